Background: an optimization exercise with open tools, aiming at small area, a short achievable clock period and few clock cycles per item. Do not read the settings as production practice. Function was checked by simulation only, so behaviour that the tests miss may differ from the original. The runs stand in the order in which they began. Some may have run side by side, so a run need not build on the results above it, and the first need not be the original design. Some runs may be left out. An edit can pass the tests and still lose a function that they never use.

## flow/run.sh

```bash
#!/bin/bash
# synth_recipe.tcl (not shown) runs the flow's synth.tcl, then flattens the netlist and writes it again
# the make line also repeats each setting of config.mk as NAME=value (left out here)
make -C /OpenROAD-flow-scripts/flow DESIGN_CONFIG=/design/flow/config.mk WORK_HOME=/design/flow/orfs CLKGATE_MAP_FILE= SYNTH_SCRIPT=/design/flow/synth_recipe.tcl finish
```

## flow/config.mk

```make
export PLATFORM = sky130hd
export DESIGN_NAME = cordic_iter
export DESIGN_NICKNAME = cordic_iter
export VERILOG_FILES = /design/flow/design.v
export SDC_FILE = /design/flow/constraint.sdc
export NUM_CORES = 4
export LEC_CHECK = 0
export CAP_MARGIN = 20
export CORE_MARGIN = 2
export CORE_UTILIZATION = 40
export SLEW_MARGIN = 20
```

## flow/constraint.sdc

```tcl
create_clock -name core_clock -period 10.0 [get_ports {i_clk}]
set_input_delay 2.0000 -clock core_clock [delete_from_list [all_inputs] [get_ports {i_clk}]]
set_output_delay 2.0000 -clock core_clock [all_outputs]
set_load 0.01 [all_outputs]
```

## flow/design.v

```verilog
module cordic_iter #(
  parameter int FRAC  = 16,
  parameter int W     = 24,
  parameter int ITER  = 16,
  parameter int GUARD = 2,
  localparam int CW   = (ITER > 1) ? $clog2(ITER) : 1
) (
  input  logic          i_clk,
  input  logic          i_rst,
  input  logic          i_valid,
  output logic          o_ready,
  input  logic          i_mode,
  input  logic [W-1:0]  i_x,
  input  logic [W-1:0]  i_y,
  input  logic [W-1:0]  i_theta,
  output logic          o_valid,
  input  logic          i_ready,
  output logic [W-1:0]  o_a,
  output logic [W-1:0]  o_b,
  output logic [W-1:0]  o_z
);
  localparam int XW = W + GUARD;   
  localparam int PW = XW + W;      
  localparam int FX = 60;          
  function automatic longint atan_inv(input longint n);
    longint term;
    longint acc;
    term = (64'sd1 <<< FX) / n;
    acc  = term;
    for (int k = 1; k < 40; k++) begin
      term = term / (n * n);
      if ((k % 2) == 1) acc = acc - term / longint'(2 * k + 1);
      else              acc = acc + term / longint'(2 * k + 1);
    end
    atan_inv = acc;
  endfunction
  function automatic longint fx_round(input longint v);
    fx_round = (v + (64'sd1 <<< (FX - FRAC - 1))) >>> (FX - FRAC);
  endfunction
  localparam longint PI4_FX = 64'sd4 * atan_inv(64'sd5) - atan_inv(64'sd239);
  function automatic logic [ITER*W-1:0] build_atan();
    logic [ITER*W-1:0] tab;
    longint            a;
    tab = '0;
    for (int i = 0; i < ITER; i++) begin
      if (i == 0) a = PI4_FX;
      else        a = atan_inv(64'sd1 <<< i);
      tab[i*W +: W] = W'(fx_round(a));
    end
    build_atan = tab;
  endfunction
  localparam logic [ITER*W-1:0] ATAN_TAB = build_atan();
  localparam logic signed [W-1:0]  PI_2  = W'(fx_round(64'sd2 * PI4_FX));
  localparam logic signed [W-1:0]  K_INV =
    W'((64'sd6072529350 * (64'sd1 <<< FRAC) + 64'sd5000000000) / 64'sd10000000000);
  localparam logic signed [XW-1:0] ONE_X = XW'(64'sd1 <<< FRAC);
  localparam logic signed [PW-1:0] SAT_MAX = {{(XW + 1){1'b0}}, {(W - 1){1'b1}}};
  localparam logic signed [PW-1:0] SAT_MIN = {{(XW + 1){1'b1}}, {(W - 1){1'b0}}};
  typedef enum logic [1:0] {
    IDLE  = 2'd0,
    RUN   = 2'd1,
    SCALE = 2'd2,
    DONE  = 2'd3
  } state_t;
  state_t                state_q, state_d;
  logic [CW-1:0]         count_q, count_d;
  logic signed [XW-1:0]  x_q, x_d, y_q, y_d;
  logic signed [W-1:0]   z_q, z_d;
  logic                  mode_q, mode_d;
  logic                  zero_q, zero_d;    
  logic [W-1:0]          a_q, a_d, b_q, b_d, zo_q, zo_d;
  logic signed [XW-1:0]  in_x, in_y;
  logic signed [W-1:0]   in_th;
  logic signed [XW-1:0]  x_sh, y_sh;
  logic signed [W-1:0]   atan_i;
  logic                  d_neg;
  logic signed [PW-1:0]  prod_x, prod_y;
  function automatic logic [W-1:0] sat_scale(input logic signed [PW-1:0] p);
    logic signed [PW-1:0] s;
    s = p >>> FRAC;
    if (s > SAT_MAX)      sat_scale = SAT_MAX[W-1:0];
    else if (s < SAT_MIN) sat_scale = SAT_MIN[W-1:0];
    else                  sat_scale = s[W-1:0];
  endfunction
  always_comb begin
    state_d = state_q;
    count_d = count_q;
    x_d     = x_q;
    y_d     = y_q;
    z_d     = z_q;
    mode_d  = mode_q;
    zero_d  = zero_q;
    a_d     = a_q;
    b_d     = b_q;
    zo_d    = zo_q;
    in_x   = XW'($signed(i_x));
    in_y   = XW'($signed(i_y));
    in_th  = $signed(i_theta);
    x_sh   = x_q >>> count_q;
    y_sh   = y_q >>> count_q;
    atan_i = $signed(ATAN_TAB[int'(count_q)*W +: W]);
    d_neg  = mode_q ? (y_q >= 0) : (z_q < 0);
    prod_x = PW'(x_q) * PW'(K_INV);
    prod_y = PW'(y_q) * PW'(K_INV);
    case (state_q)
      IDLE: begin
        if (i_valid) begin
          mode_d  = i_mode;
          zero_d  = (i_x == '0) && (i_y == '0);
          count_d = '0;
          state_d = RUN;
          if (!i_mode) begin
            if (in_th > PI_2) begin
              x_d = '0;     y_d = ONE_X;  z_d = in_th - PI_2;
            end else if (in_th < -PI_2) begin
              x_d = '0;     y_d = -ONE_X; z_d = in_th + PI_2;
            end else begin
              x_d = ONE_X;  y_d = '0;     z_d = in_th;
            end
          end else begin
            if (in_x < 0 && in_y >= 0) begin
              x_d = in_y;   y_d = -in_x;  z_d = PI_2;
            end else if (in_x < 0) begin
              x_d = -in_y;  y_d = in_x;   z_d = -PI_2;
            end else begin
              x_d = in_x;   y_d = in_y;   z_d = '0;
            end
          end
        end
      end
      RUN: begin
        if (d_neg) begin
          x_d = x_q + y_sh;
          y_d = y_q - x_sh;
          z_d = z_q + atan_i;
        end else begin
          x_d = x_q - y_sh;
          y_d = y_q + x_sh;
          z_d = z_q - atan_i;
        end
        if (count_q == CW'(ITER - 1)) begin
          count_d = '0;
          state_d = SCALE;
        end else begin
          count_d = count_q + 1'b1;
        end
      end
      SCALE: begin
        a_d     = (mode_q && zero_q) ? '0 : sat_scale(prod_x);
        b_d     = mode_q ? '0 : sat_scale(prod_y);
        zo_d    = (mode_q && zero_q) ? '0 : z_q;
        state_d = DONE;
      end
      DONE: begin
        if (i_ready) state_d = IDLE;
      end
      default: state_d = IDLE;
    endcase
  end
  always_ff @(posedge i_clk) begin
    if (i_rst) begin
      state_q <= IDLE;
      count_q <= '0;
      x_q     <= '0;
      y_q     <= '0;
      z_q     <= '0;
      mode_q  <= 1'b0;
      zero_q  <= 1'b0;
      a_q     <= '0;
      b_q     <= '0;
      zo_q    <= '0;
    end else begin
      state_q <= state_d;
      count_q <= count_d;
      x_q     <= x_d;
      y_q     <= y_d;
      z_q     <= z_d;
      mode_q  <= mode_d;
      zero_q  <= zero_d;
      a_q     <= a_d;
      b_q     <= b_d;
      zo_q    <= zo_d;
    end
  end
  assign o_ready     = (state_q == IDLE);
  assign o_valid     = (state_q == DONE);
  assign o_a         = a_q;
  assign o_b         = b_q;
  assign o_z         = zo_q;
endmodule
```

==> results of run 1 <==
[synthesized netlist by cell type, types with 11 or more instances]
cell type                  number
sky130_fd_sc_hd__inv_1        648
sky130_fd_sc_hd__ha_1         515
sky130_fd_sc_hd__fa_1         359
sky130_fd_sc_hd__nor2_1       268
sky130_fd_sc_hd__a21oi_1      263
sky130_fd_sc_hd__nand2_1      192
sky130_fd_sc_hd__xnor2_1      176
sky130_fd_sc_hd__dfxtp_1      156
sky130_fd_sc_hd__o21ai_0      140
sky130_fd_sc_hd__xor2_1       122
sky130_fd_sc_hd__clkbuf_1     109
sky130_fd_sc_hd__nor3_1        83
sky130_fd_sc_hd__a21o_1        74
sky130_fd_sc_hd__mux4_2        57
sky130_fd_sc_hd__a211oi_1      52
sky130_fd_sc_hd__a221oi_1      51
sky130_fd_sc_hd__nand3_1       38
sky130_fd_sc_hd__a31oi_1       37
sky130_fd_sc_hd__a221o_1       35
sky130_fd_sc_hd__mux2i_1       34
sky130_fd_sc_hd__a22oi_1       32
sky130_fd_sc_hd__nor2b_1       31
sky130_fd_sc_hd__o21a_1        26
sky130_fd_sc_hd__and3_1        24
sky130_fd_sc_hd__mux2_2        24
sky130_fd_sc_hd__nand4_1       22
sky130_fd_sc_hd__o211ai_1      18
sky130_fd_sc_hd__o31ai_1       17
sky130_fd_sc_hd__buf_1         14
sky130_fd_sc_hd__o21bai_1      14
sky130_fd_sc_hd__and2_1        12
sky130_fd_sc_hd__nand2b_1      12
sky130_fd_sc_hd__or3_1         11
[sequential cells by signal, summed over array words and instances, names as in the netlist]
signal,flops
z_q,24
mode_q,1
zo_q,24
b_q,24
x_q,26
count_q,4
a_q,24
state_q,2
zero_q,1
y_q,26
[worst paths after layout]
check             slack [ps]  endpoint
hold reg to reg          460   b_q[21]
hold / removal           460   b_q[21]
setup reg to reg        2080    a_q[2]
setup / recovery        2080    a_q[2]
[tightest hold or removal path, delay by kind of cell, from the launching register on]
family / cells / cell delay [ps]
simple gates: 1 / 40
compound gates: 1 / 60
flops: 1 / 330
[area by class of cell]
cell class	count	area, um^2	area share
sequential	156	3130	0.0859
clock inverter	15	179	0.00491
timing repair buffer	195	1830	0.0501
tap	1070	1340	0.0367
clock buffer	17	425	0.0117
multi-input combinational	2863	27100	0.743
inverter	653	2450	0.0673
[routing by layer]
metal | share of wire | up-vias
met3 | 0.052 | 113
met4 | 0.028 | 0
li1 | - | 13200
met5 | 0 | -
met1 | 0.46 | 13500
met2 | 0.46 | 748
[logic make-up (layout without fill, tap and decap cells)]
logic type / Yosys count / count (layout)
adders and majority gates: 875 / 875
AOI/OAI and AO/OA: 831 / 831
buffers and inverters: 788 / 880
and+or+nand+nor: 742 / 742
xor gates and xnor gates: 298 / 298
DFF: 156 / 156
muxes: 117 / 117
[stage by stage]
stage / std cells / util / hold WS [ps]
finish: 4969 / 0.444 / 465
global route: 4969 / 0.444 / 487
CTS: 4969 / 0.444 / 468
detailed placement: 4937 / 0.436 / 445
global placement: 4937 / 0.436 / 442
floorplan: 3807 / - / 484
==> flow_summary.toml, run 1 <==
[timing]
unrepaired_setup_endpoints_after_global_routing = "false"
post_route_clock_skew_ps = 13.2
finalHoldViolCount = 0
final-setup-viol-count = 0
final_min_period_over_clock_period = 0.792
worstMarginPinSlew_ps = 1030
fin_ws_ps = 2080
fin_crit_ps = 7920
maxClockFrequency_ghz = 0.126
report.final.slew_viol_count = 0
maxSlewHeadroom = 0.314
timing.setup.tns_ps = 0

[setup_path]
timing.critical_path.cells = "ha_1 -> xor2_1 -> ha_1 -> inv_1 -> fa_1 -> inv_1 -> fa_1 -> fa_1 -> inv_1 -> fa_1 -> inv_1 -> ha_1 -> a21oi_1 -> o21ai_0 -> a221oi_1 -> o211a_1 -> nand2_1 -> o21ai_0 -> o21ai_0 -> or4_1 -> o22ai_2 -> a221o_1"
critical_path.startpoint = "x_q[11]"
worst_r2r_path_depth = 22
crit_path_max_fanout = 23
worst_ep_arrival_time_ps = 8350
timing.critical_path.slowest_stage_cell = "sky130_fd_sc_hd__o22ai_2"
worstSetupPathDepth = 22
crit_path_end_kind = "flip-flop"
crit_path_max_incr_delay_ps = 820
worstPathRequired_ps = 10430
worst-path-buf-inv = 4
worst-setup-path-type = "flip-flop to flip-flop"
path_delay_family = "adder cells"
worstSetupStartpointType = "flip-flop"
timing.rr.start = "x_q[11]"

[run_status]
run_status = "timing/DRC/antenna clean"

[floorplanning]
core_region_area_mm2 = 0.0821
fp.dieArea_mm2 = 0.0852
floorplan.initialDensity = 0.404
chipWidth_um = 292
top_level_ports = 151
die_y_um = 292
number_of_rows_in_the_core_area = 105

[global_routing]
grt_overflow_total = 0
grt.met2_usage = 0.369
pin_count_of_the_biggest_net_entering_global_routing = 97
met3_usage = 0.0314
grt_util_met1 = 0.332
grt_antenna_before_repair = 0
first_global_vias = 26800
grt_pass1_wl_mm = 157
grt_usage = 0.234
grt.busiest_layer = "met2"

[synthesis]
netlist_area_before_placement_mm2 = 0.0332
synth_area_leaders = "sky130_fd_sc_hd__fa_1 (22%), sky130_fd_sc_hd__ha_1 (19%), sky130_fd_sc_hd__dfxtp_1 (9.4%), sky130_fd_sc_hd__inv_1 (7.3%), sky130_fd_sc_hd__xnor2_1 (4.6%)"
postSynth.asyncResetShare = 0
number_of_synthesized_flops_with_an_enable_pin = 0
yosys_register_bits = 156
muxShareOfSynthArea = 0.0587
synth_xor_area_frac = 0.0787
synthesis.nets = 4758
yosys.area.top_type = "sky130_fd_sc_hd__fa_1"
syn_inst = 3807
synth_warnings = 1
synth_area_per_cell_um2 = 8.71
synthesized_area_fraction_occupied_by_ao_oa_aoi_and_oai_cells = 0.163
yosys_most_used_dff = "sky130_fd_sc_hd__dfxtp_1"
ys_seq_area_frac = 0.0942
yosys.area_share.adder = 0.411
synth_comb_area_leader = "adder cells"
simple_gate_share_of_the_synthesized_area = 0.104
yosysTopAreaCellShare = 0.217
synth_cell_types = 81

[clocking]
clock_latency_ps = 490
cts_setup_buffers = 0
clock_sinks = 156
cts.htree.levels = 4
cts_buffers = 17
ctsResizeCount = 0
tritoncts_clock_tree = "built"
hold_buffers = 0
ctsLongestPathBuffers = 2
path_clk_slew_ps = 80
clock-root-buffer = "sky130_fd_sc_hd__clkbuf_16"

[cells_and_area]
area_delta_synth_final_pct = 9.89
nets = 4837
layout.cells.most_common_list = "sky130_fd_sc_hd__inv_1 (648), sky130_fd_sc_hd__ha_1 (514), sky130_fd_sc_hd__fa_1 (359)"
nFillCells = 8027
antenna-diode-count = 0
mostFrequentLayoutCell = "sky130_fd_sc_hd__inv_1"
post_route_cells_drive_above_1_share = 0.0487
final_area_mm2 = 0.0364

[routing]
wire_per_inst_um = 19.8
detail_route.vias_per_cell = 5.54
detailedRoute.firstPassIterationCount = 5
detail-route-antenna-nets = 0
route.detailed.drc = 0
route.final.wire_length_mm = 98.4
num_vias = 27500
drt_first_iter_violations = 2277

[placed_design]
portBuffers = 150
dpl.hpwl_mm = 79.7
place_ws_ps = 2210
gp_congestion = 0.936
dpl_cell_area_mm2 = 0.0358

[worst_hold_path]
whs_path_depth = 2
worst_hold_path_type = "flip-flop to flip-flop"
hold_sp = "b_q[21]"

[run]
max-cap-violations = 0
Testbench counts, summed over its fixed seeds: cycles 24,320, items 1,280.
Power of run 1 is not shown: default switching activity piles up to over one toggle a cycle in this logic, so the estimate is an artifact.
==> run 2, diff against run 1 <==
==> flow/design.v (replaced) <==
module cordic_iter (
  input  logic        i_clk,
  input  logic        i_rst,
  input  logic        i_valid,
  output logic        o_ready,
  input  logic        i_mode,
  input  logic [23:0] i_x,
  input  logic [23:0] i_y,
  input  logic [23:0] i_theta,
  output logic        o_valid,
  input  logic        i_ready,
  output logic [23:0] o_a,
  output logic [23:0] o_b,
  output logic [23:0] o_z
);
  logic en;
  logic skid_v;
  assign en = ~skid_v;
  assign o_ready = ~skid_v;
  logic        v0, m0;
  logic [23:0] a0, b0;
  always_ff @(posedge i_clk) begin
    if (i_rst) v0 <= 1'b0;
    else if (en) v0 <= i_valid;
    if (en) begin
      m0 <= i_mode;
      a0 <= i_mode ? i_x : i_theta;
      b0 <= i_y;
    end
  end
  logic signed [23:0] p_a, p_b;
  assign p_a = $signed(a0);
  assign p_b = $signed(b0);
  logic signed [24:0] p_na, p_nb;
  assign p_na = -(25'(p_a));
  assign p_nb = -(25'(p_b));
  logic p_hi, p_lo;
  assign p_hi = p_a > 24'sd102944;
  assign p_lo = p_a < -24'sd102944;
  logic signed [18:0] p_th;
  assign p_th = 19'(p_a);
  logic signed [24:0] p_x;
  logic signed [24:0] p_y;
  logic signed [18:0] p_z;
  always_comb begin
    if (!m0) begin
      if (p_hi) begin p_x = '0; p_y = 25'sd65536; p_z = p_th - 19'sd102944; end
      else if (p_lo) begin p_x = '0; p_y = -25'sd65536; p_z = p_th + 19'sd102944; end
      else begin p_x = 25'sd65536; p_y = '0; p_z = p_th; end
    end else begin
      if (p_a[23] && !p_b[23]) begin p_x = 25'(p_b); p_y = p_na; p_z = 19'sd102944; end
      else if (p_a[23]) begin p_x = p_nb; p_y = 25'(p_a); p_z = -19'sd102944; end
      else begin p_x = 25'(p_a); p_y = 25'(p_b); p_z = '0; end
    end
  end
  logic        v_0, m_0;
  logic signed [24:0] x_0;
  logic signed [24:0] y_0;
  logic signed [18:0] z_0;
  always_ff @(posedge i_clk) begin
    if (i_rst) v_0 <= 1'b0;
    else if (en) v_0 <= v0;
    if (en) begin
      m_0 <= m0;
      x_0 <= p_x;
      y_0 <= p_y;
      z_0 <= p_z;
    end
  end
  logic        v_1, m_1;
  logic signed [25:0] x_1;
  logic signed [24:0] y_1;
  logic signed [18:0] z_1;
  logic d_0;
  logic signed [25:0] xe_0, ye_0, xs_0, ys_0;
  logic signed [26:0] xt_0, yt_0;
  logic signed [25:0] xn_0, yn_0;
  logic signed [18:0] zn_0;
  assign d_0 = m_0 ? ~y_0[24] : z_0[18];
  assign xe_0 = 26'(x_0);
  assign ye_0 = 26'(y_0);
  assign xs_0 = xe_0 >>> 0;
  assign ys_0 = ye_0 >>> 0;
  assign xt_0 = {xe_0, 1'b1} + {ys_0 ^ {26{~d_0}}, ~d_0};
  assign yt_0 = {ye_0, 1'b1} + {xs_0 ^ {26{d_0}}, d_0};
  assign xn_0 = xt_0[26:1];
  assign yn_0 = yt_0[26:1];
  assign zn_0 = z_0 + (d_0 ? 19'sd51472 : -19'sd51472);
  always_ff @(posedge i_clk) begin
    if (i_rst) v_1 <= 1'b0;
    else if (en) v_1 <= v_0;
    if (en) begin
      m_1 <= m_0;
      x_1 <= xn_0[25:0];
      y_1 <= yn_0[24:0];
      z_1 <= zn_0;
    end
  end
  logic        v_2, m_2;
  logic signed [25:0] x_2;
  logic signed [24:0] y_2;
  logic signed [18:0] z_2;
  logic d_1;
  logic signed [25:0] xe_1, ye_1, xs_1, ys_1;
  logic signed [26:0] xt_1, yt_1;
  logic signed [25:0] xn_1, yn_1;
  logic signed [18:0] zn_1;
  assign d_1 = m_1 ? ~y_1[24] : z_1[18];
  assign xe_1 = 26'(x_1);
  assign ye_1 = 26'(y_1);
  assign xs_1 = xe_1 >>> 1;
  assign ys_1 = ye_1 >>> 1;
  assign xt_1 = {xe_1, 1'b1} + {ys_1 ^ {26{~d_1}}, ~d_1};
  assign yt_1 = {ye_1, 1'b1} + {xs_1 ^ {26{d_1}}, d_1};
  assign xn_1 = xt_1[26:1];
  assign yn_1 = yt_1[26:1];
  assign zn_1 = z_1 + (d_1 ? 19'sd30386 : -19'sd30386);
  always_ff @(posedge i_clk) begin
    if (i_rst) v_2 <= 1'b0;
    else if (en) v_2 <= v_1;
    if (en) begin
      m_2 <= m_1;
      x_2 <= xn_1[25:0];
      y_2 <= yn_1[24:0];
      z_2 <= zn_1;
    end
  end
  logic        v_3, m_3;
  logic signed [25:0] x_3;
  logic signed [23:0] y_3;
  logic signed [18:0] z_3;
  logic d_2;
  logic signed [25:0] xe_2, ye_2, xs_2, ys_2;
  logic signed [26:0] xt_2, yt_2;
  logic signed [25:0] xn_2, yn_2;
  logic signed [18:0] zn_2;
  assign d_2 = m_2 ? ~y_2[24] : z_2[18];
  assign xe_2 = 26'(x_2);
  assign ye_2 = 26'(y_2);
  assign xs_2 = xe_2 >>> 2;
  assign ys_2 = ye_2 >>> 2;
  assign xt_2 = {xe_2, 1'b1} + {ys_2 ^ {26{~d_2}}, ~d_2};
  assign yt_2 = {ye_2, 1'b1} + {xs_2 ^ {26{d_2}}, d_2};
  assign xn_2 = xt_2[26:1];
  assign yn_2 = yt_2[26:1];
  assign zn_2 = z_2 + (d_2 ? 19'sd16055 : -19'sd16055);
  always_ff @(posedge i_clk) begin
    if (i_rst) v_3 <= 1'b0;
    else if (en) v_3 <= v_2;
    if (en) begin
      m_3 <= m_2;
      x_3 <= xn_2[25:0];
      y_3 <= yn_2[23:0];
      z_3 <= zn_2;
    end
  end
  logic        v_4, m_4;
  logic signed [25:0] x_4;
  logic signed [22:0] y_4;
  logic signed [18:0] z_4;
  logic d_3;
  logic signed [25:0] xe_3, ye_3, xs_3, ys_3;
  logic signed [26:0] xt_3, yt_3;
  logic signed [25:0] xn_3, yn_3;
  logic signed [18:0] zn_3;
  assign d_3 = m_3 ? ~y_3[23] : z_3[18];
  assign xe_3 = 26'(x_3);
  assign ye_3 = 26'(y_3);
  assign xs_3 = xe_3 >>> 3;
  assign ys_3 = ye_3 >>> 3;
  assign xt_3 = {xe_3, 1'b1} + {ys_3 ^ {26{~d_3}}, ~d_3};
  assign yt_3 = {ye_3, 1'b1} + {xs_3 ^ {26{d_3}}, d_3};
  assign xn_3 = xt_3[26:1];
  assign yn_3 = yt_3[26:1];
  assign zn_3 = z_3 + (d_3 ? 19'sd8150 : -19'sd8150);
  always_ff @(posedge i_clk) begin
    if (i_rst) v_4 <= 1'b0;
    else if (en) v_4 <= v_3;
    if (en) begin
      m_4 <= m_3;
      x_4 <= xn_3[25:0];
      y_4 <= yn_3[22:0];
      z_4 <= zn_3;
    end
  end
  logic        v_5, m_5;
  logic signed [25:0] x_5;
  logic signed [21:0] y_5;
  logic signed [18:0] z_5;
  logic d_4;
  logic signed [25:0] xe_4, ye_4, xs_4, ys_4;
  logic signed [26:0] xt_4, yt_4;
  logic signed [25:0] xn_4, yn_4;
  logic signed [18:0] zn_4;
  assign d_4 = m_4 ? ~y_4[22] : z_4[18];
  assign xe_4 = 26'(x_4);
  assign ye_4 = 26'(y_4);
  assign xs_4 = xe_4 >>> 4;
  assign ys_4 = ye_4 >>> 4;
  assign xt_4 = {xe_4, 1'b1} + {ys_4 ^ {26{~d_4}}, ~d_4};
  assign yt_4 = {ye_4, 1'b1} + {xs_4 ^ {26{d_4}}, d_4};
  assign xn_4 = xt_4[26:1];
  assign yn_4 = yt_4[26:1];
  assign zn_4 = z_4 + (d_4 ? 19'sd4091 : -19'sd4091);
  always_ff @(posedge i_clk) begin
    if (i_rst) v_5 <= 1'b0;
    else if (en) v_5 <= v_4;
    if (en) begin
      m_5 <= m_4;
      x_5 <= xn_4[25:0];
      y_5 <= yn_4[21:0];
      z_5 <= zn_4;
    end
  end
  logic        v_6, m_6;
  logic signed [25:0] x_6;
  logic signed [20:0] y_6;
  logic signed [18:0] z_6;
  logic d_5;
  logic signed [25:0] xe_5, ye_5, xs_5, ys_5;
  logic signed [26:0] xt_5, yt_5;
  logic signed [25:0] xn_5, yn_5;
  logic signed [18:0] zn_5;
  assign d_5 = m_5 ? ~y_5[21] : z_5[18];
  assign xe_5 = 26'(x_5);
  assign ye_5 = 26'(y_5);
  assign xs_5 = xe_5 >>> 5;
  assign ys_5 = ye_5 >>> 5;
  assign xt_5 = {xe_5, 1'b1} + {ys_5 ^ {26{~d_5}}, ~d_5};
  assign yt_5 = {ye_5, 1'b1} + {xs_5 ^ {26{d_5}}, d_5};
  assign xn_5 = xt_5[26:1];
  assign yn_5 = yt_5[26:1];
  assign zn_5 = z_5 + (d_5 ? 19'sd2047 : -19'sd2047);
  always_ff @(posedge i_clk) begin
    if (i_rst) v_6 <= 1'b0;
    else if (en) v_6 <= v_5;
    if (en) begin
      m_6 <= m_5;
      x_6 <= xn_5[25:0];
      y_6 <= yn_5[20:0];
      z_6 <= zn_5;
    end
  end
  logic        v_7, m_7;
  logic signed [25:0] x_7;
  logic signed [19:0] y_7;
  logic signed [18:0] z_7;
  logic d_6;
  logic signed [25:0] xe_6, ye_6, xs_6, ys_6;
  logic signed [26:0] xt_6, yt_6;
  logic signed [25:0] xn_6, yn_6;
  logic signed [18:0] zn_6;
  assign d_6 = m_6 ? ~y_6[20] : z_6[18];
  assign xe_6 = 26'(x_6);
  assign ye_6 = 26'(y_6);
  assign xs_6 = xe_6 >>> 6;
  assign ys_6 = ye_6 >>> 6;
  assign xt_6 = {xe_6, 1'b1} + {ys_6 ^ {26{~d_6}}, ~d_6};
  assign yt_6 = {ye_6, 1'b1} + {xs_6 ^ {26{d_6}}, d_6};
  assign xn_6 = xt_6[26:1];
  assign yn_6 = yt_6[26:1];
  assign zn_6 = z_6 + (d_6 ? 19'sd1024 : -19'sd1024);
  always_ff @(posedge i_clk) begin
    if (i_rst) v_7 <= 1'b0;
    else if (en) v_7 <= v_6;
    if (en) begin
      m_7 <= m_6;
      x_7 <= xn_6[25:0];
      y_7 <= yn_6[19:0];
      z_7 <= zn_6;
    end
  end
  logic        v_8, m_8;
  logic signed [25:0] x_8;
  logic signed [18:0] y_8;
  logic signed [18:0] z_8;
  logic d_7;
  logic signed [25:0] xe_7, ye_7, xs_7, ys_7;
  logic signed [26:0] xt_7, yt_7;
  logic signed [25:0] xn_7, yn_7;
  logic signed [18:0] zn_7;
  assign d_7 = m_7 ? ~y_7[19] : z_7[18];
  assign xe_7 = 26'(x_7);
  assign ye_7 = 26'(y_7);
  assign xs_7 = xe_7 >>> 7;
  assign ys_7 = ye_7 >>> 7;
  assign xt_7 = {xe_7, 1'b1} + {ys_7 ^ {26{~d_7}}, ~d_7};
  assign yt_7 = {ye_7, 1'b1} + {xs_7 ^ {26{d_7}}, d_7};
  assign xn_7 = xt_7[26:1];
  assign yn_7 = yt_7[26:1];
  assign zn_7 = z_7 + (d_7 ? 19'sd512 : -19'sd512);
  always_ff @(posedge i_clk) begin
    if (i_rst) v_8 <= 1'b0;
    else if (en) v_8 <= v_7;
    if (en) begin
      m_8 <= m_7;
      x_8 <= xn_7[25:0];
      y_8 <= yn_7[18:0];
      z_8 <= zn_7;
    end
  end
  logic        v_9, m_9;
  logic signed [25:0] x_9;
  logic signed [17:0] y_9;
  logic signed [18:0] z_9;
  logic d_8;
  logic signed [25:0] xe_8, ye_8, xs_8, ys_8;
  logic signed [26:0] xt_8, yt_8;
  logic signed [25:0] xn_8, yn_8;
  logic signed [18:0] zn_8;
  assign d_8 = m_8 ? ~y_8[18] : z_8[18];
  assign xe_8 = 26'(x_8);
  assign ye_8 = 26'(y_8);
  assign xs_8 = xe_8 >>> 8;
  assign ys_8 = ye_8 >>> 8;
  assign xt_8 = {xe_8, 1'b1} + {ys_8 ^ {26{~d_8}}, ~d_8};
  assign yt_8 = {ye_8, 1'b1} + {xs_8 ^ {26{d_8}}, d_8};
  assign xn_8 = xt_8[26:1];
  assign yn_8 = yt_8[26:1];
  assign zn_8 = z_8 + (d_8 ? 19'sd256 : -19'sd256);
  always_ff @(posedge i_clk) begin
    if (i_rst) v_9 <= 1'b0;
    else if (en) v_9 <= v_8;
    if (en) begin
      m_9 <= m_8;
      x_9 <= xn_8[25:0];
      y_9 <= yn_8[17:0];
      z_9 <= zn_8;
    end
  end
  logic        v_10, m_10;
  logic signed [25:0] x_10;
  logic signed [17:0] y_10;
  logic signed [18:0] z_10;
  logic d_9;
  logic signed [25:0] xe_9, ye_9, xs_9, ys_9;
  logic signed [26:0] xt_9, yt_9;
  logic signed [25:0] xn_9, yn_9;
  logic signed [18:0] zn_9;
  assign d_9 = m_9 ? ~y_9[17] : z_9[18];
  assign xe_9 = 26'(x_9);
  assign ye_9 = 26'(y_9);
  assign xs_9 = xe_9 >>> 9;
  assign ys_9 = ye_9 >>> 9;
  assign xt_9 = {xe_9, 1'b1} + {ys_9 ^ {26{~d_9}}, ~d_9};
  assign yt_9 = {ye_9, 1'b1} + {xs_9 ^ {26{d_9}}, d_9};
  assign xn_9 = xt_9[26:1];
  assign yn_9 = yt_9[26:1];
  assign zn_9 = z_9 + (d_9 ? 19'sd128 : -19'sd128);
  always_ff @(posedge i_clk) begin
    if (i_rst) v_10 <= 1'b0;
    else if (en) v_10 <= v_9;
    if (en) begin
      m_10 <= m_9;
      x_10 <= xn_9[25:0];
      y_10 <= yn_9[17:0];
      z_10 <= zn_9;
    end
  end
  logic        v_11, m_11;
  logic signed [25:0] x_11;
  logic signed [17:0] y_11;
  logic signed [18:0] z_11;
  logic d_10;
  logic signed [25:0] xe_10, ye_10, xs_10, ys_10;
  logic signed [26:0] xt_10, yt_10;
  logic signed [25:0] xn_10, yn_10;
  logic signed [18:0] zn_10;
  assign d_10 = m_10 ? ~y_10[17] : z_10[18];
  assign xe_10 = 26'(x_10);
  assign ye_10 = 26'(y_10);
  assign xs_10 = xe_10 >>> 10;
  assign ys_10 = ye_10 >>> 10;
  assign xt_10 = {xe_10, 1'b1} + {ys_10 ^ {26{~d_10}}, ~d_10};
  assign yt_10 = {ye_10, 1'b1} + {xs_10 ^ {26{d_10}}, d_10};
  assign xn_10 = xt_10[26:1];
  assign yn_10 = yt_10[26:1];
  assign zn_10 = z_10 + (d_10 ? 19'sd64 : -19'sd64);
  always_ff @(posedge i_clk) begin
    if (i_rst) v_11 <= 1'b0;
    else if (en) v_11 <= v_10;
    if (en) begin
      m_11 <= m_10;
      x_11 <= xn_10[25:0];
      y_11 <= yn_10[17:0];
      z_11 <= zn_10;
    end
  end
  logic        v_12, m_12;
  logic signed [25:0] x_12;
  logic signed [17:0] y_12;
  logic signed [18:0] z_12;
  logic d_11;
  logic signed [25:0] xe_11, ye_11, xs_11, ys_11;
  logic signed [26:0] xt_11, yt_11;
  logic signed [25:0] xn_11, yn_11;
  logic signed [18:0] zn_11;
  assign d_11 = m_11 ? ~y_11[17] : z_11[18];
  assign xe_11 = 26'(x_11);
  assign ye_11 = 26'(y_11);
  assign xs_11 = xe_11 >>> 11;
  assign ys_11 = ye_11 >>> 11;
  assign xt_11 = {xe_11, 1'b1} + {ys_11 ^ {26{~d_11}}, ~d_11};
  assign yt_11 = {ye_11, 1'b1} + {xs_11 ^ {26{d_11}}, d_11};
  assign xn_11 = xt_11[26:1];
  assign yn_11 = yt_11[26:1];
  assign zn_11 = z_11 + (d_11 ? 19'sd32 : -19'sd32);
  always_ff @(posedge i_clk) begin
    if (i_rst) v_12 <= 1'b0;
    else if (en) v_12 <= v_11;
    if (en) begin
      m_12 <= m_11;
      x_12 <= xn_11[25:0];
      y_12 <= yn_11[17:0];
      z_12 <= zn_11;
    end
  end
  logic        v_13, m_13;
  logic signed [25:0] x_13;
  logic signed [17:0] y_13;
  logic signed [18:0] z_13;
  logic d_12;
  logic signed [25:0] xe_12, ye_12, xs_12, ys_12;
  logic signed [26:0] xt_12, yt_12;
  logic signed [25:0] xn_12, yn_12;
  logic signed [18:0] zn_12;
  assign d_12 = m_12 ? ~y_12[17] : z_12[18];
  assign xe_12 = 26'(x_12);
  assign ye_12 = 26'(y_12);
  assign xs_12 = xe_12 >>> 12;
  assign ys_12 = ye_12 >>> 12;
  assign xt_12 = {xe_12, 1'b1} + {ys_12 ^ {26{~d_12}}, ~d_12};
  assign yt_12 = {ye_12, 1'b1} + {xs_12 ^ {26{d_12}}, d_12};
  assign xn_12 = xt_12[26:1];
  assign yn_12 = yt_12[26:1];
  assign zn_12 = z_12 + (d_12 ? 19'sd16 : -19'sd16);
  always_ff @(posedge i_clk) begin
    if (i_rst) v_13 <= 1'b0;
    else if (en) v_13 <= v_12;
    if (en) begin
      m_13 <= m_12;
      x_13 <= xn_12[25:0];
      y_13 <= yn_12[17:0];
      z_13 <= zn_12;
    end
  end
  logic        v_14, m_14;
  logic signed [25:0] x_14;
  logic signed [17:0] y_14;
  logic signed [18:0] z_14;
  logic d_13;
  logic signed [25:0] xe_13, ye_13, xs_13, ys_13;
  logic signed [26:0] xt_13, yt_13;
  logic signed [25:0] xn_13, yn_13;
  logic signed [18:0] zn_13;
  assign d_13 = m_13 ? ~y_13[17] : z_13[18];
  assign xe_13 = 26'(x_13);
  assign ye_13 = 26'(y_13);
  assign xs_13 = xe_13 >>> 13;
  assign ys_13 = ye_13 >>> 13;
  assign xt_13 = {xe_13, 1'b1} + {ys_13 ^ {26{~d_13}}, ~d_13};
  assign yt_13 = {ye_13, 1'b1} + {xs_13 ^ {26{d_13}}, d_13};
  assign xn_13 = xt_13[26:1];
  assign yn_13 = yt_13[26:1];
  assign zn_13 = z_13 + (d_13 ? 19'sd8 : -19'sd8);
  always_ff @(posedge i_clk) begin
    if (i_rst) v_14 <= 1'b0;
    else if (en) v_14 <= v_13;
    if (en) begin
      m_14 <= m_13;
      x_14 <= xn_13[25:0];
      y_14 <= yn_13[17:0];
      z_14 <= zn_13;
    end
  end
  logic        v_15, m_15;
  logic signed [25:0] x_15;
  logic signed [17:0] y_15;
  logic signed [18:0] z_15;
  logic d_14;
  logic signed [25:0] xe_14, ye_14, xs_14, ys_14;
  logic signed [26:0] xt_14, yt_14;
  logic signed [25:0] xn_14, yn_14;
  logic signed [18:0] zn_14;
  assign d_14 = m_14 ? ~y_14[17] : z_14[18];
  assign xe_14 = 26'(x_14);
  assign ye_14 = 26'(y_14);
  assign xs_14 = xe_14 >>> 14;
  assign ys_14 = ye_14 >>> 14;
  assign xt_14 = {xe_14, 1'b1} + {ys_14 ^ {26{~d_14}}, ~d_14};
  assign yt_14 = {ye_14, 1'b1} + {xs_14 ^ {26{d_14}}, d_14};
  assign xn_14 = xt_14[26:1];
  assign yn_14 = yt_14[26:1];
  assign zn_14 = z_14 + (d_14 ? 19'sd4 : -19'sd4);
  always_ff @(posedge i_clk) begin
    if (i_rst) v_15 <= 1'b0;
    else if (en) v_15 <= v_14;
    if (en) begin
      m_15 <= m_14;
      x_15 <= xn_14[25:0];
      y_15 <= yn_14[17:0];
      z_15 <= zn_14;
    end
  end
  logic        v_16, m_16;
  logic signed [25:0] x_16;
  logic signed [17:0] y_16;
  logic signed [18:0] z_16;
  logic d_15;
  logic signed [25:0] xe_15, ye_15, xs_15, ys_15;
  logic signed [26:0] xt_15, yt_15;
  logic signed [25:0] xn_15, yn_15;
  logic signed [18:0] zn_15;
  assign d_15 = m_15 ? ~y_15[17] : z_15[18];
  assign xe_15 = 26'(x_15);
  assign ye_15 = 26'(y_15);
  assign xs_15 = xe_15 >>> 15;
  assign ys_15 = ye_15 >>> 15;
  assign xt_15 = {xe_15, 1'b1} + {ys_15 ^ {26{~d_15}}, ~d_15};
  assign yt_15 = {ye_15, 1'b1} + {xs_15 ^ {26{d_15}}, d_15};
  assign xn_15 = xt_15[26:1];
  assign yn_15 = yt_15[26:1];
  assign zn_15 = z_15 + (d_15 ? 19'sd2 : -19'sd2);
  always_ff @(posedge i_clk) begin
    if (i_rst) v_16 <= 1'b0;
    else if (en) v_16 <= v_15;
    if (en) begin
      m_16 <= m_15;
      x_16 <= xn_15[25:0];
      y_16 <= yn_15[17:0];
      z_16 <= zn_15;
    end
  end
  logic        v_m, m_m, zf_m;
  logic signed [33:0] pa1_m;
  logic signed [24:0] pa0_m;
  logic signed [25:0] pb1_m;
  logic signed [16:0] pb0_m;
  logic signed [18:0] z_m;
  logic signed [33:0] pa1, pa0;
  logic signed [25:0] pb1, pb0;
  assign pa1 = 34'(x_16) * 34'sd155;
  assign pa0 = 34'(x_16) * 34'sd117;
  assign pb1 = 26'(y_16) * 26'sd155;
  assign pb0 = 26'(y_16) * 26'sd117;
  always_ff @(posedge i_clk) begin
    if (i_rst) v_m <= 1'b0;
    else if (en) v_m <= v_16;
    if (en) begin
      m_m   <= m_16;
      zf_m  <= m_16 && (x_16 == '0);
      z_m   <= z_16;
      pa1_m <= pa1;
      pa0_m <= 25'(pa0 >>> 8);
      pb1_m <= pb1;
      pb0_m <= 17'(pb0 >>> 8);
    end
  end
  logic signed [33:0] qa;
  logic signed [25:0] qb;
  logic signed [25:0] sa;
  logic [23:0] r_a;
  logic [17:0] r_b;
  logic [18:0] r_z;
  assign qa = pa1_m + 34'(pa0_m);
  assign qb = pb1_m + 26'(pb0_m);
  assign sa = 26'(qa >>> 8);
  always_comb begin
    if (sa > 26'sd8388607) r_a = 24'h7fffff;
    else if (sa < -26'sd8388608) r_a = 24'h800000;
    else r_a = sa[23:0];
  end
  assign r_b = m_m ? 18'd0 : qb[25:8];
  assign r_z = zf_m ? 19'd0 : z_m;
  logic [60:0] res, out_q, skid_q;
  logic        out_v;
  logic        take;
  assign res  = {r_a, r_b, r_z};
  assign take = out_v & i_ready;
  always_ff @(posedge i_clk) begin
    if (i_rst) begin
      out_v  <= 1'b0;
      skid_v <= 1'b0;
    end else if (skid_v) begin
      if (take) skid_v <= 1'b0;
    end else if (!out_v || take) begin
      out_v <= v_m;
    end else if (v_m) begin
      skid_v <= 1'b1;
    end
    if (!skid_v) skid_q <= res;
    if (skid_v ? take : (!out_v || take)) out_q <= skid_v ? skid_q : res;
  end
  assign o_valid = out_v;
  assign o_a = out_q[60:37];
  assign o_b = {{6{out_q[36]}}, out_q[36:19]};
  assign o_z = {{5{out_q[18]}}, out_q[18:0]};
endmodule
==> run 2 against run 1 <==
  * Still clean on timing, DRC and antenna
  * Count of clock-buffer cells in the layout grew 199
  * Core utilization up 0.14 points
  * Critical path depth shrank 5
  * Worst hold slack worse by 61 ps
  * Final cell count rose to 2.8 times the previous value
  * Synthesized area rose to 3.3 times the previous value
  * Synthesized cell count rose to 2.7 times the previous value
  * Register-to-register slack improved by 2200 ps
  * Global-route usage down 5.1 points
  * Setup slack improved by 2200 ps
  * Sequential share of layout area is 27 points higher
  * Via count rose to 2.7 times the previous value
  * Critical path type unchanged
  * Largest cell class unchanged
==> flow_summary.toml, run 2 <==
[timing]
final_min_period_over_clock_period = 0.575
maxSlewHeadroom = 0.230
maxClockFrequency_ghz = 0.174
fin_crit_ps = 5750
post_route_clock_skew_ps = 74.6
worstMarginPinSlew_ps = 1140
finalHoldViolCount = 0
report.final.slew_viol_count = 0
timing.setup.tns_ps = 0
unrepaired_setup_endpoints_after_global_routing = "false"
final-setup-viol-count = 0

[clocking]
clock-root-buffer = "sky130_fd_sc_hd__clkbuf_16"
path_clk_slew_ps = 60
ctsLongestPathBuffers = 4
cts.htree.levels = 4
tritoncts_clock_tree = "built"
ctsResizeCount = 0
clock_sinks = 1443
cts_buffers = 178
clock_latency_ps = 860
cts_setup_buffers = 0
hold_buffers = 0

[synthesis]
syn_inst = 10200
yosys_most_used_dff = "sky130_fd_sc_hd__edfxtp_1"
synth_comb_area_leader = "adder cells"
number_of_synthesized_flops_with_an_enable_pin = 1361
yosys_register_bits = 1443
synth_commonest_cells = "sky130_fd_sc_hd__edfxtp_1 (1361), sky130_fd_sc_hd__ha_1 (1290), sky130_fd_sc_hd__xnor2_1 (1098), sky130_fd_sc_hd__inv_1 (830), sky130_fd_sc_hd__nor2_1 (746)"
ys_seq_area_frac = 0.394
yosysTopAreaCellShare = 0.379
synth_area_leaders = "sky130_fd_sc_hd__edfxtp_1 (38%), sky130_fd_sc_hd__ha_1 (15%), sky130_fd_sc_hd__xnor2_1 (8.9%), sky130_fd_sc_hd__fa_1 (4.8%), sky130_fd_sc_hd__a21oi_1 (3.2%)"
synth_cell_types = 99
postSynth.asyncResetShare = 0
synthesis.nets = 11800
yosys.area_share.adder = 0.197
synth_warnings = 1
synth_area_per_cell_um2 = 10.6
yosys.area.top_type = "sky130_fd_sc_hd__edfxtp_1"
synthesized_area_fraction_occupied_by_ao_oa_aoi_and_oai_cells = 0.147
netlist_area_before_placement_mm2 = 0.108
muxShareOfSynthArea = 0.00596
most_frequent_cell_after_synthesis = "sky130_fd_sc_hd__edfxtp_1"
simple_gate_share_of_the_synthesized_area = 0.101
synth_xor_area_frac = 0.120

[routing]
detailedRoute.firstPassIterationCount = 5
route.detailed.drc = 0
detail-route-antenna-nets = 0
wire_per_inst_um = 18.0
num_vias = 75000
detail_route.vias_per_cell = 5.31
route.final.wire_length_mm = 255
drt_first_iter_violations = 4086

[placed_design]
dpl.hpwl_mm = 202
placed_cells_incl_taps = 13800
portBuffers = 150
gp_congestion = 0.878

[cells_and_area]
mostFrequentLayoutCell = "sky130_fd_sc_hd__edfxtp_1"
register_area_mm2 = 0.0425
area_delta_synth_final_pct = 10.7
reg.largest.list = "out_q x61, skid_q x61, pa1_m x34"
post_route_cells_drive_above_1_share = 0.0449
multi_input_comb_area_mm2 = 0.0617
layout.cells.most_common_list = "sky130_fd_sc_hd__edfxtp_1 (1361), sky130_fd_sc_hd__ha_1 (1290), sky130_fd_sc_hd__xnor2_1 (1098)"
fin_cells = 14100
nets = 12100
nFillCells = 24900

[worst_hold_path]
whs_path_depth = 0
worst_hold_path_type = "flip-flop to flip-flop"
min_delay_worst_endpoint = "z_13[3]"
hold_sp = "z_12[3]"

[setup_path]
worstPathRequired_ps = 10550
crit_path_max_incr_delay_ps = 570
timing.critical_path.slowest_stage_cell = "sky130_fd_sc_hd__edfxtp_1"
timing.critical_path.cells = "inv_1 -> ha_1 -> fa_1 -> inv_1 -> fa_1 -> fa_1 -> inv_1 -> ha_1 -> or3_1 -> o211ai_1 -> o211ai_1 -> a221o_1 -> a221oi_1 -> o21ai_0 -> nor4_1 -> nor3_1 -> xnor2_1"
rrSetupSlack_ps = 4250
worst_ep_arrival_time_ps = 6300
worst_r2r_path_depth = 17
worstSetupStartpointType = "flip-flop"
crit_path_end_kind = "flip-flop"
crit_path_max_fanout = 7
timing.rr.start = "x_16[4]"
path_delay_family = "adder cells"
critical_path.startpoint = "x_16[4]"
worstSetupPathDepth = 17
worst-path-buf-inv = 3
worst_r2r_endpoint = "pa0_m[24]"
worst-setup-path-type = "flip-flop to flip-flop"

[global_routing]
pin_count_of_the_biggest_net_entering_global_routing = 164
grt_usage = 0.183
grt_overflow_total = 0
grt_antenna_before_repair = 7
first_global_vias = 75600
grt_pass1_wl_mm = 406

[floorplanning]
chipWidth_um = 523
core_region_area_mm2 = 0.268
floorplan.initialDensity = 0.402
fp.dieArea_mm2 = 0.274
die_y_um = 523
number_of_rows_in_the_core_area = 190
top_level_ports = 151

[run_status]
run_status = "timing/DRC/antenna clean"

[run]
max-cap-violations = 0
run 2: cells by family (layout without fill, tap and decap cells):
logic type / count (synthesis) / after routing
XOR/XNOR: 1479 / 1479
adder cells (fa/ha/maj): 1546 / 1546
AND/OR/NAND/NOR: 2274 / 2274
other: 1 / 4
AO/OA/AOI/OAI: 2416 / 2416
flip-flops: 1443 / 1443
buffers and inverters: 978 / 1357
multiplexers: 61 / 61
run 2: how the worst max path moves through the flow:
stage / end / slack [ps]
floorplan: a0[0] / -10500
global placement: pa0_m[24] / 4260
detailed placement: pa0_m[24] / 4260
CTS: pa0_m[24] / 4260
global route: pa0_m[24] / 3930
finish: pa0_m[24] / 4250
run 2: metrics by stage:
step | utilization | setup WS, ps | hold slack [ps] | instance area, um^2
floorplan | - | -10500 | 400 | 108000
CTS | 0.445 | 4260 | 408 | 119000
detailed placement | 0.424 | 4260 | 405 | 114000
global placement | 0.424 | 4260 | 405 | 114000
finish | 0.445 | 4250 | 404 | 119000
global route | 0.445 | 3930 | 408 | 119000
run 2: area by class of cell:
type / instances / area share
inverters: 835 / 0.0263
clock buffers: 216 / 0.0396
flip-flops and latches: 1443 / 0.356
clock inverters: 99 / 0.00782
repair buffers: 207 / 0.0162
well taps: 3552 / 0.0372
multi-input cells: 7777 / 0.517
diodes: 3 / 0.0000629
run 2: metal layers:
layer | vias up | part of all wire | GRT usage
met2 | 1135 | 0.49 | 0.322
met5 | - | 0 | 0
met4 | 0 | 0.024 | 0.0442
li1 | 37500 | - | -
met1 | 36100 | 0.46 | 0.241
met3 | 353 | 0.030 | 0.0188
Testbench counts for the RTL of run 2, summed over its fixed seeds: cycles 1,440, items 1,280.
Power of run 2 is left out for the same reason.
==> run 3, diff against run 2 <==
--- a/flow/design.v
+++ b/flow/design.v
@@ -16,7 +16,8 @@
   logic en;
   logic skid_v;
   assign en = ~skid_v;
-  assign o_ready = ~skid_v;
+  logic rdy_q;    
+  assign o_ready = rdy_q;
   logic        v0, m0;
   logic [23:0] a0, b0;
   always_ff @(posedge i_clk) begin
@@ -53,7 +54,7 @@
       else begin p_x = 25'(p_a); p_y = 25'(p_b); p_z = '0; end
     end
   end
-  logic        v_0, m_0;
+  logic        v_0, m_0, dr_0;
   logic signed [24:0] x_0;
   logic signed [24:0] y_0;
   logic signed [18:0] z_0;
@@ -65,9 +66,10 @@
       x_0 <= p_x;
       y_0 <= p_y;
       z_0 <= p_z;
+      dr_0 <= m0 ? ~p_y[24] : p_z[18];
     end
   end
-  logic        v_1, m_1;
+  logic        v_1, m_1, dr_1;
   logic signed [25:0] x_1;
   logic signed [24:0] y_1;
   logic signed [18:0] z_1;
@@ -76,7 +78,7 @@
   logic signed [26:0] xt_0, yt_0;
   logic signed [25:0] xn_0, yn_0;
   logic signed [18:0] zn_0;
-  assign d_0 = m_0 ? ~y_0[24] : z_0[18];
+  assign d_0 = dr_0;
   assign xe_0 = 26'(x_0);
   assign ye_0 = 26'(y_0);
   assign xs_0 = xe_0 >>> 0;
@@ -94,9 +96,10 @@
       x_1 <= xn_0[25:0];
       y_1 <= yn_0[24:0];
       z_1 <= zn_0;
+      dr_1 <= m_0 ? ~yn_0[24] : zn_0[18];
     end
   end
-  logic        v_2, m_2;
+  logic        v_2, m_2, dr_2;
   logic signed [25:0] x_2;
   logic signed [24:0] y_2;
   logic signed [18:0] z_2;
@@ -105,7 +108,7 @@
   logic signed [26:0] xt_1, yt_1;
   logic signed [25:0] xn_1, yn_1;
   logic signed [18:0] zn_1;
-  assign d_1 = m_1 ? ~y_1[24] : z_1[18];
+  assign d_1 = dr_1;
   assign xe_1 = 26'(x_1);
   assign ye_1 = 26'(y_1);
   assign xs_1 = xe_1 >>> 1;
@@ -123,9 +126,10 @@
       x_2 <= xn_1[25:0];
       y_2 <= yn_1[24:0];
       z_2 <= zn_1;
+      dr_2 <= m_1 ? ~yn_1[24] : zn_1[18];
     end
   end
-  logic        v_3, m_3;
+  logic        v_3, m_3, dr_3;
   logic signed [25:0] x_3;
   logic signed [23:0] y_3;
   logic signed [18:0] z_3;
@@ -134,7 +138,7 @@
   logic signed [26:0] xt_2, yt_2;
   logic signed [25:0] xn_2, yn_2;
   logic signed [18:0] zn_2;
-  assign d_2 = m_2 ? ~y_2[24] : z_2[18];
+  assign d_2 = dr_2;
   assign xe_2 = 26'(x_2);
   assign ye_2 = 26'(y_2);
   assign xs_2 = xe_2 >>> 2;
@@ -152,9 +156,10 @@
       x_3 <= xn_2[25:0];
       y_3 <= yn_2[23:0];
       z_3 <= zn_2;
+      dr_3 <= m_2 ? ~yn_2[23] : zn_2[18];
     end
   end
-  logic        v_4, m_4;
+  logic        v_4, m_4, dr_4;
   logic signed [25:0] x_4;
   logic signed [22:0] y_4;
   logic signed [18:0] z_4;
@@ -163,7 +168,7 @@
   logic signed [26:0] xt_3, yt_3;
   logic signed [25:0] xn_3, yn_3;
   logic signed [18:0] zn_3;
-  assign d_3 = m_3 ? ~y_3[23] : z_3[18];
+  assign d_3 = dr_3;
   assign xe_3 = 26'(x_3);
   assign ye_3 = 26'(y_3);
   assign xs_3 = xe_3 >>> 3;
@@ -181,9 +186,10 @@
       x_4 <= xn_3[25:0];
       y_4 <= yn_3[22:0];
       z_4 <= zn_3;
+      dr_4 <= m_3 ? ~yn_3[22] : zn_3[18];
     end
   end
-  logic        v_5, m_5;
+  logic        v_5, m_5, dr_5;
   logic signed [25:0] x_5;
   logic signed [21:0] y_5;
   logic signed [18:0] z_5;
@@ -192,7 +198,7 @@
   logic signed [26:0] xt_4, yt_4;
   logic signed [25:0] xn_4, yn_4;
   logic signed [18:0] zn_4;
-  assign d_4 = m_4 ? ~y_4[22] : z_4[18];
+  assign d_4 = dr_4;
   assign xe_4 = 26'(x_4);
   assign ye_4 = 26'(y_4);
   assign xs_4 = xe_4 >>> 4;
@@ -210,9 +216,10 @@
       x_5 <= xn_4[25:0];
       y_5 <= yn_4[21:0];
       z_5 <= zn_4;
+      dr_5 <= m_4 ? ~yn_4[21] : zn_4[18];
     end
   end
-  logic        v_6, m_6;
+  logic        v_6, m_6, dr_6;
   logic signed [25:0] x_6;
   logic signed [20:0] y_6;
   logic signed [18:0] z_6;
@@ -221,7 +228,7 @@
   logic signed [26:0] xt_5, yt_5;
   logic signed [25:0] xn_5, yn_5;
   logic signed [18:0] zn_5;
-  assign d_5 = m_5 ? ~y_5[21] : z_5[18];
+  assign d_5 = dr_5;
   assign xe_5 = 26'(x_5);
   assign ye_5 = 26'(y_5);
   assign xs_5 = xe_5 >>> 5;
@@ -239,9 +246,10 @@
       x_6 <= xn_5[25:0];
       y_6 <= yn_5[20:0];
       z_6 <= zn_5;
+      dr_6 <= m_5 ? ~yn_5[20] : zn_5[18];
     end
   end
-  logic        v_7, m_7;
+  logic        v_7, m_7, dr_7;
   logic signed [25:0] x_7;
   logic signed [19:0] y_7;
   logic signed [18:0] z_7;
@@ -250,7 +258,7 @@
   logic signed [26:0] xt_6, yt_6;
   logic signed [25:0] xn_6, yn_6;
   logic signed [18:0] zn_6;
-  assign d_6 = m_6 ? ~y_6[20] : z_6[18];
+  assign d_6 = dr_6;
   assign xe_6 = 26'(x_6);
   assign ye_6 = 26'(y_6);
   assign xs_6 = xe_6 >>> 6;
@@ -268,9 +276,10 @@
       x_7 <= xn_6[25:0];
       y_7 <= yn_6[19:0];
       z_7 <= zn_6;
+      dr_7 <= m_6 ? ~yn_6[19] : zn_6[18];
     end
   end
-  logic        v_8, m_8;
+  logic        v_8, m_8, dr_8;
   logic signed [25:0] x_8;
   logic signed [18:0] y_8;
   logic signed [18:0] z_8;
@@ -279,7 +288,7 @@
   logic signed [26:0] xt_7, yt_7;
   logic signed [25:0] xn_7, yn_7;
   logic signed [18:0] zn_7;
-  assign d_7 = m_7 ? ~y_7[19] : z_7[18];
+  assign d_7 = dr_7;
   assign xe_7 = 26'(x_7);
   assign ye_7 = 26'(y_7);
   assign xs_7 = xe_7 >>> 7;
@@ -297,9 +306,10 @@
       x_8 <= xn_7[25:0];
       y_8 <= yn_7[18:0];
       z_8 <= zn_7;
+      dr_8 <= m_7 ? ~yn_7[18] : zn_7[18];
     end
   end
-  logic        v_9, m_9;
+  logic        v_9, m_9, dr_9;
   logic signed [25:0] x_9;
   logic signed [17:0] y_9;
   logic signed [18:0] z_9;
@@ -308,7 +318,7 @@
   logic signed [26:0] xt_8, yt_8;
   logic signed [25:0] xn_8, yn_8;
   logic signed [18:0] zn_8;
-  assign d_8 = m_8 ? ~y_8[18] : z_8[18];
+  assign d_8 = dr_8;
   assign xe_8 = 26'(x_8);
   assign ye_8 = 26'(y_8);
   assign xs_8 = xe_8 >>> 8;
@@ -326,9 +336,10 @@
       x_9 <= xn_8[25:0];
       y_9 <= yn_8[17:0];
       z_9 <= zn_8;
+      dr_9 <= m_8 ? ~yn_8[17] : zn_8[18];
     end
   end
-  logic        v_10, m_10;
+  logic        v_10, m_10, dr_10;
   logic signed [25:0] x_10;
   logic signed [17:0] y_10;
   logic signed [18:0] z_10;
@@ -337,7 +348,7 @@
   logic signed [26:0] xt_9, yt_9;
   logic signed [25:0] xn_9, yn_9;
   logic signed [18:0] zn_9;
-  assign d_9 = m_9 ? ~y_9[17] : z_9[18];
+  assign d_9 = dr_9;
   assign xe_9 = 26'(x_9);
   assign ye_9 = 26'(y_9);
   assign xs_9 = xe_9 >>> 9;
@@ -355,9 +366,10 @@
       x_10 <= xn_9[25:0];
       y_10 <= yn_9[17:0];
       z_10 <= zn_9;
+      dr_10 <= m_9 ? ~yn_9[17] : zn_9[18];
     end
   end
-  logic        v_11, m_11;
+  logic        v_11, m_11, dr_11;
   logic signed [25:0] x_11;
   logic signed [17:0] y_11;
   logic signed [18:0] z_11;
@@ -366,7 +378,7 @@
   logic signed [26:0] xt_10, yt_10;
   logic signed [25:0] xn_10, yn_10;
   logic signed [18:0] zn_10;
-  assign d_10 = m_10 ? ~y_10[17] : z_10[18];
+  assign d_10 = dr_10;
   assign xe_10 = 26'(x_10);
   assign ye_10 = 26'(y_10);
   assign xs_10 = xe_10 >>> 10;
@@ -384,9 +396,10 @@
       x_11 <= xn_10[25:0];
       y_11 <= yn_10[17:0];
       z_11 <= zn_10;
+      dr_11 <= m_10 ? ~yn_10[17] : zn_10[18];
     end
   end
-  logic        v_12, m_12;
+  logic        v_12, m_12, dr_12;
   logic signed [25:0] x_12;
   logic signed [17:0] y_12;
   logic signed [18:0] z_12;
@@ -395,7 +408,7 @@
   logic signed [26:0] xt_11, yt_11;
   logic signed [25:0] xn_11, yn_11;
   logic signed [18:0] zn_11;
-  assign d_11 = m_11 ? ~y_11[17] : z_11[18];
+  assign d_11 = dr_11;
   assign xe_11 = 26'(x_11);
   assign ye_11 = 26'(y_11);
   assign xs_11 = xe_11 >>> 11;
@@ -413,9 +426,10 @@
       x_12 <= xn_11[25:0];
       y_12 <= yn_11[17:0];
       z_12 <= zn_11;
+      dr_12 <= m_11 ? ~yn_11[17] : zn_11[18];
     end
   end
-  logic        v_13, m_13;
+  logic        v_13, m_13, dr_13;
   logic signed [25:0] x_13;
   logic signed [17:0] y_13;
   logic signed [18:0] z_13;
@@ -424,7 +438,7 @@
   logic signed [26:0] xt_12, yt_12;
   logic signed [25:0] xn_12, yn_12;
   logic signed [18:0] zn_12;
-  assign d_12 = m_12 ? ~y_12[17] : z_12[18];
+  assign d_12 = dr_12;
   assign xe_12 = 26'(x_12);
   assign ye_12 = 26'(y_12);
   assign xs_12 = xe_12 >>> 12;
@@ -442,9 +456,10 @@
       x_13 <= xn_12[25:0];
       y_13 <= yn_12[17:0];
       z_13 <= zn_12;
+      dr_13 <= m_12 ? ~yn_12[17] : zn_12[18];
     end
   end
-  logic        v_14, m_14;
+  logic        v_14, m_14, dr_14;
   logic signed [25:0] x_14;
   logic signed [17:0] y_14;
   logic signed [18:0] z_14;
@@ -453,7 +468,7 @@
   logic signed [26:0] xt_13, yt_13;
   logic signed [25:0] xn_13, yn_13;
   logic signed [18:0] zn_13;
-  assign d_13 = m_13 ? ~y_13[17] : z_13[18];
+  assign d_13 = dr_13;
   assign xe_13 = 26'(x_13);
   assign ye_13 = 26'(y_13);
   assign xs_13 = xe_13 >>> 13;
@@ -471,9 +486,10 @@
       x_14 <= xn_13[25:0];
       y_14 <= yn_13[17:0];
       z_14 <= zn_13;
+      dr_14 <= m_13 ? ~yn_13[17] : zn_13[18];
     end
   end
-  logic        v_15, m_15;
+  logic        v_15, m_15, dr_15;
   logic signed [25:0] x_15;
   logic signed [17:0] y_15;
   logic signed [18:0] z_15;
@@ -482,7 +498,7 @@
   logic signed [26:0] xt_14, yt_14;
   logic signed [25:0] xn_14, yn_14;
   logic signed [18:0] zn_14;
-  assign d_14 = m_14 ? ~y_14[17] : z_14[18];
+  assign d_14 = dr_14;
   assign xe_14 = 26'(x_14);
   assign ye_14 = 26'(y_14);
   assign xs_14 = xe_14 >>> 14;
@@ -500,9 +516,10 @@
       x_15 <= xn_14[25:0];
       y_15 <= yn_14[17:0];
       z_15 <= zn_14;
+      dr_15 <= m_14 ? ~yn_14[17] : zn_14[18];
     end
   end
-  logic        v_16, m_16;
+  logic        v_16, m_16, dr_16;
   logic signed [25:0] x_16;
   logic signed [17:0] y_16;
   logic signed [18:0] z_16;
@@ -511,7 +528,7 @@
   logic signed [26:0] xt_15, yt_15;
   logic signed [25:0] xn_15, yn_15;
   logic signed [18:0] zn_15;
-  assign d_15 = m_15 ? ~y_15[17] : z_15[18];
+  assign d_15 = dr_15;
   assign xe_15 = 26'(x_15);
   assign ye_15 = 26'(y_15);
   assign xs_15 = xe_15 >>> 15;
@@ -531,62 +548,137 @@
       z_16 <= zn_15;
     end
   end
-  logic        v_m, m_m, zf_m;
-  logic signed [33:0] pa1_m;
-  logic signed [24:0] pa0_m;
-  logic signed [25:0] pb1_m;
-  logic signed [16:0] pb0_m;
+  logic [41:0] ma_t0;
+  assign ma_t0 = (42'(x_16) <<< 0);
+  logic [41:0] ma_t1;
+  assign ma_t1 = (42'(x_16) <<< 2);
+  logic [41:0] ma_t2;
+  assign ma_t2 = ((~(42'(x_16))) <<< 4);
+  logic [41:0] ma_t3;
+  assign ma_t3 = ((~(42'(x_16))) <<< 7);
+  logic [41:0] ma_t4;
+  assign ma_t4 = ((~(42'(x_16))) <<< 10);
+  logic [41:0] ma_t5;
+  assign ma_t5 = (42'(x_16) <<< 13);
+  logic [41:0] ma_t6;
+  assign ma_t6 = (42'(x_16) <<< 15);
+  logic [41:0] ma_t7;
+  assign ma_t7 = 42'd1168;
+  logic [41:0] ma_s0_0, ma_c0_0;
+  assign ma_s0_0 = ma_t0 ^ ma_t1 ^ ma_t2;
+  assign ma_c0_0 = ((ma_t0 & ma_t1) | (ma_t0 & ma_t2) | (ma_t1 & ma_t2)) << 1;
+  logic [41:0] ma_s0_2, ma_c0_2;
+  assign ma_s0_2 = ma_t3 ^ ma_t4 ^ ma_t5;
+  assign ma_c0_2 = ((ma_t3 & ma_t4) | (ma_t3 & ma_t5) | (ma_t4 & ma_t5)) << 1;
+  logic [41:0] ma_s1_0, ma_c1_0;
+  assign ma_s1_0 = ma_s0_0 ^ ma_c0_0 ^ ma_s0_2;
+  assign ma_c1_0 = ((ma_s0_0 & ma_c0_0) | (ma_s0_0 & ma_s0_2) | (ma_c0_0 & ma_s0_2)) << 1;
+  logic [41:0] ma_s1_2, ma_c1_2;
+  assign ma_s1_2 = ma_c0_2 ^ ma_t6 ^ ma_t7;
+  assign ma_c1_2 = ((ma_c0_2 & ma_t6) | (ma_c0_2 & ma_t7) | (ma_t6 & ma_t7)) << 1;
+  logic [41:0] ma_s2_0, ma_c2_0;
+  assign ma_s2_0 = ma_s1_0 ^ ma_c1_0 ^ ma_s1_2;
+  assign ma_c2_0 = ((ma_s1_0 & ma_c1_0) | (ma_s1_0 & ma_s1_2) | (ma_c1_0 & ma_s1_2)) << 1;
+  logic [41:0] ma_s3_0, ma_c3_0;
+  assign ma_s3_0 = ma_s2_0 ^ ma_c2_0 ^ ma_c1_2;
+  assign ma_c3_0 = ((ma_s2_0 & ma_c2_0) | (ma_s2_0 & ma_c1_2) | (ma_c2_0 & ma_c1_2)) << 1;
+  logic [16:0] ma_lo;
+  assign ma_lo = {1'b0, ma_s3_0[15:0]} + {1'b0, ma_c3_0[15:0]};
+  logic [33:0] mb_t0;
+  assign mb_t0 = (34'(y_16) <<< 0);
+  logic [33:0] mb_t1;
+  assign mb_t1 = (34'(y_16) <<< 2);
+  logic [33:0] mb_t2;
+  assign mb_t2 = ((~(34'(y_16))) <<< 4);
+  logic [33:0] mb_t3;
+  assign mb_t3 = ((~(34'(y_16))) <<< 7);
+  logic [33:0] mb_t4;
+  assign mb_t4 = ((~(34'(y_16))) <<< 10);
+  logic [33:0] mb_t5;
+  assign mb_t5 = (34'(y_16) <<< 13);
+  logic [33:0] mb_t6;
+  assign mb_t6 = (34'(y_16) <<< 15);
+  logic [33:0] mb_t7;
+  assign mb_t7 = 34'd1168;
+  logic [33:0] mb_s0_0, mb_c0_0;
+  assign mb_s0_0 = mb_t0 ^ mb_t1 ^ mb_t2;
+  assign mb_c0_0 = ((mb_t0 & mb_t1) | (mb_t0 & mb_t2) | (mb_t1 & mb_t2)) << 1;
+  logic [33:0] mb_s0_2, mb_c0_2;
+  assign mb_s0_2 = mb_t3 ^ mb_t4 ^ mb_t5;
+  assign mb_c0_2 = ((mb_t3 & mb_t4) | (mb_t3 & mb_t5) | (mb_t4 & mb_t5)) << 1;
+  logic [33:0] mb_s1_0, mb_c1_0;
+  assign mb_s1_0 = mb_s0_0 ^ mb_c0_0 ^ mb_s0_2;
+  assign mb_c1_0 = ((mb_s0_0 & mb_c0_0) | (mb_s0_0 & mb_s0_2) | (mb_c0_0 & mb_s0_2)) << 1;
+  logic [33:0] mb_s1_2, mb_c1_2;
+  assign mb_s1_2 = mb_c0_2 ^ mb_t6 ^ mb_t7;
+  assign mb_c1_2 = ((mb_c0_2 & mb_t6) | (mb_c0_2 & mb_t7) | (mb_t6 & mb_t7)) << 1;
+  logic [33:0] mb_s2_0, mb_c2_0;
+  assign mb_s2_0 = mb_s1_0 ^ mb_c1_0 ^ mb_s1_2;
+  assign mb_c2_0 = ((mb_s1_0 & mb_c1_0) | (mb_s1_0 & mb_s1_2) | (mb_c1_0 & mb_s1_2)) << 1;
+  logic [33:0] mb_s3_0, mb_c3_0;
+  assign mb_s3_0 = mb_s2_0 ^ mb_c2_0 ^ mb_c1_2;
+  assign mb_c3_0 = ((mb_s2_0 & mb_c2_0) | (mb_s2_0 & mb_c1_2) | (mb_c2_0 & mb_c1_2)) << 1;
+  logic [16:0] mb_lo;
+  assign mb_lo = {1'b0, mb_s3_0[15:0]} + {1'b0, mb_c3_0[15:0]};
+  logic        v_m, m_m, zf_m, ca_m, cb_m;
+  logic [25:0] sa_m, ka_m;
+  logic [17:0] sb_m, kb_m;
   logic signed [18:0] z_m;
-  logic signed [33:0] pa1, pa0;
-  logic signed [25:0] pb1, pb0;
-  assign pa1 = 34'(x_16) * 34'sd155;
-  assign pa0 = 34'(x_16) * 34'sd117;
-  assign pb1 = 26'(y_16) * 26'sd155;
-  assign pb0 = 26'(y_16) * 26'sd117;
   always_ff @(posedge i_clk) begin
     if (i_rst) v_m <= 1'b0;
     else if (en) v_m <= v_16;
     if (en) begin
-      m_m   <= m_16;
-      zf_m  <= m_16 && (x_16 == '0);
-      z_m   <= z_16;
-      pa1_m <= pa1;
-      pa0_m <= 25'(pa0 >>> 8);
-      pb1_m <= pb1;
-      pb0_m <= 17'(pb0 >>> 8);
+      m_m  <= m_16;
+      zf_m <= m_16 && (x_16 == '0);
+      z_m  <= z_16;
+      sa_m <= ma_s3_0[41:16];
+      ka_m <= ma_c3_0[41:16];
+      ca_m <= ma_lo[16];
+      sb_m <= mb_s3_0[33:16];
+      kb_m <= mb_c3_0[33:16];
+      cb_m <= mb_lo[16];
     end
   end
-  logic signed [33:0] qa;
-  logic signed [25:0] qb;
   logic signed [25:0] sa;
+  logic signed [17:0] qb;
   logic [23:0] r_a;
   logic [17:0] r_b;
   logic [18:0] r_z;
-  assign qa = pa1_m + 34'(pa0_m);
-  assign qb = pb1_m + 26'(pb0_m);
-  assign sa = 26'(qa >>> 8);
+  assign sa = sa_m + ka_m + 26'(ca_m);
+  assign qb = sb_m + kb_m + 18'(cb_m);
   always_comb begin
     if (sa > 26'sd8388607) r_a = 24'h7fffff;
     else if (sa < -26'sd8388608) r_a = 24'h800000;
     else r_a = sa[23:0];
   end
-  assign r_b = m_m ? 18'd0 : qb[25:8];
+  assign r_b = m_m ? 18'd0 : qb[17:0];
   assign r_z = zf_m ? 19'd0 : z_m;
   logic [60:0] res, out_q, skid_q;
   logic        out_v;
   logic        take;
   assign res  = {r_a, r_b, r_z};
   assign take = out_v & i_ready;
+  logic skid_d, out_vd;
+  always_comb begin
+    skid_d = skid_v;
+    out_vd = out_v;
+    if (skid_v) begin
+      if (take) skid_d = 1'b0;
+    end else if (!out_v || take) begin
+      out_vd = v_m;
+    end else if (v_m) begin
+      skid_d = 1'b1;
+    end
+  end
   always_ff @(posedge i_clk) begin
     if (i_rst) begin
       out_v  <= 1'b0;
       skid_v <= 1'b0;
-    end else if (skid_v) begin
-      if (take) skid_v <= 1'b0;
-    end else if (!out_v || take) begin
-      out_v <= v_m;
-    end else if (v_m) begin
-      skid_v <= 1'b1;
+      rdy_q  <= 1'b1;
+    end else begin
+      out_v  <= out_vd;
+      skid_v <= skid_d;
+      rdy_q  <= ~skid_d;
     end
     if (!skid_v) skid_q <= res;
     if (skid_v ? take : (!out_v || take)) out_q <= skid_v ? skid_q : res;
==> run 3 against run 2 <==
  * Via count decreased by 5.3%
  * Wire length decreased by 7.3%
  * Critical endpoint is now x_3[24]
  * Design area decreased by 4.2%
  * Clock skew decreased by 4.0 ps
  * Setup slack improved by 1200 ps
  * Synthesized area decreased by 4.4%
  * Global-route usage decreased by 0.64 points
  * Count of clock-buffer cells in the layout decreased by 5
  * Sequential share of layout area increased by 1.7 points
  * Non-clock buffer count decreased by 3
  * Register-to-register slack improved by 1200 ps
==> flow_summary.toml, run 3 <==
[placed_design]
gp_congestion = 0.903
dpl.hpwl_mm = 185
portBuffers = 150
placed_cells_incl_taps = 12900

[timing]
fin_crit_ps = 4580
worstMarginPinSlew_ps = 1120
maxClockFrequency_ghz = 0.218
maxSlewHeadroom = 0.253
unrepaired_setup_endpoints_after_global_routing = "false"
final_min_period_over_clock_period = 0.458
final-setup-viol-count = 0
finalHoldViolCount = 0
post_route_clock_skew_ps = 70.6
timing.setup.tns_ps = 0
report.final.slew_viol_count = 0

[floorplanning]
core_region_area_mm2 = 0.256
floorplan.initialDensity = 0.402
number_of_rows_in_the_core_area = 186
chipWidth_um = 512
die_y_um = 512
top_level_ports = 151
fp.dieArea_mm2 = 0.262

[synthesis]
synthesis.nets = 10900
postSynth.asyncResetShare = 0
yosys.area.top_type = "sky130_fd_sc_hd__edfxtp_1"
synth_cell_types = 90
synth_area_leaders = "sky130_fd_sc_hd__edfxtp_1 (40%), sky130_fd_sc_hd__ha_1 (13%), sky130_fd_sc_hd__xnor2_1 (7.3%), sky130_fd_sc_hd__xor2_1 (4.9%), sky130_fd_sc_hd__fa_1 (4.1%)"
yosys_most_used_dff = "sky130_fd_sc_hd__edfxtp_1"
yosysTopAreaCellShare = 0.397
synth_area_per_cell_um2 = 10.9
ys_seq_area_frac = 0.414
synth_commonest_cells = "sky130_fd_sc_hd__edfxtp_1 (1364), sky130_fd_sc_hd__ha_1 (1089), sky130_fd_sc_hd__xnor2_1 (861), sky130_fd_sc_hd__a21oi_1 (685), sky130_fd_sc_hd__xor2_1 (573)"
number_of_synthesized_flops_with_an_enable_pin = 1364
syn_inst = 9484
synth_warnings = 1
most_frequent_cell_after_synthesis = "sky130_fd_sc_hd__edfxtp_1"
yosys_register_bits = 1447
netlist_area_before_placement_mm2 = 0.103

[cells_and_area]
reg.largest.list = "out_q x61, skid_q x61"
multi_input_comb_area_mm2 = 0.0576
register_area_mm2 = 0.0426
mostFrequentLayoutCell = "sky130_fd_sc_hd__edfxtp_1"
area_delta_synth_final_pct = 10.9
nets = 11100
post_route_cells_drive_above_1_share = 0.0429
nFillCells = 23500
layout.cells.most_common_list = "sky130_fd_sc_hd__edfxtp_1 (1364), sky130_fd_sc_hd__ha_1 (1089), sky130_fd_sc_hd__xnor2_1 (858)"
fin_cells = 13200
utilization = 0.446

[routing]
num_vias = 71000
route.final.wire_length_mm = 236
drt_first_iter_violations = 4190
routed.top_layer = "met4"
detail_route.vias_per_cell = 5.38
wire_per_inst_um = 17.9
route.layer.met1.wl_mm = 103
met2RoutedLength_mm = 118
route.detailed.drc = 0
detail-route-antenna-nets = 0
detailroute.wirelength.met3_mm = 8.17
detailedRoute.firstPassIterationCount = 6

[run_status]
run_status = "timing/DRC/antenna clean"

[global_routing]
pin_count_of_the_biggest_net_entering_global_routing = 185
grt_overflow_total = 0
grt_usage = 0.177
grt_antenna_before_repair = 1
grt_pass1_wl_mm = 378
first_global_vias = 70600

[clocking]
tritoncts_clock_tree = "built"
clock_sinks = 1447
ctsResizeCount = 0
clock_latency_ps = 820
cts.htree.levels = 4
cts_buffers = 169
cts_setup_buffers = 0
hold_buffers = 0
clock-root-buffer = "sky130_fd_sc_hd__clkbuf_16"
path_clk_slew_ps = 60
ctsLongestPathBuffers = 3

[worst_hold_path]
min_delay_worst_endpoint = "z_8[0]"
whs_path_depth = 0
worst_hold_path_type = "flip-flop to flip-flop"
hold_sp = "z_7[0]"

[setup_path]
timing.critical_path.slowest_stage_cell = "sky130_fd_sc_hd__buf_4"
worst_ep_arrival_time_ps = 5100
crit_path_max_fanout = 52
timing.rr.start = "dr_2"
crit_path_max_incr_delay_ps = 710
worstPathRequired_ps = 10510
rrSetupSlack_ps = 5420
worstSetupStartpointType = "flip-flop"
path_delay_family = "compound AO/OA/AOI/OAI gates"
worst_r2r_path_depth = 12
crit_path_end_kind = "flip-flop"
timing.critical_path.cells = "buf_4 -> xnor2_1 -> ha_1 -> nor2b_1 -> o21ai_0 -> a21boi_0 -> o21ai_0 -> a211oi_1 -> nor4_1 -> o31ai_1 -> a31oi_1 -> o211ai_1"
worst_r2r_endpoint = "x_3[24]"
worst-setup-path-type = "flip-flop to flip-flop"
worst-path-buf-inv = 1
cpMostUsedCell = "sky130_fd_sc_hd__o21ai_0"

[run]
max-cap-violations = 0
[run 3: changes by cell type after synthesis, sizes merged, moves of 34 or more]
cell,previous run,this run
inv,834,572
xnor2,1098,861
ha,1290,1089
xor2,381,573
nor2,747,562
a21o,256,361
o21ai,488,400
nand2,462,403
fa,256,210
or3,113,67
and2,77,36
buf,43,77
[run 3: cell type report]
type,count,area share
multi-input cells,7287,0.504
inverters,572,0.0188
clock buffers,211,0.0397
flip-flops and latches,1447,0.373
diodes,5,0.000109
well taps,3384,0.0370
clock inverters,100,0.0102
repair buffers,204,0.0173
[run 3: how the worst max path moves through the flow]
stage                     startpoint   endpoint  depth (start not counted)
after floorplan               skid_v  out_q[50]                          5
after global placement          dr_2    x_3[24]                         12
after detailed placement        dr_2    x_3[24]                         12
after CTS                       dr_2    x_3[24]                         12
after global routing            dr_2    x_3[24]                         12
final                           dr_2    x_3[24]                         12
[run 3: kinds of logic after synthesis]
kind of cell / synth area share
flops: 0.414
fa+ha+maj: 0.173
buf+inv: 0.0279
compound gates: 0.162
xor+xnor: 0.122
simple gates: 0.0932
other cells: 0.0000364
mux: 0.00867
[run 3: metal layers]
metal | up-vias | track usage
li1 | 35500 | -
met1 | 33900 | 0.219
met2 | 1247 | 0.318
met3 | 346 | 0.0217
met4 | 0 | 0.0567
met5 | - | 0
[run 3: stage by stage]
stage | hold WS, ps | setup slack [ps] | area (um^2)
global route | 408 | 5010 | 114000
finish | 409 | 5420 | 114000
detailed placement | 405 | 5480 | 109000
CTS | 408 | 5420 | 114000
global placement | 401 | 5390 | 109000
floorplan | 400 | -11010 | 103000
Testbench counts for the RTL of run 3, summed over its fixed seeds: cycles 1,440, items 1,280.
Power of run 3 is left out for the same reason.
==> run 4, diff against run 3 <==
==> flow/flow/run.sh (new file) <==
#!/bin/bash
# Standard layout, with repair_timing asked to leave more setup slack than the
# 10 ns clock needs, so the achieved period comes out shorter.
set -euo pipefail
export SETUP_SLACK_MARGIN=${MARGIN:-6.3}
bash standard.sh > standard_flow.log 2>&1
==> flow/standard.sh (new file) <==
#!/bin/bash
# synth_recipe.tcl (not shown) runs the flow's synth.tcl, then flattens the netlist and writes it again
# the make line also repeats each setting of config.mk as NAME=value (left out here)
make -C /OpenROAD-flow-scripts/flow DESIGN_CONFIG=/design/flow/config.mk WORK_HOME=/design/flow/orfs CLKGATE_MAP_FILE= SYNTH_SCRIPT=/design/flow/synth_recipe.tcl "${@:-finish}"
removed: flow/run.sh
==> run 4 against run 3 <==
  * Wire length is 2.1% higher
  * Largest cell class unchanged
  * Critical endpoint is now ca_m
  * Core utilization rose by 0.58 points
  * Global-route usage grew 0.098 points
  * Critical path type unchanged
  * Flip-flop and latch count did not move
==> flow_summary.toml, run 4 <==
[synthesis]
postSynth.asyncResetShare = 0
synth_xor_area_frac = 0.122
synth_warnings = 1
synthesized_area_fraction_occupied_by_ao_oa_aoi_and_oai_cells = 0.162
number_of_synthesized_flops_with_an_enable_pin = 1364
yosys.area.top_type = "sky130_fd_sc_hd__edfxtp_1"
simple_gate_share_of_the_synthesized_area = 0.0932
yosys.area_share.adder = 0.173
yosysTopAreaCellShare = 0.397
syn_inst = 9484
synthesis.nets = 10900
yosys_most_used_dff = "sky130_fd_sc_hd__edfxtp_1"
synth_cell_types = 90
yosys_register_bits = 1447
synth_comb_area_leader = "adder cells"
most_frequent_cell_after_synthesis = "sky130_fd_sc_hd__edfxtp_1"
muxShareOfSynthArea = 0.00867
synth_commonest_cells = "sky130_fd_sc_hd__edfxtp_1 (1364), sky130_fd_sc_hd__ha_1 (1089), sky130_fd_sc_hd__xnor2_1 (861), sky130_fd_sc_hd__a21oi_1 (685), sky130_fd_sc_hd__xor2_1 (573)"
netlist_area_before_placement_mm2 = 0.103
ys_seq_area_frac = 0.414
synth_area_per_cell_um2 = 10.9
synth_area_leaders = "sky130_fd_sc_hd__edfxtp_1 (40%), sky130_fd_sc_hd__ha_1 (13%), sky130_fd_sc_hd__xnor2_1 (7.3%), sky130_fd_sc_hd__xor2_1 (4.9%), sky130_fd_sc_hd__fa_1 (4.1%)"

[setup_path]
worst-path-buf-inv = 4
crit_path_max_incr_delay_ps = 550
rrSetupSlack_ps = 6190
worst-setup-path-type = "flip-flop to flip-flop"
timing.rr.start = "x_16[5]"
worst_r2r_path_depth = 16
worst_r2r_endpoint = "ca_m"
worstSetupStartpointType = "flip-flop"
worstPathRequired_ps = 10590
crit_path_max_fanout = 2
timing.critical_path.slowest_stage_cell = "sky130_fd_sc_hd__fa_1"
path_delay_family = "adder cells"
timing.critical_path.cells = "inv_2 -> fa_1 -> inv_2 -> fa_1 -> inv_1 -> ha_1 -> inv_1 -> ha_1 -> ha_1 -> a41o_1 -> a21o_1 -> a21o_1 -> a21o_1 -> a21oi_2 -> o21ai_1 -> a31o_2"
crit_path_end_kind = "flip-flop"
worst_ep_arrival_time_ps = 4390

[run]
max-cap-violations = 0

[run_status]
run_status = "timing/DRC/antenna clean"

[placed_design]
portBuffers = 150
gp_congestion = 0.903
dpl.hpwl_mm = 185

[routing]
drt_first_iter_violations = 4272
detail_route.vias_per_cell = 5.39
num_vias = 71600
route.detailed.drc = 0
route.final.wire_length_mm = 241
wire_per_inst_um = 18.1
detailedRoute.firstPassIterationCount = 5
detail-route-antenna-nets = 0

[global_routing]
grt_pass1_wl_mm = 379
first_global_vias = 70900
grt_usage = 0.178
grt_antenna_before_repair = 2
pin_count_of_the_biggest_net_entering_global_routing = 185
grt_overflow_total = 0

[worst_hold_path]
worst_hold_path_type = "flip-flop to flip-flop"
whs_path_depth = 0
min_delay_worst_endpoint = "z_8[0]"
hold_sp = "z_7[0]"

[timing]
maxClockFrequency_ghz = 0.263
final-setup-viol-count = 0
post_route_clock_skew_ps = 71.0
timing.setup.tns_ps = 0
worstMarginPinSlew_ps = 1110
finalHoldViolCount = 0
final_min_period_over_clock_period = 0.381
unrepaired_setup_endpoints_after_global_routing = "true"
report.final.slew_viol_count = 0
timing.hold.ws_ps = 408
maxSlewHeadroom = 0.263
fin_crit_ps = 3810

[floorplanning]
core_region_area_mm2 = 0.256
floorplan.initialDensity = 0.402
die_y_um = 512
fp.dieArea_mm2 = 0.262
number_of_rows_in_the_core_area = 186
top_level_ports = 151
chipWidth_um = 512

[cells_and_area]
layout.cells.most_common_list = "sky130_fd_sc_hd__edfxtp_1 (1364), sky130_fd_sc_hd__ha_1 (1087), sky130_fd_sc_hd__xnor2_1 (852)"
multi_input_comb_area_mm2 = 0.0582
nets = 11100
area_delta_synth_final_pct = 12.4
reg.largest.list = "out_q x61, skid_q x61"
mostFrequentLayoutCell = "sky130_fd_sc_hd__edfxtp_1"
register_area_mm2 = 0.0426
post_route_cells_drive_above_1_share = 0.0606
nFillCells = 23400

[clocking]
cts_buffers = 169
tritoncts_clock_tree = "built"
cts.htree.levels = 4
ctsLongestPathBuffers = 3
path_clk_slew_ps = 60
clock_sinks = 1447
hold_buffers = 0
clock_latency_ps = 820
clock-root-buffer = "sky130_fd_sc_hd__clkbuf_16"
run 4: changes by cell type in the layout (fill, tap and decap cells not counted), moves of 11 or more:
cell                              delta
sky130_fd_sc_hd__clkdlybuf4s50_1    -74
sky130_fd_sc_hd__inv_1              -13
sky130_fd_sc_hd__o21ai_0            -11
sky130_fd_sc_hd__dlygate4sd2_1      +66
sky130_fd_sc_hd__buf_4              +40
sky130_fd_sc_hd__a21oi_2            +18
sky130_fd_sc_hd__buf_6              +16
sky130_fd_sc_hd__a21oi_1            -20
run 4: area by class of cell:
type | count | area share
Multi-Input combinational cell | 7287 | 0.503
Sequential cell | 1447 | 0.368
Clock buffer | 211 | 0.0392
Tap cell | 3384 | 0.0366
Timing Repair Buffer | 285 | 0.0245
Inverter | 572 | 0.0188
Clock inverter | 100 | 0.0101
Antenna cell | 2 | 0.0000432
run 4: routing by layer:
layer / global-route usage / part of all wire / wire, um / vias up
li1: - / - / - / 35700
met1: 0.220 / 0.43 / 105000 / 34300
met2: 0.319 / 0.50 / 120000 / 1231
met3: 0.0216 / 0.033 / 7850 / 375
met4: 0.0598 / 0.034 / 8110 / 2
met5: 0 / 0.000054 / 13 / -
run 4: what timing repair did:
| item | in CTS | in global routing |
|---|---|---|
| pin swaps | 27 | 13 |
| setup buffers | 39 | 31 |
| gates resized for setup | 147 | 129 |
| gates cloned | 1 | 10 |
| setup endpoints to repair | 277 | 279 |
run 4: through the flow:
stage / std cells / instance area [um^2] / util / setup slack (ps)
finish: 13300 / 116000 / 0.452 / 6190
global route: 13300 / 116000 / 0.452 / 6020
CTS: 13200 / 115000 / 0.448 / 6150
detailed placement: 12900 / 109000 / 0.423 / 5480
global placement: 12900 / 109000 / 0.423 / 5390
floorplan: 9484 / 103000 / - / -11010
run 4: cells by family after synthesis:
group / after synthesis
buffers and inverters: 750
other: 1
adder cells (fa/ha/maj): 1299
flip-flops: 1447
AND/OR/NAND/NOR: 1968
AO/OA/AOI/OAI: 2500
XOR/XNOR: 1434
multiplexers: 85
run 4: worst max path at each step:
stage,start,to,slack [ps],cells after the start
after floorplan,skid_v,out_q[50],-11010,5
after detailed placement,dr_2,x_3[24],5480,12
after CTS,x_16[5],ca_m,6150,16
final,x_16[5],ca_m,6190,16
after global routing,x_16[5],ca_m,6020,16
after global placement,dr_2,x_3[24],5390,12
Power of run 4 is left out for the same reason.
==> run 5: too many edits to list; what changed since run 4 <==
flow/design.v: 690 -> 7929 lines; modules unchanged: 0
  cordic_iter: edited, 690 -> 7929 lines, shown in part
==> module cordic_iter, changes in run 5, first 59 of 8217 lines <==
@@ -15,553 +15,7786 @@
 );
   logic en;
   logic skid_v;
-  assign en = ~skid_v;
   logic rdy_q;    
+  assign en = ~skid_v;
   assign o_ready = rdy_q;
-  logic        v0, m0;
+  logic        v0, m0, f1_0, f2_0;
   logic [23:0] a0, b0;
+  logic [23:0] i_nx, i_ny;
+  assign i_nx = -i_x;
+  assign i_ny = -i_y;
   always_ff @(posedge i_clk) begin
     if (i_rst) v0 <= 1'b0;
     else if (en) v0 <= i_valid;
     if (en) begin
-      m0 <= i_mode;
-      a0 <= i_mode ? i_x : i_theta;
-      b0 <= i_y;
-    end
-  end
-  logic signed [23:0] p_a, p_b;
-  assign p_a = $signed(a0);
-  assign p_b = $signed(b0);
-  logic signed [24:0] p_na, p_nb;
-  assign p_na = -(25'(p_a));
-  assign p_nb = -(25'(p_b));
-  logic p_hi, p_lo;
-  assign p_hi = p_a > 24'sd102944;
-  assign p_lo = p_a < -24'sd102944;
-  logic signed [18:0] p_th;
-  assign p_th = 19'(p_a);
-  logic signed [24:0] p_x;
-  logic signed [24:0] p_y;
-  logic signed [18:0] p_z;
+      m0   <= i_mode;
+      a0   <= i_mode ? (i_x[23] ? i_nx : i_x) : i_theta;
+      b0   <= i_y[23] ? i_ny : i_y;
+      f1_0 <= i_mode ? i_x[23] : ($signed(i_theta) > 24'sd102944);
+      f2_0 <= i_mode ? i_y[23] : ($signed(i_theta) < -24'sd102944);
+    end
+  end
+  logic        q_swap;
+  logic [24:0] q_p, q_q;
+  assign q_swap = (f1_0 == f2_0);
+  assign q_p = q_swap ? {1'b0, b0} : {1'b0, a0};
+  assign q_q = q_swap ? {1'b0, a0} : {1'b0, b0};
+  logic [25:0] q_xs_a, q_xs_b, q_xs_s;
+  assign q_xs_a = {2'b00, a0};
+  assign q_xs_b = {2'b00, b0};
+  logic [25:0] q_xs_p, q_xs_g;
+  assign q_xs_p = q_xs_a ^ q_xs_b;
+  assign q_xs_g = q_xs_a & q_xs_b;
+  logic q_xs_g0c;
+  assign q_xs_g0c = q_xs_g[0] | (q_xs_p[0] & 1'b0);
+  logic q_xs_G0_1, q_xs_P0_1;
+  assign q_xs_G0_1 = q_xs_g[1] | (q_xs_p[1] & q_xs_g0c);
removed: flow/flow/run.sh
removed: flow/standard.sh
==> flow/run.sh (new file) <==
#!/bin/bash
# synth_recipe.tcl (not shown) runs the flow's synth.tcl, then flattens the netlist and writes it again
# the make line also repeats each setting of config.mk as NAME=value (left out here)
make -C /OpenROAD-flow-scripts/flow DESIGN_CONFIG=/design/flow/config.mk WORK_HOME=/design/flow/orfs CLKGATE_MAP_FILE= SYNTH_SCRIPT=/design/flow/synth_recipe.tcl finish
==> run 5 against run 4 <==
  * Critical path type unchanged
  * Via count shrank 23%
  * Critical endpoint unchanged
  * Core utilization shrank 0.25 points
  * Wire length shrank 23%
==> flow_summary.toml, run 5 <==
[cells_and_area]
reg.largest.list = "out_q x61, skid_q x61"
nFillCells = 20500
area_delta_synth_final_pct = 11.5
fin_cells = 11000
mostFrequentLayoutCell = "sky130_fd_sc_hd__edfxtp_1"
layout.cells.most_common_list = "sky130_fd_sc_hd__edfxtp_1 (1232), sky130_fd_sc_hd__ha_1 (984), sky130_fd_sc_hd__inv_1 (951)"
post_route_cells_drive_above_1_share = 0.0506
utilization = 0.449
nets = 9463

[routing]
detail_route.vias_per_cell = 4.98
wire_per_inst_um = 16.9
num_vias = 55000
detail-route-antenna-nets = 0
route.detailed.drc = 0
detailedRoute.firstPassIterationCount = 6
drt_first_iter_violations = 2291
route.final.wire_length_mm = 187

[floorplanning]
top_level_ports = 151
floorplan.initialDensity = 0.403
chipWidth_um = 480
core_region_area_mm2 = 0.225
fp.dieArea_mm2 = 0.231
die_y_um = 480
number_of_rows_in_the_core_area = 174

[synthesis]
postSynth.asyncResetShare = 0
most_frequent_cell_after_synthesis = "sky130_fd_sc_hd__edfxtp_1"
yosys.area.top_type = "sky130_fd_sc_hd__edfxtp_1"
synth_area_per_cell_um2 = 11.8
number_of_synthesized_flops_with_an_enable_pin = 1232
synth_warnings = 1
synth_area_leaders = "sky130_fd_sc_hd__edfxtp_1 (41%), sky130_fd_sc_hd__ha_1 (14%), sky130_fd_sc_hd__fa_1 (10%), sky130_fd_sc_hd__xnor2_1 (6.5%), sky130_fd_sc_hd__xor2_1 (4.6%)"
syn_inst = 7703
synthesis.nets = 9236
ys_seq_area_frac = 0.426
yosysTopAreaCellShare = 0.408
yosys_register_bits = 1313
synth_commonest_cells = "sky130_fd_sc_hd__edfxtp_1 (1232), sky130_fd_sc_hd__ha_1 (984), sky130_fd_sc_hd__inv_1 (952), sky130_fd_sc_hd__xnor2_1 (675)"
yosys_most_used_dff = "sky130_fd_sc_hd__edfxtp_1"
netlist_area_before_placement_mm2 = 0.0907
synth_cell_types = 97

[timing]
post_route_clock_skew_ps = 43.4
fin_crit_ps = 6010
maxClockFrequency_ghz = 0.167
timing.setup.tns_ps = 0
final-setup-viol-count = 0
unrepaired_setup_endpoints_after_global_routing = "false"
final_min_period_over_clock_period = 0.601
maxSlewHeadroom = 0.322
finalHoldViolCount = 0
worstMarginPinSlew_ps = 1020
fin_ws_ps = 3990
report.final.slew_viol_count = 0

[clocking]
clock_sinks = 1313
ctsResizeCount = 0
ctsLongestPathBuffers = 3
cts_setup_buffers = 0
tritoncts_clock_tree = "built"
cts.htree.levels = 4
cts_buffers = 155
clock_latency_ps = 800
path_clk_slew_ps = 60
clock-root-buffer = "sky130_fd_sc_hd__clkbuf_16"
hold_buffers = 0

[placed_design]
placed_cells_incl_taps = 10800
place_ws_ps = 3990
dpl.hpwl_mm = 149
portBuffers = 150
gp_congestion = 0.886

[worst_hold_path]
whs_path_depth = 0
min_delay_worst_endpoint = "z_8[5]"
worst_hold_path_type = "flip-flop to flip-flop"
hold_sp = "z_7[5]"

[setup_path]
worst_ep_arrival_time_ps = 6550
timing.critical_path.slowest_stage_cell = "sky130_fd_sc_hd__clkinv_1"
crit_path_max_incr_delay_ps = 550
timing.rr.start = "y_15[17]"
cpMostUsedCell = "sky130_fd_sc_hd__a21o_1"
worst_r2r_path_depth = 21
crit_path_end_kind = "flip-flop"
timing.critical_path.cells = "buf_4 -> clkinv_1 -> ha_1 -> a21oi_1 -> xnor2_1 -> inv_1 -> buf_4 -> nor2_1 -> nor3_1 -> a31oi_1 -> ha_1 -> fa_1 -> ha_1 -> ha_1 -> a21o_1 -> a21o_1 -> a21o_1 -> a21o_1 -> a21oi_1 -> o211ai_1 -> a21o_1"
worst-setup-path-type = "flip-flop to flip-flop"
worstPathRequired_ps = 10550
worst_r2r_endpoint = "ca_m"
crit_path_max_fanout = 29
rrSetupSlack_ps = 3990
worstSetupStartpointType = "flip-flop"

[global_routing]
grt_antenna_before_repair = 2
grt_pass1_wl_mm = 303
first_global_vias = 58100
grt_usage = 0.164
grt_overflow_total = 0
pin_count_of_the_biggest_net_entering_global_routing = 162

[run]
max-cap-violations = 0

[run_status]
run_status = "timing/DRC/antenna clean"
==> run 5: logic make-up (layout without fill, tap and decap cells) <==
logic type                 after synthesis  in the layout  synth area share
buffers and inverters                 1079           1432            0.0454
AOI/OAI and AO/OA                     1345           1345             0.102
adders and majority gates             1456           1456             0.240
DFF                                   1313           1313             0.426
muxes                                   50             50           0.00560
and+or+nand+nor                       1310           1310            0.0693
other                                    0              1                 0
xor gates and xnor gates              1150           1150             0.112
==> run 5: metrics by stage <==
step / instance area, um^2 / hold WS [ps]
floorplan: 90700 / 400
global placement: 95800 / 401
detailed placement: 95800 / 405
CTS: 101000 / 417
global route: 101000 / 427
finish: 101000 / 415
==> run 5: final cells by class <==
class / count / area (um^2) / area share
clock inverter: 89 / 1090 / 0.0108
tap: 2992 / 3740 / 0.0370
antenna: 1 / 2.50 / 0.0000248
clock buffer: 194 / 4170 / 0.0412
timing repair buffer: 195 / 1890 / 0.0187
multi-input combinational: 5311 / 48000 / 0.475
sequential: 1313 / 38600 / 0.382
inverter: 954 / 3580 / 0.0355
==> run 5: how the worst max path moves through the flow <==
stage              from     to  slack (ps)
2_1_floorplan    skid_v  a0[0]       -8510
3_3_place_gp   y_15[17]   ca_m        3950
3_5_place_dp   y_15[17]   ca_m        3990
4_1_cts        y_15[17]   ca_m        3940
5_1_grt        y_15[17]   ca_m        3600
6_report       y_15[17]   ca_m        3990
==> run 5: layer usage <==
layer,up-vias,share of wire,GRT usage
met5,-,0,0
met4,0,0.029,0.0500
li1,27400,-,-
met3,300,0.030,0.0230
met2,702,0.54,0.314
met1,26600,0.41,0.185
==> run 5: critical path, delay by kind of cell (launching register included) <==
kind            cells  cell delay, ps
fa+ha+maj           5            1810
simple gates        2             180
buf+inv             4            1410
xor+xnor            1             450
flops               1             320
compound gates      9            1570
Testbench counts for the RTL of run 5, summed over its fixed seeds: cycles 1,424, items 1,280.
Power of run 5 is left out for the same reason.
==> run 6, diff against run 5 <==
==> flow/flow/run.sh (new file) <==
#!/bin/bash
# Standard layout, with repair_timing asked to leave more setup slack than the
# 10 ns clock needs, so the achieved period comes out shorter.
set -euo pipefail
export SETUP_SLACK_MARGIN=${MARGIN:-6.5}
bash standard.sh > standard_flow.log 2>&1
==> flow/standard.sh (new file) <==
#!/bin/bash
# synth_recipe.tcl (not shown) runs the flow's synth.tcl, then flattens the netlist and writes it again
# the make line also repeats each setting of config.mk as NAME=value (left out here)
make -C /OpenROAD-flow-scripts/flow DESIGN_CONFIG=/design/flow/config.mk WORK_HOME=/design/flow/orfs CLKGATE_MAP_FILE= SYNTH_SCRIPT=/design/flow/synth_recipe.tcl "${@:-finish}"
removed: flow/run.sh
==> run 6 against run 5 <==
  * Still clean
  * Flip-flop and latch count unchanged
  * Synthesized cell count unchanged
  * Die area unchanged
  * Core utilization up 5.0 points
  * Critical path depth down 1
  * Register-to-register slack better by 1500 ps
  * First-iteration DRC count up 6.4%
  * Fmax up 34%
  * Global-route usage up 1.5 points
  * Clock skew about the same
  * Critical endpoint unchanged
==> flow_summary.toml, run 6 <==
[synthesis]
ys_seq_area_frac = 0.426
yosys_register_bits = 1313
synth_warnings = 1
synth_cell_types = 97
synthesis.nets = 9236
yosysTopAreaCellShare = 0.408
most_frequent_cell_after_synthesis = "sky130_fd_sc_hd__edfxtp_1"
syn_inst = 7703
yosys.area.top_type = "sky130_fd_sc_hd__edfxtp_1"
postSynth.asyncResetShare = 0
synth_area_per_cell_um2 = 11.8
number_of_synthesized_flops_with_an_enable_pin = 1232
yosys_most_used_dff = "sky130_fd_sc_hd__edfxtp_1"
netlist_area_before_placement_mm2 = 0.0907
synth_area_leaders = "sky130_fd_sc_hd__edfxtp_1 (41%), sky130_fd_sc_hd__ha_1 (14%), sky130_fd_sc_hd__fa_1 (10%), sky130_fd_sc_hd__xnor2_1 (6.5%), sky130_fd_sc_hd__xor2_1 (4.6%)"
synth_commonest_cells = "sky130_fd_sc_hd__edfxtp_1 (1232), sky130_fd_sc_hd__ha_1 (984), sky130_fd_sc_hd__inv_1 (952), sky130_fd_sc_hd__xnor2_1 (675)"

[cells_and_area]
nets = 10100
reg.largest.list = "out_q x61, skid_q x61"
area_delta_synth_final_pct = 23.8
post_route_cells_drive_above_1_share = 0.198
mostFrequentLayoutCell = "sky130_fd_sc_hd__edfxtp_1"
layout.cells.most_common_list = "sky130_fd_sc_hd__edfxtp_1 (1232), sky130_fd_sc_hd__ha_1 (902), sky130_fd_sc_hd__inv_1 (895)"

[global_routing]
grt_pass1_wl_mm = 327
pin_count_of_the_biggest_net_entering_global_routing = 157
grt_overflow_total = 0
grt_antenna_before_repair = 2
grt_usage = 0.178
first_global_vias = 61400

[timing]
fin_crit_ps = 4470
maxSlewHeadroom = 0.247
final_min_period_over_clock_period = 0.447
finalHoldViolCount = 0
maxClockFrequency_ghz = 0.224
timing.setup.tns_ps = 0
worstMarginPinSlew_ps = 1130
unrepaired_setup_endpoints_after_global_routing = "true"
final-setup-viol-count = 0
post_route_clock_skew_ps = 43.7
report.final.slew_viol_count = 0

[routing]
detailedRoute.firstPassIterationCount = 5
detail-route-antenna-nets = 0
wire_per_inst_um = 18.1
route.detailed.drc = 0
route.final.wire_length_mm = 211
drt_first_iter_violations = 2438
num_vias = 58500
detail_route.vias_per_cell = 5.02

[setup_path]
worstPathRequired_ps = 10550
timing.critical_path.slowest_stage_cell = "sky130_fd_sc_hd__fa_2"
worst-setup-path-type = "flip-flop to flip-flop"
worst_ep_arrival_time_ps = 5020
rrSetupSlack_ps = 5530
timing.critical_path.cells = "buf_12 -> clkinvlp_4 -> ha_4 -> mux2_4 -> ha_4 -> nor2_4 -> nor2_1 -> a21oi_1 -> o21ai_2 -> ha_1 -> fa_2 -> ha_1 -> ha_1 -> a21o_1 -> a21o_1 -> a21o_1 -> a21o_1 -> a21oi_2 -> o211ai_1 -> a21o_1"
crit_path_end_kind = "flip-flop"
crit_path_max_incr_delay_ps = 530
crit_path_max_fanout = 4
worstSetupStartpointType = "flip-flop"
cpMostUsedCell = "sky130_fd_sc_hd__a21o_1"

[floorplanning]
die_y_um = 480
core_region_area_mm2 = 0.225
number_of_rows_in_the_core_area = 174
floorplan.initialDensity = 0.403
top_level_ports = 151
fp.dieArea_mm2 = 0.231
chipWidth_um = 480

[placed_design]
dpl.hpwl_mm = 149
gp_congestion = 0.886
portBuffers = 150

[clocking]
ctsLongestPathBuffers = 3
tritoncts_clock_tree = "built"
clock-root-buffer = "sky130_fd_sc_hd__clkbuf_16"
cts.htree.levels = 4
clock_sinks = 1313
path_clk_slew_ps = 60
clock_latency_ps = 810
cts_buffers = 155

[worst_hold_path]
worst_hold_path_type = "flip-flop to flip-flop"

[run_status]
run_status = "timing/DRC/antenna clean"

[run]
max-cap-violations = 0
-- run 6: changes by cell type in the layout (fill, tap and decap cells not counted), sizes merged, moves of 19 or more --
cell and change:
clkdlybuf4s50 -90, clkinvlp +20, clkdlybuf4s15 +47, clkbuf +19, buf +581
-- run 6: final timing paths --
check	from	cells after the start	endpoint
worst max-delay path	y_15[15]	20	ca_m
worst min-delay path	z_7[5]	0	z_8[5]
worst min register to register	z_7[5]	0	z_8[5]
worst max register to register	y_15[15]	20	ca_m
-- run 6: kinds of logic after synthesis --
family	share of synthesized area
compound gates	0.102
fa+ha+maj	0.240
flops	0.426
xor+xnor	0.112
simple gates	0.0693
buf+inv	0.0454
mux	0.00560
-- run 6: critical path: cells and delay by family (launching register included) --
| family | cells | cell delay, ps |
|---|---|---|
| DFF | 1 | 410 |
| AOI/OAI and AO/OA | 9 | 1350 |
| buffers and inverters | 2 | 260 |
| muxes | 1 | 310 |
| and+or+nand+nor | 2 | 120 |
| adders and majority gates | 6 | 1740 |
-- run 6: cell type report --
class / count / area [um^2]
clock buffers: 194 / 4170
multi-input cells: 5318 / 53000
diodes: 2 / 5.00
repair inverters: 2 / 15.0
fillers: 19400 / 113000
flip-flops and latches: 1313 / 38600
repair buffers: 785 / 7990
inverters: 954 / 3690
clock inverters: 89 / 1090
well taps: 2992 / 3740
-- run 6: metrics by stage --
step	area [um^2]	std cells	hold slack, ps	setup slack [ps]	utilization
global route	112000	11600	427	5420	0.499
global placement	95800	10800	401	3950	0.426
finish	112000	11600	416	5530	0.499
CTS	108000	11400	417	5550	0.478
detailed placement	95800	10800	405	3990	0.426
floorplan	90700	7703	400	-8510	-
-- run 6: timing repair --
| item | in CTS | in global routing |
|---|---|---|
| gates resized for setup | 911 | 515 |
| setup buffers | 309 | 246 |
| hold buffers | 0 | 0 |
| endpoints found under the setup margin | 1143 | 448 |
| gates cloned | 33 | 11 |
| pin swaps | 280 | 333 |
-- run 6: metal layers --
metal	wire, um	GRT usage	up-vias
li1	-	-	28600
met1	81600	0.196	28600
met2	116000	0.350	825
met3	5810	0.0234	383
met4	7290	0.0550	0
met5	0	0	-
Power of run 6 is left out for the same reason.
## Run 7: large edit since run 6, in outline
flow/design.v: 7929 -> 7234 lines; modules unchanged: 0
  cordic_iter: edited, 7929 -> 7234 lines, shown in part
==> module cordic_iter, changes in run 7, first 53 of 1949 lines <==
@@ -535,27 +535,22 @@
   assign q_zr = q_zs_s;
   logic signed [25:0] q_x;
   logic signed [24:0] q_y;
-  logic signed [18:0] q_z;
+  logic [16:0] q_z;
   always_comb begin
     if (m0) begin
       q_x = q_xs_s;
       q_y = q_ys_s[24:0];
-      case ({f1_0, f2_0})
-        2'b00: q_z = 19'sd51472;
-        2'b01: q_z = -19'sd51472;
-        2'b10: q_z = 19'sd154416;
-        default: q_z = -19'sd154416;
-      endcase
+      q_z = {15'd0, f1_0, f2_0};
     end else begin
       q_x = (f1_0 || f2_0) ? -26'sd65536 : 26'sd65536;
       q_y = (f2_0 || (!f1_0 && a0[23])) ? -25'sd65536 : 25'sd65536;
-      q_z = q_zr;
+      q_z = q_zr[16:0];
     end
   end
-  logic        v_1, m_1, dr_1;
+  logic        v_1, m_1, dr_1, drn_1;
   logic signed [25:0] x_1;
   logic signed [24:0] y_1;
-  logic signed [18:0] z_1;
+  logic [16:0] z_1;
   always_ff @(posedge i_clk) begin
     if (i_rst) v_1 <= 1'b0;
     else if (en) v_1 <= v0;
@@ -564,7 +559,7 @@
       x_1  <= q_x;
       y_1  <= q_y;
       z_1  <= q_z;
-      dr_1 <= m0 ? ~q_y[24] : q_z[18];
+      dr_1 <= m0 ? ~q_y[24] : q_zr[16];
     end
   end
   logic signed [25:0] xe_1, ye_1, xs_1, ys_1;
@@ -936,10 +931,10 @@
   logic [25:0] ay1_c;
   assign ay1_c = {ay1_G4_24, ay1_G4_23, ay1_G4_22, ay1_G4_21, ay1_G4_20, ay1_G4_19, ay1_G4_18, ay1_G4_17, ay1_G4_16, ay1_G3_15, ay1_G3_14, ay1_G3_13, ay1_G3_12, ay1_G3_11, ay1_G3_10, ay1_G3_9, ay1_G3_8, ay1_G2_7, ay1_G2_6, ay1_G2_5, ay1_G2_4, ay1_G1_3, ay1_G1_2, ay1_G0_1, ay1_g0c, dr_1};
   assign ay1_s = ay1_p ^ ay1_c;
-  logic [18:0] az1_a, az1_b, az1_s;
-  assign az1_a = z_1;
-  assign az1_b = dr_1 ? 19'sd30386 : -19'sd30386;
-  logic [18:0] az1_p, az1_g;
+  logic [16:0] az1_a, az1_b, az1_s;
+  assign az1_a = z_1[16:0];
+  assign az1_b = dr_1 ? 17'sd30386 : -17'sd30386;
==> flow/flow/run.sh (replaced) <==
#!/bin/bash
# Standard layout, with repair_timing asked to leave more setup slack than the
# 10 ns clock needs, so the achieved period comes out shorter.
set -euo pipefail
export SETUP_SLACK_MARGIN=${MARGIN:-6.4}
bash standard.sh > standard_flow.log 2>&1
==> run 7 against run 6 <==
  * Critical path depth is 3 lower
  * Global-route usage increased by 0.17 points
  * First-iteration DRC count is 21% higher
  * Wire length decreased by 5.8%
  * Final cell count is 7.1% lower
  * Count of clock-buffer cells in the layout decreased by 10
  * Sequential share of layout area grew 1.3 points
  * Fmax rose by 5.8%
  * Core utilization fell by 2.1 points
  * Synthesized area is 5.9% lower
  * Critical path type unchanged
==> flow_summary.toml, run 7 <==
[timing]
post_route_clock_skew_ps = 52.6
final-setup-viol-count = 0
finalHoldViolCount = 0
worstMarginPinSlew_ps = 936
timing.setup.tns_ps = 0
fin_ws_ps = 5780
report.final.slew_viol_count = 0
maxSlewHeadroom = 0.374
final_min_period_over_clock_period = 0.422
unrepaired_setup_endpoints_after_global_routing = "true"
fin_crit_ps = 4220
maxClockFrequency_ghz = 0.237

[cells_and_area]
layout.cells.most_common_list = "sky130_fd_sc_hd__edfxtp_1 (1138), sky130_fd_sc_hd__inv_1 (818), sky130_fd_sc_hd__ha_1 (800)"
post_route_cells_drive_above_1_share = 0.132
utilization = 0.478
nets = 9260
nFillCells = 18800
area_delta_synth_final_pct = 18.9
reg.largest.list = "out_q x61, skid_q x61"
mostFrequentLayoutCell = "sky130_fd_sc_hd__edfxtp_1"

[routing]
drt_first_iter_violations = 2956
wire_per_inst_um = 18.3
route.detailed.drc = 0
num_vias = 55600
detail_route.vias_per_cell = 5.13
detailedRoute.firstPassIterationCount = 7
detail-route-antenna-nets = 0
route.final.wire_length_mm = 198

[synthesis]
most_frequent_cell_after_synthesis = "sky130_fd_sc_hd__edfxtp_1"
postSynth.asyncResetShare = 0
synthesis.nets = 8770
synth_cell_types = 91
synth_area_per_cell_um2 = 11.5
syn_inst = 7393
yosys_register_bits = 1237
yosysTopAreaCellShare = 0.400
netlist_area_before_placement_mm2 = 0.0853
synth_warnings = 1
ys_seq_area_frac = 0.424
yosys.area.top_type = "sky130_fd_sc_hd__edfxtp_1"
synth_area_leaders = "sky130_fd_sc_hd__edfxtp_1 (40%), sky130_fd_sc_hd__ha_1 (13%), sky130_fd_sc_hd__fa_1 (10%), sky130_fd_sc_hd__xnor2_1 (6.0%), sky130_fd_sc_hd__xor2_1 (4.8%)"
yosys_most_used_dff = "sky130_fd_sc_hd__edfxtp_1"
number_of_synthesized_flops_with_an_enable_pin = 1138
synth_commonest_cells = "sky130_fd_sc_hd__edfxtp_1 (1138), sky130_fd_sc_hd__ha_1 (863), sky130_fd_sc_hd__inv_1 (856), sky130_fd_sc_hd__xnor2_1 (587), sky130_fd_sc_hd__xor2_1 (467)"

[clocking]
cts_buffers = 147
clock_sinks = 1237
tritoncts_clock_tree = "built"
path_clk_slew_ps = 60
ctsLongestPathBuffers = 3
clock_latency_ps = 800
hold_buffers = 0
cts.htree.levels = 4
clock-root-buffer = "sky130_fd_sc_hd__clkbuf_16"

[worst_hold_path]
whs_path_depth = 0
worst_hold_path_type = "flip-flop to flip-flop"

[floorplanning]
fp.dieArea_mm2 = 0.217
die_y_um = 466
floorplan.initialDensity = 0.402
number_of_rows_in_the_core_area = 169
chipWidth_um = 466
core_region_area_mm2 = 0.212
top_level_ports = 151

[global_routing]
pin_count_of_the_biggest_net_entering_global_routing = 91
grt_usage = 0.180
grt_antenna_before_repair = 5
grt.busiest_layer = "met2"
grt_util_met1 = 0.227
met3_usage = 0.0243
grt.met2_usage = 0.321
first_global_vias = 57600
grt_pass1_wl_mm = 312
grt_overflow_total = 0

[setup_path]
worst_r2r_path_depth = 17
worst-setup-path-type = "flip-flop to flip-flop"
crit_path_max_fanout = 9
worstPathRequired_ps = 10550
crit_path_end_kind = "flip-flop"
worst_ep_arrival_time_ps = 4770
worstSetupStartpointType = "flip-flop"

[run]
max-cap-violations = 0

[placed_design]
dpl.hpwl_mm = 145
gp_congestion = 0.856
place_ws_ps = 4260
portBuffers = 150

[run_status]
run_status = "timing/DRC/antenna clean"
## run 7: layer usage
layer | routed length, um | up-vias
met3 | 6930 | 286
met2 | 101000 | 925
li1 | - | 27000
met4 | 4790 | 2
met1 | 86100 | 27400
met5 | 13 | -
## run 7: final cells by class
cell class                 count  area, um^2  area share
timing repair buffer         489        5050      0.0498
antenna                        3        7.51   0.0000740
multi-input combinational   5146       48400       0.477
inverter                     859        3310      0.0327
timing repair inverter         3        41.3    0.000407
clock inverter                84         981     0.00967
clock buffer                 184        3970      0.0392
tap                         2821        3530      0.0348
sequential                  1237       36200       0.357
## run 7: path summary, 6_finish.rpt
kind	start	endpoint	slack, ps
worst min-delay path	az6_a[8]	az7_a[8]	370
worst max register to register	y_15[15]	ca_m	5780
worst max-delay path	y_15[15]	ca_m	5780
worst min register to register	az6_a[8]	az7_a[8]	370
## run 7: worst max-delay path, stage by stage, from the launching register on
cell and delay [ps]:
sky130_fd_sc_hd__edfxtp_1 440, sky130_fd_sc_hd__clkinvlp_4 140, sky130_fd_sc_hd__buf_4 240, sky130_fd_sc_hd__ha_2 320
sky130_fd_sc_hd__nand2_1 90, sky130_fd_sc_hd__o21ai_1 100, sky130_fd_sc_hd__xnor2_1 90, sky130_fd_sc_hd__buf_4 140
sky130_fd_sc_hd__buf_4 130, sky130_fd_sc_hd__fa_1 490, sky130_fd_sc_hd__fa_2 380, sky130_fd_sc_hd__fa_2 350
sky130_fd_sc_hd__ha_1 290, sky130_fd_sc_hd__a21o_1 180, sky130_fd_sc_hd__a21o_1 180, sky130_fd_sc_hd__a21oi_2 160
sky130_fd_sc_hd__nand2_1 70, sky130_fd_sc_hd__o21a_1 160
## run 7: cell families (layout without fill, tap and decap cells)
kind of cell               after synthesis  after routing  share of synthesized area
DFF                                   1237           1237                      0.424
other                                    0              3                          0
xor gates and xnor gates              1056           1057                      0.109
adders and majority gates             1300           1300                      0.229
buffers and inverters                 1012           1619                     0.0451
and+or+nand+nor                       1334           1334                     0.0757
muxes                                   71             71                    0.00856
AOI/OAI and AO/OA                     1383           1384                      0.109
## run 7: through the flow
step	instance area [um^2]	std cells	hold slack, ps
2_1_floorplan	85500	7393	400
3_3_place_gp	90300	10300	402
3_5_place_dp	90300	10300	405
4_1_cts	98800	10700	366
5_1_grt	101000	10800	369
6_report	101000	10800	373
## run 7: repair_timing
| item | in CTS | in global routing |
|---|---|---|
| gates resized for setup | 547 | 300 |
| pin swaps | 132 | 157 |
| setup buffers | 148 | 115 |
| cloned | 17 | 15 |
| setup endpoints to repair | 1002 | 253 |
Testbench counts for the RTL of run 7, summed over its fixed seeds: cycles 1,424, items 1,280.
Power of run 7 is left out for the same reason.
==> run 8, diff against run 7 <==
==> flow/design.v (replaced) <==
module cordic_iter (
  input  logic        i_clk,
  input  logic        i_rst,
  input  logic        i_valid,
  output logic        o_ready,
  input  logic        i_mode,
  input  logic [23:0] i_x,
  input  logic [23:0] i_y,
  input  logic [23:0] i_theta,
  output logic        o_valid,
  input  logic        i_ready,
  output logic [23:0] o_a,
  output logic [23:0] o_b,
  output logic [23:0] o_z
);
  logic en;
  logic skid_v;
  logic rdy_q;    
  assign en = ~skid_v;
  assign o_ready = rdy_q;
  logic        v0, m0, f1_0, f2_0;
  logic [23:0] a0, b0;
  logic [23:0] i_nx, i_ny;
  assign i_nx = -i_x;
  assign i_ny = -i_y;
  always_ff @(posedge i_clk) begin
    if (i_rst) v0 <= 1'b0;
    else if (en) v0 <= i_valid;
    if (en) begin
      m0   <= i_mode;
      a0   <= i_mode ? (i_x[23] ? i_nx : i_x) : i_theta;
      b0   <= i_y[23] ? i_ny : i_y;
      f1_0 <= i_mode ? i_x[23] : ($signed(i_theta) > 24'sd102944);
      f2_0 <= i_mode ? i_y[23] : ($signed(i_theta) < -24'sd102944);
    end
  end
  logic        q_swap;
  logic [24:0] q_p, q_q;
  assign q_swap = (f1_0 == f2_0);
  assign q_p = q_swap ? {1'b0, b0} : {1'b0, a0};
  assign q_q = q_swap ? {1'b0, a0} : {1'b0, b0};
  logic [25:0] q_xs_a, q_xs_b, q_xs_s;
  assign q_xs_a = {2'b00, a0};
  assign q_xs_b = {2'b00, b0};
  logic [26:0] q_xs_t;
  assign q_xs_t = {q_xs_a, 1'b1} + {q_xs_b, 1'b0};
  assign q_xs_s = q_xs_t[26:1];
  logic [25:0] q_ys_a, q_ys_b, q_ys_s;
  assign q_ys_a = {q_p[24], q_p};
  assign q_ys_b = ~{q_q[24], q_q};
  logic [26:0] q_ys_t;
  assign q_ys_t = {q_ys_a, 1'b1} + {q_ys_b, 1'b1};
  assign q_ys_s = q_ys_t[26:1];
  logic signed [18:0] q_zc, q_zr;
  always_comb begin
    if (f1_0) q_zc = -19'sd154416;
    else if (f2_0) q_zc = 19'sd154416;
    else if (a0[23]) q_zc = 19'sd51472;
    else q_zc = -19'sd51472;
  end
  logic [18:0] q_zs_a, q_zs_b, q_zs_s;
  assign q_zs_a = a0[18:0];
  assign q_zs_b = q_zc;
  logic [19:0] q_zs_t;
  assign q_zs_t = {q_zs_a, 1'b1} + {q_zs_b, 1'b0};
  assign q_zs_s = q_zs_t[19:1];
  assign q_zr = q_zs_s;
  logic signed [24:0] q_x;
  logic signed [24:0] q_y;
  logic [16:0] q_z;
  always_comb begin
    if (m0) begin
      q_x = q_xs_s;
      q_y = q_ys_s[24:0];
      q_z = {15'd0, f1_0, f2_0};
    end else begin
      q_x = (f1_0 || f2_0) ? -25'sd65536 : 25'sd65536;
      q_y = (f2_0 || (!f1_0 && a0[23])) ? -25'sd65536 : 25'sd65536;
      q_z = q_zr[16:0];
    end
  end
  logic        v_1, m_1, dr_1, drn_1;
  logic signed [24:0] x_1;
  logic signed [24:0] y_1;
  logic [16:0] z_1;
  always_ff @(posedge i_clk) begin
    if (i_rst) v_1 <= 1'b0;
    else if (en) v_1 <= v0;
    if (en) begin
      m_1  <= m0;
      x_1  <= q_x;
      y_1  <= q_y;
      z_1  <= q_z;
      dr_1 <= m0 ? ~q_y[24] : q_zr[16];
    end
  end
  logic signed [25:0] xe_1, ye_1, xs_1, ys_1;
  assign xe_1 = {m_1 ? 1'b0 : x_1[24], x_1};
  assign ye_1 = 26'(y_1);
  assign xs_1 = xe_1 >>> 1;
  assign ys_1 = ye_1 >>> 1;
  logic [25:0] ax1_a, ax1_b, ax1_s;
  assign ax1_a = xe_1;
  assign ax1_b = ys_1 ^ {26{~dr_1}};
  logic [26:0] ax1_t;
  assign ax1_t = {ax1_a, 1'b1} + {ax1_b, ~dr_1};
  assign ax1_s = ax1_t[26:1];
  logic [25:0] ay1_a, ay1_b, ay1_s;
  assign ay1_a = ye_1;
  assign ay1_b = xs_1 ^ {26{dr_1}};
  logic [26:0] ay1_t;
  assign ay1_t = {ay1_a, 1'b1} + {ay1_b, dr_1};
  assign ay1_s = ay1_t[26:1];
  logic [16:0] az1_a, az1_b, az1_s;
  assign az1_a = z_1[16:0];
  assign az1_b = dr_1 ? 17'sd30386 : -17'sd30386;
  logic [17:0] az1_t;
  assign az1_t = {az1_a, 1'b1} + {az1_b, 1'b0};
  assign az1_s = az1_t[17:1];
  logic signed [24:0] xn_1;
  logic signed [24:0] yn_1;
  logic [15:0] zn_1;
  assign xn_1 = ax1_s[24:0];
  assign yn_1 = ay1_s[24:0];
  assign zn_1 = {az1_s[15], az1_s[14], az1_s[13], az1_s[12], az1_s[11], az1_s[10], az1_s[9], az1_s[8], az1_s[7], az1_s[6], az1_s[5], az1_s[4], az1_s[3], (m_1 ? dr_1 : az1_s[2]), (m_1 ? z_1[1] : az1_s[1]), (m_1 ? z_1[0] : az1_s[0])};
  logic        v_2, m_2, dr_2, drn_2;
  logic signed [24:0] x_2;
  logic signed [24:0] y_2;
  logic [15:0] z_2;
  always_ff @(posedge i_clk) begin
    if (i_rst) v_2 <= 1'b0;
    else if (en) v_2 <= v_1;
    if (en) begin
      m_2  <= m_1;
      x_2  <= xn_1;
      y_2  <= yn_1;
      z_2  <= zn_1;
      dr_2 <= m_1 ? ~yn_1[24] : az1_s[15];
    end
  end
  logic signed [25:0] xe_2, ye_2, xs_2, ys_2;
  assign xe_2 = {m_2 ? 1'b0 : x_2[24], x_2};
  assign ye_2 = 26'(y_2);
  assign xs_2 = xe_2 >>> 2;
  assign ys_2 = ye_2 >>> 2;
  logic [25:0] ax2_a, ax2_b, ax2_s;
  assign ax2_a = xe_2;
  assign ax2_b = ys_2 ^ {26{~dr_2}};
  logic [26:0] ax2_t;
  assign ax2_t = {ax2_a, 1'b1} + {ax2_b, ~dr_2};
  assign ax2_s = ax2_t[26:1];
  logic [25:0] ay2_a, ay2_b, ay2_s;
  assign ay2_a = ye_2;
  assign ay2_b = xs_2 ^ {26{dr_2}};
  logic [26:0] ay2_t;
  assign ay2_t = {ay2_a, 1'b1} + {ay2_b, dr_2};
  assign ay2_s = ay2_t[26:1];
  logic [15:0] az2_a, az2_b, az2_s;
  assign az2_a = z_2[15:0];
  assign az2_b = dr_2 ? 16'sd16055 : -16'sd16055;
  logic [16:0] az2_t;
  assign az2_t = {az2_a, 1'b1} + {az2_b, 1'b0};
  assign az2_s = az2_t[16:1];
  logic signed [24:0] xn_2;
  logic signed [23:0] yn_2;
  logic [14:0] zn_2;
  assign xn_2 = ax2_s[24:0];
  assign yn_2 = ay2_s[23:0];
  assign zn_2 = {az2_s[14], az2_s[13], az2_s[12], az2_s[11], az2_s[10], az2_s[9], az2_s[8], az2_s[7], az2_s[6], az2_s[5], az2_s[4], (m_2 ? dr_2 : az2_s[3]), (m_2 ? z_2[2] : az2_s[2]), (m_2 ? z_2[1] : az2_s[1]), (m_2 ? z_2[0] : az2_s[0])};
  logic        v_3, m_3, dr_3, drn_3;
  logic signed [24:0] x_3;
  logic signed [23:0] y_3;
  logic [14:0] z_3;
  always_ff @(posedge i_clk) begin
    if (i_rst) v_3 <= 1'b0;
    else if (en) v_3 <= v_2;
    if (en) begin
      m_3  <= m_2;
      x_3  <= xn_2;
      y_3  <= yn_2;
      z_3  <= zn_2;
      dr_3 <= m_2 ? ~yn_2[23] : az2_s[14];
    end
  end
  logic signed [25:0] xe_3, ye_3, xs_3, ys_3;
  assign xe_3 = {m_3 ? 1'b0 : x_3[24], x_3};
  assign ye_3 = 26'(y_3);
  assign xs_3 = xe_3 >>> 3;
  assign ys_3 = ye_3 >>> 3;
  logic [25:0] ax3_a, ax3_b, ax3_s;
  assign ax3_a = xe_3;
  assign ax3_b = ys_3 ^ {26{~dr_3}};
  logic [26:0] ax3_t;
  assign ax3_t = {ax3_a, 1'b1} + {ax3_b, ~dr_3};
  assign ax3_s = ax3_t[26:1];
  logic [25:0] ay3_a, ay3_b, ay3_s;
  assign ay3_a = ye_3;
  assign ay3_b = xs_3 ^ {26{dr_3}};
  logic [26:0] ay3_t;
  assign ay3_t = {ay3_a, 1'b1} + {ay3_b, dr_3};
  assign ay3_s = ay3_t[26:1];
  logic [14:0] az3_a, az3_b, az3_s;
  assign az3_a = z_3[14:0];
  assign az3_b = dr_3 ? 15'sd8150 : -15'sd8150;
  logic [15:0] az3_t;
  assign az3_t = {az3_a, 1'b1} + {az3_b, 1'b0};
  assign az3_s = az3_t[15:1];
  logic signed [24:0] xn_3;
  logic signed [22:0] yn_3;
  logic [13:0] zn_3;
  assign xn_3 = ax3_s[24:0];
  assign yn_3 = ay3_s[22:0];
  assign zn_3 = {az3_s[13], az3_s[12], az3_s[11], az3_s[10], az3_s[9], az3_s[8], az3_s[7], az3_s[6], az3_s[5], (m_3 ? dr_3 : az3_s[4]), (m_3 ? z_3[3] : az3_s[3]), (m_3 ? z_3[2] : az3_s[2]), (m_3 ? z_3[1] : az3_s[1]), (m_3 ? z_3[0] : az3_s[0])};
  logic        v_4, m_4, dr_4, drn_4;
  logic signed [24:0] x_4;
  logic signed [22:0] y_4;
  logic [13:0] z_4;
  always_ff @(posedge i_clk) begin
    if (i_rst) v_4 <= 1'b0;
    else if (en) v_4 <= v_3;
    if (en) begin
      m_4  <= m_3;
      x_4  <= xn_3;
      y_4  <= yn_3;
      z_4  <= zn_3;
      dr_4 <= m_3 ? ~yn_3[22] : az3_s[13];
    end
  end
  logic signed [25:0] xe_4, ye_4, xs_4, ys_4;
  assign xe_4 = {m_4 ? 1'b0 : x_4[24], x_4};
  assign ye_4 = 26'(y_4);
  assign xs_4 = xe_4 >>> 4;
  assign ys_4 = ye_4 >>> 4;
  logic [25:0] ax4_a, ax4_b, ax4_s;
  assign ax4_a = xe_4;
  assign ax4_b = ys_4 ^ {26{~dr_4}};
  logic [26:0] ax4_t;
  assign ax4_t = {ax4_a, 1'b1} + {ax4_b, ~dr_4};
  assign ax4_s = ax4_t[26:1];
  logic [25:0] ay4_a, ay4_b, ay4_s;
  assign ay4_a = ye_4;
  assign ay4_b = xs_4 ^ {26{dr_4}};
  logic [26:0] ay4_t;
  assign ay4_t = {ay4_a, 1'b1} + {ay4_b, dr_4};
  assign ay4_s = ay4_t[26:1];
  logic [13:0] az4_a, az4_b, az4_s;
  assign az4_a = z_4[13:0];
  assign az4_b = dr_4 ? 14'sd4091 : -14'sd4091;
  logic [14:0] az4_t;
  assign az4_t = {az4_a, 1'b1} + {az4_b, 1'b0};
  assign az4_s = az4_t[14:1];
  logic signed [24:0] xn_4;
  logic signed [21:0] yn_4;
  logic [12:0] zn_4;
  assign xn_4 = ax4_s[24:0];
  assign yn_4 = ay4_s[21:0];
  assign zn_4 = {az4_s[12], az4_s[11], az4_s[10], az4_s[9], az4_s[8], az4_s[7], az4_s[6], (m_4 ? dr_4 : az4_s[5]), (m_4 ? z_4[4] : az4_s[4]), (m_4 ? z_4[3] : az4_s[3]), (m_4 ? z_4[2] : az4_s[2]), (m_4 ? z_4[1] : az4_s[1]), (m_4 ? z_4[0] : az4_s[0])};
  logic        v_5, m_5, dr_5, drn_5;
  logic signed [24:0] x_5;
  logic signed [21:0] y_5;
  logic [12:0] z_5;
  always_ff @(posedge i_clk) begin
    if (i_rst) v_5 <= 1'b0;
    else if (en) v_5 <= v_4;
    if (en) begin
      m_5  <= m_4;
      x_5  <= xn_4;
      y_5  <= yn_4;
      z_5  <= zn_4;
      dr_5 <= m_4 ? ~yn_4[21] : az4_s[12];
    end
  end
  logic signed [25:0] xe_5, ye_5, xs_5, ys_5;
  assign xe_5 = {m_5 ? 1'b0 : x_5[24], x_5};
  assign ye_5 = 26'(y_5);
  assign xs_5 = xe_5 >>> 5;
  assign ys_5 = ye_5 >>> 5;
  logic [25:0] ax5_a, ax5_b, ax5_s;
  assign ax5_a = xe_5;
  assign ax5_b = ys_5 ^ {26{~dr_5}};
  logic [26:0] ax5_t;
  assign ax5_t = {ax5_a, 1'b1} + {ax5_b, ~dr_5};
  assign ax5_s = ax5_t[26:1];
  logic [25:0] ay5_a, ay5_b, ay5_s;
  assign ay5_a = ye_5;
  assign ay5_b = xs_5 ^ {26{dr_5}};
  logic [26:0] ay5_t;
  assign ay5_t = {ay5_a, 1'b1} + {ay5_b, dr_5};
  assign ay5_s = ay5_t[26:1];
  logic [12:0] az5_a, az5_b, az5_s;
  assign az5_a = z_5[12:0];
  assign az5_b = dr_5 ? 13'sd2047 : -13'sd2047;
  logic [13:0] az5_t;
  assign az5_t = {az5_a, 1'b1} + {az5_b, 1'b0};
  assign az5_s = az5_t[13:1];
  logic signed [24:0] xn_5;
  logic signed [20:0] yn_5;
  logic [11:0] zn_5;
  assign xn_5 = ax5_s[24:0];
  assign yn_5 = ay5_s[20:0];
  assign zn_5 = {az5_s[11], az5_s[10], az5_s[9], az5_s[8], az5_s[7], (m_5 ? dr_5 : az5_s[6]), (m_5 ? z_5[5] : az5_s[5]), (m_5 ? z_5[4] : az5_s[4]), (m_5 ? z_5[3] : az5_s[3]), (m_5 ? z_5[2] : az5_s[2]), (m_5 ? z_5[1] : az5_s[1]), (m_5 ? z_5[0] : az5_s[0])};
  logic        v_6, m_6, dr_6, drn_6;
  logic signed [24:0] x_6;
  logic signed [20:0] y_6;
  logic [11:0] z_6;
  always_ff @(posedge i_clk) begin
    if (i_rst) v_6 <= 1'b0;
    else if (en) v_6 <= v_5;
    if (en) begin
      m_6  <= m_5;
      x_6  <= xn_5;
      y_6  <= yn_5;
      z_6  <= zn_5;
      dr_6 <= m_5 ? ~yn_5[20] : az5_s[11];
    end
  end
  logic signed [25:0] xe_6, ye_6, xs_6, ys_6;
  assign xe_6 = {m_6 ? 1'b0 : x_6[24], x_6};
  assign ye_6 = 26'(y_6);
  assign xs_6 = xe_6 >>> 6;
  assign ys_6 = ye_6 >>> 6;
  logic [25:0] ax6_a, ax6_b, ax6_s;
  assign ax6_a = xe_6;
  assign ax6_b = ys_6 ^ {26{~dr_6}};
  logic [26:0] ax6_t;
  assign ax6_t = {ax6_a, 1'b1} + {ax6_b, ~dr_6};
  assign ax6_s = ax6_t[26:1];
  logic [25:0] ay6_a, ay6_b, ay6_s;
  assign ay6_a = ye_6;
  assign ay6_b = xs_6 ^ {26{dr_6}};
  logic [26:0] ay6_t;
  assign ay6_t = {ay6_a, 1'b1} + {ay6_b, dr_6};
  assign ay6_s = ay6_t[26:1];
  logic [11:0] az6_a, az6_b, az6_s;
  assign az6_a = z_6[11:0];
  assign az6_b = dr_6 ? 12'sd1024 : -12'sd1024;
  logic [12:0] az6_t;
  assign az6_t = {az6_a, 1'b1} + {az6_b, 1'b0};
  assign az6_s = az6_t[12:1];
  logic signed [24:0] xn_6;
  logic signed [19:0] yn_6;
  logic [10:0] zn_6;
  assign xn_6 = ax6_s[24:0];
  assign yn_6 = ay6_s[19:0];
  assign zn_6 = {az6_s[10], az6_s[9], az6_s[8], (m_6 ? dr_6 : az6_s[7]), (m_6 ? z_6[6] : az6_s[6]), (m_6 ? z_6[5] : az6_s[5]), (m_6 ? z_6[4] : az6_s[4]), (m_6 ? z_6[3] : az6_s[3]), (m_6 ? z_6[2] : az6_s[2]), (m_6 ? z_6[1] : az6_s[1]), (m_6 ? z_6[0] : az6_s[0])};
  logic        v_7, m_7, dr_7, drn_7;
  logic signed [24:0] x_7;
  logic signed [19:0] y_7;
  logic [10:0] z_7;
  always_ff @(posedge i_clk) begin
    if (i_rst) v_7 <= 1'b0;
    else if (en) v_7 <= v_6;
    if (en) begin
      m_7  <= m_6;
      x_7  <= xn_6;
      y_7  <= yn_6;
      z_7  <= zn_6;
      dr_7 <= m_6 ? ~yn_6[19] : az6_s[10];
    end
  end
  logic signed [25:0] xe_7, ye_7, xs_7, ys_7;
  assign xe_7 = {m_7 ? 1'b0 : x_7[24], x_7};
  assign ye_7 = 26'(y_7);
  assign xs_7 = xe_7 >>> 7;
  assign ys_7 = ye_7 >>> 7;
  logic [25:0] ax7_a, ax7_b, ax7_s;
  assign ax7_a = xe_7;
  assign ax7_b = ys_7 ^ {26{~dr_7}};
  logic [26:0] ax7_t;
  assign ax7_t = {ax7_a, 1'b1} + {ax7_b, ~dr_7};
  assign ax7_s = ax7_t[26:1];
  logic [25:0] ay7_a, ay7_b, ay7_s;
  assign ay7_a = ye_7;
  assign ay7_b = xs_7 ^ {26{dr_7}};
  logic [26:0] ay7_t;
  assign ay7_t = {ay7_a, 1'b1} + {ay7_b, dr_7};
  assign ay7_s = ay7_t[26:1];
  logic [10:0] az7_a, az7_b, az7_s;
  assign az7_a = z_7[10:0];
  assign az7_b = dr_7 ? 11'sd512 : -11'sd512;
  logic [11:0] az7_t;
  assign az7_t = {az7_a, 1'b1} + {az7_b, 1'b0};
  assign az7_s = az7_t[11:1];
  logic signed [24:0] xn_7;
  logic signed [18:0] yn_7;
  logic [9:0] zn_7;
  assign xn_7 = ax7_s[24:0];
  assign yn_7 = ay7_s[18:0];
  assign zn_7 = {az7_s[9], (m_7 ? dr_7 : az7_s[8]), (m_7 ? z_7[7] : az7_s[7]), (m_7 ? z_7[6] : az7_s[6]), (m_7 ? z_7[5] : az7_s[5]), (m_7 ? z_7[4] : az7_s[4]), (m_7 ? z_7[3] : az7_s[3]), (m_7 ? z_7[2] : az7_s[2]), (m_7 ? z_7[1] : az7_s[1]), (m_7 ? z_7[0] : az7_s[0])};
  logic        v_8, m_8, dr_8, drn_8;
  logic signed [24:0] x_8;
  logic signed [18:0] y_8;
  logic [9:0] z_8;
  always_ff @(posedge i_clk) begin
    if (i_rst) v_8 <= 1'b0;
    else if (en) v_8 <= v_7;
    if (en) begin
      m_8  <= m_7;
      x_8  <= xn_7;
      y_8  <= yn_7;
      z_8  <= zn_7;
      dr_8 <= m_7 ? ~yn_7[18] : az7_s[9];
    end
  end
  logic signed [25:0] xe_8, ye_8, xs_8, ys_8;
  assign xe_8 = {m_8 ? 1'b0 : x_8[24], x_8};
  assign ye_8 = 26'(y_8);
  assign xs_8 = xe_8 >>> 8;
  assign ys_8 = ye_8 >>> 8;
  logic [25:0] ax8_a, ax8_b, ax8_s;
  assign ax8_a = xe_8;
  assign ax8_b = ys_8 ^ {26{~dr_8}};
  logic [26:0] ax8_t;
  assign ax8_t = {ax8_a, 1'b1} + {ax8_b, ~dr_8};
  assign ax8_s = ax8_t[26:1];
  logic [25:0] ay8_a, ay8_b, ay8_s;
  assign ay8_a = ye_8;
  assign ay8_b = xs_8 ^ {26{dr_8}};
  logic [26:0] ay8_t;
  assign ay8_t = {ay8_a, 1'b1} + {ay8_b, dr_8};
  assign ay8_s = ay8_t[26:1];
  logic [9:0] az8_a, az8_b, az8_s;
  assign az8_a = z_8[9:0];
  assign az8_b = dr_8 ? 10'sd256 : -10'sd256;
  logic [10:0] az8_t;
  assign az8_t = {az8_a, 1'b1} + {az8_b, 1'b0};
  assign az8_s = az8_t[10:1];
  logic signed [24:0] xn_8;
  logic signed [17:0] yn_8;
  logic [9:0] zn_8;
  assign xn_8 = ax8_s[24:0];
  assign yn_8 = ay8_s[17:0];
  assign zn_8 = {dr_8, (m_8 ? z_8[8] : az8_s[8]), (m_8 ? z_8[7] : az8_s[7]), (m_8 ? z_8[6] : az8_s[6]), (m_8 ? z_8[5] : az8_s[5]), (m_8 ? z_8[4] : az8_s[4]), (m_8 ? z_8[3] : az8_s[3]), (m_8 ? z_8[2] : az8_s[2]), (m_8 ? z_8[1] : az8_s[1]), (m_8 ? z_8[0] : az8_s[0])};
  logic        v_9, m_9, dr_9, drn_9;
  logic signed [24:0] x_9;
  logic signed [17:0] y_9;
  logic [9:0] z_9;
  always_ff @(posedge i_clk) begin
    if (i_rst) v_9 <= 1'b0;
    else if (en) v_9 <= v_8;
    if (en) begin
      m_9  <= m_8;
      x_9  <= xn_8;
      y_9  <= yn_8;
      z_9  <= zn_8;
      dr_9 <= m_8 ? ~yn_8[17] : az8_s[8];
    end
  end
  logic signed [25:0] xe_9, ye_9, xs_9, ys_9;
  assign xe_9 = {m_9 ? 1'b0 : x_9[24], x_9};
  assign ye_9 = 26'(y_9);
  assign xs_9 = xe_9 >>> 9;
  assign ys_9 = ye_9 >>> 9;
  logic [25:0] ax9_a, ax9_b, ax9_s;
  assign ax9_a = xe_9;
  assign ax9_b = ys_9 ^ {26{~dr_9}};
  logic [26:0] ax9_t;
  assign ax9_t = {ax9_a, 1'b1} + {ax9_b, ~dr_9};
  assign ax9_s = ax9_t[26:1];
  logic [25:0] ay9_a, ay9_b, ay9_s;
  assign ay9_a = ye_9;
  assign ay9_b = xs_9 ^ {26{dr_9}};
  logic [26:0] ay9_t;
  assign ay9_t = {ay9_a, 1'b1} + {ay9_b, dr_9};
  assign ay9_s = ay9_t[26:1];
  logic [8:0] az9_a, az9_b, az9_s;
  assign az9_a = z_9[8:0];
  assign az9_b = dr_9 ? 9'sd128 : -9'sd128;
  logic [9:0] az9_t;
  assign az9_t = {az9_a, 1'b1} + {az9_b, 1'b0};
  assign az9_s = az9_t[9:1];
  logic signed [24:0] xn_9;
  logic signed [17:0] yn_9;
  logic [10:0] zn_9;
  assign xn_9 = ax9_s[24:0];
  assign yn_9 = ay9_s[17:0];
  assign zn_9 = {dr_9, z_9[9], z_9[8], (m_9 ? z_9[7] : az9_s[7]), (m_9 ? z_9[6] : az9_s[6]), (m_9 ? z_9[5] : az9_s[5]), (m_9 ? z_9[4] : az9_s[4]), (m_9 ? z_9[3] : az9_s[3]), (m_9 ? z_9[2] : az9_s[2]), (m_9 ? z_9[1] : az9_s[1]), (m_9 ? z_9[0] : az9_s[0])};
  logic        v_10, m_10, dr_10, drn_10;
  logic signed [24:0] x_10;
  logic signed [17:0] y_10;
  logic [10:0] z_10;
  always_ff @(posedge i_clk) begin
    if (i_rst) v_10 <= 1'b0;
    else if (en) v_10 <= v_9;
    if (en) begin
      m_10  <= m_9;
      x_10  <= xn_9;
      y_10  <= yn_9;
      z_10  <= zn_9;
      dr_10 <= m_9 ? ~yn_9[17] : az9_s[7];
    end
  end
  logic signed [25:0] xe_10, ye_10, xs_10, ys_10;
  assign xe_10 = {m_10 ? 1'b0 : x_10[24], x_10};
  assign ye_10 = 26'(y_10);
  assign xs_10 = xe_10 >>> 10;
  assign ys_10 = ye_10 >>> 10;
  logic [25:0] ax10_a, ax10_b, ax10_s;
  assign ax10_a = xe_10;
  assign ax10_b = ys_10 ^ {26{~dr_10}};
  logic [26:0] ax10_t;
  assign ax10_t = {ax10_a, 1'b1} + {ax10_b, ~dr_10};
  assign ax10_s = ax10_t[26:1];
  logic [25:0] ay10_a, ay10_b, ay10_s;
  assign ay10_a = ye_10;
  assign ay10_b = xs_10 ^ {26{dr_10}};
  logic [26:0] ay10_t;
  assign ay10_t = {ay10_a, 1'b1} + {ay10_b, dr_10};
  assign ay10_s = ay10_t[26:1];
  logic [7:0] az10_a, az10_b, az10_s;
  assign az10_a = z_10[7:0];
  assign az10_b = dr_10 ? 8'sd64 : -8'sd64;
  logic [8:0] az10_t;
  assign az10_t = {az10_a, 1'b1} + {az10_b, 1'b0};
  assign az10_s = az10_t[8:1];
  logic signed [24:0] xn_10;
  logic signed [17:0] yn_10;
  logic [11:0] zn_10;
  assign xn_10 = ax10_s[24:0];
  assign yn_10 = ay10_s[17:0];
  assign zn_10 = {dr_10, z_10[10], z_10[9], z_10[8], z_10[7], (m_10 ? z_10[6] : az10_s[6]), (m_10 ? z_10[5] : az10_s[5]), (m_10 ? z_10[4] : az10_s[4]), (m_10 ? z_10[3] : az10_s[3]), (m_10 ? z_10[2] : az10_s[2]), (m_10 ? z_10[1] : az10_s[1]), (m_10 ? z_10[0] : az10_s[0])};
  logic        v_11, m_11, dr_11, drn_11;
  logic signed [24:0] x_11;
  logic signed [17:0] y_11;
  logic [11:0] z_11;
  always_ff @(posedge i_clk) begin
    if (i_rst) v_11 <= 1'b0;
    else if (en) v_11 <= v_10;
    if (en) begin
      m_11  <= m_10;
      x_11  <= xn_10;
      y_11  <= yn_10;
      z_11  <= zn_10;
      dr_11 <= m_10 ? ~yn_10[17] : az10_s[6];
    end
  end
  logic signed [25:0] xe_11, ye_11, xs_11, ys_11;
  assign xe_11 = {m_11 ? 1'b0 : x_11[24], x_11};
  assign ye_11 = 26'(y_11);
  assign xs_11 = xe_11 >>> 11;
  assign ys_11 = ye_11 >>> 11;
  logic [25:0] ax11_a, ax11_b, ax11_s;
  assign ax11_a = xe_11;
  assign ax11_b = ys_11 ^ {26{~dr_11}};
  logic [26:0] ax11_t;
  assign ax11_t = {ax11_a, 1'b1} + {ax11_b, ~dr_11};
  assign ax11_s = ax11_t[26:1];
  logic [25:0] ay11_a, ay11_b, ay11_s;
  assign ay11_a = ye_11;
  assign ay11_b = xs_11 ^ {26{dr_11}};
  logic [26:0] ay11_t;
  assign ay11_t = {ay11_a, 1'b1} + {ay11_b, dr_11};
  assign ay11_s = ay11_t[26:1];
  logic [6:0] az11_a, az11_b, az11_s;
  assign az11_a = z_11[6:0];
  assign az11_b = dr_11 ? 7'sd32 : -7'sd32;
  logic [7:0] az11_t;
  assign az11_t = {az11_a, 1'b1} + {az11_b, 1'b0};
  assign az11_s = az11_t[7:1];
  logic signed [24:0] xn_11;
  logic signed [17:0] yn_11;
  logic [12:0] zn_11;
  assign xn_11 = ax11_s[24:0];
  assign yn_11 = ay11_s[17:0];
  assign zn_11 = {dr_11, z_11[11], z_11[10], z_11[9], z_11[8], z_11[7], z_11[6], (m_11 ? z_11[5] : az11_s[5]), (m_11 ? z_11[4] : az11_s[4]), (m_11 ? z_11[3] : az11_s[3]), (m_11 ? z_11[2] : az11_s[2]), (m_11 ? z_11[1] : az11_s[1]), (m_11 ? z_11[0] : az11_s[0])};
  logic        v_12, m_12, dr_12, drn_12;
  logic signed [24:0] x_12;
  logic signed [17:0] y_12;
  logic [12:0] z_12;
  always_ff @(posedge i_clk) begin
    if (i_rst) v_12 <= 1'b0;
    else if (en) v_12 <= v_11;
    if (en) begin
      m_12  <= m_11;
      x_12  <= xn_11;
      y_12  <= yn_11;
      z_12  <= zn_11;
      dr_12 <= m_11 ? ~yn_11[17] : az11_s[5];
    end
  end
  logic signed [25:0] xe_12, ye_12, xs_12, ys_12;
  assign xe_12 = {m_12 ? 1'b0 : x_12[24], x_12};
  assign ye_12 = 26'(y_12);
  assign xs_12 = xe_12 >>> 12;
  assign ys_12 = ye_12 >>> 12;
  logic [25:0] ax12_a, ax12_b, ax12_s;
  assign ax12_a = xe_12;
  assign ax12_b = ys_12 ^ {26{~dr_12}};
  logic [26:0] ax12_t;
  assign ax12_t = {ax12_a, 1'b1} + {ax12_b, ~dr_12};
  assign ax12_s = ax12_t[26:1];
  logic [25:0] ay12_a, ay12_b, ay12_s;
  assign ay12_a = ye_12;
  assign ay12_b = xs_12 ^ {26{dr_12}};
  logic [26:0] ay12_t;
  assign ay12_t = {ay12_a, 1'b1} + {ay12_b, dr_12};
  assign ay12_s = ay12_t[26:1];
  logic [5:0] az12_a, az12_b, az12_s;
  assign az12_a = z_12[5:0];
  assign az12_b = dr_12 ? 6'sd16 : -6'sd16;
  logic [6:0] az12_t;
  assign az12_t = {az12_a, 1'b1} + {az12_b, 1'b0};
  assign az12_s = az12_t[6:1];
  logic signed [24:0] xn_12;
  logic signed [17:0] yn_12;
  logic [13:0] zn_12;
  assign xn_12 = ax12_s[24:0];
  assign yn_12 = ay12_s[17:0];
  assign zn_12 = {dr_12, z_12[12], z_12[11], z_12[10], z_12[9], z_12[8], z_12[7], z_12[6], z_12[5], (m_12 ? z_12[4] : az12_s[4]), (m_12 ? z_12[3] : az12_s[3]), (m_12 ? z_12[2] : az12_s[2]), (m_12 ? z_12[1] : az12_s[1]), (m_12 ? z_12[0] : az12_s[0])};
  logic        v_13, m_13, dr_13, drn_13;
  logic signed [24:0] x_13;
  logic signed [17:0] y_13;
  logic [13:0] z_13;
  always_ff @(posedge i_clk) begin
    if (i_rst) v_13 <= 1'b0;
    else if (en) v_13 <= v_12;
    if (en) begin
      m_13  <= m_12;
      x_13  <= xn_12;
      y_13  <= yn_12;
      z_13  <= zn_12;
      dr_13 <= m_12 ? ~yn_12[17] : az12_s[4];
    end
  end
  logic signed [25:0] xe_13, ye_13, xs_13, ys_13;
  assign xe_13 = {m_13 ? 1'b0 : x_13[24], x_13};
  assign ye_13 = 26'(y_13);
  assign xs_13 = xe_13 >>> 13;
  assign ys_13 = ye_13 >>> 13;
  logic [25:0] ax13_a, ax13_b, ax13_s;
  assign ax13_a = xe_13;
  assign ax13_b = ys_13 ^ {26{~dr_13}};
  logic [26:0] ax13_t;
  assign ax13_t = {ax13_a, 1'b1} + {ax13_b, ~dr_13};
  assign ax13_s = ax13_t[26:1];
  logic [25:0] ay13_a, ay13_b, ay13_s;
  assign ay13_a = ye_13;
  assign ay13_b = xs_13 ^ {26{dr_13}};
  logic [26:0] ay13_t;
  assign ay13_t = {ay13_a, 1'b1} + {ay13_b, dr_13};
  assign ay13_s = ay13_t[26:1];
  logic [4:0] az13_a, az13_b, az13_s;
  assign az13_a = z_13[4:0];
  assign az13_b = dr_13 ? 5'sd8 : -5'sd8;
  logic [5:0] az13_t;
  assign az13_t = {az13_a, 1'b1} + {az13_b, 1'b0};
  assign az13_s = az13_t[5:1];
  logic signed [24:0] xn_13;
  logic signed [17:0] yn_13;
  logic [14:0] zn_13;
  assign xn_13 = ax13_s[24:0];
  assign yn_13 = ay13_s[17:0];
  assign zn_13 = {dr_13, z_13[13], z_13[12], z_13[11], z_13[10], z_13[9], z_13[8], z_13[7], z_13[6], z_13[5], z_13[4], (m_13 ? z_13[3] : az13_s[3]), (m_13 ? z_13[2] : az13_s[2]), (m_13 ? z_13[1] : az13_s[1]), (m_13 ? z_13[0] : az13_s[0])};
  logic        v_14, m_14, dr_14, drn_14;
  logic signed [24:0] x_14;
  logic signed [17:0] y_14;
  logic [14:0] z_14;
  always_ff @(posedge i_clk) begin
    if (i_rst) v_14 <= 1'b0;
    else if (en) v_14 <= v_13;
    if (en) begin
      m_14  <= m_13;
      x_14  <= xn_13;
      y_14  <= yn_13;
      z_14  <= zn_13;
      dr_14 <= m_13 ? ~yn_13[17] : az13_s[3];
    end
  end
  logic signed [25:0] xe_14, ye_14, xs_14, ys_14;
  assign xe_14 = {m_14 ? 1'b0 : x_14[24], x_14};
  assign ye_14 = 26'(y_14);
  assign xs_14 = xe_14 >>> 14;
  assign ys_14 = ye_14 >>> 14;
  logic [25:0] ax14_a, ax14_b, ax14_s;
  assign ax14_a = xe_14;
  assign ax14_b = ys_14 ^ {26{~dr_14}};
  logic [26:0] ax14_t;
  assign ax14_t = {ax14_a, 1'b1} + {ax14_b, ~dr_14};
  assign ax14_s = ax14_t[26:1];
  logic [25:0] ay14_a, ay14_b, ay14_s;
  assign ay14_a = ye_14;
  assign ay14_b = xs_14 ^ {26{dr_14}};
  logic [26:0] ay14_t;
  assign ay14_t = {ay14_a, 1'b1} + {ay14_b, dr_14};
  assign ay14_s = ay14_t[26:1];
  logic [3:0] az14_a, az14_b, az14_s;
  assign az14_a = z_14[3:0];
  assign az14_b = dr_14 ? 4'sd4 : -4'sd4;
  logic [4:0] az14_t;
  assign az14_t = {az14_a, 1'b1} + {az14_b, 1'b0};
  assign az14_s = az14_t[4:1];
  logic signed [24:0] xn_14;
  logic signed [17:0] yn_14;
  logic [15:0] zn_14;
  assign xn_14 = ax14_s[24:0];
  assign yn_14 = ay14_s[17:0];
  assign zn_14 = {dr_14, z_14[14], z_14[13], z_14[12], z_14[11], z_14[10], z_14[9], z_14[8], z_14[7], z_14[6], z_14[5], z_14[4], z_14[3], (m_14 ? z_14[2] : az14_s[2]), (m_14 ? z_14[1] : az14_s[1]), (m_14 ? z_14[0] : az14_s[0])};
  logic        v_15, m_15, dr_15, drn_15;
  logic signed [24:0] x_15;
  logic signed [17:0] y_15;
  logic [15:0] z_15;
  always_ff @(posedge i_clk) begin
    if (i_rst) v_15 <= 1'b0;
    else if (en) v_15 <= v_14;
    if (en) begin
      m_15  <= m_14;
      x_15  <= xn_14;
      y_15  <= yn_14;
      z_15  <= zn_14;
      dr_15 <= m_14 ? ~yn_14[17] : az14_s[2];
    end
  end
  logic signed [2:0] t_x, t_y;    
  assign t_x = y_15[17:15];
  assign t_y = x_15[17:15];
  logic [3:0] k_xi, k_yi;
  assign k_xi = {dr_15, t_x};
  assign k_yi = {dr_15, t_y};
  logic [41:0] k_x;
  logic [33:0] k_y;
  always_comb begin
    case (k_xi)
      4'd0: k_x = 42'h490;
      4'd1: k_x = 42'h3ffffff691b;
      4'd2: k_x = 42'h3fffffecda6;
      4'd3: k_x = 42'h3fffffe3231;
      4'd4: k_x = 42'h27264;
      4'd5: k_x = 42'h1d6ef;
      4'd6: k_x = 42'h13b7a;
      4'd7: k_x = 42'ha005;
      4'd8: k_x = 42'h490;
      4'd9: k_x = 42'ha005;
      4'd10: k_x = 42'h13b7a;
      4'd11: k_x = 42'h1d6ef;
      4'd12: k_x = 42'h3fffffd96bc;
      4'd13: k_x = 42'h3fffffe3231;
      4'd14: k_x = 42'h3fffffecda6;
      4'd15: k_x = 42'h3ffffff691b;
    endcase
    case (k_yi)
      4'd0: k_y = 34'h490;
      4'd1: k_y = 34'ha005;
      4'd2: k_y = 34'h13b7a;
      4'd3: k_y = 34'h1d6ef;
      4'd4: k_y = 34'h3fffd96bc;
      4'd5: k_y = 34'h3fffe3231;
      4'd6: k_y = 34'h3fffecda6;
      4'd7: k_y = 34'h3ffff691b;
      4'd8: k_y = 34'h490;
      4'd9: k_y = 34'h3ffff691b;
      4'd10: k_y = 34'h3fffecda6;
      4'd11: k_y = 34'h3fffe3231;
      4'd12: k_y = 34'h27264;
      4'd13: k_y = 34'h1d6ef;
      4'd14: k_y = 34'h13b7a;
      4'd15: k_y = 34'ha005;
    endcase
  end
  logic signed [25:0] xe_15;
  assign xe_15 = {m_15 ? 1'b0 : x_15[24], x_15};
  logic [41:0] ma_t0;
  assign ma_t0 = (42'(xe_15) <<< 0);
  logic [41:0] ma_t1;
  assign ma_t1 = (42'(xe_15) <<< 2);
  logic [41:0] ma_t2;
  assign ma_t2 = ((~(42'(xe_15))) <<< 4);
  logic [41:0] ma_t3;
  assign ma_t3 = ((~(42'(xe_15))) <<< 7);
  logic [41:0] ma_t4;
  assign ma_t4 = ((~(42'(xe_15))) <<< 10);
  logic [41:0] ma_t5;
  assign ma_t5 = (42'(xe_15) <<< 13);
  logic [41:0] ma_t6;
  assign ma_t6 = (42'(xe_15) <<< 15);
  logic [41:0] ma_s0_0, ma_c0_0;
  assign ma_s0_0 = ma_t0 ^ ma_t1 ^ ma_t2;
  assign ma_c0_0 = ((ma_t0 & ma_t1) | (ma_t0 & ma_t2) | (ma_t1 & ma_t2)) << 1;
  logic [41:0] ma_s0_2, ma_c0_2;
  assign ma_s0_2 = ma_t3 ^ ma_t4 ^ ma_t5;
  assign ma_c0_2 = ((ma_t3 & ma_t4) | (ma_t3 & ma_t5) | (ma_t4 & ma_t5)) << 1;
  logic [41:0] ma_s1_0, ma_c1_0;
  assign ma_s1_0 = ma_s0_0 ^ ma_c0_0 ^ ma_s0_2;
  assign ma_c1_0 = ((ma_s0_0 & ma_c0_0) | (ma_s0_0 & ma_s0_2) | (ma_c0_0 & ma_s0_2)) << 1;
  logic [41:0] ma_s1_2, ma_c1_2;
  assign ma_s1_2 = ma_c0_2 ^ ma_t6 ^ k_x;
  assign ma_c1_2 = ((ma_c0_2 & ma_t6) | (ma_c0_2 & k_x) | (ma_t6 & k_x)) << 1;
  logic [41:0] ma_s2_0, ma_c2_0;
  assign ma_s2_0 = ma_s1_0 ^ ma_c1_0 ^ ma_s1_2;
  assign ma_c2_0 = ((ma_s1_0 & ma_c1_0) | (ma_s1_0 & ma_s1_2) | (ma_c1_0 & ma_s1_2)) << 1;
  logic [41:0] ma_s3_0, ma_c3_0;
  assign ma_s3_0 = ma_s2_0 ^ ma_c2_0 ^ ma_c1_2;
  assign ma_c3_0 = ((ma_s2_0 & ma_c2_0) | (ma_s2_0 & ma_c1_2) | (ma_c2_0 & ma_c1_2)) << 1;
  logic [15:0] ma_lg, ma_lp;
  assign ma_lg = ma_s3_0[15:0] & ma_c3_0[15:0];
  assign ma_lp = ma_s3_0[15:0] ^ ma_c3_0[15:0];
  logic ma_cg0_0, ma_cp0_0;
  assign ma_cg0_0 = ma_lg[1] | (ma_lp[1] & ma_lg[0]);
  assign ma_cp0_0 = ma_lp[1] & ma_lp[0];
  logic ma_cg0_2, ma_cp0_2;
  assign ma_cg0_2 = ma_lg[3] | (ma_lp[3] & ma_lg[2]);
  assign ma_cp0_2 = ma_lp[3] & ma_lp[2];
  logic ma_cg0_4, ma_cp0_4;
  assign ma_cg0_4 = ma_lg[5] | (ma_lp[5] & ma_lg[4]);
  assign ma_cp0_4 = ma_lp[5] & ma_lp[4];
  logic ma_cg0_6, ma_cp0_6;
  assign ma_cg0_6 = ma_lg[7] | (ma_lp[7] & ma_lg[6]);
  assign ma_cp0_6 = ma_lp[7] & ma_lp[6];
  logic ma_cg0_8, ma_cp0_8;
  assign ma_cg0_8 = ma_lg[9] | (ma_lp[9] & ma_lg[8]);
  assign ma_cp0_8 = ma_lp[9] & ma_lp[8];
  logic ma_cg0_10, ma_cp0_10;
  assign ma_cg0_10 = ma_lg[11] | (ma_lp[11] & ma_lg[10]);
  assign ma_cp0_10 = ma_lp[11] & ma_lp[10];
  logic ma_cg0_12, ma_cp0_12;
  assign ma_cg0_12 = ma_lg[13] | (ma_lp[13] & ma_lg[12]);
  assign ma_cp0_12 = ma_lp[13] & ma_lp[12];
  logic ma_cg0_14, ma_cp0_14;
  assign ma_cg0_14 = ma_lg[15] | (ma_lp[15] & ma_lg[14]);
  assign ma_cp0_14 = ma_lp[15] & ma_lp[14];
  logic ma_cg1_0, ma_cp1_0;
  assign ma_cg1_0 = ma_cg0_2 | (ma_cp0_2 & ma_cg0_0);
  assign ma_cp1_0 = ma_cp0_2 & ma_cp0_0;
  logic ma_cg1_2, ma_cp1_2;
  assign ma_cg1_2 = ma_cg0_6 | (ma_cp0_6 & ma_cg0_4);
  assign ma_cp1_2 = ma_cp0_6 & ma_cp0_4;
  logic ma_cg1_4, ma_cp1_4;
  assign ma_cg1_4 = ma_cg0_10 | (ma_cp0_10 & ma_cg0_8);
  assign ma_cp1_4 = ma_cp0_10 & ma_cp0_8;
  logic ma_cg1_6, ma_cp1_6;
  assign ma_cg1_6 = ma_cg0_14 | (ma_cp0_14 & ma_cg0_12);
  assign ma_cp1_6 = ma_cp0_14 & ma_cp0_12;
  logic ma_cg2_0, ma_cp2_0;
  assign ma_cg2_0 = ma_cg1_2 | (ma_cp1_2 & ma_cg1_0);
  assign ma_cp2_0 = ma_cp1_2 & ma_cp1_0;
  logic ma_cg2_2, ma_cp2_2;
  assign ma_cg2_2 = ma_cg1_6 | (ma_cp1_6 & ma_cg1_4);
  assign ma_cp2_2 = ma_cp1_6 & ma_cp1_4;
  logic ma_cg3_0, ma_cp3_0;
  assign ma_cg3_0 = ma_cg2_2 | (ma_cp2_2 & ma_cg2_0);
  assign ma_cp3_0 = ma_cp2_2 & ma_cp2_0;
  logic [33:0] mb_t0;
  assign mb_t0 = (34'(y_15) <<< 0);
  logic [33:0] mb_t1;
  assign mb_t1 = (34'(y_15) <<< 2);
  logic [33:0] mb_t2;
  assign mb_t2 = ((~(34'(y_15))) <<< 4);
  logic [33:0] mb_t3;
  assign mb_t3 = ((~(34'(y_15))) <<< 7);
  logic [33:0] mb_t4;
  assign mb_t4 = ((~(34'(y_15))) <<< 10);
  logic [33:0] mb_t5;
  assign mb_t5 = (34'(y_15) <<< 13);
  logic [33:0] mb_t6;
  assign mb_t6 = (34'(y_15) <<< 15);
  logic [33:0] mb_s0_0, mb_c0_0;
  assign mb_s0_0 = mb_t0 ^ mb_t1 ^ mb_t2;
  assign mb_c0_0 = ((mb_t0 & mb_t1) | (mb_t0 & mb_t2) | (mb_t1 & mb_t2)) << 1;
  logic [33:0] mb_s0_2, mb_c0_2;
  assign mb_s0_2 = mb_t3 ^ mb_t4 ^ mb_t5;
  assign mb_c0_2 = ((mb_t3 & mb_t4) | (mb_t3 & mb_t5) | (mb_t4 & mb_t5)) << 1;
  logic [33:0] mb_s1_0, mb_c1_0;
  assign mb_s1_0 = mb_s0_0 ^ mb_c0_0 ^ mb_s0_2;
  assign mb_c1_0 = ((mb_s0_0 & mb_c0_0) | (mb_s0_0 & mb_s0_2) | (mb_c0_0 & mb_s0_2)) << 1;
  logic [33:0] mb_s1_2, mb_c1_2;
  assign mb_s1_2 = mb_c0_2 ^ mb_t6 ^ k_y;
  assign mb_c1_2 = ((mb_c0_2 & mb_t6) | (mb_c0_2 & k_y) | (mb_t6 & k_y)) << 1;
  logic [33:0] mb_s2_0, mb_c2_0;
  assign mb_s2_0 = mb_s1_0 ^ mb_c1_0 ^ mb_s1_2;
  assign mb_c2_0 = ((mb_s1_0 & mb_c1_0) | (mb_s1_0 & mb_s1_2) | (mb_c1_0 & mb_s1_2)) << 1;
  logic [33:0] mb_s3_0, mb_c3_0;
  assign mb_s3_0 = mb_s2_0 ^ mb_c2_0 ^ mb_c1_2;
  assign mb_c3_0 = ((mb_s2_0 & mb_c2_0) | (mb_s2_0 & mb_c1_2) | (mb_c2_0 & mb_c1_2)) << 1;
  logic [15:0] mb_lg, mb_lp;
  assign mb_lg = mb_s3_0[15:0] & mb_c3_0[15:0];
  assign mb_lp = mb_s3_0[15:0] ^ mb_c3_0[15:0];
  logic mb_cg0_0, mb_cp0_0;
  assign mb_cg0_0 = mb_lg[1] | (mb_lp[1] & mb_lg[0]);
  assign mb_cp0_0 = mb_lp[1] & mb_lp[0];
  logic mb_cg0_2, mb_cp0_2;
  assign mb_cg0_2 = mb_lg[3] | (mb_lp[3] & mb_lg[2]);
  assign mb_cp0_2 = mb_lp[3] & mb_lp[2];
  logic mb_cg0_4, mb_cp0_4;
  assign mb_cg0_4 = mb_lg[5] | (mb_lp[5] & mb_lg[4]);
  assign mb_cp0_4 = mb_lp[5] & mb_lp[4];
  logic mb_cg0_6, mb_cp0_6;
  assign mb_cg0_6 = mb_lg[7] | (mb_lp[7] & mb_lg[6]);
  assign mb_cp0_6 = mb_lp[7] & mb_lp[6];
  logic mb_cg0_8, mb_cp0_8;
  assign mb_cg0_8 = mb_lg[9] | (mb_lp[9] & mb_lg[8]);
  assign mb_cp0_8 = mb_lp[9] & mb_lp[8];
  logic mb_cg0_10, mb_cp0_10;
  assign mb_cg0_10 = mb_lg[11] | (mb_lp[11] & mb_lg[10]);
  assign mb_cp0_10 = mb_lp[11] & mb_lp[10];
  logic mb_cg0_12, mb_cp0_12;
  assign mb_cg0_12 = mb_lg[13] | (mb_lp[13] & mb_lg[12]);
  assign mb_cp0_12 = mb_lp[13] & mb_lp[12];
  logic mb_cg0_14, mb_cp0_14;
  assign mb_cg0_14 = mb_lg[15] | (mb_lp[15] & mb_lg[14]);
  assign mb_cp0_14 = mb_lp[15] & mb_lp[14];
  logic mb_cg1_0, mb_cp1_0;
  assign mb_cg1_0 = mb_cg0_2 | (mb_cp0_2 & mb_cg0_0);
  assign mb_cp1_0 = mb_cp0_2 & mb_cp0_0;
  logic mb_cg1_2, mb_cp1_2;
  assign mb_cg1_2 = mb_cg0_6 | (mb_cp0_6 & mb_cg0_4);
  assign mb_cp1_2 = mb_cp0_6 & mb_cp0_4;
  logic mb_cg1_4, mb_cp1_4;
  assign mb_cg1_4 = mb_cg0_10 | (mb_cp0_10 & mb_cg0_8);
  assign mb_cp1_4 = mb_cp0_10 & mb_cp0_8;
  logic mb_cg1_6, mb_cp1_6;
  assign mb_cg1_6 = mb_cg0_14 | (mb_cp0_14 & mb_cg0_12);
  assign mb_cp1_6 = mb_cp0_14 & mb_cp0_12;
  logic mb_cg2_0, mb_cp2_0;
  assign mb_cg2_0 = mb_cg1_2 | (mb_cp1_2 & mb_cg1_0);
  assign mb_cp2_0 = mb_cp1_2 & mb_cp1_0;
  logic mb_cg2_2, mb_cp2_2;
  assign mb_cg2_2 = mb_cg1_6 | (mb_cp1_6 & mb_cg1_4);
  assign mb_cp2_2 = mb_cp1_6 & mb_cp1_4;
  logic mb_cg3_0, mb_cp3_0;
  assign mb_cg3_0 = mb_cg2_2 | (mb_cp2_2 & mb_cg2_0);
  assign mb_cp3_0 = mb_cp2_2 & mb_cp2_0;
  logic [6:0] zk;
  assign zk = z_15[6:0];    
  logic [18:0] zt, zv;
  always_comb begin
    case (zk)
      7'd0: zt = 19'h7d3d9;
      7'd1: zt = 19'h641b9;
      7'd2: zt = 19'h165f9;
      7'd3: zt = 19'h4af99;
      7'd4: zt = 19'hc13d;
      7'd5: zt = 19'h72f1d;
      7'd6: zt = 19'h2535d;
      7'd7: zt = 19'h59cfd;
      7'd8: zt = 19'h5147;
      7'd9: zt = 19'h6bf27;
      7'd10: zt = 19'h1e367;
      7'd11: zt = 19'h52d07;
      7'd12: zt = 19'h13eab;
      7'd13: zt = 19'h7ac8b;
      7'd14: zt = 19'h2d0cb;
      7'd15: zt = 19'h61a6b;
      7'd16: zt = 19'h1385;
      7'd17: zt = 19'h68165;
      7'd18: zt = 19'h1a5a5;
      7'd19: zt = 19'h4ef45;
      7'd20: zt = 19'h100e9;
      7'd21: zt = 19'h76ec9;
      7'd22: zt = 19'h29309;
      7'd23: zt = 19'h5dca9;
      7'd24: zt = 19'h90f3;
      7'd25: zt = 19'h6fed3;
      7'd26: zt = 19'h22313;
      7'd27: zt = 19'h56cb3;
      7'd28: zt = 19'h17e57;
      7'd29: zt = 19'h7ec37;
      7'd30: zt = 19'h31077;
      7'd31: zt = 19'h65a17;
      7'd32: zt = 19'h7f3cf;
      7'd33: zt = 19'h661af;
      7'd34: zt = 19'h185ef;
      7'd35: zt = 19'h4cf8f;
      7'd36: zt = 19'he133;
      7'd37: zt = 19'h74f13;
      7'd38: zt = 19'h27353;
      7'd39: zt = 19'h5bcf3;
      7'd40: zt = 19'h713d;
      7'd41: zt = 19'h6df1d;
      7'd42: zt = 19'h2035d;
      7'd43: zt = 19'h54cfd;
      7'd44: zt = 19'h15ea1;
      7'd45: zt = 19'h7cc81;
      7'd46: zt = 19'h2f0c1;
      7'd47: zt = 19'h63a61;
      7'd48: zt = 19'h337b;
      7'd49: zt = 19'h6a15b;
      7'd50: zt = 19'h1c59b;
      7'd51: zt = 19'h50f3b;
      7'd52: zt = 19'h120df;
      7'd53: zt = 19'h78ebf;
      7'd54: zt = 19'h2b2ff;
      7'd55: zt = 19'h5fc9f;
      7'd56: zt = 19'hb0e9;
      7'd57: zt = 19'h71ec9;
      7'd58: zt = 19'h24309;
      7'd59: zt = 19'h58ca9;
      7'd60: zt = 19'h19e4d;
      7'd61: zt = 19'hc2d;
      7'd62: zt = 19'h3306d;
      7'd63: zt = 19'h67a0d;
      7'd64: zt = 19'h7e3d7;
      7'd65: zt = 19'h651b7;
      7'd66: zt = 19'h175f7;
      7'd67: zt = 19'h4bf97;
      7'd68: zt = 19'hd13b;
      7'd69: zt = 19'h73f1b;
      7'd70: zt = 19'h2635b;
      7'd71: zt = 19'h5acfb;
      7'd72: zt = 19'h6145;
      7'd73: zt = 19'h6cf25;
      7'd74: zt = 19'h1f365;
      7'd75: zt = 19'h53d05;
      7'd76: zt = 19'h14ea9;
      7'd77: zt = 19'h7bc89;
      7'd78: zt = 19'h2e0c9;
      7'd79: zt = 19'h62a69;
      7'd80: zt = 19'h2383;
      7'd81: zt = 19'h69163;
      7'd82: zt = 19'h1b5a3;
      7'd83: zt = 19'h4ff43;
      7'd84: zt = 19'h110e7;
      7'd85: zt = 19'h77ec7;
      7'd86: zt = 19'h2a307;
      7'd87: zt = 19'h5eca7;
      7'd88: zt = 19'ha0f1;
      7'd89: zt = 19'h70ed1;
      7'd90: zt = 19'h23311;
      7'd91: zt = 19'h57cb1;
      7'd92: zt = 19'h18e55;
      7'd93: zt = 19'h7fc35;
      7'd94: zt = 19'h32075;
      7'd95: zt = 19'h66a15;
      7'd96: zt = 19'h3cd;
      7'd97: zt = 19'h671ad;
      7'd98: zt = 19'h195ed;
      7'd99: zt = 19'h4df8d;
      7'd100: zt = 19'hf131;
      7'd101: zt = 19'h75f11;
      7'd102: zt = 19'h28351;
      7'd103: zt = 19'h5ccf1;
      7'd104: zt = 19'h813b;
      7'd105: zt = 19'h6ef1b;
      7'd106: zt = 19'h2135b;
      7'd107: zt = 19'h55cfb;
      7'd108: zt = 19'h16e9f;
      7'd109: zt = 19'h7dc7f;
      7'd110: zt = 19'h300bf;
      7'd111: zt = 19'h64a5f;
      7'd112: zt = 19'h4379;
      7'd113: zt = 19'h6b159;
      7'd114: zt = 19'h1d599;
      7'd115: zt = 19'h51f39;
      7'd116: zt = 19'h130dd;
      7'd117: zt = 19'h79ebd;
      7'd118: zt = 19'h2c2fd;
      7'd119: zt = 19'h60c9d;
      7'd120: zt = 19'hc0e7;
      7'd121: zt = 19'h72ec7;
      7'd122: zt = 19'h25307;
      7'd123: zt = 19'h59ca7;
      7'd124: zt = 19'h1ae4b;
      7'd125: zt = 19'h1c2b;
      7'd126: zt = 19'h3406b;
      7'd127: zt = 19'h68a0b;
    endcase
  end
  assign zv = zt + {7'd0, z_15[7], z_15[8], z_15[9], z_15[10], z_15[11], z_15[12], z_15[13], z_15[14], z_15[15], dr_15, 2'b00};
  logic [1:0] zr16;
  assign zr16 = z_15[1:0] + (dr_15 ? 2'd2 : 2'd2);
  logic        v_m, m_m, zf_m, ca_m, cb_m;
  logic [25:0] sa_m, ka_m;
  logic [17:0] sb_m, kb_m;
  logic signed [18:0] z_m;
  always_ff @(posedge i_clk) begin
    if (i_rst) v_m <= 1'b0;
    else if (en) v_m <= v_15;
    if (en) begin
      m_m  <= m_15;
      zf_m <= m_15 && (x_15 == '0);    
      z_m  <= m_15 ? zv : {{17{zr16[1]}}, zr16};
      sa_m <= ma_s3_0[41:16];
      ka_m <= ma_c3_0[41:16];
      ca_m <= ma_cg3_0;
      sb_m <= mb_s3_0[33:16];
      kb_m <= mb_c3_0[33:16];
      cb_m <= mb_cg3_0;
    end
  end
  logic signed [25:0] sa;
  logic signed [17:0] qb;
  logic [23:0] r_a;
  logic [17:0] r_b;
  logic [18:0] r_z;
  assign sa = sa_m + ka_m + 26'(ca_m);
  assign qb = sb_m + kb_m + 18'(cb_m);
  always_comb begin
    if (sa > 26'sd8388607) r_a = 24'h7fffff;
    else if (sa < -26'sd8388608) r_a = 24'h800000;
    else r_a = sa[23:0];
  end
  assign r_b = m_m ? 18'd0 : qb[17:0];
  assign r_z = zf_m ? 19'd0 : z_m;
  logic [60:0] res, out_q, skid_q;
  logic        out_v;
  logic        take;
  assign res  = {r_a, r_b, r_z};
  assign take = out_v & i_ready;
  logic skid_d, out_vd;
  always_comb begin
    skid_d = skid_v;
    out_vd = out_v;
    if (skid_v) begin
      if (take) skid_d = 1'b0;
    end else if (!out_v || take) begin
      out_vd = v_m;
    end else if (v_m) begin
      skid_d = 1'b1;
    end
  end
  always_ff @(posedge i_clk) begin
    if (i_rst) begin
      out_v  <= 1'b0;
      skid_v <= 1'b0;
      rdy_q  <= 1'b1;
    end else begin
      out_v  <= out_vd;
      skid_v <= skid_d;
      rdy_q  <= ~skid_d;
    end
    if (!skid_v) skid_q <= res;
    if (skid_v ? take : (!out_v || take)) out_q <= skid_v ? skid_q : res;
  end
  assign o_valid = out_v;
  assign o_a = out_q[60:37];
  assign o_b = {{6{out_q[36]}}, out_q[36:19]};
  assign o_z = {{5{out_q[18]}}, out_q[18:0]};
endmodule
--- a/flow/config.mk
+++ b/flow/config.mk
@@ -7,5 +7,7 @@
 export LEC_CHECK = 0
 export CAP_MARGIN = 20
 export CORE_MARGIN = 2
-export CORE_UTILIZATION = 40
+export CORE_UTILIZATION = 60
+export CTS_BUF_LIST = sky130_fd_sc_hd__clkbuf_4 sky130_fd_sc_hd__clkbuf_8
+export PLACE_DENSITY = 0.72
 export SLEW_MARGIN = 20
==> run 8 against run 7 <==
  * Still clean on timing, DRC and antenna
  * Fmax rose by 8.1%
  * Via count increased by 17%
  * Global-route usage grew 9.5 points
  * Synthesized cell count up 14%
  * Design area rose by 1.2%
  * Setup slack better by 320 ps
  * Clock skew fell by 5.9 ps
  * Wire length increased by 9.8%
  * First-iteration DRC count increased by 66%
==> flow_summary.toml, run 8 <==
[cells_and_area]
reg.largest.list = "out_q x61, skid_q x61"
layout.cells.most_common_list = "sky130_fd_sc_hd__edfxtp_1 (1123), sky130_fd_sc_hd__ha_1 (842), sky130_fd_sc_hd__xnor2_1 (763)"
nFillCells = 11200
nets = 10200
register_area_mm2 = 0.0363
mostFrequentLayoutCell = "sky130_fd_sc_hd__edfxtp_1"
post_route_cells_drive_above_1_share = 0.127
area_delta_synth_final_pct = 14.3
multi_input_comb_area_mm2 = 0.0525

[synthesis]
synth_cell_types = 90
yosys_register_bits = 1252
yosys.area.top_type = "sky130_fd_sc_hd__edfxtp_1"
synth_area_leaders = "sky130_fd_sc_hd__edfxtp_1 (38%), sky130_fd_sc_hd__ha_1 (12%), sky130_fd_sc_hd__xnor2_1 (7.6%), sky130_fd_sc_hd__fa_1 (6.0%), sky130_fd_sc_hd__xor2_1 (4.3%)"
netlist_area_before_placement_mm2 = 0.0898
ys_seq_area_frac = 0.404
yosys_most_used_dff = "sky130_fd_sc_hd__edfxtp_1"
synthesis.nets = 9679
number_of_synthesized_flops_with_an_enable_pin = 1123
yosysTopAreaCellShare = 0.376
synth_commonest_cells = "sky130_fd_sc_hd__edfxtp_1 (1123), sky130_fd_sc_hd__ha_1 (877), sky130_fd_sc_hd__xnor2_1 (779), sky130_fd_sc_hd__inv_1 (672), sky130_fd_sc_hd__nor2_1 (589)"
postSynth.asyncResetShare = 0
synth_area_per_cell_um2 = 10.6
syn_inst = 8457
most_frequent_cell_after_synthesis = "sky130_fd_sc_hd__edfxtp_1"
synth_warnings = 1

[global_routing]
pin_count_of_the_biggest_net_entering_global_routing = 154
grt_overflow_total = 0
grt_usage = 0.276
first_global_vias = 62700
grt_pass1_wl_mm = 336
grt_antenna_before_repair = 5

[timing]
report.final.slew_viol_count = 0
timing.setup.tns_ps = 0
maxClockFrequency_ghz = 0.256
fin_crit_ps = 3900
finalHoldViolCount = 0
final-setup-viol-count = 0
unrepaired_setup_endpoints_after_global_routing = "true"
final_min_period_over_clock_period = 0.390
post_route_clock_skew_ps = 46.6
maxSlewHeadroom = 0.299
worstMarginPinSlew_ps = 1050

[setup_path]
crit_path_end_kind = "flip-flop"
worst-setup-path-type = "flip-flop to flip-flop"
worstPathRequired_ps = 10830
timing.critical_path.cells = "buf_12 -> xor2_4 -> clkinv_8 -> ha_4 -> o21a_1 -> o211ai_1 -> buf_4 -> a31oi_4 -> o211ai_1 -> a31oi_2 -> a21oi_2 -> xnor2_2 -> mux2_4 -> clkinvlp_4 -> ha_4 -> mux2i_1 -> a221o_1"
crit_path_max_fanout = 7
worst_ep_arrival_time_ps = 4730
worstSetupStartpointType = "flip-flop"
crit_path_max_incr_delay_ps = 450
path_delay_family = "compound AO/OA/AOI/OAI gates"
timing.critical_path.slowest_stage_cell = "sky130_fd_sc_hd__edfxtp_1"
worst-path-buf-inv = 4

[routing]
route.final.wire_length_mm = 218
detailedRoute.firstPassIterationCount = 8
num_vias = 65100
drt_first_iter_violations = 4911
detail_route.vias_per_cell = 5.88
route.detailed.drc = 0
wire_per_inst_um = 19.7
detail-route-antenna-nets = 0

[floorplanning]
number_of_rows_in_the_core_area = 141
chipWidth_um = 391
die_y_um = 391
core_region_area_mm2 = 0.148
floorplan.initialDensity = 0.606
top_level_ports = 151
fp.dieArea_mm2 = 0.153

[clocking]
clock_sinks = 1252
path_clk_slew_ps = 70
clock-root-buffer = "sky130_fd_sc_hd__clkbuf_8"
tritoncts_clock_tree = "built"
cts.htree.levels = 4
cts_buffers = 208
clock_latency_ps = 940
ctsLongestPathBuffers = 3

[worst_hold_path]
worst_hold_path_type = "flip-flop to flip-flop"

[placed_design]
dpl.hpwl_mm = 159
portBuffers = 150
gp_congestion = 0.934

[run]
max-cap-violations = 0

[run_status]
run_status = "timing/DRC/antenna clean"
## run 8: changes by cell type in the layout (fill, tap and decap cells not counted), moves of 148 or more
| cell | delta |
|---|---|
| sky130_fd_sc_hd__clkbuf_8 | +215 |
| sky130_fd_sc_hd__o21ai_0 | +148 |
| sky130_fd_sc_hd__inv_1 | -186 |
| sky130_fd_sc_hd__a21oi_1 | +206 |
| sky130_fd_sc_hd__clkbuf_16 | -153 |
| sky130_fd_sc_hd__xnor2_1 | +210 |
## run 8: cell families (layout without fill, tap and decap cells)
group | after synthesis | after routing | share of synthesized area
mux | 82 | 82 | 0.00942
buf+inv | 846 | 1523 | 0.0363
fa+ha+maj | 1145 | 1145 | 0.182
other cells | 0 | 4 | 0
compound gates | 2039 | 2039 | 0.148
flops | 1252 | 1252 | 0.404
xor+xnor | 1219 | 1219 | 0.119
simple gates | 1874 | 1877 | 0.100
## run 8: path summary, 6_finish.rpt
check,start,to,slack (ps),cells after the start
max,dr_14,k_y[14],6100,17
max reg2reg,dr_14,k_y[14],6100,17
min reg2reg,z_11[3],z_12[3],380,0
min,z_11[3],z_12[3],380,0
## run 8: per-stage QoR
step	hold WS [ps]	instances	setup WS, ps	util	instance area, um^2
2_1_floorplan	400	8457	5260	-	90000
3_3_place_gp	401	10400	4840	0.632	93600
3_5_place_dp	405	10400	4880	0.632	93600
4_1_cts	373	10900	6150	0.678	100000
5_1_grt	391	11100	5940	0.693	103000
6_report	382	11100	6100	0.693	103000
## run 8: cell type report
cell class	count	area share
inverters	677	0.0258
well taps	1930	0.0235
repair buffers	457	0.0408
clock buffers	278	0.0339
repair inverters	2	0.000134
multi-input cells	6362	0.511
diodes	4	0.0000975
flip-flops and latches	1252	0.354
clock inverters	109	0.0110
## run 8: metal layers
layer / up-vias / global-route usage / routed length [um]
met5: - / 0 / 11
met4: 2 / 0.0740 / 5290
met3: 345 / 0.0436 / 12100
met2: 1631 / 0.446 / 102000
met1: 31500 / 0.386 / 98700
li1: 31600 / - / -
## run 8: timing repair
action,in CTS,in global routing
setup buffers,128,108
hold buffers,0,0
setup endpoints to repair,511,387
cloned,11,14
gates resized for setup,595,278
pin swaps,104,145
## run 8: worst reg2reg max path, delay by kind of cell (launching register included)
family / cells / cell delay [ps]
buf+inv: 4 / 630
fa+ha+maj: 2 / 580
mux: 2 / 320
compound gates: 7 / 1450
xor+xnor: 2 / 390
flops: 1 / 450
Testbench counts for the RTL of run 8, summed over its fixed seeds: cycles 1,424, items 1,280.
Power of run 8 is left out for the same reason.
==> run 9: too many edits to list; what changed since run 8 <==
flow/design.v: 1126 -> 7318 lines; modules unchanged: 0
  cordic_iter: edited, 1126 -> 7318 lines, shown in part
==> module cordic_iter, changes in run 9, first 41 of 6661 lines <==
@@ -42,15 +42,367 @@
   logic [25:0] q_xs_a, q_xs_b, q_xs_s;
   assign q_xs_a = {2'b00, a0};
   assign q_xs_b = {2'b00, b0};
-  logic [26:0] q_xs_t;
-  assign q_xs_t = {q_xs_a, 1'b1} + {q_xs_b, 1'b0};
-  assign q_xs_s = q_xs_t[26:1];
+  logic [25:0] q_xs_p, q_xs_g;
+  assign q_xs_p = q_xs_a ^ q_xs_b;
+  assign q_xs_g = q_xs_a & q_xs_b;
+  logic q_xs_g0c;
+  assign q_xs_g0c = q_xs_g[0] | (q_xs_p[0] & 1'b0);
+  logic q_xs_G0_1, q_xs_P0_1;
+  assign q_xs_G0_1 = q_xs_g[1] | (q_xs_p[1] & q_xs_g0c);
+  assign q_xs_P0_1 = q_xs_p[1] & q_xs_p[0];
+  logic q_xs_G0_3, q_xs_P0_3;
+  assign q_xs_G0_3 = q_xs_g[3] | (q_xs_p[3] & q_xs_g[2]);
+  assign q_xs_P0_3 = q_xs_p[3] & q_xs_p[2];
+  logic q_xs_G0_5, q_xs_P0_5;
+  assign q_xs_G0_5 = q_xs_g[5] | (q_xs_p[5] & q_xs_g[4]);
+  assign q_xs_P0_5 = q_xs_p[5] & q_xs_p[4];
+  logic q_xs_G0_7, q_xs_P0_7;
+  assign q_xs_G0_7 = q_xs_g[7] | (q_xs_p[7] & q_xs_g[6]);
+  assign q_xs_P0_7 = q_xs_p[7] & q_xs_p[6];
+  logic q_xs_G0_9, q_xs_P0_9;
+  assign q_xs_G0_9 = q_xs_g[9] | (q_xs_p[9] & q_xs_g[8]);
+  assign q_xs_P0_9 = q_xs_p[9] & q_xs_p[8];
+  logic q_xs_G0_11, q_xs_P0_11;
+  assign q_xs_G0_11 = q_xs_g[11] | (q_xs_p[11] & q_xs_g[10]);
+  assign q_xs_P0_11 = q_xs_p[11] & q_xs_p[10];
+  logic q_xs_G0_13, q_xs_P0_13;
+  assign q_xs_G0_13 = q_xs_g[13] | (q_xs_p[13] & q_xs_g[12]);
+  assign q_xs_P0_13 = q_xs_p[13] & q_xs_p[12];
+  logic q_xs_G0_15, q_xs_P0_15;
+  assign q_xs_G0_15 = q_xs_g[15] | (q_xs_p[15] & q_xs_g[14]);
+  assign q_xs_P0_15 = q_xs_p[15] & q_xs_p[14];
+  logic q_xs_G0_17, q_xs_P0_17;
+  assign q_xs_G0_17 = q_xs_g[17] | (q_xs_p[17] & q_xs_g[16]);
+  assign q_xs_P0_17 = q_xs_p[17] & q_xs_p[16];
+  logic q_xs_G0_19, q_xs_P0_19;
+  assign q_xs_G0_19 = q_xs_g[19] | (q_xs_p[19] & q_xs_g[18]);
--- a/flow/config.mk
+++ b/flow/config.mk
@@ -7,7 +7,5 @@
 export LEC_CHECK = 0
 export CAP_MARGIN = 20
 export CORE_MARGIN = 2
-export CORE_UTILIZATION = 60
-export CTS_BUF_LIST = sky130_fd_sc_hd__clkbuf_4 sky130_fd_sc_hd__clkbuf_8
-export PLACE_DENSITY = 0.72
+export CORE_UTILIZATION = 40
 export SLEW_MARGIN = 20
==> run 9 against run 8 <==
  * Wire length fell by 8.9%
  * Critical path depth is 5 higher
  * Global-route usage shrank 9.5 points
  * Still clean
  * Non-clock buffer count up 75
  * Synthesized cell count is 11% lower
==> flow_summary.toml, run 9 <==
[timing]
worstMarginPinSlew_ps = 1060
fin_crit_ps = 4310
maxSlewHeadroom = 0.289
final-setup-viol-count = 0
report.final.slew_viol_count = 0
unrepaired_setup_endpoints_after_global_routing = "true"
timing.setup.tns_ps = 0
post_route_clock_skew_ps = 44.4
final_min_period_over_clock_period = 0.431
fin_ws_ps = 5690
finalHoldViolCount = 0
maxClockFrequency_ghz = 0.232

[global_routing]
grt_pass1_wl_mm = 312
grt_antenna_before_repair = 6
grt_usage = 0.180
pin_count_of_the_biggest_net_entering_global_routing = 190
first_global_vias = 58000
grt_overflow_total = 0

[synthesis]
synth_cell_types = 95
yosysTopAreaCellShare = 0.394
yosys_register_bits = 1252
synth_area_leaders = "sky130_fd_sc_hd__edfxtp_1 (39%), sky130_fd_sc_hd__ha_1 (12%), sky130_fd_sc_hd__fa_1 (10%), sky130_fd_sc_hd__xnor2_1 (6.7%), sky130_fd_sc_hd__xor2_1 (4.4%)"
synth_commonest_cells = "sky130_fd_sc_hd__edfxtp_1 (1123), sky130_fd_sc_hd__inv_1 (985), sky130_fd_sc_hd__ha_1 (813), sky130_fd_sc_hd__xnor2_1 (650), sky130_fd_sc_hd__nor2_1 (463)"
yosys.area.top_type = "sky130_fd_sc_hd__edfxtp_1"
synthesis.nets = 8880
ys_seq_area_frac = 0.425
netlist_area_before_placement_mm2 = 0.0855
yosys_most_used_dff = "sky130_fd_sc_hd__edfxtp_1"
number_of_synthesized_flops_with_an_enable_pin = 1123
synth_warnings = 1
synth_area_per_cell_um2 = 11.3
most_frequent_cell_after_synthesis = "sky130_fd_sc_hd__edfxtp_1"
postSynth.asyncResetShare = 0
syn_inst = 7563

[placed_design]
portBuffers = 150
gp_congestion = 0.862
dpl.hpwl_mm = 146
place_ws_ps = 4690

[floorplanning]
die_y_um = 466
number_of_rows_in_the_core_area = 169
chipWidth_um = 466
fp.dieArea_mm2 = 0.217
core_region_area_mm2 = 0.212
top_level_ports = 151
floorplan.initialDensity = 0.403

[routing]
met2RoutedLength_mm = 100
detailedRoute.firstPassIterationCount = 5
drt_first_iter_violations = 2995
route.detailed.drc = 0
num_vias = 56100
route.layer.met1.wl_mm = 85.7
routed.top_layer = "met5"
detail-route-antenna-nets = 0
detail_route.vias_per_cell = 5.08
wire_per_inst_um = 18.0
detailroute.wirelength.met3_mm = 7.19
route.final.wire_length_mm = 198

[run_status]
run_status = "timing/DRC/antenna clean"

[cells_and_area]
post_route_cells_drive_above_1_share = 0.133
nFillCells = 19100
nets = 9410
reg.largest.list = "out_q x61, skid_q x61"
layout.cells.most_common_list = "sky130_fd_sc_hd__edfxtp_1 (1123), sky130_fd_sc_hd__inv_1 (938), sky130_fd_sc_hd__ha_1 (790)"
multi_input_comb_area_mm2 = 0.0472
register_area_mm2 = 0.0363
area_delta_synth_final_pct = 18.2
mostFrequentLayoutCell = "sky130_fd_sc_hd__edfxtp_1"

[clocking]
cts_buffers = 146
clock-root-buffer = "sky130_fd_sc_hd__clkbuf_16"
cts.htree.levels = 4
hold_buffers = 0
ctsLongestPathBuffers = 3
path_clk_slew_ps = 60
clock_latency_ps = 830
clock_sinks = 1252
tritoncts_clock_tree = "built"

[setup_path]
rrSetupSlack_ps = 5690
worst-setup-path-type = "flip-flop to flip-flop"
timing.rr.start = "dr_14"
crit_path_end_kind = "flip-flop"
worst_r2r_path_depth = 22
worstSetupStartpointType = "flip-flop"
crit_path_max_fanout = 5
worst_ep_arrival_time_ps = 5020
worst_r2r_endpoint = "k_x[13]"
worstPathRequired_ps = 10710

[run]
max-cap-violations = 0

[worst_hold_path]
hold_sp = "z_9[2]"
worst_hold_path_type = "flip-flop to flip-flop"
whs_path_depth = 0
min_delay_worst_endpoint = "z_10[2]"
-- run 9: metrics by stage --
stage,std cells,instance area [um^2],util,hold slack (ps)
2_1_floorplan,7563,85900,-,400
3_3_place_gp,10400,90500,0.426,401
3_5_place_dp,10400,90500,0.426,405
4_1_cts,10900,98800,0.465,414
5_1_grt,11000,101000,0.476,413
6_report,11000,101000,0.476,416
-- run 9: cells by family (layout without fill, tap and decap cells) --
| kind of cell | Yosys count | in the layout | share of synthesized area |
|---|---|---|---|
| AND/OR/NAND/NOR | 1401 | 1401 | 0.0777 |
| AO/OA/AOI/OAI | 1360 | 1365 | 0.106 |
| other | 0 | 2 | 0 |
| multiplexers | 80 | 83 | 0.00979 |
| flip-flops | 1252 | 1252 | 0.425 |
| buffers and inverters | 1149 | 1792 | 0.0513 |
| XOR/XNOR | 1081 | 1082 | 0.111 |
| adder cells (fa/ha/maj) | 1240 | 1240 | 0.219 |
-- run 9: layout make-up --
cell class                      instances  area share
Multi-Input combinational cell       5171       0.467
Sequential cell                      1252       0.359
Timing Repair Buffer                  532      0.0507
Clock buffer                          175      0.0385
Inverter                              988      0.0380
Tap cell                             2821      0.0349
Clock inverter                         95      0.0118
Timing Repair inverter                  2    0.000124
Antenna cell                            2   0.0000495
-- run 9: worst max-delay path, cell delays in order, from the launching register on --
cell	delay, ps
sky130_fd_sc_hd__edfxtp_1	520
sky130_fd_sc_hd__buf_6	190
sky130_fd_sc_hd__xnor2_2	130
sky130_fd_sc_hd__fa_2	350
sky130_fd_sc_hd__nor2b_2	120
sky130_fd_sc_hd__o21a_1	170
sky130_fd_sc_hd__o21ai_2	70
sky130_fd_sc_hd__a21o_1	210
sky130_fd_sc_hd__a21oi_4	200
sky130_fd_sc_hd__nor4_4	60
sky130_fd_sc_hd__nor3b_2	210
sky130_fd_sc_hd__nor2_2	70
sky130_fd_sc_hd__fa_2	380
sky130_fd_sc_hd__xnor2_2	160
sky130_fd_sc_hd__xnor2_2	180
sky130_fd_sc_hd__buf_4	150
sky130_fd_sc_hd__nand2_2	60
sky130_fd_sc_hd__a21boi_4	270
sky130_fd_sc_hd__inv_4	70
sky130_fd_sc_hd__buf_6	120
sky130_fd_sc_hd__nor2_4	140
sky130_fd_sc_hd__nor2_4	70
sky130_fd_sc_hd__a221o_1	300
-- run 9: worst max path at each step --
stage / from / to / slack (ps) / cells after the start
final: dr_14 / k_x[13] / 5690 / 22
after detailed placement: dr_14 / k_x[2] / 4690 / 18
after CTS: dr_14 / k_x[2] / 5780 / 19
after floorplan: dr_5 / y_6[17] / 5570 / 15
after global placement: dr_14 / k_x[2] / 4610 / 18
after global routing: dr_14 / k_x[13] / 5480 / 22
-- run 9: routing by layer --
| metal | vias to the layer above | track usage |
|---|---|---|
| li1 | 27400 | - |
| met1 | 27500 | 0.226 |
| met2 | 912 | 0.321 |
| met3 | 296 | 0.0264 |
| met4 | 4 | 0.0525 |
| met5 | - | 0 |
-- run 9: timing repair --
| item | CTS | global route |
|---|---|---|
| endpoints found under the setup margin | 654 | 439 |
| resized for setup | 477 | 268 |
| pin swaps | 146 | 165 |
| cloned | 18 | 8 |
| setup buffers | 212 | 113 |
Testbench counts for the RTL of run 9, summed over its fixed seeds: cycles 1,424, items 1,280.
Power of run 9 is left out for the same reason.
==> run 10, diff against run 9 <==
==> flow/design.v (replaced) <==
module cordic_iter (
  input  logic        i_clk,
  input  logic        i_rst,
  input  logic        i_valid,
  output logic        o_ready,
  input  logic        i_mode,
  input  logic [23:0] i_x,
  input  logic [23:0] i_y,
  input  logic [23:0] i_theta,
  output logic        o_valid,
  input  logic        i_ready,
  output logic [23:0] o_a,
  output logic [23:0] o_b,
  output logic [23:0] o_z
);
  logic en;
  logic skid_v;
  logic rdy_q;    
  assign en = ~skid_v;
  assign o_ready = rdy_q;
  logic        v0, m0, f1_0, f2_0;
  logic [23:0] a0, b0;
  logic [23:0] i_nx, i_ny;
  assign i_nx = -i_x;
  assign i_ny = -i_y;
  always_ff @(posedge i_clk) begin
    if (i_rst) v0 <= 1'b0;
    else if (en) v0 <= i_valid;
    if (en) begin
      m0   <= i_mode;
      a0   <= i_mode ? (i_x[23] ? i_nx : i_x) : i_theta;
      b0   <= i_y[23] ? i_ny : i_y;
      f1_0 <= i_mode ? i_x[23] : ($signed(i_theta) > 24'sd102944);
      f2_0 <= i_mode ? i_y[23] : ($signed(i_theta) < -24'sd102944);
    end
  end
  logic        q_swap;
  logic [24:0] q_p, q_q;
  assign q_swap = (f1_0 == f2_0);
  assign q_p = q_swap ? {1'b0, b0} : {1'b0, a0};
  assign q_q = q_swap ? {1'b0, a0} : {1'b0, b0};
  logic [25:0] q_xs_a, q_xs_b, q_xs_s;
  assign q_xs_a = {2'b00, a0};
  assign q_xs_b = {2'b00, b0};
  logic [26:0] q_xs_t;
  assign q_xs_t = {q_xs_a, 1'b1} + {q_xs_b, 1'b0};
  assign q_xs_s = q_xs_t[26:1];
  logic [25:0] q_ys_a, q_ys_b, q_ys_s;
  assign q_ys_a = {q_p[24], q_p};
  assign q_ys_b = ~{q_q[24], q_q};
  logic [26:0] q_ys_t;
  assign q_ys_t = {q_ys_a, 1'b1} + {q_ys_b, 1'b1};
  assign q_ys_s = q_ys_t[26:1];
  logic signed [18:0] q_zc, q_zr;
  always_comb begin
    if (f1_0) q_zc = -19'sd154416;
    else if (f2_0) q_zc = 19'sd154416;
    else if (a0[23]) q_zc = 19'sd51472;
    else q_zc = -19'sd51472;
  end
  logic [18:0] q_zs_a, q_zs_b, q_zs_s;
  assign q_zs_a = a0[18:0];
  assign q_zs_b = q_zc;
  logic [19:0] q_zs_t;
  assign q_zs_t = {q_zs_a, 1'b1} + {q_zs_b, 1'b0};
  assign q_zs_s = q_zs_t[19:1];
  assign q_zr = q_zs_s;
  logic signed [24:0] q_x;
  logic signed [24:0] q_y;
  logic [16:0] q_z;
  always_comb begin
    if (m0) begin
      q_x = q_xs_s;
      q_y = q_ys_s[24:0];
      q_z = {15'd0, f1_0, f2_0};
    end else begin
      q_x = (f1_0 || f2_0) ? -25'sd65536 : 25'sd65536;
      q_y = (f2_0 || (!f1_0 && a0[23])) ? -25'sd65536 : 25'sd65536;
      q_z = q_zr[16:0];
    end
  end
  logic        v_1, m_1, dr_1, drn_1;
  logic signed [24:0] x_1;
  logic signed [24:0] y_1;
  logic [16:0] z_1;
  always_ff @(posedge i_clk) begin
    if (i_rst) v_1 <= 1'b0;
    else if (en) v_1 <= v0;
    if (en) begin
      m_1  <= m0;
      x_1  <= q_x;
      y_1  <= q_y;
      z_1  <= q_z;
      dr_1 <= m0 ? ~q_y[24] : q_zr[16];
    end
  end
  logic signed [25:0] xe_1, ye_1, xs_1, ys_1;
  assign xe_1 = {m_1 ? 1'b0 : x_1[24], x_1};
  assign ye_1 = 26'(y_1);
  assign xs_1 = xe_1 >>> 1;
  assign ys_1 = ye_1 >>> 1;
  logic [25:0] ax1_a, ax1_b, ax1_s;
  assign ax1_a = xe_1;
  assign ax1_b = ys_1 ^ {26{~dr_1}};
  logic [26:0] ax1_t;
  assign ax1_t = {ax1_a, 1'b1} + {ax1_b, ~dr_1};
  assign ax1_s = ax1_t[26:1];
  logic [25:0] ay1_a, ay1_b, ay1_s;
  assign ay1_a = ye_1;
  assign ay1_b = xs_1 ^ {26{dr_1}};
  logic [26:0] ay1_t;
  assign ay1_t = {ay1_a, 1'b1} + {ay1_b, dr_1};
  assign ay1_s = ay1_t[26:1];
  logic [16:0] az1_a, az1_b, az1_s;
  assign az1_a = z_1[16:0];
  assign az1_b = dr_1 ? 17'sd30386 : -17'sd30386;
  logic [17:0] az1_t;
  assign az1_t = {az1_a, 1'b1} + {az1_b, 1'b0};
  assign az1_s = az1_t[17:1];
  logic signed [24:0] xn_1;
  logic signed [24:0] yn_1;
  logic [15:0] zn_1;
  assign xn_1 = ax1_s[24:0];
  assign yn_1 = ay1_s[24:0];
  assign zn_1 = {az1_s[15], az1_s[14], az1_s[13], az1_s[12], az1_s[11], az1_s[10], az1_s[9], az1_s[8], az1_s[7], az1_s[6], az1_s[5], az1_s[4], az1_s[3], (m_1 ? dr_1 : az1_s[2]), (m_1 ? z_1[1] : az1_s[1]), (m_1 ? z_1[0] : az1_s[0])};
  logic        v_2, m_2, dr_2, drn_2;
  logic signed [24:0] x_2;
  logic signed [24:0] y_2;
  logic [15:0] z_2;
  always_ff @(posedge i_clk) begin
    if (i_rst) v_2 <= 1'b0;
    else if (en) v_2 <= v_1;
    if (en) begin
      m_2  <= m_1;
      x_2  <= xn_1;
      y_2  <= yn_1;
      z_2  <= zn_1;
      dr_2 <= m_1 ? ~yn_1[24] : az1_s[15];
    end
  end
  logic signed [25:0] xe_2, ye_2, xs_2, ys_2;
  assign xe_2 = {m_2 ? 1'b0 : x_2[24], x_2};
  assign ye_2 = 26'(y_2);
  assign xs_2 = xe_2 >>> 2;
  assign ys_2 = ye_2 >>> 2;
  logic [25:0] ax2_a, ax2_b, ax2_s;
  assign ax2_a = xe_2;
  assign ax2_b = ys_2 ^ {26{~dr_2}};
  logic [26:0] ax2_t;
  assign ax2_t = {ax2_a, 1'b1} + {ax2_b, ~dr_2};
  assign ax2_s = ax2_t[26:1];
  logic [25:0] ay2_a, ay2_b, ay2_s;
  assign ay2_a = ye_2;
  assign ay2_b = xs_2 ^ {26{dr_2}};
  logic [26:0] ay2_t;
  assign ay2_t = {ay2_a, 1'b1} + {ay2_b, dr_2};
  assign ay2_s = ay2_t[26:1];
  logic [15:0] az2_a, az2_b, az2_s;
  assign az2_a = z_2[15:0];
  assign az2_b = dr_2 ? 16'sd16055 : -16'sd16055;
  logic [16:0] az2_t;
  assign az2_t = {az2_a, 1'b1} + {az2_b, 1'b0};
  assign az2_s = az2_t[16:1];
  logic signed [24:0] xn_2;
  logic signed [23:0] yn_2;
  logic [14:0] zn_2;
  assign xn_2 = ax2_s[24:0];
  assign yn_2 = ay2_s[23:0];
  assign zn_2 = {az2_s[14], az2_s[13], az2_s[12], az2_s[11], az2_s[10], az2_s[9], az2_s[8], az2_s[7], az2_s[6], az2_s[5], az2_s[4], (m_2 ? dr_2 : az2_s[3]), (m_2 ? z_2[2] : az2_s[2]), (m_2 ? z_2[1] : az2_s[1]), (m_2 ? z_2[0] : az2_s[0])};
  logic        v_3, m_3, dr_3, drn_3;
  logic signed [24:0] x_3;
  logic signed [23:0] y_3;
  logic [14:0] z_3;
  always_ff @(posedge i_clk) begin
    if (i_rst) v_3 <= 1'b0;
    else if (en) v_3 <= v_2;
    if (en) begin
      m_3  <= m_2;
      x_3  <= xn_2;
      y_3  <= yn_2;
      z_3  <= zn_2;
      dr_3 <= m_2 ? ~yn_2[23] : az2_s[14];
    end
  end
  logic signed [25:0] xe_3, ye_3, xs_3, ys_3;
  assign xe_3 = {m_3 ? 1'b0 : x_3[24], x_3};
  assign ye_3 = 26'(y_3);
  assign xs_3 = xe_3 >>> 3;
  assign ys_3 = ye_3 >>> 3;
  logic [25:0] ax3_a, ax3_b, ax3_s;
  assign ax3_a = xe_3;
  assign ax3_b = ys_3 ^ {26{~dr_3}};
  logic [26:0] ax3_t;
  assign ax3_t = {ax3_a, 1'b1} + {ax3_b, ~dr_3};
  assign ax3_s = ax3_t[26:1];
  logic [25:0] ay3_a, ay3_b, ay3_s;
  assign ay3_a = ye_3;
  assign ay3_b = xs_3 ^ {26{dr_3}};
  logic [26:0] ay3_t;
  assign ay3_t = {ay3_a, 1'b1} + {ay3_b, dr_3};
  assign ay3_s = ay3_t[26:1];
  logic [14:0] az3_a, az3_b, az3_s;
  assign az3_a = z_3[14:0];
  assign az3_b = dr_3 ? 15'sd8150 : -15'sd8150;
  logic [15:0] az3_t;
  assign az3_t = {az3_a, 1'b1} + {az3_b, 1'b0};
  assign az3_s = az3_t[15:1];
  logic signed [24:0] xn_3;
  logic signed [22:0] yn_3;
  logic [13:0] zn_3;
  assign xn_3 = ax3_s[24:0];
  assign yn_3 = ay3_s[22:0];
  assign zn_3 = {az3_s[13], az3_s[12], az3_s[11], az3_s[10], az3_s[9], az3_s[8], az3_s[7], az3_s[6], az3_s[5], (m_3 ? dr_3 : az3_s[4]), (m_3 ? z_3[3] : az3_s[3]), (m_3 ? z_3[2] : az3_s[2]), (m_3 ? z_3[1] : az3_s[1]), (m_3 ? z_3[0] : az3_s[0])};
  logic        v_4, m_4, dr_4, drn_4;
  logic signed [24:0] x_4;
  logic signed [22:0] y_4;
  logic [13:0] z_4;
  always_ff @(posedge i_clk) begin
    if (i_rst) v_4 <= 1'b0;
    else if (en) v_4 <= v_3;
    if (en) begin
      m_4  <= m_3;
      x_4  <= xn_3;
      y_4  <= yn_3;
      z_4  <= zn_3;
      dr_4 <= m_3 ? ~yn_3[22] : az3_s[13];
    end
  end
  logic signed [25:0] xe_4, ye_4, xs_4, ys_4;
  assign xe_4 = {m_4 ? 1'b0 : x_4[24], x_4};
  assign ye_4 = 26'(y_4);
  assign xs_4 = xe_4 >>> 4;
  assign ys_4 = ye_4 >>> 4;
  logic [25:0] ax4_a, ax4_b, ax4_s;
  assign ax4_a = xe_4;
  assign ax4_b = ys_4 ^ {26{~dr_4}};
  logic [26:0] ax4_t;
  assign ax4_t = {ax4_a, 1'b1} + {ax4_b, ~dr_4};
  assign ax4_s = ax4_t[26:1];
  logic [25:0] ay4_a, ay4_b, ay4_s;
  assign ay4_a = ye_4;
  assign ay4_b = xs_4 ^ {26{dr_4}};
  logic [26:0] ay4_t;
  assign ay4_t = {ay4_a, 1'b1} + {ay4_b, dr_4};
  assign ay4_s = ay4_t[26:1];
  logic [13:0] az4_a, az4_b, az4_s;
  assign az4_a = z_4[13:0];
  assign az4_b = dr_4 ? 14'sd4091 : -14'sd4091;
  logic [14:0] az4_t;
  assign az4_t = {az4_a, 1'b1} + {az4_b, 1'b0};
  assign az4_s = az4_t[14:1];
  logic signed [24:0] xn_4;
  logic signed [21:0] yn_4;
  logic [12:0] zn_4;
  assign xn_4 = ax4_s[24:0];
  assign yn_4 = ay4_s[21:0];
  assign zn_4 = {az4_s[12], az4_s[11], az4_s[10], az4_s[9], az4_s[8], az4_s[7], az4_s[6], (m_4 ? dr_4 : az4_s[5]), (m_4 ? z_4[4] : az4_s[4]), (m_4 ? z_4[3] : az4_s[3]), (m_4 ? z_4[2] : az4_s[2]), (m_4 ? z_4[1] : az4_s[1]), (m_4 ? z_4[0] : az4_s[0])};
  logic        v_5, m_5, dr_5, drn_5;
  logic signed [24:0] x_5;
  logic signed [21:0] y_5;
  logic [12:0] z_5;
  always_ff @(posedge i_clk) begin
    if (i_rst) v_5 <= 1'b0;
    else if (en) v_5 <= v_4;
    if (en) begin
      m_5  <= m_4;
      x_5  <= xn_4;
      y_5  <= yn_4;
      z_5  <= zn_4;
      dr_5 <= m_4 ? ~yn_4[21] : az4_s[12];
    end
  end
  logic signed [25:0] xe_5, ye_5, xs_5, ys_5;
  assign xe_5 = {m_5 ? 1'b0 : x_5[24], x_5};
  assign ye_5 = 26'(y_5);
  assign xs_5 = xe_5 >>> 5;
  assign ys_5 = ye_5 >>> 5;
  logic [25:0] ax5_a, ax5_b, ax5_s;
  assign ax5_a = xe_5;
  assign ax5_b = ys_5 ^ {26{~dr_5}};
  logic [26:0] ax5_t;
  assign ax5_t = {ax5_a, 1'b1} + {ax5_b, ~dr_5};
  assign ax5_s = ax5_t[26:1];
  logic [25:0] ay5_a, ay5_b, ay5_s;
  assign ay5_a = ye_5;
  assign ay5_b = xs_5 ^ {26{dr_5}};
  logic [26:0] ay5_t;
  assign ay5_t = {ay5_a, 1'b1} + {ay5_b, dr_5};
  assign ay5_s = ay5_t[26:1];
  logic [12:0] az5_a, az5_b, az5_s;
  assign az5_a = z_5[12:0];
  assign az5_b = dr_5 ? 13'sd2047 : -13'sd2047;
  logic [13:0] az5_t;
  assign az5_t = {az5_a, 1'b1} + {az5_b, 1'b0};
  assign az5_s = az5_t[13:1];
  logic signed [24:0] xn_5;
  logic signed [20:0] yn_5;
  logic [11:0] zn_5;
  assign xn_5 = ax5_s[24:0];
  assign yn_5 = ay5_s[20:0];
  assign zn_5 = {az5_s[11], az5_s[10], az5_s[9], az5_s[8], az5_s[7], (m_5 ? dr_5 : az5_s[6]), (m_5 ? z_5[5] : az5_s[5]), (m_5 ? z_5[4] : az5_s[4]), (m_5 ? z_5[3] : az5_s[3]), (m_5 ? z_5[2] : az5_s[2]), (m_5 ? z_5[1] : az5_s[1]), (m_5 ? z_5[0] : az5_s[0])};
  logic        v_6, m_6, dr_6, drn_6;
  logic signed [24:0] x_6;
  logic signed [20:0] y_6;
  logic [11:0] z_6;
  always_ff @(posedge i_clk) begin
    if (i_rst) v_6 <= 1'b0;
    else if (en) v_6 <= v_5;
    if (en) begin
      m_6  <= m_5;
      x_6  <= xn_5;
      y_6  <= yn_5;
      z_6  <= zn_5;
      dr_6 <= m_5 ? ~yn_5[20] : az5_s[11];
    end
  end
  logic signed [25:0] xe_6, ye_6, xs_6, ys_6;
  assign xe_6 = {m_6 ? 1'b0 : x_6[24], x_6};
  assign ye_6 = 26'(y_6);
  assign xs_6 = xe_6 >>> 6;
  assign ys_6 = ye_6 >>> 6;
  logic [25:0] ax6_a, ax6_b, ax6_s;
  assign ax6_a = xe_6;
  assign ax6_b = ys_6 ^ {26{~dr_6}};
  logic [26:0] ax6_t;
  assign ax6_t = {ax6_a, 1'b1} + {ax6_b, ~dr_6};
  assign ax6_s = ax6_t[26:1];
  logic [25:0] ay6_a, ay6_b, ay6_s;
  assign ay6_a = ye_6;
  assign ay6_b = xs_6 ^ {26{dr_6}};
  logic [26:0] ay6_t;
  assign ay6_t = {ay6_a, 1'b1} + {ay6_b, dr_6};
  assign ay6_s = ay6_t[26:1];
  logic [11:0] az6_a, az6_b, az6_s;
  assign az6_a = z_6[11:0];
  assign az6_b = dr_6 ? 12'sd1024 : -12'sd1024;
  logic [12:0] az6_t;
  assign az6_t = {az6_a, 1'b1} + {az6_b, 1'b0};
  assign az6_s = az6_t[12:1];
  logic signed [24:0] xn_6;
  logic signed [19:0] yn_6;
  logic [10:0] zn_6;
  assign xn_6 = ax6_s[24:0];
  assign yn_6 = ay6_s[19:0];
  assign zn_6 = {az6_s[10], az6_s[9], az6_s[8], (m_6 ? dr_6 : az6_s[7]), (m_6 ? z_6[6] : az6_s[6]), (m_6 ? z_6[5] : az6_s[5]), (m_6 ? z_6[4] : az6_s[4]), (m_6 ? z_6[3] : az6_s[3]), (m_6 ? z_6[2] : az6_s[2]), (m_6 ? z_6[1] : az6_s[1]), (m_6 ? z_6[0] : az6_s[0])};
  logic        v_7, m_7, dr_7, drn_7;
  logic signed [24:0] x_7;
  logic signed [19:0] y_7;
  logic [10:0] z_7;
  always_ff @(posedge i_clk) begin
    if (i_rst) v_7 <= 1'b0;
    else if (en) v_7 <= v_6;
    if (en) begin
      m_7  <= m_6;
      x_7  <= xn_6;
      y_7  <= yn_6;
      z_7  <= zn_6;
      dr_7 <= m_6 ? ~yn_6[19] : az6_s[10];
    end
  end
  logic signed [25:0] xe_7, ye_7, xs_7, ys_7;
  assign xe_7 = {m_7 ? 1'b0 : x_7[24], x_7};
  assign ye_7 = 26'(y_7);
  assign xs_7 = xe_7 >>> 7;
  assign ys_7 = ye_7 >>> 7;
  logic [25:0] ax7_a, ax7_b, ax7_s;
  assign ax7_a = xe_7;
  assign ax7_b = ys_7 ^ {26{~dr_7}};
  logic [26:0] ax7_t;
  assign ax7_t = {ax7_a, 1'b1} + {ax7_b, ~dr_7};
  assign ax7_s = ax7_t[26:1];
  logic [25:0] ay7_a, ay7_b, ay7_s;
  assign ay7_a = ye_7;
  assign ay7_b = xs_7 ^ {26{dr_7}};
  logic [26:0] ay7_t;
  assign ay7_t = {ay7_a, 1'b1} + {ay7_b, dr_7};
  assign ay7_s = ay7_t[26:1];
  logic [10:0] az7_a, az7_b, az7_s;
  assign az7_a = z_7[10:0];
  assign az7_b = dr_7 ? 11'sd512 : -11'sd512;
  logic [11:0] az7_t;
  assign az7_t = {az7_a, 1'b1} + {az7_b, 1'b0};
  assign az7_s = az7_t[11:1];
  logic signed [24:0] xn_7;
  logic signed [18:0] yn_7;
  logic [9:0] zn_7;
  assign xn_7 = ax7_s[24:0];
  assign yn_7 = ay7_s[18:0];
  assign zn_7 = {az7_s[9], (m_7 ? dr_7 : az7_s[8]), (m_7 ? z_7[7] : az7_s[7]), (m_7 ? z_7[6] : az7_s[6]), (m_7 ? z_7[5] : az7_s[5]), (m_7 ? z_7[4] : az7_s[4]), (m_7 ? z_7[3] : az7_s[3]), (m_7 ? z_7[2] : az7_s[2]), (m_7 ? z_7[1] : az7_s[1]), (m_7 ? z_7[0] : az7_s[0])};
  logic        v_8, m_8, dr_8, drn_8;
  logic signed [24:0] x_8;
  logic signed [18:0] y_8;
  logic [9:0] z_8;
  always_ff @(posedge i_clk) begin
    if (i_rst) v_8 <= 1'b0;
    else if (en) v_8 <= v_7;
    if (en) begin
      m_8  <= m_7;
      x_8  <= xn_7;
      y_8  <= yn_7;
      z_8  <= zn_7;
      dr_8 <= m_7 ? ~yn_7[18] : az7_s[9];
    end
  end
  logic signed [25:0] xe_8, ye_8, xs_8, ys_8;
  assign xe_8 = {m_8 ? 1'b0 : x_8[24], x_8};
  assign ye_8 = 26'(y_8);
  assign xs_8 = xe_8 >>> 8;
  assign ys_8 = ye_8 >>> 8;
  logic [25:0] ax8_a, ax8_b, ax8_s;
  assign ax8_a = xe_8;
  assign ax8_b = ys_8 ^ {26{~dr_8}};
  logic [26:0] ax8_t;
  assign ax8_t = {ax8_a, 1'b1} + {ax8_b, ~dr_8};
  assign ax8_s = ax8_t[26:1];
  logic [25:0] ay8_a, ay8_b, ay8_s;
  assign ay8_a = ye_8;
  assign ay8_b = xs_8 ^ {26{dr_8}};
  logic [26:0] ay8_t;
  assign ay8_t = {ay8_a, 1'b1} + {ay8_b, dr_8};
  assign ay8_s = ay8_t[26:1];
  logic [9:0] az8_a, az8_b, az8_s;
  assign az8_a = z_8[9:0];
  assign az8_b = dr_8 ? 10'sd256 : -10'sd256;
  logic [10:0] az8_t;
  assign az8_t = {az8_a, 1'b1} + {az8_b, 1'b0};
  assign az8_s = az8_t[10:1];
  logic signed [24:0] xn_8;
  logic signed [17:0] yn_8;
  logic [9:0] zn_8;
  assign xn_8 = ax8_s[24:0];
  assign yn_8 = ay8_s[17:0];
  assign zn_8 = {dr_8, (m_8 ? z_8[8] : az8_s[8]), (m_8 ? z_8[7] : az8_s[7]), (m_8 ? z_8[6] : az8_s[6]), (m_8 ? z_8[5] : az8_s[5]), (m_8 ? z_8[4] : az8_s[4]), (m_8 ? z_8[3] : az8_s[3]), (m_8 ? z_8[2] : az8_s[2]), (m_8 ? z_8[1] : az8_s[1]), (m_8 ? z_8[0] : az8_s[0])};
  logic        v_9, m_9, dr_9, drn_9;
  logic signed [24:0] x_9;
  logic signed [17:0] y_9;
  logic [9:0] z_9;
  always_ff @(posedge i_clk) begin
    if (i_rst) v_9 <= 1'b0;
    else if (en) v_9 <= v_8;
    if (en) begin
      m_9  <= m_8;
      x_9  <= xn_8;
      y_9  <= yn_8;
      z_9  <= zn_8;
      dr_9 <= m_8 ? ~yn_8[17] : az8_s[8];
    end
  end
  logic signed [25:0] xe_9, ye_9, xs_9, ys_9;
  assign xe_9 = {m_9 ? 1'b0 : x_9[24], x_9};
  assign ye_9 = 26'(y_9);
  assign xs_9 = xe_9 >>> 9;
  assign ys_9 = ye_9 >>> 9;
  logic [25:0] ax9_a, ax9_b, ax9_s;
  assign ax9_a = xe_9;
  assign ax9_b = ys_9 ^ {26{~dr_9}};
  logic [26:0] ax9_t;
  assign ax9_t = {ax9_a, 1'b1} + {ax9_b, ~dr_9};
  assign ax9_s = ax9_t[26:1];
  logic [25:0] ay9_a, ay9_b, ay9_s;
  assign ay9_a = ye_9;
  assign ay9_b = xs_9 ^ {26{dr_9}};
  logic [26:0] ay9_t;
  assign ay9_t = {ay9_a, 1'b1} + {ay9_b, dr_9};
  assign ay9_s = ay9_t[26:1];
  logic [8:0] az9_a, az9_b, az9_s;
  assign az9_a = z_9[8:0];
  assign az9_b = dr_9 ? 9'sd128 : -9'sd128;
  logic [9:0] az9_t;
  assign az9_t = {az9_a, 1'b1} + {az9_b, 1'b0};
  assign az9_s = az9_t[9:1];
  logic signed [24:0] xn_9;
  logic signed [17:0] yn_9;
  logic [10:0] zn_9;
  assign xn_9 = ax9_s[24:0];
  assign yn_9 = ay9_s[17:0];
  assign zn_9 = {dr_9, z_9[9], z_9[8], (m_9 ? z_9[7] : az9_s[7]), (m_9 ? z_9[6] : az9_s[6]), (m_9 ? z_9[5] : az9_s[5]), (m_9 ? z_9[4] : az9_s[4]), (m_9 ? z_9[3] : az9_s[3]), (m_9 ? z_9[2] : az9_s[2]), (m_9 ? z_9[1] : az9_s[1]), (m_9 ? z_9[0] : az9_s[0])};
  logic        v_10, m_10, dr_10, drn_10;
  logic signed [24:0] x_10;
  logic signed [17:0] y_10;
  logic [10:0] z_10;
  always_ff @(posedge i_clk) begin
    if (i_rst) v_10 <= 1'b0;
    else if (en) v_10 <= v_9;
    if (en) begin
      m_10  <= m_9;
      x_10  <= xn_9;
      y_10  <= yn_9;
      z_10  <= zn_9;
      dr_10 <= m_9 ? ~yn_9[17] : az9_s[7];
    end
  end
  logic signed [25:0] xe_10, ye_10, xs_10, ys_10;
  assign xe_10 = {m_10 ? 1'b0 : x_10[24], x_10};
  assign ye_10 = 26'(y_10);
  assign xs_10 = xe_10 >>> 10;
  assign ys_10 = ye_10 >>> 10;
  logic [25:0] ax10_a, ax10_b, ax10_s;
  assign ax10_a = xe_10;
  assign ax10_b = ys_10 ^ {26{~dr_10}};
  logic [26:0] ax10_t;
  assign ax10_t = {ax10_a, 1'b1} + {ax10_b, ~dr_10};
  assign ax10_s = ax10_t[26:1];
  logic [25:0] ay10_a, ay10_b, ay10_s;
  assign ay10_a = ye_10;
  assign ay10_b = xs_10 ^ {26{dr_10}};
  logic [26:0] ay10_t;
  assign ay10_t = {ay10_a, 1'b1} + {ay10_b, dr_10};
  assign ay10_s = ay10_t[26:1];
  logic [7:0] az10_a, az10_b, az10_s;
  assign az10_a = z_10[7:0];
  assign az10_b = dr_10 ? 8'sd64 : -8'sd64;
  logic [8:0] az10_t;
  assign az10_t = {az10_a, 1'b1} + {az10_b, 1'b0};
  assign az10_s = az10_t[8:1];
  logic signed [24:0] xn_10;
  logic signed [17:0] yn_10;
  logic [11:0] zn_10;
  assign xn_10 = ax10_s[24:0];
  assign yn_10 = ay10_s[17:0];
  assign zn_10 = {dr_10, z_10[10], z_10[9], z_10[8], z_10[7], (m_10 ? z_10[6] : az10_s[6]), (m_10 ? z_10[5] : az10_s[5]), (m_10 ? z_10[4] : az10_s[4]), (m_10 ? z_10[3] : az10_s[3]), (m_10 ? z_10[2] : az10_s[2]), (m_10 ? z_10[1] : az10_s[1]), (m_10 ? z_10[0] : az10_s[0])};
  logic        v_11, m_11, dr_11, drn_11;
  logic signed [24:0] x_11;
  logic signed [17:0] y_11;
  logic [11:0] z_11;
  always_ff @(posedge i_clk) begin
    if (i_rst) v_11 <= 1'b0;
    else if (en) v_11 <= v_10;
    if (en) begin
      m_11  <= m_10;
      x_11  <= xn_10;
      y_11  <= yn_10;
      z_11  <= zn_10;
      dr_11 <= m_10 ? ~yn_10[17] : az10_s[6];
    end
  end
  logic signed [25:0] xe_11, ye_11, xs_11, ys_11;
  assign xe_11 = {m_11 ? 1'b0 : x_11[24], x_11};
  assign ye_11 = 26'(y_11);
  assign xs_11 = xe_11 >>> 11;
  assign ys_11 = ye_11 >>> 11;
  logic [25:0] ax11_a, ax11_b, ax11_s;
  assign ax11_a = xe_11;
  assign ax11_b = ys_11 ^ {26{~dr_11}};
  logic [26:0] ax11_t;
  assign ax11_t = {ax11_a, 1'b1} + {ax11_b, ~dr_11};
  assign ax11_s = ax11_t[26:1];
  logic [25:0] ay11_a, ay11_b, ay11_s;
  assign ay11_a = ye_11;
  assign ay11_b = xs_11 ^ {26{dr_11}};
  logic [26:0] ay11_t;
  assign ay11_t = {ay11_a, 1'b1} + {ay11_b, dr_11};
  assign ay11_s = ay11_t[26:1];
  logic [6:0] az11_a, az11_b, az11_s;
  assign az11_a = z_11[6:0];
  assign az11_b = dr_11 ? 7'sd32 : -7'sd32;
  logic [7:0] az11_t;
  assign az11_t = {az11_a, 1'b1} + {az11_b, 1'b0};
  assign az11_s = az11_t[7:1];
  logic signed [24:0] xn_11;
  logic signed [17:0] yn_11;
  logic [12:0] zn_11;
  assign xn_11 = ax11_s[24:0];
  assign yn_11 = ay11_s[17:0];
  assign zn_11 = {dr_11, z_11[11], z_11[10], z_11[9], z_11[8], z_11[7], z_11[6], (m_11 ? z_11[5] : az11_s[5]), (m_11 ? z_11[4] : az11_s[4]), (m_11 ? z_11[3] : az11_s[3]), (m_11 ? z_11[2] : az11_s[2]), (m_11 ? z_11[1] : az11_s[1]), (m_11 ? z_11[0] : az11_s[0])};
  logic        v_12, m_12, dr_12, drn_12;
  logic signed [24:0] x_12;
  logic signed [17:0] y_12;
  logic [12:0] z_12;
  always_ff @(posedge i_clk) begin
    if (i_rst) v_12 <= 1'b0;
    else if (en) v_12 <= v_11;
    if (en) begin
      m_12  <= m_11;
      x_12  <= xn_11;
      y_12  <= yn_11;
      z_12  <= zn_11;
      dr_12 <= m_11 ? ~yn_11[17] : az11_s[5];
    end
  end
  logic signed [25:0] xe_12, ye_12, xs_12, ys_12;
  assign xe_12 = {m_12 ? 1'b0 : x_12[24], x_12};
  assign ye_12 = 26'(y_12);
  assign xs_12 = xe_12 >>> 12;
  assign ys_12 = ye_12 >>> 12;
  logic [25:0] ax12_a, ax12_b, ax12_s;
  assign ax12_a = xe_12;
  assign ax12_b = ys_12 ^ {26{~dr_12}};
  logic [26:0] ax12_t;
  assign ax12_t = {ax12_a, 1'b1} + {ax12_b, ~dr_12};
  assign ax12_s = ax12_t[26:1];
  logic [25:0] ay12_a, ay12_b, ay12_s;
  assign ay12_a = ye_12;
  assign ay12_b = xs_12 ^ {26{dr_12}};
  logic [26:0] ay12_t;
  assign ay12_t = {ay12_a, 1'b1} + {ay12_b, dr_12};
  assign ay12_s = ay12_t[26:1];
  logic [5:0] az12_a, az12_b, az12_s;
  assign az12_a = z_12[5:0];
  assign az12_b = dr_12 ? 6'sd16 : -6'sd16;
  logic [6:0] az12_t;
  assign az12_t = {az12_a, 1'b1} + {az12_b, 1'b0};
  assign az12_s = az12_t[6:1];
  logic signed [24:0] xn_12;
  logic signed [17:0] yn_12;
  logic [13:0] zn_12;
  assign xn_12 = ax12_s[24:0];
  assign yn_12 = ay12_s[17:0];
  assign zn_12 = {dr_12, z_12[12], z_12[11], z_12[10], z_12[9], z_12[8], z_12[7], z_12[6], z_12[5], (m_12 ? z_12[4] : az12_s[4]), (m_12 ? z_12[3] : az12_s[3]), (m_12 ? z_12[2] : az12_s[2]), (m_12 ? z_12[1] : az12_s[1]), (m_12 ? z_12[0] : az12_s[0])};
  logic        v_13, m_13, dr_13, drn_13;
  logic signed [24:0] x_13;
  logic signed [17:0] y_13;
  logic [13:0] z_13;
  always_ff @(posedge i_clk) begin
    if (i_rst) v_13 <= 1'b0;
    else if (en) v_13 <= v_12;
    if (en) begin
      m_13  <= m_12;
      x_13  <= xn_12;
      y_13  <= yn_12;
      z_13  <= zn_12;
      dr_13 <= m_12 ? ~yn_12[17] : az12_s[4];
    end
  end
  logic signed [25:0] xe_13, ye_13, xs_13, ys_13;
  assign xe_13 = {m_13 ? 1'b0 : x_13[24], x_13};
  assign ye_13 = 26'(y_13);
  assign xs_13 = xe_13 >>> 13;
  assign ys_13 = ye_13 >>> 13;
  logic [25:0] ax13_a, ax13_b, ax13_s;
  assign ax13_a = xe_13;
  assign ax13_b = ys_13 ^ {26{~dr_13}};
  logic [26:0] ax13_t;
  assign ax13_t = {ax13_a, 1'b1} + {ax13_b, ~dr_13};
  assign ax13_s = ax13_t[26:1];
  logic [25:0] ay13_a, ay13_b, ay13_s;
  assign ay13_a = ye_13;
  assign ay13_b = xs_13 ^ {26{dr_13}};
  logic [26:0] ay13_t;
  assign ay13_t = {ay13_a, 1'b1} + {ay13_b, dr_13};
  assign ay13_s = ay13_t[26:1];
  logic [4:0] az13_a, az13_b, az13_s;
  assign az13_a = z_13[4:0];
  assign az13_b = dr_13 ? 5'sd8 : -5'sd8;
  logic [5:0] az13_t;
  assign az13_t = {az13_a, 1'b1} + {az13_b, 1'b0};
  assign az13_s = az13_t[5:1];
  logic signed [24:0] xn_13;
  logic signed [17:0] yn_13;
  logic [14:0] zn_13;
  assign xn_13 = ax13_s[24:0];
  assign yn_13 = ay13_s[17:0];
  assign zn_13 = {dr_13, z_13[13], z_13[12], z_13[11], z_13[10], z_13[9], z_13[8], z_13[7], z_13[6], z_13[5], z_13[4], (m_13 ? z_13[3] : az13_s[3]), (m_13 ? z_13[2] : az13_s[2]), (m_13 ? z_13[1] : az13_s[1]), (m_13 ? z_13[0] : az13_s[0])};
  logic        v_14, m_14, dr_14, drn_14;
  logic signed [24:0] x_14;
  logic signed [17:0] y_14;
  logic [14:0] z_14;
  always_ff @(posedge i_clk) begin
    if (i_rst) v_14 <= 1'b0;
    else if (en) v_14 <= v_13;
    if (en) begin
      m_14  <= m_13;
      x_14  <= xn_13;
      y_14  <= yn_13;
      z_14  <= zn_13;
      dr_14 <= m_13 ? ~yn_13[17] : az13_s[3];
    end
  end
  logic signed [25:0] xe_14, ye_14, xs_14, ys_14;
  assign xe_14 = {m_14 ? 1'b0 : x_14[24], x_14};
  assign ye_14 = 26'(y_14);
  assign xs_14 = xe_14 >>> 14;
  assign ys_14 = ye_14 >>> 14;
  logic [25:0] ax14_a, ax14_b, ax14_s;
  assign ax14_a = xe_14;
  assign ax14_b = ys_14 ^ {26{~dr_14}};
  logic [26:0] ax14_t;
  assign ax14_t = {ax14_a, 1'b1} + {ax14_b, ~dr_14};
  assign ax14_s = ax14_t[26:1];
  logic [25:0] ay14_a, ay14_b, ay14_s;
  assign ay14_a = ye_14;
  assign ay14_b = xs_14 ^ {26{dr_14}};
  logic [26:0] ay14_t;
  assign ay14_t = {ay14_a, 1'b1} + {ay14_b, dr_14};
  assign ay14_s = ay14_t[26:1];
  logic [3:0] az14_a, az14_b, az14_s;
  assign az14_a = z_14[3:0];
  assign az14_b = dr_14 ? 4'sd4 : -4'sd4;
  logic [4:0] az14_t;
  assign az14_t = {az14_a, 1'b1} + {az14_b, 1'b0};
  assign az14_s = az14_t[4:1];
  logic signed [24:0] xn_14;
  logic signed [17:0] yn_14;
  logic [15:0] zn_14;
  assign xn_14 = ax14_s[24:0];
  assign yn_14 = ay14_s[17:0];
  assign zn_14 = {dr_14, z_14[14], z_14[13], z_14[12], z_14[11], z_14[10], z_14[9], z_14[8], z_14[7], z_14[6], z_14[5], z_14[4], z_14[3], (m_14 ? z_14[2] : az14_s[2]), (m_14 ? z_14[1] : az14_s[1]), (m_14 ? z_14[0] : az14_s[0])};
  logic        v_15, m_15, dr_15, drn_15;
  logic signed [24:0] x_15;
  logic signed [17:0] y_15;
  logic [15:0] z_15;
  always_ff @(posedge i_clk) begin
    if (i_rst) v_15 <= 1'b0;
    else if (en) v_15 <= v_14;
    if (en) begin
      m_15  <= m_14;
      x_15  <= xn_14;
      y_15  <= yn_14;
      z_15  <= zn_14;
      dr_15 <= m_14 ? ~yn_14[17] : az14_s[2];
    end
  end
  logic signed [2:0] t_x, t_y;    
  assign t_x = y_15[17:15];
  assign t_y = x_15[17:15];
  logic [3:0] k_xi, k_yi;
  assign k_xi = {dr_15, t_x};
  assign k_yi = {dr_15, t_y};
  logic [41:0] k_x;
  logic [33:0] k_y;
  assign k_x =
    (k_xi == 4'd0) ? 42'h490 :
    (k_xi == 4'd1) ? 42'h3ffffff691b :
    (k_xi == 4'd2) ? 42'h3fffffecda6 :
    (k_xi == 4'd3) ? 42'h3fffffe3231 :
    (k_xi == 4'd4) ? 42'h27264 :
    (k_xi == 4'd5) ? 42'h1d6ef :
    (k_xi == 4'd6) ? 42'h13b7a :
    (k_xi == 4'd7) ? 42'ha005 :
    (k_xi == 4'd8) ? 42'h490 :
    (k_xi == 4'd9) ? 42'ha005 :
    (k_xi == 4'd10) ? 42'h13b7a :
    (k_xi == 4'd11) ? 42'h1d6ef :
    (k_xi == 4'd12) ? 42'h3fffffd96bc :
    (k_xi == 4'd13) ? 42'h3fffffe3231 :
    (k_xi == 4'd14) ? 42'h3fffffecda6 :
    42'h3ffffff691b;
  assign k_y =
    (k_yi == 4'd0) ? 34'h490 :
    (k_yi == 4'd1) ? 34'ha005 :
    (k_yi == 4'd2) ? 34'h13b7a :
    (k_yi == 4'd3) ? 34'h1d6ef :
    (k_yi == 4'd4) ? 34'h3fffd96bc :
    (k_yi == 4'd5) ? 34'h3fffe3231 :
    (k_yi == 4'd6) ? 34'h3fffecda6 :
    (k_yi == 4'd7) ? 34'h3ffff691b :
    (k_yi == 4'd8) ? 34'h490 :
    (k_yi == 4'd9) ? 34'h3ffff691b :
    (k_yi == 4'd10) ? 34'h3fffecda6 :
    (k_yi == 4'd11) ? 34'h3fffe3231 :
    (k_yi == 4'd12) ? 34'h27264 :
    (k_yi == 4'd13) ? 34'h1d6ef :
    (k_yi == 4'd14) ? 34'h13b7a :
    34'ha005;
  logic signed [25:0] xe_15;
  assign xe_15 = {m_15 ? 1'b0 : x_15[24], x_15};
  logic [41:0] ma_t0;
  assign ma_t0 = (42'(xe_15) <<< 0);
  logic [41:0] ma_t1;
  assign ma_t1 = (42'(xe_15) <<< 2);
  logic [41:0] ma_t2;
  assign ma_t2 = ((~(42'(xe_15))) <<< 4);
  logic [41:0] ma_t3;
  assign ma_t3 = ((~(42'(xe_15))) <<< 7);
  logic [41:0] ma_t4;
  assign ma_t4 = ((~(42'(xe_15))) <<< 10);
  logic [41:0] ma_t5;
  assign ma_t5 = (42'(xe_15) <<< 13);
  logic [41:0] ma_t6;
  assign ma_t6 = (42'(xe_15) <<< 15);
  logic [41:0] ma_s0_0, ma_c0_0;
  assign ma_s0_0 = ma_t0 ^ ma_t1 ^ ma_t2;
  assign ma_c0_0 = ((ma_t0 & ma_t1) | (ma_t0 & ma_t2) | (ma_t1 & ma_t2)) << 1;
  logic [41:0] ma_s0_2, ma_c0_2;
  assign ma_s0_2 = ma_t3 ^ ma_t4 ^ ma_t5;
  assign ma_c0_2 = ((ma_t3 & ma_t4) | (ma_t3 & ma_t5) | (ma_t4 & ma_t5)) << 1;
  logic [41:0] ma_s1_0, ma_c1_0;
  assign ma_s1_0 = ma_s0_0 ^ ma_c0_0 ^ ma_s0_2;
  assign ma_c1_0 = ((ma_s0_0 & ma_c0_0) | (ma_s0_0 & ma_s0_2) | (ma_c0_0 & ma_s0_2)) << 1;
  logic [41:0] ma_s1_2, ma_c1_2;
  assign ma_s1_2 = ma_c0_2 ^ ma_t6 ^ k_x;
  assign ma_c1_2 = ((ma_c0_2 & ma_t6) | (ma_c0_2 & k_x) | (ma_t6 & k_x)) << 1;
  logic [41:0] ma_s2_0, ma_c2_0;
  assign ma_s2_0 = ma_s1_0 ^ ma_c1_0 ^ ma_s1_2;
  assign ma_c2_0 = ((ma_s1_0 & ma_c1_0) | (ma_s1_0 & ma_s1_2) | (ma_c1_0 & ma_s1_2)) << 1;
  logic [41:0] ma_s3_0, ma_c3_0;
  assign ma_s3_0 = ma_s2_0 ^ ma_c2_0 ^ ma_c1_2;
  assign ma_c3_0 = ((ma_s2_0 & ma_c2_0) | (ma_s2_0 & ma_c1_2) | (ma_c2_0 & ma_c1_2)) << 1;
  logic [15:0] ma_lg, ma_lp;
  assign ma_lg = ma_s3_0[15:0] & ma_c3_0[15:0];
  assign ma_lp = ma_s3_0[15:0] ^ ma_c3_0[15:0];
  logic ma_cg0_0, ma_cp0_0;
  assign ma_cg0_0 = ma_lg[1] | (ma_lp[1] & ma_lg[0]);
  assign ma_cp0_0 = ma_lp[1] & ma_lp[0];
  logic ma_cg0_2, ma_cp0_2;
  assign ma_cg0_2 = ma_lg[3] | (ma_lp[3] & ma_lg[2]);
  assign ma_cp0_2 = ma_lp[3] & ma_lp[2];
  logic ma_cg0_4, ma_cp0_4;
  assign ma_cg0_4 = ma_lg[5] | (ma_lp[5] & ma_lg[4]);
  assign ma_cp0_4 = ma_lp[5] & ma_lp[4];
  logic ma_cg0_6, ma_cp0_6;
  assign ma_cg0_6 = ma_lg[7] | (ma_lp[7] & ma_lg[6]);
  assign ma_cp0_6 = ma_lp[7] & ma_lp[6];
  logic ma_cg0_8, ma_cp0_8;
  assign ma_cg0_8 = ma_lg[9] | (ma_lp[9] & ma_lg[8]);
  assign ma_cp0_8 = ma_lp[9] & ma_lp[8];
  logic ma_cg0_10, ma_cp0_10;
  assign ma_cg0_10 = ma_lg[11] | (ma_lp[11] & ma_lg[10]);
  assign ma_cp0_10 = ma_lp[11] & ma_lp[10];
  logic ma_cg0_12, ma_cp0_12;
  assign ma_cg0_12 = ma_lg[13] | (ma_lp[13] & ma_lg[12]);
  assign ma_cp0_12 = ma_lp[13] & ma_lp[12];
  logic ma_cg0_14, ma_cp0_14;
  assign ma_cg0_14 = ma_lg[15] | (ma_lp[15] & ma_lg[14]);
  assign ma_cp0_14 = ma_lp[15] & ma_lp[14];
  logic ma_cg1_0, ma_cp1_0;
  assign ma_cg1_0 = ma_cg0_2 | (ma_cp0_2 & ma_cg0_0);
  assign ma_cp1_0 = ma_cp0_2 & ma_cp0_0;
  logic ma_cg1_2, ma_cp1_2;
  assign ma_cg1_2 = ma_cg0_6 | (ma_cp0_6 & ma_cg0_4);
  assign ma_cp1_2 = ma_cp0_6 & ma_cp0_4;
  logic ma_cg1_4, ma_cp1_4;
  assign ma_cg1_4 = ma_cg0_10 | (ma_cp0_10 & ma_cg0_8);
  assign ma_cp1_4 = ma_cp0_10 & ma_cp0_8;
  logic ma_cg1_6, ma_cp1_6;
  assign ma_cg1_6 = ma_cg0_14 | (ma_cp0_14 & ma_cg0_12);
  assign ma_cp1_6 = ma_cp0_14 & ma_cp0_12;
  logic ma_cg2_0, ma_cp2_0;
  assign ma_cg2_0 = ma_cg1_2 | (ma_cp1_2 & ma_cg1_0);
  assign ma_cp2_0 = ma_cp1_2 & ma_cp1_0;
  logic ma_cg2_2, ma_cp2_2;
  assign ma_cg2_2 = ma_cg1_6 | (ma_cp1_6 & ma_cg1_4);
  assign ma_cp2_2 = ma_cp1_6 & ma_cp1_4;
  logic ma_cg3_0, ma_cp3_0;
  assign ma_cg3_0 = ma_cg2_2 | (ma_cp2_2 & ma_cg2_0);
  assign ma_cp3_0 = ma_cp2_2 & ma_cp2_0;
  logic [33:0] mb_t0;
  assign mb_t0 = (34'(y_15) <<< 0);
  logic [33:0] mb_t1;
  assign mb_t1 = (34'(y_15) <<< 2);
  logic [33:0] mb_t2;
  assign mb_t2 = ((~(34'(y_15))) <<< 4);
  logic [33:0] mb_t3;
  assign mb_t3 = ((~(34'(y_15))) <<< 7);
  logic [33:0] mb_t4;
  assign mb_t4 = ((~(34'(y_15))) <<< 10);
  logic [33:0] mb_t5;
  assign mb_t5 = (34'(y_15) <<< 13);
  logic [33:0] mb_t6;
  assign mb_t6 = (34'(y_15) <<< 15);
  logic [33:0] mb_s0_0, mb_c0_0;
  assign mb_s0_0 = mb_t0 ^ mb_t1 ^ mb_t2;
  assign mb_c0_0 = ((mb_t0 & mb_t1) | (mb_t0 & mb_t2) | (mb_t1 & mb_t2)) << 1;
  logic [33:0] mb_s0_2, mb_c0_2;
  assign mb_s0_2 = mb_t3 ^ mb_t4 ^ mb_t5;
  assign mb_c0_2 = ((mb_t3 & mb_t4) | (mb_t3 & mb_t5) | (mb_t4 & mb_t5)) << 1;
  logic [33:0] mb_s1_0, mb_c1_0;
  assign mb_s1_0 = mb_s0_0 ^ mb_c0_0 ^ mb_s0_2;
  assign mb_c1_0 = ((mb_s0_0 & mb_c0_0) | (mb_s0_0 & mb_s0_2) | (mb_c0_0 & mb_s0_2)) << 1;
  logic [33:0] mb_s1_2, mb_c1_2;
  assign mb_s1_2 = mb_c0_2 ^ mb_t6 ^ k_y;
  assign mb_c1_2 = ((mb_c0_2 & mb_t6) | (mb_c0_2 & k_y) | (mb_t6 & k_y)) << 1;
  logic [33:0] mb_s2_0, mb_c2_0;
  assign mb_s2_0 = mb_s1_0 ^ mb_c1_0 ^ mb_s1_2;
  assign mb_c2_0 = ((mb_s1_0 & mb_c1_0) | (mb_s1_0 & mb_s1_2) | (mb_c1_0 & mb_s1_2)) << 1;
  logic [33:0] mb_s3_0, mb_c3_0;
  assign mb_s3_0 = mb_s2_0 ^ mb_c2_0 ^ mb_c1_2;
  assign mb_c3_0 = ((mb_s2_0 & mb_c2_0) | (mb_s2_0 & mb_c1_2) | (mb_c2_0 & mb_c1_2)) << 1;
  logic [15:0] mb_lg, mb_lp;
  assign mb_lg = mb_s3_0[15:0] & mb_c3_0[15:0];
  assign mb_lp = mb_s3_0[15:0] ^ mb_c3_0[15:0];
  logic mb_cg0_0, mb_cp0_0;
  assign mb_cg0_0 = mb_lg[1] | (mb_lp[1] & mb_lg[0]);
  assign mb_cp0_0 = mb_lp[1] & mb_lp[0];
  logic mb_cg0_2, mb_cp0_2;
  assign mb_cg0_2 = mb_lg[3] | (mb_lp[3] & mb_lg[2]);
  assign mb_cp0_2 = mb_lp[3] & mb_lp[2];
  logic mb_cg0_4, mb_cp0_4;
  assign mb_cg0_4 = mb_lg[5] | (mb_lp[5] & mb_lg[4]);
  assign mb_cp0_4 = mb_lp[5] & mb_lp[4];
  logic mb_cg0_6, mb_cp0_6;
  assign mb_cg0_6 = mb_lg[7] | (mb_lp[7] & mb_lg[6]);
  assign mb_cp0_6 = mb_lp[7] & mb_lp[6];
  logic mb_cg0_8, mb_cp0_8;
  assign mb_cg0_8 = mb_lg[9] | (mb_lp[9] & mb_lg[8]);
  assign mb_cp0_8 = mb_lp[9] & mb_lp[8];
  logic mb_cg0_10, mb_cp0_10;
  assign mb_cg0_10 = mb_lg[11] | (mb_lp[11] & mb_lg[10]);
  assign mb_cp0_10 = mb_lp[11] & mb_lp[10];
  logic mb_cg0_12, mb_cp0_12;
  assign mb_cg0_12 = mb_lg[13] | (mb_lp[13] & mb_lg[12]);
  assign mb_cp0_12 = mb_lp[13] & mb_lp[12];
  logic mb_cg0_14, mb_cp0_14;
  assign mb_cg0_14 = mb_lg[15] | (mb_lp[15] & mb_lg[14]);
  assign mb_cp0_14 = mb_lp[15] & mb_lp[14];
  logic mb_cg1_0, mb_cp1_0;
  assign mb_cg1_0 = mb_cg0_2 | (mb_cp0_2 & mb_cg0_0);
  assign mb_cp1_0 = mb_cp0_2 & mb_cp0_0;
  logic mb_cg1_2, mb_cp1_2;
  assign mb_cg1_2 = mb_cg0_6 | (mb_cp0_6 & mb_cg0_4);
  assign mb_cp1_2 = mb_cp0_6 & mb_cp0_4;
  logic mb_cg1_4, mb_cp1_4;
  assign mb_cg1_4 = mb_cg0_10 | (mb_cp0_10 & mb_cg0_8);
  assign mb_cp1_4 = mb_cp0_10 & mb_cp0_8;
  logic mb_cg1_6, mb_cp1_6;
  assign mb_cg1_6 = mb_cg0_14 | (mb_cp0_14 & mb_cg0_12);
  assign mb_cp1_6 = mb_cp0_14 & mb_cp0_12;
  logic mb_cg2_0, mb_cp2_0;
  assign mb_cg2_0 = mb_cg1_2 | (mb_cp1_2 & mb_cg1_0);
  assign mb_cp2_0 = mb_cp1_2 & mb_cp1_0;
  logic mb_cg2_2, mb_cp2_2;
  assign mb_cg2_2 = mb_cg1_6 | (mb_cp1_6 & mb_cg1_4);
  assign mb_cp2_2 = mb_cp1_6 & mb_cp1_4;
  logic mb_cg3_0, mb_cp3_0;
  assign mb_cg3_0 = mb_cg2_2 | (mb_cp2_2 & mb_cg2_0);
  assign mb_cp3_0 = mb_cp2_2 & mb_cp2_0;
  logic [6:0] zk;
  assign zk = z_15[6:0];    
  logic [18:0] zt, zv;
  assign zt =
    (zk == 7'd0) ? 19'h7d3d9 :
    (zk == 7'd1) ? 19'h641b9 :
    (zk == 7'd2) ? 19'h165f9 :
    (zk == 7'd3) ? 19'h4af99 :
    (zk == 7'd4) ? 19'hc13d :
    (zk == 7'd5) ? 19'h72f1d :
    (zk == 7'd6) ? 19'h2535d :
    (zk == 7'd7) ? 19'h59cfd :
    (zk == 7'd8) ? 19'h5147 :
    (zk == 7'd9) ? 19'h6bf27 :
    (zk == 7'd10) ? 19'h1e367 :
    (zk == 7'd11) ? 19'h52d07 :
    (zk == 7'd12) ? 19'h13eab :
    (zk == 7'd13) ? 19'h7ac8b :
    (zk == 7'd14) ? 19'h2d0cb :
    (zk == 7'd15) ? 19'h61a6b :
    (zk == 7'd16) ? 19'h1385 :
    (zk == 7'd17) ? 19'h68165 :
    (zk == 7'd18) ? 19'h1a5a5 :
    (zk == 7'd19) ? 19'h4ef45 :
    (zk == 7'd20) ? 19'h100e9 :
    (zk == 7'd21) ? 19'h76ec9 :
    (zk == 7'd22) ? 19'h29309 :
    (zk == 7'd23) ? 19'h5dca9 :
    (zk == 7'd24) ? 19'h90f3 :
    (zk == 7'd25) ? 19'h6fed3 :
    (zk == 7'd26) ? 19'h22313 :
    (zk == 7'd27) ? 19'h56cb3 :
    (zk == 7'd28) ? 19'h17e57 :
    (zk == 7'd29) ? 19'h7ec37 :
    (zk == 7'd30) ? 19'h31077 :
    (zk == 7'd31) ? 19'h65a17 :
    (zk == 7'd32) ? 19'h7f3cf :
    (zk == 7'd33) ? 19'h661af :
    (zk == 7'd34) ? 19'h185ef :
    (zk == 7'd35) ? 19'h4cf8f :
    (zk == 7'd36) ? 19'he133 :
    (zk == 7'd37) ? 19'h74f13 :
    (zk == 7'd38) ? 19'h27353 :
    (zk == 7'd39) ? 19'h5bcf3 :
    (zk == 7'd40) ? 19'h713d :
    (zk == 7'd41) ? 19'h6df1d :
    (zk == 7'd42) ? 19'h2035d :
    (zk == 7'd43) ? 19'h54cfd :
    (zk == 7'd44) ? 19'h15ea1 :
    (zk == 7'd45) ? 19'h7cc81 :
    (zk == 7'd46) ? 19'h2f0c1 :
    (zk == 7'd47) ? 19'h63a61 :
    (zk == 7'd48) ? 19'h337b :
    (zk == 7'd49) ? 19'h6a15b :
    (zk == 7'd50) ? 19'h1c59b :
    (zk == 7'd51) ? 19'h50f3b :
    (zk == 7'd52) ? 19'h120df :
    (zk == 7'd53) ? 19'h78ebf :
    (zk == 7'd54) ? 19'h2b2ff :
    (zk == 7'd55) ? 19'h5fc9f :
    (zk == 7'd56) ? 19'hb0e9 :
    (zk == 7'd57) ? 19'h71ec9 :
    (zk == 7'd58) ? 19'h24309 :
    (zk == 7'd59) ? 19'h58ca9 :
    (zk == 7'd60) ? 19'h19e4d :
    (zk == 7'd61) ? 19'hc2d :
    (zk == 7'd62) ? 19'h3306d :
    (zk == 7'd63) ? 19'h67a0d :
    (zk == 7'd64) ? 19'h7e3d7 :
    (zk == 7'd65) ? 19'h651b7 :
    (zk == 7'd66) ? 19'h175f7 :
    (zk == 7'd67) ? 19'h4bf97 :
    (zk == 7'd68) ? 19'hd13b :
    (zk == 7'd69) ? 19'h73f1b :
    (zk == 7'd70) ? 19'h2635b :
    (zk == 7'd71) ? 19'h5acfb :
    (zk == 7'd72) ? 19'h6145 :
    (zk == 7'd73) ? 19'h6cf25 :
    (zk == 7'd74) ? 19'h1f365 :
    (zk == 7'd75) ? 19'h53d05 :
    (zk == 7'd76) ? 19'h14ea9 :
    (zk == 7'd77) ? 19'h7bc89 :
    (zk == 7'd78) ? 19'h2e0c9 :
    (zk == 7'd79) ? 19'h62a69 :
    (zk == 7'd80) ? 19'h2383 :
    (zk == 7'd81) ? 19'h69163 :
    (zk == 7'd82) ? 19'h1b5a3 :
    (zk == 7'd83) ? 19'h4ff43 :
    (zk == 7'd84) ? 19'h110e7 :
    (zk == 7'd85) ? 19'h77ec7 :
    (zk == 7'd86) ? 19'h2a307 :
    (zk == 7'd87) ? 19'h5eca7 :
    (zk == 7'd88) ? 19'ha0f1 :
    (zk == 7'd89) ? 19'h70ed1 :
    (zk == 7'd90) ? 19'h23311 :
    (zk == 7'd91) ? 19'h57cb1 :
    (zk == 7'd92) ? 19'h18e55 :
    (zk == 7'd93) ? 19'h7fc35 :
    (zk == 7'd94) ? 19'h32075 :
    (zk == 7'd95) ? 19'h66a15 :
    (zk == 7'd96) ? 19'h3cd :
    (zk == 7'd97) ? 19'h671ad :
    (zk == 7'd98) ? 19'h195ed :
    (zk == 7'd99) ? 19'h4df8d :
    (zk == 7'd100) ? 19'hf131 :
    (zk == 7'd101) ? 19'h75f11 :
    (zk == 7'd102) ? 19'h28351 :
    (zk == 7'd103) ? 19'h5ccf1 :
    (zk == 7'd104) ? 19'h813b :
    (zk == 7'd105) ? 19'h6ef1b :
    (zk == 7'd106) ? 19'h2135b :
    (zk == 7'd107) ? 19'h55cfb :
    (zk == 7'd108) ? 19'h16e9f :
    (zk == 7'd109) ? 19'h7dc7f :
    (zk == 7'd110) ? 19'h300bf :
    (zk == 7'd111) ? 19'h64a5f :
    (zk == 7'd112) ? 19'h4379 :
    (zk == 7'd113) ? 19'h6b159 :
    (zk == 7'd114) ? 19'h1d599 :
    (zk == 7'd115) ? 19'h51f39 :
    (zk == 7'd116) ? 19'h130dd :
    (zk == 7'd117) ? 19'h79ebd :
    (zk == 7'd118) ? 19'h2c2fd :
    (zk == 7'd119) ? 19'h60c9d :
    (zk == 7'd120) ? 19'hc0e7 :
    (zk == 7'd121) ? 19'h72ec7 :
    (zk == 7'd122) ? 19'h25307 :
    (zk == 7'd123) ? 19'h59ca7 :
    (zk == 7'd124) ? 19'h1ae4b :
    (zk == 7'd125) ? 19'h1c2b :
    (zk == 7'd126) ? 19'h3406b :
    19'h68a0b;
  assign zv = zt + {7'd0, z_15[7], z_15[8], z_15[9], z_15[10], z_15[11], z_15[12], z_15[13], z_15[14], z_15[15], dr_15, 2'b00};
  logic [1:0] zr16;
  assign zr16 = z_15[1:0] + (dr_15 ? 2'd2 : 2'd2);
  logic        v_m, m_m, zf_m, ca_m, cb_m;
  logic [25:0] sa_m, ka_m;
  logic [17:0] sb_m, kb_m;
  logic signed [18:0] z_m;
  always_ff @(posedge i_clk) begin
    if (i_rst) v_m <= 1'b0;
    else if (en) v_m <= v_15;
    if (en) begin
      m_m  <= m_15;
      zf_m <= m_15 && (x_15 == '0);    
      z_m  <= m_15 ? zv : {{17{zr16[1]}}, zr16};
      sa_m <= ma_s3_0[41:16];
      ka_m <= ma_c3_0[41:16];
      ca_m <= ma_cg3_0;
      sb_m <= mb_s3_0[33:16];
      kb_m <= mb_c3_0[33:16];
      cb_m <= mb_cg3_0;
    end
  end
  logic signed [25:0] sa;
  logic signed [17:0] qb;
  logic [23:0] r_a;
  logic [17:0] r_b;
  logic [18:0] r_z;
  assign sa = sa_m + ka_m + 26'(ca_m);
  assign qb = sb_m + kb_m + 18'(cb_m);
  always_comb begin
    if (sa > 26'sd8388607) r_a = 24'h7fffff;
    else if (sa < -26'sd8388608) r_a = 24'h800000;
    else r_a = sa[23:0];
  end
  assign r_b = m_m ? 18'd0 : qb[17:0];
  assign r_z = zf_m ? 19'd0 : z_m;
  logic [60:0] res, out_q, skid_q;
  logic        out_v;
  logic        take;
  assign res  = {r_a, r_b, r_z};
  assign take = out_v & i_ready;
  logic skid_d, out_vd;
  always_comb begin
    skid_d = skid_v;
    out_vd = out_v;
    if (skid_v) begin
      if (take) skid_d = 1'b0;
    end else if (!out_v || take) begin
      out_vd = v_m;
    end else if (v_m) begin
      skid_d = 1'b1;
    end
  end
  always_ff @(posedge i_clk) begin
    if (i_rst) begin
      out_v  <= 1'b0;
      skid_v <= 1'b0;
      rdy_q  <= 1'b1;
    end else begin
      out_v  <= out_vd;
      skid_v <= skid_d;
      rdy_q  <= ~skid_d;
    end
    if (!skid_v) skid_q <= res;
    if (skid_v ? take : (!out_v || take)) out_q <= skid_v ? skid_q : res;
  end
  assign o_valid = out_v;
  assign o_a = out_q[60:37];
  assign o_b = {{6{out_q[36]}}, out_q[36:19]};
  assign o_z = {{5{out_q[18]}}, out_q[18:0]};
endmodule
--- a/flow/config.mk
+++ b/flow/config.mk
@@ -7,5 +7,7 @@
 export LEC_CHECK = 0
 export CAP_MARGIN = 20
 export CORE_MARGIN = 2
-export CORE_UTILIZATION = 40
+export CORE_UTILIZATION = 60
+export CTS_BUF_LIST = sky130_fd_sc_hd__clkbuf_4 sky130_fd_sc_hd__clkbuf_8
+export PLACE_DENSITY = 0.72
 export SLEW_MARGIN = 20
==> run 10 against run 9 <==
  * Setup slack worse by 190 ps
  * Wire length is 21% higher
  * Worst hold slack worse by 7.9 ps
  * Design area is 3.9% higher
  * Count of clock-buffer cells in the layout is 93 higher
  * Critical endpoint is now z_m[16]
  * Non-clock buffer count is 198 higher
  * Via count is 20% higher
  * Final cell count is 1.5% higher
  * Core utilization is 24 points higher
  * Register-to-register slack worse by 190 ps
==> flow_summary.toml, run 10 <==
[synthesis]
synth_commonest_cells = "sky130_fd_sc_hd__edfxtp_1 (1123), sky130_fd_sc_hd__ha_1 (850), sky130_fd_sc_hd__xnor2_1 (759), sky130_fd_sc_hd__nor2_1 (591), sky130_fd_sc_hd__inv_1 (583)"
synthesis.nets = 9567
yosys.area.top_type = "sky130_fd_sc_hd__edfxtp_1"
synth_comb_area_leader = "adder cells"
synth_cell_types = 98
yosys_most_used_dff = "sky130_fd_sc_hd__edfxtp_1"
simple_gate_share_of_the_synthesized_area = 0.106
number_of_synthesized_flops_with_an_enable_pin = 1123
ys_seq_area_frac = 0.399
yosys.area_share.adder = 0.181
synth_warnings = 1
synth_xor_area_frac = 0.123
synth_area_per_cell_um2 = 10.6
postSynth.asyncResetShare = 0
synthesized_area_fraction_occupied_by_ao_oa_aoi_and_oai_cells = 0.150
yosysTopAreaCellShare = 0.380
muxShareOfSynthArea = 0.00629
synth_area_leaders = "sky130_fd_sc_hd__edfxtp_1 (38%), sky130_fd_sc_hd__ha_1 (12%), sky130_fd_sc_hd__xnor2_1 (7.5%), sky130_fd_sc_hd__fa_1 (6.1%), sky130_fd_sc_hd__xor2_1 (4.8%)"
yosys_register_bits = 1204
syn_inst = 8372
netlist_area_before_placement_mm2 = 0.0886
most_frequent_cell_after_synthesis = "sky130_fd_sc_hd__edfxtp_1"

[global_routing]
first_global_vias = 64800
grt_usage = 0.303
grt_overflow_total = 0
pin_count_of_the_biggest_net_entering_global_routing = 166
grt_pass1_wl_mm = 360
grt_antenna_before_repair = 3

[clocking]
path_clk_slew_ps = 70
tritoncts_clock_tree = "built"
clock_sinks = 1204
ctsLongestPathBuffers = 3
clock_latency_ps = 980
hold_buffers = 0
clock-root-buffer = "sky130_fd_sc_hd__clkbuf_8"
cts.htree.levels = 4
cts_buffers = 204

[setup_path]
crit_path_max_fanout = 7
timing.rr.start = "z_15[5]"
worst_ep_arrival_time_ps = 5210
crit_path_max_incr_delay_ps = 510
worstPathRequired_ps = 10710
crit_path_end_kind = "flip-flop"
timing.critical_path.cells = "buf_12 -> or2_4 -> o32a_1 -> o22ai_4 -> nor4_4 -> nand3_2 -> ha_4 -> inv_2 -> fa_2 -> nor2b_4 -> o21ai_2 -> a21boi_2 -> o21ai_2 -> a21boi_2 -> o21ai_1 -> nand2b_1 -> and3_4 -> o211ai_1 -> or3_1 -> a31o_2"
worstSetupStartpointType = "flip-flop"
rrSetupSlack_ps = 5500
worst-path-buf-inv = 2
worst-setup-path-type = "flip-flop to flip-flop"
worst_r2r_path_depth = 20
worst_r2r_endpoint = "z_m[16]"
path_delay_family = "compound AO/OA/AOI/OAI gates"
timing.critical_path.slowest_stage_cell = "sky130_fd_sc_hd__edfxtp_1"

[worst_hold_path]
whs_path_depth = 0
hold_sp = "z_10[1]"
min_delay_worst_endpoint = "z_11[1]"
worst_hold_path_type = "flip-flop to flip-flop"

[floorplanning]
top_level_ports = 151
die_y_um = 388
chipWidth_um = 388
floorplan.initialDensity = 0.602
fp.dieArea_mm2 = 0.151
core_region_area_mm2 = 0.147
number_of_rows_in_the_core_area = 141

[cells_and_area]
post_route_cells_drive_above_1_share = 0.170
layout.cells.most_common_list = "sky130_fd_sc_hd__edfxtp_1 (1123), sky130_fd_sc_hd__ha_1 (827), sky130_fd_sc_hd__xnor2_1 (727)"
nets = 10300
multi_input_comb_area_mm2 = 0.0533
register_area_mm2 = 0.0353
mostFrequentLayoutCell = "sky130_fd_sc_hd__edfxtp_1"
nFillCells = 10600
area_delta_synth_final_pct = 18.4
reg.largest.list = "out_q x61, skid_q x61"

[timing]
finalHoldViolCount = 0
unrepaired_setup_endpoints_after_global_routing = "true"
fin_crit_ps = 4500
post_route_clock_skew_ps = 65.6
worstMarginPinSlew_ps = 1050
timing.setup.tns_ps = 0
report.final.slew_viol_count = 0
maxClockFrequency_ghz = 0.222
maxSlewHeadroom = 0.299
final_min_period_over_clock_period = 0.450
final-setup-viol-count = 0

[run]
max-cap-violations = 0

[routing]
route.detailed.drc = 0
route.final.wire_length_mm = 241
drt_first_iter_violations = 5756
detail-route-antenna-nets = 0
detail_route.vias_per_cell = 6.01
num_vias = 67300
wire_per_inst_um = 21.5
detailedRoute.firstPassIterationCount = 6

[placed_design]
gp_congestion = 0.986
dpl.hpwl_mm = 167
portBuffers = 150

[run_status]
run_status = "timing/DRC/antenna clean"
run 10: what timing repair did:
action                                  in CTS  in global routing
setup buffers                              261                216
gates resized for setup                    779                417
pin swaps                                  152                264
gates cloned                                26                 19
endpoints found under the setup margin     465                243
run 10: stage by stage:
stage | setup slack [ps] | utilization | instance area [um^2] | cells | hold slack (ps)
global placement | 4380 | 0.627 | 92200 | 10300 | 400
detailed placement | 4430 | 0.627 | 92200 | 10300 | 405
global route | 5420 | 0.713 | 105000 | 11200 | 411
finish | 5500 | 0.713 | 105000 | 11200 | 408
floorplan | 5570 | - | 88700 | 8372 | 400
CTS | 5730 | 0.687 | 101000 | 11000 | 411
run 10: cell type report:
type / instances / share of cell area
Clock inverter: 111 / 0.00938
Clock buffer: 268 / 0.0322
Timing Repair inverter: 3 / 0.000191
Multi-Input combinational cell: 6366 / 0.508
Timing Repair Buffer: 730 / 0.0684
Antenna cell: 3 / 0.0000715
Tap cell: 1930 / 0.0230
Inverter: 586 / 0.0221
Sequential cell: 1204 / 0.337
run 10: layer usage:
metal	global-route usage	vias to the layer above	share of wire
li1	-	31700	-
met1	0.407	32600	0.42
met2	0.492	2359	0.47
met3	0.0546	541	0.072
met4	0.107	0	0.036
met5	0	-	0
run 10: cells by family after synthesis:
kind of cell / count (synthesis)
flops: 1204
compound gates: 2010
buf+inv: 803
mux: 55
simple gates: 1935
fa+ha+maj: 1119
xor+xnor: 1246
run 10: how the worst max path moves through the flow:
| stage | end | slack (ps) | start | cells after the start |
|---|---|---|---|---|
| floorplan | sb_m[10] | 5570 | x_15[17] | 8 |
| global route | z_m[16] | 5420 | z_15[5] | 24 |
| CTS | z_m[16] | 5730 | z_15[5] | 22 |
| finish | z_m[16] | 5500 | z_15[5] | 20 |
| global placement | z_m[16] | 4380 | z_15[2] | 19 |
| detailed placement | z_m[16] | 4430 | z_15[2] | 16 |
run 10: worst reg2reg max path, stage by stage, from the launching register on:
cell and delay [ps]:
sky130_fd_sc_hd__edfxtp_1 510, sky130_fd_sc_hd__buf_12 210, sky130_fd_sc_hd__or2_4 290, sky130_fd_sc_hd__o32a_1 380, sky130_fd_sc_hd__o22ai_4 200, sky130_fd_sc_hd__nor4_4 80, sky130_fd_sc_hd__nand3_2 130, sky130_fd_sc_hd__ha_4 150
sky130_fd_sc_hd__inv_2 40, sky130_fd_sc_hd__fa_2 390, sky130_fd_sc_hd__nor2b_4 130, sky130_fd_sc_hd__o21ai_2 80, sky130_fd_sc_hd__a21boi_2 180, sky130_fd_sc_hd__o21ai_2 100, sky130_fd_sc_hd__a21boi_2 190, sky130_fd_sc_hd__o21ai_1 120
sky130_fd_sc_hd__nand2b_1 150, sky130_fd_sc_hd__and3_4 220, sky130_fd_sc_hd__o211ai_1 140, sky130_fd_sc_hd__or3_1 340, sky130_fd_sc_hd__a31o_2 240
Testbench counts for the RTL of run 10, summed over its fixed seeds: cycles 1,424, items 1,280.
Power of run 10 is left out for the same reason.
==> run 11, diff against run 10 <==
--- a/flow/design.v
+++ b/flow/design.v
@@ -20,9 +20,221 @@
   assign o_ready = rdy_q;
   logic        v0, m0, f1_0, f2_0;
   logic [23:0] a0, b0;
+  logic i_lx_o0_1;
+  assign i_lx_o0_1 = i_x[1] | i_x[0];
+  logic i_lx_o0_3;
+  assign i_lx_o0_3 = i_x[3] | i_x[2];
+  logic i_lx_o0_5;
+  assign i_lx_o0_5 = i_x[5] | i_x[4];
+  logic i_lx_o0_7;
+  assign i_lx_o0_7 = i_x[7] | i_x[6];
+  logic i_lx_o0_9;
+  assign i_lx_o0_9 = i_x[9] | i_x[8];
+  logic i_lx_o0_11;
+  assign i_lx_o0_11 = i_x[11] | i_x[10];
+  logic i_lx_o0_13;
+  assign i_lx_o0_13 = i_x[13] | i_x[12];
+  logic i_lx_o0_15;
+  assign i_lx_o0_15 = i_x[15] | i_x[14];
+  logic i_lx_o0_17;
+  assign i_lx_o0_17 = i_x[17] | i_x[16];
+  logic i_lx_o0_19;
+  assign i_lx_o0_19 = i_x[19] | i_x[18];
+  logic i_lx_o0_21;
+  assign i_lx_o0_21 = i_x[21] | i_x[20];
+  logic i_lx_o0_23;
+  assign i_lx_o0_23 = i_x[23] | i_x[22];
+  logic i_lx_o1_2;
+  assign i_lx_o1_2 = i_x[2] | i_lx_o0_1;
+  logic i_lx_o1_3;
+  assign i_lx_o1_3 = i_lx_o0_3 | i_lx_o0_1;
+  logic i_lx_o1_6;
+  assign i_lx_o1_6 = i_x[6] | i_lx_o0_5;
+  logic i_lx_o1_7;
+  assign i_lx_o1_7 = i_lx_o0_7 | i_lx_o0_5;
+  logic i_lx_o1_10;
+  assign i_lx_o1_10 = i_x[10] | i_lx_o0_9;
+  logic i_lx_o1_11;
+  assign i_lx_o1_11 = i_lx_o0_11 | i_lx_o0_9;
+  logic i_lx_o1_14;
+  assign i_lx_o1_14 = i_x[14] | i_lx_o0_13;
+  logic i_lx_o1_15;
+  assign i_lx_o1_15 = i_lx_o0_15 | i_lx_o0_13;
+  logic i_lx_o1_18;
+  assign i_lx_o1_18 = i_x[18] | i_lx_o0_17;
+  logic i_lx_o1_19;
+  assign i_lx_o1_19 = i_lx_o0_19 | i_lx_o0_17;
+  logic i_lx_o1_22;
+  assign i_lx_o1_22 = i_x[22] | i_lx_o0_21;
+  logic i_lx_o1_23;
+  assign i_lx_o1_23 = i_lx_o0_23 | i_lx_o0_21;
+  logic i_lx_o2_4;
+  assign i_lx_o2_4 = i_x[4] | i_lx_o1_3;
+  logic i_lx_o2_5;
+  assign i_lx_o2_5 = i_lx_o0_5 | i_lx_o1_3;
+  logic i_lx_o2_6;
+  assign i_lx_o2_6 = i_lx_o1_6 | i_lx_o1_3;
+  logic i_lx_o2_7;
+  assign i_lx_o2_7 = i_lx_o1_7 | i_lx_o1_3;
+  logic i_lx_o2_12;
+  assign i_lx_o2_12 = i_x[12] | i_lx_o1_11;
+  logic i_lx_o2_13;
+  assign i_lx_o2_13 = i_lx_o0_13 | i_lx_o1_11;
+  logic i_lx_o2_14;
+  assign i_lx_o2_14 = i_lx_o1_14 | i_lx_o1_11;
+  logic i_lx_o2_15;
+  assign i_lx_o2_15 = i_lx_o1_15 | i_lx_o1_11;
+  logic i_lx_o2_20;
+  assign i_lx_o2_20 = i_x[20] | i_lx_o1_19;
+  logic i_lx_o2_21;
+  assign i_lx_o2_21 = i_lx_o0_21 | i_lx_o1_19;
+  logic i_lx_o2_22;
+  assign i_lx_o2_22 = i_lx_o1_22 | i_lx_o1_19;
+  logic i_lx_o2_23;
+  assign i_lx_o2_23 = i_lx_o1_23 | i_lx_o1_19;
+  logic i_lx_o3_8;
+  assign i_lx_o3_8 = i_x[8] | i_lx_o2_7;
+  logic i_lx_o3_9;
+  assign i_lx_o3_9 = i_lx_o0_9 | i_lx_o2_7;
+  logic i_lx_o3_10;
+  assign i_lx_o3_10 = i_lx_o1_10 | i_lx_o2_7;
+  logic i_lx_o3_11;
+  assign i_lx_o3_11 = i_lx_o1_11 | i_lx_o2_7;
+  logic i_lx_o3_12;
+  assign i_lx_o3_12 = i_lx_o2_12 | i_lx_o2_7;
+  logic i_lx_o3_13;
+  assign i_lx_o3_13 = i_lx_o2_13 | i_lx_o2_7;
+  logic i_lx_o3_14;
+  assign i_lx_o3_14 = i_lx_o2_14 | i_lx_o2_7;
+  logic i_lx_o3_15;
+  assign i_lx_o3_15 = i_lx_o2_15 | i_lx_o2_7;
+  logic i_lx_o4_16;
+  assign i_lx_o4_16 = i_x[16] | i_lx_o3_15;
+  logic i_lx_o4_17;
+  assign i_lx_o4_17 = i_lx_o0_17 | i_lx_o3_15;
+  logic i_lx_o4_18;
+  assign i_lx_o4_18 = i_lx_o1_18 | i_lx_o3_15;
+  logic i_lx_o4_19;
+  assign i_lx_o4_19 = i_lx_o1_19 | i_lx_o3_15;
+  logic i_lx_o4_20;
+  assign i_lx_o4_20 = i_lx_o2_20 | i_lx_o3_15;
+  logic i_lx_o4_21;
+  assign i_lx_o4_21 = i_lx_o2_21 | i_lx_o3_15;
+  logic i_lx_o4_22;
+  assign i_lx_o4_22 = i_lx_o2_22 | i_lx_o3_15;
+  logic i_lx_o4_23;
+  assign i_lx_o4_23 = i_lx_o2_23 | i_lx_o3_15;
+  logic [23:0] i_lx;
+  assign i_lx = {i_lx_o4_22, i_lx_o4_21, i_lx_o4_20, i_lx_o4_19, i_lx_o4_18, i_lx_o4_17, i_lx_o4_16, i_lx_o3_15, i_lx_o3_14, i_lx_o3_13, i_lx_o3_12, i_lx_o3_11, i_lx_o3_10, i_lx_o3_9, i_lx_o3_8, i_lx_o2_7, i_lx_o2_6, i_lx_o2_5, i_lx_o2_4, i_lx_o1_3, i_lx_o1_2, i_lx_o0_1, i_x[0], 1'b0};
+  logic i_ly_o0_1;
+  assign i_ly_o0_1 = i_y[1] | i_y[0];
+  logic i_ly_o0_3;
+  assign i_ly_o0_3 = i_y[3] | i_y[2];
+  logic i_ly_o0_5;
+  assign i_ly_o0_5 = i_y[5] | i_y[4];
+  logic i_ly_o0_7;
+  assign i_ly_o0_7 = i_y[7] | i_y[6];
+  logic i_ly_o0_9;
+  assign i_ly_o0_9 = i_y[9] | i_y[8];
+  logic i_ly_o0_11;
+  assign i_ly_o0_11 = i_y[11] | i_y[10];
+  logic i_ly_o0_13;
+  assign i_ly_o0_13 = i_y[13] | i_y[12];
+  logic i_ly_o0_15;
+  assign i_ly_o0_15 = i_y[15] | i_y[14];
+  logic i_ly_o0_17;
+  assign i_ly_o0_17 = i_y[17] | i_y[16];
+  logic i_ly_o0_19;
+  assign i_ly_o0_19 = i_y[19] | i_y[18];
+  logic i_ly_o0_21;
+  assign i_ly_o0_21 = i_y[21] | i_y[20];
+  logic i_ly_o0_23;
+  assign i_ly_o0_23 = i_y[23] | i_y[22];
+  logic i_ly_o1_2;
+  assign i_ly_o1_2 = i_y[2] | i_ly_o0_1;
+  logic i_ly_o1_3;
+  assign i_ly_o1_3 = i_ly_o0_3 | i_ly_o0_1;
+  logic i_ly_o1_6;
+  assign i_ly_o1_6 = i_y[6] | i_ly_o0_5;
+  logic i_ly_o1_7;
+  assign i_ly_o1_7 = i_ly_o0_7 | i_ly_o0_5;
+  logic i_ly_o1_10;
+  assign i_ly_o1_10 = i_y[10] | i_ly_o0_9;
+  logic i_ly_o1_11;
+  assign i_ly_o1_11 = i_ly_o0_11 | i_ly_o0_9;
+  logic i_ly_o1_14;
+  assign i_ly_o1_14 = i_y[14] | i_ly_o0_13;
+  logic i_ly_o1_15;
+  assign i_ly_o1_15 = i_ly_o0_15 | i_ly_o0_13;
+  logic i_ly_o1_18;
+  assign i_ly_o1_18 = i_y[18] | i_ly_o0_17;
+  logic i_ly_o1_19;
+  assign i_ly_o1_19 = i_ly_o0_19 | i_ly_o0_17;
+  logic i_ly_o1_22;
+  assign i_ly_o1_22 = i_y[22] | i_ly_o0_21;
+  logic i_ly_o1_23;
+  assign i_ly_o1_23 = i_ly_o0_23 | i_ly_o0_21;
+  logic i_ly_o2_4;
+  assign i_ly_o2_4 = i_y[4] | i_ly_o1_3;
+  logic i_ly_o2_5;
+  assign i_ly_o2_5 = i_ly_o0_5 | i_ly_o1_3;
+  logic i_ly_o2_6;
+  assign i_ly_o2_6 = i_ly_o1_6 | i_ly_o1_3;
+  logic i_ly_o2_7;
+  assign i_ly_o2_7 = i_ly_o1_7 | i_ly_o1_3;
+  logic i_ly_o2_12;
+  assign i_ly_o2_12 = i_y[12] | i_ly_o1_11;
+  logic i_ly_o2_13;
+  assign i_ly_o2_13 = i_ly_o0_13 | i_ly_o1_11;
+  logic i_ly_o2_14;
+  assign i_ly_o2_14 = i_ly_o1_14 | i_ly_o1_11;
+  logic i_ly_o2_15;
+  assign i_ly_o2_15 = i_ly_o1_15 | i_ly_o1_11;
+  logic i_ly_o2_20;
+  assign i_ly_o2_20 = i_y[20] | i_ly_o1_19;
+  logic i_ly_o2_21;
+  assign i_ly_o2_21 = i_ly_o0_21 | i_ly_o1_19;
+  logic i_ly_o2_22;
+  assign i_ly_o2_22 = i_ly_o1_22 | i_ly_o1_19;
+  logic i_ly_o2_23;
+  assign i_ly_o2_23 = i_ly_o1_23 | i_ly_o1_19;
+  logic i_ly_o3_8;
+  assign i_ly_o3_8 = i_y[8] | i_ly_o2_7;
+  logic i_ly_o3_9;
+  assign i_ly_o3_9 = i_ly_o0_9 | i_ly_o2_7;
+  logic i_ly_o3_10;
+  assign i_ly_o3_10 = i_ly_o1_10 | i_ly_o2_7;
+  logic i_ly_o3_11;
+  assign i_ly_o3_11 = i_ly_o1_11 | i_ly_o2_7;
+  logic i_ly_o3_12;
+  assign i_ly_o3_12 = i_ly_o2_12 | i_ly_o2_7;
+  logic i_ly_o3_13;
+  assign i_ly_o3_13 = i_ly_o2_13 | i_ly_o2_7;
+  logic i_ly_o3_14;
+  assign i_ly_o3_14 = i_ly_o2_14 | i_ly_o2_7;
+  logic i_ly_o3_15;
+  assign i_ly_o3_15 = i_ly_o2_15 | i_ly_o2_7;
+  logic i_ly_o4_16;
+  assign i_ly_o4_16 = i_y[16] | i_ly_o3_15;
+  logic i_ly_o4_17;
+  assign i_ly_o4_17 = i_ly_o0_17 | i_ly_o3_15;
+  logic i_ly_o4_18;
+  assign i_ly_o4_18 = i_ly_o1_18 | i_ly_o3_15;
+  logic i_ly_o4_19;
+  assign i_ly_o4_19 = i_ly_o1_19 | i_ly_o3_15;
+  logic i_ly_o4_20;
+  assign i_ly_o4_20 = i_ly_o2_20 | i_ly_o3_15;
+  logic i_ly_o4_21;
+  assign i_ly_o4_21 = i_ly_o2_21 | i_ly_o3_15;
+  logic i_ly_o4_22;
+  assign i_ly_o4_22 = i_ly_o2_22 | i_ly_o3_15;
+  logic i_ly_o4_23;
+  assign i_ly_o4_23 = i_ly_o2_23 | i_ly_o3_15;
+  logic [23:0] i_ly;
+  assign i_ly = {i_ly_o4_22, i_ly_o4_21, i_ly_o4_20, i_ly_o4_19, i_ly_o4_18, i_ly_o4_17, i_ly_o4_16, i_ly_o3_15, i_ly_o3_14, i_ly_o3_13, i_ly_o3_12, i_ly_o3_11, i_ly_o3_10, i_ly_o3_9, i_ly_o3_8, i_ly_o2_7, i_ly_o2_6, i_ly_o2_5, i_ly_o2_4, i_ly_o1_3, i_ly_o1_2, i_ly_o0_1, i_y[0], 1'b0};
   logic [23:0] i_nx, i_ny;
-  assign i_nx = -i_x;
-  assign i_ny = -i_y;
+  assign i_nx = i_x ^ i_lx;    
+  assign i_ny = i_y ^ i_ly;    
   always_ff @(posedge i_clk) begin
     if (i_rst) v0 <= 1'b0;
     else if (en) v0 <= i_valid;
@@ -1046,19 +1258,23 @@
     (zk == 7'd125) ? 19'h1c2b :
     (zk == 7'd126) ? 19'h3406b :
     19'h68a0b;
-  assign zv = zt + {7'd0, z_15[7], z_15[8], z_15[9], z_15[10], z_15[11], z_15[12], z_15[13], z_15[14], z_15[15], dr_15, 2'b00};
+  logic [9:0] zq;
+  assign zq = m_15 ? {z_15[7], z_15[8], z_15[9], z_15[10], z_15[11], z_15[12], z_15[13], z_15[14], z_15[15], dr_15} : 10'd0;
+  assign zv = zt;
   logic [1:0] zr16;
   assign zr16 = z_15[1:0] + (dr_15 ? 2'd2 : 2'd2);
   logic        v_m, m_m, zf_m, ca_m, cb_m;
   logic [25:0] sa_m, ka_m;
   logic [17:0] sb_m, kb_m;
   logic signed [18:0] z_m;
+  logic [9:0] zq_m;
   always_ff @(posedge i_clk) begin
     if (i_rst) v_m <= 1'b0;
     else if (en) v_m <= v_15;
     if (en) begin
       m_m  <= m_15;
       zf_m <= m_15 && (x_15 == '0);    
+      zq_m <= zq;
       z_m  <= m_15 ? zv : {{17{zr16[1]}}, zr16};
       sa_m <= ma_s3_0[41:16];
       ka_m <= ma_c3_0[41:16];
@@ -1081,7 +1297,7 @@
     else r_a = sa[23:0];
   end
   assign r_b = m_m ? 18'd0 : qb[17:0];
-  assign r_z = zf_m ? 19'd0 : z_m;
+  assign r_z = zf_m ? 19'd0 : z_m + {7'd0, zq_m, 2'b00};
   logic [60:0] res, out_q, skid_q;
   logic        out_v;
   logic        take;
==> run 11 against run 10 <==
  * Global-route usage shrank 0.40 points
  * Core utilization shrank 2.1 points
  * Critical endpoint is now b0[22]
  * Flip-flop and latch count grew 10
  * Sequential share of layout area grew 0.76 points
==> flow_summary.toml, run 11 <==
[setup_path]
worstSetupStartpointType = "input pin"
crit_path_end_kind = "flip-flop"
timing.critical_path.cells = "buf_12 -> inv_12 -> ha_4 -> nor3b_4 -> nand3b_4 -> or4_4 -> or2_4 -> or4_4 -> nor3_4 -> nand2_2 -> or3_4 -> o31ai_4 -> xnor2_1"
worstPathRequired_ps = 10710
critical_path.startpoint = "i_y[0]"
worst_ep_arrival_time_ps = 4680
crit_path_max_incr_delay_ps = 440
worst_r2r_path_depth = 13
timing.critical_path.slowest_stage_cell = "sky130_fd_sc_hd__or4_4"
cpMostUsedCell = "sky130_fd_sc_hd__or4_4"
crit_path_max_fanout = 4
worst-setup-path-type = "input pin to flip-flop"
timing.rr.start = "dr_1"

[global_routing]
grt_pass1_wl_mm = 360
grt_usage = 0.299
grt_antenna_before_repair = 3
pin_count_of_the_biggest_net_entering_global_routing = 173
grt_overflow_total = 0
first_global_vias = 65300

[routing]
num_vias = 67900
route.detailed.drc = 0
drt_first_iter_violations = 5832
detail-route-antenna-nets = 0
route.final.wire_length_mm = 235
detail_route.vias_per_cell = 5.99
wire_per_inst_um = 20.8
detailedRoute.firstPassIterationCount = 7

[clocking]
clock-root-buffer = "sky130_fd_sc_hd__clkbuf_8"
ctsLongestPathBuffers = 3
cts_buffers = 207
clock_sinks = 1214
path_clk_slew_ps = 60
tritoncts_clock_tree = "built"
clock_latency_ps = 980
cts.htree.levels = 4
hold_buffers = 0

[timing]
fin_crit_ps = 3970
fin_ws_ps = 6030
worstMarginPinSlew_ps = 1050
post_route_clock_skew_ps = 54.8
final_min_period_over_clock_period = 0.397
final-setup-viol-count = 0
unrepaired_setup_endpoints_after_global_routing = "true"
maxSlewHeadroom = 0.298
report.final.slew_viol_count = 0
timing.setup.tns_ps = 0
maxClockFrequency_ghz = 0.252
finalHoldViolCount = 0

[synthesis]
ys_seq_area_frac = 0.396
syn_inst = 8613
postSynth.asyncResetShare = 0
yosys_register_bits = 1214
number_of_synthesized_flops_with_an_enable_pin = 1133
netlist_area_before_placement_mm2 = 0.0900
yosys_most_used_dff = "sky130_fd_sc_hd__edfxtp_1"
synth_area_leaders = "sky130_fd_sc_hd__edfxtp_1 (38%), sky130_fd_sc_hd__ha_1 (12%), sky130_fd_sc_hd__xnor2_1 (7.5%), sky130_fd_sc_hd__fa_1 (6.0%), sky130_fd_sc_hd__xor2_1 (4.3%)"
synth_cell_types = 99
synth_area_per_cell_um2 = 10.4
yosys.area.top_type = "sky130_fd_sc_hd__edfxtp_1"
synth_warnings = 1
synth_commonest_cells = "sky130_fd_sc_hd__edfxtp_1 (1133), sky130_fd_sc_hd__ha_1 (858), sky130_fd_sc_hd__xnor2_1 (766), sky130_fd_sc_hd__nor2_1 (703), sky130_fd_sc_hd__a21oi_1 (570)"
synthesis.nets = 9816
most_frequent_cell_after_synthesis = "sky130_fd_sc_hd__edfxtp_1"
yosysTopAreaCellShare = 0.378

[floorplanning]
floorplan.initialDensity = 0.602
fp.dieArea_mm2 = 0.153
core_region_area_mm2 = 0.149
number_of_rows_in_the_core_area = 142
top_level_ports = 151
chipWidth_um = 391
die_y_um = 391

[worst_hold_path]
whs_path_depth = 0
hold_sp = "z_13[13]"
worst_hold_path_type = "flip-flop to flip-flop"

[run_status]
run_status = "timing/DRC/antenna clean"

[placed_design]
dpl.hpwl_mm = 171
gp_congestion = 0.935
place_ws_ps = 4530
portBuffers = 150

[run]
max-cap-violations = 0

[cells_and_area]
mostFrequentLayoutCell = "sky130_fd_sc_hd__edfxtp_1"
reg.largest.list = "out_q x61, skid_q x61"
utilization = 0.693
post_route_cells_drive_above_1_share = 0.136
area_delta_synth_final_pct = 15.1
layout.cells.most_common_list = "sky130_fd_sc_hd__edfxtp_1 (1133), sky130_fd_sc_hd__ha_1 (833), sky130_fd_sc_hd__xnor2_1 (757)"
nets = 10300
-- run 11: cell types whose count changed in the layout (fill, tap and decap cells not counted), sizes merged, moves of 22 or more --
cell    change
a211oi     +33
a21o       -47
a31oi      +31
buf       -192
inv        -22
nor2      +112
nor3       +24
o21a       +42
o21ai      +56
xor2       -45
-- run 11: cell type report --
cell class | instances | area [um^2]
multi-input cells | 6640 | 53500
fillers | 11200 | 45900
inverters | 566 | 2290
flip-flops and latches | 1214 | 35700
clock inverters | 122 | 1380
clock buffers | 264 | 3340
diodes | 3 | 7.51
repair inverters | 3 | 22.5
well taps | 2016 | 2520
repair buffers | 512 | 4760
-- run 11: kinds of logic (layout without fill, tap and decap cells) --
group                    after synthesis  count (layout)  synth area share
AO/OA/AOI/OAI                       2127            2129             0.154
AND/OR/NAND/NOR                     2120            2120             0.114
flip-flops                          1214            1214             0.396
XOR/XNOR                            1208            1208             0.118
adder cells (fa/ha/maj)             1128            1128             0.179
buffers and inverters                761            1467            0.0324
multiplexers                          55              55           0.00634
other                                  0               3                 0
-- run 11: per-layer routing --
layer	GRT usage	vias up	share of wire
met2	0.483	2234	0.47
met5	0	-	0.000042
met3	0.0403	454	0.059
li1	-	32400	-
met1	0.415	32800	0.44
met4	0.102	2	0.034
-- run 11: critical path: cells and delay by family --
family          cells  cell delay, ps
xor+xnor            1              80
buf+inv             2             150
compound gates      1             180
simple gates        8            2140
fa+ha+maj           1             120
-- run 11: what timing repair did --
item,in CTS,in global routing
setup buffers,130,152
gates cloned,14,11
gates resized for setup,657,299
setup endpoints to repair,439,239
pin swaps,75,165
-- run 11: through the flow --
step / area, um^2 / hold slack, ps / cells
5_1_grt: 104000 / 416 / 11300
6_report: 104000 / 415 / 11300
3_3_place_gp: 93700 / 401 / 10600
2_1_floorplan: 90000 / 400 / 8613
4_1_cts: 101000 / 412 / 11200
3_5_place_dp: 93800 / 405 / 10600
-- run 11: final timing paths --
check | to | slack (ps)
worst max-delay path | b0[22] | 6030
worst max register to register | dr_2 | 6140
worst min register to register | z_14[13] | 410
worst min-delay path | z_14[13] | 410
Testbench counts for the RTL of run 11, summed over its fixed seeds: cycles 1,424, items 1,280.
Power of run 11 is left out for the same reason.
## Run 12: large edit since run 11, in outline
flow/design.v: 1335 -> 7527 lines; modules unchanged: 0
  cordic_iter: edited, 1335 -> 7527 lines, shown in part
==> module cordic_iter, changes in run 12, first 41 of 6661 lines <==
@@ -254,15 +254,367 @@
   logic [25:0] q_xs_a, q_xs_b, q_xs_s;
   assign q_xs_a = {2'b00, a0};
   assign q_xs_b = {2'b00, b0};
-  logic [26:0] q_xs_t;
-  assign q_xs_t = {q_xs_a, 1'b1} + {q_xs_b, 1'b0};
-  assign q_xs_s = q_xs_t[26:1];
+  logic [25:0] q_xs_p, q_xs_g;
+  assign q_xs_p = q_xs_a ^ q_xs_b;
+  assign q_xs_g = q_xs_a & q_xs_b;
+  logic q_xs_g0c;
+  assign q_xs_g0c = q_xs_g[0] | (q_xs_p[0] & 1'b0);
+  logic q_xs_G0_1, q_xs_P0_1;
+  assign q_xs_G0_1 = q_xs_g[1] | (q_xs_p[1] & q_xs_g0c);
+  assign q_xs_P0_1 = q_xs_p[1] & q_xs_p[0];
+  logic q_xs_G0_3, q_xs_P0_3;
+  assign q_xs_G0_3 = q_xs_g[3] | (q_xs_p[3] & q_xs_g[2]);
+  assign q_xs_P0_3 = q_xs_p[3] & q_xs_p[2];
+  logic q_xs_G0_5, q_xs_P0_5;
+  assign q_xs_G0_5 = q_xs_g[5] | (q_xs_p[5] & q_xs_g[4]);
+  assign q_xs_P0_5 = q_xs_p[5] & q_xs_p[4];
+  logic q_xs_G0_7, q_xs_P0_7;
+  assign q_xs_G0_7 = q_xs_g[7] | (q_xs_p[7] & q_xs_g[6]);
+  assign q_xs_P0_7 = q_xs_p[7] & q_xs_p[6];
+  logic q_xs_G0_9, q_xs_P0_9;
+  assign q_xs_G0_9 = q_xs_g[9] | (q_xs_p[9] & q_xs_g[8]);
+  assign q_xs_P0_9 = q_xs_p[9] & q_xs_p[8];
+  logic q_xs_G0_11, q_xs_P0_11;
+  assign q_xs_G0_11 = q_xs_g[11] | (q_xs_p[11] & q_xs_g[10]);
+  assign q_xs_P0_11 = q_xs_p[11] & q_xs_p[10];
+  logic q_xs_G0_13, q_xs_P0_13;
+  assign q_xs_G0_13 = q_xs_g[13] | (q_xs_p[13] & q_xs_g[12]);
+  assign q_xs_P0_13 = q_xs_p[13] & q_xs_p[12];
+  logic q_xs_G0_15, q_xs_P0_15;
+  assign q_xs_G0_15 = q_xs_g[15] | (q_xs_p[15] & q_xs_g[14]);
+  assign q_xs_P0_15 = q_xs_p[15] & q_xs_p[14];
+  logic q_xs_G0_17, q_xs_P0_17;
+  assign q_xs_G0_17 = q_xs_g[17] | (q_xs_p[17] & q_xs_g[16]);
+  assign q_xs_P0_17 = q_xs_p[17] & q_xs_p[16];
+  logic q_xs_G0_19, q_xs_P0_19;
+  assign q_xs_G0_19 = q_xs_g[19] | (q_xs_p[19] & q_xs_g[18]);
--- a/flow/config.mk
+++ b/flow/config.mk
@@ -7,7 +7,7 @@
 export LEC_CHECK = 0
 export CAP_MARGIN = 20
 export CORE_MARGIN = 2
-export CORE_UTILIZATION = 60
+export CORE_UTILIZATION = 55
 export CTS_BUF_LIST = sky130_fd_sc_hd__clkbuf_4 sky130_fd_sc_hd__clkbuf_8
-export PLACE_DENSITY = 0.72
+export PLACE_DENSITY = 0.68
 export SLEW_MARGIN = 20
==> run 12 against run 11 <==
  * Via count fell by 14%
  * First-iteration DRC count fell by 31%
  * Critical path type is now flip-flop to flip-flop
  * Still clean on timing, DRC and antenna
  * Core utilization fell by 5.1 points
  * Register-to-register slack got worse by 60 ps
  * Largest cell class unchanged
  * Die area rose by 2.8%
  * Non-clock buffer count rose by 35
  * Clock skew fell by 4.7 ps
  * Wire length fell by 14%
  * Count of clock-buffer cells in the layout rose by 10
==> flow_summary.toml, run 12 <==
[run_status]
run_status = "timing/DRC/antenna clean"

[synthesis]
synth_cell_types = 87
syn_inst = 7626
number_of_synthesized_flops_with_an_enable_pin = 1133
postSynth.asyncResetShare = 0
yosys.area_share.adder = 0.218
synth_area_leaders = "sky130_fd_sc_hd__edfxtp_1 (40%), sky130_fd_sc_hd__ha_1 (12%), sky130_fd_sc_hd__fa_1 (10%), sky130_fd_sc_hd__xnor2_1 (6.6%), sky130_fd_sc_hd__xor2_1 (4.2%)"
most_frequent_cell_after_synthesis = "sky130_fd_sc_hd__edfxtp_1"
synth_warnings = 1
synthesized_area_fraction_occupied_by_ao_oa_aoi_and_oai_cells = 0.105
synth_commonest_cells = "sky130_fd_sc_hd__edfxtp_1 (1133), sky130_fd_sc_hd__inv_1 (884), sky130_fd_sc_hd__ha_1 (795), sky130_fd_sc_hd__xnor2_1 (635), sky130_fd_sc_hd__nor2_1 (574)"
yosys_most_used_dff = "sky130_fd_sc_hd__edfxtp_1"
yosys.area.top_type = "sky130_fd_sc_hd__edfxtp_1"
netlist_area_before_placement_mm2 = 0.0848
synth_comb_area_leader = "adder cells"
muxShareOfSynthArea = 0.00848
synthesis.nets = 8925
simple_gate_share_of_the_synthesized_area = 0.0928
synth_area_per_cell_um2 = 11.1
ys_seq_area_frac = 0.420
yosys_register_bits = 1214
synth_xor_area_frac = 0.108
yosysTopAreaCellShare = 0.401

[clocking]
clock_sinks = 1214
clock_latency_ps = 950
cts.htree.levels = 4
path_clk_slew_ps = 60
cts_buffers = 207
clock-root-buffer = "sky130_fd_sc_hd__clkbuf_8"
ctsLongestPathBuffers = 3
tritoncts_clock_tree = "built"
hold_buffers = 0

[timing]
final_min_period_over_clock_period = 0.392
report.final.slew_viol_count = 0
unrepaired_setup_endpoints_after_global_routing = "true"
maxClockFrequency_ghz = 0.255
maxSlewHeadroom = 0.192
final-setup-viol-count = 0
fin_crit_ps = 3920
post_route_clock_skew_ps = 50.1
finalHoldViolCount = 0
worstMarginPinSlew_ps = 1210
timing.setup.tns_ps = 0

[global_routing]
grt_pass1_wl_mm = 314
first_global_vias = 58700
grt_antenna_before_repair = 5
grt_overflow_total = 0
grt_usage = 0.253
pin_count_of_the_biggest_net_entering_global_routing = 170

[placed_design]
portBuffers = 150
dpl.hpwl_mm = 145
dpl_cell_area_mm2 = 0.0886
gp_congestion = 0.927

[floorplanning]
chipWidth_um = 397
fp.dieArea_mm2 = 0.157
floorplan.initialDensity = 0.552
die_y_um = 397
top_level_ports = 151
number_of_rows_in_the_core_area = 144
core_region_area_mm2 = 0.154

[routing]
num_vias = 58100
drt_first_iter_violations = 4053
route.final.wire_length_mm = 202
detail_route.vias_per_cell = 5.58
wire_per_inst_um = 19.4
route.detailed.drc = 0
detailedRoute.firstPassIterationCount = 6
detail-route-antenna-nets = 0

[setup_path]
worst_r2r_endpoint = "ca_m"
worst_ep_arrival_time_ps = 4620
worst-setup-path-type = "flip-flop to flip-flop"
timing.rr.start = "x_15[12]"
worstPathRequired_ps = 10700
worstSetupStartpointType = "flip-flop"
worst_r2r_path_depth = 11
crit_path_end_kind = "flip-flop"
crit_path_max_fanout = 3
rrSetupSlack_ps = 6080

[cells_and_area]
area_delta_synth_final_pct = 16.1
final_area_mm2 = 0.0985
nFillCells = 12000
layout.cells.most_common_list = "sky130_fd_sc_hd__edfxtp_1 (1133), sky130_fd_sc_hd__inv_1 (831), sky130_fd_sc_hd__ha_1 (772)"
post_route_cells_drive_above_1_share = 0.153
nets = 9499
mostFrequentLayoutCell = "sky130_fd_sc_hd__edfxtp_1"
reg.largest.list = "out_q x61, skid_q x61"

[worst_hold_path]
whs_path_depth = 0
hold_sp = "z_12[12]"
worst_hold_path_type = "flip-flop to flip-flop"
min_delay_worst_endpoint = "z_13[12]"

[run]
max-cap-violations = 0
==> run 12: changes by cell type after synthesis, moves of 70 or more <==
cell,delta
sky130_fd_sc_hd__inv_1,+324
sky130_fd_sc_hd__o21ai_0,-189
sky130_fd_sc_hd__fa_1,+159
sky130_fd_sc_hd__a21oi_1,-155
sky130_fd_sc_hd__xnor2_1,-131
sky130_fd_sc_hd__nor2_1,-129
sky130_fd_sc_hd__nand2_1,-97
sky130_fd_sc_hd__nand3_1,-70
==> run 12: layout make-up <==
type	instances	area [um^2]	area share
multi-input cells	5341	47500	0.482
flip-flops and latches	1214	35600	0.362
repair buffers	547	5090	0.0517
inverters	886	3450	0.0351
clock buffers	274	3430	0.0348
well taps	2044	2560	0.0260
clock inverters	101	783	0.00796
repair inverters	3	22.5	0.000229
diodes	2	5.00	0.0000508
==> run 12: metal layers <==
| layer | GRT usage | wire length, um |
|---|---|---|
| met1 | 0.333 | 87400 |
| met2 | 0.431 | 99300 |
| met3 | 0.0379 | 9710 |
| met4 | 0.0811 | 5660 |
| met5 | 0 | 13 |
==> run 12: logic make-up (layout without fill, tap and decap cells) <==
kind of cell               after synthesis  after routing
xor gates and xnor gates              1042           1042
muxes                                   70             70
buffers and inverters                 1072           1811
other                                    0              2
AOI/OAI and AO/OA                     1359           1359
DFF                                   1214           1214
and+or+nand+nor                       1646           1647
adders and majority gates             1223           1223
==> run 12: what timing repair did <==
item                                    CTS  global route
pin swaps                               109           150
resized for setup                       686           329
gates cloned                             15             5
setup buffers                           211           106
endpoints found under the setup margin  475           379
==> run 12: worst max path at each step <==
| stage | start | end | cells past startpoint |
|---|---|---|---|
| finish | x_15[12] | ca_m | 11 |
| global route | dr_15 | ca_m | 18 |
| CTS | i_y[1] | b0[22] | 13 |
| detailed placement | i_y[0] | b0[22] | 13 |
| global placement | i_y[0] | b0[22] | 13 |
| floorplan | skid_v | a0[0] | 1 |
==> run 12: per-stage QoR <==
| stage | hold slack, ps | cells | utilization | setup slack [ps] |
|---|---|---|---|---|
| after floorplan | 400 | 7626 | - | -6940 |
| after global placement | 401 | 9696 | 0.577 | 4300 |
| after detailed placement | 405 | 9696 | 0.577 | 4320 |
| after CTS | 372 | 10300 | 0.626 | 6100 |
| after global routing | 404 | 10400 | 0.641 | 5900 |
| final | 391 | 10400 | 0.641 | 6080 |
==> run 12: worst max-delay path, stage by stage, from the launching register on <==
cell and delay, ps:
sky130_fd_sc_hd__edfxtp_1 430, sky130_fd_sc_hd__clkinvlp_4 210, sky130_fd_sc_hd__fa_1 540, sky130_fd_sc_hd__inv_2 40, sky130_fd_sc_hd__fa_1 450, sky130_fd_sc_hd__fa_1 500
sky130_fd_sc_hd__fa_1 540, sky130_fd_sc_hd__ha_4 210, sky130_fd_sc_hd__a21o_1 160, sky130_fd_sc_hd__a2111oi_2 340, sky130_fd_sc_hd__o21ai_1 120, sky130_fd_sc_hd__o21a_1 120
Testbench counts for the RTL of run 12, summed over its fixed seeds: cycles 1,424, items 1,280.
Power of run 12 is left out for the same reason.
==> run 13, diff against run 12 <==
==> flow/flow/run.sh (replaced) <==
#!/bin/bash
# Standard layout, with repair_timing asked to leave more setup slack than the
# 10 ns clock needs, so the achieved period comes out shorter.
set -euo pipefail
export SETUP_SLACK_MARGIN=${MARGIN:-6.6}
bash standard.sh > standard_flow.log 2>&1
==> run 13 against run 12 <==
  * Still clean
  * Synthesized cell count unchanged
  * Flip-flop and latch count unchanged
  * First-iteration DRC count down 5.3%
  * Final cell count up 1.6%
  * Setup slack better by 8.4 ps
  * Critical path depth unchanged
  * Fmax up 0.22%
  * Register-to-register slack about the same
  * Critical endpoint unchanged
  * Highest routed layer unchanged
==> flow_summary.toml, run 13 <==
[timing]
maxClockFrequency_ghz = 0.256
post_route_clock_skew_ps = 45.7
maxSlewHeadroom = 0.174
final_min_period_over_clock_period = 0.391
fin_crit_ps = 3910
final-setup-viol-count = 0
finalHoldViolCount = 0
unrepaired_setup_endpoints_after_global_routing = "true"
report.final.slew_viol_count = 0
worstMarginPinSlew_ps = 1240
timing.hold.ws_ps = 392

[synthesis]
yosys.area.top_type = "sky130_fd_sc_hd__edfxtp_1"
synth_warnings = 1
netlist_area_before_placement_mm2 = 0.0848
most_frequent_cell_after_synthesis = "sky130_fd_sc_hd__edfxtp_1"
synth_area_leaders = "sky130_fd_sc_hd__edfxtp_1 (40%), sky130_fd_sc_hd__ha_1 (12%), sky130_fd_sc_hd__fa_1 (10%), sky130_fd_sc_hd__xnor2_1 (6.6%), sky130_fd_sc_hd__xor2_1 (4.2%)"
postSynth.asyncResetShare = 0
yosys_most_used_dff = "sky130_fd_sc_hd__edfxtp_1"
synthesis.nets = 8925
synth_commonest_cells = "sky130_fd_sc_hd__edfxtp_1 (1133), sky130_fd_sc_hd__inv_1 (884), sky130_fd_sc_hd__ha_1 (795), sky130_fd_sc_hd__xnor2_1 (635), sky130_fd_sc_hd__nor2_1 (574)"
yosysTopAreaCellShare = 0.401
synth_cell_types = 87
syn_inst = 7626
yosys_register_bits = 1214
ys_seq_area_frac = 0.420
number_of_synthesized_flops_with_an_enable_pin = 1133
synth_area_per_cell_um2 = 11.1

[setup_path]
rrSetupSlack_ps = 6090
cpMostUsedCell = "sky130_fd_sc_hd__fa_1"
worst_r2r_endpoint = "ca_m"
timing.critical_path.slowest_stage_cell = "sky130_fd_sc_hd__fa_1"
worst-setup-path-type = "flip-flop to flip-flop"
worst_ep_arrival_time_ps = 4610
worstSetupStartpointType = "flip-flop"
crit_path_end_kind = "flip-flop"
critical_path.startpoint = "x_15[12]"
cp-endpoint = "ca_m"
crit_path_max_incr_delay_ps = 540
timing.critical_path.cells = "clkinvlp_4 -> fa_1 -> inv_2 -> fa_1 -> fa_1 -> fa_1 -> ha_4 -> a21o_1 -> a2111oi_2 -> o21ai_1 -> o21a_1"
timing.rr.start = "x_15[12]"
worstPathRequired_ps = 10700
crit_path_max_fanout = 3
worst_r2r_path_depth = 11

[floorplanning]
die_y_um = 397
number_of_rows_in_the_core_area = 144
core_region_area_mm2 = 0.154
chipWidth_um = 397
fp.dieArea_mm2 = 0.157
floorplan.initialDensity = 0.552
top_level_ports = 151

[clocking]
tritoncts_clock_tree = "built"
hold_buffers = 0
path_clk_slew_ps = 60
clock-root-buffer = "sky130_fd_sc_hd__clkbuf_8"
ctsLongestPathBuffers = 3
cts.htree.levels = 4
clock_latency_ps = 950
clock_sinks = 1214
cts_buffers = 207

[run]
max-cap-violations = 0

[cells_and_area]
area_delta_synth_final_pct = 20.1
layout.cells.most_common_list = "sky130_fd_sc_hd__edfxtp_1 (1133), sky130_fd_sc_hd__inv_1 (824), sky130_fd_sc_hd__ha_1 (741)"
utilization = 0.663
reg.largest.list = "out_q x61, skid_q x61"
post_route_cells_drive_above_1_share = 0.196
mostFrequentLayoutCell = "sky130_fd_sc_hd__edfxtp_1"
nets = 9665

[global_routing]
grt_usage = 0.256
grt_pass1_wl_mm = 318
grt_antenna_before_repair = 4
pin_count_of_the_biggest_net_entering_global_routing = 170
first_global_vias = 59400
grt_overflow_total = 0

[routing]
wire_per_inst_um = 19.8
route.final.wire_length_mm = 209
drt_first_iter_violations = 3840
route.detailed.drc = 0
detailedRoute.firstPassIterationCount = 6
num_vias = 59100
detail-route-antenna-nets = 0
detail_route.vias_per_cell = 5.59

[placed_design]
portBuffers = 150
dpl.hpwl_mm = 145
gp_congestion = 0.927

[run_status]
run_status = "timing/DRC/antenna clean"

[worst_hold_path]
worst_hold_path_type = "flip-flop to flip-flop"
[run 13: cell count changes in the layout (fill, tap and decap cells not counted), moves of 15 or more]
cell                      previous run  this run
sky130_fd_sc_hd__a21oi_1           371       330
sky130_fd_sc_hd__fa_2               21        44
sky130_fd_sc_hd__buf_4             307       408
sky130_fd_sc_hd__a21oi_2            37        68
sky130_fd_sc_hd__xnor2_1           616       591
sky130_fd_sc_hd__nor2_1            556       534
sky130_fd_sc_hd__o21ai_2            27        42
sky130_fd_sc_hd__xnor2_2            18        35
sky130_fd_sc_hd__fa_1              406       383
sky130_fd_sc_hd__buf_6              61       106
sky130_fd_sc_hd__nor2_2             10        25
sky130_fd_sc_hd__ha_4               15        34
sky130_fd_sc_hd__o21ai_0           193       177
sky130_fd_sc_hd__ha_1              772       741
[run 13: what timing repair did]
action | 4_1_cts | 5_1_grt
pin swaps | 177 | 297
endpoints found under the setup margin | 943 | 503
setup buffers | 263 | 209
cloned | 19 | 14
resized for setup | 874 | 552
[run 13: cell families (layout without fill, tap and decap cells)]
logic type | count (synthesis) | in the layout | share of synthesized area
AO/OA/AOI/OAI | 1359 | 1359 | 0.105
XOR/XNOR | 1042 | 1042 | 0.108
adder cells (fa/ha/maj) | 1223 | 1223 | 0.218
buffers and inverters | 1072 | 1977 | 0.0480
flip-flops | 1214 | 1214 | 0.420
multiplexers | 70 | 70 | 0.00848
other | 0 | 1 | 0
AND/OR/NAND/NOR | 1646 | 1647 | 0.0928
[run 13: worst max-delay path: cells and delay by family, from the launching register on]
| kind | cells | cell delay [ps] |
|---|---|---|
| flops | 1 | 430 |
| fa+ha+maj | 5 | 2240 |
| buf+inv | 2 | 250 |
| compound gates | 4 | 730 |
[run 13: layout make-up]
cell class,count,area [um^2]
fillers,11500,51700
multi-input cells,5341,49100
flip-flops and latches,1214,35600
repair buffers,712,6770
inverters,886,3470
clock buffers,274,3430
well taps,2044,2560
clock inverters,101,783
repair inverters,4,27.5
diodes,1,2.50
[run 13: how the worst min path moves through the flow]
stage | start | end | slack [ps] | cells past startpoint
after floorplan | az1_a[0] | az2_a[0] | 400 | 0
after global placement | az8_a[5] | z_9[5] | 400 | 0
after detailed placement | az6_a[0] | az7_a[0] | 400 | 0
after CTS | z_12[12] | z_13[12] | 370 | 0
after global routing | z_10[4] | z_11[4] | 400 | 0
final | z_10[4] | z_11[4] | 390 | 0
[run 13: metrics by stage]
| stage | cells | cell area, um^2 | setup WS, ps | setup TNS (ps) |
|---|---|---|---|---|
| floorplan | 7626 | 84800 | -6940 | -7661400 |
| global placement | 9696 | 88600 | 4300 | 0 |
| detailed placement | 9696 | 88600 | 4320 | 0 |
| CTS | 10400 | 97400 | 6100 | 0 |
| global route | 10600 | 102000 | 5910 | 0 |
| finish | 10600 | 102000 | 6090 | 0 |
[run 13: layer usage]
layer,part of all wire,vias up,GRT usage
met2,0.49,1561,0.435
li1,-,28200,-
met1,0.42,29000,0.338
met5,0.000062,-,0
met4,0.031,2,0.0841
met3,0.052,401,0.0378
Power of run 13 is left out for the same reason.
==> run 14, diff against run 13 <==
--- a/flow/design.v
+++ b/flow/design.v
@@ -772,6 +772,7 @@
       y_1  <= q_y;
       z_1  <= q_z;
       dr_1 <= m0 ? ~q_y[24] : q_zr[16];
+      drn_1 <= ~(m0 ? ~q_y[24] : q_zr[16]);    
     end
   end
   logic signed [25:0] xe_1, ye_1, xs_1, ys_1;
@@ -963,12 +964,12 @@
   assign ax1_s = ax1_p ^ ax1_c;
   logic [25:0] ay1_a, ay1_b, ay1_s;
   assign ay1_a = ye_1;
-  assign ay1_b = xs_1 ^ {26{dr_1}};
+  assign ay1_b = xs_1 ^ {26{~drn_1}};
   logic [25:0] ay1_p, ay1_g;
   assign ay1_p = ay1_a ^ ay1_b;
   assign ay1_g = ay1_a & ay1_b;
   logic ay1_g0c;
-  assign ay1_g0c = ay1_g[0] | (ay1_p[0] & dr_1);
+  assign ay1_g0c = ay1_g[0] | (ay1_p[0] & ~drn_1);
   logic ay1_G0_1, ay1_P0_1;
   assign ay1_G0_1 = ay1_g[1] | (ay1_p[1] & ay1_g0c);
   assign ay1_P0_1 = ay1_p[1] & ay1_p[0];
@@ -1141,11 +1142,11 @@
   assign ay1_G4_25 = ay1_G3_25 | (ay1_P3_25 & ay1_G3_15);
   assign ay1_P4_25 = ay1_P3_25 & ay1_P3_15;
   logic [25:0] ay1_c;
-  assign ay1_c = {ay1_G4_24, ay1_G4_23, ay1_G4_22, ay1_G4_21, ay1_G4_20, ay1_G4_19, ay1_G4_18, ay1_G4_17, ay1_G4_16, ay1_G3_15, ay1_G3_14, ay1_G3_13, ay1_G3_12, ay1_G3_11, ay1_G3_10, ay1_G3_9, ay1_G3_8, ay1_G2_7, ay1_G2_6, ay1_G2_5, ay1_G2_4, ay1_G1_3, ay1_G1_2, ay1_G0_1, ay1_g0c, dr_1};
+  assign ay1_c = {ay1_G4_24, ay1_G4_23, ay1_G4_22, ay1_G4_21, ay1_G4_20, ay1_G4_19, ay1_G4_18, ay1_G4_17, ay1_G4_16, ay1_G3_15, ay1_G3_14, ay1_G3_13, ay1_G3_12, ay1_G3_11, ay1_G3_10, ay1_G3_9, ay1_G3_8, ay1_G2_7, ay1_G2_6, ay1_G2_5, ay1_G2_4, ay1_G1_3, ay1_G1_2, ay1_G0_1, ay1_g0c, ~drn_1};
   assign ay1_s = ay1_p ^ ay1_c;
   logic [16:0] az1_a, az1_b, az1_s;
   assign az1_a = z_1[16:0];
-  assign az1_b = dr_1 ? 17'sd30386 : -17'sd30386;
+  assign az1_b = ~drn_1 ? 17'sd30386 : -17'sd30386;
   logic [16:0] az1_p, az1_g;
   assign az1_p = az1_a ^ az1_b;
   assign az1_g = az1_a & az1_b;
@@ -1258,7 +1259,7 @@
   logic [15:0] zn_1;
   assign xn_1 = ax1_s[24:0];
   assign yn_1 = ay1_s[24:0];
-  assign zn_1 = {az1_s[15], az1_s[14], az1_s[13], az1_s[12], az1_s[11], az1_s[10], az1_s[9], az1_s[8], az1_s[7], az1_s[6], az1_s[5], az1_s[4], az1_s[3], (m_1 ? dr_1 : az1_s[2]), (m_1 ? z_1[1] : az1_s[1]), (m_1 ? z_1[0] : az1_s[0])};
+  assign zn_1 = {az1_s[15], az1_s[14], az1_s[13], az1_s[12], az1_s[11], az1_s[10], az1_s[9], az1_s[8], az1_s[7], az1_s[6], az1_s[5], az1_s[4], az1_s[3], (m_1 ? ~drn_1 : az1_s[2]), (m_1 ? z_1[1] : az1_s[1]), (m_1 ? z_1[0] : az1_s[0])};
   logic        v_2, m_2, dr_2, drn_2;
   logic signed [24:0] x_2;
   logic signed [24:0] y_2;
@@ -1272,6 +1273,7 @@
       y_2  <= yn_1;
       z_2  <= zn_1;
       dr_2 <= m_1 ? ~yn_1[24] : az1_s[15];
+      drn_2 <= ~(m_1 ? ~yn_1[24] : az1_s[15]);    
     end
   end
   logic signed [25:0] xe_2, ye_2, xs_2, ys_2;
@@ -1463,12 +1465,12 @@
   assign ax2_s = ax2_p ^ ax2_c;
   logic [25:0] ay2_a, ay2_b, ay2_s;
   assign ay2_a = ye_2;
-  assign ay2_b = xs_2 ^ {26{dr_2}};
+  assign ay2_b = xs_2 ^ {26{~drn_2}};
   logic [25:0] ay2_p, ay2_g;
   assign ay2_p = ay2_a ^ ay2_b;
   assign ay2_g = ay2_a & ay2_b;
   logic ay2_g0c;
-  assign ay2_g0c = ay2_g[0] | (ay2_p[0] & dr_2);
+  assign ay2_g0c = ay2_g[0] | (ay2_p[0] & ~drn_2);
   logic ay2_G0_1, ay2_P0_1;
   assign ay2_G0_1 = ay2_g[1] | (ay2_p[1] & ay2_g0c);
   assign ay2_P0_1 = ay2_p[1] & ay2_p[0];
@@ -1641,11 +1643,11 @@
   assign ay2_G4_25 = ay2_G3_25 | (ay2_P3_25 & ay2_G3_15);
   assign ay2_P4_25 = ay2_P3_25 & ay2_P3_15;
   logic [25:0] ay2_c;
-  assign ay2_c = {ay2_G4_24, ay2_G4_23, ay2_G4_22, ay2_G4_21, ay2_G4_20, ay2_G4_19, ay2_G4_18, ay2_G4_17, ay2_G4_16, ay2_G3_15, ay2_G3_14, ay2_G3_13, ay2_G3_12, ay2_G3_11, ay2_G3_10, ay2_G3_9, ay2_G3_8, ay2_G2_7, ay2_G2_6, ay2_G2_5, ay2_G2_4, ay2_G1_3, ay2_G1_2, ay2_G0_1, ay2_g0c, dr_2};
+  assign ay2_c = {ay2_G4_24, ay2_G4_23, ay2_G4_22, ay2_G4_21, ay2_G4_20, ay2_G4_19, ay2_G4_18, ay2_G4_17, ay2_G4_16, ay2_G3_15, ay2_G3_14, ay2_G3_13, ay2_G3_12, ay2_G3_11, ay2_G3_10, ay2_G3_9, ay2_G3_8, ay2_G2_7, ay2_G2_6, ay2_G2_5, ay2_G2_4, ay2_G1_3, ay2_G1_2, ay2_G0_1, ay2_g0c, ~drn_2};
   assign ay2_s = ay2_p ^ ay2_c;
   logic [15:0] az2_a, az2_b, az2_s;
   assign az2_a = z_2[15:0];
-  assign az2_b = dr_2 ? 16'sd16055 : -16'sd16055;
+  assign az2_b = ~drn_2 ? 16'sd16055 : -16'sd16055;
   logic [15:0] az2_p, az2_g;
   assign az2_p = az2_a ^ az2_b;
   assign az2_g = az2_a & az2_b;
@@ -1755,7 +1757,7 @@
   logic [14:0] zn_2;
   assign xn_2 = ax2_s[24:0];
   assign yn_2 = ay2_s[23:0];
-  assign zn_2 = {az2_s[14], az2_s[13], az2_s[12], az2_s[11], az2_s[10], az2_s[9], az2_s[8], az2_s[7], az2_s[6], az2_s[5], az2_s[4], (m_2 ? dr_2 : az2_s[3]), (m_2 ? z_2[2] : az2_s[2]), (m_2 ? z_2[1] : az2_s[1]), (m_2 ? z_2[0] : az2_s[0])};
+  assign zn_2 = {az2_s[14], az2_s[13], az2_s[12], az2_s[11], az2_s[10], az2_s[9], az2_s[8], az2_s[7], az2_s[6], az2_s[5], az2_s[4], (m_2 ? ~drn_2 : az2_s[3]), (m_2 ? z_2[2] : az2_s[2]), (m_2 ? z_2[1] : az2_s[1]), (m_2 ? z_2[0] : az2_s[0])};
   logic        v_3, m_3, dr_3, drn_3;
   logic signed [24:0] x_3;
   logic signed [23:0] y_3;
@@ -1769,6 +1771,7 @@
       y_3  <= yn_2;
       z_3  <= zn_2;
       dr_3 <= m_2 ? ~yn_2[23] : az2_s[14];
+      drn_3 <= ~(m_2 ? ~yn_2[23] : az2_s[14]);    
     end
   end
   logic signed [25:0] xe_3, ye_3, xs_3, ys_3;
@@ -1960,12 +1963,12 @@
   assign ax3_s = ax3_p ^ ax3_c;
   logic [25:0] ay3_a, ay3_b, ay3_s;
   assign ay3_a = ye_3;
-  assign ay3_b = xs_3 ^ {26{dr_3}};
+  assign ay3_b = xs_3 ^ {26{~drn_3}};
   logic [25:0] ay3_p, ay3_g;
   assign ay3_p = ay3_a ^ ay3_b;
   assign ay3_g = ay3_a & ay3_b;
   logic ay3_g0c;
-  assign ay3_g0c = ay3_g[0] | (ay3_p[0] & dr_3);
+  assign ay3_g0c = ay3_g[0] | (ay3_p[0] & ~drn_3);
   logic ay3_G0_1, ay3_P0_1;
   assign ay3_G0_1 = ay3_g[1] | (ay3_p[1] & ay3_g0c);
   assign ay3_P0_1 = ay3_p[1] & ay3_p[0];
@@ -2138,11 +2141,11 @@
   assign ay3_G4_25 = ay3_G3_25 | (ay3_P3_25 & ay3_G3_15);
   assign ay3_P4_25 = ay3_P3_25 & ay3_P3_15;
   logic [25:0] ay3_c;
-  assign ay3_c = {ay3_G4_24, ay3_G4_23, ay3_G4_22, ay3_G4_21, ay3_G4_20, ay3_G4_19, ay3_G4_18, ay3_G4_17, ay3_G4_16, ay3_G3_15, ay3_G3_14, ay3_G3_13, ay3_G3_12, ay3_G3_11, ay3_G3_10, ay3_G3_9, ay3_G3_8, ay3_G2_7, ay3_G2_6, ay3_G2_5, ay3_G2_4, ay3_G1_3, ay3_G1_2, ay3_G0_1, ay3_g0c, dr_3};
+  assign ay3_c = {ay3_G4_24, ay3_G4_23, ay3_G4_22, ay3_G4_21, ay3_G4_20, ay3_G4_19, ay3_G4_18, ay3_G4_17, ay3_G4_16, ay3_G3_15, ay3_G3_14, ay3_G3_13, ay3_G3_12, ay3_G3_11, ay3_G3_10, ay3_G3_9, ay3_G3_8, ay3_G2_7, ay3_G2_6, ay3_G2_5, ay3_G2_4, ay3_G1_3, ay3_G1_2, ay3_G0_1, ay3_g0c, ~drn_3};
   assign ay3_s = ay3_p ^ ay3_c;
   logic [14:0] az3_a, az3_b, az3_s;
   assign az3_a = z_3[14:0];
-  assign az3_b = dr_3 ? 15'sd8150 : -15'sd8150;
+  assign az3_b = ~drn_3 ? 15'sd8150 : -15'sd8150;
   logic [14:0] az3_p, az3_g;
   assign az3_p = az3_a ^ az3_b;
   assign az3_g = az3_a & az3_b;
@@ -2240,7 +2243,7 @@
   logic [13:0] zn_3;
   assign xn_3 = ax3_s[24:0];
   assign yn_3 = ay3_s[22:0];
-  assign zn_3 = {az3_s[13], az3_s[12], az3_s[11], az3_s[10], az3_s[9], az3_s[8], az3_s[7], az3_s[6], az3_s[5], (m_3 ? dr_3 : az3_s[4]), (m_3 ? z_3[3] : az3_s[3]), (m_3 ? z_3[2] : az3_s[2]), (m_3 ? z_3[1] : az3_s[1]), (m_3 ? z_3[0] : az3_s[0])};
+  assign zn_3 = {az3_s[13], az3_s[12], az3_s[11], az3_s[10], az3_s[9], az3_s[8], az3_s[7], az3_s[6], az3_s[5], (m_3 ? ~drn_3 : az3_s[4]), (m_3 ? z_3[3] : az3_s[3]), (m_3 ? z_3[2] : az3_s[2]), (m_3 ? z_3[1] : az3_s[1]), (m_3 ? z_3[0] : az3_s[0])};
   logic        v_4, m_4, dr_4, drn_4;
   logic signed [24:0] x_4;
   logic signed [22:0] y_4;
@@ -2254,6 +2257,7 @@
       y_4  <= yn_3;
       z_4  <= zn_3;
       dr_4 <= m_3 ? ~yn_3[22] : az3_s[13];
+      drn_4 <= ~(m_3 ? ~yn_3[22] : az3_s[13]);    
     end
   end
   logic signed [25:0] xe_4, ye_4, xs_4, ys_4;
@@ -2445,12 +2449,12 @@
   assign ax4_s = ax4_p ^ ax4_c;
   logic [25:0] ay4_a, ay4_b, ay4_s;
   assign ay4_a = ye_4;
-  assign ay4_b = xs_4 ^ {26{dr_4}};
+  assign ay4_b = xs_4 ^ {26{~drn_4}};
   logic [25:0] ay4_p, ay4_g;
   assign ay4_p = ay4_a ^ ay4_b;
   assign ay4_g = ay4_a & ay4_b;
   logic ay4_g0c;
-  assign ay4_g0c = ay4_g[0] | (ay4_p[0] & dr_4);
+  assign ay4_g0c = ay4_g[0] | (ay4_p[0] & ~drn_4);
   logic ay4_G0_1, ay4_P0_1;
   assign ay4_G0_1 = ay4_g[1] | (ay4_p[1] & ay4_g0c);
   assign ay4_P0_1 = ay4_p[1] & ay4_p[0];
@@ -2623,11 +2627,11 @@
   assign ay4_G4_25 = ay4_G3_25 | (ay4_P3_25 & ay4_G3_15);
   assign ay4_P4_25 = ay4_P3_25 & ay4_P3_15;
   logic [25:0] ay4_c;
-  assign ay4_c = {ay4_G4_24, ay4_G4_23, ay4_G4_22, ay4_G4_21, ay4_G4_20, ay4_G4_19, ay4_G4_18, ay4_G4_17, ay4_G4_16, ay4_G3_15, ay4_G3_14, ay4_G3_13, ay4_G3_12, ay4_G3_11, ay4_G3_10, ay4_G3_9, ay4_G3_8, ay4_G2_7, ay4_G2_6, ay4_G2_5, ay4_G2_4, ay4_G1_3, ay4_G1_2, ay4_G0_1, ay4_g0c, dr_4};
+  assign ay4_c = {ay4_G4_24, ay4_G4_23, ay4_G4_22, ay4_G4_21, ay4_G4_20, ay4_G4_19, ay4_G4_18, ay4_G4_17, ay4_G4_16, ay4_G3_15, ay4_G3_14, ay4_G3_13, ay4_G3_12, ay4_G3_11, ay4_G3_10, ay4_G3_9, ay4_G3_8, ay4_G2_7, ay4_G2_6, ay4_G2_5, ay4_G2_4, ay4_G1_3, ay4_G1_2, ay4_G0_1, ay4_g0c, ~drn_4};
   assign ay4_s = ay4_p ^ ay4_c;
   logic [13:0] az4_a, az4_b, az4_s;
   assign az4_a = z_4[13:0];
-  assign az4_b = dr_4 ? 14'sd4091 : -14'sd4091;
+  assign az4_b = ~drn_4 ? 14'sd4091 : -14'sd4091;
   logic [13:0] az4_p, az4_g;
   assign az4_p = az4_a ^ az4_b;
   assign az4_g = az4_a & az4_b;
@@ -2716,7 +2720,7 @@
   logic [12:0] zn_4;
   assign xn_4 = ax4_s[24:0];
   assign yn_4 = ay4_s[21:0];
-  assign zn_4 = {az4_s[12], az4_s[11], az4_s[10], az4_s[9], az4_s[8], az4_s[7], az4_s[6], (m_4 ? dr_4 : az4_s[5]), (m_4 ? z_4[4] : az4_s[4]), (m_4 ? z_4[3] : az4_s[3]), (m_4 ? z_4[2] : az4_s[2]), (m_4 ? z_4[1] : az4_s[1]), (m_4 ? z_4[0] : az4_s[0])};
+  assign zn_4 = {az4_s[12], az4_s[11], az4_s[10], az4_s[9], az4_s[8], az4_s[7], az4_s[6], (m_4 ? ~drn_4 : az4_s[5]), (m_4 ? z_4[4] : az4_s[4]), (m_4 ? z_4[3] : az4_s[3]), (m_4 ? z_4[2] : az4_s[2]), (m_4 ? z_4[1] : az4_s[1]), (m_4 ? z_4[0] : az4_s[0])};
   logic        v_5, m_5, dr_5, drn_5;
   logic signed [24:0] x_5;
   logic signed [21:0] y_5;
@@ -2730,6 +2734,7 @@
       y_5  <= yn_4;
       z_5  <= zn_4;
       dr_5 <= m_4 ? ~yn_4[21] : az4_s[12];
+      drn_5 <= ~(m_4 ? ~yn_4[21] : az4_s[12]);    
     end
   end
   logic signed [25:0] xe_5, ye_5, xs_5, ys_5;
@@ -2921,12 +2926,12 @@
   assign ax5_s = ax5_p ^ ax5_c;
   logic [25:0] ay5_a, ay5_b, ay5_s;
   assign ay5_a = ye_5;
-  assign ay5_b = xs_5 ^ {26{dr_5}};
+  assign ay5_b = xs_5 ^ {26{~drn_5}};
   logic [25:0] ay5_p, ay5_g;
   assign ay5_p = ay5_a ^ ay5_b;
   assign ay5_g = ay5_a & ay5_b;
   logic ay5_g0c;
-  assign ay5_g0c = ay5_g[0] | (ay5_p[0] & dr_5);
+  assign ay5_g0c = ay5_g[0] | (ay5_p[0] & ~drn_5);
   logic ay5_G0_1, ay5_P0_1;
   assign ay5_G0_1 = ay5_g[1] | (ay5_p[1] & ay5_g0c);
   assign ay5_P0_1 = ay5_p[1] & ay5_p[0];
@@ -3099,11 +3104,11 @@
   assign ay5_G4_25 = ay5_G3_25 | (ay5_P3_25 & ay5_G3_15);
   assign ay5_P4_25 = ay5_P3_25 & ay5_P3_15;
   logic [25:0] ay5_c;
-  assign ay5_c = {ay5_G4_24, ay5_G4_23, ay5_G4_22, ay5_G4_21, ay5_G4_20, ay5_G4_19, ay5_G4_18, ay5_G4_17, ay5_G4_16, ay5_G3_15, ay5_G3_14, ay5_G3_13, ay5_G3_12, ay5_G3_11, ay5_G3_10, ay5_G3_9, ay5_G3_8, ay5_G2_7, ay5_G2_6, ay5_G2_5, ay5_G2_4, ay5_G1_3, ay5_G1_2, ay5_G0_1, ay5_g0c, dr_5};
+  assign ay5_c = {ay5_G4_24, ay5_G4_23, ay5_G4_22, ay5_G4_21, ay5_G4_20, ay5_G4_19, ay5_G4_18, ay5_G4_17, ay5_G4_16, ay5_G3_15, ay5_G3_14, ay5_G3_13, ay5_G3_12, ay5_G3_11, ay5_G3_10, ay5_G3_9, ay5_G3_8, ay5_G2_7, ay5_G2_6, ay5_G2_5, ay5_G2_4, ay5_G1_3, ay5_G1_2, ay5_G0_1, ay5_g0c, ~drn_5};
   assign ay5_s = ay5_p ^ ay5_c;
   logic [12:0] az5_a, az5_b, az5_s;
   assign az5_a = z_5[12:0];
-  assign az5_b = dr_5 ? 13'sd2047 : -13'sd2047;
+  assign az5_b = ~drn_5 ? 13'sd2047 : -13'sd2047;
   logic [12:0] az5_p, az5_g;
   assign az5_p = az5_a ^ az5_b;
   assign az5_g = az5_a & az5_b;
@@ -3183,7 +3188,7 @@
   logic [11:0] zn_5;
   assign xn_5 = ax5_s[24:0];
   assign yn_5 = ay5_s[20:0];
-  assign zn_5 = {az5_s[11], az5_s[10], az5_s[9], az5_s[8], az5_s[7], (m_5 ? dr_5 : az5_s[6]), (m_5 ? z_5[5] : az5_s[5]), (m_5 ? z_5[4] : az5_s[4]), (m_5 ? z_5[3] : az5_s[3]), (m_5 ? z_5[2] : az5_s[2]), (m_5 ? z_5[1] : az5_s[1]), (m_5 ? z_5[0] : az5_s[0])};
+  assign zn_5 = {az5_s[11], az5_s[10], az5_s[9], az5_s[8], az5_s[7], (m_5 ? ~drn_5 : az5_s[6]), (m_5 ? z_5[5] : az5_s[5]), (m_5 ? z_5[4] : az5_s[4]), (m_5 ? z_5[3] : az5_s[3]), (m_5 ? z_5[2] : az5_s[2]), (m_5 ? z_5[1] : az5_s[1]), (m_5 ? z_5[0] : az5_s[0])};
   logic        v_6, m_6, dr_6, drn_6;
   logic signed [24:0] x_6;
   logic signed [20:0] y_6;
@@ -3197,6 +3202,7 @@
       y_6  <= yn_5;
       z_6  <= zn_5;
       dr_6 <= m_5 ? ~yn_5[20] : az5_s[11];
+      drn_6 <= ~(m_5 ? ~yn_5[20] : az5_s[11]);    
     end
   end
   logic signed [25:0] xe_6, ye_6, xs_6, ys_6;
@@ -3388,12 +3394,12 @@
   assign ax6_s = ax6_p ^ ax6_c;
   logic [25:0] ay6_a, ay6_b, ay6_s;
   assign ay6_a = ye_6;
-  assign ay6_b = xs_6 ^ {26{dr_6}};
+  assign ay6_b = xs_6 ^ {26{~drn_6}};
   logic [25:0] ay6_p, ay6_g;
   assign ay6_p = ay6_a ^ ay6_b;
   assign ay6_g = ay6_a & ay6_b;
   logic ay6_g0c;
-  assign ay6_g0c = ay6_g[0] | (ay6_p[0] & dr_6);
+  assign ay6_g0c = ay6_g[0] | (ay6_p[0] & ~drn_6);
   logic ay6_G0_1, ay6_P0_1;
   assign ay6_G0_1 = ay6_g[1] | (ay6_p[1] & ay6_g0c);
   assign ay6_P0_1 = ay6_p[1] & ay6_p[0];
@@ -3566,11 +3572,11 @@
   assign ay6_G4_25 = ay6_G3_25 | (ay6_P3_25 & ay6_G3_15);
   assign ay6_P4_25 = ay6_P3_25 & ay6_P3_15;
   logic [25:0] ay6_c;
-  assign ay6_c = {ay6_G4_24, ay6_G4_23, ay6_G4_22, ay6_G4_21, ay6_G4_20, ay6_G4_19, ay6_G4_18, ay6_G4_17, ay6_G4_16, ay6_G3_15, ay6_G3_14, ay6_G3_13, ay6_G3_12, ay6_G3_11, ay6_G3_10, ay6_G3_9, ay6_G3_8, ay6_G2_7, ay6_G2_6, ay6_G2_5, ay6_G2_4, ay6_G1_3, ay6_G1_2, ay6_G0_1, ay6_g0c, dr_6};
+  assign ay6_c = {ay6_G4_24, ay6_G4_23, ay6_G4_22, ay6_G4_21, ay6_G4_20, ay6_G4_19, ay6_G4_18, ay6_G4_17, ay6_G4_16, ay6_G3_15, ay6_G3_14, ay6_G3_13, ay6_G3_12, ay6_G3_11, ay6_G3_10, ay6_G3_9, ay6_G3_8, ay6_G2_7, ay6_G2_6, ay6_G2_5, ay6_G2_4, ay6_G1_3, ay6_G1_2, ay6_G0_1, ay6_g0c, ~drn_6};
   assign ay6_s = ay6_p ^ ay6_c;
   logic [11:0] az6_a, az6_b, az6_s;
   assign az6_a = z_6[11:0];
-  assign az6_b = dr_6 ? 12'sd1024 : -12'sd1024;
+  assign az6_b = ~drn_6 ? 12'sd1024 : -12'sd1024;
   logic [11:0] az6_p, az6_g;
   assign az6_p = az6_a ^ az6_b;
   assign az6_g = az6_a & az6_b;
@@ -3644,7 +3650,7 @@
   logic [10:0] zn_6;
   assign xn_6 = ax6_s[24:0];
   assign yn_6 = ay6_s[19:0];
-  assign zn_6 = {az6_s[10], az6_s[9], az6_s[8], (m_6 ? dr_6 : az6_s[7]), (m_6 ? z_6[6] : az6_s[6]), (m_6 ? z_6[5] : az6_s[5]), (m_6 ? z_6[4] : az6_s[4]), (m_6 ? z_6[3] : az6_s[3]), (m_6 ? z_6[2] : az6_s[2]), (m_6 ? z_6[1] : az6_s[1]), (m_6 ? z_6[0] : az6_s[0])};
+  assign zn_6 = {az6_s[10], az6_s[9], az6_s[8], (m_6 ? ~drn_6 : az6_s[7]), (m_6 ? z_6[6] : az6_s[6]), (m_6 ? z_6[5] : az6_s[5]), (m_6 ? z_6[4] : az6_s[4]), (m_6 ? z_6[3] : az6_s[3]), (m_6 ? z_6[2] : az6_s[2]), (m_6 ? z_6[1] : az6_s[1]), (m_6 ? z_6[0] : az6_s[0])};
   logic        v_7, m_7, dr_7, drn_7;
   logic signed [24:0] x_7;
   logic signed [19:0] y_7;
@@ -3658,6 +3664,7 @@
       y_7  <= yn_6;
       z_7  <= zn_6;
       dr_7 <= m_6 ? ~yn_6[19] : az6_s[10];
+      drn_7 <= ~(m_6 ? ~yn_6[19] : az6_s[10]);    
     end
   end
   logic signed [25:0] xe_7, ye_7, xs_7, ys_7;
@@ -3849,12 +3856,12 @@
   assign ax7_s = ax7_p ^ ax7_c;
   logic [25:0] ay7_a, ay7_b, ay7_s;
   assign ay7_a = ye_7;
-  assign ay7_b = xs_7 ^ {26{dr_7}};
+  assign ay7_b = xs_7 ^ {26{~drn_7}};
   logic [25:0] ay7_p, ay7_g;
   assign ay7_p = ay7_a ^ ay7_b;
   assign ay7_g = ay7_a & ay7_b;
   logic ay7_g0c;
-  assign ay7_g0c = ay7_g[0] | (ay7_p[0] & dr_7);
+  assign ay7_g0c = ay7_g[0] | (ay7_p[0] & ~drn_7);
   logic ay7_G0_1, ay7_P0_1;
   assign ay7_G0_1 = ay7_g[1] | (ay7_p[1] & ay7_g0c);
   assign ay7_P0_1 = ay7_p[1] & ay7_p[0];
@@ -4027,11 +4034,11 @@
   assign ay7_G4_25 = ay7_G3_25 | (ay7_P3_25 & ay7_G3_15);
   assign ay7_P4_25 = ay7_P3_25 & ay7_P3_15;
   logic [25:0] ay7_c;
-  assign ay7_c = {ay7_G4_24, ay7_G4_23, ay7_G4_22, ay7_G4_21, ay7_G4_20, ay7_G4_19, ay7_G4_18, ay7_G4_17, ay7_G4_16, ay7_G3_15, ay7_G3_14, ay7_G3_13, ay7_G3_12, ay7_G3_11, ay7_G3_10, ay7_G3_9, ay7_G3_8, ay7_G2_7, ay7_G2_6, ay7_G2_5, ay7_G2_4, ay7_G1_3, ay7_G1_2, ay7_G0_1, ay7_g0c, dr_7};
+  assign ay7_c = {ay7_G4_24, ay7_G4_23, ay7_G4_22, ay7_G4_21, ay7_G4_20, ay7_G4_19, ay7_G4_18, ay7_G4_17, ay7_G4_16, ay7_G3_15, ay7_G3_14, ay7_G3_13, ay7_G3_12, ay7_G3_11, ay7_G3_10, ay7_G3_9, ay7_G3_8, ay7_G2_7, ay7_G2_6, ay7_G2_5, ay7_G2_4, ay7_G1_3, ay7_G1_2, ay7_G0_1, ay7_g0c, ~drn_7};
   assign ay7_s = ay7_p ^ ay7_c;
   logic [10:0] az7_a, az7_b, az7_s;
   assign az7_a = z_7[10:0];
-  assign az7_b = dr_7 ? 11'sd512 : -11'sd512;
+  assign az7_b = ~drn_7 ? 11'sd512 : -11'sd512;
   logic [10:0] az7_p, az7_g;
   assign az7_p = az7_a ^ az7_b;
   assign az7_g = az7_a & az7_b;
@@ -4096,7 +4103,7 @@
   logic [9:0] zn_7;
   assign xn_7 = ax7_s[24:0];
   assign yn_7 = ay7_s[18:0];
-  assign zn_7 = {az7_s[9], (m_7 ? dr_7 : az7_s[8]), (m_7 ? z_7[7] : az7_s[7]), (m_7 ? z_7[6] : az7_s[6]), (m_7 ? z_7[5] : az7_s[5]), (m_7 ? z_7[4] : az7_s[4]), (m_7 ? z_7[3] : az7_s[3]), (m_7 ? z_7[2] : az7_s[2]), (m_7 ? z_7[1] : az7_s[1]), (m_7 ? z_7[0] : az7_s[0])};
+  assign zn_7 = {az7_s[9], (m_7 ? ~drn_7 : az7_s[8]), (m_7 ? z_7[7] : az7_s[7]), (m_7 ? z_7[6] : az7_s[6]), (m_7 ? z_7[5] : az7_s[5]), (m_7 ? z_7[4] : az7_s[4]), (m_7 ? z_7[3] : az7_s[3]), (m_7 ? z_7[2] : az7_s[2]), (m_7 ? z_7[1] : az7_s[1]), (m_7 ? z_7[0] : az7_s[0])};
   logic        v_8, m_8, dr_8, drn_8;
   logic signed [24:0] x_8;
   logic signed [18:0] y_8;
@@ -4110,6 +4117,7 @@
       y_8  <= yn_7;
       z_8  <= zn_7;
       dr_8 <= m_7 ? ~yn_7[18] : az7_s[9];
+      drn_8 <= ~(m_7 ? ~yn_7[18] : az7_s[9]);    
     end
   end
   logic signed [25:0] xe_8, ye_8, xs_8, ys_8;
@@ -4301,12 +4309,12 @@
   assign ax8_s = ax8_p ^ ax8_c;
   logic [25:0] ay8_a, ay8_b, ay8_s;
   assign ay8_a = ye_8;
-  assign ay8_b = xs_8 ^ {26{dr_8}};
+  assign ay8_b = xs_8 ^ {26{~drn_8}};
   logic [25:0] ay8_p, ay8_g;
   assign ay8_p = ay8_a ^ ay8_b;
   assign ay8_g = ay8_a & ay8_b;
   logic ay8_g0c;
-  assign ay8_g0c = ay8_g[0] | (ay8_p[0] & dr_8);
+  assign ay8_g0c = ay8_g[0] | (ay8_p[0] & ~drn_8);
   logic ay8_G0_1, ay8_P0_1;
   assign ay8_G0_1 = ay8_g[1] | (ay8_p[1] & ay8_g0c);
   assign ay8_P0_1 = ay8_p[1] & ay8_p[0];
@@ -4479,11 +4487,11 @@
   assign ay8_G4_25 = ay8_G3_25 | (ay8_P3_25 & ay8_G3_15);
   assign ay8_P4_25 = ay8_P3_25 & ay8_P3_15;
   logic [25:0] ay8_c;
-  assign ay8_c = {ay8_G4_24, ay8_G4_23, ay8_G4_22, ay8_G4_21, ay8_G4_20, ay8_G4_19, ay8_G4_18, ay8_G4_17, ay8_G4_16, ay8_G3_15, ay8_G3_14, ay8_G3_13, ay8_G3_12, ay8_G3_11, ay8_G3_10, ay8_G3_9, ay8_G3_8, ay8_G2_7, ay8_G2_6, ay8_G2_5, ay8_G2_4, ay8_G1_3, ay8_G1_2, ay8_G0_1, ay8_g0c, dr_8};
+  assign ay8_c = {ay8_G4_24, ay8_G4_23, ay8_G4_22, ay8_G4_21, ay8_G4_20, ay8_G4_19, ay8_G4_18, ay8_G4_17, ay8_G4_16, ay8_G3_15, ay8_G3_14, ay8_G3_13, ay8_G3_12, ay8_G3_11, ay8_G3_10, ay8_G3_9, ay8_G3_8, ay8_G2_7, ay8_G2_6, ay8_G2_5, ay8_G2_4, ay8_G1_3, ay8_G1_2, ay8_G0_1, ay8_g0c, ~drn_8};
   assign ay8_s = ay8_p ^ ay8_c;
   logic [9:0] az8_a, az8_b, az8_s;
   assign az8_a = z_8[9:0];
-  assign az8_b = dr_8 ? 10'sd256 : -10'sd256;
+  assign az8_b = ~drn_8 ? 10'sd256 : -10'sd256;
   logic [9:0] az8_p, az8_g;
   assign az8_p = az8_a ^ az8_b;
   assign az8_g = az8_a & az8_b;
@@ -4542,7 +4550,7 @@
   logic [9:0] zn_8;
   assign xn_8 = ax8_s[24:0];
   assign yn_8 = ay8_s[17:0];
-  assign zn_8 = {dr_8, (m_8 ? z_8[8] : az8_s[8]), (m_8 ? z_8[7] : az8_s[7]), (m_8 ? z_8[6] : az8_s[6]), (m_8 ? z_8[5] : az8_s[5]), (m_8 ? z_8[4] : az8_s[4]), (m_8 ? z_8[3] : az8_s[3]), (m_8 ? z_8[2] : az8_s[2]), (m_8 ? z_8[1] : az8_s[1]), (m_8 ? z_8[0] : az8_s[0])};
+  assign zn_8 = {~drn_8, (m_8 ? z_8[8] : az8_s[8]), (m_8 ? z_8[7] : az8_s[7]), (m_8 ? z_8[6] : az8_s[6]), (m_8 ? z_8[5] : az8_s[5]), (m_8 ? z_8[4] : az8_s[4]), (m_8 ? z_8[3] : az8_s[3]), (m_8 ? z_8[2] : az8_s[2]), (m_8 ? z_8[1] : az8_s[1]), (m_8 ? z_8[0] : az8_s[0])};
   logic        v_9, m_9, dr_9, drn_9;
   logic signed [24:0] x_9;
   logic signed [17:0] y_9;
@@ -4556,6 +4564,7 @@
       y_9  <= yn_8;
       z_9  <= zn_8;
       dr_9 <= m_8 ? ~yn_8[17] : az8_s[8];
+      drn_9 <= ~(m_8 ? ~yn_8[17] : az8_s[8]);    
     end
   end
   logic signed [25:0] xe_9, ye_9, xs_9, ys_9;
@@ -4747,12 +4756,12 @@
   assign ax9_s = ax9_p ^ ax9_c;
   logic [25:0] ay9_a, ay9_b, ay9_s;
   assign ay9_a = ye_9;
-  assign ay9_b = xs_9 ^ {26{dr_9}};
+  assign ay9_b = xs_9 ^ {26{~drn_9}};
   logic [25:0] ay9_p, ay9_g;
   assign ay9_p = ay9_a ^ ay9_b;
   assign ay9_g = ay9_a & ay9_b;
   logic ay9_g0c;
-  assign ay9_g0c = ay9_g[0] | (ay9_p[0] & dr_9);
+  assign ay9_g0c = ay9_g[0] | (ay9_p[0] & ~drn_9);
   logic ay9_G0_1, ay9_P0_1;
   assign ay9_G0_1 = ay9_g[1] | (ay9_p[1] & ay9_g0c);
   assign ay9_P0_1 = ay9_p[1] & ay9_p[0];
@@ -4925,11 +4934,11 @@
   assign ay9_G4_25 = ay9_G3_25 | (ay9_P3_25 & ay9_G3_15);
   assign ay9_P4_25 = ay9_P3_25 & ay9_P3_15;
   logic [25:0] ay9_c;
-  assign ay9_c = {ay9_G4_24, ay9_G4_23, ay9_G4_22, ay9_G4_21, ay9_G4_20, ay9_G4_19, ay9_G4_18, ay9_G4_17, ay9_G4_16, ay9_G3_15, ay9_G3_14, ay9_G3_13, ay9_G3_12, ay9_G3_11, ay9_G3_10, ay9_G3_9, ay9_G3_8, ay9_G2_7, ay9_G2_6, ay9_G2_5, ay9_G2_4, ay9_G1_3, ay9_G1_2, ay9_G0_1, ay9_g0c, dr_9};
+  assign ay9_c = {ay9_G4_24, ay9_G4_23, ay9_G4_22, ay9_G4_21, ay9_G4_20, ay9_G4_19, ay9_G4_18, ay9_G4_17, ay9_G4_16, ay9_G3_15, ay9_G3_14, ay9_G3_13, ay9_G3_12, ay9_G3_11, ay9_G3_10, ay9_G3_9, ay9_G3_8, ay9_G2_7, ay9_G2_6, ay9_G2_5, ay9_G2_4, ay9_G1_3, ay9_G1_2, ay9_G0_1, ay9_g0c, ~drn_9};
   assign ay9_s = ay9_p ^ ay9_c;
   logic [8:0] az9_a, az9_b, az9_s;
   assign az9_a = z_9[8:0];
-  assign az9_b = dr_9 ? 9'sd128 : -9'sd128;
+  assign az9_b = ~drn_9 ? 9'sd128 : -9'sd128;
   logic [8:0] az9_p, az9_g;
   assign az9_p = az9_a ^ az9_b;
   assign az9_g = az9_a & az9_b;
@@ -4982,7 +4991,7 @@
   logic [10:0] zn_9;
   assign xn_9 = ax9_s[24:0];
   assign yn_9 = ay9_s[17:0];
-  assign zn_9 = {dr_9, z_9[9], z_9[8], (m_9 ? z_9[7] : az9_s[7]), (m_9 ? z_9[6] : az9_s[6]), (m_9 ? z_9[5] : az9_s[5]), (m_9 ? z_9[4] : az9_s[4]), (m_9 ? z_9[3] : az9_s[3]), (m_9 ? z_9[2] : az9_s[2]), (m_9 ? z_9[1] : az9_s[1]), (m_9 ? z_9[0] : az9_s[0])};
+  assign zn_9 = {~drn_9, z_9[9], z_9[8], (m_9 ? z_9[7] : az9_s[7]), (m_9 ? z_9[6] : az9_s[6]), (m_9 ? z_9[5] : az9_s[5]), (m_9 ? z_9[4] : az9_s[4]), (m_9 ? z_9[3] : az9_s[3]), (m_9 ? z_9[2] : az9_s[2]), (m_9 ? z_9[1] : az9_s[1]), (m_9 ? z_9[0] : az9_s[0])};
   logic        v_10, m_10, dr_10, drn_10;
   logic signed [24:0] x_10;
   logic signed [17:0] y_10;
@@ -4996,6 +5005,7 @@
       y_10  <= yn_9;
       z_10  <= zn_9;
       dr_10 <= m_9 ? ~yn_9[17] : az9_s[7];
+      drn_10 <= ~(m_9 ? ~yn_9[17] : az9_s[7]);    
     end
   end
   logic signed [25:0] xe_10, ye_10, xs_10, ys_10;
@@ -5187,12 +5197,12 @@
   assign ax10_s = ax10_p ^ ax10_c;
   logic [25:0] ay10_a, ay10_b, ay10_s;
   assign ay10_a = ye_10;
-  assign ay10_b = xs_10 ^ {26{dr_10}};
+  assign ay10_b = xs_10 ^ {26{~drn_10}};
   logic [25:0] ay10_p, ay10_g;
   assign ay10_p = ay10_a ^ ay10_b;
   assign ay10_g = ay10_a & ay10_b;
   logic ay10_g0c;
-  assign ay10_g0c = ay10_g[0] | (ay10_p[0] & dr_10);
+  assign ay10_g0c = ay10_g[0] | (ay10_p[0] & ~drn_10);
   logic ay10_G0_1, ay10_P0_1;
   assign ay10_G0_1 = ay10_g[1] | (ay10_p[1] & ay10_g0c);
   assign ay10_P0_1 = ay10_p[1] & ay10_p[0];
@@ -5365,11 +5375,11 @@
   assign ay10_G4_25 = ay10_G3_25 | (ay10_P3_25 & ay10_G3_15);
   assign ay10_P4_25 = ay10_P3_25 & ay10_P3_15;
   logic [25:0] ay10_c;
-  assign ay10_c = {ay10_G4_24, ay10_G4_23, ay10_G4_22, ay10_G4_21, ay10_G4_20, ay10_G4_19, ay10_G4_18, ay10_G4_17, ay10_G4_16, ay10_G3_15, ay10_G3_14, ay10_G3_13, ay10_G3_12, ay10_G3_11, ay10_G3_10, ay10_G3_9, ay10_G3_8, ay10_G2_7, ay10_G2_6, ay10_G2_5, ay10_G2_4, ay10_G1_3, ay10_G1_2, ay10_G0_1, ay10_g0c, dr_10};
+  assign ay10_c = {ay10_G4_24, ay10_G4_23, ay10_G4_22, ay10_G4_21, ay10_G4_20, ay10_G4_19, ay10_G4_18, ay10_G4_17, ay10_G4_16, ay10_G3_15, ay10_G3_14, ay10_G3_13, ay10_G3_12, ay10_G3_11, ay10_G3_10, ay10_G3_9, ay10_G3_8, ay10_G2_7, ay10_G2_6, ay10_G2_5, ay10_G2_4, ay10_G1_3, ay10_G1_2, ay10_G0_1, ay10_g0c, ~drn_10};
   assign ay10_s = ay10_p ^ ay10_c;
   logic [7:0] az10_a, az10_b, az10_s;
   assign az10_a = z_10[7:0];
-  assign az10_b = dr_10 ? 8'sd64 : -8'sd64;
+  assign az10_b = ~drn_10 ? 8'sd64 : -8'sd64;
   logic [7:0] az10_p, az10_g;
   assign az10_p = az10_a ^ az10_b;
   assign az10_g = az10_a & az10_b;
@@ -5419,7 +5429,7 @@
   logic [11:0] zn_10;
   assign xn_10 = ax10_s[24:0];
   assign yn_10 = ay10_s[17:0];
-  assign zn_10 = {dr_10, z_10[10], z_10[9], z_10[8], z_10[7], (m_10 ? z_10[6] : az10_s[6]), (m_10 ? z_10[5] : az10_s[5]), (m_10 ? z_10[4] : az10_s[4]), (m_10 ? z_10[3] : az10_s[3]), (m_10 ? z_10[2] : az10_s[2]), (m_10 ? z_10[1] : az10_s[1]), (m_10 ? z_10[0] : az10_s[0])};
+  assign zn_10 = {~drn_10, z_10[10], z_10[9], z_10[8], z_10[7], (m_10 ? z_10[6] : az10_s[6]), (m_10 ? z_10[5] : az10_s[5]), (m_10 ? z_10[4] : az10_s[4]), (m_10 ? z_10[3] : az10_s[3]), (m_10 ? z_10[2] : az10_s[2]), (m_10 ? z_10[1] : az10_s[1]), (m_10 ? z_10[0] : az10_s[0])};
   logic        v_11, m_11, dr_11, drn_11;
   logic signed [24:0] x_11;
   logic signed [17:0] y_11;
@@ -5433,6 +5443,7 @@
       y_11  <= yn_10;
       z_11  <= zn_10;
       dr_11 <= m_10 ? ~yn_10[17] : az10_s[6];
+      drn_11 <= ~(m_10 ? ~yn_10[17] : az10_s[6]);    
     end
   end
   logic signed [25:0] xe_11, ye_11, xs_11, ys_11;
@@ -5624,12 +5635,12 @@
   assign ax11_s = ax11_p ^ ax11_c;
   logic [25:0] ay11_a, ay11_b, ay11_s;
   assign ay11_a = ye_11;
-  assign ay11_b = xs_11 ^ {26{dr_11}};
+  assign ay11_b = xs_11 ^ {26{~drn_11}};
   logic [25:0] ay11_p, ay11_g;
   assign ay11_p = ay11_a ^ ay11_b;
   assign ay11_g = ay11_a & ay11_b;
   logic ay11_g0c;
-  assign ay11_g0c = ay11_g[0] | (ay11_p[0] & dr_11);
+  assign ay11_g0c = ay11_g[0] | (ay11_p[0] & ~drn_11);
   logic ay11_G0_1, ay11_P0_1;
   assign ay11_G0_1 = ay11_g[1] | (ay11_p[1] & ay11_g0c);
   assign ay11_P0_1 = ay11_p[1] & ay11_p[0];
@@ -5802,11 +5813,11 @@
   assign ay11_G4_25 = ay11_G3_25 | (ay11_P3_25 & ay11_G3_15);
   assign ay11_P4_25 = ay11_P3_25 & ay11_P3_15;
   logic [25:0] ay11_c;
-  assign ay11_c = {ay11_G4_24, ay11_G4_23, ay11_G4_22, ay11_G4_21, ay11_G4_20, ay11_G4_19, ay11_G4_18, ay11_G4_17, ay11_G4_16, ay11_G3_15, ay11_G3_14, ay11_G3_13, ay11_G3_12, ay11_G3_11, ay11_G3_10, ay11_G3_9, ay11_G3_8, ay11_G2_7, ay11_G2_6, ay11_G2_5, ay11_G2_4, ay11_G1_3, ay11_G1_2, ay11_G0_1, ay11_g0c, dr_11};
+  assign ay11_c = {ay11_G4_24, ay11_G4_23, ay11_G4_22, ay11_G4_21, ay11_G4_20, ay11_G4_19, ay11_G4_18, ay11_G4_17, ay11_G4_16, ay11_G3_15, ay11_G3_14, ay11_G3_13, ay11_G3_12, ay11_G3_11, ay11_G3_10, ay11_G3_9, ay11_G3_8, ay11_G2_7, ay11_G2_6, ay11_G2_5, ay11_G2_4, ay11_G1_3, ay11_G1_2, ay11_G0_1, ay11_g0c, ~drn_11};
   assign ay11_s = ay11_p ^ ay11_c;
   logic [6:0] az11_a, az11_b, az11_s;
   assign az11_a = z_11[6:0];
-  assign az11_b = dr_11 ? 7'sd32 : -7'sd32;
+  assign az11_b = ~drn_11 ? 7'sd32 : -7'sd32;
   logic [6:0] az11_p, az11_g;
   assign az11_p = az11_a ^ az11_b;
   assign az11_g = az11_a & az11_b;
@@ -5847,7 +5858,7 @@
   logic [12:0] zn_11;
   assign xn_11 = ax11_s[24:0];
   assign yn_11 = ay11_s[17:0];
-  assign zn_11 = {dr_11, z_11[11], z_11[10], z_11[9], z_11[8], z_11[7], z_11[6], (m_11 ? z_11[5] : az11_s[5]), (m_11 ? z_11[4] : az11_s[4]), (m_11 ? z_11[3] : az11_s[3]), (m_11 ? z_11[2] : az11_s[2]), (m_11 ? z_11[1] : az11_s[1]), (m_11 ? z_11[0] : az11_s[0])};
+  assign zn_11 = {~drn_11, z_11[11], z_11[10], z_11[9], z_11[8], z_11[7], z_11[6], (m_11 ? z_11[5] : az11_s[5]), (m_11 ? z_11[4] : az11_s[4]), (m_11 ? z_11[3] : az11_s[3]), (m_11 ? z_11[2] : az11_s[2]), (m_11 ? z_11[1] : az11_s[1]), (m_11 ? z_11[0] : az11_s[0])};
   logic        v_12, m_12, dr_12, drn_12;
   logic signed [24:0] x_12;
   logic signed [17:0] y_12;
@@ -5861,6 +5872,7 @@
       y_12  <= yn_11;
       z_12  <= zn_11;
       dr_12 <= m_11 ? ~yn_11[17] : az11_s[5];
+      drn_12 <= ~(m_11 ? ~yn_11[17] : az11_s[5]);    
     end
   end
   logic signed [25:0] xe_12, ye_12, xs_12, ys_12;
@@ -6052,12 +6064,12 @@
   assign ax12_s = ax12_p ^ ax12_c;
   logic [25:0] ay12_a, ay12_b, ay12_s;
   assign ay12_a = ye_12;
-  assign ay12_b = xs_12 ^ {26{dr_12}};
+  assign ay12_b = xs_12 ^ {26{~drn_12}};
   logic [25:0] ay12_p, ay12_g;
   assign ay12_p = ay12_a ^ ay12_b;
   assign ay12_g = ay12_a & ay12_b;
   logic ay12_g0c;
-  assign ay12_g0c = ay12_g[0] | (ay12_p[0] & dr_12);
+  assign ay12_g0c = ay12_g[0] | (ay12_p[0] & ~drn_12);
   logic ay12_G0_1, ay12_P0_1;
   assign ay12_G0_1 = ay12_g[1] | (ay12_p[1] & ay12_g0c);
   assign ay12_P0_1 = ay12_p[1] & ay12_p[0];
@@ -6230,11 +6242,11 @@
   assign ay12_G4_25 = ay12_G3_25 | (ay12_P3_25 & ay12_G3_15);
   assign ay12_P4_25 = ay12_P3_25 & ay12_P3_15;
   logic [25:0] ay12_c;
-  assign ay12_c = {ay12_G4_24, ay12_G4_23, ay12_G4_22, ay12_G4_21, ay12_G4_20, ay12_G4_19, ay12_G4_18, ay12_G4_17, ay12_G4_16, ay12_G3_15, ay12_G3_14, ay12_G3_13, ay12_G3_12, ay12_G3_11, ay12_G3_10, ay12_G3_9, ay12_G3_8, ay12_G2_7, ay12_G2_6, ay12_G2_5, ay12_G2_4, ay12_G1_3, ay12_G1_2, ay12_G0_1, ay12_g0c, dr_12};
+  assign ay12_c = {ay12_G4_24, ay12_G4_23, ay12_G4_22, ay12_G4_21, ay12_G4_20, ay12_G4_19, ay12_G4_18, ay12_G4_17, ay12_G4_16, ay12_G3_15, ay12_G3_14, ay12_G3_13, ay12_G3_12, ay12_G3_11, ay12_G3_10, ay12_G3_9, ay12_G3_8, ay12_G2_7, ay12_G2_6, ay12_G2_5, ay12_G2_4, ay12_G1_3, ay12_G1_2, ay12_G0_1, ay12_g0c, ~drn_12};
   assign ay12_s = ay12_p ^ ay12_c;
   logic [5:0] az12_a, az12_b, az12_s;
   assign az12_a = z_12[5:0];
-  assign az12_b = dr_12 ? 6'sd16 : -6'sd16;
+  assign az12_b = ~drn_12 ? 6'sd16 : -6'sd16;
   logic [5:0] az12_p, az12_g;
   assign az12_p = az12_a ^ az12_b;
   assign az12_g = az12_a & az12_b;
@@ -6269,7 +6281,7 @@
   logic [13:0] zn_12;
   assign xn_12 = ax12_s[24:0];
   assign yn_12 = ay12_s[17:0];
-  assign zn_12 = {dr_12, z_12[12], z_12[11], z_12[10], z_12[9], z_12[8], z_12[7], z_12[6], z_12[5], (m_12 ? z_12[4] : az12_s[4]), (m_12 ? z_12[3] : az12_s[3]), (m_12 ? z_12[2] : az12_s[2]), (m_12 ? z_12[1] : az12_s[1]), (m_12 ? z_12[0] : az12_s[0])};
+  assign zn_12 = {~drn_12, z_12[12], z_12[11], z_12[10], z_12[9], z_12[8], z_12[7], z_12[6], z_12[5], (m_12 ? z_12[4] : az12_s[4]), (m_12 ? z_12[3] : az12_s[3]), (m_12 ? z_12[2] : az12_s[2]), (m_12 ? z_12[1] : az12_s[1]), (m_12 ? z_12[0] : az12_s[0])};
   logic        v_13, m_13, dr_13, drn_13;
   logic signed [24:0] x_13;
   logic signed [17:0] y_13;
@@ -6283,6 +6295,7 @@
       y_13  <= yn_12;
       z_13  <= zn_12;
       dr_13 <= m_12 ? ~yn_12[17] : az12_s[4];
+      drn_13 <= ~(m_12 ? ~yn_12[17] : az12_s[4]);    
     end
   end
   logic signed [25:0] xe_13, ye_13, xs_13, ys_13;
@@ -6474,12 +6487,12 @@
   assign ax13_s = ax13_p ^ ax13_c;
   logic [25:0] ay13_a, ay13_b, ay13_s;
   assign ay13_a = ye_13;
-  assign ay13_b = xs_13 ^ {26{dr_13}};
+  assign ay13_b = xs_13 ^ {26{~drn_13}};
   logic [25:0] ay13_p, ay13_g;
   assign ay13_p = ay13_a ^ ay13_b;
   assign ay13_g = ay13_a & ay13_b;
   logic ay13_g0c;
-  assign ay13_g0c = ay13_g[0] | (ay13_p[0] & dr_13);
+  assign ay13_g0c = ay13_g[0] | (ay13_p[0] & ~drn_13);
   logic ay13_G0_1, ay13_P0_1;
   assign ay13_G0_1 = ay13_g[1] | (ay13_p[1] & ay13_g0c);
   assign ay13_P0_1 = ay13_p[1] & ay13_p[0];
@@ -6652,11 +6665,11 @@
   assign ay13_G4_25 = ay13_G3_25 | (ay13_P3_25 & ay13_G3_15);
   assign ay13_P4_25 = ay13_P3_25 & ay13_P3_15;
   logic [25:0] ay13_c;
-  assign ay13_c = {ay13_G4_24, ay13_G4_23, ay13_G4_22, ay13_G4_21, ay13_G4_20, ay13_G4_19, ay13_G4_18, ay13_G4_17, ay13_G4_16, ay13_G3_15, ay13_G3_14, ay13_G3_13, ay13_G3_12, ay13_G3_11, ay13_G3_10, ay13_G3_9, ay13_G3_8, ay13_G2_7, ay13_G2_6, ay13_G2_5, ay13_G2_4, ay13_G1_3, ay13_G1_2, ay13_G0_1, ay13_g0c, dr_13};
+  assign ay13_c = {ay13_G4_24, ay13_G4_23, ay13_G4_22, ay13_G4_21, ay13_G4_20, ay13_G4_19, ay13_G4_18, ay13_G4_17, ay13_G4_16, ay13_G3_15, ay13_G3_14, ay13_G3_13, ay13_G3_12, ay13_G3_11, ay13_G3_10, ay13_G3_9, ay13_G3_8, ay13_G2_7, ay13_G2_6, ay13_G2_5, ay13_G2_4, ay13_G1_3, ay13_G1_2, ay13_G0_1, ay13_g0c, ~drn_13};
   assign ay13_s = ay13_p ^ ay13_c;
   logic [4:0] az13_a, az13_b, az13_s;
   assign az13_a = z_13[4:0];
-  assign az13_b = dr_13 ? 5'sd8 : -5'sd8;
+  assign az13_b = ~drn_13 ? 5'sd8 : -5'sd8;
   logic [4:0] az13_p, az13_g;
   assign az13_p = az13_a ^ az13_b;
   assign az13_g = az13_a & az13_b;
@@ -6685,7 +6698,7 @@
   logic [14:0] zn_13;
   assign xn_13 = ax13_s[24:0];
   assign yn_13 = ay13_s[17:0];
-  assign zn_13 = {dr_13, z_13[13], z_13[12], z_13[11], z_13[10], z_13[9], z_13[8], z_13[7], z_13[6], z_13[5], z_13[4], (m_13 ? z_13[3] : az13_s[3]), (m_13 ? z_13[2] : az13_s[2]), (m_13 ? z_13[1] : az13_s[1]), (m_13 ? z_13[0] : az13_s[0])};
+  assign zn_13 = {~drn_13, z_13[13], z_13[12], z_13[11], z_13[10], z_13[9], z_13[8], z_13[7], z_13[6], z_13[5], z_13[4], (m_13 ? z_13[3] : az13_s[3]), (m_13 ? z_13[2] : az13_s[2]), (m_13 ? z_13[1] : az13_s[1]), (m_13 ? z_13[0] : az13_s[0])};
   logic        v_14, m_14, dr_14, drn_14;
   logic signed [24:0] x_14;
   logic signed [17:0] y_14;
@@ -6699,6 +6712,7 @@
       y_14  <= yn_13;
       z_14  <= zn_13;
       dr_14 <= m_13 ? ~yn_13[17] : az13_s[3];
+      drn_14 <= ~(m_13 ? ~yn_13[17] : az13_s[3]);    
     end
   end
   logic signed [25:0] xe_14, ye_14, xs_14, ys_14;
@@ -6890,12 +6904,12 @@
   assign ax14_s = ax14_p ^ ax14_c;
   logic [25:0] ay14_a, ay14_b, ay14_s;
   assign ay14_a = ye_14;
-  assign ay14_b = xs_14 ^ {26{dr_14}};
+  assign ay14_b = xs_14 ^ {26{~drn_14}};
   logic [25:0] ay14_p, ay14_g;
   assign ay14_p = ay14_a ^ ay14_b;
   assign ay14_g = ay14_a & ay14_b;
   logic ay14_g0c;
-  assign ay14_g0c = ay14_g[0] | (ay14_p[0] & dr_14);
+  assign ay14_g0c = ay14_g[0] | (ay14_p[0] & ~drn_14);
   logic ay14_G0_1, ay14_P0_1;
   assign ay14_G0_1 = ay14_g[1] | (ay14_p[1] & ay14_g0c);
   assign ay14_P0_1 = ay14_p[1] & ay14_p[0];
@@ -7068,11 +7082,11 @@
   assign ay14_G4_25 = ay14_G3_25 | (ay14_P3_25 & ay14_G3_15);
   assign ay14_P4_25 = ay14_P3_25 & ay14_P3_15;
   logic [25:0] ay14_c;
-  assign ay14_c = {ay14_G4_24, ay14_G4_23, ay14_G4_22, ay14_G4_21, ay14_G4_20, ay14_G4_19, ay14_G4_18, ay14_G4_17, ay14_G4_16, ay14_G3_15, ay14_G3_14, ay14_G3_13, ay14_G3_12, ay14_G3_11, ay14_G3_10, ay14_G3_9, ay14_G3_8, ay14_G2_7, ay14_G2_6, ay14_G2_5, ay14_G2_4, ay14_G1_3, ay14_G1_2, ay14_G0_1, ay14_g0c, dr_14};
+  assign ay14_c = {ay14_G4_24, ay14_G4_23, ay14_G4_22, ay14_G4_21, ay14_G4_20, ay14_G4_19, ay14_G4_18, ay14_G4_17, ay14_G4_16, ay14_G3_15, ay14_G3_14, ay14_G3_13, ay14_G3_12, ay14_G3_11, ay14_G3_10, ay14_G3_9, ay14_G3_8, ay14_G2_7, ay14_G2_6, ay14_G2_5, ay14_G2_4, ay14_G1_3, ay14_G1_2, ay14_G0_1, ay14_g0c, ~drn_14};
   assign ay14_s = ay14_p ^ ay14_c;
   logic [3:0] az14_a, az14_b, az14_s;
   assign az14_a = z_14[3:0];
-  assign az14_b = dr_14 ? 4'sd4 : -4'sd4;
+  assign az14_b = ~drn_14 ? 4'sd4 : -4'sd4;
   logic [3:0] az14_p, az14_g;
   assign az14_p = az14_a ^ az14_b;
   assign az14_g = az14_a & az14_b;
@@ -7098,7 +7112,7 @@
   logic [15:0] zn_14;
   assign xn_14 = ax14_s[24:0];
   assign yn_14 = ay14_s[17:0];
-  assign zn_14 = {dr_14, z_14[14], z_14[13], z_14[12], z_14[11], z_14[10], z_14[9], z_14[8], z_14[7], z_14[6], z_14[5], z_14[4], z_14[3], (m_14 ? z_14[2] : az14_s[2]), (m_14 ? z_14[1] : az14_s[1]), (m_14 ? z_14[0] : az14_s[0])};
+  assign zn_14 = {~drn_14, z_14[14], z_14[13], z_14[12], z_14[11], z_14[10], z_14[9], z_14[8], z_14[7], z_14[6], z_14[5], z_14[4], z_14[3], (m_14 ? z_14[2] : az14_s[2]), (m_14 ? z_14[1] : az14_s[1]), (m_14 ? z_14[0] : az14_s[0])};
   logic        v_15, m_15, dr_15, drn_15;
   logic signed [24:0] x_15;
   logic signed [17:0] y_15;
@@ -7112,6 +7126,7 @@
       y_15  <= yn_14;
       z_15  <= zn_14;
       dr_15 <= m_14 ? ~yn_14[17] : az14_s[2];
+      drn_15 <= ~(m_14 ? ~yn_14[17] : az14_s[2]);    
     end
   end
   logic signed [2:0] t_x, t_y;    
==> flow/flow/run.sh (replaced) <==
#!/bin/bash
# Standard layout, with repair_timing asked to leave more setup slack than the
# 10 ns clock needs, so the achieved period comes out shorter.
set -euo pipefail
export SETUP_SLACK_MARGIN=${MARGIN:-6.5}
bash standard.sh > standard_flow.log 2>&1
==> run 14 against run 13 <==
  * Still clean
  * Core utilization fell by 1.6 points
  * Critical path depth rose by 7
  * Die area rose by 0.78%
  * Sequential share of layout area rose by 1.1 points
  * Setup slack got worse by 52 ps
  * Fmax fell by 1.3%
  * Critical endpoint is now drn_9
  * Flip-flop and latch count rose by 14
  * Synthesized cell count rose by 0.97%
  * Non-clock buffer count fell by 81
==> flow_summary.toml, run 14 <==
[cells_and_area]
nets = 9658
fin_cells = 10600
layout.cells.most_common_list = "sky130_fd_sc_hd__edfxtp_1 (1147), sky130_fd_sc_hd__inv_1 (848), sky130_fd_sc_hd__xnor2_1 (817)"
mostFrequentLayoutCell = "sky130_fd_sc_hd__edfxtp_1"
post_route_cells_drive_above_1_share = 0.161
reg.largest.list = "out_q x61, skid_q x61"
area_delta_synth_final_pct = 16.8
utilization = 0.647
nFillCells = 11900

[clocking]
cts_buffers = 208
ctsLongestPathBuffers = 3
cts.htree.levels = 4
clock-root-buffer = "sky130_fd_sc_hd__clkbuf_8"
tritoncts_clock_tree = "built"
clock_sinks = 1228
clock_latency_ps = 960
path_clk_slew_ps = 60

[timing]
maxSlewHeadroom = 0.208
worstMarginPinSlew_ps = 1180
post_route_clock_skew_ps = 56.2
unrepaired_setup_endpoints_after_global_routing = "true"
final-setup-viol-count = 0
fin_crit_ps = 3960
report.final.slew_viol_count = 0
timing.setup.tns_ps = 0
final_min_period_over_clock_period = 0.396
finalHoldViolCount = 0
maxClockFrequency_ghz = 0.252

[synthesis]
syn_inst = 7700
yosys_register_bits = 1228
number_of_synthesized_flops_with_an_enable_pin = 1147
ys_seq_area_frac = 0.422
synth_xor_area_frac = 0.108
synthesized_area_fraction_occupied_by_ao_oa_aoi_and_oai_cells = 0.104
simple_gate_share_of_the_synthesized_area = 0.0937
yosys_most_used_dff = "sky130_fd_sc_hd__edfxtp_1"
yosys.area_share.adder = 0.217
synth_commonest_cells = "sky130_fd_sc_hd__edfxtp_1 (1147), sky130_fd_sc_hd__inv_1 (905), sky130_fd_sc_hd__xnor2_1 (853), sky130_fd_sc_hd__ha_1 (795), sky130_fd_sc_hd__nor2_1 (620)"
most_frequent_cell_after_synthesis = "sky130_fd_sc_hd__edfxtp_1"
synth_area_per_cell_um2 = 11.1
synth_comb_area_leader = "adder cells"
synth_area_leaders = "sky130_fd_sc_hd__edfxtp_1 (40%), sky130_fd_sc_hd__ha_1 (12%), sky130_fd_sc_hd__fa_1 (10%), sky130_fd_sc_hd__xnor2_1 (8.7%), sky130_fd_sc_hd__inv_1 (4.0%)"
synth_warnings = 1
netlist_area_before_placement_mm2 = 0.0855
synth_cell_types = 99
synthesis.nets = 8999
postSynth.asyncResetShare = 0
yosysTopAreaCellShare = 0.403
muxShareOfSynthArea = 0.00722
yosys.area.top_type = "sky130_fd_sc_hd__edfxtp_1"

[floorplanning]
chipWidth_um = 398
core_region_area_mm2 = 0.154
fp.dieArea_mm2 = 0.159
top_level_ports = 151
die_y_um = 398
floorplan.initialDensity = 0.554
number_of_rows_in_the_core_area = 144

[global_routing]
first_global_vias = 59700
grt_usage = 0.257
pin_count_of_the_biggest_net_entering_global_routing = 188
grt_overflow_total = 0
grt_antenna_before_repair = 1
grt_pass1_wl_mm = 321

[setup_path]
timing.rr.start = "drn_8"
crit_path_end_kind = "flip-flop"
rrSetupSlack_ps = 6040
timing.critical_path.slowest_stage_cell = "sky130_fd_sc_hd__edfxtp_1"
worstPathRequired_ps = 10700
critical_path.startpoint = "drn_8"
crit_path_max_incr_delay_ps = 510
crit_path_max_fanout = 5
worst_ep_arrival_time_ps = 4660
path_delay_family = "compound AO/OA/AOI/OAI gates"
timing.critical_path.cells = "xnor2_2 -> ha_1 -> nor2b_1 -> o21a_1 -> o21a_1 -> o21ai_1 -> nand2b_1 -> a31oi_4 -> o21ai_2 -> o41a_1 -> a311oi_2 -> o21ba_2 -> fa_2 -> xnor2_2 -> xnor2_1 -> xnor2_1 -> mux2i_1 -> inv_1"
worst-setup-path-type = "flip-flop to flip-flop"
worst-path-buf-inv = 1
worstSetupStartpointType = "flip-flop"

[placed_design]
dpl.hpwl_mm = 148
gp_congestion = 0.923
portBuffers = 150
placed_cells_incl_taps = 9764

[routing]
detailedRoute.firstPassIterationCount = 6
route.detailed.drc = 0
drt_first_iter_violations = 3854
detail_route.vias_per_cell = 5.54
wire_per_inst_um = 19.4
num_vias = 58600
route.final.wire_length_mm = 206
detail-route-antenna-nets = 0

[worst_hold_path]
hold_sp = "z_12[11]"
worst_hold_path_type = "flip-flop to flip-flop"

[run]
max-cap-violations = 0

[run_status]
run_status = "timing/DRC/antenna clean"
==> run 14: changes by cell type after synthesis, sizes merged, moves of 11 or more <==
cell	delta
xnor2	+219
xor2	-207
nor2	+47
inv	+22
buf	-17
clkbuf	+17
and2	-16
edfxtp	+14
a22oi	-11
==> run 14: routing by layer <==
layer | global-route usage | part of all wire | vias to the layer above
met5 | 0 | 0 | -
met4 | 0.0815 | 0.030 | 0
met3 | 0.0343 | 0.045 | 359
met2 | 0.448 | 0.50 | 1313
met1 | 0.331 | 0.43 | 28800
li1 | - | - | 28200
==> run 14: through the flow <==
step | area (um^2) | hold WS [ps] | setup slack (ps)
floorplan | 85500 | 400 | 5580
global placement | 89300 | 401 | 4780
detailed placement | 89300 | 405 | 4750
CTS | 97300 | 380 | 6050
global route | 99800 | 396 | 5830
finish | 99800 | 399 | 6040
==> run 14: cells by family (layout without fill, tap and decap cells) <==
group                    count (synthesis)  count (layout)
AO/OA/AOI/OAI                         1360            1360
XOR/XNOR                              1054            1054
adder cells (fa/ha/maj)               1223            1223
buffers and inverters                 1094            1925
flip-flops                            1228            1228
multiplexers                            59              59
other                                    0               3
AND/OR/NAND/NOR                       1682            1683
==> run 14: path summary, 6_finish.rpt <==
check,to,cells after the start
setup / recovery,drn_9,18
hold / removal,z_13[11],0
setup reg to reg,drn_9,18
hold reg to reg,z_13[11],0
==> run 14: repair_timing <==
item,4_1_cts,5_1_grt
setup buffers,273,143
hold buffers,0,0
cloned,9,3
resized for setup,720,302
hold endpoints to repair,0,0
endpoints found under the setup margin,470,377
pin swaps,137,163
==> run 14: layout make-up <==
class | count | area (um^2) | area share
diodes | 3 | 7.51 | 0.0000752
clock buffers | 262 | 3340 | 0.0335
clock inverters | 121 | 965 | 0.00966
inverters | 908 | 3580 | 0.0359
multi-input cells | 5379 | 47700 | 0.478
flip-flops and latches | 1228 | 36100 | 0.361
well taps | 2044 | 2560 | 0.0256
repair buffers | 631 | 5600 | 0.0561
repair inverters | 3 | 17.5 | 0.000175
Testbench counts for the RTL of run 14, summed over its fixed seeds: cycles 1,424, items 1,280.
Power of run 14 is left out for the same reason.
==> run 15, diff against run 14 <==
==> flow/design.v: back to that of run 12 <==
==> flow/flow/run.sh (replaced) <==
#!/bin/bash
# Standard layout, with repair_timing asked to leave more setup slack than the
# 10 ns clock needs, so the achieved period comes out shorter.
set -euo pipefail
export SETUP_SLACK_MARGIN=${MARGIN:-6.1}
bash standard.sh > standard_flow.log 2>&1
==> run 15 against run 14 <==
  * Largest cell class unchanged
  * Flip-flop and latch count is 14 lower
  * Synthesized area is 0.78% lower
  * Fmax grew 0.30%
  * Still clean
  * Wire length shrank 4.3%
  * Register-to-register slack hardly changed
  * Sequential share of layout area up 0.91 points
  * Die area down 0.77%
  * Global-route usage is 0.89 points lower
==> flow_summary.toml, run 15 <==
[run_status]
run_status = "timing/DRC/antenna clean"

[cells_and_area]
nets = 9389
register_area_mm2 = 0.0356
reg.largest.list = "out_q x61, skid_q x61"
nFillCells = 12300
multi_input_comb_area_mm2 = 0.0463
post_route_cells_drive_above_1_share = 0.110
final_area_mm2 = 0.0962
mostFrequentLayoutCell = "sky130_fd_sc_hd__edfxtp_1"
area_delta_synth_final_pct = 13.5
utilization = 0.627
layout.cells.most_common_list = "sky130_fd_sc_hd__edfxtp_1 (1133), sky130_fd_sc_hd__inv_1 (838), sky130_fd_sc_hd__ha_1 (788)"

[synthesis]
ys_seq_area_frac = 0.420
most_frequent_cell_after_synthesis = "sky130_fd_sc_hd__edfxtp_1"
synth_warnings = 1
yosys.area.top_type = "sky130_fd_sc_hd__edfxtp_1"
yosysTopAreaCellShare = 0.401
yosys_register_bits = 1214
synth_commonest_cells = "sky130_fd_sc_hd__edfxtp_1 (1133), sky130_fd_sc_hd__inv_1 (884), sky130_fd_sc_hd__ha_1 (795), sky130_fd_sc_hd__xnor2_1 (635), sky130_fd_sc_hd__nor2_1 (574)"
number_of_synthesized_flops_with_an_enable_pin = 1133
synth_cell_types = 87
synth_area_leaders = "sky130_fd_sc_hd__edfxtp_1 (40%), sky130_fd_sc_hd__ha_1 (12%), sky130_fd_sc_hd__fa_1 (10%), sky130_fd_sc_hd__xnor2_1 (6.6%), sky130_fd_sc_hd__xor2_1 (4.2%)"
yosys_most_used_dff = "sky130_fd_sc_hd__edfxtp_1"
syn_inst = 7626
netlist_area_before_placement_mm2 = 0.0848
postSynth.asyncResetShare = 0
synthesis.nets = 8925
synth_area_per_cell_um2 = 11.1

[routing]
drt_first_iter_violations = 3611
detail-route-antenna-nets = 0
wire_per_inst_um = 19.1
route.final.wire_length_mm = 197
route.detailed.drc = 0
detailedRoute.firstPassIterationCount = 6
detail_route.vias_per_cell = 5.56
num_vias = 57300

[global_routing]
met3_usage = 0.0368
grt_overflow_total = 0
grt_usage = 0.248
grt_antenna_before_repair = 5
grt_util_met1 = 0.327
grt.met2_usage = 0.420
grt.busiest_layer = "met2"
grt_pass1_wl_mm = 308
pin_count_of_the_biggest_net_entering_global_routing = 170
first_global_vias = 57900

[setup_path]
worstPathRequired_ps = 10700
worst_r2r_endpoint = "ca_m"
worst_ep_arrival_time_ps = 4650
worst_r2r_path_depth = 11
worstSetupStartpointType = "flip-flop"
timing.critical_path.slowest_stage_cell = "sky130_fd_sc_hd__fa_1"
crit_path_max_incr_delay_ps = 590
timing.rr.start = "x_15[12]"
cpMostUsedCell = "sky130_fd_sc_hd__fa_1"
crit_path_end_kind = "flip-flop"
crit_path_max_fanout = 3
worst-setup-path-type = "flip-flop to flip-flop"
rrSetupSlack_ps = 6050
timing.critical_path.cells = "clkinvlp_4 -> fa_1 -> inv_2 -> fa_1 -> fa_1 -> fa_1 -> ha_4 -> a21o_1 -> a2111oi_4 -> o21ai_1 -> o21a_1"

[worst_hold_path]
hold_sp = "z_12[12]"
whs_path_depth = 0
worst_hold_path_type = "flip-flop to flip-flop"
min_delay_worst_endpoint = "z_13[12]"

[clocking]
hold_buffers = 0
path_clk_slew_ps = 60
clock-root-buffer = "sky130_fd_sc_hd__clkbuf_8"
ctsLongestPathBuffers = 3
cts.htree.levels = 4
clock_latency_ps = 960
cts_buffers = 207
tritoncts_clock_tree = "built"
clock_sinks = 1214

[timing]
post_route_clock_skew_ps = 48.2
maxClockFrequency_ghz = 0.253
unrepaired_setup_endpoints_after_global_routing = "true"
timing.hold.ws_ps = 392
finalHoldViolCount = 0
fin_ws_ps = 6050
final_min_period_over_clock_period = 0.395
worstMarginPinSlew_ps = 1060
maxSlewHeadroom = 0.288
report.final.slew_viol_count = 0
final-setup-viol-count = 0
fin_crit_ps = 3950

[placed_design]
portBuffers = 150
dpl_cell_area_mm2 = 0.0886
place_ws_ps = 4320
gp_congestion = 0.927
dpl.hpwl_mm = 145

[floorplanning]
core_region_area_mm2 = 0.154
chipWidth_um = 397
die_y_um = 397
fp.dieArea_mm2 = 0.157
floorplan.initialDensity = 0.552
number_of_rows_in_the_core_area = 144
top_level_ports = 151

[run]
max-cap-violations = 0
==> run 15: cell count changes in the layout (fill, tap and decap cells not counted), moves of 27 or more <==
cell,delta
sky130_fd_sc_hd__buf_4,-129
sky130_fd_sc_hd__buf_6,-74
sky130_fd_sc_hd__xor2_1,+204
sky130_fd_sc_hd__nor2_1,-38
sky130_fd_sc_hd__dlygate4sd2_1,+58
sky130_fd_sc_hd__o21ai_0,+29
sky130_fd_sc_hd__xnor2_1,-189
sky130_fd_sc_hd__a21oi_2,-32
sky130_fd_sc_hd__nand2_1,+27
sky130_fd_sc_hd__buf_2,-58
sky130_fd_sc_hd__a21oi_1,+37
==> run 15: worst max path at each step <==
| stage | from | to | slack (ps) | cells after the start |
|---|---|---|---|---|
| final | x_15[12] | ca_m | 6050 | 11 |
| after detailed placement | i_y[0] | b0[22] | 4320 | 13 |
| after global routing | dr_12 | dr_13 | 5840 | 18 |
| after global placement | i_y[0] | b0[22] | 4300 | 13 |
| after CTS | dr_1 | dr_2 | 5880 | 13 |
| after floorplan | skid_v | a0[0] | -6940 | 1 |
==> run 15: layout make-up <==
class | count | share of cell area
inverter | 886 | 0.0357
multi-input combinational | 5341 | 0.481
timing repair buffer | 437 | 0.0420
timing repair inverter | 3 | 0.000182
clock buffer | 274 | 0.0356
clock inverter | 101 | 0.00814
tap | 2044 | 0.0266
antenna | 2 | 0.0000520
sequential | 1214 | 0.370
==> run 15: what timing repair did <==
action	in CTS	in global routing
cloned	6	8
resized for setup	285	150
endpoints found under the setup margin	325	175
pin swaps	57	79
setup buffers	142	71
==> run 15: logic make-up (layout without fill, tap and decap cells) <==
group                    after synthesis  count (layout)  synth area share
AO/OA/AOI/OAI                       1359            1359             0.105
XOR/XNOR                            1042            1042             0.108
adder cells (fa/ha/maj)             1223            1223             0.218
buffers and inverters               1072            1701            0.0480
flip-flops                          1214            1214             0.420
multiplexers                          70              70           0.00848
other                                  0               2                 0
AND/OR/NAND/NOR                     1646            1647            0.0928
==> run 15: metal layers <==
layer / wire length [um] / vias to the layer above
li1: - / 27600
met2: 96000 / 1318
met5: 13 / -
met1: 85500 / 28000
met3: 9550 / 366
met4: 5640 / 2
==> run 15: critical path, delay by kind of cell (launching register included) <==
kind,cells,cell delay (ps)
adders and majority gates,5,2310
AOI/OAI and AO/OA,4,690
DFF,1,430
buffers and inverters,2,260
==> run 15: per-stage QoR <==
| step | std cells | TNS, ps |
|---|---|---|
| 2_1_floorplan | 7626 | -7661400 |
| 4_1_cts | 10200 | 0 |
| 5_1_grt | 10300 | 0 |
| 6_report | 10300 | 0 |
| 3_3_place_gp | 9696 | 0 |
| 3_5_place_dp | 9696 | 0 |
Testbench counts for the RTL of run 15, summed over its fixed seeds: cycles 1,424, items 1,280.
Power of run 15 is left out for the same reason.
==> run 16, diff against run 15 <==
==> flow/flow/run.sh (replaced) <==
#!/bin/bash
# Standard layout, with repair_timing asked to leave more setup slack than the
# 10 ns clock needs, so the achieved period comes out shorter.
set -euo pipefail
export SETUP_SLACK_MARGIN=${MARGIN:-6.25}
bash standard.sh > standard_flow.log 2>&1
--- a/flow/config.mk
+++ b/flow/config.mk
@@ -7,7 +7,7 @@
 export LEC_CHECK = 0
 export CAP_MARGIN = 20
 export CORE_MARGIN = 2
-export CORE_UTILIZATION = 55
+export CORE_UTILIZATION = 50
 export CTS_BUF_LIST = sky130_fd_sc_hd__clkbuf_4 sky130_fd_sc_hd__clkbuf_8
-export PLACE_DENSITY = 0.68
+export PLACE_DENSITY = 0.65
 export SLEW_MARGIN = 20
==> run 16 against run 15 <==
  * Register-to-register slack got worse by 80 ps
  * Design area rose by 2.2%
  * Non-clock buffer count rose by 80
  * Count of clock-buffer cells in the layout rose by 18
  * Synthesized cell count did not move
  * Still clean on timing, DRC and antenna
  * Setup slack got worse by 84 ps
  * Largest cell class unchanged
  * Critical path type unchanged
==> flow_summary.toml, run 16 <==
[timing]
maxClockFrequency_ghz = 0.248
fin_crit_ps = 4030
timing.setup.tns_ps = 0
final_min_period_over_clock_period = 0.403
worstMarginPinSlew_ps = 1130
maxSlewHeadroom = 0.240
unrepaired_setup_endpoints_after_global_routing = "true"
post_route_clock_skew_ps = 47.3
fin_ws_ps = 5970
finalHoldViolCount = 0
final-setup-viol-count = 0
report.final.slew_viol_count = 0

[routing]
route.detailed.drc = 0
detailedRoute.firstPassIterationCount = 6
drt_first_iter_violations = 3543
route.final.wire_length_mm = 201
wire_per_inst_um = 19.0
detail-route-antenna-nets = 0
detail_route.vias_per_cell = 5.44
num_vias = 57500

[clocking]
cts.htree.levels = 4
cts_buffers = 208
clock-root-buffer = "sky130_fd_sc_hd__clkbuf_8"
ctsLongestPathBuffers = 3
hold_buffers = 0
clock_sinks = 1214
path_clk_slew_ps = 60
tritoncts_clock_tree = "built"
clock_latency_ps = 960

[synthesis]
yosys.area.top_type = "sky130_fd_sc_hd__edfxtp_1"
yosys_most_used_dff = "sky130_fd_sc_hd__edfxtp_1"
synthesized_area_fraction_occupied_by_ao_oa_aoi_and_oai_cells = 0.105
postSynth.asyncResetShare = 0
yosys_register_bits = 1214
muxShareOfSynthArea = 0.00848
yosys.area_share.adder = 0.218
synth_cell_types = 87
synth_area_per_cell_um2 = 11.1
synth_comb_area_leader = "adder cells"
number_of_synthesized_flops_with_an_enable_pin = 1133
synth_warnings = 1
ys_seq_area_frac = 0.420
synthesis.nets = 8925
synth_area_leaders = "sky130_fd_sc_hd__edfxtp_1 (40%), sky130_fd_sc_hd__ha_1 (12%), sky130_fd_sc_hd__fa_1 (10%), sky130_fd_sc_hd__xnor2_1 (6.6%), sky130_fd_sc_hd__xor2_1 (4.2%)"
simple_gate_share_of_the_synthesized_area = 0.0928
syn_inst = 7626
netlist_area_before_placement_mm2 = 0.0848
synth_commonest_cells = "sky130_fd_sc_hd__edfxtp_1 (1133), sky130_fd_sc_hd__inv_1 (884), sky130_fd_sc_hd__ha_1 (795), sky130_fd_sc_hd__xnor2_1 (635), sky130_fd_sc_hd__nor2_1 (574)"
yosysTopAreaCellShare = 0.401
synth_xor_area_frac = 0.108
most_frequent_cell_after_synthesis = "sky130_fd_sc_hd__edfxtp_1"

[setup_path]
worstSetupStartpointType = "flip-flop"
worst_r2r_path_depth = 11
worst-setup-path-type = "flip-flop to flip-flop"
worstPathRequired_ps = 10700
crit_path_max_fanout = 3
crit_path_end_kind = "flip-flop"
timing.rr.start = "x_15[10]"
rrSetupSlack_ps = 5970
worst_r2r_endpoint = "ca_m"
worst_ep_arrival_time_ps = 4740

[placed_design]
portBuffers = 150
gp_congestion = 0.911
place_ws_ps = 4230
placed_cells_incl_taps = 9867
dpl.hpwl_mm = 145
dpl_cell_area_mm2 = 0.0889

[floorplanning]
top_level_ports = 151
floorplan.initialDensity = 0.502
die_y_um = 416
chipWidth_um = 416
core_region_area_mm2 = 0.169
number_of_rows_in_the_core_area = 151
fp.dieArea_mm2 = 0.173

[cells_and_area]
final_area_mm2 = 0.0984
area_delta_synth_final_pct = 16.0
register_area_mm2 = 0.0356
reg.largest.list = "out_q x61, skid_q x61"
nets = 9471
multi_input_comb_area_mm2 = 0.0471
nFillCells = 14100
fin_cells = 10600
mostFrequentLayoutCell = "sky130_fd_sc_hd__edfxtp_1"
layout.cells.most_common_list = "sky130_fd_sc_hd__edfxtp_1 (1133), sky130_fd_sc_hd__inv_1 (826), sky130_fd_sc_hd__ha_1 (781)"
post_route_cells_drive_above_1_share = 0.135

[run_status]
run_status = "timing/DRC/antenna clean"

[worst_hold_path]
whs_path_depth = 0
min_delay_worst_endpoint = "z_11[8]"
hold_sp = "z_10[8]"
worst_hold_path_type = "flip-flop to flip-flop"

[global_routing]
grt_pass1_wl_mm = 316
grt_usage = 0.230
pin_count_of_the_biggest_net_entering_global_routing = 175
grt_overflow_total = 0
grt_antenna_before_repair = 2
first_global_vias = 58600

[run]
max-cap-violations = 0
[run 16: per-stage QoR]
step / utilization / hold slack [ps]
after floorplan: - / 400
after detailed placement: 0.526 / 405
after global routing: 0.582 / 416
after global placement: 0.526 / 400
final: 0.582 / 408
after CTS: 0.570 / 396
[run 16: final cells by class]
class / instances / area share
Clock buffer: 292 / 0.0369
Timing Repair Buffer: 517 / 0.0498
Antenna cell: 1 / 0.0000254
Inverter: 886 / 0.0351
Sequential cell: 1214 / 0.362
Tap cell: 2218 / 0.0282
Timing Repair inverter: 4 / 0.000229
Multi-Input combinational cell: 5341 / 0.479
Clock inverter: 95 / 0.00857
[run 16: layer usage]
layer  vias to the layer above  GRT usage  wire length [um]
li1                      27800          -                 -
met1                     28200      0.296             86200
met2                      1181      0.397             99900
met3                       355     0.0362              9270
met4                         0     0.0737              5960
met5                         -          0                 0
[run 16: timing repair]
item	4_1_cts	5_1_grt
pin swaps	100	151
endpoints found under the setup margin	427	352
setup buffers	191	103
cloned	13	6
gates resized for setup	442	268
[run 16: logic make-up after synthesis]
family	count (synthesis)
buffers and inverters	1072
multiplexers	70
adder cells (fa/ha/maj)	1223
AND/OR/NAND/NOR	1646
XOR/XNOR	1042
flip-flops	1214
AO/OA/AOI/OAI	1359
[run 16: how the worst max path moves through the flow]
stage,from,endpoint,cells past startpoint
after global routing,x_15[10],ca_m,11
after detailed placement,i_y[0],b0[22],13
after global placement,i_y[1],b0[22],13
after CTS,x_15[10],ca_m,11
after floorplan,skid_v,a0[0],1
final,x_15[10],ca_m,11
[run 16: critical path: stages (launching register included)]
cell and delay, ps:
sky130_fd_sc_hd__edfxtp_1 460, sky130_fd_sc_hd__clkinvlp_4 210, sky130_fd_sc_hd__fa_1 600, sky130_fd_sc_hd__inv_1 60
sky130_fd_sc_hd__fa_2 530, sky130_fd_sc_hd__fa_1 430, sky130_fd_sc_hd__fa_1 450, sky130_fd_sc_hd__ha_1 300
sky130_fd_sc_hd__a21o_1 190, sky130_fd_sc_hd__a2111oi_4 280, sky130_fd_sc_hd__o21ai_1 130, sky130_fd_sc_hd__o21a_1 130
Power of run 16 is left out for the same reason.
==> run 17, diff against run 16 <==
==> flow/flow/run.sh (replaced) <==
#!/bin/bash
# Standard layout, with repair_timing asked to leave more setup slack than the
# 10 ns clock needs, so the achieved period comes out shorter.
set -euo pipefail
export SETUP_SLACK_MARGIN=${MARGIN:-5.8}
bash standard.sh > standard_flow.log 2>&1
--- a/flow/config.mk
+++ b/flow/config.mk
@@ -7,7 +7,7 @@
 export LEC_CHECK = 0
 export CAP_MARGIN = 20
 export CORE_MARGIN = 2
-export CORE_UTILIZATION = 50
+export CORE_UTILIZATION = 55
 export CTS_BUF_LIST = sky130_fd_sc_hd__clkbuf_4 sky130_fd_sc_hd__clkbuf_8
-export PLACE_DENSITY = 0.65
+export PLACE_DENSITY = 0.68
 export SLEW_MARGIN = 20
==> run 17 against run 16 <==
  * Largest cell class unchanged
  * Highest routed layer is now met5
  * Global-route usage rose by 1.4 points
  * First-iteration DRC count rose by 0.45%
  * Sequential share of layout area rose by 1.4 points
  * Fmax fell by 5.1%
  * Clock skew barely moved
  * Non-clock buffer count fell by 171
==> flow_summary.toml, run 17 <==
[run_status]
run_status = "timing/DRC/antenna clean"

[routing]
route.final.wire_length_mm = 192
num_vias = 56600
drt_first_iter_violations = 3559
detail_route.vias_per_cell = 5.54
wire_per_inst_um = 18.8
detail-route-antenna-nets = 0
route.detailed.drc = 0
detailedRoute.firstPassIterationCount = 6

[synthesis]
synth_area_leaders = "sky130_fd_sc_hd__edfxtp_1 (40%), sky130_fd_sc_hd__ha_1 (12%), sky130_fd_sc_hd__fa_1 (10%), sky130_fd_sc_hd__xnor2_1 (6.6%), sky130_fd_sc_hd__xor2_1 (4.2%)"
yosys.area.top_type = "sky130_fd_sc_hd__edfxtp_1"
synthesis.nets = 8925
synth_area_per_cell_um2 = 11.1
most_frequent_cell_after_synthesis = "sky130_fd_sc_hd__edfxtp_1"
synth_cell_types = 87
yosys_most_used_dff = "sky130_fd_sc_hd__edfxtp_1"
netlist_area_before_placement_mm2 = 0.0848
postSynth.asyncResetShare = 0
syn_inst = 7626
yosys_register_bits = 1214
number_of_synthesized_flops_with_an_enable_pin = 1133
ys_seq_area_frac = 0.420
yosysTopAreaCellShare = 0.401
synth_commonest_cells = "sky130_fd_sc_hd__edfxtp_1 (1133), sky130_fd_sc_hd__inv_1 (884), sky130_fd_sc_hd__ha_1 (795), sky130_fd_sc_hd__xnor2_1 (635), sky130_fd_sc_hd__nor2_1 (574)"
synth_warnings = 1

[cells_and_area]
reg.largest.list = "out_q x61, skid_q x61"
fin_cells = 10200
area_delta_synth_final_pct = 11.8
layout.cells.most_common_list = "sky130_fd_sc_hd__edfxtp_1 (1133), sky130_fd_sc_hd__inv_1 (855), sky130_fd_sc_hd__ha_1 (792)"
mostFrequentLayoutCell = "sky130_fd_sc_hd__edfxtp_1"
post_route_cells_drive_above_1_share = 0.0878
nets = 9296
nFillCells = 12400

[worst_hold_path]
whs_path_depth = 0
min_delay_worst_endpoint = "z_13[12]"
hold_sp = "z_12[12]"
worst_hold_path_type = "flip-flop to flip-flop"

[placed_design]
gp_congestion = 0.927
placed_cells_incl_taps = 9696
dpl.hpwl_mm = 145
portBuffers = 150

[setup_path]
worstPathRequired_ps = 10620
worst_ep_arrival_time_ps = 4870
worst-setup-path-type = "flip-flop to flip-flop"
rrSetupSlack_ps = 5750
critical_path.startpoint = "z_15[5]"
worstSetupStartpointType = "flip-flop"
worst_r2r_path_depth = 8
worst_r2r_endpoint = "z_m[12]"
crit_path_max_fanout = 12
crit_path_end_kind = "flip-flop"
timing.rr.start = "z_15[5]"

[floorplanning]
die_y_um = 397
top_level_ports = 151
number_of_rows_in_the_core_area = 144
fp.dieArea_mm2 = 0.157
chipWidth_um = 397
floorplan.initialDensity = 0.552
core_region_area_mm2 = 0.154

[clocking]
cts_buffers = 207
clock_sinks = 1214
clock_latency_ps = 950
ctsLongestPathBuffers = 3
tritoncts_clock_tree = "built"
cts.htree.levels = 4
clock-root-buffer = "sky130_fd_sc_hd__clkbuf_8"
path_clk_slew_ps = 60
hold_buffers = 0

[run]
max-cap-violations = 0

[global_routing]
grt_usage = 0.244
grt_overflow_total = 0
grt_pass1_wl_mm = 304
first_global_vias = 57100
grt_antenna_before_repair = 4
pin_count_of_the_biggest_net_entering_global_routing = 170

[timing]
unrepaired_setup_endpoints_after_global_routing = "true"
report.final.slew_viol_count = 0
fin_crit_ps = 4250
post_route_clock_skew_ps = 46.9
worstMarginPinSlew_ps = 1080
final-setup-viol-count = 0
final_min_period_over_clock_period = 0.425
maxClockFrequency_ghz = 0.235
finalHoldViolCount = 0
maxSlewHeadroom = 0.280
==> run 17: worst max-delay path by stage <==
stage                           to  slack (ps)  depth (start not counted)
after floorplan              a0[0]       -6940                          1
after global placement      b0[22]        4300                         13
after detailed placement    b0[22]        4320                         13
after CTS                 sa_m[14]        5690                          8
after global routing          dr_2        5560                         13
final                      z_m[12]        5750                          8
==> run 17: cell families after synthesis <==
| group | Yosys count | synth area share |
|---|---|---|
| fa+ha+maj | 1223 | 0.218 |
| xor+xnor | 1042 | 0.108 |
| buf+inv | 1072 | 0.0480 |
| compound gates | 1359 | 0.105 |
| mux | 70 | 0.00848 |
| flops | 1214 | 0.420 |
| simple gates | 1646 | 0.0928 |
==> run 17: final cells by class <==
| cell class | instances | area [um^2] | area share |
|---|---|---|---|
| antenna | 2 | 5.00 | 0.0000528 |
| clock buffer | 274 | 3430 | 0.0361 |
| clock inverter | 101 | 783 | 0.00826 |
| inverter | 886 | 3420 | 0.0360 |
| multi-input combinational | 5340 | 45700 | 0.482 |
| sequential | 1214 | 35600 | 0.376 |
| tap | 2044 | 2560 | 0.0270 |
| timing repair buffer | 346 | 3230 | 0.0340 |
| timing repair inverter | 2 | 10.0 | 0.000106 |
==> run 17: timing repair <==
item                       4_1_cts  5_1_grt
gates cloned                     1        2
pin swaps                        7       40
resized for setup               82      107
setup endpoints to repair      124      158
setup buffers                   32       98
==> run 17: worst max-delay path: stages, from the launching register on <==
cell and delay, ps:
sky130_fd_sc_hd__edfxtp_1 390, sky130_fd_sc_hd__inv_1 540, sky130_fd_sc_hd__nor2_1 350, sky130_fd_sc_hd__nand2_1 420, sky130_fd_sc_hd__nor3_1 120, sky130_fd_sc_hd__a311oi_1 640
sky130_fd_sc_hd__or4b_2 640, sky130_fd_sc_hd__nor4_1 570, sky130_fd_sc_hd__a21oi_1 250
==> run 17: layer usage <==
layer	track usage	up-vias	wire length [um]
met3	0.0362	352	8600
met2	0.414	1157	93600
li1	-	27400	-
met4	0.0785	2	5510
met1	0.323	27700	84400
met5	0	-	13
==> run 17: metrics by stage <==
stage | worst slack (ps) | hold slack (ps) | utilization | TNS, ps | instance area (um^2)
2_1_floorplan | -6940 | 400 | - | -7661400 | 84800
3_3_place_gp | 4300 | 401 | 0.577 | 0 | 88600
3_5_place_dp | 4320 | 405 | 0.577 | 0 | 88600
4_1_cts | 5690 | 372 | 0.609 | 0 | 93500
5_1_grt | 5560 | 404 | 0.618 | 0 | 94800
6_report | 5750 | 388 | 0.618 | 0 | 94800
Power of run 17 is left out for the same reason.
==> run 18, diff against run 17 <==
==> flow/flow/run.sh (replaced) <==
#!/bin/bash
# Standard layout, with repair_timing asked to leave more setup slack than the
# 10 ns clock needs, so the achieved period comes out shorter.
set -euo pipefail
export SETUP_SLACK_MARGIN=${MARGIN:-5.95}
bash standard.sh > standard_flow.log 2>&1
==> run 18 against run 17 <==
  * Still clean on timing, DRC and antenna
  * Flip-flop and latch count did not move
  * Synthesized area unchanged
  * Count of clock-buffer cells in the layout unchanged
  * Synthesized cell count stayed put
  * Design area is 1.1% higher
==> flow_summary.toml, run 18 <==
[run_status]
run_status = "timing/DRC/antenna clean"

[synthesis]
synth_area_per_cell_um2 = 11.1
synth_cell_types = 87
synthesis.nets = 8925
yosys_register_bits = 1214
synth_commonest_cells = "sky130_fd_sc_hd__edfxtp_1 (1133), sky130_fd_sc_hd__inv_1 (884), sky130_fd_sc_hd__ha_1 (795), sky130_fd_sc_hd__xnor2_1 (635), sky130_fd_sc_hd__nor2_1 (574)"
most_frequent_cell_after_synthesis = "sky130_fd_sc_hd__edfxtp_1"
ys_seq_area_frac = 0.420
netlist_area_before_placement_mm2 = 0.0848
syn_inst = 7626
postSynth.asyncResetShare = 0
synth_warnings = 1
number_of_synthesized_flops_with_an_enable_pin = 1133
yosys.area.top_type = "sky130_fd_sc_hd__edfxtp_1"
yosysTopAreaCellShare = 0.401
yosys_most_used_dff = "sky130_fd_sc_hd__edfxtp_1"
synth_area_leaders = "sky130_fd_sc_hd__edfxtp_1 (40%), sky130_fd_sc_hd__ha_1 (12%), sky130_fd_sc_hd__fa_1 (10%), sky130_fd_sc_hd__xnor2_1 (6.6%), sky130_fd_sc_hd__xor2_1 (4.2%)"

[routing]
route.final.wire_length_mm = 195
num_vias = 56900
wire_per_inst_um = 18.9
detailedRoute.firstPassIterationCount = 6
drt_first_iter_violations = 3637
detail-route-antenna-nets = 0
route.detailed.drc = 0
detail_route.vias_per_cell = 5.53

[cells_and_area]
multi_input_comb_area_mm2 = 0.0460
area_delta_synth_final_pct = 13.0
reg.largest.list = "out_q x61, skid_q x61"
fin_cells = 10300
nFillCells = 12300
nets = 9375
register_area_mm2 = 0.0356
mostFrequentLayoutCell = "sky130_fd_sc_hd__edfxtp_1"
post_route_cells_drive_above_1_share = 0.102
layout.cells.most_common_list = "sky130_fd_sc_hd__edfxtp_1 (1133), sky130_fd_sc_hd__inv_1 (846), sky130_fd_sc_hd__ha_1 (786)"

[placed_design]
portBuffers = 150
place_ws_ps = 4320
gp_congestion = 0.927
placed_cells_incl_taps = 9696
dpl.hpwl_mm = 145

[global_routing]
grt.met2_usage = 0.415
pin_count_of_the_biggest_net_entering_global_routing = 170
grt_overflow_total = 0
grt.busiest_layer = "met2"
grt_pass1_wl_mm = 306
met3_usage = 0.0351
grt_usage = 0.246
grt_util_met1 = 0.326
grt_antenna_before_repair = 5
first_global_vias = 57400

[timing]
final_min_period_over_clock_period = 0.411
timing.hold.ws_ps = 387
unrepaired_setup_endpoints_after_global_routing = "true"
maxSlewHeadroom = 0.266
worstMarginPinSlew_ps = 1100
fin_ws_ps = 5890
maxClockFrequency_ghz = 0.243
report.final.slew_viol_count = 0
post_route_clock_skew_ps = 48.5
final-setup-viol-count = 0
timing.setup.tns_ps = 0
finalHoldViolCount = 0
fin_crit_ps = 4110

[floorplanning]
floorplan.initialDensity = 0.552
die_y_um = 397
fp.dieArea_mm2 = 0.157
number_of_rows_in_the_core_area = 144
chipWidth_um = 397
core_region_area_mm2 = 0.154
top_level_ports = 151

[setup_path]
worstPathRequired_ps = 10650
worstSetupStartpointType = "flip-flop"
timing.critical_path.slowest_stage_cell = "sky130_fd_sc_hd__edfxtp_1"
worst_r2r_path_depth = 17
worst_ep_arrival_time_ps = 4760
timing.critical_path.cells = "buf_12 -> xor2_2 -> ha_1 -> nor2b_4 -> o21a_1 -> o21a_1 -> o21ai_1 -> nand2b_1 -> a31oi_4 -> o21ai_4 -> o41a_1 -> a311oi_2 -> o21ba_2 -> fa_2 -> xnor2_2 -> xnor2_1 -> mux2i_1"
worst_r2r_endpoint = "dr_13"
worst-setup-path-type = "flip-flop to flip-flop"
rrSetupSlack_ps = 5890
crit_path_max_incr_delay_ps = 450
crit_path_max_fanout = 8
cpMostUsedCell = "sky130_fd_sc_hd__o21a_1"
crit_path_end_kind = "flip-flop"
timing.rr.start = "dr_12"

[worst_hold_path]
whs_path_depth = 0
hold_sp = "z_12[12]"
min_delay_worst_endpoint = "z_13[12]"
worst_hold_path_type = "flip-flop to flip-flop"

[clocking]
hold_buffers = 0
ctsLongestPathBuffers = 3
clock_sinks = 1214
cts_buffers = 207
clock-root-buffer = "sky130_fd_sc_hd__clkbuf_8"
clock_latency_ps = 950
cts.htree.levels = 4
tritoncts_clock_tree = "built"
path_clk_slew_ps = 60

[run]
max-cap-violations = 0
## run 18: cell counts after synthesis
No cell type changed its count.
## run 18: layout make-up
class                      instances  share of cell area
multi-input combinational       5340               0.480
sequential                      1214               0.372
timing repair buffer             424              0.0410
inverter                         886              0.0358
clock buffer                     274              0.0358
tap                             2044              0.0267
clock inverter                   101             0.00817
timing repair inverter             3            0.000183
antenna                            3           0.0000783
## run 18: how the worst max path moves through the flow
stage	slack, ps	start	end
after global routing	5680	dr_12	dr_13
after CTS	5800	dr_1	dr_2
final	5890	dr_12	dr_13
after detailed placement	4320	i_y[0]	b0[22]
after global placement	4300	i_y[0]	b0[22]
after floorplan	-6940	skid_v	a0[0]
## run 18: kinds of logic (layout without fill, tap and decap cells)
logic type                 count (synthesis)  in the layout  synth area share
buffers and inverters                   1072           1688            0.0480
DFF                                     1214           1214             0.420
other                                      0              3                 0
and+or+nand+nor                         1646           1646            0.0928
adders and majority gates               1223           1223             0.218
xor gates and xnor gates                1042           1042             0.108
AOI/OAI and AO/OA                       1359           1359             0.105
muxes                                     70             70           0.00848
## run 18: timing repair
action,in CTS,in global routing
gates cloned,3,6
gates resized for setup,152,132
endpoints found under the setup margin,229,170
setup buffers,78,126
pin swaps,32,73
## run 18: through the flow
| stage | utilization | area (um^2) |
|---|---|---|
| floorplan | - | 84800 |
| global placement | 0.577 | 88600 |
| detailed placement | 0.577 | 88600 |
| CTS | 0.613 | 94000 |
| global route | 0.624 | 95800 |
| finish | 0.624 | 95800 |
## run 18: critical path: cells and delay by family, from the launching register on
kind	cells	cell delay (ps)
AOI/OAI and AO/OA	8	1860
adders and majority gates	2	510
xor gates and xnor gates	3	480
DFF	1	450
and+or+nand+nor	2	260
buffers and inverters	1	180
muxes	1	110
## run 18: layer usage
metal	vias up	share of wire
li1	27600	-
met1	27800	0.44
met2	1226	0.49
met3	361	0.046
met4	2	0.029
met5	-	0.000067
Power of run 18 is left out for the same reason.

-- separate check: timing with driven ports --
How much do the figures lean on ideal ports? The routed layouts below were timed once more, with nothing changed but the port constraints. Step 1 sets driving cells, clkbuf_16 on the clock port and buf_2 on the other inputs (assumed; they add their load-dependent delay and slew). Step 2 times the ports against the registers' clock, not the clock port: input delays grow and output delays shrink by t, the midpoint of the rising clock arrivals with the driver on. Slacks: ideal / step 1 / step 2; pairs: ideal / step 1.
| run | t, ns | slack for setup (ns) | hold slack, ns | clock arrival spread, ns | worst slew at a driven data input, ns |
|---|---|---|---|---|---|
| run 1 | 0.552 | 2.082 / 2.082 / 2.082 | 0.465 / 0.465 / 0.465 | 0.016 / 0.016 | 0.06 |
| run 2 | 0.909 | 4.247 / 4.247 / 4.247 | 0.404 / 0.404 / 0.404 | 0.078 / 0.077 | 0.05 |
| run 3 | 0.885 | 5.419 / 5.419 / 5.419 | 0.409 / 0.409 / 0.409 | 0.087 / 0.087 | 0.07 |
| run 4 | 0.887 | 6.193 / 6.193 / 6.193 | 0.408 / 0.408 / 0.408 | 0.089 / 0.089 | 0.07 |
| run 5 | 0.875 | 3.994 / 3.994 / 3.994 | 0.415 / 0.415 / 0.415 | 0.043 / 0.044 | 0.07 |
| run 6 | 0.884 | 5.534 / 5.534 / 5.534 | 0.416 / 0.416 / 0.416 | 0.045 / 0.044 | 0.07 |
| run 7 | 0.867 | 5.779 / 5.779 / 5.530 | 0.373 / 0.373 / 0.373 | 0.059 / 0.059 | 0.07 |
| run 8 | 0.990 | 6.095 / 6.095 / 5.405 | 0.382 / 0.382 / 0.382 | 0.053 / 0.052 | 0.07 |
| run 9 | 0.899 | 5.691 / 5.691 / 5.613 | 0.416 / 0.416 / 0.416 | 0.052 / 0.052 | 0.07 |
| run 10 | 1.031 | 5.502 / 5.502 / 5.434 | 0.408 / 0.408 / 0.408 | 0.066 / 0.066 | 0.07 |
| run 11 | 1.030 | 6.033 / 6.062 / 5.031 | 0.415 / 0.415 / 0.415 | 0.061 / 0.061 | 0.06 |
| run 12 | 1.008 | 6.082 / 6.082 / 5.260 | 0.391 / 0.391 / 0.391 | 0.056 / 0.056 | 0.07 |
| run 13 | 1.012 | 6.091 / 6.091 / 5.260 | 0.392 / 0.392 / 0.392 | 0.049 / 0.050 | 0.07 |
| run 14 | 1.011 | 6.039 / 6.039 / 5.352 | 0.399 / 0.399 / 0.399 | 0.066 / 0.066 | 0.06 |
| run 15 | 1.014 | 6.051 / 6.051 / 5.226 | 0.392 / 0.392 / 0.392 | 0.054 / 0.054 | 0.07 |
| run 16 | 1.019 | 5.967 / 5.967 / 5.248 | 0.408 / 0.408 / 0.408 | 0.064 / 0.064 | 0.08 |
| run 17 | 1.003 | 5.751 / 5.751 / 4.896 | 0.388 / 0.388 / 0.388 | 0.051 / 0.051 | 0.07 |
| run 18 | 1.000 | 5.886 / 5.886 / 5.071 | 0.387 / 0.387 / 0.387 | 0.051 / 0.051 | 0.07 |
After both steps setup and hold are still met in every run listed. The setup slack of run 11, which loses most, moves by +0.029 ns with the drivers and by -1.002 ns with both steps.
